Source: an optimization exercise on an open RTL-to-GDS flow (aim: small area, a short achievable clock period and few clock cycles per item). Production flows keep margins and buffers that such runs may drop.
Where RTL was checked, it was by simulation tests only, not by an equivalence proof against the original.
The runs stand in the order in which they began. Some may have run side by side, so a run need not build on the results above it, and the first need not be the original design.
Some runs may be left out. An edit can pass the tests and still lose a function that they never use.
Function not checked in runs 2, 3, 7, 8, 11 to 17, 19, 20, 22, 24, 25, 33, 34, 42, 44 and 45: the RTL went through the layout flow alone.

[flow/design.v]
`default_nettype none
package bpc_pkg;
    localparam int ADC_BITS  = 10;
    localparam int COEF_BITS = 16;
    localparam int C12_BITS  = 14;
    localparam int OUT_BITS  = 12;
    localparam int CFG_ADDR_BITS = 2;
    localparam int STAGES = 7;
    typedef enum logic [CFG_ADDR_BITS-1:0] {
        REG_A0  = 2'd0,
        REG_B1  = 2'd1,
        REG_B2  = 2'd2,
        REG_C12 = 2'd3
    } cfg_reg_t;
    localparam logic signed [49:0] P_BIAS   = 50'sd4290772992;
    localparam logic signed [26:0] Y_OFFSET = 27'sd818400;
    localparam logic signed [26:0] Y_LOW    = -27'sd818400;
    localparam logic signed [26:0] Y_HIGH   = 27'sd3371807;
    localparam logic [22:0] P_RECIP = 23'd4198405;
    localparam int P_SHIFT = 32;
    localparam logic [21:0] T_W0    = 22'd3274035;
    localparam logic [11:0] T_STEP  = 12'd3200;
    localparam logic [22:0] T_RECIP = 23'd8027977;
    localparam int T_SHIFT = 33;
    localparam logic [11:0] T_BIAS  = 12'd1170;
    localparam logic [OUT_BITS-1:0] PRES_MAX = 12'd4095;
    localparam logic [OUT_BITS-1:0] PRES_MIN = 12'd0;
endpackage
`default_nettype wire
`default_nettype none
module barometer_pressure_compensation_unit (
    input  wire logic        clk,
    input  wire logic        rst_n,
    input  wire logic        s_tvalid,
    output logic             s_tready,
    input  wire logic [23:0] s_tdata,    
    output logic             m_tvalid,
    input  wire logic        m_tready,
    output logic [23:0]      m_tdata,    
    output logic [0:0]       m_tuser,    
    input  wire logic        cfg_we,
    input  wire logic [bpc_pkg::CFG_ADDR_BITS-1:0] cfg_addr,
    input  wire logic [bpc_pkg::COEF_BITS-1:0]     cfg_wdata
);
    localparam int N = bpc_pkg::STAGES;
    logic signed [15:0] a0_reg;
    logic signed [15:0] b1_reg;
    logic signed [15:0] b2_reg;
    logic signed [13:0] c12_reg;
    logic [N-1:0] vld_reg;
    logic [N-1:0] en;
    logic [9:0] p_in;
    logic [9:0] t_in;
    logic signed [26:0] bp_reg, bp_next;
    logic signed [26:0] bt_reg, bt_next;
    logic signed [24:0] ct_reg, ct_next;
    logic [9:0]         p1_reg;
    logic [21:0]        tw_reg, tw_next;
    logic signed [35:0] ctp_reg, ctp_next;
    logic signed [37:0] sum_reg, sum_next;
    logic [44:0]        tprod;
    logic [11:0]        tq_reg;
    logic signed [37:0] comp_reg, comp_next;
    logic [11:0]        t3_reg, t3_next;
    logic signed [49:0] x_full;
    logic signed [26:0] y_reg;
    logic [11:0]        t4_reg;
    logic               clip_lo_reg, clip_lo_next;
    logic               clip_hi_reg, clip_hi_next;
    logic [21:0]        yoff_reg, yoff_next;
    logic [11:0]        t5_reg;
    logic [44:0]        pprod;
    logic [11:0]        pres_reg, pres_next;
    logic               clip_reg;
    logic [11:0]        t6_reg;
    logic [11:0]        pres_out_reg;
    logic [11:0]        temp_out_reg;
    logic               clip_out_reg;
    assign p_in = s_tdata[9:0];
    assign t_in = s_tdata[19:10];
    always_comb
    begin
        en[N-1] = !vld_reg[N-1] || m_tready;
        for (int i = N - 2; i >= 0; i--)
        begin
            en[i] = !vld_reg[i] || en[i+1];
        end
    end
    assign s_tready = en[0];
    assign m_tvalid = vld_reg[N-1];
    assign m_tdata  = {temp_out_reg, pres_out_reg};
    assign m_tuser  = clip_out_reg;
    always_ff @(posedge clk or negedge rst_n)
    begin
        if (!rst_n)
        begin
            a0_reg  <= '0;
            b1_reg  <= '0;
            b2_reg  <= '0;
            c12_reg <= '0;
        end
        else if (cfg_we)
        begin
            case (cfg_addr)
                bpc_pkg::REG_A0:  a0_reg  <= cfg_wdata;
                bpc_pkg::REG_B1:  b1_reg  <= cfg_wdata;
                bpc_pkg::REG_B2:  b2_reg  <= cfg_wdata;
                bpc_pkg::REG_C12: c12_reg <= cfg_wdata[bpc_pkg::C12_BITS-1:0];
                default: ;
            endcase
        end
    end
    always_ff @(posedge clk or negedge rst_n)
    begin
        if (!rst_n)
        begin
            vld_reg <= '0;
        end
        else
        begin
            if (en[0])
            begin
                vld_reg[0] <= s_tvalid;
            end
            for (int i = 1; i < N; i++)
            begin
                if (en[i])
                begin
                    vld_reg[i] <= vld_reg[i-1];
                end
            end
        end
    end
    always_comb
    begin
        bp_next = 27'(b1_reg) * 27'($signed({1'b0, p_in}));
        bt_next = 27'(b2_reg) * 27'($signed({1'b0, t_in}));
        ct_next = 25'(c12_reg) * 25'($signed({1'b0, t_in}));
        tw_next = bpc_pkg::T_W0 - 22'(22'(t_in) * 22'(bpc_pkg::T_STEP));
    end
    always_comb
    begin
        ctp_next = 36'(ct_reg) * 36'($signed({1'b0, p1_reg}));
        sum_next = (38'(a0_reg) <<< 19) + (38'(bp_reg) <<< 9) + (38'(bt_reg) <<< 8);
        tprod    = 45'(tw_reg) * 45'(bpc_pkg::T_RECIP);
    end
    always_comb
    begin
        comp_next = sum_reg + 38'(ctp_reg);
        t3_next   = tq_reg - bpc_pkg::T_BIAS;
    end
    assign x_full = (50'(comp_reg) <<< 11) + (50'(comp_reg) <<< 5) + bpc_pkg::P_BIAS;
    always_comb
    begin
        clip_lo_next = y_reg < bpc_pkg::Y_LOW;
        clip_hi_next = y_reg > bpc_pkg::Y_HIGH;
        yoff_next    = 22'(y_reg + bpc_pkg::Y_OFFSET);
    end
    always_comb
    begin
        pprod = 45'(yoff_reg) * 45'(bpc_pkg::P_RECIP);
        if (clip_lo_reg)
        begin
            pres_next = bpc_pkg::PRES_MIN;
        end
        else if (clip_hi_reg)
        begin
            pres_next = bpc_pkg::PRES_MAX;
        end
        else
        begin
            pres_next = pprod[bpc_pkg::P_SHIFT+11:bpc_pkg::P_SHIFT];
        end
    end
    always_ff @(posedge clk)
    begin
        if (en[0])
        begin
            bp_reg <= bp_next;
            bt_reg <= bt_next;
            ct_reg <= ct_next;
            p1_reg <= p_in;
            tw_reg <= tw_next;
        end
        if (en[1])
        begin
            ctp_reg <= ctp_next;
            sum_reg <= sum_next;
            tq_reg  <= tprod[bpc_pkg::T_SHIFT+11:bpc_pkg::T_SHIFT];
        end
        if (en[2])
        begin
            comp_reg <= comp_next;
            t3_reg   <= t3_next;
        end
        if (en[3])
        begin
            y_reg  <= x_full[49:23];
            t4_reg <= t3_reg;
        end
        if (en[4])
        begin
            clip_lo_reg <= clip_lo_next;
            clip_hi_reg <= clip_hi_next;
            yoff_reg    <= yoff_next;
            t5_reg      <= t4_reg;
        end
        if (en[5])
        begin
            pres_reg <= pres_next;
            clip_reg <= clip_lo_reg || clip_hi_reg;
            t6_reg   <= t5_reg;
        end
        if (en[6])
        begin
            pres_out_reg <= pres_reg;
            clip_out_reg <= clip_reg;
            temp_out_reg <= t6_reg;
        end
    end
endmodule
`default_nettype wire
[flow/run.sh]
#!/bin/bash
# synth_recipe.tcl (not shown) runs the flow's synth.tcl, then flattens the netlist and writes it again
# the make line also repeats each setting of config.mk as NAME=value (left out here)
make -C /OpenROAD-flow-scripts/flow DESIGN_CONFIG=/design/flow/config.mk WORK_HOME=/design/flow/orfs CLKGATE_MAP_FILE= SYNTH_SCRIPT=/design/flow/synth_recipe.tcl finish
[flow/config.mk]
export PLATFORM = sky130hd
export DESIGN_NAME = barometer_pressure_compensation_unit
export DESIGN_NICKNAME = barometer_pressure_compensation_unit
export VERILOG_FILES = /design/flow/design.v
export SDC_FILE = /design/flow/constraint.sdc
export NUM_CORES = 4
export LEC_CHECK = 0
export CAP_MARGIN = 20
export CORE_MARGIN = 2
export CORE_UTILIZATION = 40
export SLEW_MARGIN = 20
[flow/constraint.sdc]
create_clock -name core_clock -period 7.5 [get_ports {clk}]
set_input_delay 1.5000 -clock core_clock [delete_from_list [all_inputs] [get_ports {clk}]]
set_output_delay 1.5000 -clock core_clock [all_outputs]
set_load 0.01 [all_outputs]
==> flow_metrics.py, run 1 <==
metrics = {
    "run_status": {
        "status": "complete, no violations",
    },
    "yosys": {
        "syn_nets": 6900,
        "synth_cell_types": 88,
        "ys_ff_latch": 426,
        "synth_comb_area_leader": "adder cells",
        "synth-edff-count": 357,
        "netlist_instances": 5290,
        "synthAdderAreaFrac_pct": 46.3,
        "synth-simple-area-share_pct": 10.5,
        "yosysWarnings": 1,
        "synth_area_mm2": 0.0552,
        "synth_compound_area_share_pct": 6.65,
        "syn-mean-instance-area_um2": 10.4,
        "async_flop_share_pct": 16.2,
        "synth_mux_area_share_pct": 1.32,
        "ys_seq_area_share_pct": 22.6,
        "synth-main-ff-cell": "edfxtp_1",
        "synth_xor_area_share_pct": 4.21,
    },
    "finish": {
        "final_nets": 6973,
        "most-common-layout-cells": "1112 x inv_1, 796 x fa_1, 767 x ha_1, 481 x nand2_1, 357 x edfxtp_1",
        "largest_reg_flops": 38,
        "fin_area_mm2": 0.0601,
        "drive_gt1_share_pct": 5.46,
        "synthToLayoutAreaGrowth_pct": 8.92,
        "layout_commonest_cell": "inv_1",
    },
    "cts": {
        "cts_resized": 0,
        "post_cts_buffers": 0,
        "root_buffer": "clkbuf_16",
        "clock_path_buffers": 3,
        "cts_inserted_buffers": 47,
        "cts_hold_buf": 0,
        "cts_tree": "built",
        "path_clk_slew_ns": 0.06,
        "clock_latency_ns": 0.64,
        "cts_htree_levels": 2,
        "numClockSinks": 426,
    },
    "floorplanning": {
        "core_mm2": 0.137,
        "die_area_mm2": 0.141,
        "dieWidth_um": 375,
        "rows": 136,
        "fp.dieH_um": 375,
        "start_util_pct": 40.2,
        "io_pins": 74,
    },
    "critical_path": {
        "cp.required_ns": 7.87,
        "start_kind": "flip-flop",
        "endpoint_kind": "flip-flop",
        "reg2reg_slack_ns": 0.58,
        "crit_fanout": 4,
        "worstSetupPathType": "flip-flop to flip-flop",
        "crit_arrival_ns": 7.29,
    },
    "place": {
        "gp_congestion": 0.902,
        "place_area_mm2": 0.0585,
        "port_buffers": 69,
        "hpwl_um": 96700,
    },
    "routing": {
        "drtIter0Drc": 1577,
        "vias": 35300,
        "wirelength_um": 117000,
        "vias_per_cell": 4.90,
        "wl_per_cell_um": 16.2,
        "drt_pass1_iterations": 5,
        "drc_errors": 0,
        "drtAntennaViolNets": 0,
    },
    "timing": {
        "worst_pin_slew_ns": 1.08,
        "tns_ns": 0,
        "clock_skew_ns": 0.0567,
        "rsz0062_at_grt": "false",
        "fin_crit_sh_pct": 92.3,
        "setup_viol": 0,
        "period_needed_ns": 6.92,
        "fmaxAchievable_ghz": 0.144,
        "hold_viol_final": 0,
        "slew_headroom_pct": 28.3,
        "slew_violations": 0,
    },
    "global_routing": {
        "grt_max_degree": 106,
        "grt_pass1_wl_um": 194000,
        "grt_pass1_vias": 37800,
        "grtUsageTotal_pct": 17.1,
        "overflow": 0,
        "grt_antenna_before_repair": 10,
    },
    "job": {
        "drv_cap": 0,
    },
    "min_path": {
        "hp-class": "flip-flop to flip-flop",
    },
}
worst max-delay path: stages, from the launching register on:
cell and delay, ns:
edfxtp_1 0.35, inv_1 0.13, fa_1 0.64, inv_1 0.12
ha_1 0.40, fa_1 0.54, fa_1 0.53, fa_1 0.55
inv_1 0.06, fa_1 0.48, ha_1 0.31, inv_1 0.05
ha_1 0.31, nand4_1 0.11, a2111oi_2 0.33, o21ai_1 0.22
a31oi_2 0.37, a21oi_2 0.14, o21a_1 0.22, a211o_1 0.32
o2111ai_2 0.27, a21oi_2 0.09, xnor2_1 0.14
final cells by class:
type,instances,area [µm²]
multi-input cells,3610,38100
diodes,1,2.50
fillers,13100,77000
clock buffers,59,1270
repair buffers,166,1590
well taps,1794,2240
inverters,1112,4170
flip-flops and latches,426,12400
clock inverters,29,317
per-layer routing:
| layer | global-route usage (%) | wire [µm] | vias up |
|---|---|---|---|
| met5 | 0 | 13 | - |
| met3 | 2.27 | 4970 | 167 |
| li1 | - | - | 17000 |
| met1 | 22.2 | 51600 | 17500 |
| met2 | 29.6 | 56300 | 601 |
| met4 | 5.32 | 3730 | 2 |
cells in the mapped netlist, drive strengths merged (10+ instances only):
cell     count  area share [%]
xnor2      180             2.9
o31ai       10            0.15
fa         796              29
or2         11            0.12
and2       339             3.8
a21o        86             1.2
a2111oi     10            0.18
mux2        62             1.3
dfrtp       69             3.1
o21a        32            0.44
o21bai      21            0.30
nand3       45            0.41
nand2      482             3.3
a31oi       18            0.24
clkbuf     135            0.92
a21oi      180             1.7
nor2       121            0.82
ha         767              17
nand4       25            0.28
edfxtp     357              19
xor2        85             1.3
a21boi      10            0.14
and3        14            0.17
o21ai       92            0.85
nor3        46            0.43
inv       1112             7.6
nand2b      28            0.32
o211ai      12            0.16
nor2b       28            0.32
metrics by stage:
stage                     setup WS [ns]  cells  utilization [%]  hold slack, ns
after floorplan                   0.300   5290                -           0.400
after global placement           0.0807   7108             42.7           0.402
after detailed placement         0.0209   7108             42.7           0.405
after CTS                         0.492   7196             43.8           0.416
after global routing              0.198   7196             43.8           0.420
final                             0.576   7197             43.8           0.411
cells by family (layout without fill, tap and decap cells):
kind of cell | count (synthesis) | after routing
buf+inv | 1254 | 1366
xor+xnor | 265 | 265
compound gates | 541 | 541
simple gates | 1176 | 1176
flops | 426 | 426
mux | 65 | 65
fa+ha+maj | 1563 | 1563
other cells | 0 | 1
final timing paths:
kind,start,endpoint,cells past startpoint
max in group asynchronous,rst_n,c12_reg[6]$_DFFE_PN0P_,2
min in group asynchronous,rst_n,vld_reg[6]$_DFFE_PN0P_,1
min,ctp_reg[6]$_DFFE_PP_,comp_reg[6]$_DFFE_PP_,0
max reg2reg,tw_reg[14]$_DFFE_PP_,tq_reg[11]$_DFFE_PP_,22
min reg2reg,ctp_reg[6]$_DFFE_PP_,comp_reg[6]$_DFFE_PP_,0
max,tw_reg[14]$_DFFE_PP_,tq_reg[11]$_DFFE_PP_,22
Testbench counts, summed over its fixed seeds: cycles 12,056, items 12,000.
Power of run 1 is left out: the tool's default activity adds up to more than one toggle a clock period on the data nets, which glitch-free logic cannot reach.
--- run 2: outline of the changes from run 1 ---
flow/design.v: 222 -> 1308 lines; modules unchanged: 0
  barometer_pressure_compensation_unit: edited, 191 -> 1288 lines, shown in part
  code outside the modules changed too, not shown
==> module barometer_pressure_compensation_unit as of run 2, first 57 of 1288 lines <==
module barometer_pressure_compensation_unit (
    input  wire logic        clk,
    input  wire logic        rst_n,
    input  wire logic        s_tvalid,
    output logic             s_tready,
    input  wire logic [23:0] s_tdata,
    output logic             m_tvalid,
    input  wire logic        m_tready,
    output logic [23:0]      m_tdata,
    output logic [0:0]       m_tuser,
    input  wire logic        cfg_we,
    input  wire logic [bpc_pkg::CFG_ADDR_BITS-1:0] cfg_addr,
    input  wire logic [bpc_pkg::COEF_BITS-1:0]     cfg_wdata
);
    logic signed [15:0] a0_reg;
    logic signed [15:0] b1_reg;
    logic signed [15:0] b2_reg;
    logic signed [13:0] c12_reg;
    logic [3:0]  vld;
    logic        en;
    logic [9:0]  p1_reg, t1_reg;
    logic [3:0]  tk;
    logic [11:0] temp_next;
    logic [25:0] x_next, x2_reg;
    logic [27:0] y_next, y2_reg;
    logic [9:0]  p2_reg;
    logic [11:0] temp2_reg;
    logic [43:0] ra3_reg, rb3_reg;
    logic [11:0] temp3_reg;
    logic [43:0] s_full;
    logic [25:0] v;
    logic [12:0] hl;
    logic [10:0] gr;
    logic        clip_lo4_reg, clip_hi4_reg;
    logic [11:0] h4_reg;
    logic [2:0]  k4_reg;
    logic [11:0] temp4_reg;
    logic [11:0] pres;
    assign en       = !vld[3] || m_tready;
    assign s_tready = en;
    assign m_tvalid = vld[3];
    assign m_tdata  = {temp4_reg, pres};
    assign m_tuser  = clip_lo4_reg || clip_hi4_reg;
    always_ff @(posedge clk or negedge rst_n)
    begin
        if (!rst_n)
        begin
            a0_reg  <= '0;
            b1_reg  <= '0;
            b2_reg  <= '0;
            c12_reg <= '0;
        end
        else if (cfg_we)
        begin
            case (cfg_addr)
                bpc_pkg::REG_A0:  a0_reg  <= cfg_wdata;
                bpc_pkg::REG_B1:  b1_reg  <= cfg_wdata;
--- a/flow/config.mk
+++ b/flow/config.mk
@@ -8,4 +8,5 @@
 export CAP_MARGIN = 20
 export CORE_MARGIN = 2
 export CORE_UTILIZATION = 40
+export SETUP_SLACK_MARGIN = 2.0
 export SLEW_MARGIN = 20
==> run 2 against run 1 <==
Still clean on timing, DRC and antenna; worst setup slack improved by 0.55 ns; area after synthesis decreased by 43%; critical path depth grew 6; via count down 44%; clock-buffer cell count is 19 lower; cell area down 40%; clock skew fell by 0.035 ns; highest routed layer is now met4; flip-flop and latch count fell by 147; routed wire length decreased by 38%; largest cell class unchanged; synthesized cell count shrank 46%.
==> flow_metrics.py, run 2 <==
metrics = {
    "timing": {
        "setup_viol": 0,
        "clock_skew_ns": 0.0213,
        "rsz0062_at_grt": "true",
        "fin_crit_sh_pct": 85.0,
        "period_needed_ns": 6.37,
        "worst_pin_slew_ns": 0.962,
        "tns_ns": 0,
        "slew_headroom_pct": 35.7,
        "fmaxAchievable_ghz": 0.157,
        "slew_violations": 0,
        "hold_viol_final": 0,
    },
    "yosys": {
        "ys_top_cells_by_count": "600 x inv_1, 535 x fa_1, 465 x and2_1, 213 x edfxtp_1, 204 x ha_1",
        "syn_nets": 3660,
        "yosysMostFrequentCell": "inv_1",
        "synthTopCellsByArea": "fa_1 34%, edfxtp_1 20%, and2_1 9.3%",
        "synth-main-ff-cell": "edfxtp_1",
        "ys_ff_latch": 279,
        "synth_cell_types": 68,
        "synth_area_mm2": 0.0313,
        "netlist_instances": 2874,
        "yosysWarnings": 1,
        "syn-mean-instance-area_um2": 10.9,
        "yosys.area.top_type": "fa_1",
        "synth_top_area_share_pct": 34.2,
        "async_flop_share_pct": 23.7,
        "ys_seq_area_share_pct": 25.7,
        "synth-edff-count": 213,
    },
    "floorplanning": {
        "core_mm2": 0.0775,
        "fp.dieH_um": 284,
        "start_util_pct": 40.4,
        "die_area_mm2": 0.0805,
        "io_pins": 74,
        "rows": 102,
        "dieWidth_um": 284,
    },
    "routing": {
        "drtIter0Drc": 815,
        "wl_per_cell_um": 17.7,
        "vias": 19900,
        "drc_errors": 0,
        "wirelength_um": 72400,
        "vias_per_cell": 4.86,
        "drtAntennaViolNets": 0,
        "drt_pass1_iterations": 5,
    },
    "cts": {
        "root_buffer": "clkbuf_16",
        "cts_inserted_buffers": 34,
        "cts_hold_buf": 0,
        "path_clk_slew_ns": 0.06,
        "clock_latency_ns": 0.56,
        "clock_path_buffers": 3,
        "numClockSinks": 279,
        "cts_htree_levels": 2,
        "cts_tree": "built",
    },
    "critical_path": {
        "worstSetupPathType": "flip-flop to flip-flop",
        "crit_arrival_ns": 6.68,
        "worst_path_max_delay_cell": "or4_4",
        "start_kind": "flip-flop",
        "crit_fanout": 5,
        "cp.required_ns": 7.81,
        "slowest_delay_ns": 0.43,
        "crit_buf_inv": 1,
        "endpoint_kind": "flip-flop",
        "cp_top_family": "compound AO/OA/AOI/OAI gates",
    },
    "global_routing": {
        "grt_antenna_before_repair": 0,
        "grt_max_degree": 168,
        "grt_pass1_vias": 22300,
        "grt_pass1_wl_um": 119000,
        "grtUsageTotal_pct": 18.4,
        "overflow": 0,
    },
    "finish": {
        "final_nets": 3810,
        "largest_reg_flops": 44,
        "most-common-layout-cells": "588 x inv_1, 496 x fa_1, 462 x and2_1, 213 x edfxtp_1, 175 x ha_1",
        "synthToLayoutAreaGrowth_pct": 15.6,
        "layout_commonest_cell": "inv_1",
        "n_antenna_cell": 0,
        "drive_gt1_share_pct": 14.1,
    },
    "place": {
        "hpwl_um": 52600,
        "gp_congestion": 0.867,
        "port_buffers": 69,
    },
    "job": {
        "drv_cap": 0,
    },
    "run_status": {
        "status": "complete, no violations",
    },
    "min_path": {
        "hp-class": "flip-flop to flip-flop",
    },
}
[run 2: timing repair]
action	4_1_cts	5_1_grt
resized for setup	90	117
pin swaps	33	85
cloned	1	0
endpoints found under the setup margin	32	28
setup buffers	87	37
endpoints found under the hold margin	0	0
[run 2: logic make-up after synthesis]
| family | count (synthesis) | share of synthesized area, % |
|---|---|---|
| flip-flops | 279 | 25.7 |
| AND/OR/NAND/NOR | 775 | 13.9 |
| XOR/XNOR | 95 | 2.66 |
| adder cells (fa/ha/maj) | 739 | 42.4 |
| buffers and inverters | 694 | 8.35 |
| multiplexers | 54 | 1.94 |
| AO/OA/AOI/OAI | 238 | 5.03 |
[run 2: layer usage]
metal | part of all wire (%) | global-route usage (%) | up-vias
li1 | - | - | 9189
met1 | 41 | 22.0 | 10200
met5 | 0 | 0 | -
met4 | 4.0 | 6.96 | 0
met2 | 52 | 33.9 | 352
met3 | 3.0 | 2.17 | 134
[run 2: layout make-up]
cell class	instances	area, µm²
fill	7092	41300
multi-input combinational	1901	21500
sequential	279	8050
inverter	600	2260
timing repair buffer	208	2000
tap	1040	1300
clock buffer	40	903
clock inverter	22	205
[run 2: per-stage QoR]
step                cells  util, %  cell area (µm²)  hold slack (ns)  setup WS, ns
finish               4090     46.7            36200            0.412          1.13
global route         4090     46.7            36200            0.423         0.842
CTS                  4053     45.7            35400            0.417          1.15
detailed placement   3903     42.8            33200            0.405         0.693
global placement     3903     42.8            33200            0.405         0.733
floorplan            2874        -            31400            0.400          1.51
[run 2: worst paths after layout]
kind	start	to	slack [ns]	cells past startpoint
max	rb3_reg[11]$_DFFE_PP_	k4_reg[2]$_DFFE_PP_	1.13	28
min	p1_reg[0]$_DFFE_PP_	p2_reg[0]$_DFFE_PP_	0.41	0
min reg2reg	p1_reg[0]$_DFFE_PP_	p2_reg[0]$_DFFE_PP_	0.41	0
max reg2reg	rb3_reg[11]$_DFFE_PP_	k4_reg[2]$_DFFE_PP_	1.13	28
max in group asynchronous	rst_n	b1_reg[0]$_DFFE_PN0P_	5.76	2
min in group asynchronous	rst_n	a0_reg[9]$_DFFE_PN0P_	1.14	2
Power of run 2 is left out for the same reason.
==> inputs of run 3 (changes only) <==
--- a/flow/config.mk
+++ b/flow/config.mk
@@ -8,5 +8,4 @@
 export CAP_MARGIN = 20
 export CORE_MARGIN = 2
 export CORE_UTILIZATION = 40
-export SETUP_SLACK_MARGIN = 2.0
 export SLEW_MARGIN = 20
==> run 3 against run 2 <==
Fmax shrank 8.2%; sequential share of layout area rose by 1.3 points; area after synthesis did not move; final cell count is 2.9% lower; clock-buffer cell count rose by 2; cell area is 5.4% lower; routed wire length is 8.2% lower; register-to-register slack lost 0.57 ns; global-route usage shrank 1.3 points; flip-flop and latch count unchanged; first-iteration DRC count down 11%; largest cell class unchanged; critical path depth increased by 1.
==> flow_metrics.py, run 3 <==
metrics = {
    "floorplanning": {
        "dieWidth_um": 284,
        "die_area_mm2": 0.0805,
        "start_util_pct": 40.4,
        "fp.dieH_um": 284,
        "io_pins": 74,
        "core_mm2": 0.0775,
        "rows": 102,
    },
    "critical_path": {
        "cp.required_ns": 7.79,
        "endpoint_kind": "flip-flop",
        "slowest_delay_ns": 0.63,
        "crit_fanout": 5,
        "worst_path_max_delay_cell": "or4b_2",
        "r2r_end": "k4_reg[2]$_DFFE_PP_",
        "worstSetupPathType": "flip-flop to flip-flop",
        "cp-startpoint": "ra3_reg[11]$_DFFE_PP_",
        "critPathCapture": "k4_reg[2]$_DFFE_PP_",
        "start_kind": "flip-flop",
        "r2r-start": "ra3_reg[11]$_DFFE_PP_",
        "cpMostUsedCell": "ha_1",
        "r2r_cells": 29,
        "crit_arrival_ns": 7.23,
        "reg2reg_slack_ns": 0.56,
    },
    "timing": {
        "fin_crit_sh_pct": 92.6,
        "period_needed_ns": 6.94,
        "clock_skew_ns": 0.0356,
        "whs_ns": 0.414,
        "tns_ns": 0,
        "worst_pin_slew_ns": 1.07,
        "slew_headroom_pct": 28.9,
        "rsz0062_at_grt": "false",
        "hold_viol_final": 0,
        "setup_viol": 0,
        "fmaxAchievable_ghz": 0.144,
        "slew_violations": 0,
    },
    "place": {
        "gp_congestion": 0.876,
        "hpwl_um": 52300,
        "dp_cells": 3907,
        "port_buffers": 69,
    },
    "yosys": {
        "synthTopCellsByArea": "fa_1 34%, edfxtp_1 20%, and2_1 9.3%",
        "synth_area_mm2": 0.0313,
        "ys_seq_area_share_pct": 25.7,
        "ys_top_cells_by_count": "600 x inv_1, 535 x fa_1, 465 x and2_1, 213 x edfxtp_1, 204 x ha_1",
        "syn-mean-instance-area_um2": 10.9,
        "async_flop_share_pct": 23.7,
        "synth_top_area_share_pct": 34.2,
        "synth-main-ff-cell": "edfxtp_1",
        "ys_ff_latch": 279,
        "yosysMostFrequentCell": "inv_1",
        "syn_nets": 3660,
        "netlist_instances": 2874,
        "synth_cell_types": 68,
        "yosysWarnings": 1,
        "yosys.area.top_type": "fa_1",
        "synth-edff-count": 213,
    },
    "cts": {
        "cts_htree_levels": 2,
        "cts_tree": "built",
        "clock_latency_ns": 0.57,
        "cts_hold_buf": 0,
        "cts_resized": 0,
        "post_cts_buffers": 0,
        "numClockSinks": 279,
        "root_buffer": "clkbuf_16",
        "path_clk_slew_ns": 0.06,
        "cts_inserted_buffers": 36,
        "clock_path_buffers": 3,
    },
    "finish": {
        "multiInputGateArea_mm2": 0.0207,
        "layout_commonest_cell": "inv_1",
        "final_cells": 3973,
        "fill_cells": 7337,
        "seq_area_mm2": 0.00805,
        "most-common-layout-cells": "600 x inv_1, 535 x fa_1, 465 x and2_1, 213 x edfxtp_1, 204 x ha_1",
        "largest_reg_flops": 44,
        "n_antenna_cell": 0,
        "drive_gt1_share_pct": 5.39,
        "synthToLayoutAreaGrowth_pct": 9.37,
        "fin_util_pct": 44.2,
        "final_nets": 3691,
    },
    "global_routing": {
        "grtUsageTotal_pct": 17.1,
        "grt_pass1_vias": 21500,
        "grt_pass1_wl_um": 112000,
        "grt_max_degree": 168,
        "overflow": 0,
        "grt_antenna_before_repair": 0,
    },
    "routing": {
        "wl_per_cell_um": 16.7,
        "vias_per_cell": 4.84,
        "wirelength_um": 66500,
        "drt_pass1_iterations": 5,
        "drtAntennaViolNets": 0,
        "drc_errors": 0,
        "drtIter0Drc": 723,
        "vias": 19200,
    },
    "min_path": {
        "min_path_cells": 0,
        "hp-class": "flip-flop to flip-flop",
    },
    "run_status": {
        "status": "complete, no violations",
    },
    "job": {
        "drv_cap": 0,
    },
}
## run 3: worst min-delay path by stage
stage	from	end	slack, ns
after global routing	temp2_reg[6]$_DFFE_PP_	temp3_reg[6]$_DFFE_PP_	0.42
after detailed placement	p1_reg[8]$_DFFE_PP_	p2_reg[8]$_DFFE_PP_	0.41
final	temp2_reg[4]$_DFFE_PP_	temp3_reg[4]$_DFFE_PP_	0.41
after global placement	p1_reg[8]$_DFFE_PP_	p2_reg[8]$_DFFE_PP_	0.41
after CTS	temp3_reg[3]$_DFFE_PP_	temp4_reg[3]$_DFFE_PP_	0.42
after floorplan	p1_reg[0]$_DFFE_PP_	p2_reg[0]$_DFFE_PP_	0.40
## run 3: cell families (layout without fill, tap and decap cells)
family / count (synthesis) / in the layout / share of synthesized area, %
DFF: 279 / 279 / 25.7
buffers and inverters: 694 / 753 / 8.35
AOI/OAI and AO/OA: 238 / 238 / 5.03
xor gates and xnor gates: 95 / 95 / 2.66
adders and majority gates: 739 / 739 / 42.4
muxes: 54 / 54 / 1.94
and+or+nand+nor: 775 / 775 / 13.9
## run 3: metrics by stage
| step | worst slack, ns | area (µm²) |
|---|---|---|
| after floorplan | 0.774 | 31300 |
| after CTS | 0.163 | 34200 |
| after global placement | 0.284 | 33100 |
| final | 0.557 | 34200 |
| after detailed placement | 0.199 | 33100 |
| after global routing | 0.0661 | 34200 |
## run 3: worst max-delay path: cells and delay by family, from the launching register on
family          cells  cell delay (ns)
compound gates     14             2.70
simple gates        9             2.30
fa+ha+maj           4             1.02
flops               1             0.38
xor+xnor            2             0.26
## run 3: final cells by class
| type | count | area share (%) |
|---|---|---|
| clock buffers | 42 | 2.79 |
| clock inverters | 24 | 0.483 |
| inverters | 600 | 6.58 |
| multi-input cells | 1901 | 60.4 |
| flip-flops and latches | 279 | 23.5 |
| well taps | 1040 | 3.80 |
| repair buffers | 87 | 2.43 |
## run 3: routing by layer
layer / vias up / wire length (µm) / GRT usage [%]
met5: - / 0 / 0
met4: 0 / 1750 / 4.81
met3: 105 / 2340 / 2.10
met2: 340 / 34000 / 30.9
met1: 9825 / 28400 / 21.5
li1: 8949 / - / -
Power of run 3 is left out for the same reason.
## Run 4: large edit since run 3, in outline
flow/design.v: 1308 -> 1270 lines; modules unchanged: 0
  barometer_pressure_compensation_unit: edited, 1288 -> 1250 lines, shown in part
==> module barometer_pressure_compensation_unit, changes in run 4, first 59 of 981 lines <==
@@ -16,25 +16,27 @@
     logic signed [15:0] b1_reg;
     logic signed [15:0] b2_reg;
     logic signed [13:0] c12_reg;
+    logic signed [17:0] b2x3_reg;     
+    logic signed [15:0] c12x3_reg;    
     logic [3:0]  vld;
     logic        en;
     logic [9:0]  p1_reg, t1_reg;
-    logic [3:0]  tk;
-    logic [11:0] temp_next;
+    logic [3:0]  tk_next, tk2_reg;
     logic [25:0] x_next, x2_reg;
     logic [27:0] y_next, y2_reg;
-    logic [9:0]  p2_reg;
-    logic [11:0] temp2_reg;
+    logic [9:0]  p2_reg, t2_reg;
+    logic [11:0] temp_next;
     logic [43:0] ra3_reg, rb3_reg;
     logic [11:0] temp3_reg;
     logic [43:0] s_full;
     logic [25:0] v;
-    logic [12:0] hl;
-    logic [10:0] gr;
     logic        clip_lo4_reg, clip_hi4_reg;
     logic [11:0] h4_reg;
-    logic [2:0]  k4_reg;
+    logic [12:0] hl4_reg;
     logic [11:0] temp4_reg;
+    logic [2:0]  g;
+    logic [9:0]  r;
+    logic        c;
     logic [11:0] pres;
     assign en       = !vld[3] || m_tready;
     assign s_tready = en;
@@ -45,18 +47,29 @@
     begin
         if (!rst_n)
         begin
-            a0_reg  <= '0;
-            b1_reg  <= '0;
-            b2_reg  <= '0;
-            c12_reg <= '0;
+            a0_reg    <= '0;
+            b1_reg    <= '0;
+            b2_reg    <= '0;
+            c12_reg   <= '0;
+            b2x3_reg  <= '0;
+            c12x3_reg <= '0;
         end
         else if (cfg_we)
         begin
             case (cfg_addr)
                 bpc_pkg::REG_A0:  a0_reg  <= cfg_wdata;
                 bpc_pkg::REG_B1:  b1_reg  <= cfg_wdata;
-                bpc_pkg::REG_B2:  b2_reg  <= cfg_wdata;
-                bpc_pkg::REG_C12: c12_reg <= cfg_wdata[bpc_pkg::C12_BITS-1:0];
+                bpc_pkg::REG_B2:
+                begin
==> run 4 against run 3 <==
Register-to-register slack improved by 0.92 ns; die area decreased by 1.3%; flip-flop and latch count increased by 42; critical path depth decreased by 16; sequential share of layout area increased by 3.5 points; area after synthesis decreased by 1.4%; cell area decreased by 1.1%; highest routed layer unchanged.
==> flow_metrics.py, run 4 <==
metrics = {
    "floorplanning": {
        "dieWidth_um": 282,
        "io_pins": 74,
        "core_mm2": 0.0762,
        "fp.dieH_um": 282,
        "rows": 101,
        "start_util_pct": 40.5,
        "die_area_mm2": 0.0794,
    },
    "yosys": {
        "async_flop_share_pct": 29.9,
        "netlist_instances": 2807,
        "synth_area_mm2": 0.0309,
        "synth-main-ff-cell": "edfxtp_1",
        "yosys.area.top_type": "fa_1",
        "yosysWarnings": 1,
        "synth_top_area_share_pct": 26.5,
        "ys_top_cells_by_count": "464 x inv_1, 409 x fa_1, 225 x edfxtp_1, 202 x mux2_2, 193 x nand2_1",
        "ys_seq_area_share_pct": 29.7,
        "synth_cell_types": 75,
        "syn_nets": 3446,
        "synthTopCellsByArea": "fa_1 27%, edfxtp_1 22%, dfrtp_1 7.8%",
        "ys_ff_latch": 321,
        "syn-mean-instance-area_um2": 11.0,
        "yosysMostFrequentCell": "inv_1",
        "synth-edff-count": 225,
    },
    "finish": {
        "largest_reg_flops": 44,
        "final_cells": 3862,
        "drive_gt1_share_pct": 11.6,
        "layout_commonest_cell": "inv_1",
        "n_antenna_cell": 0,
        "most-common-layout-cells": "464 x inv_1, 409 x fa_1, 225 x edfxtp_1, 202 x mux2_2, 193 x nand2_1",
        "synthToLayoutAreaGrowth_pct": 9.70,
        "final_nets": 3442,
    },
    "timing": {
        "clock_skew_ns": 0.0270,
        "setup_viol": 0,
        "tns_ns": 0,
        "worst_pin_slew_ns": 1.07,
        "rsz0062_at_grt": "false",
        "slew_violations": 0,
        "hold_viol_final": 0,
        "fin_crit_sh_pct": 80.4,
        "period_needed_ns": 6.03,
        "fmaxAchievable_ghz": 0.166,
        "slew_headroom_pct": 28.8,
    },
    "critical_path": {
        "cpMostUsedCell": "fa_1",
        "r2r-start": "p2_reg[2]$_DFFE_PP_",
        "r2r_end": "ra3_reg[26]$_DFFE_PP_",
        "cp.required_ns": 7.78,
        "slowest_delay_ns": 1.00,
        "r2r_cells": 13,
        "reg2reg_slack_ns": 1.47,
        "crit_fanout": 26,
        "worstSetupPathType": "flip-flop to flip-flop",
        "start_kind": "flip-flop",
        "endpoint_kind": "flip-flop",
        "worst_path_max_delay_cell": "edfxtp_1",
        "path_cells": "nand2_1, fa_1, fa_1, fa_1, fa_1, fa_1, fa_1, inv_1, fa_1, inv_1, fa_1, inv_1, fa_1",
        "crit_arrival_ns": 6.31,
    },
    "cts": {
        "numClockSinks": 321,
        "cts_hold_buf": 0,
        "root_buffer": "clkbuf_16",
        "clock_latency_ns": 0.56,
        "path_clk_slew_ns": 0.06,
        "cts_resized": 0,
        "clock_path_buffers": 3,
        "cts_inserted_buffers": 39,
        "post_cts_buffers": 0,
        "cts_tree": "built",
        "cts_htree_levels": 2,
    },
    "global_routing": {
        "overflow": 0,
        "grt_pass1_wl_um": 117000,
        "grt_max_degree": 81,
        "grt_pass1_vias": 21900,
        "grtUsageTotal_pct": 18.6,
        "grt_antenna_before_repair": 0,
    },
    "routing": {
        "wirelength_um": 71500,
        "vias_per_cell": 5.25,
        "drt_pass1_iterations": 6,
        "drtIter0Drc": 1065,
        "drc_errors": 0,
        "vias": 20300,
        "wl_per_cell_um": 18.5,
        "drtAntennaViolNets": 0,
    },
    "run_status": {
        "status": "complete, no violations",
    },
    "min_path": {
        "hold_path_end": "temp4_reg[2]$_DFFE_PP_",
        "hp-class": "flip-flop to flip-flop",
        "min_path_cells": 0,
        "worstHoldStart": "temp3_reg[2]$_DFFE_PP_",
    },
    "place": {
        "gp_congestion": 0.862,
        "hpwl_um": 54100,
        "dp_cells": 3792,
        "port_buffers": 69,
    },
    "job": {
        "drv_cap": 0,
    },
}
==> run 4: layout make-up <==
cell class / count / area (µm²)
clock inverter: 20 / 228
tap: 1030 / 1290
sequential: 321 / 9160
clock buffer: 50 / 1080
inverter: 464 / 1740
timing repair buffer: 98 / 906
multi-input combinational: 1879 / 19500
fill: 7061 / 42300
==> run 4: cell families (layout without fill, tap and decap cells) <==
family                     Yosys count  count (layout)  synth area share, %
muxes                              204             204                 7.43
AOI/OAI and AO/OA                  437             437                 9.81
and+or+nand+nor                    551             551                 9.04
buffers and inverters              607             632                 7.38
adders and majority gates          592             592                 33.9
xor gates and xnor gates            95              95                 2.72
DFF                                321             321                 29.7
==> run 4: worst max path at each step <==
stage	slack (ns)	from	end	depth (start not counted)
6_report	1.47	p2_reg[2]$_DFFE_PP_	ra3_reg[26]$_DFFE_PP_	13
5_1_grt	1.23	t1_reg[8]$_DFFE_PP_	x2_reg[24]$_DFFE_PP_	15
4_1_cts	1.46	p2_reg[2]$_DFFE_PP_	ra3_reg[26]$_DFFE_PP_	13
3_5_place_dp	1.49	p2_reg[2]$_DFFE_PP_	ra3_reg[26]$_DFFE_PP_	13
3_3_place_gp	1.55	p2_reg[2]$_DFFE_PP_	ra3_reg[26]$_DFFE_PP_	13
2_1_floorplan	1.58	m_tready	s_tready	1
==> run 4: metal layers <==
metal	vias to the layer above	routed length (µm)	global-route usage, %
met5	-	0	0
met3	184	3490	2.07
met2	629	34500	31.9
met1	10200	30500	23.8
li1	9304	-	-
met4	0	3010	7.88
==> run 4: critical path: cells and delay by family, from the launching register on <==
family | cells | cell delay (ns)
AND/OR/NAND/NOR | 1 | 0.18
adder cells (fa/ha/maj) | 9 | 4.30
flip-flops | 1 | 1.00
buffers and inverters | 3 | 0.23
==> run 4: stage by stage <==
stage                     util, %  cell area, µm²  worst slack (ns)  hold slack, ns
final                        44.4           33900              1.47           0.414
after CTS                    44.4           33900              1.46           0.419
after floorplan                 -           30900              1.58           0.400
after global placement       42.7           32600              1.55           0.405
after global routing         44.4           33900              1.23           0.426
after detailed placement     42.7           32600              1.49           0.405
Testbench counts for the RTL of run 4, summed over its fixed seeds: cycles 12,032, items 12,000.
Power of run 4 is left out for the same reason.
==> inputs of run 5 (changes only) <==
--- a/flow/config.mk
+++ b/flow/config.mk
@@ -8,4 +8,5 @@
 export CAP_MARGIN = 20
 export CORE_MARGIN = 2
 export CORE_UTILIZATION = 40
+export SETUP_SLACK_MARGIN = 2.5
 export SLEW_MARGIN = 20
==> run 5 against run 4 <==
Still clean on timing, DRC and antenna; register-to-register slack improved by 0.85 ns; synthesized cell count unchanged; first-iteration DRC count increased by 27%; cell area increased by 5.7%; utilization increased by 2.5 points; clock skew increased by 0.010 ns; via count increased by 2.5%; critical path depth decreased by 1; critical endpoint unchanged; highest routed layer unchanged.
==> flow_metrics.py, run 5 <==
metrics = {
    "finish": {
        "multiInputGateArea_mm2": 0.0201,
        "synthToLayoutAreaGrowth_pct": 15.9,
        "seq_area_mm2": 0.00916,
        "fin_util_pct": 47.0,
        "n_antenna_cell": 0,
        "fill_cells": 6852,
        "layout_commonest_cell": "inv_1",
        "final_nets": 3564,
        "most-common-layout-cells": "439 x inv_1, 333 x fa_1, 225 x edfxtp_1, 202 x mux2_2, 188 x nand2_1",
        "largest_reg_flops": 44,
        "drive_gt1_share_pct": 21.3,
    },
    "job": {
        "drv_cap": 0,
    },
    "timing": {
        "clock_skew_ns": 0.0374,
        "slew_headroom_pct": 34.4,
        "tns_ns": 0,
        "period_needed_ns": 5.17,
        "setup_viol": 0,
        "rsz0062_at_grt": "true",
        "worst_pin_slew_ns": 0.982,
        "slew_violations": 0,
        "fmaxAchievable_ghz": 0.193,
        "hold_viol_final": 0,
        "whs_ns": 0.417,
        "final.setup.worst_slack_ns": 2.33,
        "fin_crit_sh_pct": 69.0,
    },
    "yosys": {
        "ys_top_cells_by_count": "464 x inv_1, 409 x fa_1, 225 x edfxtp_1, 202 x mux2_2, 193 x nand2_1",
        "ys_seq_area_share_pct": 29.7,
        "synth_top_area_share_pct": 26.5,
        "synth_cell_types": 75,
        "yosysWarnings": 1,
        "synth-main-ff-cell": "edfxtp_1",
        "synthTopCellsByArea": "fa_1 27%, edfxtp_1 22%, dfrtp_1 7.8%",
        "yosysMostFrequentCell": "inv_1",
        "syn_nets": 3446,
        "yosys.area.top_type": "fa_1",
        "synth_area_mm2": 0.0309,
        "synth-edff-count": 225,
        "async_flop_share_pct": 29.9,
        "netlist_instances": 2807,
        "syn-mean-instance-area_um2": 11.0,
        "ys_ff_latch": 321,
    },
    "global_routing": {
        "grt_pass1_vias": 22400,
        "grt_antenna_before_repair": 0,
        "grt_max_degree": 82,
        "grt_pass1_wl_um": 121000,
        "grtUsageTotal_pct": 19.4,
        "overflow": 0,
    },
    "floorplanning": {
        "fp.dieH_um": 282,
        "start_util_pct": 40.5,
        "dieWidth_um": 282,
        "die_area_mm2": 0.0794,
        "io_pins": 74,
        "rows": 101,
        "core_mm2": 0.0762,
    },
    "critical_path": {
        "crit_arrival_ns": 5.45,
        "endpoint_kind": "flip-flop",
        "cpMostUsedCell": "fa_2",
        "worst_path_max_delay_cell": "fa_2",
        "slowest_delay_ns": 0.58,
        "cp.required_ns": 7.77,
        "crit_fanout": 4,
        "worstSetupPathType": "flip-flop to flip-flop",
        "start_kind": "flip-flop",
        "path_cells": "buf_12, buf_6, and2_4, fa_1, fa_1, fa_2, fa_2, fa_2, inv_2, fa_1, fa_2, fa_2",
    },
    "routing": {
        "vias": 20800,
        "wl_per_cell_um": 19.2,
        "drt_pass1_iterations": 8,
        "wirelength_um": 76400,
        "vias_per_cell": 5.22,
        "drtAntennaViolNets": 0,
        "drc_errors": 0,
        "drtIter0Drc": 1351,
    },
    "cts": {
        "numClockSinks": 321,
        "root_buffer": "clkbuf_16",
        "cts_tree": "built",
        "cts_inserted_buffers": 39,
        "cts_htree_levels": 2,
        "clock_path_buffers": 3,
        "cts_hold_buf": 0,
        "path_clk_slew_ns": 0.06,
        "clock_latency_ns": 0.56,
    },
    "place": {
        "port_buffers": 69,
        "gp_congestion": 0.885,
        "hpwl_um": 54300,
        "pre_cts_ws_ns": 1.76,
    },
    "min_path": {
        "hp-class": "flip-flop to flip-flop",
    },
    "run_status": {
        "status": "complete, no violations",
    },
}
-- run 5: cell types whose count changed in the layout (fill, tap and decap cells not counted), sizes merged --
| cell | previous run | this run |
|---|---|---|
| clkbuf | 50 | 52 |
| clkinvlp | 1 | 2 |
| bufbuf | 0 | 1 |
| bufinv | 4 | 3 |
| clkdlybuf4s50 | 68 | 57 |
| inv | 470 | 473 |
| buf | 30 | 152 |
| dlygate4sd2 | 0 | 4 |
| dlymetal6s2s | 0 | 1 |
-- run 5: logic make-up after synthesis --
| kind of cell | Yosys count | synth area share (%) |
|---|---|---|
| simple gates | 551 | 9.04 |
| mux | 204 | 7.43 |
| buf+inv | 607 | 7.38 |
| flops | 321 | 29.7 |
| xor+xnor | 95 | 2.72 |
| compound gates | 437 | 9.81 |
| fa+ha+maj | 592 | 33.9 |
-- run 5: layout make-up --
class	count	area share [%]
clock buffers	47	2.97
clock inverters	23	0.671
inverters	464	4.87
multi-input cells	1879	56.3
flip-flops and latches	321	25.6
well taps	1030	3.60
repair buffers	220	6.01
-- run 5: worst paths after layout --
path,from,endpoint,slack [ns],cells past startpoint
worst min-delay path,temp3_reg[0]$_DFFE_PP_,temp4_reg[0]$_DFFE_PP_,0.42,0
worst min register to register,temp3_reg[0]$_DFFE_PP_,temp4_reg[0]$_DFFE_PP_,0.42,0
max in group asynchronous,rst_n,c12x3_reg[0]$_DFFE_PN0P_,5.45,2
worst max register to register,p2_reg[1]$_DFFE_PP_,ra3_reg[26]$_DFFE_PP_,2.33,12
worst max-delay path,p2_reg[1]$_DFFE_PP_,ra3_reg[26]$_DFFE_PP_,2.33,12
min in group asynchronous,rst_n,b2x3_reg[13]$_DFFE_PN0P_,0.90,1
-- run 5: routing by layer --
metal | GRT usage [%] | part of all wire, %
met1 | 23.6 | 41
met2 | 34.8 | 50
met3 | 2.21 | 4.6
met4 | 7.98 | 4.3
met5 | 0 | 0
-- run 5: per-stage QoR --
step                instance area (µm²)  std cells
finish                            35800       3984
global route                      35800       3984
CTS                               35100       3948
detailed placement                32600       3794
global placement                  32600       3794
floorplan                         31000       2807
-- run 5: what timing repair did --
action	in CTS	in global routing
hold endpoints to repair	0	0
gates resized for setup	136	128
cloned	3	2
setup endpoints to repair	61	45
setup buffers	81	34
pin swaps	51	94
-- run 5: critical path: cells and delay by family, from the launching register on --
kind                       cells  cell delay, ns
adders and majority gates      8            3.95
buffers and inverters          3            0.34
DFF                            1            0.46
and+or+nand+nor                1            0.13
Power of run 5 is left out for the same reason.
==> inputs of run 6 (changes only) <==
--- a/flow/config.mk
+++ b/flow/config.mk
@@ -8,5 +8,5 @@
 export CAP_MARGIN = 20
 export CORE_MARGIN = 2
 export CORE_UTILIZATION = 40
-export SETUP_SLACK_MARGIN = 2.5
+export SETUP_SLACK_MARGIN = 3.5
 export SLEW_MARGIN = 20
==> run 6 against run 5 <==
Largest cell class unchanged; utilization increased by 2.4 points; global-route usage increased by 0.78 points; final cell count increased by 2.1%; via count increased by 1.8%; clock-buffer cell count increased by 4; fmax increased by 0.14%; die area unchanged.
==> flow_metrics.py, run 6 <==
metrics = {
    "global_routing": {
        "grt_max_degree": 84,
        "grt-busiest-layer": "met2",
        "grt_use_met2_pct": 36.2,
        "grt_pass1_wl_um": 125000,
        "overflow": 0,
        "grt_pass1_vias": 22800,
        "grt_antenna_before_repair": 0,
        "grtUsageMet1_pct": 24.0,
        "grtUsageTotal_pct": 20.2,
        "grt_use_met3_pct": 2.61,
    },
    "floorplanning": {
        "io_pins": 74,
        "core_mm2": 0.0762,
        "die_area_mm2": 0.0794,
        "start_util_pct": 40.5,
        "fp.dieH_um": 282,
        "dieWidth_um": 282,
        "rows": 101,
    },
    "yosys": {
        "yosysWarnings": 1,
        "synthTopCellsByArea": "fa_1 27%, edfxtp_1 22%, dfrtp_1 7.8%",
        "synthAdderAreaFrac_pct": 33.9,
        "synth-edff-count": 225,
        "synth_compound_area_share_pct": 9.81,
        "synth-main-ff-cell": "edfxtp_1",
        "synth_xor_area_share_pct": 2.72,
        "synth-simple-area-share_pct": 9.04,
        "synth_cell_types": 75,
        "synth_top_area_share_pct": 26.5,
        "ys_ff_latch": 321,
        "synth_comb_area_leader": "adder cells",
        "yosys.area.top_type": "fa_1",
        "yosysMostFrequentCell": "inv_1",
        "synth_mux_area_share_pct": 7.43,
        "syn-mean-instance-area_um2": 11.0,
        "async_flop_share_pct": 29.9,
        "syn_nets": 3446,
        "ys_seq_area_share_pct": 29.7,
        "synth_area_mm2": 0.0309,
        "netlist_instances": 2807,
        "ys_top_cells_by_count": "464 x inv_1, 409 x fa_1, 225 x edfxtp_1, 202 x mux2_2, 193 x nand2_1",
    },
    "critical_path": {
        "crit_fanout": 8,
        "path_cells": "and2_4, fa_2, fa_1, inv_2, fa_2, fa_1, fa_2, fa_2, inv_1, fa_1, inv_1, fa_2, inv_2, fa_2",
        "crit_arrival_ns": 5.45,
        "worst_path_max_delay_cell": "edfxtp_1",
        "start_kind": "flip-flop",
        "worstSetupPathType": "flip-flop to flip-flop",
        "cpMostUsedCell": "fa_2",
        "slowest_delay_ns": 0.57,
        "cp.required_ns": 7.79,
        "endpoint_kind": "flip-flop",
    },
    "timing": {
        "slew_violations": 0,
        "fin_crit_sh_pct": 68.9,
        "worst_pin_slew_ns": 0.988,
        "setup_viol": 0,
        "clock_skew_ns": 0.0237,
        "fmaxAchievable_ghz": 0.194,
        "period_needed_ns": 5.17,
        "hold_viol_final": 0,
        "slew_headroom_pct": 34.1,
        "tns_ns": 0,
        "rsz0062_at_grt": "true",
    },
    "routing": {
        "drtIter0Drc": 1194,
        "wirelength_um": 79700,
        "vias": 21200,
        "vias_per_cell": 5.21,
        "drt_pass1_iterations": 6,
        "drc_errors": 0,
        "wl_per_cell_um": 19.6,
        "drtAntennaViolNets": 0,
    },
    "cts": {
        "clock_path_buffers": 3,
        "path_clk_slew_ns": 0.06,
        "root_buffer": "clkbuf_16",
        "cts_htree_levels": 2,
        "clock_latency_ns": 0.56,
        "cts_tree": "built",
        "cts_inserted_buffers": 38,
        "numClockSinks": 321,
    },
    "finish": {
        "synthToLayoutAreaGrowth_pct": 21.8,
        "drive_gt1_share_pct": 30.9,
        "seq_area_mm2": 0.00916,
        "n_antenna_cell": 0,
        "multiInputGateArea_mm2": 0.0210,
        "final_nets": 3651,
        "fill_cells": 6711,
        "largest_reg_flops": 44,
        "layout_commonest_cell": "inv_1",
        "most-common-layout-cells": "401 x inv_1, 269 x fa_1, 225 x edfxtp_1, 200 x mux2_2, 188 x nand2_1",
        "final_cells": 4069,
    },
    "job": {
        "drv_cap": 0,
    },
    "place": {
        "hpwl_um": 54300,
        "gp_congestion": 0.862,
        "dp_cells": 3795,
        "port_buffers": 69,
    },
    "run_status": {
        "status": "complete, no violations",
    },
    "min_path": {
        "hp-class": "flip-flop to flip-flop",
    },
}
[run 6: cell counts after synthesis]
No cell type changed its count.
[run 6: routing by layer]
| metal | share of wire, % | up-vias |
|---|---|---|
| met4 | 5.2 | 0 |
| met1 | 40 | 10500 |
| met3 | 4.9 | 241 |
| li1 | - | 9727 |
| met2 | 50 | 717 |
| met5 | 0 | - |
[run 6: kinds of logic (layout without fill, tap and decap cells)]
kind of cell               after synthesis  count (layout)
adders and majority gates              592             592
AOI/OAI and AO/OA                      437             437
xor gates and xnor gates                95              95
and+or+nand+nor                        551             552
muxes                                  204             204
DFF                                    321             321
buffers and inverters                  607             838
[run 6: metrics by stage]
stage	util (%)	hold slack (ns)	setup WS (ns)	cell area [µm²]
final	49.3	0.415	2.33	37600
after global routing	49.3	0.422	2.22	37600
after CTS	47.9	0.413	2.35	36500
after detailed placement	43.4	0.405	1.88	33000
after global placement	43.4	0.405	1.91	33000
after floorplan	-	0.400	2.61	31600
[run 6: worst paths after layout]
path,from,to,slack [ns],cells past startpoint
max in group asynchronous,rst_n,c12x3_reg[3]$_DFFE_PN0P_,5.42,2
min in group asynchronous,rst_n,a0_reg[10]$_DFFE_PN0P_,0.85,1
worst min register to register,temp3_reg[7]$_DFFE_PP_,temp4_reg[7]$_DFFE_PP_,0.42,0
worst min-delay path,temp3_reg[7]$_DFFE_PP_,temp4_reg[7]$_DFFE_PP_,0.42,0
worst max register to register,x2_reg[21]$_DFFE_PP_,ra3_reg[26]$_DFFE_PP_,2.33,14
worst max-delay path,x2_reg[21]$_DFFE_PP_,ra3_reg[26]$_DFFE_PP_,2.33,14
[run 6: area by class of cell]
type                    instances  share of cell area (%)
multi-input cells            1880                    56.0
well taps                    1030                    3.43
clock inverters                16                   0.416
flip-flops and latches        321                    24.4
clock buffers                  51                    2.91
repair buffers                307                    8.26
inverters                     464                    4.65
[run 6: worst max-delay path: cells and delay by family (launching register included)]
family	cells	cell delay, ns
buffers and inverters	4	0.22
AND/OR/NAND/NOR	1	0.25
flip-flops	1	0.57
adder cells (fa/ha/maj)	9	3.86
[run 6: timing repair]
action,4_1_cts,5_1_grt
gates resized for setup,275,183
setup buffers,144,52
gates cloned,9,2
endpoints found under the hold margin,0,0
setup endpoints to repair,123,120
hold buffers,0,0
pin swaps,118,104
Power of run 6 is left out for the same reason.
## Run 7: large edit since run 6, in outline
flow/design.v: 1270 -> 1281 lines; modules unchanged: 0
  barometer_pressure_compensation_unit: edited, 1250 -> 1261 lines, shown in part
==> module barometer_pressure_compensation_unit, changes in run 7, first 62 of 463 lines <==
@@ -18,6 +18,9 @@
     logic signed [13:0] c12_reg;
     logic signed [17:0] b2x3_reg;     
     logic signed [15:0] c12x3_reg;    
+    logic [3:0]  ok_reg;
+    logic        a0_ok, b1_ok, b2_ok, c12_ok;
+    logic [15:0] a0_g, b1_g;
     logic [3:0]  vld;
     logic        en;
     logic [9:0]  p1_reg, t1_reg;
@@ -26,9 +29,11 @@
     logic [27:0] y_next, y2_reg;
     logic [9:0]  p2_reg, t2_reg;
     logic [11:0] temp_next;
-    logic [43:0] ra3_reg, rb3_reg;
+    logic [12:0]  lo_sum;
+    logic        c3_reg;
+    logic [32-1:0] ra3_reg, rb3_reg;
     logic [11:0] temp3_reg;
-    logic [43:0] s_full;
+    logic [32-1:0] s_full;
     logic [25:0] v;
     logic        clip_lo4_reg, clip_hi4_reg;
     logic [11:0] h4_reg;
@@ -46,15 +51,13 @@
     always_ff @(posedge clk or negedge rst_n)
     begin
         if (!rst_n)
-        begin
-            a0_reg    <= '0;
-            b1_reg    <= '0;
-            b2_reg    <= '0;
-            c12_reg   <= '0;
-            b2x3_reg  <= '0;
-            c12x3_reg <= '0;
-        end
+            ok_reg <= '0;
         else if (cfg_we)
+            ok_reg[cfg_addr] <= 1'b1;
+    end
+    always_ff @(posedge clk)
+    begin
+        if (cfg_we)
         begin
             case (cfg_addr)
                 bpc_pkg::REG_A0:  a0_reg  <= cfg_wdata;
@@ -74,6 +77,12 @@
             endcase
         end
     end
+    assign a0_ok  = ok_reg[bpc_pkg::REG_A0];
+    assign b1_ok  = ok_reg[bpc_pkg::REG_B1];
+    assign b2_ok  = ok_reg[bpc_pkg::REG_B2];
+    assign c12_ok = ok_reg[bpc_pkg::REG_C12];
+    assign a0_g   = a0_reg & {16{a0_ok}};
+    assign b1_g   = b1_reg & {16{b1_ok}};
     always_ff @(posedge clk or negedge rst_n)
     begin
         if (!rst_n)
@@ -81,9 +90,9 @@
         else if (en)
             vld <= {vld[2:0], s_tvalid};
--- a/flow/config.mk
+++ b/flow/config.mk
@@ -8,5 +8,5 @@
 export CAP_MARGIN = 20
 export CORE_MARGIN = 2
 export CORE_UTILIZATION = 40
-export SETUP_SLACK_MARGIN = 3.5
+export SETUP_SLACK_MARGIN = 2.5
 export SLEW_MARGIN = 20
==> run 7 against run 6 <==
Fmax rose by 0.92%; critical path type unchanged; hold slack improved by 0.0018 ns; critical path depth rose by 1; still clean; non-clock buffer count fell by 85; via count fell by 1.9%; clock skew fell by 0.0069 ns.
==> flow_metrics.py, run 7 <==
metrics = {
    "cts": {
        "root_buffer": "clkbuf_16",
        "path_clk_slew_ns": 0.06,
        "clock_path_buffers": 3,
        "cts_hold_buf": 0,
        "cts_tree": "built",
        "numClockSinks": 308,
        "cts_inserted_buffers": 37,
        "cts_htree_levels": 2,
        "clock_latency_ns": 0.58,
    },
    "finish": {
        "largest_reg_flops": 32,
        "multiInputGateArea_mm2": 0.0199,
        "n_antenna_cell": 0,
        "fill_cells": 6834,
        "layout_commonest_cell": "inv_1",
        "most-common-layout-cells": "405 x inv_1, 362 x nand2_1, 354 x fa_1, 300 x edfxtp_1, 171 x ha_1",
        "seq_area_mm2": 0.00921,
        "fin_util_pct": 46.7,
        "synthToLayoutAreaGrowth_pct": 15.7,
        "drive_gt1_share_pct": 17.2,
        "fin_area_mm2": 0.0354,
        "final_nets": 3583,
    },
    "global_routing": {
        "grt_antenna_before_repair": 0,
        "grt_max_degree": 79,
        "grt_pass1_vias": 22300,
        "grt_pass1_wl_um": 121000,
        "overflow": 0,
        "grtUsageTotal_pct": 19.7,
    },
    "yosys": {
        "yosys.area.top_type": "edfxtp_1",
        "synth_top_area_share_pct": 29.4,
        "yosysWarnings": 1,
        "syn-mean-instance-area_um2": 10.8,
        "synth_cell_types": 73,
        "ys_ff_latch": 308,
        "synthTopCellsByArea": "edfxtp_1 29%, fa_1 27%, ha_1 7.4%",
        "ys_top_cells_by_count": "418 x inv_1, 409 x fa_1, 366 x nand2_1, 300 x edfxtp_1, 182 x ha_1",
        "ys_seq_area_share_pct": 30.1,
        "netlist_instances": 2838,
        "synth_area_mm2": 0.0306,
        "synth-main-ff-cell": "edfxtp_1",
        "async_flop_share_pct": 2.60,
        "syn_nets": 3476,
        "synth-edff-count": 300,
        "yosysMostFrequentCell": "inv_1",
    },
    "critical_path": {
        "crit_arrival_ns": 5.44,
        "endpoint_kind": "flip-flop",
        "worstSetupPathType": "flip-flop to flip-flop",
        "crit_fanout": 6,
        "start_kind": "flip-flop",
        "cp.required_ns": 7.82,
    },
    "routing": {
        "drtIter0Drc": 1383,
        "drtAntennaViolNets": 0,
        "wirelength_um": 76900,
        "drt_pass1_iterations": 8,
        "vias": 20800,
        "drc_errors": 0,
        "vias_per_cell": 5.26,
        "wl_per_cell_um": 19.5,
    },
    "floorplanning": {
        "die_area_mm2": 0.0787,
        "core_mm2": 0.0758,
        "io_pins": 74,
        "rows": 101,
        "dieWidth_um": 281,
        "start_util_pct": 40.3,
        "fp.dieH_um": 281,
    },
    "place": {
        "port_buffers": 69,
        "gp_congestion": 0.889,
        "hpwl_um": 54600,
        "place_area_mm2": 0.0323,
    },
    "timing": {
        "setup_viol": 0,
        "slew_headroom_pct": 34.3,
        "period_needed_ns": 5.12,
        "slew_violations": 0,
        "tns_ns": 0,
        "worst_pin_slew_ns": 0.985,
        "fin_crit_sh_pct": 68.3,
        "rsz0062_at_grt": "true",
        "clock_skew_ns": 0.0168,
        "hold_viol_final": 0,
        "fmaxAchievable_ghz": 0.195,
    },
    "job": {
        "drv_cap": 0,
    },
    "run_status": {
        "status": "complete, no violations",
    },
    "min_path": {
        "hp-class": "flip-flop to flip-flop",
    },
}
==> run 7: cell types whose count changed after synthesis, sizes merged, moves of 46 or more <==
cell,change
nand2,+173
a22oi,-106
dfrtp,-88
edfxtp,+75
mux2,-74
a22o,+64
inv,-46
==> run 7: worst paths after layout <==
check                      cells after the start                    end  slack [ns]           startpoint
min in group asynchronous                      1  ok_reg[1]$_DFFE_PN0P_        1.30                rst_n
min                                            0    p2_reg[3]$_DFFE_PP_        0.42  p1_reg[3]$_DFFE_PP_
max                                           15  ra3_reg[14]$_DFFE_PP_        2.38  p2_reg[0]$_DFFE_PP_
max in group asynchronous                      1  ok_reg[3]$_DFFE_PN0P_        5.75                rst_n
min reg2reg                                    0    p2_reg[3]$_DFFE_PP_        0.42  p1_reg[3]$_DFFE_PP_
max reg2reg                                   15  ra3_reg[14]$_DFFE_PP_        2.38  p2_reg[0]$_DFFE_PP_
==> run 7: repair_timing <==
| item | CTS | global route |
|---|---|---|
| resized for setup | 142 | 82 |
| pin swaps | 52 | 68 |
| endpoints found under the setup margin | 70 | 36 |
| setup buffers | 83 | 26 |
| cloned | 8 | 1 |
==> run 7: cell type report <==
type                       instances  area share (%)
clock buffer                      42            2.76
clock inverter                    24           0.717
timing repair inverter             1          0.0212
sequential                       308            26.0
multi-input combinational       1957            56.1
timing repair buffer             222            6.52
inverter                         418            4.44
tap                              978            3.46
==> run 7: logic make-up (layout without fill, tap and decap cells) <==
logic type	after synthesis	count (layout)	share of synthesized area, %
and+or+nand+nor	747	747	11.7
adders and majority gates	591	591	34.2
buffers and inverters	573	707	7.03
AOI/OAI and AO/OA	366	366	8.53
DFF	308	308	30.1
muxes	155	155	5.61
xor gates and xnor gates	98	98	2.81
==> run 7: critical path: stages (launching register included) <==
cell,delay (ns)
edfxtp_1,0.42
buf_12,0.17
buf_6,0.14
nand2_1,0.09
fa_1,0.44
fa_1,0.49
fa_2,0.40
fa_1,0.56
fa_2,0.21
inv_2,0.04
fa_1,0.52
inv_1,0.06
fa_1,0.49
fa_2,0.35
inv_2,0.07
fa_2,0.42
==> run 7: per-layer routing <==
metal | vias to the layer above | global-route usage (%) | wire, µm
li1 | 9533 | - | -
met1 | 10300 | 24.5 | 31200
met2 | 755 | 34.2 | 37600
met3 | 220 | 2.57 | 4480
met4 | 0 | 8.83 | 3610
met5 | - | 0 | 0
==> run 7: metrics by stage <==
step           instances  hold slack [ns]  setup WS (ns)
6_report            3950            0.417           2.38
3_3_place_gp        3766            0.402           1.75
5_1_grt             3950            0.424           2.23
2_1_floorplan       2838            0.400           2.51
4_1_cts             3923            0.418           2.28
3_5_place_dp        3766            0.405           1.61
Power of run 7 is left out for the same reason.
==> inputs of run 8 (changes only) <==
==> flow/flow/run.sh (new file) <==
#!/bin/bash
# The standard layout, with the generic ABC pass inside Yosys's synth command
# skipped (SYNTH_ARGS=-noabc): the carry-save adder trees then reach the
# full-adder extraction as written, which leaves far fewer inverters between
# the full-adder cells. The registers and every later step are unchanged.
set -euo pipefail
bash standard.sh SYNTH_ARGS=-noabc finish > standard_flow.log 2>&1
==> flow/standard.sh (new file) <==
#!/bin/bash
# synth_recipe.tcl (not shown) runs the flow's synth.tcl, then flattens the netlist and writes it again
# the make line also repeats each setting of config.mk as NAME=value (left out here)
make -C /OpenROAD-flow-scripts/flow DESIGN_CONFIG=/design/flow/config.mk WORK_HOME=/design/flow/orfs CLKGATE_MAP_FILE= SYNTH_SCRIPT=/design/flow/synth_recipe.tcl "${@:-finish}"
removed: flow/run.sh
==> run 8 against run 7 <==
Still clean on timing, DRC and antenna; via count decreased by 3.2%; synthesized cell count decreased by 10%; final cell count decreased by 7.1%; critical path depth increased by 2; clock-buffer cell count increased by 3; non-clock buffer count decreased by 3; global-route usage increased by 0.45 points; fmax increased by 0.40%; first-iteration DRC count decreased by 12%; flip-flop and latch count unchanged; critical endpoint is now x2_reg[23]$_DFFE_PP_; largest cell class unchanged.
==> flow_metrics.py, run 8 <==
metrics = {
    "run_status": {
        "status": "complete, no violations",
    },
    "place": {
        "hpwl_um": 53600,
        "gp_congestion": 0.874,
        "port_buffers": 69,
        "dp_cells": 3475,
        "pre_cts_ws_ns": 1.57,
    },
    "finish": {
        "drive_gt1_share_pct": 21.5,
        "final_cells": 3670,
        "most-common-layout-cells": "305 x fa_1, 300 x edfxtp_1, 273 x and2_1, 179 x ha_1, 156 x inv_1",
        "synthToLayoutAreaGrowth_pct": 17.0,
        "n_antenna_cell": 0,
        "layout_commonest_cell": "fa_1",
        "final_nets": 3325,
        "largest_reg_flops": 32,
    },
    "cts": {
        "cts_inserted_buffers": 37,
        "cts_htree_levels": 2,
        "clock_path_buffers": 3,
        "clock_latency_ns": 0.57,
        "cts_tree": "built",
        "root_buffer": "clkbuf_16",
        "numClockSinks": 308,
        "cts_hold_buf": 0,
        "path_clk_slew_ns": 0.06,
    },
    "global_routing": {
        "grt_use_met2_pct": 35.3,
        "grt_use_met3_pct": 2.49,
        "grt_max_degree": 83,
        "grtUsageTotal_pct": 20.2,
        "grt-busiest-layer": "met2",
        "grt_pass1_vias": 21900,
        "grt_pass1_wl_um": 123000,
        "grtUsageMet1_pct": 24.9,
        "overflow": 0,
        "grt_antenna_before_repair": 0,
    },
    "yosys": {
        "synth-simple-area-share_pct": 13.1,
        "synth_compound_area_share_pct": 8.92,
        "synth-main-ff-cell": "edfxtp_1",
        "ys_seq_area_share_pct": 30.5,
        "synthTopCellsByArea": "edfxtp_1 30%, fa_1 27%, ha_1 8.2%",
        "synth_area_mm2": 0.0302,
        "async_flop_share_pct": 2.60,
        "syn-mean-instance-area_um2": 11.9,
        "ys_top_cells_by_count": "409 x fa_1, 300 x edfxtp_1, 275 x and2_1, 197 x ha_1, 160 x inv_1",
        "synth_cell_types": 63,
        "synth_comb_area_leader": "adder cells",
        "yosysWarnings": 1,
        "yosys.area.top_type": "edfxtp_1",
        "yosysMostFrequentCell": "fa_1",
        "synth_xor_area_share_pct": 2.87,
        "synth-edff-count": 300,
        "synth_mux_area_share_pct": 5.72,
        "synthAdderAreaFrac_pct": 35.3,
        "synth_top_area_share_pct": 29.8,
        "ys_ff_latch": 308,
        "syn_nets": 3201,
        "netlist_instances": 2548,
    },
    "critical_path": {
        "endpoint_kind": "flip-flop",
        "crit_arrival_ns": 5.41,
        "start_kind": "flip-flop",
        "cp.required_ns": 7.81,
        "slowest_delay_ns": 0.60,
        "crit_buf_inv": 2,
        "path_cells": "buf_6, clkbuf_16, mux2_2, a22oi_1, nor2b_1, fa_1, fa_1, fa_1, ha_4, nor4_2, o21bai_1, a31oi_2, nor2_1, o21a_1, o41a_1, a211oi_2, xnor2_2",
        "cp_top_family": "adder cells",
        "crit_fanout": 7,
        "worstSetupPathType": "flip-flop to flip-flop",
        "cpMostUsedCell": "fa_1",
        "worst_path_max_delay_cell": "fa_1",
    },
    "routing": {
        "vias_per_cell": 5.48,
        "drc_errors": 0,
        "drt_pass1_iterations": 6,
        "wl_per_cell_um": 21.6,
        "vias": 20100,
        "wirelength_um": 79200,
        "drtIter0Drc": 1215,
        "drtAntennaViolNets": 0,
    },
    "floorplanning": {
        "io_pins": 74,
        "die_area_mm2": 0.0777,
        "fp.dieH_um": 279,
        "dieWidth_um": 279,
        "core_mm2": 0.0746,
        "start_util_pct": 40.5,
        "rows": 100,
    },
    "timing": {
        "clock_skew_ns": 0.0271,
        "final.setup.worst_slack_ns": 2.40,
        "whs_ns": 0.419,
        "setup_viol": 0,
        "hold_viol_final": 0,
        "fin_crit_sh_pct": 68.0,
        "period_needed_ns": 5.10,
        "worst_pin_slew_ns": 1.00,
        "slew_violations": 0,
        "fmaxAchievable_ghz": 0.196,
        "tns_ns": 0,
        "rsz0062_at_grt": "true",
        "slew_headroom_pct": 33.4,
    },
    "job": {
        "drv_cap": 0,
    },
    "min_path": {
        "hp-class": "flip-flop to flip-flop",
    },
}
[run 8: worst paths after layout]
path,startpoint,endpoint,slack [ns],cells past startpoint
max,t1_reg[0]$_DFFE_PP_,x2_reg[23]$_DFFE_PP_,2.40,17
min reg2reg,p1_reg[7]$_DFFE_PP_,p2_reg[7]$_DFFE_PP_,0.42,0
min in group asynchronous,rst_n,vld[2]$_DFFE_PN0P_,1.23,1
min,p1_reg[7]$_DFFE_PP_,p2_reg[7]$_DFFE_PP_,0.42,0
max in group asynchronous,rst_n,ok_reg[2]$_DFFE_PN0P_,5.94,1
max reg2reg,t1_reg[0]$_DFFE_PP_,x2_reg[23]$_DFFE_PP_,2.40,17
[run 8: metal layers]
metal | share of wire (%) | up-vias
met1 | 41 | 10300
met2 | 50 | 615
met4 | 4.8 | 0
met3 | 4.9 | 203
li1 | - | 9045
met5 | 0 | -
[run 8: area by class of cell]
| type | count | area [µm²] |
|---|---|---|
| inverter | 160 | 601 |
| fill | 6648 | 39200 |
| tap | 969 | 1210 |
| timing repair buffer | 219 | 2350 |
| clock inverter | 23 | 223 |
| clock buffer | 45 | 998 |
| multi-input combinational | 1946 | 20800 |
| sequential | 308 | 9210 |
[run 8: kinds of logic (layout without fill, tap and decap cells)]
group           count (synthesis)  in the layout
xor+xnor                       99             99
flops                         308            308
mux                           154            154
compound gates                385            385
simple gates                  701            702
fa+ha+maj                     606            606
buf+inv                       295            447
[run 8: through the flow]
| stage | area [µm²] | util [%] |
|---|---|---|
| floorplan | 30300 | - |
| global placement | 31800 | 42.7 |
| detailed placement | 31800 | 42.7 |
| CTS | 34500 | 46.2 |
| global route | 35400 | 47.4 |
| finish | 35400 | 47.4 |
[run 8: timing repair]
| item | CTS | global route |
|---|---|---|
| endpoints found under the setup margin | 68 | 56 |
| setup buffers | 76 | 39 |
| gates cloned | 8 | 4 |
| pin swaps | 36 | 62 |
| gates resized for setup | 160 | 129 |
[run 8: worst reg2reg max path: stages (launching register included)]
cell and delay [ns]:
edfxtp_1 0.40, buf_6 0.16, clkbuf_16 0.17, mux2_2 0.33, a22oi_1 0.17, nor2b_1 0.11, fa_1 0.46, fa_1 0.46
fa_1 0.60, ha_4 0.24, nor4_2 0.28, o21bai_1 0.12, a31oi_2 0.26, nor2_1 0.09, o21a_1 0.18, o41a_1 0.38
a211oi_2 0.31, xnor2_2 0.13
Power of run 8 is left out for the same reason.
==> inputs of run 9 (changes only) <==
--- a/flow/design.v
+++ b/flow/design.v
@@ -44,23 +44,25 @@
     logic        en;
     logic [9:0]  p1_reg, t1_reg;
     logic [3:0]  tk_next, tk2_reg;
+    logic [11:0] temp_next;
     logic [25:0] x_next, x2_reg;
     logic [27:0] y_next, y2_reg;
     logic [9:0]  p2_reg, t2_reg;
-    logic [11:0] temp_next;
-    logic [12:0]  lo_sum;
+    logic [16:0]  lo_sum;
     logic        c3_reg;
-    logic [32-1:0] ra3_reg, rb3_reg;
+    logic [28-1:0] ra3_reg, rb3_reg;
     logic [11:0] temp3_reg;
-    logic [32-1:0] s_full;
+    logic [28-1:0] s_full;
     logic [25:0] v;
     logic        clip_lo4_reg, clip_hi4_reg;
+    logic [12:0] hl;
     logic [11:0] h4_reg;
-    logic [12:0] hl4_reg;
+    logic [2:0]  g4_reg;
+    logic        r4_ones_reg;
+    logic [2:0]  r4_low_reg;
     logic [11:0] temp4_reg;
-    logic [2:0]  g;
-    logic [9:0]  r;
     logic        c;
+    logic [12:0] q2;
     logic [11:0] pres;
     assign en       = !vld[3] || m_tready;
     assign s_tready = en;
@@ -1240,20 +1242,20 @@
                    + 4'(t1_reg >= 10'd659) + 4'(t1_reg >= 10'd766) + 4'(t1_reg >= 10'd873)
                    + 4'(t1_reg >= 10'd980);
     assign temp_next = bpc_pkg::T_BASE + 12'(tk2_reg) - 12'(t2_reg) - 12'({t2_reg, 1'b0});
-    assign lo_sum = {1'b0, tc_ra[12-1:0]} + {1'b0, tc_rb[12-1:0]};
-    assign s_full = ra3_reg + rb3_reg + 32'(c3_reg);
-    assign v      = s_full[32-1:6];
+    assign lo_sum = {1'b0, tc_ra[16-1:0]} + {1'b0, tc_rb[16-1:0]};
+    assign s_full = ra3_reg + rb3_reg + 28'(c3_reg);
+    assign v      = s_full[28-1:2];
+    assign hl     = 13'(v[21:10]) + 13'(v[9:0]);
     always_comb
     begin
-        g = hl4_reg[12:10];
-        r = hl4_reg[9:0];
-        c = (&r[9:3]) && (4'(r[2:0]) + 4'(g) >= 4'd7);
+        c  = r4_ones_reg && (4'(r4_low_reg) + 4'(g4_reg) >= 4'd7);
+        q2 = {h4_reg, 1'b1} + {9'd0, g4_reg, c};
         if (clip_lo4_reg)
             pres = 12'd0;
         else if (clip_hi4_reg)
             pres = 12'd4095;
         else
-            pres = h4_reg + 12'(g) + 12'(c);
+            pres = q2[12:1];
     end
     always_ff @(posedge clk)
     begin
@@ -1266,14 +1268,16 @@
             p2_reg       <= p1_reg;
             t2_reg       <= t1_reg;
             tk2_reg      <= tk_next;
-            c3_reg       <= lo_sum[12];
-            ra3_reg      <= tc_ra[43:12];
-            rb3_reg      <= tc_rb[43:12];
+            c3_reg       <= lo_sum[16];
+            ra3_reg      <= tc_ra[43:16];
+            rb3_reg      <= tc_rb[43:16];
             temp3_reg    <= temp_next;
             clip_lo4_reg <= v[25];
             clip_hi4_reg <= !v[25] && ((|v[24:22]) || (&v[21:12]));
             h4_reg       <= v[21:10];
-            hl4_reg      <= 13'(v[21:10]) + 13'(v[9:0]);
+            g4_reg       <= hl[12:10];
+            r4_ones_reg  <= &hl[9:3];
+            r4_low_reg   <= hl[2:0];
             temp4_reg    <= temp3_reg;
         end
     end
==> flow/run.sh (new file) <==
#!/bin/bash
# synth_recipe.tcl (not shown) runs the flow's synth.tcl, then flattens the netlist and writes it again
# the make line also repeats each setting of config.mk as NAME=value (left out here)
make -C /OpenROAD-flow-scripts/flow DESIGN_CONFIG=/design/flow/config.mk WORK_HOME=/design/flow/orfs CLKGATE_MAP_FILE= SYNTH_SCRIPT=/design/flow/synth_recipe.tcl finish
removed: flow/flow/run.sh
removed: flow/standard.sh
==> run 9 against run 8 <==
Final cell count is 6.0% higher; routed wire length is 1.7% lower; worst setup slack worse by 0.029 ns; area after synthesis is 0.47% lower; flip-flop and latch count is 14 lower; global-route usage is 0.43 points lower; largest cell class unchanged.
==> flow_metrics.py, run 9 <==
metrics = {
    "cts": {
        "cts_tree": "built",
        "root_buffer": "clkbuf_16",
        "numClockSinks": 294,
        "cts_inserted_buffers": 37,
        "clock_path_buffers": 3,
        "clock_latency_ns": 0.58,
        "path_clk_slew_ns": 0.06,
        "cts_hold_buf": 0,
        "cts_htree_levels": 2,
    },
    "floorplanning": {
        "core_mm2": 0.0744,
        "dieWidth_um": 278,
        "rows": 100,
        "fp.dieH_um": 278,
        "io_pins": 74,
        "die_area_mm2": 0.0774,
        "start_util_pct": 40.4,
    },
    "finish": {
        "layout_commonest_cell": "inv_1",
        "most-common-layout-cells": "384 x inv_1, 363 x nand2_1, 335 x fa_1, 286 x edfxtp_1, 173 x ha_1",
        "synthToLayoutAreaGrowth_pct": 15.6,
        "drive_gt1_share_pct": 18.1,
        "fin_util_pct": 46.7,
        "final_nets": 3531,
        "n_antenna_cell": 0,
    },
    "critical_path": {
        "endpoint_kind": "flip-flop",
        "crit_fanout": 6,
        "worstSetupPathType": "flip-flop to flip-flop",
        "start_kind": "flip-flop",
        "crit_arrival_ns": 5.42,
        "cp.required_ns": 7.79,
    },
    "routing": {
        "vias": 20600,
        "drt_pass1_iterations": 5,
        "drc_errors": 0,
        "drtIter0Drc": 1369,
        "drtAntennaViolNets": 0,
        "wirelength_um": 77900,
        "vias_per_cell": 5.29,
        "wl_per_cell_um": 20.0,
    },
    "global_routing": {
        "grt_pass1_vias": 21600,
        "grt_max_degree": 81,
        "grtUsageTotal_pct": 19.7,
        "grt_pass1_wl_um": 120000,
        "overflow": 0,
        "grt_antenna_before_repair": 0,
    },
    "timing": {
        "worst_pin_slew_ns": 0.987,
        "clock_skew_ns": 0.0318,
        "hold_viol_final": 0,
        "rsz0062_at_grt": "true",
        "fmaxAchievable_ghz": 0.195,
        "setup_viol": 0,
        "fin_crit_sh_pct": 68.4,
        "tns_ns": 0,
        "period_needed_ns": 5.13,
        "slew_headroom_pct": 34.1,
        "slew_violations": 0,
    },
    "place": {
        "hpwl_um": 55200,
        "gp_congestion": 0.883,
        "port_buffers": 69,
    },
    "yosys": {
        "yosys.area.top_type": "edfxtp_1",
        "synth_cell_types": 73,
        "yosysWarnings": 1,
        "syn_nets": 3426,
        "ys_ff_latch": 294,
        "synth_area_mm2": 0.0301,
        "yosysMostFrequentCell": "fa_1",
        "ys_seq_area_share_pct": 29.2,
        "synthTopCellsByArea": "edfxtp_1 29%, fa_1 27%, ha_1 7.6%",
        "ys_top_cells_by_count": "408 x fa_1, 393 x inv_1, 367 x nand2_1, 286 x edfxtp_1, 183 x ha_1",
        "synth-edff-count": 286,
        "synth_top_area_share_pct": 28.6,
        "async_flop_share_pct": 2.72,
        "netlist_instances": 2788,
        "syn-mean-instance-area_um2": 10.8,
        "synth-main-ff-cell": "edfxtp_1",
    },
    "job": {
        "drv_cap": 0,
    },
    "min_path": {
        "hp-class": "flip-flop to flip-flop",
    },
    "run_status": {
        "status": "complete, no violations",
    },
}
## run 9: changes by cell type after synthesis, sizes merged, moves of 13 or more
| cell | before | now |
|---|---|---|
| a22o | 8 | 134 |
| a22oi | 135 | 14 |
| and2 | 275 | 121 |
| clkbuf | 122 | 146 |
| edfxtp | 300 | 286 |
| ha | 197 | 183 |
| inv | 160 | 393 |
| nand2 | 87 | 367 |
| nand3 | 16 | 29 |
| nor2b | 151 | 39 |
## run 9: final timing paths
| kind | startpoint | to | slack [ns] | cells after the start |
|---|---|---|---|---|
| min | temp3_reg[6]$_DFFE_PP_ | temp4_reg[6]$_DFFE_PP_ | 0.42 | 0 |
| max reg2reg | p2_reg[2]$_DFFE_PP_ | ra3_reg[10]$_DFFE_PP_ | 2.37 | 12 |
| max | p2_reg[2]$_DFFE_PP_ | ra3_reg[10]$_DFFE_PP_ | 2.37 | 12 |
| min in group asynchronous | rst_n | ok_reg[2]$_DFFE_PN0P_ | 1.32 | 1 |
| min reg2reg | temp3_reg[6]$_DFFE_PP_ | temp4_reg[6]$_DFFE_PP_ | 0.42 | 0 |
| max in group asynchronous | rst_n | ok_reg[3]$_DFFE_PN0P_ | 5.68 | 1 |
## run 9: timing repair
action                                  in CTS  in global routing
endpoints found under the setup margin      73                 36
pin swaps                                   49                 57
gates cloned                                 5                  4
resized for setup                          141                 95
setup buffers                               77                 35
## run 9: logic make-up after synthesis
logic type | count (synthesis) | share of synthesized area, %
and+or+nand+nor | 729 | 11.4
adders and majority gates | 591 | 34.8
buffers and inverters | 551 | 6.88
AOI/OAI and AO/OA | 381 | 9.40
DFF | 294 | 29.2
muxes | 149 | 5.58
xor gates and xnor gates | 93 | 2.71
## run 9: cell type report
type / count / area [µm²]
clock buffers: 44 / 952
clock inverters: 24 / 219
fillers: 6681 / 39700
inverters: 393 / 1480
multi-input cells: 1943 / 19700
flip-flops and latches: 294 / 8790
well taps: 969 / 1210
repair buffers: 224 / 2370
## run 9: layer usage
layer,wire length (µm),part of all wire [%],up-vias,GRT usage [%]
met1,32100,41,10200,25.0
met4,3280,4.2,0,7.69
met2,37700,48,706,33.9
met3,4720,6.1,185,3.08
met5,0,0,-,0
li1,-,-,9468,-
## run 9: critical path: stages (launching register included)
cell      delay, ns
edfxtp_1       0.45
buf_12         0.18
buf_4          0.13
nand2_1        0.07
fa_1           0.44
fa_1           0.52
fa_1           0.45
fa_1           0.51
fa_2           0.58
inv_2          0.04
fa_1           0.48
fa_2           0.57
fa_2           0.43
## run 9: through the flow
step | setup slack (ns) | instance area (µm²) | cells | hold WS [ns]
after floorplan | 2.50 | 30100 | 2788 | 0.400
after global placement | 1.63 | 31700 | 3702 | 0.405
after detailed placement | 1.53 | 31700 | 3702 | 0.407
after CTS | 2.33 | 34100 | 3852 | 0.422
after global routing | 2.25 | 34800 | 3891 | 0.426
final | 2.37 | 34800 | 3891 | 0.419
Testbench counts for the RTL of run 9, summed over its fixed seeds: cycles 12,032, items 12,000.
Power of run 9 is left out for the same reason.
==> inputs of run 10 (changes only) <==
--- a/flow/config.mk
+++ b/flow/config.mk
@@ -5,6 +5,7 @@
 export SDC_FILE = /design/flow/constraint.sdc
 export NUM_CORES = 4
 export LEC_CHECK = 0
+export ABC_AREA = 1
 export CAP_MARGIN = 20
 export CORE_MARGIN = 2
 export CORE_UTILIZATION = 40
==> run 10 against run 9 <==
Area after synthesis shrank 0.41%; via count grew 10%; clock-buffer cell count shrank 1; worst setup slack gained 0.12 ns; die area shrank 0.41%; first-iteration DRC count grew 15%; register-to-register slack gained 0.12 ns; fmax grew 2.3%; critical path depth grew 2; global-route usage grew 1.3 points.
==> flow_metrics.py, run 10 <==
metrics = {
    "floorplanning": {
        "start_util_pct": 40.3,
        "fp.dieH_um": 278,
        "dieWidth_um": 278,
        "io_pins": 74,
        "die_area_mm2": 0.0771,
        "core_mm2": 0.0743,
        "rows": 100,
    },
    "yosys": {
        "ys_seq_area_share_pct": 29.3,
        "synth_area_mm2": 0.0299,
        "synth-main-ff-cell": "edfxtp_1",
        "yosysWarnings": 1,
        "yosysMostFrequentCell": "inv_1",
        "yosys.area.top_type": "edfxtp_1",
        "ys_ff_latch": 294,
        "ys_top_cells_by_count": "764 x inv_1, 604 x nand2_1, 408 x fa_1, 286 x edfxtp_1, 230 x a21oi_1",
        "netlist_instances": 3252,
        "syn_nets": 3890,
        "synth_top_area_share_pct": 28.7,
        "async_flop_share_pct": 2.72,
        "synthTopCellsByArea": "edfxtp_1 29%, fa_1 27%, inv_1 9.6%",
        "syn-mean-instance-area_um2": 9.21,
        "synth_cell_types": 51,
        "synth-edff-count": 286,
    },
    "cts": {
        "numClockSinks": 294,
        "cts_tree": "built",
        "clock_path_buffers": 3,
        "path_clk_slew_ns": 0.06,
        "root_buffer": "clkbuf_16",
        "cts_htree_levels": 2,
        "cts_hold_buf": 0,
        "clock_latency_ns": 0.57,
        "cts_inserted_buffers": 37,
    },
    "place": {
        "port_buffers": 69,
        "dp_cells": 4221,
        "hpwl_um": 63400,
        "gp_congestion": 0.961,
    },
    "timing": {
        "fin_crit_sh_pct": 66.8,
        "fmaxAchievable_ghz": 0.200,
        "slew_violations": 0,
        "clock_skew_ns": 0.0285,
        "tns_ns": 0,
        "setup_viol": 0,
        "whs_ns": 0.412,
        "rsz0062_at_grt": "true",
        "period_needed_ns": 5.01,
        "worst_pin_slew_ns": 0.931,
        "slew_headroom_pct": 37.9,
        "hold_viol_final": 0,
    },
    "critical_path": {
        "slowest_delay_ns": 0.57,
        "cpMostUsedCell": "fa_1",
        "crit_fanout": 13,
        "start_kind": "flip-flop",
        "worst_path_max_delay_cell": "fa_2",
        "cp_top_family": "adder cells",
        "path_cells": "buf_4, buf_12, nand2_1, inv_1, fa_1, inv_1, fa_1, fa_2, fa_1, fa_2, inv_1, fa_1, fa_1, fa_1",
        "cp.required_ns": 7.80,
        "crit_arrival_ns": 5.31,
        "worstSetupPathType": "flip-flop to flip-flop",
        "crit_buf_inv": 5,
        "endpoint_kind": "flip-flop",
    },
    "global_routing": {
        "grt_pass1_wl_um": 127000,
        "overflow": 0,
        "grtUsageTotal_pct": 21.0,
        "grt_max_degree": 76,
        "grt_antenna_before_repair": 0,
        "grt_pass1_vias": 23100,
    },
    "finish": {
        "layout_commonest_cell": "inv_1",
        "final_nets": 4089,
        "n_antenna_cell": 0,
        "synthToLayoutAreaGrowth_pct": 16.2,
        "drive_gt1_share_pct": 12.7,
        "final_cells": 4447,
        "most-common-layout-cells": "731 x inv_1, 596 x nand2_1, 356 x fa_1, 286 x edfxtp_1, 225 x a21oi_1",
    },
    "routing": {
        "drtAntennaViolNets": 0,
        "vias": 22700,
        "wirelength_um": 81500,
        "drt_pass1_iterations": 6,
        "wl_per_cell_um": 18.3,
        "drc_errors": 0,
        "vias_per_cell": 5.10,
        "drtIter0Drc": 1570,
    },
    "job": {
        "drv_cap": 0,
    },
    "min_path": {
        "hp-class": "flip-flop to flip-flop",
    },
    "run_status": {
        "status": "complete, no violations",
    },
}
run 10: repair_timing:
action | CTS | global route
setup endpoints to repair | 69 | 37
gates cloned | 1 | 1
pin swaps | 30 | 62
gates resized for setup | 121 | 106
hold endpoints to repair | 0 | 0
setup buffers | 80 | 78
run 10: logic make-up (layout without fill, tap and decap cells):
kind of cell	count (synthesis)	in the layout	share of synthesized area (%)
compound gates	514	514	9.85
xor+xnor	91	91	2.66
fa+ha+maj	591	591	34.9
buf+inv	861	1087	10.8
flops	294	294	29.3
simple gates	901	901	12.4
run 10: metrics by stage:
step,worst slack [ns],utilization [%],instance area [µm²]
final,2.49,46.8,34800
after global routing,2.33,46.8,34800
after CTS,2.43,45.5,33800
after detailed placement,1.69,42.6,31700
after global placement,1.74,42.6,31700
after floorplan,2.51,-,30100
run 10: final cells by class:
class / instances / area (µm²)
Inverter: 771 / 2950
Timing Repair Buffer: 250 / 2230
Multi-Input combinational cell: 2097 / 18500
Sequential cell: 294 / 8790
Fill cell: 7158 / 39500
Tap cell: 969 / 1210
Clock buffer: 43 / 970
Clock inverter: 23 / 186
run 10: layer usage:
metal	global-route usage [%]	up-vias	wire [µm]
li1	-	10700	-
met1	26.4	11000	32900
met2	37.2	791	40800
met3	2.92	166	4890
met4	6.79	0	2920
met5	0	-	0
run 10: final timing paths:
path | endpoint | slack (ns) | depth (start not counted) | startpoint
worst max-delay path | ra3_reg[10]$_DFFE_PP_ | 2.49 | 14 | p2_reg[1]$_DFFE_PP_
worst min-delay path | p2_reg[0]$_DFFE_PP_ | 0.41 | 0 | p1_reg[0]$_DFFE_PP_
worst max register to register | ra3_reg[10]$_DFFE_PP_ | 2.49 | 14 | p2_reg[1]$_DFFE_PP_
worst min register to register | p2_reg[0]$_DFFE_PP_ | 0.41 | 0 | p1_reg[0]$_DFFE_PP_
max in group asynchronous | ok_reg[2]$_DFFE_PN0P_ | 5.71 | 1 | rst_n
min in group asynchronous | ok_reg[3]$_DFFE_PN0P_ | 1.33 | 1 | rst_n
run 10: worst reg2reg max path, cell delays in order (launching register included):
cell and delay (ns):
edfxtp_1 0.38, buf_4 0.16, buf_12 0.14, nand2_1 0.07
inv_1 0.05, fa_1 0.50, inv_1 0.05, fa_1 0.43
fa_2 0.43, fa_1 0.53, fa_2 0.57, inv_1 0.06
fa_1 0.46, fa_1 0.53, fa_1 0.40
Power of run 10 is left out for the same reason.
--- run 11: outline of the changes from run 10 ---
flow/design.v: 1285 -> 1293 lines; modules unchanged: 0
  barometer_pressure_compensation_unit: edited, 1265 -> 1273 lines, shown in part
==> module barometer_pressure_compensation_unit, changes in run 11, first 35 of 1052 lines <==
@@ -29,11 +29,11 @@
     logic [25:0] x_next, x2_reg;
     logic [27:0] y_next, y2_reg;
     logic [9:0]  p2_reg, t2_reg;
-    logic [16:0]  lo_sum;
+    logic [12:0]  lo_sum;
     logic        c3_reg;
-    logic [28-1:0] ra3_reg, rb3_reg;
+    logic [32-1:0] ra3_reg, rb3_reg;
     logic [11:0] temp3_reg;
-    logic [28-1:0] s_full;
+    logic [32-1:0] s_full;
     logic [25:0] v;
     logic        clip_lo4_reg, clip_hi4_reg;
     logic [12:0] hl;
@@ -559,9 +559,9 @@
     wire tb_s0, tb_c0;
     assign {tb_c0, tb_s0} = {1'b0, x2_reg[2] & p2_reg[0]} + {1'b0, x2_reg[1] & p2_reg[1]} + {1'b0, x2_reg[0] & p2_reg[2]};
     wire tb_s1, tb_c1;
-    assign {tb_c1, tb_s1} = {1'b0, x2_reg[3] & p2_reg[0]} + {1'b0, x2_reg[2] & p2_reg[1]} + {1'b0, x2_reg[1] & p2_reg[2]};
+    assign {tb_c1, tb_s1} = {1'b0, 1'b1} + {1'b0, x2_reg[3] & p2_reg[0]} + {1'b0, x2_reg[2] & p2_reg[1]};
     wire tb_s2, tb_c2;
-    assign {tb_c2, tb_s2} = {1'b0, x2_reg[0] & p2_reg[3]} + {1'b0, tb_c0} + {1'b0, tb_s1};
+    assign {tb_c2, tb_s2} = {1'b0, x2_reg[1] & p2_reg[2]} + {1'b0, x2_reg[0] & p2_reg[3]} + {1'b0, tb_c0};
     wire tb_s3, tb_c3;
     assign {tb_c3, tb_s3} = {1'b0, x2_reg[4] & p2_reg[0]} + {1'b0, x2_reg[3] & p2_reg[1]} + {1'b0, x2_reg[2] & p2_reg[2]};
     wire tb_s4, tb_c4;
@@ -577,645 +577,653 @@
     wire tb_s9, tb_c9;
     assign {tb_c9, tb_s9} = {1'b0, tb_c4} + {1'b0, tb_s8};
     wire tb_s10, tb_c10;
-    assign {tb_c10, tb_s10} = {1'b0, x2_reg[6] & p2_reg[0]} + {1'b0, x2_reg[5] & p2_reg[1]} + {1'b0, x2_reg[4] & p2_reg[2]};
+    assign {tb_c10, tb_s10} = {1'b0, 1'b1} + {1'b0, x2_reg[6] & p2_reg[0]} + {1'b0, x2_reg[5] & p2_reg[1]};
     wire tb_s11, tb_c11;
-    assign {tb_c11, tb_s11} = {1'b0, x2_reg[3] & p2_reg[3]} + {1'b0, x2_reg[2] & p2_reg[4]} + {1'b0, x2_reg[1] & p2_reg[5]};
--- a/flow/config.mk
+++ b/flow/config.mk
@@ -9,5 +9,5 @@
 export CAP_MARGIN = 20
 export CORE_MARGIN = 2
 export CORE_UTILIZATION = 40
-export SETUP_SLACK_MARGIN = 2.5
+export SETUP_SLACK_MARGIN = 3.0
 export SLEW_MARGIN = 20
==> run 11 against run 10 <==
Clock-buffer cell count is 1 lower; utilization increased by 4.3 points; via count grew 9.0%; die area up 3.9%; non-clock buffer count up 158; final cell count is 9.8% higher; cell area up 14%; area after synthesis increased by 4.0%; synthesized cell count grew 6.4%; critical path depth up 1.
==> flow_metrics.py, run 11 <==
metrics = {
    "run_status": {
        "status": "complete, no violations",
    },
    "place": {
        "port_buffers": 69,
        "gp_congestion": 0.965,
        "hpwl_um": 64600,
    },
    "timing": {
        "setup_viol": 0,
        "period_needed_ns": 5.15,
        "worst_pin_slew_ns": 0.990,
        "hold_viol_final": 0,
        "tns_ns": 0,
        "slew_headroom_pct": 34.0,
        "fin_crit_sh_pct": 68.7,
        "fmaxAchievable_ghz": 0.194,
        "slew_violations": 0,
        "rsz0062_at_grt": "true",
        "clock_skew_ns": 0.0422,
    },
    "cts": {
        "root_buffer": "clkbuf_16",
        "numClockSinks": 306,
        "cts_htree_levels": 2,
        "clock_path_buffers": 3,
        "cts_tree": "built",
        "cts_inserted_buffers": 36,
        "path_clk_slew_ns": 0.06,
        "clock_latency_ns": 0.59,
    },
    "yosys": {
        "synth-simple-area-share_pct": 12.1,
        "netlist_instances": 3461,
        "synth_compound_area_share_pct": 10.0,
        "yosysMostFrequentCell": "inv_1",
        "synth-main-ff-cell": "edfxtp_1",
        "synth_comb_area_leader": "adder cells",
        "ys_ff_latch": 306,
        "async_flop_share_pct": 2.61,
        "yosysWarnings": 1,
        "synthAdderAreaFrac_pct": 33.9,
        "yosys.area.top_type": "edfxtp_1",
        "synth_area_mm2": 0.0311,
        "syn_nets": 4111,
        "ys_seq_area_share_pct": 29.4,
        "synth_top_area_share_pct": 28.7,
        "synth-edff-count": 298,
        "synth_xor_area_share_pct": 2.48,
        "synthTopCellsByArea": "edfxtp_1 29%, fa_1 26%, inv_1 11%",
        "synth_mux_area_share_pct": 0,
        "syn-mean-instance-area_um2": 8.99,
        "ys_top_cells_by_count": "911 x inv_1, 644 x nand2_1, 399 x fa_1, 298 x edfxtp_1, 208 x a21oi_1",
        "synth_cell_types": 58,
    },
    "job": {
        "drv_cap": 0,
    },
    "critical_path": {
        "path_cells": "ha_2, fa_1, nand2_1, o211ai_1, nand2_1, fa_2, o31ai_4, nand3_2, nor3_4, buf_6, buf_4, xor2_1, o21ai_1, inv_1, buf_2",
        "worstSetupPathType": "flip-flop to output port",
        "crit_fanout": 2,
        "crit_buf_inv": 4,
        "crit_arrival_ns": 3.65,
        "start_kind": "flip-flop",
        "worst_path_max_delay_cell": "fa_1",
        "cp.required_ns": 6.00,
        "slowest_delay_ns": 0.51,
        "cp_top_family": "adder cells",
        "endpoint_kind": "output port",
        "cpMostUsedCell": "nand2_1",
    },
    "floorplanning": {
        "start_util_pct": 40.3,
        "fp.dieH_um": 283,
        "core_mm2": 0.0772,
        "dieWidth_um": 283,
        "io_pins": 74,
        "rows": 102,
        "die_area_mm2": 0.0801,
    },
    "routing": {
        "vias_per_cell": 5.07,
        "drtAntennaViolNets": 0,
        "drtIter0Drc": 1765,
        "wirelength_um": 90800,
        "vias": 24700,
        "wl_per_cell_um": 18.6,
        "drt_pass1_iterations": 8,
        "drc_errors": 0,
    },
    "finish": {
        "synthToLayoutAreaGrowth_pct": 26.9,
        "n_antenna_cell": 0,
        "final_nets": 4467,
        "fill_cells": 6974,
        "drive_gt1_share_pct": 25.5,
        "most-common-layout-cells": "781 x inv_1, 587 x nand2_1, 298 x edfxtp_1, 262 x fa_1, 240 x buf_4",
        "layout_commonest_cell": "inv_1",
    },
    "global_routing": {
        "grtUsageTotal_pct": 22.2,
        "grt_pass1_vias": 25400,
        "grt_max_degree": 78,
        "grt_pass1_wl_um": 140000,
        "overflow": 0,
        "grt_antenna_before_repair": 0,
    },
    "min_path": {
        "hp-class": "flip-flop to flip-flop",
    },
}
-- run 11: cell types whose count changed in the layout (fill, tap and decap cells not counted), moves of 28 or more --
cell     previous run  this run
fa_1              356       262
buf_6              12        59
fa_2               52       137
inv_1             731       781
inv_2              27       108
buf_4             157       240
a21oi_2            10        46
ha_4                7        35
a21oi_1           225       157
-- run 11: path summary, 6_finish.rpt --
path | from | end | slack [ns] | depth (start not counted)
setup reg to reg | p2_reg[1]$_DFFE_PP_ | c3_reg$_DFFE_PP_ | 2.64 | 18
setup / recovery | g4_reg[0]$_DFFE_PP_ | m_tdata[7] | 2.35 | 15
min in group asynchronous | rst_n | ok_reg[3]$_DFFE_PN0P_ | 1.26 | 1
hold reg to reg | temp3_reg[11]$_DFFE_PP_ | temp4_reg[11]$_DFFE_PP_ | 0.42 | 0
max in group asynchronous | rst_n | ok_reg[2]$_DFFE_PN0P_ | 5.86 | 1
hold / removal | temp3_reg[11]$_DFFE_PP_ | temp4_reg[11]$_DFFE_PP_ | 0.42 | 0
-- run 11: cells by family after synthesis --
logic type,Yosys count
buffers and inverters,1010
AND/OR/NAND/NOR,927
adder cells (fa/ha/maj),603
AO/OA/AOI/OAI,527
flip-flops,306
XOR/XNOR,88
-- run 11: area by class of cell --
type | instances | area (µm²) | share of cell area [%]
Multi-Input combinational cell | 2147 | 20300 | 51.5
Sequential cell | 306 | 9150 | 23.2
Timing Repair Buffer | 408 | 3940 | 9.98
Inverter | 918 | 3550 | 9.00
Tap cell | 1040 | 1300 | 3.29
Clock buffer | 42 | 945 | 2.39
Clock inverter | 22 | 269 | 0.681
-- run 11: per-stage QoR --
| stage | utilization, % | hold WS (ns) | std cells | setup slack [ns] | area, µm² |
|---|---|---|---|---|---|
| 3_5_place_dp | 42.8 | 0.405 | 4501 | 1.86 | 33100 |
| 2_1_floorplan | - | 0.400 | 3461 | 2.87 | 31500 |
| 6_report | 51.2 | 0.417 | 4883 | 2.35 | 39500 |
| 3_3_place_gp | 42.8 | 0.403 | 4501 | 1.85 | 33100 |
| 4_1_cts | 49.0 | 0.418 | 4807 | 2.31 | 37900 |
| 5_1_grt | 51.2 | 0.423 | 4883 | 2.12 | 39500 |
-- run 11: per-layer routing --
| metal | global-route usage (%) | vias to the layer above | wire [µm] | share of wire (%) |
|---|---|---|---|---|
| met3 | 2.33 | 263 | 4720 | 5.2 |
| met5 | 0 | - | 0 | 0 |
| met1 | 27.8 | 12000 | 36900 | 41 |
| met4 | 8.83 | 0 | 4540 | 5.0 |
| met2 | 39.2 | 895 | 44600 | 49 |
| li1 | - | 11600 | - | - |
-- run 11: repair_timing --
item,in CTS,in global routing
gates cloned,7,4
resized for setup,457,289
setup buffers,235,72
hold buffers,0,0
endpoints found under the setup margin,97,76
pin swaps,180,173
Power of run 11 is left out for the same reason.
==> inputs of run 12 (changes only) <==
--- a/flow/config.mk
+++ b/flow/config.mk
@@ -9,5 +9,5 @@
 export CAP_MARGIN = 20
 export CORE_MARGIN = 2
 export CORE_UTILIZATION = 40
-export SETUP_SLACK_MARGIN = 3.0
+export SETUP_SLACK_MARGIN = 2.5
 export SLEW_MARGIN = 20
==> run 12 against run 11 <==
Register-to-register slack got worse by 0.08 ns; die area did not move; final cell count fell by 4.5%; critical path depth did not move; largest cell class unchanged; hold slack improved by 0.0011 ns; cell area fell by 9.5%; sequential share of layout area rose by 2.4 points.
==> flow_metrics.py, run 12 <==
metrics = {
    "timing": {
        "worst_pin_slew_ns": 0.897,
        "fin_crit_sh_pct": 66.2,
        "tns_ns": 0,
        "rsz0062_at_grt": "true",
        "clock_skew_ns": 0.0100,
        "slew_headroom_pct": 40.2,
        "period_needed_ns": 4.96,
        "slew_violations": 0,
        "hold_viol_final": 0,
        "setup_viol": 0,
        "fmaxAchievable_ghz": 0.201,
    },
    "critical_path": {
        "endpoint_kind": "output port",
        "cp.required_ns": 6.00,
        "slowest_delay_ns": 0.48,
        "path_cells": "ha_2, fa_1, nand2_1, o211ai_1, nand2_1, fa_2, o31ai_4, nand3_2, nor3_4, buf_6, inv_1, nor3_2, o31ai_2, inv_1, buf_2",
        "worst_path_max_delay_cell": "fa_1",
        "crit_arrival_ns": 3.46,
        "start_kind": "flip-flop",
        "worstSetupPathType": "flip-flop to output port",
        "crit_fanout": 3,
    },
    "cts": {
        "cts_hold_buf": 0,
        "numClockSinks": 306,
        "cts_htree_levels": 2,
        "path_clk_slew_ns": 0.06,
        "cts_tree": "built",
        "root_buffer": "clkbuf_16",
        "cts_inserted_buffers": 38,
        "clock_latency_ns": 0.57,
        "clock_path_buffers": 3,
    },
    "yosys": {
        "synth_xor_area_share_pct": 2.48,
        "syn_nets": 4111,
        "synth-edff-count": 298,
        "synth-main-ff-cell": "edfxtp_1",
        "async_flop_share_pct": 2.61,
        "synthTopCellsByArea": "edfxtp_1 29%, fa_1 26%, inv_1 11%",
        "synth_mux_area_share_pct": 0,
        "synth_area_mm2": 0.0311,
        "yosysMostFrequentCell": "inv_1",
        "synth_cell_types": 58,
        "ys_seq_area_share_pct": 29.4,
        "synth_compound_area_share_pct": 10.0,
        "syn-mean-instance-area_um2": 8.99,
        "synth-simple-area-share_pct": 12.1,
        "yosys.area.top_type": "edfxtp_1",
        "ys_top_cells_by_count": "911 x inv_1, 644 x nand2_1, 399 x fa_1, 298 x edfxtp_1, 208 x a21oi_1",
        "synthAdderAreaFrac_pct": 33.9,
        "yosysWarnings": 1,
        "ys_ff_latch": 306,
        "synth_top_area_share_pct": 28.7,
        "netlist_instances": 3461,
        "synth_comb_area_leader": "adder cells",
    },
    "global_routing": {
        "grt_max_degree": 74,
        "grt_pass1_wl_um": 132000,
        "grt_antenna_before_repair": 0,
        "grtUsageTotal_pct": 20.9,
        "overflow": 0,
        "grt_pass1_vias": 23800,
    },
    "routing": {
        "drt_pass1_iterations": 6,
        "drc_errors": 0,
        "wirelength_um": 83600,
        "drtIter0Drc": 1653,
        "vias": 23400,
        "drtAntennaViolNets": 0,
        "wl_per_cell_um": 17.9,
        "vias_per_cell": 5.02,
    },
    "finish": {
        "fin_area_mm2": 0.0357,
        "synthToLayoutAreaGrowth_pct": 14.8,
        "final_cells": 4663,
        "drive_gt1_share_pct": 10.6,
        "final_nets": 4246,
        "fin_util_pct": 46.3,
        "most-common-layout-cells": "878 x inv_1, 627 x nand2_1, 356 x fa_1, 298 x edfxtp_1, 201 x a21oi_1",
        "n_antenna_cell": 0,
        "layout_commonest_cell": "inv_1",
    },
    "floorplanning": {
        "dieWidth_um": 283,
        "rows": 102,
        "io_pins": 74,
        "fp.dieH_um": 283,
        "start_util_pct": 40.3,
        "core_mm2": 0.0772,
        "die_area_mm2": 0.0801,
    },
    "place": {
        "place_area_mm2": 0.0330,
        "dp_cells": 4502,
        "gp_congestion": 0.959,
        "hpwl_um": 64600,
        "port_buffers": 69,
    },
    "job": {
        "drv_cap": 0,
    },
    "run_status": {
        "status": "complete, no violations",
    },
    "min_path": {
        "hp-class": "flip-flop to flip-flop",
    },
}
-- run 12: cell counts after synthesis --
Identical to the previous run, type by type.
-- run 12: repair_timing --
action | 4_1_cts | 5_1_grt
pin swaps | 20 | 57
cloned | 2 | 2
setup buffers | 46 | 44
resized for setup | 100 | 137
setup endpoints to repair | 51 | 45
-- run 12: through the flow --
stage / setup WS [ns] / hold slack, ns
floorplan: 2.57 / 0.400
global placement: 1.76 / 0.401
detailed placement: 1.78 / 0.405
CTS: 2.37 / 0.413
global route: 2.25 / 0.423
finish: 2.54 / 0.418
-- run 12: cells by family (layout without fill, tap and decap cells) --
logic type	Yosys count	in the layout
AND/OR/NAND/NOR	927	927
XOR/XNOR	88	88
buffers and inverters	1010	1172
flip-flops	306	306
adder cells (fa/ha/maj)	603	603
AO/OA/AOI/OAI	527	527
-- run 12: final cells by class --
class	instances	area, µm²
repair buffers	187	1750
clock inverters	21	248
clock buffers	46	1040
multi-input cells	2145	18800
fillers	7374	41500
flip-flops and latches	306	9150
well taps	1040	1300
inverters	918	3490
-- run 12: critical path, delay by kind of cell, from the launching register on --
kind / cells / cell delay (ns)
adders and majority gates: 3 / 1.06
and+or+nand+nor: 5 / 0.60
AOI/OAI and AO/OA: 3 / 0.51
DFF: 1 / 0.38
buffers and inverters: 4 / 0.37
-- run 12: per-layer routing --
metal / global-route usage, % / vias to the layer above / routed length (µm)
met3: 2.35 / 209 / 4810
li1: - / 11100 / -
met4: 8.10 / 0 / 3660
met2: 36.3 / 821 / 40500
met5: 0 / - / 0
met1: 26.8 / 11200 / 34600
-- run 12: final timing paths --
kind	end	startpoint	slack, ns	cells after the start
max	m_tdata[9]	g4_reg[0]$_DFFE_PP_	2.54	15
min	temp4_reg[0]$_DFFE_PP_	temp3_reg[0]$_DFFE_PP_	0.42	0
max reg2reg	c3_reg$_DFFE_PP_	p2_reg[1]$_DFFE_PP_	2.56	18
min reg2reg	temp4_reg[0]$_DFFE_PP_	temp3_reg[0]$_DFFE_PP_	0.42	0
max in group asynchronous	ok_reg[3]$_DFFE_PN0P_	rst_n	5.80	1
min in group asynchronous	vld[3]$_DFFE_PN0P_	rst_n	1.29	1
Power of run 12 is left out for the same reason.
==> inputs of run 13 (changes only) <==
--- a/flow/design.v
+++ b/flow/design.v
@@ -48,11 +48,11 @@
     logic [25:0] x_next, x2_reg;
     logic [27:0] y_next, y2_reg;
     logic [9:0]  p2_reg, t2_reg;
-    logic [12:0]  lo_sum;
+    logic [16:0]  lo_sum;
     logic        c3_reg;
-    logic [32-1:0] ra3_reg, rb3_reg;
+    logic [28-1:0] ra3_reg, rb3_reg;
     logic [11:0] temp3_reg;
-    logic [32-1:0] s_full;
+    logic [28-1:0] s_full;
     logic [25:0] v;
     logic        clip_lo4_reg, clip_hi4_reg;
     logic [12:0] hl;
@@ -1250,9 +1250,9 @@
                    + 4'(t1_reg >= 10'd659) + 4'(t1_reg >= 10'd766) + 4'(t1_reg >= 10'd873)
                    + 4'(t1_reg >= 10'd980);
     assign temp_next = bpc_pkg::T_BASE + 12'(tk2_reg) - 12'(t2_reg) - 12'({t2_reg, 1'b0});
-    assign lo_sum = {1'b0, tc_ra[12-1:0]} + {1'b0, tc_rb[12-1:0]};
-    assign s_full = ra3_reg + rb3_reg + 32'(c3_reg);
-    assign v      = s_full[32-1:6];
+    assign lo_sum = {1'b0, tc_ra[16-1:0]} + {1'b0, tc_rb[16-1:0]};
+    assign s_full = ra3_reg + rb3_reg + 28'(c3_reg);
+    assign v      = s_full[28-1:2];
     assign hl     = 13'(v[21:10]) + 13'(v[9:0]);
     always_comb
     begin
@@ -1276,9 +1276,9 @@
             p2_reg       <= p1_reg;
             t2_reg       <= t1_reg;
             tk2_reg      <= tk_next;
-            c3_reg       <= lo_sum[12];
-            ra3_reg      <= tc_ra[43:12];
-            rb3_reg      <= tc_rb[43:12];
+            c3_reg       <= lo_sum[16];
+            ra3_reg      <= tc_ra[43:16];
+            rb3_reg      <= tc_rb[43:16];
             temp3_reg    <= temp_next;
             clip_lo4_reg <= v[25];
             clip_hi4_reg <= !v[25] && ((|v[24:22]) || (&v[21:12]));
==> run 13 against run 12 <==
Non-clock buffer count grew 28; die area shrank 1.6%; global-route usage grew 0.085 points; critical endpoint is now c3_reg$_DFFE_PP_; highest routed layer unchanged; area after synthesis shrank 1.6%; first-iteration DRC count shrank 2.4%; critical path depth grew 3; fmax shrank 1.4%.
==> flow_metrics.py, run 13 <==
metrics = {
    "run_status": {
        "status": "complete, no violations",
    },
    "global_routing": {
        "grt_max_degree": 76,
        "grt_antenna_before_repair": 0,
        "grt_pass1_vias": 23300,
        "grtUsageTotal_pct": 21.0,
        "overflow": 0,
        "grt_pass1_wl_um": 128000,
    },
    "yosys": {
        "ys_top_cells_by_count": "878 x inv_1, 616 x nand2_1, 399 x fa_1, 290 x edfxtp_1, 242 x a21oi_1",
        "synthTopCellsByArea": "edfxtp_1 28%, fa_1 26%, inv_1 11%",
        "synth_area_mm2": 0.0306,
        "syn-mean-instance-area_um2": 9.04,
        "yosysWarnings": 1,
        "syn_nets": 4039,
        "yosysMostFrequentCell": "inv_1",
        "synth_cell_types": 57,
        "async_flop_share_pct": 2.68,
        "ys_ff_latch": 298,
        "synth-main-ff-cell": "edfxtp_1",
        "synth_top_area_share_pct": 28.4,
        "ys_seq_area_share_pct": 29.1,
        "netlist_instances": 3389,
        "yosys.area.top_type": "edfxtp_1",
        "synth-edff-count": 290,
    },
    "finish": {
        "drive_gt1_share_pct": 11.6,
        "n_antenna_cell": 0,
        "largest_reg_flops": 28,
        "layout_commonest_cell": "inv_1",
        "fin_area_mm2": 0.0353,
        "synthToLayoutAreaGrowth_pct": 15.3,
        "most-common-layout-cells": "847 x inv_1, 597 x nand2_1, 359 x fa_1, 290 x edfxtp_1, 233 x a21oi_1",
        "final_nets": 4201,
    },
    "routing": {
        "drtAntennaViolNets": 0,
        "drtIter0Drc": 1614,
        "wl_per_cell_um": 18.0,
        "drt_pass1_iterations": 6,
        "wirelength_um": 82000,
        "vias": 22900,
        "drc_errors": 0,
        "vias_per_cell": 5.02,
    },
    "floorplanning": {
        "core_mm2": 0.0758,
        "dieWidth_um": 281,
        "rows": 101,
        "fp.dieH_um": 281,
        "die_area_mm2": 0.0788,
        "start_util_pct": 40.4,
        "io_pins": 74,
    },
    "timing": {
        "whs_ns": 0.414,
        "rsz0062_at_grt": "true",
        "hold_viol_final": 0,
        "slew_headroom_pct": 42.8,
        "slew_violations": 0,
        "clock_skew_ns": 0.0183,
        "tns_ns": 0,
        "worst_pin_slew_ns": 0.857,
        "setup_viol": 0,
        "period_needed_ns": 5.04,
        "fin_crit_sh_pct": 67.2,
        "fmaxAchievable_ghz": 0.199,
    },
    "critical_path": {
        "cp.required_ns": 7.79,
        "worstSetupPathType": "flip-flop to flip-flop",
        "start_kind": "flip-flop",
        "crit_arrival_ns": 5.32,
        "crit_fanout": 8,
        "endpoint_kind": "flip-flop",
    },
    "cts": {
        "clock_latency_ns": 0.55,
        "cts_inserted_buffers": 36,
        "path_clk_slew_ns": 0.06,
        "clock_path_buffers": 3,
        "cts_tree": "built",
        "root_buffer": "clkbuf_16",
        "cts_htree_levels": 2,
        "numClockSinks": 298,
    },
    "job": {
        "drv_cap": 0,
    },
    "place": {
        "port_buffers": 69,
        "place_area_mm2": 0.0324,
        "gp_congestion": 0.967,
        "hpwl_um": 63600,
    },
    "min_path": {
        "hp-class": "flip-flop to flip-flop",
    },
}
[run 13: changes by cell type after synthesis, sizes merged, moves of 6 or more]
cell    before  now
nand3       56   69
nand2      660  630
nor2       162  151
inv        915  886
edfxtp     298  290
a21oi      211  247
xnor2       25   19
o21ai       76   53
a31oi       35   10
nand4       10   17
[run 13: worst paths after layout]
check / slack, ns / cells after the start / from / to
worst min-delay path: 0.41 / 0 / temp3_reg[2]$_DFFE_PP_ / temp4_reg[2]$_DFFE_PP_
max in group asynchronous: 5.78 / 1 / rst_n / ok_reg[2]$_DFFE_PN0P_
worst max register to register: 2.46 / 18 / p2_reg[2]$_DFFE_PP_ / c3_reg$_DFFE_PP_
worst min register to register: 0.41 / 0 / temp3_reg[2]$_DFFE_PP_ / temp4_reg[2]$_DFFE_PP_
worst max-delay path: 2.46 / 18 / p2_reg[2]$_DFFE_PP_ / c3_reg$_DFFE_PP_
min in group asynchronous: 1.31 / 1 / rst_n / ok_reg[1]$_DFFE_PN0P_
[run 13: metal layers]
metal / GRT usage (%) / vias to the layer above / wire [µm]
met1: 26.6 / 11000 / 34000
met5: 0 / - / 0
met3: 2.44 / 165 / 4650
li1: - / 11000 / -
met4: 8.17 / 0 / 3410
met2: 36.7 / 745 / 40000
[run 13: what timing repair did]
item,in CTS,in global routing
hold buffers,0,0
setup endpoints to repair,64,46
cloned,0,2
setup buffers,74,44
pin swaps,16,50
resized for setup,89,131
[run 13: worst max-delay path: stages (launching register included)]
cell	delay, ns
edfxtp_1	0.44
buf_12	0.17
nand2_1	0.06
inv_1	0.06
fa_1	0.55
inv_2	0.05
fa_2	0.36
fa_2	0.35
fa_1	0.51
fa_1	0.42
inv_1	0.08
ha_2	0.18
inv_2	0.04
fa_1	0.52
inv_1	0.05
fa_1	0.52
ha_4	0.22
a21oi_2	0.12
o221ai_2	0.09
[run 13: layout make-up]
| class | count | area [µm²] |
|---|---|---|
| fillers | 7273 | 40500 |
| multi-input cells | 2111 | 18600 |
| flip-flops and latches | 298 | 8910 |
| inverters | 889 | 3380 |
| repair buffers | 215 | 2050 |
| well taps | 978 | 1220 |
| clock buffers | 43 | 948 |
| clock inverters | 19 | 195 |
[run 13: through the flow]
| stage | worst slack, ns | std cells | utilization (%) |
|---|---|---|---|
| detailed placement | 1.81 | 4371 | 42.7 |
| global route | 2.29 | 4553 | 46.6 |
| CTS | 2.39 | 4507 | 45.4 |
| floorplan | 2.50 | 3389 | - |
| global placement | 1.78 | 4371 | 42.7 |
| finish | 2.46 | 4553 | 46.6 |
[run 13: cells by family after synthesis]
kind of cell	share of synthesized area, %
and+or+nand+nor	12.2
xor gates and xnor gates	2.40
buffers and inverters	12.0
adders and majority gates	34.4
AOI/OAI and AO/OA	9.80
DFF	29.1
Power of run 13 is left out for the same reason.
==> inputs of run 14 (changes only) <==
--- a/flow/design.v
+++ b/flow/design.v
@@ -48,11 +48,11 @@
     logic [25:0] x_next, x2_reg;
     logic [27:0] y_next, y2_reg;
     logic [9:0]  p2_reg, t2_reg;
-    logic [16:0]  lo_sum;
+    logic [12:0]  lo_sum;
     logic        c3_reg;
-    logic [28-1:0] ra3_reg, rb3_reg;
+    logic [32-1:0] ra3_reg, rb3_reg;
     logic [11:0] temp3_reg;
-    logic [28-1:0] s_full;
+    logic [32-1:0] s_full;
     logic [25:0] v;
     logic        clip_lo4_reg, clip_hi4_reg;
     logic [12:0] hl;
@@ -1250,9 +1250,9 @@
                    + 4'(t1_reg >= 10'd659) + 4'(t1_reg >= 10'd766) + 4'(t1_reg >= 10'd873)
                    + 4'(t1_reg >= 10'd980);
     assign temp_next = bpc_pkg::T_BASE + 12'(tk2_reg) - 12'(t2_reg) - 12'({t2_reg, 1'b0});
-    assign lo_sum = {1'b0, tc_ra[16-1:0]} + {1'b0, tc_rb[16-1:0]};
-    assign s_full = ra3_reg + rb3_reg + 28'(c3_reg);
-    assign v      = s_full[28-1:2];
+    assign lo_sum = {1'b0, tc_ra[12-1:0]} + {1'b0, tc_rb[12-1:0]};
+    assign s_full = ra3_reg + rb3_reg + 32'(c3_reg);
+    assign v      = s_full[32-1:6];
     assign hl     = 13'(v[21:10]) + 13'(v[9:0]);
     always_comb
     begin
@@ -1276,9 +1276,9 @@
             p2_reg       <= p1_reg;
             t2_reg       <= t1_reg;
             tk2_reg      <= tk_next;
-            c3_reg       <= lo_sum[16];
-            ra3_reg      <= tc_ra[43:16];
-            rb3_reg      <= tc_rb[43:16];
+            c3_reg       <= lo_sum[12];
+            ra3_reg      <= tc_ra[43:12];
+            rb3_reg      <= tc_rb[43:12];
             temp3_reg    <= temp_next;
             clip_lo4_reg <= v[25];
             clip_hi4_reg <= !v[25] && ((|v[24:22]) || (&v[21:12]));
--- a/flow/config.mk
+++ b/flow/config.mk
@@ -8,6 +8,6 @@
 export ABC_AREA = 1
 export CAP_MARGIN = 20
 export CORE_MARGIN = 2
-export CORE_UTILIZATION = 40
+export CORE_UTILIZATION = 60
 export SETUP_SLACK_MARGIN = 2.5
 export SLEW_MARGIN = 20
==> run 14 against run 13 <==
Still clean; die area down 32%; via count grew 7.1%; register-to-register slack better by 0.07 ns; cell area is 0.49% higher; clock-buffer cell count down 2; global-route usage increased by 12 points; flip-flop and latch count rose by 8; highest routed layer unchanged.
==> flow_metrics.py, run 14 <==
metrics = {
    "cts": {
        "numClockSinks": 306,
        "path_clk_slew_ns": 0.06,
        "cts_tree": "built",
        "cts_htree_levels": 2,
        "clock_path_buffers": 3,
        "clock_latency_ns": 0.57,
        "root_buffer": "clkbuf_16",
        "cts_inserted_buffers": 35,
    },
    "finish": {
        "fill_cells": 3952,
        "fin_util_pct": 69.2,
        "layout_commonest_cell": "inv_1",
        "final_nets": 4281,
        "drive_gt1_share_pct": 11.8,
        "most-common-layout-cells": "877 x inv_1, 623 x nand2_1, 358 x fa_1, 298 x edfxtp_1, 202 x a21oi_1",
        "synthToLayoutAreaGrowth_pct": 14.0,
        "n_antenna_cell": 0,
    },
    "place": {
        "hpwl_um": 65900,
        "pre_cts_ws_ns": 1.71,
        "gp_congestion": 1.00,
        "port_buffers": 69,
    },
    "yosys": {
        "synth_cell_types": 58,
        "synth_area_mm2": 0.0311,
        "netlist_instances": 3461,
        "yosys.area.top_type": "edfxtp_1",
        "ys_ff_latch": 306,
        "ys_seq_area_share_pct": 29.4,
        "ys_top_cells_by_count": "911 x inv_1, 644 x nand2_1, 399 x fa_1, 298 x edfxtp_1, 208 x a21oi_1",
        "syn-mean-instance-area_um2": 8.99,
        "yosysMostFrequentCell": "inv_1",
        "async_flop_share_pct": 2.61,
        "synth-edff-count": 298,
        "synthTopCellsByArea": "edfxtp_1 29%, fa_1 26%, inv_1 11%",
        "yosysWarnings": 1,
        "syn_nets": 4111,
        "synth_top_area_share_pct": 28.7,
        "synth-main-ff-cell": "edfxtp_1",
    },
    "routing": {
        "drc_errors": 0,
        "drtAntennaViolNets": 0,
        "wirelength_um": 87300,
        "wl_per_cell_um": 20.1,
        "vias_per_cell": 5.65,
        "vias": 24500,
        "drtIter0Drc": 2077,
        "drt_pass1_iterations": 6,
    },
    "timing": {
        "whs_ns": 0.413,
        "setup_viol": 0,
        "final.setup.worst_slack_ns": 2.28,
        "period_needed_ns": 5.22,
        "worst_pin_slew_ns": 0.982,
        "slew_headroom_pct": 34.6,
        "fmaxAchievable_ghz": 0.192,
        "slew_violations": 0,
        "fin_crit_sh_pct": 69.6,
        "rsz0062_at_grt": "true",
        "clock_skew_ns": 0.0217,
        "hold_viol_final": 0,
        "tns_ns": 0,
    },
    "floorplanning": {
        "rows": 83,
        "core_mm2": 0.0513,
        "die_area_mm2": 0.0537,
        "dieWidth_um": 232,
        "fp.dieH_um": 232,
        "start_util_pct": 60.7,
        "io_pins": 74,
    },
    "global_routing": {
        "overflow": 0,
        "grtUsageTotal_pct": 32.7,
        "grt_pass1_wl_um": 135000,
        "grt_max_degree": 81,
        "grt_pass1_vias": 25700,
        "grt_antenna_before_repair": 0,
    },
    "critical_path": {
        "endpoint_kind": "output port",
        "crit_arrival_ns": 3.72,
        "start_kind": "flip-flop",
        "reg2reg_slack_ns": 2.53,
        "worstSetupPathType": "flip-flop to output port",
        "cp.required_ns": 6.00,
        "crit_fanout": 3,
    },
    "job": {
        "drv_cap": 0,
    },
    "min_path": {
        "hp-class": "flip-flop to flip-flop",
    },
    "run_status": {
        "status": "complete, no violations",
    },
}
run 14: cell types whose count changed after synthesis, sizes merged, moves of 5 or more:
cell    before  now
nand4       17   10
nand2      630  660
a21oi      247  211
nand3       69   56
a31oi       10   35
edfxtp     290  298
o21ai       53   76
xnor2       19   25
nor2       151  162
inv        886  915
clkbuf      71   76
run 14: area by class of cell:
cell class                      count  area, µm²  area share (%)
Clock inverter                     23        228           0.642
Tap cell                          680        851            2.40
Multi-Input combinational cell   2145      18800            53.0
Inverter                          918       3490            9.84
Timing Repair Buffer              225       2050            5.79
Sequential cell                   306       9150            25.8
Clock buffer                       41        920            2.59
run 14: cells by family after synthesis:
family / share of synthesized area (%)
and+or+nand+nor: 12.1
xor gates and xnor gates: 2.48
AOI/OAI and AO/OA: 10.0
DFF: 29.4
buffers and inverters: 12.2
adders and majority gates: 33.9
run 14: worst paths after layout:
path	from	end	cells past startpoint
min in group asynchronous	rst_n	ok_reg[2]$_DFFE_PN0P_	1
hold reg to reg	p1_reg[7]$_DFFE_PP_	p2_reg[7]$_DFFE_PP_	0
setup / recovery	g4_reg[0]$_DFFE_PP_	m_tdata[9]	14
setup reg to reg	p2_reg[1]$_DFFE_PP_	c3_reg$_DFFE_PP_	19
max in group asynchronous	rst_n	ok_reg[2]$_DFFE_PN0P_	1
hold / removal	p1_reg[7]$_DFFE_PP_	p2_reg[7]$_DFFE_PP_	0
run 14: critical path, stage by stage, from the launching register on:
cell,delay [ns]
edfxtp_1,0.40
ha_2,0.22
fa_2,0.54
nand2_2,0.05
o211ai_1,0.29
nand2_2,0.14
fa_2,0.41
o31ai_4,0.22
nand3_2,0.13
nor3_4,0.17
buf_6,0.14
a21oi_1,0.05
o31ai_1,0.19
inv_1,0.06
buf_2,0.14
run 14: through the flow:
step | std cells | area (µm²)
floorplan | 3461 | 31100
global placement | 4142 | 32500
global route | 4338 | 35500
CTS | 4272 | 34500
detailed placement | 4142 | 32500
finish | 4338 | 35500
run 14: repair_timing:
item,4_1_cts,5_1_grt
setup buffers,65,64
pin swaps,32,71
hold buffers,0,0
resized for setup,131,151
setup endpoints to repair,73,56
cloned,1,2
run 14: routing by layer:
| layer | share of wire, % | up-vias | track usage (%) |
|---|---|---|---|
| met5 | 0 | - | 0 |
| met4 | 5.8 | 0 | 17.2 |
| met3 | 6.6 | 327 | 4.37 |
| met2 | 50 | 1164 | 57.5 |
| met1 | 38 | 11800 | 39.1 |
| li1 | - | 11200 | - |
Power of run 14 is left out for the same reason.
## Run 15: large edit since run 14, in outline
flow/design.v: 1293 -> 1265 lines; modules unchanged: 0
  barometer_pressure_compensation_unit: edited, 1273 -> 1245 lines, shown in part
==> module barometer_pressure_compensation_unit, changes in run 15, first 53 of 395 lines <==
@@ -12,15 +12,15 @@
     input  wire logic [bpc_pkg::CFG_ADDR_BITS-1:0] cfg_addr,
     input  wire logic [bpc_pkg::COEF_BITS-1:0]     cfg_wdata
 );
-    logic signed [15:0] a0_reg;
-    logic signed [15:0] b1_reg;
+    logic [16:0] a0x_reg;     
+    logic [16:0] b1x_reg;     
     logic signed [15:0] b2_reg;
     logic signed [13:0] c12_reg;
     logic signed [17:0] b2x3_reg;     
     logic signed [15:0] c12x3_reg;    
     logic [3:0]  ok_reg;
     logic        a0_ok, b1_ok, b2_ok, c12_ok;
-    logic [15:0] a0_g, b1_g;
+    logic [16:0] a0_e, b1_e;
     logic [3:0]  vld;
     logic        en;
     logic [9:0]  p1_reg, t1_reg;
@@ -29,20 +29,16 @@
     logic [25:0] x_next, x2_reg;
     logic [27:0] y_next, y2_reg;
     logic [9:0]  p2_reg, t2_reg;
-    logic [12:0]  lo_sum;
-    logic        c3_reg;
-    logic [32-1:0] ra3_reg, rb3_reg;
+    logic [44-1:0] ra3_reg, rb3_reg;
     logic [11:0] temp3_reg;
-    logic [32-1:0] s_full;
+    logic [44-1:0] s_full;
     logic [25:0] v;
     logic        clip_lo4_reg, clip_hi4_reg;
     logic [12:0] hl;
     logic [11:0] h4_reg;
     logic [2:0]  g4_reg;
-    logic        r4_ones_reg;
-    logic [2:0]  r4_low_reg;
+    logic        c4_reg;
     logic [11:0] temp4_reg;
-    logic        c;
     logic [12:0] q2;
     logic [11:0] pres;
     assign en       = !vld[3] || m_tready;
@@ -62,8 +58,8 @@
         if (cfg_we)
         begin
             case (cfg_addr)
-                bpc_pkg::REG_A0:  a0_reg  <= cfg_wdata;
-                bpc_pkg::REG_B1:  b1_reg  <= cfg_wdata;
+                bpc_pkg::REG_A0:  a0x_reg <= 17'($signed(cfg_wdata)) + 17'd109248;
+                bpc_pkg::REG_B1:  b1x_reg <= 17'($signed(cfg_wdata)) + 17'd109248;
                 bpc_pkg::REG_B2:
                 begin
--- a/flow/config.mk
+++ b/flow/config.mk
@@ -8,6 +8,6 @@
 export ABC_AREA = 1
 export CAP_MARGIN = 20
 export CORE_MARGIN = 2
-export CORE_UTILIZATION = 60
+export CORE_UTILIZATION = 40
 export SETUP_SLACK_MARGIN = 2.5
 export SLEW_MARGIN = 20
==> run 15 against run 14 <==
Highest routed layer unchanged; still clean; worst setup slack improved by 0.25 ns; clock skew increased by 0.013 ns; register-to-register slack about the same; fmax increased by 4.9%; global-route usage decreased by 11 points.
==> flow_metrics.py, run 15 <==
metrics = {
    "run_status": {
        "status": "complete, no violations",
    },
    "floorplanning": {
        "rows": 103,
        "io_pins": 74,
        "dieWidth_um": 287,
        "die_area_mm2": 0.0824,
        "core_mm2": 0.0791,
        "fp.dieH_um": 287,
        "start_util_pct": 40.5,
    },
    "cts": {
        "path_clk_slew_ns": 0.06,
        "clock_latency_ns": 0.58,
        "root_buffer": "clkbuf_16",
        "clock_path_buffers": 3,
        "cts_tree": "built",
        "cts_htree_levels": 2,
        "numClockSinks": 323,
        "cts_inserted_buffers": 40,
    },
    "routing": {
        "dr_wl_met2_um": 43900,
        "drt_pass1_iterations": 5,
        "dr.max_layer_used": "met4",
        "vias": 24400,
        "wirelength_um": 88000,
        "drtAntennaViolNets": 0,
        "vias_per_cell": 5.03,
        "drt-met1-wl_um": 35900,
        "wl_per_cell_um": 18.1,
        "wl_met3_um": 4620,
        "drc_errors": 0,
        "drtIter0Drc": 1658,
    },
    "critical_path": {
        "endpoint_kind": "flip-flop",
        "crit_arrival_ns": 5.30,
        "cp-startpoint": "t1_reg[3]$_DFFE_PP_",
        "slowest_delay_ns": 0.59,
        "crit_fanout": 6,
        "r2r_cells": 21,
        "r2r_end": "x2_reg[20]$_DFFE_PP_",
        "reg2reg_slack_ns": 2.53,
        "cp.required_ns": 7.83,
        "r2r-start": "t1_reg[3]$_DFFE_PP_",
        "start_kind": "flip-flop",
        "critPathCapture": "x2_reg[20]$_DFFE_PP_",
        "path_cells": "inv_2, nor2_4, inv_2, nor2_1, buf_4, clkinvlp_4, o22ai_2, a21oi_1, fa_2, fa_1, fa_1, inv_1, ha_1, a21oi_2, o21ai_0, o21bai_1, a21oi_2, inv_1, a21oi_1, o21a_1, xnor2_1",
        "worstSetupPathType": "flip-flop to flip-flop",
        "worst_path_max_delay_cell": "edfxtp_1",
    },
    "yosys": {
        "synth_cell_types": 56,
        "synthTopCellsByArea": "edfxtp_1 30%, fa_1 25%, inv_1 11%",
        "ys_top_cells_by_count": "970 x inv_1, 584 x nand2_1, 399 x fa_1, 315 x edfxtp_1, 274 x a21oi_1",
        "synth-main-ff-cell": "edfxtp_1",
        "synth_area_mm2": 0.0320,
        "yosys.area.top_type": "edfxtp_1",
        "synth-edff-count": 315,
        "yosysMostFrequentCell": "inv_1",
        "async_flop_share_pct": 2.48,
        "syn-mean-instance-area_um2": 8.98,
        "netlist_instances": 3567,
        "syn_nets": 4216,
        "ys_seq_area_share_pct": 30.2,
        "synth_top_area_share_pct": 29.5,
        "yosysWarnings": 1,
        "ys_ff_latch": 323,
    },
    "timing": {
        "fin_crit_sh_pct": 66.3,
        "rsz0062_at_grt": "true",
        "worst_pin_slew_ns": 0.868,
        "slew_violations": 0,
        "fmaxAchievable_ghz": 0.201,
        "hold_viol_final": 0,
        "setup_viol": 0,
        "period_needed_ns": 4.97,
        "clock_skew_ns": 0.0344,
        "tns_ns": 0,
        "slew_headroom_pct": 42.2,
    },
    "place": {
        "gp_congestion": 0.944,
        "hpwl_um": 68400,
        "port_buffers": 69,
    },
    "finish": {
        "final_nets": 4424,
        "largest_reg_flops": 42,
        "fin_util_pct": 47.6,
        "n_antenna_cell": 0,
        "most-common-layout-cells": "932 x inv_1, 560 x nand2_1, 375 x fa_1, 315 x edfxtp_1, 247 x a21oi_1",
        "synthToLayoutAreaGrowth_pct": 17.5,
        "layout_commonest_cell": "inv_1",
        "drive_gt1_share_pct": 13.6,
        "fill_cells": 7562,
    },
    "global_routing": {
        "grt_pass1_vias": 25000,
        "grt_max_degree": 115,
        "grtUsageTotal_pct": 21.5,
        "grt_antenna_before_repair": 0,
        "grt_pass1_wl_um": 138000,
        "overflow": 0,
    },
    "job": {
        "drv_cap": 0,
    },
    "min_path": {
        "hp-class": "flip-flop to flip-flop",
        "worstHoldStart": "p1_reg[8]$_DFFE_PP_",
    },
}
-- run 15: worst max-delay path: cells and delay by family (launching register included) --
kind            cells  cell delay, ns
compound gates      8            1.24
flops               1            0.59
fa+ha+maj           4            1.87
simple gates        2            0.21
xor+xnor            1            0.20
buf+inv             6            0.63
-- run 15: worst min-delay path by stage --
stage,end,slack [ns],cells past startpoint
4_1_cts,p2_reg[8]$_DFFE_PP_,0.39,0
3_3_place_gp,p2_reg[7]$_DFFE_PP_,0.40,0
2_1_floorplan,p2_reg[0]$_DFFE_PP_,0.40,0
5_1_grt,p2_reg[8]$_DFFE_PP_,0.40,0
6_report,p2_reg[8]$_DFFE_PP_,0.39,0
3_5_place_dp,temp4_reg[9]$_DFFE_PP_,0.40,0
-- run 15: area by class of cell --
class                   instances  area [µm²]  area share [%]
clock inverters                24         248           0.658
clock buffers                  48        1050            2.80
flip-flops and latches        323        9660            25.7
repair buffers                242        2120            5.64
well taps                    1050        1310            3.49
inverters                     981        3770            10.0
multi-input cells            2187       19500            51.7
-- run 15: per-stage QoR --
step	hold slack, ns	area [µm²]	instances	setup WS (ns)
after detailed placement	0.405	34000	4637	1.72
after CTS	0.391	36200	4761	2.43
after floorplan	0.400	32000	3567	2.66
final	0.393	37600	4855	2.53
after global routing	0.399	37600	4855	2.16
after global placement	0.402	34000	4637	1.75
-- run 15: repair_timing --
action	CTS	global route
resized for setup	131	181
setup buffers	52	94
hold buffers	0	0
pin swaps	33	60
endpoints found under the setup margin	47	40
-- run 15: logic make-up (layout without fill, tap and decap cells) --
family | after synthesis | after routing | share of synthesized area, %
DFF | 323 | 323 | 30.2
AOI/OAI and AO/OA | 581 | 581 | 10.3
adders and majority gates | 602 | 602 | 32.9
buffers and inverters | 1057 | 1295 | 12.4
xor gates and xnor gates | 93 | 93 | 2.57
and+or+nand+nor | 911 | 911 | 11.7
-- run 15: metal layers --
metal / vias to the layer above / global-route usage, %
met2: 766 / 38.4
met5: - / 0
met1: 11900 / 26.7
met4: 0 / 7.63
met3: 208 / 2.52
li1: 11600 / -
Power of run 15 is left out for the same reason.
==> inputs of run 16 (changes only) <==
--- a/flow/design.v
+++ b/flow/design.v
@@ -48,9 +48,10 @@
     logic [25:0] x_next, x2_reg;
     logic [27:0] y_next, y2_reg;
     logic [9:0]  p2_reg, t2_reg;
-    logic [44-1:0] ra3_reg, rb3_reg;
+    logic        c3_reg;
+    logic [38-1:0] ra3_reg, rb3_reg;
     logic [11:0] temp3_reg;
-    logic [44-1:0] s_full;
+    logic [38-1:0] s_full;
     logic [25:0] v;
     logic        clip_lo4_reg, clip_hi4_reg;
     logic [12:0] hl;
@@ -1226,8 +1227,15 @@
                    + 4'(t1_reg >= 10'd659) + 4'(t1_reg >= 10'd766) + 4'(t1_reg >= 10'd873)
                    + 4'(t1_reg >= 10'd980);
     assign temp_next = bpc_pkg::T_BASE + 12'(tk2_reg) - 12'(t2_reg) - 12'({t2_reg, 1'b0});
-    assign s_full = ra3_reg + rb3_reg;
-    assign v      = s_full[44-1:18];
+    logic [6:0] lo_sum;
+    assign lo_sum = {1'b0, tc_ra[5:0]} + {1'b0, tc_rb[5:0]};
+    always_ff @(posedge clk)
+    begin
+        if (en)
+            c3_reg <= lo_sum[6];
+    end
+    assign s_full = ra3_reg + rb3_reg + 38'(c3_reg);
+    assign v      = s_full[38-1:12];
     assign hl     = 13'(v[21:10]) + 13'(v[9:0]);
     always_comb
     begin
@@ -1250,8 +1258,8 @@
             p2_reg       <= p1_reg;
             t2_reg       <= t1_reg;
             tk2_reg      <= tk_next;
-            ra3_reg      <= tc_ra[43:0];
-            rb3_reg      <= tc_rb[43:0];
+            ra3_reg      <= tc_ra[43:6];
+            rb3_reg      <= tc_rb[43:6];
             temp3_reg    <= temp_next;
             clip_lo4_reg <= v[25];
             clip_hi4_reg <= !v[25] && ((|v[24:22]) || (&v[21:12]));
==> run 16 against run 15 <==
Still clean on timing, DRC and antenna; sequential share of layout area up 0.25 points; area after synthesis is essentially flat; fmax is 2.7% higher; register-to-register slack improved by 0.13 ns; hold slack better by 0.021 ns; first-iteration DRC count is 3.2% lower; clock skew decreased by 0.00072 ns; cell area shrank 3.1%; die area barely moved; critical path type unchanged; highest routed layer unchanged.
==> flow_metrics.py, run 16 <==
metrics = {
    "timing": {
        "setup_viol": 0,
        "tns_ns": 0,
        "slew_headroom_pct": 38.8,
        "hold_viol_final": 0,
        "fin_crit_sh_pct": 64.6,
        "rsz0062_at_grt": "true",
        "fmaxAchievable_ghz": 0.207,
        "clock_skew_ns": 0.0337,
        "period_needed_ns": 4.84,
        "worst_pin_slew_ns": 0.917,
        "slew_violations": 0,
    },
    "yosys": {
        "synth-main-ff-cell": "edfxtp_1",
        "synth_cell_types": 50,
        "yosysMostFrequentCell": "inv_1",
        "synthTopCellsByArea": "edfxtp_1 29%, fa_1 25%, inv_1 12%",
        "synth_area_mm2": 0.0320,
        "netlist_instances": 3647,
        "ys_ff_latch": 316,
        "synth-edff-count": 308,
        "synth_top_area_share_pct": 28.9,
        "syn-mean-instance-area_um2": 8.79,
        "yosysWarnings": 1,
        "yosys.area.top_type": "edfxtp_1",
        "async_flop_share_pct": 2.53,
        "ys_seq_area_share_pct": 29.5,
        "ys_top_cells_by_count": "990 x inv_1, 678 x nand2_1, 399 x fa_1, 308 x edfxtp_1, 260 x a21oi_1",
        "syn_nets": 4296,
    },
    "routing": {
        "drtAntennaViolNets": 0,
        "vias_per_cell": 4.97,
        "drtIter0Drc": 1605,
        "drc_errors": 0,
        "wirelength_um": 84600,
        "drt_pass1_iterations": 5,
        "vias": 24100,
        "wl_per_cell_um": 17.4,
    },
    "floorplanning": {
        "io_pins": 74,
        "rows": 103,
        "fp.dieH_um": 287,
        "start_util_pct": 40.5,
        "die_area_mm2": 0.0824,
        "dieWidth_um": 287,
        "core_mm2": 0.0791,
    },
    "finish": {
        "final_nets": 4422,
        "fin_area_mm2": 0.0365,
        "most-common-layout-cells": "963 x inv_1, 661 x nand2_1, 378 x fa_1, 308 x edfxtp_1, 242 x a21oi_1",
        "synthToLayoutAreaGrowth_pct": 13.8,
        "largest_reg_flops": 37,
        "n_antenna_cell": 0,
        "layout_commonest_cell": "inv_1",
        "drive_gt1_share_pct": 9.45,
        "fill_cells": 7690,
        "fin_util_pct": 46.1,
    },
    "critical_path": {
        "endpoint_kind": "flip-flop",
        "crit_fanout": 13,
        "cp.required_ns": 7.81,
        "start_kind": "flip-flop",
        "crit_arrival_ns": 5.15,
        "worstSetupPathType": "flip-flop to flip-flop",
    },
    "cts": {
        "clock_path_buffers": 3,
        "path_clk_slew_ns": 0.06,
        "numClockSinks": 316,
        "root_buffer": "clkbuf_16",
        "cts_tree": "built",
        "clock_latency_ns": 0.56,
        "cts_inserted_buffers": 37,
        "cts_htree_levels": 2,
        "cts_hold_buf": 0,
    },
    "global_routing": {
        "grt_max_degree": 93,
        "grt_antenna_before_repair": 0,
        "grtUsageTotal_pct": 20.7,
        "overflow": 0,
        "grt_pass1_vias": 24700,
        "grt_pass1_wl_um": 134000,
    },
    "place": {
        "port_buffers": 69,
        "hpwl_um": 67000,
        "gp_congestion": 0.974,
        "place_area_mm2": 0.0339,
    },
    "min_path": {
        "hp-class": "flip-flop to flip-flop",
    },
    "run_status": {
        "status": "complete, no violations",
    },
    "job": {
        "drv_cap": 0,
    },
}
-- run 16: cell families (layout without fill, tap and decap cells) --
kind of cell	Yosys count	after routing	synth area share, %
AO/OA/AOI/OAI	533	533	9.50
XOR/XNOR	96	96	2.62
adder cells (fa/ha/maj)	602	602	32.9
buffers and inverters	1084	1237	12.7
flip-flops	316	316	29.5
AND/OR/NAND/NOR	1016	1016	12.8
-- run 16: metal layers --
metal / share of wire, % / vias up / track usage [%]
met5: 0 / - / 0
met4: 4.6 / 0 / 8.63
met3: 5.5 / 205 / 2.51
met2: 49 / 772 / 36.5
met1: 41 / 11500 / 25.8
li1: - / 11600 / -
-- run 16: layout make-up --
type / count / area [µm²] / share of cell area [%]
Timing Repair Buffer: 170 / 1550 / 4.26
Tap cell: 1050 / 1310 / 3.60
Clock buffer: 47 / 995 / 2.73
Timing Repair inverter: 1 / 7.51 / 0.0206
Multi-Input combinational cell: 2247 / 19100 / 52.5
Inverter: 1000 / 3800 / 10.4
Clock inverter: 19 / 206 / 0.566
Sequential cell: 316 / 9450 / 25.9
-- run 16: timing repair --
item | CTS | global route
setup endpoints to repair | 41 | 38
pin swaps | 5 | 19
gates cloned | 0 | 2
gates resized for setup | 45 | 155
setup buffers | 35 | 43
endpoints found under the hold margin | 0 | 0
-- run 16: final timing paths --
path                                      from                    end  slack (ns)  cells past startpoint
min reg2reg                p1_reg[8]$_DFFE_PP_    p2_reg[8]$_DFFE_PP_        0.41                      0
max                        p2_reg[6]$_DFFE_PP_  rb3_reg[24]$_DFFE_PP_        2.66                     15
max reg2reg                p2_reg[6]$_DFFE_PP_  rb3_reg[24]$_DFFE_PP_        2.66                     15
min in group asynchronous                rst_n     vld[3]$_DFFE_PN0P_        1.28                      1
max in group asynchronous                rst_n  ok_reg[2]$_DFFE_PN0P_        5.82                      1
min                        p1_reg[8]$_DFFE_PP_    p2_reg[8]$_DFFE_PP_        0.41                      0
-- run 16: worst max-delay path: stages (launching register included) --
cell	delay [ns]
edfxtp_1	0.50
buf_12	0.20
nand2_1	0.06
inv_1	0.06
fa_1	0.51
inv_1	0.06
fa_1	0.49
fa_2	0.40
fa_1	0.49
fa_2	0.39
fa_2	0.57
inv_1	0.05
ha_1	0.26
inv_1	0.05
fa_1	0.48
inv_1	0.04
-- run 16: per-stage QoR --
stage / cells / hold slack (ns) / setup slack (ns)
2_1_floorplan: 3647 / 0.400 / 2.66
3_3_place_gp: 4704 / 0.402 / 2.05
3_5_place_dp: 4704 / 0.405 / 2.03
4_1_cts: 4805 / 0.413 / 2.50
5_1_grt: 4850 / 0.422 / 2.41
6_report: 4850 / 0.415 / 2.66
Power of run 16 is left out for the same reason.
==> inputs of run 17 (changes only) <==
==> flow/design.v: back to that of run 13 <==
==> flow/flow/run.sh (new file) <==
#!/bin/bash
# The standard layout, with one step added between synthesis and floorplan:
# polarity.py removes inverters around the full-adder cells of the synthesized
# netlist (a full adder complements both outputs when its three inputs are
# complemented, so each fa cell can take its inputs in whichever polarity needs
# fewer inverters). Registers, cells other than inverters and every other step
# are the standard flow's.
set -euo pipefail
res=orfs/results/${FLOW_PLATFORM}/barometer_pressure_compensation_unit/base
bash standard.sh synth > standard_synth.log 2>&1
cp "$res/1_2_yosys.v" synth_netlist.v
python3 flow/polarity.py synth_netlist.v "$res/1_2_yosys.v" > polarity.log 2>&1
touch "$res/1_2_yosys.v"
bash standard.sh finish > standard_finish.log 2>&1
==> flow/flow/polarity.py (new file) <==
#!/usr/bin/env python3
"""Removes inverters around full-adder cells of a flat sky130 gate netlist.

A full adder is self-dual: complementing its three inputs complements both
outputs.  Each fa cell may therefore be "flipped" (inputs and outputs taken
in complemented form) without changing what the netlist computes.  The script
collapses the netlist's inverters, picks a flip for every fa cell by local
search so that as few signals as possible are needed in both polarities, and
writes the netlist back with one inverter per signal that still needs its
complement.  Flip-flops, ports and every other cell are left as they are.

usage: polarity.py IN.v OUT.v
"""
import re
import sys
import random

OUT_PINS = {"X", "Y", "Q", "Q_N", "SUM", "COUT", "HI", "LO", "GCLK"}
INV_RE = re.compile(r"^sky130_fd_sc_hd__(inv|clkinv)_\d+$")
FA_RE = re.compile(r"^sky130_fd_sc_hd__fa_\d+$")


def esc(net):
    """an escaped identifier ends at white space"""
    return net + " " if net.startswith("\\") else net


def parse(text):
    m = re.search(r"^\s*module\s+(\w+)\s*\((.*?)\);", text, re.S | re.M)
    ports = [p.strip() for p in m.group(2).split(",")]
    cell_re = re.compile(r"^  (sky130_fd_sc_hd__\w+)\s+(\S+)\s*\((.*?)\n  \);\n", re.S | re.M)
    cells = []
    spans = []
    for cm in cell_re.finditer(text):
        pins = {}
        for pm in re.finditer(r"\.(\w+)\(([^()]*)\)", cm.group(3)):
            pins[pm.group(1)] = pm.group(2).strip()
        cells.append([cm.group(1), cm.group(2), pins])
        spans.append((cm.start(), cm.end()))
    return ports, cells, spans


def main():
    src, dst = sys.argv[1], sys.argv[2]
    text = open(src).read()
    ports, cells, spans = parse(text)
    assert "assign" not in text, "netlist has assign statements"

    def is_port(net):
        base = net.lstrip("\\").split("[")[0].strip()
        return base in ports

    driver = {}            # net -> (cell index, pin)
    loads = {}             # net -> list of (cell index, pin)
    for i, (typ, name, pins) in enumerate(cells):
        for p, n in pins.items():
            if p in OUT_PINS:
                assert n not in driver, f"two drivers on {n}"
                driver[n] = (i, p)
            else:
                loads.setdefault(n, []).append((i, p))

    # inverters that may be collapsed: input driven by a cell, output feeding only cells
    inv = set()
    for i, (typ, name, pins) in enumerate(cells):
        if INV_RE.match(typ):
            a, y = pins["A"], pins["Y"]
            if a in driver and not is_port(a) and not is_port(y) and y in loads:
                inv.add(i)

    def root(net):
        pol = 0
        while net in driver and driver[net][0] in inv:
            net = cells[driver[net][0]][2]["A"]
            pol ^= 1
        return net, pol

    fa = [i for i, c in enumerate(cells) if FA_RE.match(c[0])]
    faidx = {i: k for k, i in enumerate(fa)}
    # requirements: for each root net, list of (fa index or -1, polarity)
    req = {}
    for i, (typ, name, pins) in enumerate(cells):
        if i in inv:
            continue
        for p, n in pins.items():
            if p in OUT_PINS:
                continue
            r, pol = root(n)
            req.setdefault(r, []).append((faidx.get(i, -1), pol, i, p))
    src_fa = {}
    for r in req:
        if r in driver and driver[r][0] in faidx:
            src_fa[r] = faidx[driver[r][0]]
    touch = [[] for _ in fa]
    for r, lst in req.items():
        ks = {k for k, _, _, _ in lst if k >= 0}
        if r in src_fa:
            ks.add(src_fa[r])
        for k in ks:
            touch[k].append(r)

    x = [0] * len(fa)

    def cost(r):
        sp = x[src_fa[r]] if r in src_fa else 0
        for k, pol, _, _ in req[r]:
            if (pol ^ (x[k] if k >= 0 else 0)) != sp:
                return 1
        return 0

    def total():
        return sum(cost(r) for r in req)

    start = total()
    best = list(x)
    best_cost = start
    rng = random.Random(1)
    for trial in range(8):
        if trial:
            x = [v if rng.random() < 0.8 else 1 - v for v in best]
        improved = True
        while improved:
            improved = False
            for k in range(len(fa)):
                rs = set(touch[k])
                before = sum(cost(r) for r in rs)
                x[k] ^= 1
                after = sum(cost(r) for r in rs)
                if after < before:
                    improved = True
                else:
                    x[k] ^= 1
        c = total()
        if c < best_cost:
            best, best_cost = list(x), c
    x = best

    # rewrite: drop collapsed inverters, add one inverter per root that needs it
    newpins = {}
    added = []
    decl = []
    for r, lst in req.items():
        sp = x[src_fa[r]] if r in src_fa else 0
        comp = None
        for k, pol, i, p in lst:
            need = pol ^ (x[k] if k >= 0 else 0)
            if need == sp:
                net = r
            else:
                if comp is None:
                    comp = f"polnet_{len(added)}"
                    added.append((r, comp))
                    decl.append(f"  wire {comp};\n")
                net = comp
            newpins.setdefault(i, {})[p] = net
    out = []
    last = 0
    for i, (s, e) in enumerate(spans):
        out.append(text[last:s])
        last = e
        if i in inv:
            continue
        typ, name, pins = cells[i]
        pins = dict(pins)
        pins.update(newpins.get(i, {}))
        body = ",\n".join(f"    .{p}({esc(n)})" for p, n in pins.items())
        out.append(f"  {typ} {name} (\n{body}\n  );\n")
    tail = text[last:]
    body = "".join(out)
    ins = "".join(f"  sky130_fd_sc_hd__inv_1 polinv_{j} (\n    .A({esc(r)}),\n    .Y({c})\n  );\n"
                  for j, (r, c) in enumerate(added))
    tail = tail.replace("endmodule", ins + "endmodule", 1)
    # declare the new nets after the module's port list declarations
    k = body.find("  wire ")
    body = body[:k] + "".join(decl) + body[k:]
    open(dst, "w").write(body + tail)
    print(f"fa cells {len(fa)}, flipped {sum(x)}; inverters collapsed {len(inv)}, "
          f"signals needing a complement {start} -> {best_cost}, inverters written {len(added)}")


main()
==> flow/standard.sh (new file) <==
#!/bin/bash
# synth_recipe.tcl (not shown) runs the flow's synth.tcl, then flattens the netlist and writes it again
# the make line also repeats each setting of config.mk as NAME=value (left out here)
make -C /OpenROAD-flow-scripts/flow DESIGN_CONFIG=/design/flow/config.mk WORK_HOME=/design/flow/orfs CLKGATE_MAP_FILE= SYNTH_SCRIPT=/design/flow/synth_recipe.tcl "${@:-finish}"
removed: flow/run.sh
==> run 17 against run 16 <==
Die area shrank 8.8%; area after synthesis shrank 9.0%; critical path depth rose by 1; highest routed layer unchanged.
==> flow_metrics.py, run 17 <==
metrics = {
    "finish": {
        "fill_cells": 6905,
        "seq_area_mm2": 0.00891,
        "layout_commonest_cell": "nand2_1",
        "drive_gt1_share_pct": 14.2,
        "synthToLayoutAreaGrowth_pct": 17.5,
        "final_cells": 4189,
        "n_antenna_cell": 0,
        "final_nets": 3852,
        "most-common-layout-cells": "603 x nand2_1, 472 x inv_1, 358 x fa_1, 290 x edfxtp_1, 228 x a21oi_1",
        "multiInputGateArea_mm2": 0.0187,
        "largest_reg_flops": 28,
    },
    "routing": {
        "vias_per_cell": 5.26,
        "wl_per_cell_um": 19.7,
        "wirelength_um": 82300,
        "drt_pass1_iterations": 5,
        "vias": 22100,
        "drc_errors": 0,
        "drtIter0Drc": 1578,
        "drtAntennaViolNets": 0,
    },
    "global_routing": {
        "grt_pass1_wl_um": 127000,
        "grt_max_degree": 77,
        "overflow": 0,
        "grt_antenna_before_repair": 0,
        "grt_pass1_vias": 22200,
        "grtUsageTotal_pct": 21.9,
    },
    "timing": {
        "fin_crit_sh_pct": 66.6,
        "fmaxAchievable_ghz": 0.200,
        "slew_headroom_pct": 36.7,
        "clock_skew_ns": 0.0459,
        "hold_viol_final": 0,
        "rsz0062_at_grt": "true",
        "tns_ns": 0,
        "setup_viol": 0,
        "worst_pin_slew_ns": 0.950,
        "final.setup.worst_slack_ns": 2.51,
        "period_needed_ns": 4.99,
        "slew_violations": 0,
    },
    "floorplanning": {
        "core_mm2": 0.0726,
        "start_util_pct": 40.2,
        "dieWidth_um": 274,
        "die_area_mm2": 0.0751,
        "rows": 99,
        "fp.dieH_um": 274,
        "io_pins": 74,
    },
    "yosys": {
        "netlist_instances": 3004,
        "syn-mean-instance-area_um2": 9.71,
        "syn_nets": 3654,
        "synth_area_mm2": 0.0292,
        "yosysWarnings": 1,
    },
    "critical_path": {
        "endpoint_kind": "output port",
        "crit_arrival_ns": 3.49,
        "reg2reg_slack_ns": 2.54,
        "cp.required_ns": 6.00,
        "worstSetupPathType": "flip-flop to output port",
        "crit_fanout": 3,
        "r2r_end": "y2_reg[25]$_DFFE_PP_",
        "r2r_cells": 21,
        "start_kind": "flip-flop",
        "r2r-start": "ok_reg[2]$_DFFE_PN0P_",
    },
    "job": {
        "drv_cap": 0,
    },
    "cts": {
        "cts_hold_buf": 0,
        "clock_latency_ns": 0.58,
        "cts_htree_levels": 2,
        "root_buffer": "clkbuf_16",
        "cts_tree": "built",
        "cts_inserted_buffers": 38,
        "numClockSinks": 298,
        "clock_path_buffers": 3,
        "path_clk_slew_ns": 0.07,
    },
    "place": {
        "dp_cells": 3971,
        "port_buffers": 69,
        "gp_congestion": 0.957,
        "hpwl_um": 63400,
        "pre_cts_ws_ns": 1.76,
    },
    "run_status": {
        "status": "complete, no violations",
    },
    "min_path": {
        "hp-class": "flip-flop to flip-flop",
        "hold_path_end": "p2_reg[2]$_DFFE_PP_",
        "min_path_cells": 0,
        "worstHoldStart": "p1_reg[2]$_DFFE_PP_",
    },
}
==> run 17: changes by cell type in the layout (fill, tap and decap cells not counted), sizes merged, moves of 11 or more <==
cell and delta:
a21oi -13, buf +80, inv -493, edfxtp -18, nor2 -36, nand2 -65
xnor2 -11, o21ai -13
==> run 17: worst max path at each step <==
stage	start	to	slack, ns	cells after the start
2_1_floorplan	p2_reg[1]$_DFFE_PP_	c3_reg$_DFFE_PP_	2.51	15
3_3_place_gp	ok_reg[3]$_DFFE_PN0P_	x2_reg[24]$_DFFE_PP_	1.78	18
4_1_cts	g4_reg[0]$_DFFE_PP_	m_tdata[11]	2.37	16
6_report	g4_reg[0]$_DFFE_PP_	m_tdata[11]	2.51	16
3_5_place_dp	t1_reg[6]$_DFFE_PP_	y2_reg[25]$_DFFE_PP_	1.76	19
5_1_grt	g4_reg[0]$_DFFE_PP_	m_tdata[11]	2.32	16
==> run 17: metal layers <==
| layer | global-route usage (%) | up-vias | routed length (µm) | part of all wire, % |
|---|---|---|---|---|
| li1 | - | 10300 | - | - |
| met1 | 27.5 | 10700 | 32900 | 40 |
| met2 | 38.4 | 909 | 40600 | 49 |
| met3 | 2.44 | 209 | 4700 | 5.7 |
| met4 | 9.10 | 0 | 4130 | 5.0 |
| met5 | 0 | - | 0 | 0 |
==> run 17: cell type report <==
| class | count | area share [%] |
|---|---|---|
| inverters | 504 | 5.67 |
| clock inverters | 25 | 0.624 |
| well taps | 959 | 3.50 |
| flip-flops and latches | 298 | 26.0 |
| multi-input cells | 2111 | 54.6 |
| clock buffers | 43 | 2.89 |
| repair buffers | 249 | 6.76 |
==> run 17: timing repair <==
action / in CTS / in global routing
pin swaps: 13 / 38
gates resized for setup: 117 / 122
setup buffers: 90 / 58
setup endpoints to repair: 69 / 39
endpoints found under the hold margin: 0 / 0
cloned: 1 / 1
==> run 17: worst max-delay path: stages (launching register included) <==
cell	delay, ns
edfxtp_1	0.42
ha_2	0.22
fa_1	0.48
o21a_1	0.14
nand3_2	0.06
nand2_2	0.07
nand2_2	0.06
fa_2	0.35
inv_2	0.08
a31oi_4	0.09
nor3_4	0.17
nand3_2	0.11
buf_6	0.14
nand3b_1	0.15
xor2_1	0.15
a21oi_1	0.12
buf_2	0.15
==> run 17: metrics by stage <==
| stage | area [µm²] | utilization [%] | hold slack, ns |
|---|---|---|---|
| 2_1_floorplan | 29300 | - | 0.400 |
| 3_3_place_gp | 31000 | 42.7 | 0.403 |
| 3_5_place_dp | 31000 | 42.7 | 0.405 |
| 4_1_cts | 33300 | 45.9 | 0.400 |
| 5_1_grt | 34300 | 47.2 | 0.408 |
| 6_report | 34300 | 47.2 | 0.401 |
Power of run 17 is left out for the same reason.
==> inputs of run 18 (changes only) <==
==> flow/design.v: back to that of run 9 <==
==> run 18 against run 17 <==
Clock-buffer cell count up 1; area after synthesis shrank 0.60%; highest routed layer unchanged; flip-flop and latch count decreased by 4; critical path depth unchanged; clock skew is 0.022 ns lower; via count is 1.2% lower; register-to-register slack worse by 0.05 ns; utilization grew 0.37 points; synthesized cell count is 0.13% lower; die area shrank 0.59%.
==> flow_metrics.py, run 18 <==
metrics = {
    "critical_path": {
        "worstSetupPathType": "flip-flop to output port",
        "r2r_cells": 13,
        "cp.depth": 16,
        "reg2reg_slack_ns": 2.49,
        "crit_fanout": 3,
        "start_kind": "flip-flop",
        "cp_top_family": "adder cells",
        "cp.required_ns": 6.00,
        "crit_arrival_ns": 3.53,
        "endpoint_kind": "output port",
        "crit_buf_inv": 5,
        "path_cells": "ha_2, fa_1, nand2_1, o211ai_1, nand2_1, fa_2, inv_2, a31oi_4, nor2_2, buf_4, buf_6, buf_6, nand4_1, xor2_1, a21oi_1, buf_2",
        "slowest_delay_ns": 0.48,
        "worst_path_max_delay_cell": "fa_1",
    },
    "routing": {
        "drtIter0Drc": 1664,
        "drtAntennaViolNets": 0,
        "vias_per_cell": 5.20,
        "wl_per_cell_um": 18.9,
        "drc_errors": 0,
        "wirelength_um": 79000,
        "vias": 21800,
        "drt_pass1_iterations": 6,
    },
    "global_routing": {
        "overflow": 0,
        "grt_pass1_vias": 22000,
        "grtUsageTotal_pct": 21.0,
        "grt_pass1_wl_um": 122000,
        "grt_max_degree": 78,
        "grt_antenna_before_repair": 0,
    },
    "cts": {
        "cts_inserted_buffers": 36,
        "cts_htree_levels": 2,
        "cts_tree": "built",
        "root_buffer": "clkbuf_16",
        "clock_latency_ns": 0.57,
        "numClockSinks": 294,
        "cts_hold_buf": 0,
        "path_clk_slew_ns": 0.06,
        "clock_path_buffers": 3,
    },
    "finish": {
        "most-common-layout-cells": "591 x nand2_1, 491 x inv_1, 333 x fa_1, 286 x edfxtp_1, 222 x a21oi_1",
        "synthToLayoutAreaGrowth_pct": 17.5,
        "drive_gt1_share_pct": 14.6,
        "final_nets": 3847,
        "layout_commonest_cell": "nand2_1",
    },
    "timing": {
        "setup_viol": 0,
        "worst_pin_slew_ns": 0.937,
        "slew_violations": 0,
        "clock_skew_ns": 0.0234,
        "slew_headroom_pct": 37.6,
        "period_needed_ns": 5.03,
        "rsz0062_at_grt": "true",
        "fmaxAchievable_ghz": 0.199,
        "hold_viol_final": 0,
        "tns_ns": 0,
        "fin_crit_sh_pct": 67.1,
    },
    "place": {
        "gp_congestion": 0.947,
        "hpwl_um": 60900,
        "port_buffers": 69,
    },
    "floorplanning": {
        "dieWidth_um": 273,
        "fp.dieH_um": 273,
        "io_pins": 74,
        "core_mm2": 0.0716,
        "die_area_mm2": 0.0747,
        "rows": 98,
        "start_util_pct": 40.5,
    },
    "min_path": {
        "min_path_cells": 0,
        "hp-class": "flip-flop to flip-flop",
    },
    "run_status": {
        "status": "complete, no violations",
    },
    "yosys": {
        "yosysWarnings": 1,
        "syn-mean-instance-area_um2": 9.67,
        "synth_area_mm2": 0.0290,
        "netlist_instances": 3000,
        "syn_nets": 3638,
    },
    "job": {
        "drv_cap": 0,
    },
}
[run 18: cell type report]
class                   count  area [µm²]
fillers                  6698       37500
clock inverters            20         228
diodes                      1        2.50
well taps                 950        1190
clock buffers              44         962
multi-input cells        2097       18500
flip-flops and latches    294        8790
inverters                 519        1990
repair buffers            261        2400
[run 18: worst register-to-register path, cell delays in order (launching register included)]
cell and delay (ns):
edfxtp_1 0.42, buf_12 0.17, buf_12 0.14, nand2_4 0.06
fa_1 0.44, fa_1 0.55, fa_2 0.38, fa_1 0.48
fa_2 0.36, fa_2 0.48, fa_1 0.49, inv_1 0.05
fa_2 0.34, fa_2 0.40
[run 18: through the flow]
stage          util, %  cells  hold WS [ns]  setup WS [ns]  area [µm²]
6_report          47.6   4186         0.416           2.47       34100
5_1_grt           47.6   4185         0.422           2.22       34100
4_1_cts           46.2   4125         0.416           2.41       33100
3_5_place_dp      42.9   3948         0.405           1.81       30700
3_3_place_gp      42.9   3948         0.403           1.86       30700
2_1_floorplan        -   3000         0.400           2.51       29100
[run 18: worst paths after layout]
check,start,endpoint
min reg2reg,temp3_reg[11]$_DFFE_PP_,temp4_reg[11]$_DFFE_PP_
max reg2reg,p2_reg[0]$_DFFE_PP_,ra3_reg[10]$_DFFE_PP_
min,temp3_reg[11]$_DFFE_PP_,temp4_reg[11]$_DFFE_PP_
min in group asynchronous,rst_n,ok_reg[1]$_DFFE_PN0P_
max,g4_reg[0]$_DFFE_PP_,m_tdata[11]
max in group asynchronous,rst_n,ok_reg[2]$_DFFE_PN0P_
[run 18: what timing repair did]
item / CTS / global route
pin swaps: 13 / 82
endpoints found under the hold margin: 0 / 0
gates cloned: 0 / 2
setup buffers: 113 / 58
setup endpoints to repair: 73 / 34
resized for setup: 77 / 140
[run 18: metal layers]
| metal | GRT usage, % | vias to the layer above | share of wire (%) |
|---|---|---|---|
| li1 | - | 10200 | - |
| met1 | 26.7 | 10600 | 41 |
| met2 | 36.7 | 824 | 50 |
| met3 | 3.02 | 168 | 5.9 |
| met4 | 7.10 | 0 | 3.9 |
| met5 | 0 | - | 0 |
Testbench counts for the RTL of run 18, summed over its fixed seeds: cycles 12,032, items 12,000.
Power of run 18 is left out for the same reason.
==> inputs of run 19 (changes only) <==
==> flow/design.v: back to that of run 13 <==
--- a/flow/flow/run.sh
+++ b/flow/flow/run.sh
@@ -4,11 +4,12 @@
 # netlist (a full adder complements both outputs when its three inputs are
 # complemented, so each fa cell can take its inputs in whichever polarity needs
 # fewer inverters). Registers, cells other than inverters and every other step
-# are the standard flow's.
+# are the standard flow's, except that the ports are buffered with buf_2 cells
+# (BUFFER_PORTS_ARGS) rather than the slow delay-buffer cell the resizer picks.
 set -euo pipefail
 res=orfs/results/${FLOW_PLATFORM}/barometer_pressure_compensation_unit/base
 bash standard.sh synth > standard_synth.log 2>&1
 cp "$res/1_2_yosys.v" synth_netlist.v
 python3 flow/polarity.py synth_netlist.v "$res/1_2_yosys.v" > polarity.log 2>&1
 touch "$res/1_2_yosys.v"
-bash standard.sh finish > standard_finish.log 2>&1
+bash standard.sh "BUFFER_PORTS_ARGS=-buffer_cell sky130_fd_sc_hd__buf_2" finish > standard_finish.log 2>&1
==> run 19 against run 18 <==
Still clean on timing, DRC and antenna; flip-flop and latch count up 4; clock skew rose by 0.0046 ns; routed wire length rose by 3.2%; worst setup slack better by 0.12 ns; sequential share of layout area increased by 0.54 points; cell area decreased by 0.71%.
==> flow_metrics.py, run 19 <==
metrics = {
    "global_routing": {
        "grt_use_met2_pct": 38.2,
        "grtUsageMet1_pct": 27.0,
        "grt-busiest-layer": "met2",
        "grt_pass1_wl_um": 126000,
        "grt_antenna_before_repair": 0,
        "grtUsageTotal_pct": 21.8,
        "grt_pass1_vias": 22100,
        "overflow": 0,
        "grt_use_met3_pct": 2.45,
        "grt_max_degree": 81,
    },
    "floorplanning": {
        "dieWidth_um": 274,
        "die_area_mm2": 0.0751,
        "fp.dieH_um": 274,
        "io_pins": 74,
        "start_util_pct": 40.2,
        "core_mm2": 0.0726,
        "rows": 99,
    },
    "timing": {
        "period_needed_ns": 4.91,
        "clock_skew_ns": 0.0280,
        "rsz0062_at_grt": "true",
        "fin_crit_sh_pct": 65.5,
        "worst_pin_slew_ns": 0.993,
        "fmaxAchievable_ghz": 0.204,
        "hold_viol_final": 0,
        "final.setup.worst_slack_ns": 2.59,
        "slew_violations": 0,
        "setup_viol": 0,
        "tns_ns": 0,
        "slew_headroom_pct": 33.8,
    },
    "routing": {
        "drtIter0Drc": 1763,
        "wl_per_cell_um": 19.5,
        "vias": 21900,
        "wirelength_um": 81500,
        "drt_pass1_iterations": 8,
        "drtAntennaViolNets": 0,
        "drc_errors": 0,
        "vias_per_cell": 5.25,
    },
    "critical_path": {
        "crit_buf_inv": 5,
        "crit_arrival_ns": 5.29,
        "cp.depth": 19,
        "path_cells": "nand2_2, nor2_4, clkinvlp_4, buf_12, o22ai_1, a21oi_1, fa_1, fa_2, fa_1, fa_1, inv_1, ha_4, inv_1, nor2_1, inv_1, nor4_4, nand2_1, o211ai_1, xor2_2",
        "worstSetupPathType": "flip-flop to flip-flop",
        "endpoint_kind": "flip-flop",
        "cp_top_family": "adder cells",
        "slowest_delay_ns": 0.54,
        "crit_fanout": 5,
        "cp.required_ns": 7.88,
        "start_kind": "flip-flop",
        "worst_path_max_delay_cell": "edfxtp_1",
        "r2r_cells": 19,
    },
    "cts": {
        "numClockSinks": 298,
        "path_clk_slew_ns": 0.06,
        "root_buffer": "clkbuf_16",
        "clock_latency_ns": 0.56,
        "cts_inserted_buffers": 36,
        "cts_htree_levels": 2,
        "cts_tree": "built",
        "clock_path_buffers": 3,
    },
    "yosys": {
        "netlist_instances": 3004,
        "synth_area_mm2": 0.0292,
        "yosysWarnings": 1,
        "syn_nets": 3654,
        "syn-mean-instance-area_um2": 9.71,
    },
    "finish": {
        "largest_reg_flops": 28,
        "n_antenna_cell": 0,
        "drive_gt1_share_pct": 15.3,
        "synthToLayoutAreaGrowth_pct": 16.0,
        "fin_util_pct": 46.6,
        "fin_area_mm2": 0.0338,
        "most-common-layout-cells": "599 x nand2_1, 475 x inv_1, 358 x fa_1, 290 x edfxtp_1, 233 x a21oi_1",
        "final_nets": 3838,
        "layout_commonest_cell": "nand2_1",
    },
    "place": {
        "place_area_mm2": 0.0306,
        "hpwl_um": 62800,
        "pre_cts_ws_ns": 1.66,
        "gp_congestion": 0.974,
        "port_buffers": 69,
    },
    "run_status": {
        "status": "complete, no violations",
    },
    "job": {
        "drv_cap": 0,
    },
    "min_path": {
        "hp-class": "flip-flop to flip-flop",
        "min_path_cells": 0,
    },
}
run 19: cell types whose count changed in the layout (fill, tap and decap cells not counted), sizes merged, moves of 8 or more:
cell           previous run  this run
buf                     194       233
o21ai                    82        53
a21oi                   235       247
inv                     512       496
fa                      408       399
ha                      183       204
o21bai                    5        13
nand2                   618       630
clkdlybuf4s50            63         0
run 19: metrics by stage:
stage	std cells	hold WS [ns]
detailed placement	3968	0.405
floorplan	3004	0.400
global placement	3968	0.401
global route	4172	0.422
finish	4172	0.416
CTS	4117	0.418
run 19: metal layers:
| metal | wire length, µm | vias to the layer above |
|---|---|---|
| li1 | - | 10200 |
| met1 | 32300 | 10600 |
| met2 | 40600 | 852 |
| met3 | 4580 | 199 |
| met4 | 4030 | 0 |
| met5 | 0 | - |
run 19: worst register-to-register path, stage by stage, from the launching register on:
cell	delay (ns)
edfxtp_1	0.54
nand2_2	0.24
nor2_4	0.25
clkinvlp_4	0.19
buf_12	0.16
o22ai_1	0.12
a21oi_1	0.08
fa_1	0.42
fa_2	0.42
fa_1	0.47
fa_1	0.41
inv_1	0.11
ha_4	0.14
inv_1	0.05
nor2_1	0.09
inv_1	0.10
nor4_4	0.28
nand2_1	0.08
o211ai_1	0.32
xor2_2	0.26
run 19: area by class of cell:
type / instances / area, µm²
Clock buffer: 47 / 973
Tap cell: 959 / 1200
Clock inverter: 16 / 190
Timing Repair Buffer: 237 / 1960
Multi-Input combinational cell: 2111 / 18700
Fill cell: 6930 / 38800
Inverter: 504 / 1940
Sequential cell: 298 / 8910
run 19: repair_timing:
item                       4_1_cts  5_1_grt
pin swaps                       10       39
gates cloned                     3        1
setup buffers                   83       54
gates resized for setup         85      125
setup endpoints to repair       72       46
hold buffers                     0        0
run 19: path summary, 6_finish.rpt:
check,from,to,slack [ns]
worst max register to register,t1_reg[0]$_DFFE_PP_,y2_reg[25]$_DFFE_PP_,2.59
min in group asynchronous,rst_n,ok_reg[2]$_DFFE_PN0P_,0.80
worst min register to register,p1_reg[1]$_DFFE_PP_,p2_reg[1]$_DFFE_PP_,0.42
max in group asynchronous,rst_n,ok_reg[3]$_DFFE_PN0P_,6.47
worst max-delay path,t1_reg[0]$_DFFE_PP_,y2_reg[25]$_DFFE_PP_,2.59
worst min-delay path,p1_reg[1]$_DFFE_PP_,p2_reg[1]$_DFFE_PP_,0.42
Power of run 19 is left out for the same reason.
==> inputs of run 20 (changes only) <==
--- a/flow/flow/run.sh
+++ b/flow/flow/run.sh
@@ -3,7 +3,8 @@
 # polarity.py removes inverters around the full-adder cells of the synthesized
 # netlist (a full adder complements both outputs when its three inputs are
 # complemented, so each fa cell can take its inputs in whichever polarity needs
-# fewer inverters). Registers, cells other than inverters and every other step
+# fewer inverters), and gives each fa cell's latest-arriving input its carry
+# input pin, the fastest of the three (the cell is symmetric in them). Registers, cells other than inverters and every other step
 # are the standard flow's, except that the ports are buffered with buf_2 cells
 # (BUFFER_PORTS_ARGS) rather than the slow delay-buffer cell the resizer picks.
 set -euo pipefail
--- a/flow/flow/polarity.py
+++ b/flow/flow/polarity.py
@@ -38,6 +38,76 @@
         cells.append([cm.group(1), cm.group(2), pins])
         spans.append((cm.start(), cm.end()))
     return ports, cells, spans
+
+
+# rough delays (ns) for ordering the inputs of each full adder: its carry input
+# is its fastest, so the latest-arriving signal goes there
+FA_SUM = {"A": 0.53, "B": 0.50, "CIN": 0.48}
+FA_COUT = {"A": 0.42, "B": 0.39, "CIN": 0.36}
+
+
+def permute_fa_inputs(final, is_port):
+    drv = {}
+    for key, (typ, name, pins) in final.items():
+        for p, n in pins.items():
+            if p in OUT_PINS:
+                drv[n] = key
+    seq = lambda t: ("dfrtp" in t or "dfxtp" in t or "edfxtp" in t or "dfstp" in t
+                     or "conb" in t or "dlx" in t)
+    arr = {}
+    state = {}
+
+    def arrival(net):
+        if net in arr:
+            return arr[net]
+        stack = [net]
+        while stack:
+            n = stack[-1]
+            if n in arr:
+                stack.pop()
+                continue
+            key = drv.get(n)
+            if key is None:
+                arr[n] = 1.7 if is_port(n) else 0.0
+                stack.pop()
+                continue
+            typ, name, pins = final[key]
+            if seq(typ):
+                arr[n] = 0.45
+                stack.pop()
+                continue
+            ins = [m for p, m in pins.items() if p not in OUT_PINS]
+            todo = [m for m in ins if m not in arr]
+            if todo:
+                if state.get(n) == "visiting":
+                    raise RuntimeError("combinational loop at " + n)
+                state[n] = "visiting"
+                stack.extend(todo)
+                continue
+            if FA_RE.match(typ):
+                order = sorted((pins["A"], pins["B"], pins["CIN"]), key=lambda m: arr[m])
+                a = dict(zip(("A", "B", "CIN"), order))
+                pins.update(a)
+                tsum = max(arr[a[p]] + FA_SUM[p] for p in a)
+                tco = max(arr[a[p]] + FA_COUT[p] for p in a)
+                arr[pins["SUM"]] = tsum
+                arr[pins["COUT"]] = tco
+            else:
+                d = 0.06 if INV_RE.match(typ) else (0.3 if "__ha_" in typ else 0.2)
+                t = max(arr[m] for m in ins) + d if ins else 0.0
+                for p, m in pins.items():
+                    if p in OUT_PINS:
+                        arr[m] = t
+            stack.pop()
+        return arr[net]
+
+    before = {k: (v[2]["A"], v[2]["B"], v[2]["CIN"]) for k, v in final.items() if FA_RE.match(v[0])}
+    for key, (typ, name, pins) in final.items():
+        for p, n in pins.items():
+            if p in OUT_PINS:
+                arrival(n)
+    return sum(1 for k, v in before.items()
+               if (final[k][2]["A"], final[k][2]["B"], final[k][2]["CIN"]) != v)
 
 
 def main():
@@ -153,6 +223,17 @@
                     decl.append(f"  wire {comp};\n")
                 net = comp
             newpins.setdefault(i, {})[p] = net
+    # final connections of every kept cell, and the added inverters
+    final = {}
+    for i, (typ, name, pins) in enumerate(cells):
+        if i in inv:
+            continue
+        p2 = dict(pins)
+        p2.update(newpins.get(i, {}))
+        final[i] = [typ, name, p2]
+    for j, (r, c) in enumerate(added):
+        final[("pol", j)] = ["sky130_fd_sc_hd__inv_1", f"polinv_{j}", {"A": r, "Y": c}]
+    permuted = permute_fa_inputs(final, is_port)
     out = []
     last = 0
     for i, (s, e) in enumerate(spans):
@@ -160,9 +241,7 @@
         last = e
         if i in inv:
             continue
-        typ, name, pins = cells[i]
-        pins = dict(pins)
-        pins.update(newpins.get(i, {}))
+        typ, name, pins = final[i]
         body = ",\n".join(f"    .{p}({esc(n)})" for p, n in pins.items())
         out.append(f"  {typ} {name} (\n{body}\n  );\n")
     tail = text[last:]
@@ -175,7 +254,8 @@
     body = body[:k] + "".join(decl) + body[k:]
     open(dst, "w").write(body + tail)
     print(f"fa cells {len(fa)}, flipped {sum(x)}; inverters collapsed {len(inv)}, "
-          f"signals needing a complement {start} -> {best_cost}, inverters written {len(added)}")
+          f"signals needing a complement {start} -> {best_cost}, inverters written {len(added)}; "
+          f"fa cells with inputs reordered {permuted}")
 
 
 main()
==> run 20 against run 19 <==
Still clean; non-clock buffer count fell by 19; cell area is 1.3% lower; final cell count shrank 0.46%; fmax down 0.12%; clock-buffer cell count shrank 10; register-to-register slack better by 0.06 ns; via count decreased by 1.4%; die area stayed put; first-iteration DRC count decreased by 7.6%; flip-flop and latch count unchanged; clock skew down 0.0072 ns; critical path type is now flip-flop to output port; critical endpoint is now m_tdata[11].
==> flow_metrics.py, run 20 <==
metrics = {
    "routing": {
        "vias": 21600,
        "drc_errors": 0,
        "wl_per_cell_um": 19.0,
        "wirelength_um": 79000,
        "vias_per_cell": 5.20,
        "drtAntennaViolNets": 0,
        "drtIter0Drc": 1629,
        "drt_pass1_iterations": 5,
    },
    "critical_path": {
        "endpoint_kind": "output port",
        "slowest_delay_ns": 0.49,
        "crit_arrival_ns": 3.42,
        "start_kind": "flip-flop",
        "cp.required_ns": 6.00,
        "cp_top_family": "adder cells",
        "crit_fanout": 4,
        "worstSetupPathType": "flip-flop to output port",
        "path_cells": "ha_2, fa_1, o21a_1, nand3_1, nand2_2, nand2_2, fa_2, inv_2, a31oi_4, nor3_4, nand3_2, nand3b_1, xor2_1, a21oi_1, buf_2",
        "crit_buf_inv": 2,
        "cpMostUsedCell": "nand2_2",
        "worst_path_max_delay_cell": "fa_1",
    },
    "run_status": {
        "status": "complete, no violations",
    },
    "cts": {
        "path_clk_slew_ns": 0.06,
        "clock_latency_ns": 0.56,
        "cts_inserted_buffers": 35,
        "cts_htree_levels": 2,
        "numClockSinks": 298,
        "root_buffer": "clkbuf_16",
        "cts_tree": "built",
        "clock_path_buffers": 3,
    },
    "finish": {
        "n_antenna_cell": 0,
        "fin_area_mm2": 0.0334,
        "most-common-layout-cells": "604 x nand2_1, 480 x inv_1, 377 x fa_1, 290 x edfxtp_1, 236 x a21oi_1",
        "fill_cells": 6946,
        "final_nets": 3818,
        "largest_reg_flops": 28,
        "synthToLayoutAreaGrowth_pct": 14.5,
        "drive_gt1_share_pct": 13.7,
        "layout_commonest_cell": "nand2_1",
    },
    "yosys": {
        "netlist_instances": 3004,
        "yosysWarnings": 1,
        "syn_nets": 3654,
        "syn-mean-instance-area_um2": 9.71,
        "synth_area_mm2": 0.0292,
    },
    "place": {
        "gp_congestion": 0.934,
        "pre_cts_ws_ns": 1.75,
        "place_area_mm2": 0.0306,
        "hpwl_um": 61400,
        "port_buffers": 69,
    },
    "global_routing": {
        "grt_pass1_wl_um": 124000,
        "grt_max_degree": 78,
        "grt_antenna_before_repair": 0,
        "grtUsageTotal_pct": 21.3,
        "grt_pass1_vias": 22300,
        "overflow": 0,
    },
    "timing": {
        "period_needed_ns": 4.92,
        "tns_ns": 0,
        "final.setup.worst_slack_ns": 2.58,
        "slew_headroom_pct": 42.8,
        "clock_skew_ns": 0.0208,
        "slew_violations": 0,
        "setup_viol": 0,
        "hold_viol_final": 0,
        "worst_pin_slew_ns": 0.858,
        "fin_crit_sh_pct": 65.6,
        "fmaxAchievable_ghz": 0.203,
        "rsz0062_at_grt": "true",
    },
    "floorplanning": {
        "fp.dieH_um": 274,
        "rows": 99,
        "core_mm2": 0.0726,
        "die_area_mm2": 0.0751,
        "start_util_pct": 40.2,
        "dieWidth_um": 274,
        "io_pins": 74,
    },
    "job": {
        "drv_cap": 0,
    },
    "min_path": {
        "hp-class": "flip-flop to flip-flop",
    },
}
==> run 20: changes by cell type in the layout (fill, tap and decap cells not counted), sizes merged <==
cell      previous run  this run
clkinvlp            13         8
bufbuf               3         1
inv                496       500
buf                233       216
clkinv               8        18
bufinv               3         4
clkbuf              48        38
==> run 20: repair_timing <==
item	4_1_cts	5_1_grt
resized for setup	73	87
hold buffers	0	0
endpoints found under the setup margin	64	24
gates cloned	1	0
setup buffers	90	33
pin swaps	13	23
==> run 20: worst register-to-register path: cells and delay by family, from the launching register on <==
kind / cells / cell delay, ns
buf+inv: 2 / 0.24
fa+ha+maj: 9 / 3.52
flops: 1 / 0.51
simple gates: 1 / 0.07
compound gates: 2 / 0.25
==> run 20: area by class of cell <==
cell class	instances	area [µm²]	area share, %
clock buffer	37	905	2.71
inverter	504	1920	5.76
sequential	298	8910	26.7
multi-input combinational	2111	18500	55.5
tap	959	1200	3.59
timing repair buffer	218	1670	5.01
clock inverter	26	267	0.798
==> run 20: layer usage <==
layer	part of all wire [%]	wire (µm)	global-route usage [%]
met1	41	32800	27.2
met2	49	38700	37.3
met3	5.5	4330	2.64
met4	4.0	3170	7.75
met5	0	0	0
==> run 20: final timing paths <==
path / from / end / slack [ns] / depth (start not counted)
min reg2reg: p1_reg[8]$_DFFE_PP_ / p2_reg[8]$_DFFE_PP_ / 0.41 / 0
min in group asynchronous: rst_n / ok_reg[3]$_DFFE_PN0P_ / 0.81 / 1
min: p1_reg[8]$_DFFE_PP_ / p2_reg[8]$_DFFE_PP_ / 0.41 / 0
max in group asynchronous: rst_n / ok_reg[2]$_DFFE_PN0P_ / 6.46 / 1
max reg2reg: x2_reg[8]$_DFFE_PP_ / c3_reg$_DFFE_PP_ / 2.65 / 14
max: r4_low_reg[0]$_DFFE_PP_ / m_tdata[11] / 2.58 / 15
==> run 20: through the flow <==
stage	instances	hold slack (ns)	util, %
2_1_floorplan	3004	0.400	-
3_3_place_gp	3966	0.400	42.1
3_5_place_dp	3966	0.405	42.1
4_1_cts	4120	0.405	45.2
5_1_grt	4153	0.426	46.0
6_report	4153	0.414	46.0
Power of run 20 is left out for the same reason.
==> inputs of run 21 (changes only) <==
--- a/flow/design.v
+++ b/flow/design.v
@@ -58,10 +58,8 @@
     logic [12:0] hl;
     logic [11:0] h4_reg;
     logic [2:0]  g4_reg;
-    logic        r4_ones_reg;
-    logic [2:0]  r4_low_reg;
+    logic        c4_reg;
     logic [11:0] temp4_reg;
-    logic        c;
     logic [12:0] q2;
     logic [11:0] pres;
     assign en       = !vld[3] || m_tready;
@@ -1256,8 +1254,7 @@
     assign hl     = 13'(v[21:10]) + 13'(v[9:0]);
     always_comb
     begin
-        c  = r4_ones_reg && (4'(r4_low_reg) + 4'(g4_reg) >= 4'd7);
-        q2 = {h4_reg, 1'b1} + {9'd0, g4_reg, c};
+        q2 = {h4_reg, 1'b1} + {9'd0, g4_reg, c4_reg};
         if (clip_lo4_reg)
             pres = 12'd0;
         else if (clip_hi4_reg)
@@ -1284,8 +1281,7 @@
             clip_hi4_reg <= !v[25] && ((|v[24:22]) || (&v[21:12]));
             h4_reg       <= v[21:10];
             g4_reg       <= hl[12:10];
-            r4_ones_reg  <= &hl[9:3];
-            r4_low_reg   <= hl[2:0];
+            c4_reg       <= (&hl[9:3]) && (4'(hl[2:0]) + 4'(hl[12:10]) >= 4'd7);
             temp4_reg    <= temp3_reg;
         end
     end
==> run 21 against run 20 <==
Non-clock buffer count grew 7; utilization up 0.37 points; worst setup slack got worse by 0.0071 ns; area after synthesis shrank 0.26%; critical path depth is 1 lower; cell area down 0.39%; flip-flop and latch count fell by 3; global-route usage rose by 0.24 points; fmax is 0.14% lower; critical path type is now flip-flop to flip-flop.
==> flow_metrics.py, run 21 <==
metrics = {
    "run_status": {
        "status": "complete, no violations",
    },
    "timing": {
        "tns_ns": 0,
        "rsz0062_at_grt": "true",
        "whs_ns": 0.407,
        "fmaxAchievable_ghz": 0.203,
        "hold_viol_final": 0,
        "fin_crit_sh_pct": 65.7,
        "clock_skew_ns": 0.0320,
        "slew_violations": 0,
        "setup_viol": 0,
        "period_needed_ns": 4.93,
        "worst_pin_slew_ns": 0.813,
        "slew_headroom_pct": 45.8,
    },
    "finish": {
        "final_nets": 3801,
        "fin_util_pct": 46.4,
        "drive_gt1_share_pct": 14.3,
        "most-common-layout-cells": "557 x nand2_1, 476 x inv_1, 375 x fa_1, 287 x edfxtp_1, 229 x a21oi_1",
        "layout_commonest_cell": "nand2_1",
        "largest_reg_flops": 28,
        "fill_cells": 6836,
        "synthToLayoutAreaGrowth_pct": 14.3,
    },
    "yosys": {
        "yosysWarnings": 1,
        "netlist_instances": 2976,
        "syn-mean-instance-area_um2": 9.78,
        "synth_area_mm2": 0.0291,
        "syn_nets": 3626,
    },
    "floorplanning": {
        "fp.dieH_um": 274,
        "die_area_mm2": 0.0749,
        "io_pins": 74,
        "core_mm2": 0.0717,
        "dieWidth_um": 274,
        "start_util_pct": 40.6,
        "rows": 98,
    },
    "routing": {
        "drtAntennaViolNets": 0,
        "drc_errors": 0,
        "vias_per_cell": 5.26,
        "wirelength_um": 80200,
        "drtIter0Drc": 1629,
        "wl_per_cell_um": 19.4,
        "drt_pass1_iterations": 7,
        "vias": 21700,
    },
    "cts": {
        "root_buffer": "clkbuf_16",
        "clock_path_buffers": 3,
        "clock_latency_ns": 0.57,
        "cts_inserted_buffers": 34,
        "path_clk_slew_ns": 0.07,
        "cts_tree": "built",
        "cts_htree_levels": 2,
        "numClockSinks": 295,
        "cts_hold_buf": 0,
    },
    "critical_path": {
        "r2r_cells": 14,
        "crit_fanout": 5,
        "endpoint_kind": "flip-flop",
        "crit_arrival_ns": 5.22,
        "cp.required_ns": 7.79,
        "start_kind": "flip-flop",
        "worstSetupPathType": "flip-flop to flip-flop",
    },
    "min_path": {
        "hp-class": "flip-flop to flip-flop",
        "min_path_cells": 0,
    },
    "place": {
        "gp_congestion": 0.946,
        "port_buffers": 69,
        "hpwl_um": 61200,
    },
    "global_routing": {
        "grt_antenna_before_repair": 1,
        "overflow": 0,
        "grt_pass1_vias": 22600,
        "grt_pass1_wl_um": 125000,
        "grtUsageTotal_pct": 21.6,
        "grt_max_degree": 86,
    },
    "job": {
        "drv_cap": 0,
    },
}
==> run 21: cell type report <==
class | count | area [µm²] | share of cell area [%]
diodes | 1 | 2.50 | 0.00752
clock buffers | 46 | 917 | 2.76
clock inverters | 15 | 103 | 0.308
inverters | 499 | 1910 | 5.75
multi-input cells | 2095 | 18600 | 55.8
flip-flops and latches | 295 | 8820 | 26.5
well taps | 950 | 1190 | 3.57
repair buffers | 225 | 1760 | 5.30
repair inverters | 1 | 5.00 | 0.0150
==> run 21: worst paths after layout <==
check / from / slack, ns / end
max: p2_reg[2]$_DFFE_PP_ / 2.57 / c3_reg$_DFFE_PP_
min: p1_reg[6]$_DFFE_PP_ / 0.41 / p2_reg[6]$_DFFE_PP_
max reg2reg: p2_reg[2]$_DFFE_PP_ / 2.57 / c3_reg$_DFFE_PP_
min reg2reg: p1_reg[6]$_DFFE_PP_ / 0.41 / p2_reg[6]$_DFFE_PP_
max in group asynchronous: rst_n / 6.38 / ok_reg[2]$_DFFE_PN0P_
min in group asynchronous: rst_n / 0.84 / ok_reg[1]$_DFFE_PN0P_
==> run 21: critical path, stage by stage (launching register included) <==
cell      delay (ns)
edfxtp_1        0.50
buf_12          0.19
nand2_1         0.07
fa_1            0.45
fa_2            0.39
fa_2            0.37
fa_1            0.47
fa_1            0.50
inv_1           0.04
ha_2            0.18
fa_1            0.48
fa_1            0.56
ha_4            0.21
a21oi_1         0.14
o221ai_1        0.11
==> run 21: stage by stage <==
step | setup slack, ns | instance area [µm²] | instances
finish | 2.57 | 33300 | 4127
global route | 2.45 | 33300 | 4126
CTS | 2.50 | 32600 | 4078
detailed placement | 1.70 | 30500 | 3930
global placement | 1.68 | 30500 | 3930
floorplan | 2.51 | 29100 | 2976
==> run 21: repair_timing <==
action	CTS	global route
setup buffers	84	46
cloned	3	2
pin swaps	9	19
gates resized for setup	86	88
endpoints found under the setup margin	55	17
==> run 21: routing by layer <==
layer	up-vias	GRT usage [%]	part of all wire [%]
li1	10200	-	-
met1	10500	27.3	41
met2	834	36.9	48
met3	185	2.82	6.2
met4	0	9.75	4.6
met5	-	0	0
Testbench counts for the RTL of run 21, summed over its fixed seeds: cycles 12,032, items 12,000.
Power of run 21 is left out for the same reason.
==> inputs of run 22 (changes only) <==
--- a/flow/design.v
+++ b/flow/design.v
@@ -58,8 +58,10 @@
     logic [12:0] hl;
     logic [11:0] h4_reg;
     logic [2:0]  g4_reg;
-    logic        c4_reg;
+    logic        r4_ones_reg;
+    logic [2:0]  r4_low_reg;
     logic [11:0] temp4_reg;
+    logic        c;
     logic [12:0] q2;
     logic [11:0] pres;
     assign en       = !vld[3] || m_tready;
@@ -1254,7 +1256,8 @@
     assign hl     = 13'(v[21:10]) + 13'(v[9:0]);
     always_comb
     begin
-        q2 = {h4_reg, 1'b1} + {9'd0, g4_reg, c4_reg};
+        c  = r4_ones_reg && (4'(r4_low_reg) + 4'(g4_reg) >= 4'd7);
+        q2 = {h4_reg, 1'b1} + {9'd0, g4_reg, c};
         if (clip_lo4_reg)
             pres = 12'd0;
         else if (clip_hi4_reg)
@@ -1281,7 +1284,8 @@
             clip_hi4_reg <= !v[25] && ((|v[24:22]) || (&v[21:12]));
             h4_reg       <= v[21:10];
             g4_reg       <= hl[12:10];
-            c4_reg       <= (&hl[9:3]) && (4'(hl[2:0]) + 4'(hl[12:10]) >= 4'd7);
+            r4_ones_reg  <= &hl[9:3];
+            r4_low_reg   <= hl[2:0];
             temp4_reg    <= temp3_reg;
         end
     end
--- a/flow/flow/run.sh
+++ b/flow/flow/run.sh
@@ -6,11 +6,13 @@
 # fewer inverters), and gives each fa cell's latest-arriving input its carry
 # input pin, the fastest of the three (the cell is symmetric in them). Registers, cells other than inverters and every other step
 # are the standard flow's, except that the ports are buffered with buf_2 cells
-# (BUFFER_PORTS_ARGS) rather than the slow delay-buffer cell the resizer picks.
+# (BUFFER_PORTS_ARGS) rather than the slow delay-buffer cell the resizer picks,
+# and that after global routing the resizer downsizes gates off the critical
+# paths (RECOVER_POWER).
 set -euo pipefail
 res=orfs/results/${FLOW_PLATFORM}/barometer_pressure_compensation_unit/base
 bash standard.sh synth > standard_synth.log 2>&1
 cp "$res/1_2_yosys.v" synth_netlist.v
 python3 flow/polarity.py synth_netlist.v "$res/1_2_yosys.v" > polarity.log 2>&1
 touch "$res/1_2_yosys.v"
-bash standard.sh "BUFFER_PORTS_ARGS=-buffer_cell sky130_fd_sc_hd__buf_2" finish > standard_finish.log 2>&1
+bash standard.sh "BUFFER_PORTS_ARGS=-buffer_cell sky130_fd_sc_hd__buf_2" RECOVER_POWER=100 finish > standard_finish.log 2>&1
==> run 22 against run 21 <==
Now fails the layout checks on capacitance limit, slew limit; fmax is 17% lower; worst setup slack worse by 1.0 ns; sequential share of layout area up 0.41 points; hold slack better by 0.0081 ns; utilization shrank 0.77 points; cell area down 0.49%; area after synthesis increased by 0.26%; register-to-register slack got worse by 1.0 ns; routed wire length shrank 1.3%; first-iteration DRC count grew 6.6%; synthesized cell count grew 0.94%; highest routed layer unchanged.
==> flow_metrics.py, run 22 <==
metrics = {
    "critical_path": {
        "r2r_cells": 14,
        "r2r-start": "p2_reg[8]$_DFFE_PP_",
        "cp.depth": 14,
        "worstSetupPathType": "flip-flop to flip-flop",
        "cp.required_ns": 7.78,
        "crit_buf_inv": 3,
        "path_cells": "clkbuf_1, clkbuf_1, nand2_1, fa_1, fa_1, fa_1, fa_1, inv_1, ha_1, fa_1, fa_1, ha_1, a21oi_1, o221ai_1",
        "endpoint_kind": "flip-flop",
        "slowest_delay_ns": 0.95,
        "worst_path_max_delay_cell": "clkbuf_1",
        "cp_top_family": "adder cells",
        "crit_arrival_ns": 6.23,
        "crit_fanout": 22,
        "cpMostUsedCell": "fa_1",
        "start_kind": "flip-flop",
        "cp-startpoint": "p2_reg[8]$_DFFE_PP_",
    },
    "routing": {
        "drt-met1-wl_um": 32700,
        "wl_per_cell_um": 19.1,
        "vias": 21700,
        "drc_errors": 0,
        "drtAntennaViolNets": 0,
        "vias_per_cell": 5.22,
        "dr_wl_met2_um": 38800,
        "drtIter0Drc": 1737,
        "wirelength_um": 79200,
        "dr.max_layer_used": "met4",
        "wl_met3_um": 4460,
        "drt_pass1_iterations": 6,
    },
    "timing": {
        "fin_crit_sh_pct": 79.4,
        "worst_pin_slew_ns": 2.93,
        "slew_headroom_pct": -95.7,
        "slew_violations": 111,
        "tns_ns": 0,
        "fmaxAchievable_ghz": 0.168,
        "hold_viol_final": 0,
        "clock_skew_ns": 0.0220,
        "rsz0062_at_grt": "true",
        "setup_viol": 0,
        "period_needed_ns": 5.95,
    },
    "place": {
        "gp_congestion": 0.934,
        "port_buffers": 69,
        "hpwl_um": 61400,
    },
    "cts": {
        "clock_latency_ns": 0.56,
        "cts_hold_buf": 0,
        "path_clk_slew_ns": 0.06,
        "cts_inserted_buffers": 35,
        "cts_htree_levels": 2,
        "root_buffer": "clkbuf_16",
        "cts_tree": "built",
        "numClockSinks": 298,
        "clock_path_buffers": 3,
    },
    "finish": {
        "drive_gt1_share_pct": 10.9,
        "most-common-layout-cells": "612 x nand2_1, 481 x inv_1, 379 x fa_1, 290 x edfxtp_1, 241 x a21oi_1",
        "largest_reg_flops": 28,
        "fill_cells": 7010,
        "layout_commonest_cell": "nand2_1",
        "n_antenna_cell": 0,
        "final_nets": 3818,
        "synthToLayoutAreaGrowth_pct": 13.5,
    },
    "global_routing": {
        "grt_max_degree": 78,
        "overflow": 0,
        "grt_antenna_before_repair": 0,
        "grtUsageTotal_pct": 21.3,
        "grt_pass1_wl_um": 124000,
        "grt_pass1_vias": 22300,
    },
    "yosys": {
        "syn_nets": 3654,
        "syn-mean-instance-area_um2": 9.71,
        "synth_area_mm2": 0.0292,
        "yosysWarnings": 1,
        "netlist_instances": 3004,
    },
    "floorplanning": {
        "fp.dieH_um": 274,
        "dieWidth_um": 274,
        "start_util_pct": 40.2,
        "die_area_mm2": 0.0751,
        "rows": 99,
        "io_pins": 74,
        "core_mm2": 0.0726,
    },
    "job": {
        "drv_cap": 2,
    },
    "min_path": {
        "hp-class": "flip-flop to flip-flop",
        "worstHoldStart": "temp3_reg[4]$_DFFE_PP_",
        "min_path_cells": 0,
    },
    "run_status": {
        "violatedChecks": "capacitance limit, slew limit",
        "status": "complete, but fails checks",
    },
}
## run 22: stage by stage
step / cell area [µm²] / hold WS (ns) / util [%] / instances / setup WS [ns]
6_report: 33100 / 0.415 / 45.6 / 4153 / 1.55
5_1_grt: 33100 / 0.426 / 45.6 / 4153 / 1.37
4_1_cts: 32800 / 0.405 / 45.2 / 4120 / 2.43
3_5_place_dp: 30600 / 0.405 / 42.1 / 3966 / 1.75
3_3_place_gp: 30600 / 0.400 / 42.1 / 3966 / 1.81
2_1_floorplan: 29200 / 0.400 / - / 3004 / 2.52
## run 22: layer usage
layer	up-vias	global-route usage (%)
met1	10500	27.2
met3	167	2.64
met2	775	37.3
met4	0	7.75
met5	-	0
li1	10200	-
## run 22: layout make-up
type,instances,area (µm²),share of cell area (%)
inverter,504,1920,5.81
multi-input combinational,2111,18400,55.5
clock inverter,26,267,0.805
tap,959,1200,3.62
sequential,298,8910,26.9
timing repair buffer,218,1530,4.62
clock buffer,37,905,2.73
## run 22: repair_timing
action	CTS	global route
setup endpoints to repair	64	24
endpoints found under the hold margin	0	0
pin swaps	13	23
gates resized for setup	73	87
setup buffers	90	33
gates cloned	1	0
## run 22: path summary, 6_finish.rpt
path                                     endpoint  slack (ns)
max                              c3_reg$_DFFE_PP_        1.55
min                        temp4_reg[4]$_DFFE_PP_        0.41
max reg2reg                      c3_reg$_DFFE_PP_        1.55
min reg2reg                temp4_reg[4]$_DFFE_PP_        0.41
max in group asynchronous   ok_reg[2]$_DFFE_PN0P_        6.13
min in group asynchronous   ok_reg[3]$_DFFE_PN0P_        0.93
Power of run 22 is left out for the same reason.
==> inputs of run 23 (changes only) <==
--- a/flow/design.v
+++ b/flow/design.v
@@ -58,10 +58,8 @@
     logic [12:0] hl;
     logic [11:0] h4_reg;
     logic [2:0]  g4_reg;
-    logic        r4_ones_reg;
-    logic [2:0]  r4_low_reg;
+    logic        c4_reg;
     logic [11:0] temp4_reg;
-    logic        c;
     logic [12:0] q2;
     logic [11:0] pres;
     assign en       = !vld[3] || m_tready;
@@ -1256,8 +1254,7 @@
     assign hl     = 13'(v[21:10]) + 13'(v[9:0]);
     always_comb
     begin
-        c  = r4_ones_reg && (4'(r4_low_reg) + 4'(g4_reg) >= 4'd7);
-        q2 = {h4_reg, 1'b1} + {9'd0, g4_reg, c};
+        q2 = {h4_reg, 1'b1} + {9'd0, g4_reg, c4_reg};
         if (clip_lo4_reg)
             pres = 12'd0;
         else if (clip_hi4_reg)
@@ -1284,8 +1281,7 @@
             clip_hi4_reg <= !v[25] && ((|v[24:22]) || (&v[21:12]));
             h4_reg       <= v[21:10];
             g4_reg       <= hl[12:10];
-            r4_ones_reg  <= &hl[9:3];
-            r4_low_reg   <= hl[2:0];
+            c4_reg       <= (&hl[9:3]) && (4'(hl[2:0]) + 4'(hl[12:10]) >= 4'd7);
             temp4_reg    <= temp3_reg;
         end
     end
==> flow/flow/run.sh (replaced) <==
#!/bin/bash
# The standard layout, with one step added between synthesis and floorplan:
# polarity.py removes inverters around the full-adder cells of the synthesized
# netlist (a full adder complements both outputs when its three inputs are
# complemented, so each fa cell can take its inputs in whichever polarity needs
# fewer inverters), and gives each fa cell's latest-arriving input its carry
# input pin, the fastest of the three (the cell is symmetric in them). Registers, cells other than inverters and every other step
# are the standard flow's, except that the ports are buffered with buf_2 cells
# (BUFFER_PORTS_ARGS) rather than the slow delay-buffer cell the resizer picks.
set -euo pipefail
res=orfs/results/${FLOW_PLATFORM}/barometer_pressure_compensation_unit/base
bash standard.sh synth > standard_synth.log 2>&1
cp "$res/1_2_yosys.v" synth_netlist.v
python3 flow/polarity.py synth_netlist.v "$res/1_2_yosys.v" > polarity.log 2>&1
touch "$res/1_2_yosys.v"
bash standard.sh "BUFFER_PORTS_ARGS=-buffer_cell sky130_fd_sc_hd__buf_2" finish > standard_finish.log 2>&1
--- a/flow/config.mk
+++ b/flow/config.mk
@@ -9,5 +9,5 @@
 export CAP_MARGIN = 20
 export CORE_MARGIN = 2
 export CORE_UTILIZATION = 40
-export SETUP_SLACK_MARGIN = 2.5
+export SETUP_SLACK_MARGIN = 2.8
 export SLEW_MARGIN = 20
==> run 23 against run 22 <==
The run now finishes clean; sequential share of layout area fell by 2.1 points; critical path type unchanged; final cell count grew 1.4%; non-clock buffer count up 91; flip-flop and latch count shrank 3; via count is 2.6% higher; area after synthesis is 0.26% lower; hold slack lost 0.0032 ns; clock-buffer cell count up 3; global-route usage is 0.36 points higher; utilization rose by 3.9 points; largest cell class unchanged; synthesized cell count is 0.93% lower; worst setup slack better by 1.1 ns.
==> flow_metrics.py, run 23 <==
metrics = {
    "routing": {
        "drc_errors": 0,
        "vias_per_cell": 5.28,
        "drtAntennaViolNets": 0,
        "drt_pass1_iterations": 8,
        "wl_per_cell_um": 19.6,
        "drtIter0Drc": 1595,
        "vias": 22200,
        "wirelength_um": 82500,
    },
    "global_routing": {
        "grt_pass1_vias": 22600,
        "grt_pass1_wl_um": 126000,
        "grtUsageTotal_pct": 21.7,
        "grt_max_degree": 80,
        "grt_antenna_before_repair": 0,
        "overflow": 0,
    },
    "job": {
        "drv_cap": 0,
    },
    "critical_path": {
        "reg2reg_slack_ns": 2.63,
        "endpoint_kind": "flip-flop",
        "cp.required_ns": 7.78,
        "start_kind": "flip-flop",
        "r2r_cells": 15,
        "worstSetupPathType": "flip-flop to flip-flop",
        "crit_fanout": 7,
        "cp-startpoint": "p2_reg[2]$_DFFE_PP_",
        "critPathCapture": "c3_reg$_DFFE_PP_",
        "crit_arrival_ns": 5.15,
        "r2r-start": "p2_reg[2]$_DFFE_PP_",
        "r2r_end": "c3_reg$_DFFE_PP_",
    },
    "cts": {
        "cts_tree": "built",
        "cts_inserted_buffers": 35,
        "root_buffer": "clkbuf_16",
        "numClockSinks": 295,
        "cts_htree_levels": 2,
        "clock_latency_ns": 0.55,
        "clock_path_buffers": 3,
        "path_clk_slew_ns": 0.07,
    },
    "run_status": {
        "status": "complete, no violations",
    },
    "finish": {
        "final_nets": 3885,
        "n_antenna_cell": 0,
        "largest_reg_flops": 28,
        "drive_gt1_share_pct": 25.2,
        "layout_commonest_cell": "nand2_1",
        "most-common-layout-cells": "510 x nand2_1, 444 x inv_1, 297 x fa_1, 287 x edfxtp_1, 202 x a21oi_1",
        "final_cells": 4210,
        "synthToLayoutAreaGrowth_pct": 22.0,
    },
    "yosys": {
        "yosysWarnings": 1,
        "syn-mean-instance-area_um2": 9.78,
        "synth_area_mm2": 0.0291,
        "syn_nets": 3626,
        "netlist_instances": 2976,
    },
    "floorplanning": {
        "fp.dieH_um": 274,
        "core_mm2": 0.0717,
        "io_pins": 74,
        "dieWidth_um": 274,
        "die_area_mm2": 0.0749,
        "start_util_pct": 40.6,
        "rows": 98,
    },
    "place": {
        "gp_congestion": 0.977,
        "dp_cells": 3929,
        "hpwl_um": 60700,
        "port_buffers": 69,
    },
    "timing": {
        "hold_viol_final": 0,
        "clock_skew_ns": 0.0203,
        "fin_crit_sh_pct": 65.0,
        "worst_pin_slew_ns": 0.937,
        "fmaxAchievable_ghz": 0.205,
        "slew_violations": 0,
        "rsz0062_at_grt": "true",
        "whs_ns": 0.411,
        "period_needed_ns": 4.87,
        "setup_viol": 0,
        "tns_ns": 0,
        "slew_headroom_pct": 37.5,
    },
    "min_path": {
        "hp-class": "flip-flop to flip-flop",
    },
}
-- run 23: cell types whose count changed in the layout (fill, tap and decap cells not counted), moves of 27 or more --
| cell | before | now |
|---|---|---|
| inv_1 | 481 | 444 |
| a21oi_2 | 6 | 33 |
| ha_1 | 199 | 151 |
| fa_2 | 20 | 102 |
| buf_4 | 106 | 194 |
| fa_1 | 379 | 297 |
| a21oi_1 | 241 | 202 |
| ha_4 | 5 | 46 |
| nand2_2 | 14 | 54 |
| clkbuf_1 | 61 | 5 |
| nand2_1 | 612 | 510 |
| buf_2 | 29 | 69 |
-- run 23: final cells by class --
cell class              instances  area [µm²]
clock inverters                22         154
fillers                      6599       36200
well taps                     950        1190
flip-flops and latches        295        8820
multi-input cells            2095       20000
repair buffers                309        2510
inverters                     499        1940
clock buffers                  40         895
-- run 23: what timing repair did --
action	CTS	global route
setup buffers	128	87
cloned	3	1
resized for setup	180	356
hold buffers	0	0
pin swaps	28	157
endpoints found under the setup margin	76	55
-- run 23: how the worst min path moves through the flow --
stage / endpoint / from / cells past startpoint
floorplan: p2_reg[0]$_DFFE_PP_ / p1_reg[0]$_DFFE_PP_ / 0
global placement: p2_reg[7]$_DFFE_PP_ / p1_reg[7]$_DFFE_PP_ / 0
detailed placement: temp4_reg[7]$_DFFE_PP_ / temp3_reg[7]$_DFFE_PP_ / 0
CTS: p2_reg[3]$_DFFE_PP_ / p1_reg[3]$_DFFE_PP_ / 0
global route: p2_reg[3]$_DFFE_PP_ / p1_reg[3]$_DFFE_PP_ / 0
finish: p2_reg[3]$_DFFE_PP_ / p1_reg[3]$_DFFE_PP_ / 0
-- run 23: routing by layer --
metal	vias to the layer above	wire, µm	track usage [%]
met5	-	0	0
met4	0	4180	9.62
met1	10900	33300	27.6
met3	236	4990	2.80
met2	822	40100	37.1
li1	10300	-	-
-- run 23: worst max-delay path: stages (launching register included) --
cell and delay [ns]:
edfxtp_1 0.49, buf_6 0.19, buf_4 0.14, buf_8 0.14
nand2_4 0.05, fa_1 0.42, fa_1 0.49, fa_1 0.52
fa_1 0.50, inv_1 0.04, ha_2 0.17, fa_1 0.46
fa_1 0.57, ha_4 0.22, a21oi_2 0.10, o221ai_1 0.11
-- run 23: through the flow --
stage               util [%]  setup WS, ns  area (µm²)
detailed placement      42.5          1.89       30500
floorplan                  -          2.75       29300
global placement        42.5          1.93       30500
CTS                     46.5          2.62       33300
finish                  49.5          2.63       35500
global route            49.5          2.49       35500
Testbench counts for the RTL of run 23, summed over its fixed seeds: cycles 12,032, items 12,000.
Power of run 23 is left out for the same reason.
==> inputs of run 24 (changes only) <==
--- a/flow/design.v
+++ b/flow/design.v
@@ -31,15 +31,15 @@
     input  wire logic [bpc_pkg::CFG_ADDR_BITS-1:0] cfg_addr,
     input  wire logic [bpc_pkg::COEF_BITS-1:0]     cfg_wdata
 );
-    logic signed [15:0] a0_reg;
-    logic signed [15:0] b1_reg;
+    logic [16:0] a0x_reg;     
+    logic [16:0] b1x_reg;     
     logic signed [15:0] b2_reg;
     logic signed [13:0] c12_reg;
     logic signed [17:0] b2x3_reg;     
     logic signed [15:0] c12x3_reg;    
     logic [3:0]  ok_reg;
     logic        a0_ok, b1_ok, b2_ok, c12_ok;
-    logic [15:0] a0_g, b1_g;
+    logic [16:0] a0_e, b1_e;
     logic [3:0]  vld;
     logic        en;
     logic [9:0]  p1_reg, t1_reg;
@@ -48,11 +48,10 @@
     logic [25:0] x_next, x2_reg;
     logic [27:0] y_next, y2_reg;
     logic [9:0]  p2_reg, t2_reg;
-    logic [16:0]  lo_sum;
     logic        c3_reg;
-    logic [28-1:0] ra3_reg, rb3_reg;
+    logic [36-1:0] ra3_reg, rb3_reg;
     logic [11:0] temp3_reg;
-    logic [28-1:0] s_full;
+    logic [36-1:0] s_full;
     logic [25:0] v;
     logic        clip_lo4_reg, clip_hi4_reg;
     logic [12:0] hl;
@@ -79,8 +78,8 @@
         if (cfg_we)
         begin
             case (cfg_addr)
-                bpc_pkg::REG_A0:  a0_reg  <= cfg_wdata;
-                bpc_pkg::REG_B1:  b1_reg  <= cfg_wdata;
+                bpc_pkg::REG_A0:  a0x_reg <= 17'($signed(cfg_wdata)) + 17'd109248;
+                bpc_pkg::REG_B1:  b1x_reg <= 17'($signed(cfg_wdata)) + 17'd109248;
                 bpc_pkg::REG_B2:
                 begin
                     b2_reg   <= cfg_wdata;
@@ -100,8 +99,8 @@
     assign b1_ok  = ok_reg[bpc_pkg::REG_B1];
     assign b2_ok  = ok_reg[bpc_pkg::REG_B2];
     assign c12_ok = ok_reg[bpc_pkg::REG_C12];
-    assign a0_g   = a0_reg & {16{a0_ok}};
-    assign b1_g   = b1_reg & {16{b1_ok}};
+    assign a0_e   = a0_ok ? a0x_reg : 17'd109248;
+    assign b1_e   = b1_ok ? b1x_reg : 17'd109248;
     always_ff @(posedge clk or negedge rst_n)
     begin
         if (!rst_n)
@@ -328,7 +327,7 @@
     wire ta_s8, ta_c8;
     assign {ta_c8, ta_s8} = {1'b0, ta_s6} + {1'b0, ta_c5} + {1'b0, ta_s7};
     wire ta_s9, ta_c9;
-    assign {ta_c9, ta_s9} = {1'b0, b1_g[0]} + {1'b0, ta_pp_0_9} + {1'b0, ta_pp_1_7};
+    assign {ta_c9, ta_s9} = {1'b0, b1_e[0]} + {1'b0, ta_pp_0_9} + {1'b0, ta_pp_1_7};
     wire ta_s10, ta_c10;
     assign {ta_c10, ta_s10} = {1'b0, ta_pp_2_5} + {1'b0, ta_pp_3_3} + {1'b0, ta_pp_4_1};
     wire ta_s11, ta_c11;
@@ -336,7 +335,7 @@
     wire ta_s12, ta_c12;
     assign {ta_c12, ta_s12} = {1'b0, ta_c7} + {1'b0, ta_s11};
     wire ta_s13, ta_c13;
-    assign {ta_c13, ta_s13} = {1'b0, b1_g[1]} + {1'b0, ta_pp_0_10} + {1'b0, ta_pp_1_8};
+    assign {ta_c13, ta_s13} = {1'b0, b1_e[1]} + {1'b0, ta_pp_0_10} + {1'b0, ta_pp_1_8};
     wire ta_s14, ta_c14;
     assign {ta_c14, ta_s14} = {1'b0, ta_pp_2_6} + {1'b0, ta_pp_3_4} + {1'b0, ta_pp_4_2};
     wire ta_s15, ta_c15;
@@ -344,7 +343,7 @@
     wire ta_s16, ta_c16;
     assign {ta_c16, ta_s16} = {1'b0, ta_s14} + {1'b0, ta_c11} + {1'b0, ta_s15};
     wire ta_s17, ta_c17;
-    assign {ta_c17, ta_s17} = {1'b0, b1_g[2]} + {1'b0, ta_pp_0_11} + {1'b0, ta_pp_1_9};
+    assign {ta_c17, ta_s17} = {1'b0, b1_e[2]} + {1'b0, ta_pp_0_11} + {1'b0, ta_pp_1_9};
     wire ta_s18, ta_c18;
     assign {ta_c18, ta_s18} = {1'b0, ta_pp_2_7} + {1'b0, ta_pp_3_5} + {1'b0, ta_pp_4_3};
     wire ta_s19, ta_c19;
@@ -352,7 +351,7 @@
     wire ta_s20, ta_c20;
     assign {ta_c20, ta_s20} = {1'b0, ta_s18} + {1'b0, ta_c15} + {1'b0, ta_s19};
     wire ta_s21, ta_c21;
-    assign {ta_c21, ta_s21} = {1'b0, b1_g[3]} + {1'b0, ta_pp_0_12} + {1'b0, ta_pp_1_10};
+    assign {ta_c21, ta_s21} = {1'b0, b1_e[3]} + {1'b0, ta_pp_0_12} + {1'b0, ta_pp_1_10};
     wire ta_s22, ta_c22;
     assign {ta_c22, ta_s22} = {1'b0, ta_pp_2_8} + {1'b0, ta_pp_3_6} + {1'b0, ta_pp_4_4};
     wire ta_s23, ta_c23;
@@ -360,7 +359,7 @@
     wire ta_s24, ta_c24;
     assign {ta_c24, ta_s24} = {1'b0, ta_s22} + {1'b0, ta_c19} + {1'b0, ta_s23};
     wire ta_s25, ta_c25;
-    assign {ta_c25, ta_s25} = {1'b0, b1_g[4]} + {1'b0, ta_pp_0_13} + {1'b0, ta_pp_1_11};
+    assign {ta_c25, ta_s25} = {1'b0, b1_e[4]} + {1'b0, ta_pp_0_13} + {1'b0, ta_pp_1_11};
     wire ta_s26, ta_c26;
     assign {ta_c26, ta_s26} = {1'b0, ta_pp_2_9} + {1'b0, ta_pp_3_7} + {1'b0, ta_pp_4_5};
     wire ta_s27, ta_c27;
@@ -368,7 +367,7 @@
     wire ta_s28, ta_c28;
     assign {ta_c28, ta_s28} = {1'b0, ta_s26} + {1'b0, ta_c23} + {1'b0, ta_s27};
     wire ta_s29, ta_c29;
-    assign {ta_c29, ta_s29} = {1'b0, b1_g[5]} + {1'b0, ta_pp_0_14} + {1'b0, ta_pp_1_12};
+    assign {ta_c29, ta_s29} = {1'b0, b1_e[5]} + {1'b0, ta_pp_0_14} + {1'b0, ta_pp_1_12};
     wire ta_s30, ta_c30;
     assign {ta_c30, ta_s30} = {1'b0, ta_pp_2_10} + {1'b0, ta_pp_3_8} + {1'b0, ta_pp_4_6};
     wire ta_s31, ta_c31;
@@ -376,65 +375,55 @@
     wire ta_s32, ta_c32;
     assign {ta_c32, ta_s32} = {1'b0, ta_s30} + {1'b0, ta_c27} + {1'b0, ta_s31};
     wire ta_s33, ta_c33;
-    assign {ta_c33, ta_s33} = {1'b0, b1_g[6]} + {1'b0, 1'b1} + {1'b0, ~(ta_pp_0_15)};
+    assign {ta_c33, ta_s33} = {1'b0, b1_e[6]} + {1'b0, ~(ta_pp_0_15)} + {1'b0, ta_pp_1_13};
     wire ta_s34, ta_c34;
-    assign {ta_c34, ta_s34} = {1'b0, ta_pp_1_13} + {1'b0, ta_pp_2_11} + {1'b0, ta_pp_3_9};
+    assign {ta_c34, ta_s34} = {1'b0, ta_pp_2_11} + {1'b0, ta_pp_3_9} + {1'b0, ta_pp_4_7};
     wire ta_s35, ta_c35;
-    assign {ta_c35, ta_s35} = {1'b0, ta_pp_4_7} + {1'b0, ta_c29} + {1'b0, ta_c30};
+    assign {ta_c35, ta_s35} = {1'b0, ta_c29} + {1'b0, ta_c30} + {1'b0, ta_s33};
     wire ta_s36, ta_c36;
-    assign {ta_c36, ta_s36} = {1'b0, ta_s33} + {1'b0, ta_s34} + {1'b0, ta_c31};
+    assign {ta_c36, ta_s36} = {1'b0, ta_s34} + {1'b0, ta_c31} + {1'b0, ta_s35};
     wire ta_s37, ta_c37;
-    assign {ta_c37, ta_s37} = {1'b0, ta_s35} + {1'b0, ta_c32} + {1'b0, ta_s36};
+    assign {ta_c37, ta_s37} = {1'b0, b1_e[7]} + {1'b0, ta_pp_1_14} + {1'b0, ta_pp_2_12};
     wire ta_s38, ta_c38;
-    assign {ta_c38, ta_s38} = {1'b0, b1_g[7]} + {1'b0, 1'b1} + {1'b0, ta_pp_1_14};
+    assign {ta_c38, ta_s38} = {1'b0, ta_pp_3_10} + {1'b0, ta_pp_4_8} + {1'b0, ta_c33};
     wire ta_s39, ta_c39;
-    assign {ta_c39, ta_s39} = {1'b0, ta_pp_2_12} + {1'b0, ta_pp_3_10} + {1'b0, ta_pp_4_8};
+    assign {ta_c39, ta_s39} = {1'b0, ta_c34} + {1'b0, ta_s37} + {1'b0, ta_c35};
     wire ta_s40, ta_c40;
-    assign {ta_c40, ta_s40} = {1'b0, ta_c33} + {1'b0, ta_c34} + {1'b0, ta_s38};
+    assign {ta_c40, ta_s40} = {1'b0, ta_s38} + {1'b0, ta_c36} + {1'b0, ta_s39};
     wire ta_s41, ta_c41;
-    assign {ta_c41, ta_s41} = {1'b0, ta_s39} + {1'b0, ta_c35} + {1'b0, ta_s40};
+    assign {ta_c41, ta_s41} = {1'b0, b1_e[8]} + {1'b0, ~(ta_pp_1_15)} + {1'b0, ta_pp_2_13};
     wire ta_s42, ta_c42;
-    assign {ta_c42, ta_s42} = {1'b0, ta_c36} + {1'b0, ta_s41};
+    assign {ta_c42, ta_s42} = {1'b0, ta_pp_3_11} + {1'b0, ta_pp_4_9} + {1'b0, ta_c37};
     wire ta_s43, ta_c43;
-    assign {ta_c43, ta_s43} = {1'b0, b1_g[8]} + {1'b0, ~(ta_pp_1_15)} + {1'b0, ta_pp_2_13};
+    assign {ta_c43, ta_s43} = {1'b0, ta_s41} + {1'b0, ta_c38} + {1'b0, ta_s42};
     wire ta_s44, ta_c44;
-    assign {ta_c44, ta_s44} = {1'b0, ta_pp_3_11} + {1'b0, ta_pp_4_9} + {1'b0, ta_c38};
+    assign {ta_c44, ta_s44} = {1'b0, ta_c39} + {1'b0, ta_s43};
     wire ta_s45, ta_c45;
-    assign {ta_c45, ta_s45} = {1'b0, ta_c39} + {1'b0, ta_s43} + {1'b0, ta_c40};
+    assign {ta_c45, ta_s45} = {1'b0, b1_e[9]} + {1'b0, ta_pp_2_14} + {1'b0, ta_pp_3_12};
     wire ta_s46, ta_c46;
-    assign {ta_c46, ta_s46} = {1'b0, ta_s44} + {1'b0, ta_c41} + {1'b0, ta_s45};
+    assign {ta_c46, ta_s46} = {1'b0, ta_pp_4_10} + {1'b0, ta_c41} + {1'b0, ta_s45};
     wire ta_s47, ta_c47;
-    assign {ta_c47, ta_s47} = {1'b0, b1_g[9]} + {1'b0, 1'b1} + {1'b0, ta_pp_2_14};
+    assign {ta_c47, ta_s47} = {1'b0, ta_c42} + {1'b0, ta_s46} + {1'b0, ta_c43};
     wire ta_s48, ta_c48;
-    assign {ta_c48, ta_s48} = {1'b0, ta_pp_3_12} + {1'b0, ta_pp_4_10} + {1'b0, ta_c43};
+    assign {ta_c48, ta_s48} = {1'b0, b1_e[10]} + {1'b0, ~(ta_pp_2_15)} + {1'b0, ta_pp_3_13};
     wire ta_s49, ta_c49;
-    assign {ta_c49, ta_s49} = {1'b0, ta_s47} + {1'b0, ta_c44} + {1'b0, ta_s48};
+    assign {ta_c49, ta_s49} = {1'b0, ta_pp_4_11} + {1'b0, ta_c45} + {1'b0, ta_s48};
     wire ta_s50, ta_c50;
-    assign {ta_c50, ta_s50} = {1'b0, ta_c45} + {1'b0, ta_s49};
+    assign {ta_c50, ta_s50} = {1'b0, ta_c46} + {1'b0, ta_s49};
     wire ta_s51, ta_c51;
-    assign {ta_c51, ta_s51} = {1'b0, b1_g[10]} + {1'b0, ~(ta_pp_2_15)} + {1'b0, ta_pp_3_13};
+    assign {ta_c51, ta_s51} = {1'b0, b1_e[11]} + {1'b0, ta_pp_3_14} + {1'b0, ta_pp_4_12};
     wire ta_s52, ta_c52;
-    assign {ta_c52, ta_s52} = {1'b0, ta_pp_4_11} + {1'b0, ta_c47} + {1'b0, ta_s51};
+    assign {ta_c52, ta_s52} = {1'b0, ta_c48} + {1'b0, ta_s51} + {1'b0, ta_c49};
     wire ta_s53, ta_c53;
-    assign {ta_c53, ta_s53} = {1'b0, ta_c48} + {1'b0, ta_s52} + {1'b0, ta_c49};
+    assign {ta_c53, ta_s53} = {1'b0, b1_e[12]} + {1'b0, ~(ta_pp_3_15)} + {1'b0, ta_pp_4_13};
     wire ta_s54, ta_c54;
-    assign {ta_c54, ta_s54} = {1'b0, b1_g[11]} + {1'b0, 1'b1} + {1'b0, ta_pp_3_14};
+    assign {ta_c54, ta_s54} = {1'b0, ta_c51} + {1'b0, ta_s53};
     wire ta_s55, ta_c55;
-    assign {ta_c55, ta_s55} = {1'b0, ta_pp_4_12} + {1'b0, ta_c51} + {1'b0, ta_s54};
+    assign {ta_c55, ta_s55} = {1'b0, b1_e[13]} + {1'b0, ta_pp_4_14} + {1'b0, ta_c53};
     wire ta_s56, ta_c56;
-    assign {ta_c56, ta_s56} = {1'b0, ta_c52} + {1'b0, ta_s55};
-    wire ta_s57, ta_c57;
-    assign {ta_c57, ta_s57} = {1'b0, b1_g[12]} + {1'b0, ~(ta_pp_3_15)} + {1'b0, ta_pp_4_13};
-    wire ta_s58, ta_c58;
-    assign {ta_c58, ta_s58} = {1'b0, ta_c54} + {1'b0, ta_s57} + {1'b0, ta_c55};
-    wire ta_s59, ta_c59;
-    assign {ta_c59, ta_s59} = {1'b0, b1_g[13]} + {1'b0, 1'b1} + {1'b0, ta_pp_4_14};
-    wire ta_s60, ta_c60;
-    assign {ta_c60, ta_s60} = {1'b0, ta_c57} + {1'b0, ta_s59};
-    wire ta_s61, ta_c61;
-    assign {ta_c61, ta_s61} = {1'b0, b1_g[14]} + {1'b0, ~(ta_pp_4_15)} + {1'b0, ta_c59};
-    wire [25:0] ta_ra = {1'b1, ~(b1_g[15]), ta_c60, ta_c58, ta_c56, ta_c53, ta_c50, ta_c46, ta_c42, ta_c37, ta_s37, ta_c28, ta_c24, ta_c20, ta_c16, ta_c12, ta_c8, ta_s8, ta_c3, ta_s3, ta_c0, ta_s0, ta_pp_0_3, ta_pp_0_2, ta_pp_0_1, ta_pp_0_0};
-    wire [25:0] ta_rb = {1'b0, ta_c61, ta_s61, ta_s60, ta_s58, ta_s56, ta_s53, ta_s50, ta_s46, ta_s42, 1'b0, ta_s32, ta_s28, ta_s24, ta_s20, ta_s16, ta_s12, 1'b0, ta_s5, 1'b0, ta_s1, 1'b0, ta_pp_1_1, ta_pp_1_0, 1'b0, 1'b0};
+    assign {ta_c56, ta_s56} = {1'b0, b1_e[14]} + {1'b0, ~(ta_pp_4_15)};
+    wire [25:0] ta_ra = {b1_e[16], b1_e[15], ta_c55, ta_c54, ta_c52, ta_c50, ta_c47, ta_c44, ta_c40, ta_s40, ta_c32, ta_c28, ta_c24, ta_c20, ta_c16, ta_c12, ta_c8, ta_s8, ta_c3, ta_s3, ta_c0, ta_s0, ta_pp_0_3, ta_pp_0_2, ta_pp_0_1, ta_pp_0_0};
+    wire [25:0] ta_rb = {1'b0, ta_c56, ta_s56, ta_s55, ta_s54, ta_s52, ta_s50, ta_s47, ta_s44, 1'b0, ta_s36, ta_s32, ta_s28, ta_s24, ta_s20, ta_s16, ta_s12, 1'b0, ta_s5, 1'b0, ta_s1, 1'b0, ta_pp_1_1, ta_pp_1_0, 1'b0, 1'b0};
     wire ty_s0, ty_c0;
     assign {ty_c0, ty_s0} = {1'b0, ty_pp_0_4} + {1'b0, ty_pp_1_2} + {1'b0, ty_pp_2_0};
     wire ty_s1, ty_c1;
@@ -466,7 +455,7 @@
     wire ty_s14, ty_c14;
     assign {ty_c14, ty_s14} = {1'b0, ty_s12} + {1'b0, ty_c10} + {1'b0, ty_s13};
     wire ty_s15, ty_c15;
-    assign {ty_c15, ty_s15} = {1'b0, a0_g[0]} + {1'b0, ty_pp_0_11} + {1'b0, ty_pp_1_9};
+    assign {ty_c15, ty_s15} = {1'b0, a0_e[0]} + {1'b0, ty_pp_0_11} + {1'b0, ty_pp_1_9};
     wire ty_s16, ty_c16;
     assign {ty_c16, ty_s16} = {1'b0, ty_pp_2_7} + {1'b0, ty_pp_3_5} + {1'b0, ty_pp_4_3};
     wire ty_s17, ty_c17;
@@ -474,7 +463,7 @@
     wire ty_s18, ty_c18;
     assign {ty_c18, ty_s18} = {1'b0, ty_c13} + {1'b0, ty_s17};
     wire ty_s19, ty_c19;
-    assign {ty_c19, ty_s19} = {1'b0, a0_g[1]} + {1'b0, ty_pp_0_12} + {1'b0, ty_pp_1_10};
+    assign {ty_c19, ty_s19} = {1'b0, a0_e[1]} + {1'b0, ty_pp_0_12} + {1'b0, ty_pp_1_10};
     wire ty_s20, ty_c20;
     assign {ty_c20, ty_s20} = {1'b0, ty_pp_2_8} + {1'b0, ty_pp_3_6} + {1'b0, ty_pp_4_4};
     wire ty_s21, ty_c21;
@@ -482,7 +471,7 @@
     wire ty_s22, ty_c22;
     assign {ty_c22, ty_s22} = {1'b0, ty_s20} + {1'b0, ty_c17} + {1'b0, ty_s21};
     wire ty_s23, ty_c23;
-    assign {ty_c23, ty_s23} = {1'b0, a0_g[2]} + {1'b0, ty_pp_0_13} + {1'b0, ty_pp_1_11};
+    assign {ty_c23, ty_s23} = {1'b0, a0_e[2]} + {1'b0, ty_pp_0_13} + {1'b0, ty_pp_1_11};
     wire ty_s24, ty_c24;
     assign {ty_c24, ty_s24} = {1'b0, ty_pp_2_9} + {1'b0, ty_pp_3_7} + {1'b0, ty_pp_4_5};
     wire ty_s25, ty_c25;
@@ -490,7 +479,7 @@
     wire ty_s26, ty_c26;
     assign {ty_c26, ty_s26} = {1'b0, ty_s24} + {1'b0, ty_c21} + {1'b0, ty_s25};
     wire ty_s27, ty_c27;
-    assign {ty_c27, ty_s27} = {1'b0, a0_g[3]} + {1'b0, ty_pp_0_14} + {1'b0, ty_pp_1_12};
+    assign {ty_c27, ty_s27} = {1'b0, a0_e[3]} + {1'b0, ty_pp_0_14} + {1'b0, ty_pp_1_12};
     wire ty_s28, ty_c28;
     assign {ty_c28, ty_s28} = {1'b0, ty_pp_2_10} + {1'b0, ty_pp_3_8} + {1'b0, ty_pp_4_6};
     wire ty_s29, ty_c29;
@@ -498,7 +487,7 @@
     wire ty_s30, ty_c30;
     assign {ty_c30, ty_s30} = {1'b0, ty_s28} + {1'b0, ty_c25} + {1'b0, ty_s29};
     wire ty_s31, ty_c31;
-    assign {ty_c31, ty_s31} = {1'b0, a0_g[4]} + {1'b0, ty_pp_0_15} + {1'b0, ty_pp_1_13};
+    assign {ty_c31, ty_s31} = {1'b0, a0_e[4]} + {1'b0, ty_pp_0_15} + {1'b0, ty_pp_1_13};
     wire ty_s32, ty_c32;
     assign {ty_c32, ty_s32} = {1'b0, ty_pp_2_11} + {1'b0, ty_pp_3_9} + {1'b0, ty_pp_4_7};
     wire ty_s33, ty_c33;
@@ -506,7 +495,7 @@
     wire ty_s34, ty_c34;
     assign {ty_c34, ty_s34} = {1'b0, ty_s32} + {1'b0, ty_c29} + {1'b0, ty_s33};
     wire ty_s35, ty_c35;
-    assign {ty_c35, ty_s35} = {1'b0, a0_g[5]} + {1'b0, ty_pp_0_16} + {1'b0, ty_pp_1_14};
+    assign {ty_c35, ty_s35} = {1'b0, a0_e[5]} + {1'b0, ty_pp_0_16} + {1'b0, ty_pp_1_14};
     wire ty_s36, ty_c36;
     assign {ty_c36, ty_s36} = {1'b0, ty_pp_2_12} + {1'b0, ty_pp_3_10} + {1'b0, ty_pp_4_8};
     wire ty_s37, ty_c37;
@@ -514,65 +503,55 @@
     wire ty_s38, ty_c38;
     assign {ty_c38, ty_s38} = {1'b0, ty_s36} + {1'b0, ty_c33} + {1'b0, ty_s37};
     wire ty_s39, ty_c39;
-    assign {ty_c39, ty_s39} = {1'b0, a0_g[6]} + {1'b0, 1'b1} + {1'b0, ~(ty_pp_0_17)};
+    assign {ty_c39, ty_s39} = {1'b0, a0_e[6]} + {1'b0, ~(ty_pp_0_17)} + {1'b0, ty_pp_1_15};
     wire ty_s40, ty_c40;
-    assign {ty_c40, ty_s40} = {1'b0, ty_pp_1_15} + {1'b0, ty_pp_2_13} + {1'b0, ty_pp_3_11};
+    assign {ty_c40, ty_s40} = {1'b0, ty_pp_2_13} + {1'b0, ty_pp_3_11} + {1'b0, ty_pp_4_9};
     wire ty_s41, ty_c41;
-    assign {ty_c41, ty_s41} = {1'b0, ty_pp_4_9} + {1'b0, ty_c35} + {1'b0, ty_c36};
+    assign {ty_c41, ty_s41} = {1'b0, ty_c35} + {1'b0, ty_c36} + {1'b0, ty_s39};
     wire ty_s42, ty_c42;
-    assign {ty_c42, ty_s42} = {1'b0, ty_s39} + {1'b0, ty_s40} + {1'b0, ty_c37};
+    assign {ty_c42, ty_s42} = {1'b0, ty_s40} + {1'b0, ty_c37} + {1'b0, ty_s41};
     wire ty_s43, ty_c43;
-    assign {ty_c43, ty_s43} = {1'b0, ty_s41} + {1'b0, ty_c38} + {1'b0, ty_s42};
+    assign {ty_c43, ty_s43} = {1'b0, a0_e[7]} + {1'b0, ty_pp_1_16} + {1'b0, ty_pp_2_14};
     wire ty_s44, ty_c44;
-    assign {ty_c44, ty_s44} = {1'b0, a0_g[7]} + {1'b0, 1'b1} + {1'b0, ty_pp_1_16};
+    assign {ty_c44, ty_s44} = {1'b0, ty_pp_3_12} + {1'b0, ty_pp_4_10} + {1'b0, ty_c39};
     wire ty_s45, ty_c45;
-    assign {ty_c45, ty_s45} = {1'b0, ty_pp_2_14} + {1'b0, ty_pp_3_12} + {1'b0, ty_pp_4_10};
+    assign {ty_c45, ty_s45} = {1'b0, ty_c40} + {1'b0, ty_s43} + {1'b0, ty_c41};
     wire ty_s46, ty_c46;
-    assign {ty_c46, ty_s46} = {1'b0, ty_c39} + {1'b0, ty_c40} + {1'b0, ty_s44};
+    assign {ty_c46, ty_s46} = {1'b0, ty_s44} + {1'b0, ty_c42} + {1'b0, ty_s45};
     wire ty_s47, ty_c47;
-    assign {ty_c47, ty_s47} = {1'b0, ty_s45} + {1'b0, ty_c41} + {1'b0, ty_s46};
+    assign {ty_c47, ty_s47} = {1'b0, a0_e[8]} + {1'b0, ~(ty_pp_1_17)} + {1'b0, ty_pp_2_15};
     wire ty_s48, ty_c48;
-    assign {ty_c48, ty_s48} = {1'b0, ty_c42} + {1'b0, ty_s47};
+    assign {ty_c48, ty_s48} = {1'b0, ty_pp_3_13} + {1'b0, ty_pp_4_11} + {1'b0, ty_c43};
     wire ty_s49, ty_c49;
-    assign {ty_c49, ty_s49} = {1'b0, a0_g[8]} + {1'b0, ~(ty_pp_1_17)} + {1'b0, ty_pp_2_15};
+    assign {ty_c49, ty_s49} = {1'b0, ty_s47} + {1'b0, ty_c44} + {1'b0, ty_s48};
     wire ty_s50, ty_c50;
-    assign {ty_c50, ty_s50} = {1'b0, ty_pp_3_13} + {1'b0, ty_pp_4_11} + {1'b0, ty_c44};
+    assign {ty_c50, ty_s50} = {1'b0, ty_c45} + {1'b0, ty_s49};
     wire ty_s51, ty_c51;
-    assign {ty_c51, ty_s51} = {1'b0, ty_c45} + {1'b0, ty_s49} + {1'b0, ty_c46};
+    assign {ty_c51, ty_s51} = {1'b0, a0_e[9]} + {1'b0, ty_pp_2_16} + {1'b0, ty_pp_3_14};
     wire ty_s52, ty_c52;
-    assign {ty_c52, ty_s52} = {1'b0, ty_s50} + {1'b0, ty_c47} + {1'b0, ty_s51};
+    assign {ty_c52, ty_s52} = {1'b0, ty_pp_4_12} + {1'b0, ty_c47} + {1'b0, ty_s51};
     wire ty_s53, ty_c53;
-    assign {ty_c53, ty_s53} = {1'b0, a0_g[9]} + {1'b0, 1'b1} + {1'b0, ty_pp_2_16};
+    assign {ty_c53, ty_s53} = {1'b0, ty_c48} + {1'b0, ty_s52} + {1'b0, ty_c49};
     wire ty_s54, ty_c54;
-    assign {ty_c54, ty_s54} = {1'b0, ty_pp_3_14} + {1'b0, ty_pp_4_12} + {1'b0, ty_c49};
+    assign {ty_c54, ty_s54} = {1'b0, a0_e[10]} + {1'b0, ~(ty_pp_2_17)} + {1'b0, ty_pp_3_15};
     wire ty_s55, ty_c55;
-    assign {ty_c55, ty_s55} = {1'b0, ty_s53} + {1'b0, ty_c50} + {1'b0, ty_s54};
+    assign {ty_c55, ty_s55} = {1'b0, ty_pp_4_13} + {1'b0, ty_c51} + {1'b0, ty_s54};
     wire ty_s56, ty_c56;
-    assign {ty_c56, ty_s56} = {1'b0, ty_c51} + {1'b0, ty_s55};
+    assign {ty_c56, ty_s56} = {1'b0, ty_c52} + {1'b0, ty_s55};
     wire ty_s57, ty_c57;
-    assign {ty_c57, ty_s57} = {1'b0, a0_g[10]} + {1'b0, ~(ty_pp_2_17)} + {1'b0, ty_pp_3_15};
+    assign {ty_c57, ty_s57} = {1'b0, a0_e[11]} + {1'b0, ty_pp_3_16} + {1'b0, ty_pp_4_14};
     wire ty_s58, ty_c58;
-    assign {ty_c58, ty_s58} = {1'b0, ty_pp_4_13} + {1'b0, ty_c53} + {1'b0, ty_s57};
+    assign {ty_c58, ty_s58} = {1'b0, ty_c54} + {1'b0, ty_s57} + {1'b0, ty_c55};
     wire ty_s59, ty_c59;
-    assign {ty_c59, ty_s59} = {1'b0, ty_c54} + {1'b0, ty_s58} + {1'b0, ty_c55};
+    assign {ty_c59, ty_s59} = {1'b0, a0_e[12]} + {1'b0, ~(ty_pp_3_17)} + {1'b0, ty_pp_4_15};
     wire ty_s60, ty_c60;
-    assign {ty_c60, ty_s60} = {1'b0, a0_g[11]} + {1'b0, 1'b1} + {1'b0, ty_pp_3_16};
+    assign {ty_c60, ty_s60} = {1'b0, ty_c57} + {1'b0, ty_s59};
     wire ty_s61, ty_c61;
-    assign {ty_c61, ty_s61} = {1'b0, ty_pp_4_14} + {1'b0, ty_c57} + {1'b0, ty_s60};
+    assign {ty_c61, ty_s61} = {1'b0, a0_e[13]} + {1'b0, ty_pp_4_16} + {1'b0, ty_c59};
     wire ty_s62, ty_c62;
-    assign {ty_c62, ty_s62} = {1'b0, ty_c58} + {1'b0, ty_s61};
-    wire ty_s63, ty_c63;
-    assign {ty_c63, ty_s63} = {1'b0, a0_g[12]} + {1'b0, ~(ty_pp_3_17)} + {1'b0, ty_pp_4_15};
-    wire ty_s64, ty_c64;
-    assign {ty_c64, ty_s64} = {1'b0, ty_c60} + {1'b0, ty_s63} + {1'b0, ty_c61};
-    wire ty_s65, ty_c65;
-    assign {ty_c65, ty_s65} = {1'b0, a0_g[13]} + {1'b0, 1'b1} + {1'b0, ty_pp_4_16};
-    wire ty_s66, ty_c66;
-    assign {ty_c66, ty_s66} = {1'b0, ty_c63} + {1'b0, ty_s65};
-    wire ty_s67, ty_c67;
-    assign {ty_c67, ty_s67} = {1'b0, a0_g[14]} + {1'b0, ~(ty_pp_4_17)} + {1'b0, ty_c65};
-    wire [27:0] ty_ra = {1'b1, ~(a0_g[15]), ty_c66, ty_c64, ty_c62, ty_c59, ty_c56, ty_c52, ty_c48, ty_c43, ty_s43, ty_c34, ty_c30, ty_c26, ty_c22, ty_c18, ty_c14, ty_c11, ty_c8, ty_s8, ty_c3, ty_s3, ty_c0, ty_s0, ty_pp_0_3, ty_pp_0_2, ty_pp_0_1, ty_pp_0_0};
-    wire [27:0] ty_rb = {1'b0, ty_c67, ty_s67, ty_s66, ty_s64, ty_s62, ty_s59, ty_s56, ty_s52, ty_s48, 1'b0, ty_s38, ty_s34, ty_s30, ty_s26, ty_s22, ty_s18, ty_s14, ty_s11, 1'b0, ty_s5, 1'b0, ty_s1, 1'b0, ty_pp_1_1, ty_pp_1_0, 1'b0, 1'b0};
+    assign {ty_c62, ty_s62} = {1'b0, a0_e[14]} + {1'b0, ~(ty_pp_4_17)};
+    wire [27:0] ty_ra = {a0_e[16], a0_e[15], ty_c61, ty_c60, ty_c58, ty_c56, ty_c53, ty_c50, ty_c46, ty_s46, ty_c38, ty_c34, ty_c30, ty_c26, ty_c22, ty_c18, ty_c14, ty_c11, ty_c8, ty_s8, ty_c3, ty_s3, ty_c0, ty_s0, ty_pp_0_3, ty_pp_0_2, ty_pp_0_1, ty_pp_0_0};
+    wire [27:0] ty_rb = {1'b0, ty_c62, ty_s62, ty_s61, ty_s60, ty_s58, ty_s56, ty_s53, ty_s50, 1'b0, ty_s42, ty_s38, ty_s34, ty_s30, ty_s26, ty_s22, ty_s18, ty_s14, ty_s11, 1'b0, ty_s5, 1'b0, ty_s1, 1'b0, ty_pp_1_1, ty_pp_1_0, 1'b0, 1'b0};
     wire tb_s0, tb_c0;
     assign {tb_c0, tb_s0} = {1'b0, x2_reg[2] & p2_reg[0]} + {1'b0, x2_reg[1] & p2_reg[1]} + {1'b0, x2_reg[0] & p2_reg[2]};
     wire tb_s1, tb_c1;
@@ -1248,9 +1227,15 @@
                    + 4'(t1_reg >= 10'd659) + 4'(t1_reg >= 10'd766) + 4'(t1_reg >= 10'd873)
                    + 4'(t1_reg >= 10'd980);
     assign temp_next = bpc_pkg::T_BASE + 12'(tk2_reg) - 12'(t2_reg) - 12'({t2_reg, 1'b0});
-    assign lo_sum = {1'b0, tc_ra[16-1:0]} + {1'b0, tc_rb[16-1:0]};
-    assign s_full = ra3_reg + rb3_reg + 28'(c3_reg);
-    assign v      = s_full[28-1:2];
+    logic [8:0] lo_sum;
+    assign lo_sum = {1'b0, tc_ra[7:0]} + {1'b0, tc_rb[7:0]};
+    always_ff @(posedge clk)
+    begin
+        if (en)
+            c3_reg <= lo_sum[8];
+    end
+    assign s_full = ra3_reg + rb3_reg + 36'(c3_reg);
+    assign v      = s_full[36-1:10];
     assign hl     = 13'(v[21:10]) + 13'(v[9:0]);
     always_comb
     begin
@@ -1273,9 +1258,8 @@
             p2_reg       <= p1_reg;
             t2_reg       <= t1_reg;
             tk2_reg      <= tk_next;
-            c3_reg       <= lo_sum[16];
-            ra3_reg      <= tc_ra[43:16];
-            rb3_reg      <= tc_rb[43:16];
+            ra3_reg      <= tc_ra[43:8];
+            rb3_reg      <= tc_rb[43:8];
             temp3_reg    <= temp_next;
             clip_lo4_reg <= v[25];
             clip_hi4_reg <= !v[25] && ((|v[24:22]) || (&v[21:12]));
--- a/flow/config.mk
+++ b/flow/config.mk
@@ -9,5 +9,5 @@
 export CAP_MARGIN = 20
 export CORE_MARGIN = 2
 export CORE_UTILIZATION = 40
-export SETUP_SLACK_MARGIN = 2.8
+export SETUP_SLACK_MARGIN = 2.5
 export SLEW_MARGIN = 20
==> run 24 against run 23 <==
Still clean; non-clock buffer count shrank 72; synthesized cell count grew 0.34%; area after synthesis grew 1.5%; critical endpoint is now c4_reg$_DFFE_PP_.
==> flow_metrics.py, run 24 <==
metrics = {
    "routing": {
        "wl_met3_um": 5070,
        "vias_per_cell": 5.32,
        "wl_per_cell_um": 19.9,
        "vias": 22100,
        "dr.max_layer_used": "met4",
        "drtAntennaViolNets": 0,
        "wirelength_um": 82600,
        "drtIter0Drc": 1925,
        "drt_pass1_iterations": 6,
        "drc_errors": 0,
        "drt-met1-wl_um": 32800,
        "dr_wl_met2_um": 39900,
    },
    "place": {
        "place_area_mm2": 0.0310,
        "port_buffers": 69,
        "hpwl_um": 63000,
        "gp_congestion": 0.948,
        "dp_cells": 3957,
    },
    "min_path": {
        "hp-class": "flip-flop to flip-flop",
        "worstHoldStart": "p1_reg[0]$_DFFE_PP_",
    },
    "finish": {
        "most-common-layout-cells": "526 x nand2_1, 483 x inv_1, 386 x fa_1, 305 x edfxtp_1, 216 x a21oi_1",
        "final_cells": 4159,
        "fin_area_mm2": 0.0342,
        "layout_commonest_cell": "nand2_1",
        "synthToLayoutAreaGrowth_pct": 15.7,
        "n_antenna_cell": 0,
        "drive_gt1_share_pct": 15.2,
        "final_nets": 3821,
    },
    "critical_path": {
        "worst_path_max_delay_cell": "fa_1",
        "start_kind": "flip-flop",
        "worstSetupPathType": "flip-flop to flip-flop",
        "cp-startpoint": "rb3_reg[7]$_DFFE_PP_",
        "r2r_end": "c4_reg$_DFFE_PP_",
        "cp.depth": 30,
        "r2r-start": "rb3_reg[7]$_DFFE_PP_",
        "crit_fanout": 3,
        "critPathCapture": "c4_reg$_DFFE_PP_",
        "cp.required_ns": 7.90,
        "r2r_cells": 30,
        "reg2reg_slack_ns": 2.55,
        "endpoint_kind": "flip-flop",
        "crit_buf_inv": 4,
        "cp_top_family": "simple AND/OR/NAND/NOR gates",
        "slowest_delay_ns": 0.47,
        "cpMostUsedCell": "nor2_1",
        "crit_arrival_ns": 5.35,
    },
    "timing": {
        "setup_viol": 0,
        "hold_viol_final": 0,
        "rsz0062_at_grt": "true",
        "fmaxAchievable_ghz": 0.202,
        "period_needed_ns": 4.95,
        "slew_violations": 0,
        "worst_pin_slew_ns": 0.866,
        "slew_headroom_pct": 42.2,
        "clock_skew_ns": 0.0301,
        "fin_crit_sh_pct": 66.1,
        "tns_ns": 0,
    },
    "yosys": {
        "netlist_instances": 2986,
        "syn-mean-instance-area_um2": 9.89,
        "syn_nets": 3635,
        "synth_area_mm2": 0.0295,
        "yosysWarnings": 1,
    },
    "floorplanning": {
        "core_mm2": 0.0731,
        "start_util_pct": 40.4,
        "fp.dieH_um": 276,
        "dieWidth_um": 276,
        "die_area_mm2": 0.0760,
        "io_pins": 74,
        "rows": 99,
    },
    "cts": {
        "path_clk_slew_ns": 0.06,
        "clock_path_buffers": 3,
        "cts_htree_levels": 2,
        "numClockSinks": 313,
        "clock_latency_ns": 0.56,
        "cts_tree": "built",
        "root_buffer": "clkbuf_16",
        "cts_hold_buf": 0,
        "cts_inserted_buffers": 36,
    },
    "global_routing": {
        "grt_antenna_before_repair": 0,
        "grtUsageTotal_pct": 22.0,
        "overflow": 0,
        "grt_pass1_wl_um": 128000,
        "grt_pass1_vias": 22600,
        "grt_max_degree": 85,
    },
    "job": {
        "drv_cap": 0,
    },
    "run_status": {
        "status": "complete, no violations",
    },
}
-- run 24: changes by cell type in the layout (fill, tap and decap cells not counted), sizes merged, moves of 15 or more --
cell	previous run	this run
nand2	584	563
a31oi	13	33
nand4	23	8
buf	307	237
inv	488	504
edfxtp	287	305
-- run 24: how the worst min path moves through the flow --
stage | to | slack (ns) | depth (start not counted)
after floorplan | p2_reg[0]$_DFFE_PP_ | 0.40 | 0
after global placement | p2_reg[5]$_DFFE_PP_ | 0.40 | 0
after detailed placement | temp4_reg[0]$_DFFE_PP_ | 0.40 | 0
after CTS | p2_reg[2]$_DFFE_PP_ | 0.42 | 0
after global routing | temp4_reg[11]$_DFFE_PP_ | 0.42 | 0
final | p2_reg[0]$_DFFE_PP_ | 0.42 | 0
-- run 24: worst register-to-register path, delay by kind of cell, from the launching register on --
| family | cells | cell delay, ns |
|---|---|---|
| AOI/OAI and AO/OA | 7 | 1.00 |
| xor gates and xnor gates | 1 | 0.10 |
| adders and majority gates | 4 | 1.31 |
| buffers and inverters | 4 | 0.36 |
| DFF | 1 | 0.42 |
| and+or+nand+nor | 14 | 1.62 |
-- run 24: per-stage QoR --
step / hold slack (ns) / worst slack (ns) / utilization [%]
floorplan: 0.400 / 2.69 / -
global placement: 0.401 / 1.66 / 42.4
detailed placement: 0.405 / 1.70 / 42.4
CTS: 0.416 / 2.48 / 45.3
global route: 0.421 / 2.18 / 46.8
finish: 0.417 / 2.55 / 46.8
-- run 24: layout make-up --
cell class	instances	area, µm²
well taps	959	1200
clock inverters	19	245
repair buffers	237	1780
fillers	6847	38900
inverters	511	1960
clock buffers	47	985
flip-flops and latches	313	9360
multi-input cells	2073	18700
-- run 24: timing repair --
action                                  4_1_cts  5_1_grt
setup buffers                                73       63
gates resized for setup                      77      134
pin swaps                                    13       52
endpoints found under the setup margin       62       25
cloned                                        0        0
-- run 24: layer usage --
layer	vias to the layer above	global-route usage, %
met5	-	0
met3	203	3.17
met1	10800	27.3
met2	869	37.3
li1	10200	-
met4	0	11.5
Power of run 24 is left out for the same reason.
--- run 25: outline of the changes from run 24 ---
flow/design.v: 1273 -> 1296 lines; modules unchanged: 0
  barometer_pressure_compensation_unit: edited, 1253 -> 1276 lines, shown in part
==> module barometer_pressure_compensation_unit, changes in run 25, first 48 of 507 lines <==
@@ -12,23 +12,25 @@
     input  wire logic [bpc_pkg::CFG_ADDR_BITS-1:0] cfg_addr,
     input  wire logic [bpc_pkg::COEF_BITS-1:0]     cfg_wdata
 );
-    logic [16:0] a0x_reg;     
-    logic [16:0] b1x_reg;     
+    logic signed [15:0] a0_reg;
+    logic signed [15:0] b1_reg;
     logic signed [15:0] b2_reg;
     logic signed [13:0] c12_reg;
     logic signed [17:0] b2x3_reg;     
     logic signed [15:0] c12x3_reg;    
     logic [3:0]  ok_reg;
     logic        a0_ok, b1_ok, b2_ok, c12_ok;
-    logic [16:0] a0_e, b1_e;
+    logic [15:0] a0_g, b1_g;
     logic [3:0]  vld;
     logic        en;
     logic [9:0]  p1_reg, t1_reg;
+    logic [4:0]  ts1_reg, ts2_reg, ts3_reg;    
     logic [3:0]  tk_next, tk2_reg;
     logic [11:0] temp_next;
     logic [25:0] x_next, x2_reg;
     logic [27:0] y_next, y2_reg;
     logic [9:0]  p2_reg, t2_reg;
+    logic [8:0]  lo_sum;
     logic        c3_reg;
     logic [36-1:0] ra3_reg, rb3_reg;
     logic [11:0] temp3_reg;
@@ -59,8 +61,8 @@
         if (cfg_we)
         begin
             case (cfg_addr)
-                bpc_pkg::REG_A0:  a0x_reg <= 17'($signed(cfg_wdata)) + 17'd109248;
-                bpc_pkg::REG_B1:  b1x_reg <= 17'($signed(cfg_wdata)) + 17'd109248;
+                bpc_pkg::REG_A0:  a0_reg  <= cfg_wdata;
+                bpc_pkg::REG_B1:  b1_reg  <= cfg_wdata;
                 bpc_pkg::REG_B2:
                 begin
                     b2_reg   <= cfg_wdata;
@@ -80,8 +82,8 @@
     assign b1_ok  = ok_reg[bpc_pkg::REG_B1];
     assign b2_ok  = ok_reg[bpc_pkg::REG_B2];
     assign c12_ok = ok_reg[bpc_pkg::REG_C12];
-    assign a0_e   = a0_ok ? a0x_reg : 17'd109248;
-    assign b1_e   = b1_ok ? b1x_reg : 17'd109248;
+    assign a0_g   = a0_reg & {16{a0_ok}};
+    assign b1_g   = b1_reg & {16{b1_ok}};
==> run 25 against run 24 <==
Non-clock buffer count fell by 94; synthesized cell count rose by 1.7%; clock skew fell by 0.0023 ns; routed wire length fell by 4.7%; worst setup slack improved by 0.044 ns; register-to-register slack improved by 0.04 ns; cell area barely moved; clock-buffer cell count rose by 1; via count fell by 1.6%; hold slack got worse by 0.0039 ns; sequential share of layout area rose by 1.1 points; global-route usage fell by 1.4 points; critical endpoint unchanged.
==> flow_metrics.py, run 25 <==
metrics = {
    "cts": {
        "clock_latency_ns": 0.57,
        "numClockSinks": 326,
        "cts_tree": "built",
        "cts_htree_levels": 2,
        "path_clk_slew_ns": 0.06,
        "root_buffer": "clkbuf_16",
        "cts_inserted_buffers": 40,
        "clock_path_buffers": 3,
    },
    "critical_path": {
        "r2r_cells": 29,
        "crit_arrival_ns": 5.32,
        "reg2reg_slack_ns": 2.59,
        "crit_fanout": 5,
        "worst_path_max_delay_cell": "fa_1",
        "worstSetupPathType": "flip-flop to flip-flop",
        "start_kind": "flip-flop",
        "cpMostUsedCell": "nand2_1",
        "slowest_delay_ns": 0.47,
        "r2r-start": "rb3_reg[16]$_DFFE_PP_",
        "r2r_end": "c4_reg$_DFFE_PP_",
        "endpoint_kind": "flip-flop",
        "cp.required_ns": 7.91,
    },
    "floorplanning": {
        "fp.dieH_um": 278,
        "io_pins": 74,
        "start_util_pct": 40.4,
        "core_mm2": 0.0744,
        "die_area_mm2": 0.0774,
        "rows": 100,
        "dieWidth_um": 278,
    },
    "routing": {
        "drc_errors": 0,
        "drtIter0Drc": 1643,
        "wirelength_um": 78800,
        "wl_per_cell_um": 19.1,
        "vias": 21800,
        "drt_pass1_iterations": 5,
        "vias_per_cell": 5.27,
        "drtAntennaViolNets": 0,
    },
    "yosys": {
        "syn-mean-instance-area_um2": 9.90,
        "syn_nets": 3686,
        "netlist_instances": 3036,
        "yosysWarnings": 1,
        "synth_area_mm2": 0.0301,
    },
    "finish": {
        "seq_area_mm2": 0.00976,
        "final_nets": 3785,
        "most-common-layout-cells": "545 x nand2_1, 482 x inv_1, 396 x fa_1, 318 x edfxtp_1, 236 x a21oi_1",
        "drive_gt1_share_pct": 11.7,
        "n_antenna_cell": 0,
        "synthToLayoutAreaGrowth_pct": 13.8,
        "multiInputGateArea_mm2": 0.0189,
        "fill_cells": 6961,
        "layout_commonest_cell": "nand2_1",
    },
    "place": {
        "gp_congestion": 0.969,
        "hpwl_um": 61600,
        "port_buffers": 69,
        "pre_cts_ws_ns": 1.88,
    },
    "global_routing": {
        "grt_antenna_before_repair": 0,
        "grt_pass1_vias": 22500,
        "grt_use_met2_pct": 34.8,
        "grt_pass1_wl_um": 125000,
        "grt-busiest-layer": "met2",
        "grt_max_degree": 94,
        "grt_use_met3_pct": 3.27,
        "grtUsageMet1_pct": 27.1,
        "overflow": 0,
        "grtUsageTotal_pct": 20.6,
    },
    "timing": {
        "clock_skew_ns": 0.0278,
        "final.setup.worst_slack_ns": 2.59,
        "slew_headroom_pct": 36.0,
        "slew_violations": 0,
        "fmaxAchievable_ghz": 0.204,
        "period_needed_ns": 4.91,
        "rsz0062_at_grt": "true",
        "fin_crit_sh_pct": 65.5,
        "setup_viol": 0,
        "tns_ns": 0,
        "worst_pin_slew_ns": 0.960,
        "hold_viol_final": 0,
    },
    "min_path": {
        "hp-class": "flip-flop to flip-flop",
        "hold_path_end": "temp4_reg[7]$_DFFE_PP_",
        "worstHoldStart": "temp3_reg[7]$_DFFE_PP_",
        "min_path_cells": 0,
    },
    "job": {
        "drv_cap": 0,
    },
    "run_status": {
        "status": "complete, no violations",
    },
}
## run 25: layout make-up
cell class	instances	share of cell area, %
multi-input combinational	2119	55.2
sequential	326	28.5
inverter	504	5.69
tap	969	3.55
clock buffer	48	3.11
timing repair buffer	143	2.90
clock inverter	22	0.966
timing repair inverter	1	0.0146
## run 25: metal layers
| layer | share of wire (%) | up-vias |
|---|---|---|
| li1 | - | 10300 |
| met1 | 43 | 10700 |
| met2 | 48 | 694 |
| met3 | 5.5 | 130 |
| met4 | 3.1 | 0 |
| met5 | 0 | - |
## run 25: critical path: cells and delay by family, from the launching register on
kind / cells / cell delay, ns
XOR/XNOR: 2 / 0.34
AO/OA/AOI/OAI: 5 / 0.74
AND/OR/NAND/NOR: 15 / 1.73
adder cells (fa/ha/maj): 4 / 1.40
buffers and inverters: 3 / 0.20
flip-flops: 1 / 0.37
## run 25: through the flow
stage | instance area (µm²) | instances | hold WS (ns) | utilization, %
2_1_floorplan | 30100 | 3036 | 0.400 | -
3_3_place_gp | 31400 | 4003 | 0.402 | 42.2
3_5_place_dp | 31400 | 4003 | 0.406 | 42.2
4_1_cts | 33100 | 4079 | 0.414 | 44.4
5_1_grt | 34200 | 4132 | 0.421 | 45.9
6_report | 34200 | 4132 | 0.413 | 45.9
## run 25: worst max path at each step
| stage | startpoint | end | slack, ns |
|---|---|---|---|
| global placement | ra3_reg[0]$_DFFE_PP_ | c4_reg$_DFFE_PP_ | 1.89 |
| finish | rb3_reg[16]$_DFFE_PP_ | c4_reg$_DFFE_PP_ | 2.59 |
| detailed placement | ra3_reg[0]$_DFFE_PP_ | c4_reg$_DFFE_PP_ | 1.88 |
| CTS | ra3_reg[0]$_DFFE_PP_ | c4_reg$_DFFE_PP_ | 2.33 |
| floorplan | ok_reg[2]$_DFFE_PN0P_ | y2_reg[26]$_DFFE_PP_ | 2.64 |
| global route | rb3_reg[2]$_DFFE_PP_ | c4_reg$_DFFE_PP_ | 2.30 |
## run 25: repair_timing
action / 4_1_cts / 5_1_grt
setup buffers: 6 / 52
setup endpoints to repair: 56 / 47
pin swaps: 2 / 33
gates cloned: 0 / 1
hold buffers: 0 / 0
endpoints found under the hold margin: 0 / 0
resized for setup: 46 / 143
Power of run 25 is left out for the same reason.
==> inputs of run 26 (changes only) <==
==> flow/design.v: back to that of run 21 <==
--- a/flow/config.mk
+++ b/flow/config.mk
@@ -9,5 +9,5 @@
 export CAP_MARGIN = 20
 export CORE_MARGIN = 2
 export CORE_UTILIZATION = 40
-export SETUP_SLACK_MARGIN = 2.5
+export SETUP_SLACK_MARGIN = 2.65
 export SLEW_MARGIN = 20
==> run 26 against run 25 <==
Critical path type unchanged; still clean; fmax rose by 1.7%; hold slack got worse by 0.0025 ns; via count up 0.56%.
==> flow_metrics.py, run 26 <==
metrics = {
    "run_status": {
        "status": "complete, no violations",
    },
    "critical_path": {
        "worstSetupPathType": "flip-flop to flip-flop",
        "r2r_end": "y2_reg[25]$_DFFE_PP_",
        "reg2reg_slack_ns": 2.67,
        "endpoint_kind": "flip-flop",
        "crit_fanout": 8,
        "r2r-start": "t1_reg[3]$_DFFE_PP_",
        "slowest_delay_ns": 0.51,
        "start_kind": "flip-flop",
        "worst_path_max_delay_cell": "edfxtp_1",
        "cp.required_ns": 7.79,
        "r2r_cells": 19,
        "crit_arrival_ns": 5.12,
        "path_cells": "buf_4, nand2_4, nor2_4, clkinvlp_4, o22ai_1, a21oi_1, fa_2, fa_1, fa_1, fa_1, inv_1, ha_2, nand2_1, nor3_1, inv_1, nor3_2, nand4_1, nand3_1, xor2_1",
        "cpMostUsedCell": "fa_1",
    },
    "finish": {
        "n_antenna_cell": 0,
        "fin_area_mm2": 0.0344,
        "final_nets": 3851,
        "multiInputGateArea_mm2": 0.0190,
        "layout_commonest_cell": "nand2_1",
        "fill_cells": 6681,
        "seq_area_mm2": 0.00882,
        "drive_gt1_share_pct": 19.5,
        "largest_reg_flops": 28,
        "fin_util_pct": 47.9,
        "synthToLayoutAreaGrowth_pct": 18.0,
        "most-common-layout-cells": "542 x nand2_1, 460 x inv_1, 335 x fa_1, 287 x edfxtp_1, 221 x a21oi_1",
    },
    "yosys": {
        "synth_area_mm2": 0.0291,
        "yosysWarnings": 1,
        "syn-mean-instance-area_um2": 9.78,
        "netlist_instances": 2976,
        "syn_nets": 3626,
    },
    "floorplanning": {
        "rows": 98,
        "fp.dieH_um": 274,
        "dieWidth_um": 274,
        "io_pins": 74,
        "core_mm2": 0.0717,
        "start_util_pct": 40.6,
        "die_area_mm2": 0.0749,
    },
    "global_routing": {
        "grt_antenna_before_repair": 0,
        "grt_max_degree": 74,
        "grtUsageTotal_pct": 21.7,
        "overflow": 0,
        "grt_pass1_wl_um": 125000,
        "grt_pass1_vias": 22500,
    },
    "min_path": {
        "hold_path_end": "p2_reg[9]$_DFFE_PP_",
        "hp-class": "flip-flop to flip-flop",
        "worstHoldStart": "p1_reg[9]$_DFFE_PP_",
        "min_path_cells": 0,
    },
    "timing": {
        "slew_violations": 0,
        "tns_ns": 0,
        "fmaxAchievable_ghz": 0.207,
        "clock_skew_ns": 0.0173,
        "rsz0062_at_grt": "true",
        "setup_viol": 0,
        "hold_viol_final": 0,
        "fin_crit_sh_pct": 64.4,
        "worst_pin_slew_ns": 0.896,
        "period_needed_ns": 4.83,
        "slew_headroom_pct": 40.3,
    },
    "routing": {
        "vias_per_cell": 5.24,
        "drt_pass1_iterations": 7,
        "drtAntennaViolNets": 0,
        "vias": 21900,
        "drc_errors": 0,
        "wirelength_um": 80700,
        "drtIter0Drc": 1524,
        "wl_per_cell_um": 19.3,
    },
    "place": {
        "hpwl_um": 61300,
        "gp_congestion": 0.957,
        "place_area_mm2": 0.0305,
        "port_buffers": 69,
    },
    "cts": {
        "clock_latency_ns": 0.55,
        "clock_path_buffers": 3,
        "root_buffer": "clkbuf_16",
        "cts_inserted_buffers": 34,
        "cts_hold_buf": 0,
        "path_clk_slew_ns": 0.06,
        "cts_tree": "built",
        "numClockSinks": 295,
        "cts_htree_levels": 2,
    },
    "job": {
        "drv_cap": 0,
    },
}
## run 26: area by class of cell
| class | count | area share (%) |
|---|---|---|
| Multi-Input combinational cell | 2095 | 55.4 |
| Sequential cell | 295 | 25.7 |
| Tap cell | 950 | 3.46 |
| Clock buffer | 43 | 2.72 |
| Clock inverter | 18 | 0.430 |
| Inverter | 499 | 5.62 |
| Timing Repair Buffer | 276 | 6.66 |
## run 26: stage by stage
stage / hold slack [ns] / std cells / worst slack, ns
4_1_cts: 0.413 / 4121 / 2.63
5_1_grt: 0.415 / 4176 / 2.53
3_3_place_gp: 0.400 / 3932 / 1.94
3_5_place_dp: 0.405 / 3932 / 1.84
6_report: 0.410 / 4176 / 2.67
2_1_floorplan: 0.400 / 2976 / 2.65
## run 26: metal layers
metal | wire, µm | GRT usage [%]
met1 | 32700 | 27.5
met2 | 39400 | 37.2
met3 | 4840 | 2.69
met4 | 3750 | 9.58
met5 | 0 | 0
## run 26: worst max-delay path, delay by kind of cell (launching register included)
| family | cells | cell delay, ns |
|---|---|---|
| adders and majority gates | 5 | 2.12 |
| DFF | 1 | 0.51 |
| buffers and inverters | 4 | 0.58 |
| and+or+nand+nor | 7 | 0.90 |
| xor gates and xnor gates | 1 | 0.07 |
| AOI/OAI and AO/OA | 2 | 0.36 |
## run 26: what timing repair did
item	4_1_cts	5_1_grt
gates cloned	4	0
gates resized for setup	138	174
setup buffers	124	55
endpoints found under the setup margin	66	41
pin swaps	25	63
## run 26: worst max-delay path by stage
stage                        startpoint                    to  slack [ns]  cells past startpoint
floorplan           p2_reg[2]$_DFFE_PP_      c3_reg$_DFFE_PP_        2.65                     15
global placement    t1_reg[4]$_DFFE_PP_  x2_reg[23]$_DFFE_PP_        1.94                     19
detailed placement  t1_reg[4]$_DFFE_PP_  x2_reg[23]$_DFFE_PP_        1.84                     19
CTS                 t1_reg[3]$_DFFE_PP_  x2_reg[23]$_DFFE_PP_        2.63                     19
global route        t1_reg[3]$_DFFE_PP_  y2_reg[25]$_DFFE_PP_        2.53                     19
finish              t1_reg[3]$_DFFE_PP_  y2_reg[25]$_DFFE_PP_        2.67                     19
Testbench counts for the RTL of run 26, summed over its fixed seeds: cycles 12,032, items 12,000.
Power of run 26 is left out for the same reason.
==> inputs of run 27 (changes only) <==
--- a/flow/config.mk
+++ b/flow/config.mk
@@ -9,5 +9,5 @@
 export CAP_MARGIN = 20
 export CORE_MARGIN = 2
 export CORE_UTILIZATION = 40
-export SETUP_SLACK_MARGIN = 2.65
+export SETUP_SLACK_MARGIN = 2.2
 export SLEW_MARGIN = 20
==> run 27 against run 26 <==
Critical path depth shrank 6; die area stayed put; area after synthesis stayed put; final cell count shrank 2.8%; global-route usage down 0.77 points; synthesized cell count stayed put; via count fell by 2.8%; largest cell class unchanged.
==> flow_metrics.py, run 27 <==
metrics = {
    "yosys": {
        "synth_area_mm2": 0.0291,
        "yosysWarnings": 1,
        "syn_nets": 3626,
        "syn-mean-instance-area_um2": 9.78,
        "netlist_instances": 2976,
    },
    "timing": {
        "tns_ns": 0,
        "slew_violations": 0,
        "fmaxAchievable_ghz": 0.194,
        "hold_viol_final": 0,
        "slew_headroom_pct": 35.1,
        "setup_viol": 0,
        "clock_skew_ns": 0.0446,
        "fin_crit_sh_pct": 68.9,
        "period_needed_ns": 5.17,
        "rsz0062_at_grt": "true",
        "worst_pin_slew_ns": 0.974,
        "whs_ns": 0.414,
    },
    "cts": {
        "clock_path_buffers": 3,
        "cts_inserted_buffers": 36,
        "root_buffer": "clkbuf_16",
        "cts_htree_levels": 2,
        "clock_latency_ns": 0.59,
        "cts_tree": "built",
        "numClockSinks": 295,
        "path_clk_slew_ns": 0.06,
    },
    "floorplanning": {
        "fp.dieH_um": 274,
        "core_mm2": 0.0717,
        "rows": 98,
        "dieWidth_um": 274,
        "die_area_mm2": 0.0749,
        "io_pins": 74,
        "start_util_pct": 40.6,
    },
    "critical_path": {
        "worstSetupPathType": "flip-flop to flip-flop",
        "cp.required_ns": 7.81,
        "crit_buf_inv": 1,
        "cp_top_family": "adder cells",
        "crit_arrival_ns": 5.48,
        "cpMostUsedCell": "fa_1",
        "crit_fanout": 10,
        "start_kind": "flip-flop",
        "path_cells": "nand2_1, fa_1, fa_1, fa_1, fa_1, fa_1, inv_1, ha_1, fa_1, fa_1, ha_1, a21oi_1, o221ai_1",
        "worst_path_max_delay_cell": "edfxtp_1",
        "endpoint_kind": "flip-flop",
        "slowest_delay_ns": 0.63,
    },
    "routing": {
        "drtIter0Drc": 1660,
        "wl_per_cell_um": 19.0,
        "drt_pass1_iterations": 7,
        "wirelength_um": 77300,
        "vias": 21300,
        "drc_errors": 0,
        "drtAntennaViolNets": 0,
        "vias_per_cell": 5.24,
    },
    "global_routing": {
        "overflow": 0,
        "grt_antenna_before_repair": 0,
        "grtUsageTotal_pct": 20.9,
        "grt_max_degree": 130,
        "grt_pass1_wl_um": 121000,
        "grt_pass1_vias": 21900,
    },
    "job": {
        "drv_cap": 0,
    },
    "finish": {
        "largest_reg_flops": 28,
        "fin_area_mm2": 0.0325,
        "synthToLayoutAreaGrowth_pct": 11.6,
        "most-common-layout-cells": "561 x nand2_1, 485 x inv_1, 396 x fa_1, 287 x edfxtp_1, 232 x a21oi_1",
        "layout_commonest_cell": "nand2_1",
        "final_nets": 3736,
        "fill_cells": 6919,
        "n_antenna_cell": 0,
        "final_cells": 4060,
        "drive_gt1_share_pct": 10.5,
    },
    "run_status": {
        "status": "complete, no violations",
    },
    "place": {
        "dp_cells": 3928,
        "gp_congestion": 0.978,
        "port_buffers": 69,
        "place_area_mm2": 0.0305,
        "hpwl_um": 60900,
    },
    "min_path": {
        "hp-class": "flip-flop to flip-flop",
    },
}
[run 27: area by class of cell]
cell class | count | area [µm²] | share of cell area [%]
sequential | 295 | 8820 | 27.2
clock buffer | 46 | 938 | 2.89
multi-input combinational | 2095 | 18300 | 56.3
clock inverter | 16 | 193 | 0.593
timing repair buffer | 159 | 1140 | 3.52
inverter | 499 | 1910 | 5.87
tap | 950 | 1190 | 3.66
[run 27: repair_timing]
action | 4_1_cts | 5_1_grt
pin swaps | 1 | 7
setup buffers | 8 | 62
setup endpoints to repair | 16 | 24
hold buffers | 0 | 0
resized for setup | 12 | 71
endpoints found under the hold margin | 0 | 0
[run 27: through the flow]
stage               setup WS [ns]  utilization, %
global route                 2.09            45.3
finish                       2.33            45.3
floorplan                    2.42               -
global placement             1.78            42.5
CTS                          2.10            44.2
detailed placement           1.76            42.5
[run 27: final timing paths]
path	cells past startpoint	from	to	slack [ns]
setup / recovery	13	x2_reg[9]$_DFFE_PP_	c3_reg$_DFFE_PP_	2.33
hold / removal	0	temp3_reg[11]$_DFFE_PP_	temp4_reg[11]$_DFFE_PP_	0.41
setup reg to reg	13	x2_reg[9]$_DFFE_PP_	c3_reg$_DFFE_PP_	2.33
hold reg to reg	0	temp3_reg[11]$_DFFE_PP_	temp4_reg[11]$_DFFE_PP_	0.41
max in group asynchronous	1	rst_n	vld[3]$_DFFE_PN0P_	6.42
min in group asynchronous	1	rst_n	ok_reg[2]$_DFFE_PN0P_	0.81
[run 27: worst reg2reg max path, stage by stage (launching register included)]
cell and delay (ns):
edfxtp_1 0.63, nand2_1 0.15, fa_1 0.46, fa_1 0.45, fa_1 0.48, fa_1 0.42
fa_1 0.54, inv_1 0.05, ha_1 0.21, fa_1 0.50, fa_1 0.42, ha_1 0.34
a21oi_1 0.15, o221ai_1 0.12
[run 27: routing by layer]
| layer | share of wire [%] | GRT usage (%) |
|---|---|---|
| met1 | 42 | 27.0 |
| met2 | 49 | 36.0 |
| met3 | 6.1 | 2.68 |
| met4 | 3.7 | 7.55 |
| met5 | 0 | 0 |
Power of run 27 is left out for the same reason.
==> inputs of run 28 (changes only) <==
--- a/flow/config.mk
+++ b/flow/config.mk
@@ -9,5 +9,6 @@
 export CAP_MARGIN = 20
 export CORE_MARGIN = 2
 export CORE_UTILIZATION = 40
-export SETUP_SLACK_MARGIN = 2.2
+export CTS_BUF_LIST = sky130_fd_sc_hd__clkbuf_8
+export SETUP_SLACK_MARGIN = 2.5
 export SLEW_MARGIN = 20
==> run 28 against run 27 <==
Die area stayed put; hold slack worse by 0.011 ns; via count is 2.5% higher; synthesized cell count stayed put; cell area is 2.4% higher; non-clock buffer count is 64 higher; flip-flop and latch count stayed put; first-iteration DRC count is 0.60% lower; critical path depth is 5 higher; routed wire length is 3.4% higher; worst setup slack better by 0.28 ns; register-to-register slack better by 0.28 ns.
==> flow_metrics.py, run 28 <==
metrics = {
    "place": {
        "port_buffers": 69,
        "place_area_mm2": 0.0305,
        "gp_congestion": 0.946,
        "hpwl_um": 61200,
    },
    "min_path": {
        "worstHoldStart": "p1_reg[6]$_DFFE_PP_",
        "min_path_cells": 0,
        "hp-class": "flip-flop to flip-flop",
    },
    "critical_path": {
        "cpMostUsedCell": "fa_1",
        "cp-startpoint": "ok_reg[3]$_DFFE_PN0P_",
        "cp.depth": 18,
        "r2r-start": "ok_reg[3]$_DFFE_PN0P_",
        "crit_buf_inv": 5,
        "cp.required_ns": 7.99,
        "slowest_delay_ns": 0.54,
        "start_kind": "flip-flop",
        "worstSetupPathType": "flip-flop to flip-flop",
        "crit_fanout": 9,
        "path_cells": "clkinvlp_4, buf_4, buf_4, nor2_4, inv_1, nor2_1, a221oi_1, fa_1, fa_1, fa_1, fa_1, inv_1, ha_4, nand2_1, nor4_2, nand4_1, nand3_1, xor2_1",
        "crit_arrival_ns": 5.38,
        "worst_path_max_delay_cell": "fa_1",
        "endpoint_kind": "flip-flop",
        "reg2reg_slack_ns": 2.61,
        "cp_top_family": "adder cells",
        "r2r_cells": 18,
    },
    "cts": {
        "cts_htree_levels": 2,
        "clock_latency_ns": 0.67,
        "cts_hold_buf": 0,
        "clock_path_buffers": 3,
        "cts_tree": "built",
        "root_buffer": "clkbuf_8",
        "numClockSinks": 295,
        "cts_inserted_buffers": 52,
        "path_clk_slew_ns": 0.07,
    },
    "finish": {
        "most-common-layout-cells": "558 x nand2_1, 492 x inv_1, 376 x fa_1, 287 x edfxtp_1, 228 x a21oi_1",
        "synthToLayoutAreaGrowth_pct": 14.4,
        "final_nets": 3817,
        "largest_reg_flops": 28,
        "layout_commonest_cell": "nand2_1",
        "fin_area_mm2": 0.0333,
        "drive_gt1_share_pct": 14.9,
    },
    "global_routing": {
        "grt_pass1_vias": 22600,
        "grt_pass1_wl_um": 125000,
        "overflow": 0,
        "grt_max_degree": 86,
        "grt_antenna_before_repair": 3,
        "grtUsageTotal_pct": 21.6,
    },
    "job": {
        "drv_cap": 0,
    },
    "routing": {
        "wl_per_cell_um": 19.2,
        "drtIter0Drc": 1650,
        "drtAntennaViolNets": 0,
        "vias_per_cell": 5.25,
        "wirelength_um": 79900,
        "drt_pass1_iterations": 5,
        "drc_errors": 0,
        "vias": 21800,
    },
    "floorplanning": {
        "io_pins": 74,
        "fp.dieH_um": 274,
        "die_area_mm2": 0.0749,
        "dieWidth_um": 274,
        "rows": 98,
        "start_util_pct": 40.6,
        "core_mm2": 0.0717,
    },
    "timing": {
        "slew_headroom_pct": 46.9,
        "clock_skew_ns": 0.0693,
        "rsz0062_at_grt": "true",
        "worst_pin_slew_ns": 0.796,
        "hold_viol_final": 0,
        "period_needed_ns": 4.89,
        "slew_violations": 0,
        "fmaxAchievable_ghz": 0.204,
        "setup_viol": 0,
        "tns_ns": 0,
        "fin_crit_sh_pct": 65.2,
    },
    "yosys": {
        "syn-mean-instance-area_um2": 9.78,
        "synth_area_mm2": 0.0291,
        "netlist_instances": 2976,
        "syn_nets": 3626,
        "yosysWarnings": 1,
    },
    "run_status": {
        "status": "complete, no violations",
    },
}
-- run 28: cell types whose count changed in the layout (fill, tap and decap cells not counted), moves of 6 or more --
cell / change
fa_1: -20
inv_1: +7
inv_2: +9
nor2_1: -7
ha_4: +6
nor2_4: +7
fa_2: +20
clkbuf_8: +54
clkbuf_1: -10
clkbuf_16: -35
ha_1: -7
buf_4: +59
-- run 28: final cells by class --
cell class / count / area (µm²)
diodes: 1 / 2.50
multi-input cells: 2095 / 18600
well taps: 950 / 1190
flip-flops and latches: 295 / 8820
clock inverters: 37 / 269
repair inverters: 1 / 7.51
inverters: 499 / 1910
clock buffers: 54 / 743
fillers: 6868 / 38500
repair buffers: 223 / 1740
-- run 28: worst paths after layout --
check                                             end
max in group asynchronous       ok_reg[2]$_DFFE_PN0P_
worst min-delay path              p2_reg[6]$_DFFE_PP_
worst min register to register    p2_reg[6]$_DFFE_PP_
worst max register to register   x2_reg[24]$_DFFE_PP_
min in group asynchronous          vld[2]$_DFFE_PN0P_
worst max-delay path             x2_reg[24]$_DFFE_PP_
-- run 28: metal layers --
layer / routed length (µm) / global-route usage (%) / up-vias
li1: - / - / 10200
met1: 32500 / 27.3 / 10600
met2: 38500 / 36.9 / 839
met3: 5150 / 3.02 / 221
met4: 3760 / 9.30 / 2
met5: 17 / 0 / -
-- run 28: worst reg2reg max path, delay by kind of cell, from the launching register on --
family	cells	cell delay, ns
compound gates	1	0.09
xor+xnor	1	0.20
fa+ha+maj	5	2.19
buf+inv	5	0.77
flops	1	0.48
simple gates	6	1.04
-- run 28: through the flow --
step / instances / util, % / hold WS [ns] / worst slack [ns]
after detailed placement: 3930 / 42.5 / 0.405 / 1.70
after CTS: 4105 / 45.3 / 0.403 / 2.50
after global routing: 4155 / 46.4 / 0.420 / 2.45
after global placement: 3930 / 42.5 / 0.402 / 1.68
final: 4155 / 46.4 / 0.402 / 2.61
after floorplan: 2976 / - / 0.400 / 2.51
-- run 28: timing repair --
item / 4_1_cts / 5_1_grt
setup buffers: 82 / 47
endpoints found under the hold margin: 0 / 0
endpoints found under the setup margin: 56 / 16
resized for setup: 88 / 88
gates cloned: 2 / 2
pin swaps: 9 / 25
Power of run 28 is left out for the same reason.
==> inputs of run 29 (changes only) <==
--- a/flow/config.mk
+++ b/flow/config.mk
@@ -9,6 +9,6 @@
 export CAP_MARGIN = 20
 export CORE_MARGIN = 2
 export CORE_UTILIZATION = 40
-export CTS_BUF_LIST = sky130_fd_sc_hd__clkbuf_8
+export CTS_BUF_LIST = sky130_fd_sc_hd__clkbuf_4
 export SETUP_SLACK_MARGIN = 2.5
 export SLEW_MARGIN = 20
==> run 29 against run 28 <==
Flip-flop and latch count unchanged; cell area up 0.21%; area after synthesis unchanged; die area unchanged; synthesized cell count unchanged; critical path type unchanged; hold slack about the same; sequential share of layout area down 0.052 points; clock skew up 0.0091 ns; fmax up 0.45%; via count up 0.87%; global-route usage up 0.096 points.
==> flow_metrics.py, run 29 <==
metrics = {
    "floorplanning": {
        "die_area_mm2": 0.0749,
        "dieWidth_um": 274,
        "io_pins": 74,
        "start_util_pct": 40.6,
        "core_mm2": 0.0717,
        "rows": 98,
        "fp.dieH_um": 274,
    },
    "cts": {
        "cts_tree": "built",
        "root_buffer": "clkbuf_4",
        "clock_latency_ns": 0.85,
        "path_clk_slew_ns": 0.06,
        "cts_hold_buf": 0,
        "cts_inserted_buffers": 82,
        "clock_path_buffers": 3,
        "numClockSinks": 295,
        "cts_htree_levels": 3,
    },
    "timing": {
        "fin_crit_sh_pct": 64.9,
        "setup_viol": 0,
        "period_needed_ns": 4.87,
        "hold_viol_final": 0,
        "worst_pin_slew_ns": 0.815,
        "fmaxAchievable_ghz": 0.205,
        "clock_skew_ns": 0.0783,
        "slew_headroom_pct": 45.7,
        "tns_ns": 0,
        "rsz0062_at_grt": "false",
        "slew_violations": 0,
    },
    "routing": {
        "drt-met1-wl_um": 32800,
        "drtIter0Drc": 1459,
        "vias_per_cell": 5.23,
        "drt_pass1_iterations": 6,
        "vias": 22000,
        "wirelength_um": 80500,
        "drtAntennaViolNets": 0,
        "dr_wl_met2_um": 39100,
        "wl_per_cell_um": 19.1,
        "dr.max_layer_used": "met5",
        "wl_met3_um": 4950,
        "drc_errors": 0,
    },
    "run_status": {
        "status": "complete, no violations",
    },
    "place": {
        "port_buffers": 69,
        "hpwl_um": 61200,
        "gp_congestion": 0.946,
    },
    "global_routing": {
        "grt_max_degree": 86,
        "grt_antenna_before_repair": 4,
        "overflow": 0,
        "grtUsageTotal_pct": 21.7,
        "grt_pass1_vias": 23000,
        "grt_pass1_wl_um": 126000,
    },
    "finish": {
        "layout_commonest_cell": "nand2_1",
        "final_nets": 3850,
        "largest_reg_flops": 28,
        "drive_gt1_share_pct": 17.2,
        "synthToLayoutAreaGrowth_pct": 14.6,
        "most-common-layout-cells": "556 x nand2_1, 473 x inv_1, 371 x fa_1, 287 x edfxtp_1, 225 x a21oi_1",
        "fill_cells": 6891,
    },
    "min_path": {
        "hp-class": "flip-flop to flip-flop",
    },
    "critical_path": {
        "crit_arrival_ns": 5.39,
        "cp.required_ns": 8.02,
        "crit_fanout": 26,
        "reg2reg_slack_ns": 2.63,
        "endpoint_kind": "flip-flop",
        "worstSetupPathType": "flip-flop to flip-flop",
        "start_kind": "flip-flop",
    },
    "yosys": {
        "yosysWarnings": 1,
        "syn-mean-instance-area_um2": 9.78,
        "syn_nets": 3626,
        "synth_area_mm2": 0.0291,
        "netlist_instances": 2976,
    },
    "job": {
        "drv_cap": 0,
    },
}
run 29: cell types whose count changed in the layout (fill, tap and decap cells not counted), sizes merged:
cell and delta:
clkbuf +63, inv -17, clkinv +10, bufinv -4
buf +3, diode +3, bufbuf -1, clkinvlp +1
run 29: cell type report:
class / instances / area (µm²) / area share, %
Antenna cell: 4 / 10.0 / 0.0300
Clock buffer: 116 / 871 / 2.61
Clock inverter: 27 / 150 / 0.450
Inverter: 499 / 1920 / 5.75
Multi-Input combinational cell: 2095 / 18600 / 55.9
Sequential cell: 295 / 8820 / 26.5
Tap cell: 950 / 1190 / 3.56
Timing Repair Buffer: 226 / 1750 / 5.24
Timing Repair inverter: 1 / 7.51 / 0.0225
run 29: path summary, 6_finish.rpt:
kind                                     endpoint              startpoint  cells past startpoint
min                        temp4_reg[6]$_DFFE_PP_  temp3_reg[6]$_DFFE_PP_                      0
min reg2reg                temp4_reg[6]$_DFFE_PP_  temp3_reg[6]$_DFFE_PP_                      0
min in group asynchronous   ok_reg[0]$_DFFE_PN0P_                   rst_n                      1
max reg2reg                      c3_reg$_DFFE_PP_     p2_reg[8]$_DFFE_PP_                     14
max                              c3_reg$_DFFE_PP_     p2_reg[8]$_DFFE_PP_                     14
max in group asynchronous   ok_reg[1]$_DFFE_PN0P_                   rst_n                      1
run 29: through the flow:
| stage | hold WS [ns] | utilization, % | cell area (µm²) | instances | setup slack, ns |
|---|---|---|---|---|---|
| 6_report | 0.402 | 46.5 | 33300 | 4213 | 2.63 |
| 5_1_grt | 0.420 | 46.5 | 33300 | 4213 | 2.42 |
| 4_1_cts | 0.394 | 45.5 | 32600 | 4167 | 2.50 |
| 3_5_place_dp | 0.405 | 42.5 | 30500 | 3930 | 1.70 |
| 3_3_place_gp | 0.402 | 42.5 | 30500 | 3930 | 1.68 |
| 2_1_floorplan | 0.400 | - | 29100 | 2976 | 2.51 |
run 29: critical path, cell delays in order, from the launching register on:
cell      delay, ns
edfxtp_1       0.34
buf_6          0.25
nand2_1        0.12
fa_1           0.47
fa_2           0.39
fa_2           0.40
fa_1           0.47
fa_1           0.50
inv_1          0.04
ha_2           0.18
fa_1           0.46
fa_1           0.54
ha_4           0.22
a21oi_2        0.12
o221ai_1       0.10
run 29: repair_timing:
action	in CTS	in global routing
pin swaps	12	23
setup endpoints to repair	51	17
gates resized for setup	100	87
setup buffers	92	40
gates cloned	2	2
run 29: per-layer routing:
| layer | GRT usage (%) | vias to the layer above |
|---|---|---|
| li1 | - | 10300 |
| met1 | 27.2 | 10700 |
| met2 | 36.8 | 835 |
| met3 | 3.46 | 212 |
| met4 | 9.68 | 2 |
| met5 | 0 | - |
Power of run 29 is left out for the same reason.
==> inputs of run 30 (changes only) <==
--- a/flow/config.mk
+++ b/flow/config.mk
@@ -9,6 +9,7 @@
 export CAP_MARGIN = 20
 export CORE_MARGIN = 2
 export CORE_UTILIZATION = 40
-export CTS_BUF_LIST = sky130_fd_sc_hd__clkbuf_4
+export CTS_CLUSTER_DIAMETER = 60
+export CTS_CLUSTER_SIZE = 30
 export SETUP_SLACK_MARGIN = 2.5
 export SLEW_MARGIN = 20
==> run 30 against run 29 <==
Still clean on timing, DRC and antenna; non-clock buffer count shrank 6; clock-buffer cell count shrank 86; worst setup slack lost 0.038 ns; first-iteration DRC count grew 16%; critical path depth shrank 1; clock skew shrank 0.058 ns; hold slack gained 0.015 ns; routed wire length shrank 1.4%; die area is the same; cell area grew 0.34%; final cell count shrank 2.4%; critical endpoint is now rb3_reg[16]$_DFFE_PP_; largest cell class unchanged.
==> flow_metrics.py, run 30 <==
metrics = {
    "run_status": {
        "status": "complete, no violations",
    },
    "timing": {
        "rsz0062_at_grt": "true",
        "fin_crit_sh_pct": 65.4,
        "period_needed_ns": 4.91,
        "slew_headroom_pct": 46.6,
        "worst_pin_slew_ns": 0.802,
        "final.setup.worst_slack_ns": 2.59,
        "tns_ns": 0,
        "fmaxAchievable_ghz": 0.204,
        "slew_violations": 0,
        "clock_skew_ns": 0.0200,
        "setup_viol": 0,
        "hold_viol_final": 0,
    },
    "critical_path": {
        "worstSetupPathType": "flip-flop to flip-flop",
        "path_cells": "buf_4, buf_4, bufbuf_16, nand2_1, fa_1, fa_1, fa_1, fa_1, fa_1, inv_1, ha_1, fa_1, fa_1",
        "crit_arrival_ns": 5.25,
        "r2r_end": "rb3_reg[16]$_DFFE_PP_",
        "reg2reg_slack_ns": 2.59,
        "cpMostUsedCell": "fa_1",
        "worst_path_max_delay_cell": "fa_1",
        "r2r_cells": 13,
        "endpoint_kind": "flip-flop",
        "start_kind": "flip-flop",
        "crit_fanout": 13,
        "r2r-start": "p2_reg[7]$_DFFE_PP_",
        "slowest_delay_ns": 0.52,
        "cp.required_ns": 7.84,
    },
    "global_routing": {
        "grt_antenna_before_repair": 2,
        "grt_pass1_wl_um": 125000,
        "overflow": 0,
        "grt_max_degree": 86,
        "grt_pass1_vias": 22500,
        "grtUsageTotal_pct": 21.4,
    },
    "finish": {
        "multiInputGateArea_mm2": 0.0186,
        "largest_reg_flops": 28,
        "final_nets": 3790,
        "seq_area_mm2": 0.00882,
        "drive_gt1_share_pct": 14.9,
        "synthToLayoutAreaGrowth_pct": 15.0,
        "layout_commonest_cell": "nand2_1",
        "fin_util_pct": 46.6,
        "fill_cells": 6801,
        "most-common-layout-cells": "557 x nand2_1, 474 x inv_1, 367 x fa_1, 287 x edfxtp_1, 226 x a21oi_1",
    },
    "place": {
        "gp_congestion": 0.946,
        "pre_cts_ws_ns": 1.70,
        "hpwl_um": 61200,
        "port_buffers": 69,
    },
    "cts": {
        "path_clk_slew_ns": 0.09,
        "numClockSinks": 295,
        "root_buffer": "clkbuf_16",
        "cts_tree": "built",
        "cts_inserted_buffers": 29,
        "clock_path_buffers": 3,
        "clock_latency_ns": 0.60,
        "cts_htree_levels": 1,
    },
    "min_path": {
        "hold_path_end": "p2_reg[5]$_DFFE_PP_",
        "min_path_cells": 0,
        "worstHoldStart": "p1_reg[5]$_DFFE_PP_",
        "hp-class": "flip-flop to flip-flop",
    },
    "yosys": {
        "syn-mean-instance-area_um2": 9.78,
        "yosysWarnings": 1,
        "netlist_instances": 2976,
        "syn_nets": 3626,
        "synth_area_mm2": 0.0291,
    },
    "routing": {
        "vias_per_cell": 5.25,
        "drt_pass1_iterations": 6,
        "wl_per_cell_um": 19.3,
        "drtAntennaViolNets": 0,
        "vias": 21600,
        "drtIter0Drc": 1698,
        "wirelength_um": 79400,
        "drc_errors": 0,
    },
    "floorplanning": {
        "rows": 98,
        "die_area_mm2": 0.0749,
        "fp.dieH_um": 274,
        "start_util_pct": 40.6,
        "core_mm2": 0.0717,
        "io_pins": 74,
        "dieWidth_um": 274,
    },
    "job": {
        "drv_cap": 0,
    },
}
[run 30: per-stage QoR]
step	std cells	hold slack [ns]	cell area [µm²]
after floorplan	2976	0.400	29100
after global placement	3930	0.402	30500
after detailed placement	3930	0.405	30500
after CTS	4077	0.412	32800
after global routing	4112	0.430	33500
final	4113	0.418	33500
[run 30: final cells by class]
cell class                 count  share of cell area [%]
inverter                     499                    5.74
sequential                   295                    26.4
tap                          950                    3.55
clock inverter                23                    1.27
clock buffer                  30                    2.21
timing repair buffer         220                    5.21
antenna                        1                 0.00748
multi-input combinational   2095                    55.6
[run 30: how the worst max path moves through the flow]
stage          slack, ns             startpoint                    end  cells after the start
2_1_floorplan       2.51    p2_reg[6]$_DFFE_PP_       c3_reg$_DFFE_PP_                     15
3_3_place_gp        1.68    t1_reg[2]$_DFFE_PP_   x2_reg[23]$_DFFE_PP_                     18
3_5_place_dp        1.70    t1_reg[2]$_DFFE_PP_   x2_reg[23]$_DFFE_PP_                     18
4_1_cts             2.49  ok_reg[3]$_DFFE_PN0P_   x2_reg[24]$_DFFE_PP_                     17
5_1_grt             2.45    t1_reg[7]$_DFFE_PP_   x2_reg[24]$_DFFE_PP_                     18
6_report            2.59    p2_reg[7]$_DFFE_PP_  rb3_reg[16]$_DFFE_PP_                     13
[run 30: critical path, delay by kind of cell (launching register included)]
family        cells  cell delay [ns]
fa+ha+maj         8             3.55
buf+inv           4             0.60
flops             1             0.41
simple gates      1             0.08
[run 30: metal layers]
layer  part of all wire (%)  vias to the layer above  GRT usage, %
met1                     41                    10500          27.3
met5                      0                        -             0
met4                    4.1                        0          8.37
met2                     49                      809          37.1
met3                    6.0                      165          2.37
li1                       -                    10100             -
[run 30: timing repair]
action,in CTS,in global routing
pin swaps,10,28
endpoints found under the setup margin,53,23
setup buffers,91,35
endpoints found under the hold margin,0,0
gates cloned,3,0
hold buffers,0,0
gates resized for setup,98,91
Power of run 30 is left out for the same reason.
==> inputs of run 31 (changes only) <==
--- a/flow/config.mk
+++ b/flow/config.mk
@@ -9,7 +9,7 @@
 export CAP_MARGIN = 20
 export CORE_MARGIN = 2
 export CORE_UTILIZATION = 40
-export CTS_CLUSTER_DIAMETER = 60
-export CTS_CLUSTER_SIZE = 30
+export CTS_BUF_LIST = sky130_fd_sc_hd__clkbuf_4
+export PLACE_DENSITY = 0.75
 export SETUP_SLACK_MARGIN = 2.5
 export SLEW_MARGIN = 20
==> run 31 against run 30 <==
Still clean; sequential share of layout area grew 0.079 points; utilization shrank 0.14 points; first-iteration DRC count grew 40%; clock skew grew 0.092 ns; cell area shrank 0.30%; final cell count grew 2.2%; routed wire length shrank 2.0%; flip-flop and latch count is the same; area after synthesis is the same; global-route usage shrank 0.91 points; non-clock buffer count grew 5; hold slack lost 0.052 ns; critical path type unchanged; critical endpoint is now c3_reg$_DFFE_PP_.
==> flow_metrics.py, run 31 <==
metrics = {
    "finish": {
        "largest_reg_flops": 28,
        "synthToLayoutAreaGrowth_pct": 14.6,
        "multiInputGateArea_mm2": 0.0186,
        "drive_gt1_share_pct": 17.4,
        "fin_area_mm2": 0.0334,
        "fill_cells": 6549,
        "most-common-layout-cells": "555 x nand2_1, 464 x inv_1, 365 x fa_1, 287 x edfxtp_1, 227 x a21oi_1",
        "seq_area_mm2": 0.00882,
        "final_cells": 4203,
        "layout_commonest_cell": "nand2_1",
        "final_nets": 3844,
    },
    "critical_path": {
        "crit_fanout": 8,
        "r2r-start": "p2_reg[1]$_DFFE_PP_",
        "cp.required_ns": 7.98,
        "r2r_end": "c3_reg$_DFFE_PP_",
        "reg2reg_slack_ns": 2.51,
        "crit_arrival_ns": 5.47,
        "cp-startpoint": "p2_reg[1]$_DFFE_PP_",
        "r2r_cells": 14,
        "worstSetupPathType": "flip-flop to flip-flop",
        "start_kind": "flip-flop",
        "endpoint_kind": "flip-flop",
    },
    "timing": {
        "rsz0062_at_grt": "true",
        "slew_violations": 0,
        "whs_ns": 0.365,
        "fmaxAchievable_ghz": 0.200,
        "worst_pin_slew_ns": 0.973,
        "hold_viol_final": 0,
        "setup_viol": 0,
        "period_needed_ns": 4.99,
        "tns_ns": 0,
        "clock_skew_ns": 0.112,
        "fin_crit_sh_pct": 66.6,
        "slew_headroom_pct": 35.1,
    },
    "min_path": {
        "hp-class": "flip-flop to flip-flop",
        "hold_path_end": "p2_reg[8]$_DFFE_PP_",
        "min_path_cells": 0,
        "worstHoldStart": "p1_reg[8]$_DFFE_PP_",
    },
    "global_routing": {
        "grt_max_degree": 132,
        "grt_pass1_wl_um": 121000,
        "grt_antenna_before_repair": 2,
        "overflow": 0,
        "grt_pass1_vias": 23000,
        "grtUsageTotal_pct": 20.5,
    },
    "floorplanning": {
        "dieWidth_um": 274,
        "die_area_mm2": 0.0749,
        "start_util_pct": 40.6,
        "core_mm2": 0.0717,
        "fp.dieH_um": 274,
        "rows": 98,
        "io_pins": 74,
    },
    "cts": {
        "cts_inserted_buffers": 78,
        "path_clk_slew_ns": 0.06,
        "root_buffer": "clkbuf_4",
        "cts_htree_levels": 3,
        "numClockSinks": 295,
        "cts_hold_buf": 0,
        "clock_latency_ns": 0.84,
        "cts_tree": "built",
        "clock_path_buffers": 3,
    },
    "place": {
        "dp_cells": 3926,
        "gp_congestion": 0.975,
        "place_area_mm2": 0.0305,
        "hpwl_um": 57700,
        "port_buffers": 69,
    },
    "routing": {
        "drc_errors": 0,
        "wirelength_um": 77800,
        "wl_per_cell_um": 18.5,
        "drtAntennaViolNets": 0,
        "vias": 22500,
        "drtIter0Drc": 2376,
        "drt_pass1_iterations": 5,
        "vias_per_cell": 5.36,
    },
    "yosys": {
        "syn-mean-instance-area_um2": 9.78,
        "yosysWarnings": 1,
        "netlist_instances": 2976,
        "syn_nets": 3626,
        "synth_area_mm2": 0.0291,
    },
    "job": {
        "drv_cap": 0,
    },
    "run_status": {
        "status": "complete, no violations",
    },
}
run 31: worst max-delay path by stage:
| stage | slack (ns) | to |
|---|---|---|
| finish | 2.51 | c3_reg$_DFFE_PP_ |
| global route | 2.43 | c3_reg$_DFFE_PP_ |
| CTS | 2.49 | x2_reg[23]$_DFFE_PP_ |
| detailed placement | 1.63 | x2_reg[23]$_DFFE_PP_ |
| floorplan | 2.51 | c3_reg$_DFFE_PP_ |
| global placement | 1.74 | x2_reg[23]$_DFFE_PP_ |
run 31: timing repair:
action | CTS | global route
pin swaps | 6 | 27
cloned | 3 | 2
setup endpoints to repair | 70 | 30
setup buffers | 75 | 58
gates resized for setup | 69 | 129
run 31: final cells by class:
class                      instances  share of cell area (%)
antenna                            2                  0.0150
clock buffer                     110                    2.48
clock inverter                    27                   0.626
inverter                         499                    5.76
multi-input combinational       2095                    55.9
sequential                       295                    26.4
tap                              950                    3.56
timing repair buffer             225                    5.27
run 31: routing by layer:
| metal | track usage (%) | up-vias | share of wire (%) |
|---|---|---|---|
| met1 | 25.4 | 10700 | 38 |
| li1 | - | 10300 | - |
| met3 | 3.58 | 271 | 8.9 |
| met2 | 34.9 | 1257 | 48 |
| met5 | 0 | - | 0 |
| met4 | 9.15 | 0 | 5.3 |
run 31: metrics by stage:
| step | util, % | worst slack, ns |
|---|---|---|
| after global routing | 46.5 | 2.43 |
| final | 46.5 | 2.51 |
| after global placement | 42.5 | 1.74 |
| after detailed placement | 42.5 | 1.63 |
| after floorplan | - | 2.51 |
| after CTS | 45.2 | 2.49 |
run 31: critical path: stages (launching register included):
cell      delay (ns)
edfxtp_1        0.47
buf_12          0.17
nand2_4         0.05
fa_2            0.35
fa_2            0.37
fa_1            0.54
fa_1            0.45
fa_1            0.56
inv_2           0.05
ha_4            0.16
fa_1            0.47
fa_1            0.56
ha_4            0.22
a21oi_2         0.12
o221ai_1        0.10
Power of run 31 is left out for the same reason.
==> inputs of run 32 (changes only) <==
--- a/flow/config.mk
+++ b/flow/config.mk
@@ -10,6 +10,6 @@
 export CORE_MARGIN = 2
 export CORE_UTILIZATION = 40
 export CTS_BUF_LIST = sky130_fd_sc_hd__clkbuf_4
-export PLACE_DENSITY = 0.75
+export GPL_TIMING_DRIVEN = 1
 export SETUP_SLACK_MARGIN = 2.5
 export SLEW_MARGIN = 20
==> run 32 against run 31 <==
Clock-buffer cell count up 6; clock skew is 0.033 ns lower; global-route usage up 1.2 points; register-to-register slack gained 0.12 ns; first-iteration DRC count decreased by 39%; highest routed layer is now met5.
==> flow_metrics.py, run 32 <==
metrics = {
    "routing": {
        "drtIter0Drc": 1459,
        "drc_errors": 0,
        "wirelength_um": 80500,
        "vias_per_cell": 5.23,
        "vias": 22000,
        "wl_per_cell_um": 19.1,
        "drtAntennaViolNets": 0,
        "drt_pass1_iterations": 6,
    },
    "global_routing": {
        "grtUsageTotal_pct": 21.7,
        "grt_antenna_before_repair": 4,
        "grt_pass1_vias": 23000,
        "grt_max_degree": 86,
        "grt_pass1_wl_um": 126000,
        "overflow": 0,
    },
    "critical_path": {
        "worstSetupPathType": "flip-flop to flip-flop",
        "crit_buf_inv": 2,
        "cp.required_ns": 8.02,
        "start_kind": "flip-flop",
        "worst_path_max_delay_cell": "fa_1",
        "crit_arrival_ns": 5.39,
        "slowest_delay_ns": 0.54,
        "endpoint_kind": "flip-flop",
        "cpMostUsedCell": "fa_1",
        "path_cells": "buf_6, nand2_1, fa_1, fa_2, fa_2, fa_1, fa_1, inv_1, ha_2, fa_1, fa_1, ha_4, a21oi_2, o221ai_1",
        "crit_fanout": 26,
        "cp_top_family": "adder cells",
    },
    "floorplanning": {
        "fp.dieH_um": 274,
        "dieWidth_um": 274,
        "start_util_pct": 40.6,
        "core_mm2": 0.0717,
        "die_area_mm2": 0.0749,
        "rows": 98,
        "io_pins": 74,
    },
    "finish": {
        "layout_commonest_cell": "nand2_1",
        "drive_gt1_share_pct": 17.2,
        "fin_area_mm2": 0.0333,
        "largest_reg_flops": 28,
        "most-common-layout-cells": "556 x nand2_1, 473 x inv_1, 371 x fa_1, 287 x edfxtp_1, 225 x a21oi_1",
        "fill_cells": 6891,
        "final_nets": 3850,
        "synthToLayoutAreaGrowth_pct": 14.6,
    },
    "run_status": {
        "status": "complete, no violations",
    },
    "place": {
        "gp_congestion": 0.946,
        "place_area_mm2": 0.0305,
        "hpwl_um": 61200,
        "pre_cts_ws_ns": 1.70,
        "port_buffers": 69,
    },
    "job": {
        "drv_cap": 0,
    },
    "cts": {
        "clock_latency_ns": 0.85,
        "numClockSinks": 295,
        "cts_tree": "built",
        "clock_path_buffers": 3,
        "cts_hold_buf": 0,
        "cts_inserted_buffers": 82,
        "cts_htree_levels": 3,
        "path_clk_slew_ns": 0.06,
        "root_buffer": "clkbuf_4",
    },
    "yosys": {
        "syn-mean-instance-area_um2": 9.78,
        "netlist_instances": 2976,
        "yosysWarnings": 1,
        "synth_area_mm2": 0.0291,
        "syn_nets": 3626,
    },
    "timing": {
        "setup_viol": 0,
        "tns_ns": 0,
        "hold_viol_final": 0,
        "final.setup.worst_slack_ns": 2.63,
        "period_needed_ns": 4.87,
        "slew_violations": 0,
        "worst_pin_slew_ns": 0.815,
        "fmaxAchievable_ghz": 0.205,
        "rsz0062_at_grt": "false",
        "clock_skew_ns": 0.0783,
        "fin_crit_sh_pct": 64.9,
        "slew_headroom_pct": 45.7,
    },
    "min_path": {
        "hp-class": "flip-flop to flip-flop",
    },
}
[run 32: repair_timing]
item / CTS / global route
setup endpoints to repair: 51 / 17
resized for setup: 100 / 87
cloned: 2 / 2
pin swaps: 12 / 23
setup buffers: 92 / 40
[run 32: worst paths after layout]
path	start	to	slack [ns]	depth (start not counted)
hold / removal	temp3_reg[6]$_DFFE_PP_	temp4_reg[6]$_DFFE_PP_	0.40	0
hold reg to reg	temp3_reg[6]$_DFFE_PP_	temp4_reg[6]$_DFFE_PP_	0.40	0
setup reg to reg	p2_reg[8]$_DFFE_PP_	c3_reg$_DFFE_PP_	2.63	14
min in group asynchronous	rst_n	ok_reg[0]$_DFFE_PN0P_	0.56	1
setup / recovery	p2_reg[8]$_DFFE_PP_	c3_reg$_DFFE_PP_	2.63	14
max in group asynchronous	rst_n	ok_reg[1]$_DFFE_PN0P_	6.67	1
[run 32: area by class of cell]
class	instances	area [µm²]	share of cell area (%)
flip-flops and latches	295	8820	26.5
well taps	950	1190	3.56
clock buffers	116	871	2.61
multi-input cells	2095	18600	55.9
repair inverters	1	7.51	0.0225
clock inverters	27	150	0.450
repair buffers	226	1750	5.24
diodes	4	10.0	0.0300
inverters	499	1920	5.75
[run 32: layer usage]
layer / global-route usage, % / wire length [µm] / up-vias
li1: - / - / 10300
met4: 9.68 / 3650 / 2
met2: 36.8 / 39100 / 835
met1: 27.2 / 32800 / 10700
met5: 0 / 12 / -
met3: 3.46 / 4950 / 212
[run 32: worst reg2reg max path, delay by kind of cell, from the launching register on]
family                     cells  cell delay, ns
buffers and inverters          2            0.29
DFF                            1            0.34
and+or+nand+nor                1            0.13
adders and majority gates      9            3.63
AOI/OAI and AO/OA              2            0.22
[run 32: through the flow]
stage,cells,util (%),hold WS (ns)
6_report,4213,46.5,0.402
3_3_place_gp,3930,42.5,0.402
5_1_grt,4213,46.5,0.420
3_5_place_dp,3930,42.5,0.405
2_1_floorplan,2976,-,0.400
4_1_cts,4167,45.5,0.394
Power of run 32 is left out for the same reason.
==> inputs of run 33 (changes only) <==
--- a/flow/design.v
+++ b/flow/design.v
@@ -48,11 +48,11 @@
     logic [25:0] x_next, x2_reg;
     logic [27:0] y_next, y2_reg;
     logic [9:0]  p2_reg, t2_reg;
-    logic [16:0]  lo_sum;
+    logic [18:0]  lo_sum;
     logic        c3_reg;
-    logic [28-1:0] ra3_reg, rb3_reg;
+    logic [26-1:0] ra3_reg, rb3_reg;
     logic [11:0] temp3_reg;
-    logic [28-1:0] s_full;
+    logic [26-1:0] s_full;
     logic [25:0] v;
     logic        clip_lo4_reg, clip_hi4_reg;
     logic [12:0] hl;
@@ -1248,9 +1248,9 @@
                    + 4'(t1_reg >= 10'd659) + 4'(t1_reg >= 10'd766) + 4'(t1_reg >= 10'd873)
                    + 4'(t1_reg >= 10'd980);
     assign temp_next = bpc_pkg::T_BASE + 12'(tk2_reg) - 12'(t2_reg) - 12'({t2_reg, 1'b0});
-    assign lo_sum = {1'b0, tc_ra[16-1:0]} + {1'b0, tc_rb[16-1:0]};
-    assign s_full = ra3_reg + rb3_reg + 28'(c3_reg);
-    assign v      = s_full[28-1:2];
+    assign lo_sum = {1'b0, tc_ra[18-1:0]} + {1'b0, tc_rb[18-1:0]};
+    assign s_full = ra3_reg + rb3_reg + 26'(c3_reg);
+    assign v      = s_full[26-1:0];
     assign hl     = 13'(v[21:10]) + 13'(v[9:0]);
     always_comb
     begin
@@ -1273,9 +1273,9 @@
             p2_reg       <= p1_reg;
             t2_reg       <= t1_reg;
             tk2_reg      <= tk_next;
-            c3_reg       <= lo_sum[16];
-            ra3_reg      <= tc_ra[43:16];
-            rb3_reg      <= tc_rb[43:16];
+            c3_reg       <= lo_sum[18];
+            ra3_reg      <= tc_ra[43:18];
+            rb3_reg      <= tc_rb[43:18];
             temp3_reg    <= temp_next;
             clip_lo4_reg <= v[25];
             clip_hi4_reg <= !v[25] && ((|v[24:22]) || (&v[21:12]));
--- a/flow/config.mk
+++ b/flow/config.mk
@@ -10,6 +10,5 @@
 export CORE_MARGIN = 2
 export CORE_UTILIZATION = 40
 export CTS_BUF_LIST = sky130_fd_sc_hd__clkbuf_4
-export GPL_TIMING_DRIVEN = 1
 export SETUP_SLACK_MARGIN = 2.5
 export SLEW_MARGIN = 20
==> run 33 against run 32 <==
Still clean on timing, DRC and antenna; hold slack better by 0.00077 ns; clock skew is 0.012 ns lower; global-route usage is 0.095 points lower; non-clock buffer count is 7 higher; cell area is 0.83% lower; first-iteration DRC count is 17% higher; clock-buffer cell count is 10 lower; final cell count is 0.28% lower; critical path type unchanged.
==> flow_metrics.py, run 33 <==
metrics = {
    "yosys": {
        "syn-mean-instance-area_um2": 9.71,
        "synth_area_mm2": 0.0288,
        "netlist_instances": 2971,
        "yosysWarnings": 1,
        "syn_nets": 3622,
    },
    "place": {
        "place_area_mm2": 0.0302,
        "hpwl_um": 60000,
        "gp_congestion": 0.966,
        "port_buffers": 69,
    },
    "finish": {
        "largest_reg_flops": 28,
        "fin_util_pct": 46.3,
        "fill_cells": 6760,
        "drive_gt1_share_pct": 16.2,
        "final_nets": 3846,
        "multiInputGateArea_mm2": 0.0184,
        "most-common-layout-cells": "570 x nand2_1, 459 x inv_1, 380 x fa_1, 283 x edfxtp_1, 240 x a21oi_1",
        "synthToLayoutAreaGrowth_pct": 14.7,
        "fin_area_mm2": 0.0331,
        "seq_area_mm2": 0.00870,
        "layout_commonest_cell": "nand2_1",
    },
    "routing": {
        "wl_per_cell_um": 18.9,
        "drc_errors": 0,
        "drtAntennaViolNets": 0,
        "vias": 21800,
        "drt_pass1_iterations": 5,
        "vias_per_cell": 5.19,
        "wirelength_um": 79200,
        "drtIter0Drc": 1702,
    },
    "timing": {
        "fmaxAchievable_ghz": 0.196,
        "hold_viol_final": 0,
        "fin_crit_sh_pct": 67.9,
        "tns_ns": 0,
        "period_needed_ns": 5.09,
        "clock_skew_ns": 0.0665,
        "rsz0062_at_grt": "true",
        "worst_pin_slew_ns": 0.886,
        "slew_violations": 0,
        "setup_viol": 0,
        "slew_headroom_pct": 41.0,
    },
    "cts": {
        "cts_htree_levels": 3,
        "path_clk_slew_ns": 0.07,
        "cts_tree": "built",
        "root_buffer": "clkbuf_4",
        "clock_latency_ns": 0.82,
        "cts_inserted_buffers": 77,
        "clock_path_buffers": 3,
        "numClockSinks": 291,
    },
    "floorplanning": {
        "die_area_mm2": 0.0743,
        "fp.dieH_um": 273,
        "start_util_pct": 40.3,
        "core_mm2": 0.0715,
        "io_pins": 74,
        "dieWidth_um": 273,
        "rows": 98,
    },
    "min_path": {
        "min_path_cells": 0,
        "hp-class": "flip-flop to flip-flop",
        "worstHoldStart": "temp3_reg[6]$_DFFE_PP_",
        "hold_path_end": "temp4_reg[6]$_DFFE_PP_",
    },
    "critical_path": {
        "worst_path_max_delay_cell": "fa_1",
        "cp.required_ns": 8.04,
        "r2r-start": "p2_reg[1]$_DFFE_PP_",
        "slowest_delay_ns": 0.55,
        "r2r_cells": 17,
        "worstSetupPathType": "flip-flop to flip-flop",
        "endpoint_kind": "flip-flop",
        "path_cells": "buf_6, buf_12, nand2_4, fa_1, fa_1, fa_1, fa_1, fa_1, inv_2, fa_1, fa_1, ha_1, nand2_1, inv_2, nand3_2, o21bai_1, nand3_1",
        "cpMostUsedCell": "fa_1",
        "r2r_end": "c3_reg$_DFFE_PP_",
        "crit_fanout": 5,
        "crit_arrival_ns": 5.64,
        "start_kind": "flip-flop",
        "reg2reg_slack_ns": 2.41,
    },
    "global_routing": {
        "grt_pass1_wl_um": 124000,
        "overflow": 0,
        "grt_max_degree": 72,
        "grt_antenna_before_repair": 1,
        "grtUsageTotal_pct": 21.6,
        "grt_pass1_vias": 22700,
    },
    "run_status": {
        "status": "complete, no violations",
    },
    "job": {
        "drv_cap": 0,
    },
}
## run 33: cell count changes in the layout (fill, tap and decap cells not counted), moves of 6 or more
cell | before | now
nand4_1 | 21 | 14
o21bai_1 | 1 | 8
nand2_1 | 556 | 570
o21ai_1 | 12 | 6
a21oi_1 | 225 | 240
o31ai_1 | 10 | 4
fa_1 | 371 | 380
nor3_1 | 27 | 19
fa_2 | 28 | 21
clkbuf_4 | 116 | 106
inv_2 | 15 | 22
nand3_1 | 55 | 67
inv_1 | 473 | 459
## run 33: timing repair
action                                  in CTS  in global routing
endpoints found under the setup margin      52                 30
pin swaps                                    8                 14
hold buffers                                 0                  0
setup buffers                               85                 52
gates cloned                                 4                  3
resized for setup                           89                 91
## run 33: how the worst max path moves through the flow
stage               cells past startpoint                  start              endpoint
finish                                 17    p2_reg[1]$_DFFE_PP_      c3_reg$_DFFE_PP_
global route                           17    p2_reg[1]$_DFFE_PP_      c3_reg$_DFFE_PP_
CTS                                    20    t1_reg[6]$_DFFE_PP_  x2_reg[24]$_DFFE_PP_
detailed placement                     19  ok_reg[3]$_DFFE_PN0P_  x2_reg[24]$_DFFE_PP_
global placement                       19  ok_reg[3]$_DFFE_PN0P_  x2_reg[24]$_DFFE_PP_
floorplan                              17    p2_reg[6]$_DFFE_PP_      c3_reg$_DFFE_PP_
## run 33: routing by layer
metal  global-route usage [%]  part of all wire (%)
met1                     27.0                    41
met2                     36.8                    48
met3                     4.07                   6.8
met4                     8.68                   4.3
met5                        0                     0
## run 33: area by class of cell
cell class | instances | share of cell area [%]
sequential | 291 | 26.3
antenna | 1 | 0.00757
multi-input combinational | 2099 | 55.6
clock inverter | 28 | 0.556
clock buffer | 106 | 2.41
inverter | 492 | 5.71
timing repair buffer | 233 | 5.84
timing repair inverter | 1 | 0.0227
tap | 950 | 3.59
## run 33: metrics by stage
step | hold slack (ns) | cells | setup slack (ns)
2_1_floorplan | 0.400 | 2971 | 2.50
3_3_place_gp | 0.400 | 3922 | 1.87
3_5_place_dp | 0.407 | 3922 | 1.88
4_1_cts | 0.397 | 4145 | 2.45
5_1_grt | 0.419 | 4201 | 2.19
6_report | 0.403 | 4201 | 2.41
## run 33: critical path: cells and delay by family, from the launching register on
kind            cells  cell delay, ns
simple gates        4            0.26
fa+ha+maj           8            3.79
buf+inv             4            0.34
flops               1            0.37
compound gates      1            0.10
Power of run 33 is left out for the same reason.
==> inputs of run 34 (changes only) <==
--- a/flow/design.v
+++ b/flow/design.v
@@ -43,7 +43,7 @@
     logic [3:0]  vld;
     logic        en;
     logic [9:0]  p1_reg, t1_reg;
-    logic [3:0]  tk_next, tk2_reg;
+    logic [3:0]  tk;
     logic [11:0] temp_next;
     logic [25:0] x_next, x2_reg;
     logic [27:0] y_next, y2_reg;
@@ -51,7 +51,7 @@
     logic [18:0]  lo_sum;
     logic        c3_reg;
     logic [26-1:0] ra3_reg, rb3_reg;
-    logic [11:0] temp3_reg;
+    logic [9:0]  t3_reg;
     logic [26-1:0] s_full;
     logic [25:0] v;
     logic        clip_lo4_reg, clip_hi4_reg;
@@ -1243,11 +1243,11 @@
     wire [43:0] tc_rb = {tc_s78, tc_s76, tc_s74, tc_s72, tc_s70, tc_s68, tc_s66, tc_s64, tc_s62, tc_s60, tc_s58, tc_s56, tc_s54, tc_s52, tc_s50, tc_s48, tc_s46, tc_s44, tc_s42, tc_s40, tc_s38, tc_s36, tc_s34, tc_s32, tc_s30, tc_s28, tc_s26, tc_s24, tc_s22, tc_s20, tc_s18, tc_s16, tc_s14, tc_s12, tc_s10, tc_s8, tc_s6, 1'b0, tc_s2, tc_s1, tc_s0, tb_rb[2], tb_rb[1], tb_rb[0]};
     assign x_next = ta_ra + ta_rb;
     assign y_next = ty_ra + ty_rb;
-    assign tk_next = 4'(t1_reg >= 10'd17)  + 4'(t1_reg >= 10'd124) + 4'(t1_reg >= 10'd231)
-                   + 4'(t1_reg >= 10'd338) + 4'(t1_reg >= 10'd445) + 4'(t1_reg >= 10'd552)
-                   + 4'(t1_reg >= 10'd659) + 4'(t1_reg >= 10'd766) + 4'(t1_reg >= 10'd873)
-                   + 4'(t1_reg >= 10'd980);
-    assign temp_next = bpc_pkg::T_BASE + 12'(tk2_reg) - 12'(t2_reg) - 12'({t2_reg, 1'b0});
+    assign tk = 4'(t3_reg >= 10'd17)  + 4'(t3_reg >= 10'd124) + 4'(t3_reg >= 10'd231)
+              + 4'(t3_reg >= 10'd338) + 4'(t3_reg >= 10'd445) + 4'(t3_reg >= 10'd552)
+              + 4'(t3_reg >= 10'd659) + 4'(t3_reg >= 10'd766) + 4'(t3_reg >= 10'd873)
+              + 4'(t3_reg >= 10'd980);
+    assign temp_next = bpc_pkg::T_BASE + 12'(tk) - 12'(t3_reg) - 12'({t3_reg, 1'b0});
     assign lo_sum = {1'b0, tc_ra[18-1:0]} + {1'b0, tc_rb[18-1:0]};
     assign s_full = ra3_reg + rb3_reg + 26'(c3_reg);
     assign v      = s_full[26-1:0];
@@ -1272,17 +1272,16 @@
             y2_reg       <= y_next;
             p2_reg       <= p1_reg;
             t2_reg       <= t1_reg;
-            tk2_reg      <= tk_next;
             c3_reg       <= lo_sum[18];
             ra3_reg      <= tc_ra[43:18];
             rb3_reg      <= tc_rb[43:18];
-            temp3_reg    <= temp_next;
+            t3_reg       <= t2_reg;
             clip_lo4_reg <= v[25];
             clip_hi4_reg <= !v[25] && ((|v[24:22]) || (&v[21:12]));
             h4_reg       <= v[21:10];
             g4_reg       <= hl[12:10];
             c4_reg       <= (&hl[9:3]) && (4'(hl[2:0]) + 4'(hl[12:10]) >= 4'd7);
-            temp4_reg    <= temp3_reg;
+            temp4_reg    <= temp_next;
         end
     end
 endmodule
==> run 34 against run 33 <==
Still clean on timing, DRC and antenna; die area rose by 1.1%; critical path depth rose by 3; hold slack got worse by 0.0019 ns; critical endpoint unchanged; largest cell class unchanged; highest routed layer unchanged.
==> flow_metrics.py, run 34 <==
metrics = {
    "critical_path": {
        "crit_fanout": 14,
        "r2r_end": "c3_reg$_DFFE_PP_",
        "r2r_cells": 20,
        "cp_top_family": "adder cells",
        "reg2reg_slack_ns": 2.02,
        "cp.required_ns": 8.12,
        "start_kind": "flip-flop",
        "cpMostUsedCell": "fa_1",
        "path_cells": "buf_6, buf_4, buf_12, nand2_1, fa_1, fa_2, fa_1, fa_1, fa_1, inv_1, ha_2, fa_1, fa_1, ha_4, nand2_2, inv_2, nand3_2, nor3_2, nand2_1, o311ai_2",
        "crit_arrival_ns": 6.11,
        "worstSetupPathType": "flip-flop to flip-flop",
        "cp-startpoint": "p2_reg[1]$_DFFE_PP_",
        "cp.depth": 20,
        "worst_path_max_delay_cell": "fa_1",
        "r2r-start": "p2_reg[1]$_DFFE_PP_",
        "endpoint_kind": "flip-flop",
        "crit_buf_inv": 5,
        "slowest_delay_ns": 0.52,
    },
    "finish": {
        "layout_commonest_cell": "nand2_1",
        "fin_util_pct": 45.6,
        "final_nets": 3895,
        "drive_gt1_share_pct": 14.8,
        "most-common-layout-cells": "560 x nand2_1, 456 x inv_1, 372 x fa_1, 277 x edfxtp_1, 255 x a21oi_1",
        "largest_reg_flops": 28,
        "final_cells": 4217,
        "synthToLayoutAreaGrowth_pct": 13.4,
    },
    "min_path": {
        "hold_path_end": "t3_reg[6]$_DFFE_PP_",
        "worstHoldStart": "t2_reg[6]$_DFFE_PP_",
        "hp-class": "flip-flop to flip-flop",
        "min_path_cells": 0,
    },
    "yosys": {
        "syn-mean-instance-area_um2": 9.72,
        "netlist_instances": 3000,
        "syn_nets": 3693,
        "yosysWarnings": 1,
        "synth_area_mm2": 0.0292,
    },
    "cts": {
        "cts_tree": "built",
        "root_buffer": "clkbuf_4",
        "clock_path_buffers": 3,
        "cts_htree_levels": 3,
        "numClockSinks": 285,
        "path_clk_slew_ns": 0.07,
        "clock_latency_ns": 0.84,
        "cts_inserted_buffers": 79,
    },
    "timing": {
        "worst_pin_slew_ns": 0.934,
        "fmaxAchievable_ghz": 0.182,
        "slew_violations": 0,
        "hold_viol_final": 0,
        "slew_headroom_pct": 37.7,
        "fin_crit_sh_pct": 73.1,
        "rsz0062_at_grt": "true",
        "setup_viol": 0,
        "period_needed_ns": 5.48,
        "clock_skew_ns": 0.0528,
        "tns_ns": 0,
    },
    "floorplanning": {
        "die_area_mm2": 0.0751,
        "rows": 99,
        "io_pins": 74,
        "dieWidth_um": 274,
        "start_util_pct": 40.2,
        "core_mm2": 0.0726,
        "fp.dieH_um": 274,
    },
    "routing": {
        "wirelength_um": 75100,
        "drc_errors": 0,
        "drtIter0Drc": 1758,
        "drt_pass1_iterations": 6,
        "wl_per_cell_um": 17.8,
        "vias": 21900,
        "drtAntennaViolNets": 0,
        "vias_per_cell": 5.19,
    },
    "global_routing": {
        "grt_max_degree": 74,
        "grt_antenna_before_repair": 1,
        "grt_pass1_wl_um": 118000,
        "overflow": 0,
        "grtUsageTotal_pct": 20.2,
        "grt_pass1_vias": 22000,
    },
    "place": {
        "dp_cells": 3958,
        "gp_congestion": 0.991,
        "port_buffers": 69,
        "hpwl_um": 58000,
    },
    "job": {
        "drv_cap": 0,
    },
    "run_status": {
        "status": "complete, no violations",
    },
}
run 34: cell types whose count changed in the layout (fill, tap and decap cells not counted), sizes merged, moves of 10 or more:
cell	delta
nor2	-26
ha	+45
nor3	+16
a21oi	+10
buf	-13
run 34: routing by layer:
layer / routed length [µm] / part of all wire (%) / vias up / global-route usage (%)
met5: 0 / 0 / - / 0
met4: 3210 / 4.3 / 0 / 8.98
met3: 5020 / 6.7 / 202 / 3.28
met2: 35600 / 47 / 875 / 33.8
met1: 31300 / 42 / 10400 / 25.7
li1: - / - / 10400 / -
run 34: area by class of cell:
cell class	instances	area, µm²
inverter	484	1850
clock inverter	34	236
clock buffer	101	758
timing repair buffer	214	1670
multi-input combinational	2138	18800
sequential	285	8520
fill	6986	39500
antenna	2	5.00
tap	959	1200
run 34: stage by stage:
stage          hold slack [ns]  setup slack [ns]  cell area (µm²)
2_1_floorplan            0.400              2.35            29300
3_3_place_gp             0.402              1.63            30600
3_5_place_dp             0.405              1.62            30600
4_1_cts                  0.374              2.06            32300
5_1_grt                  0.384              1.84            33100
6_report                 0.401              2.02            33100
run 34: repair_timing:
action / CTS / global route
resized for setup: 36 / 95
setup buffers: 62 / 60
pin swaps: 6 / 14
hold buffers: 0 / 0
endpoints found under the setup margin: 54 / 43
gates cloned: 0 / 0
run 34: worst max path at each step:
stage                             endpoint  slack (ns)
final                     c3_reg$_DFFE_PP_        2.02
after global routing      c3_reg$_DFFE_PP_        1.84
after CTS                 c3_reg$_DFFE_PP_        2.06
after detailed placement  c3_reg$_DFFE_PP_        1.62
after global placement    c3_reg$_DFFE_PP_        1.63
after floorplan           c3_reg$_DFFE_PP_        2.35
Power of run 34 is left out for the same reason.
==> inputs of run 35 (changes only) <==
==> flow/design.v: back to that of run 21 <==
--- a/flow/config.mk
+++ b/flow/config.mk
@@ -6,9 +6,9 @@
 export NUM_CORES = 4
 export LEC_CHECK = 0
 export ABC_AREA = 1
-export CAP_MARGIN = 20
+export CAP_MARGIN = 5
 export CORE_MARGIN = 2
 export CORE_UTILIZATION = 40
 export CTS_BUF_LIST = sky130_fd_sc_hd__clkbuf_4
 export SETUP_SLACK_MARGIN = 2.5
-export SLEW_MARGIN = 20
+export SLEW_MARGIN = 5
==> run 35 against run 34 <==
Utilization increased by 0.93 points; largest cell class unchanged; critical endpoint unchanged; flip-flop and latch count increased by 10; clock-buffer cell count grew 15.
==> flow_metrics.py, run 35 <==
metrics = {
    "run_status": {
        "status": "complete, no violations",
    },
    "global_routing": {
        "grt_max_degree": 86,
        "grt_pass1_vias": 23000,
        "grtUsageTotal_pct": 21.7,
        "grt_pass1_wl_um": 126000,
        "grt_antenna_before_repair": 4,
        "overflow": 0,
    },
    "routing": {
        "drt_pass1_iterations": 6,
        "drtIter0Drc": 1459,
        "drtAntennaViolNets": 0,
        "wl_per_cell_um": 19.1,
        "vias": 22000,
        "drc_errors": 0,
        "vias_per_cell": 5.23,
        "wirelength_um": 80500,
    },
    "cts": {
        "clock_latency_ns": 0.85,
        "root_buffer": "clkbuf_4",
        "path_clk_slew_ns": 0.06,
        "cts_hold_buf": 0,
        "cts_inserted_buffers": 82,
        "clock_path_buffers": 3,
        "cts_htree_levels": 3,
        "cts_tree": "built",
        "numClockSinks": 295,
    },
    "critical_path": {
        "endpoint_kind": "flip-flop",
        "start_kind": "flip-flop",
        "crit_fanout": 26,
        "reg2reg_slack_ns": 2.63,
        "cp.required_ns": 8.02,
        "crit_arrival_ns": 5.39,
        "worstSetupPathType": "flip-flop to flip-flop",
    },
    "floorplanning": {
        "core_mm2": 0.0717,
        "io_pins": 74,
        "dieWidth_um": 274,
        "start_util_pct": 40.6,
        "die_area_mm2": 0.0749,
        "fp.dieH_um": 274,
        "rows": 98,
    },
    "timing": {
        "fmaxAchievable_ghz": 0.205,
        "final.setup.worst_slack_ns": 2.63,
        "clock_skew_ns": 0.0783,
        "whs_ns": 0.402,
        "fin_crit_sh_pct": 64.9,
        "slew_headroom_pct": 45.7,
        "period_needed_ns": 4.87,
        "setup_viol": 0,
        "slew_violations": 0,
        "rsz0062_at_grt": "false",
        "hold_viol_final": 0,
        "tns_ns": 0,
        "worst_pin_slew_ns": 0.815,
    },
    "finish": {
        "final_nets": 3850,
        "largest_reg_flops": 28,
        "layout_commonest_cell": "nand2_1",
        "most-common-layout-cells": "556 x nand2_1, 473 x inv_1, 371 x fa_1, 287 x edfxtp_1, 225 x a21oi_1",
        "synthToLayoutAreaGrowth_pct": 14.6,
        "fin_area_mm2": 0.0333,
        "drive_gt1_share_pct": 17.2,
    },
    "yosys": {
        "syn_nets": 3626,
        "synth_area_mm2": 0.0291,
        "netlist_instances": 2976,
        "yosysWarnings": 1,
        "syn-mean-instance-area_um2": 9.78,
    },
    "job": {
        "drv_cap": 0,
    },
    "place": {
        "port_buffers": 69,
        "gp_congestion": 0.946,
        "hpwl_um": 61200,
        "pre_cts_ws_ns": 1.70,
        "place_area_mm2": 0.0305,
    },
    "min_path": {
        "hp-class": "flip-flop to flip-flop",
    },
}
## run 35: timing repair
action	in CTS	in global routing
gates cloned	2	2
gates resized for setup	100	87
setup endpoints to repair	51	17
setup buffers	92	40
pin swaps	12	23
## run 35: worst paths after layout
check | cells past startpoint | to | start
setup / recovery | 14 | c3_reg$_DFFE_PP_ | p2_reg[8]$_DFFE_PP_
hold / removal | 0 | temp4_reg[6]$_DFFE_PP_ | temp3_reg[6]$_DFFE_PP_
setup reg to reg | 14 | c3_reg$_DFFE_PP_ | p2_reg[8]$_DFFE_PP_
hold reg to reg | 0 | temp4_reg[6]$_DFFE_PP_ | temp3_reg[6]$_DFFE_PP_
max in group asynchronous | 1 | ok_reg[1]$_DFFE_PN0P_ | rst_n
min in group asynchronous | 1 | ok_reg[0]$_DFFE_PN0P_ | rst_n
## run 35: cell type report
type                            count  area (µm²)
Clock inverter                     27         150
Tap cell                          950        1190
Sequential cell                   295        8820
Fill cell                        6891       38400
Clock buffer                      116         871
Multi-Input combinational cell   2095       18600
Timing Repair Buffer              226        1750
Antenna cell                        4        10.0
Timing Repair inverter              1        7.51
Inverter                          499        1920
## run 35: critical path, cell delays in order (launching register included)
cell,delay [ns]
edfxtp_1,0.34
buf_6,0.25
nand2_1,0.12
fa_1,0.47
fa_2,0.39
fa_2,0.40
fa_1,0.47
fa_1,0.50
inv_1,0.04
ha_2,0.18
fa_1,0.46
fa_1,0.54
ha_4,0.22
a21oi_2,0.12
o221ai_1,0.10
## run 35: layer usage
layer	routed length, µm	share of wire, %	vias to the layer above	GRT usage (%)
met5	12	0.015	-	0
met4	3650	4.5	2	9.68
met3	4950	6.2	212	3.46
met2	39100	49	835	36.8
met1	32800	41	10700	27.2
li1	-	-	10300	-
## run 35: per-stage QoR
step	utilization (%)	instances
6_report	46.5	4213
5_1_grt	46.5	4213
4_1_cts	45.5	4167
3_5_place_dp	42.5	3930
3_3_place_gp	42.5	3930
2_1_floorplan	-	2976
Testbench counts for the RTL of run 35, summed over its fixed seeds: cycles 12,032, items 12,000.
Power of run 35 is left out for the same reason.
==> inputs of run 36 (changes only) <==
--- a/flow/config.mk
+++ b/flow/config.mk
@@ -5,10 +5,9 @@
 export SDC_FILE = /design/flow/constraint.sdc
 export NUM_CORES = 4
 export LEC_CHECK = 0
-export ABC_AREA = 1
-export CAP_MARGIN = 5
+export CAP_MARGIN = 20
 export CORE_MARGIN = 2
 export CORE_UTILIZATION = 40
 export CTS_BUF_LIST = sky130_fd_sc_hd__clkbuf_4
 export SETUP_SLACK_MARGIN = 2.5
-export SLEW_MARGIN = 5
+export SLEW_MARGIN = 20
==> run 36 against run 35 <==
Fmax shrank 5.1%; clock-buffer cell count shrank 11; routed wire length shrank 0.14%; first-iteration DRC count grew 4.5%; non-clock buffer count grew 40; final cell count shrank 4.6%; hold slack gained 0.013 ns; sequential share of layout area shrank 1.4 points; clock skew grew 0.039 ns; global-route usage shrank 1.3 points.
==> flow_metrics.py, run 36 <==
metrics = {
    "run_status": {
        "status": "complete, no violations",
    },
    "global_routing": {
        "grt_max_degree": 79,
        "grt_use_met2_pct": 34.7,
        "grt_pass1_wl_um": 123000,
        "grt_antenna_before_repair": 1,
        "grt_use_met3_pct": 2.86,
        "grt-busiest-layer": "met2",
        "grt_pass1_vias": 22300,
        "overflow": 0,
        "grtUsageTotal_pct": 20.4,
        "grtUsageMet1_pct": 25.9,
    },
    "place": {
        "pre_cts_ws_ns": 1.65,
        "hpwl_um": 54700,
        "gp_congestion": 0.877,
        "port_buffers": 69,
    },
    "cts": {
        "clock_path_buffers": 3,
        "clock_latency_ns": 0.91,
        "cts_htree_levels": 3,
        "path_clk_slew_ns": 0.07,
        "cts_inserted_buffers": 81,
        "numClockSinks": 295,
        "cts_tree": "built",
        "root_buffer": "clkbuf_4",
    },
    "timing": {
        "hold_viol_final": 0,
        "slew_violations": 0,
        "rsz0062_at_grt": "true",
        "fin_crit_sh_pct": 68.4,
        "final.setup.worst_slack_ns": 2.37,
        "worst_pin_slew_ns": 0.950,
        "clock_skew_ns": 0.117,
        "period_needed_ns": 5.13,
        "slew_headroom_pct": 36.6,
        "setup_viol": 0,
        "tns_ns": 0,
        "fmaxAchievable_ghz": 0.195,
    },
    "yosys": {
        "yosysWarnings": 1,
        "synth_area_mm2": 0.0301,
        "syn-mean-instance-area_um2": 10.8,
        "netlist_instances": 2781,
        "syn_nets": 3431,
    },
    "critical_path": {
        "path_cells": "buf_4, and2_1, fa_1, fa_2, fa_2, fa_1, fa_1, ha_2, fa_1, fa_1, ha_1, nand4_1, a21oi_1, a211o_1",
        "worst_path_max_delay_cell": "edfxtp_1",
        "reg2reg_slack_ns": 2.37,
        "slowest_delay_ns": 0.58,
        "r2r-start": "p2_reg[3]$_DFFE_PP_",
        "cpMostUsedCell": "fa_1",
        "cp_top_family": "adder cells",
        "worstSetupPathType": "flip-flop to flip-flop",
        "start_kind": "flip-flop",
        "r2r_end": "c3_reg$_DFFE_PP_",
        "r2r_cells": 14,
        "endpoint_kind": "flip-flop",
        "crit_fanout": 7,
        "crit_arrival_ns": 5.71,
        "cp.required_ns": 8.08,
        "crit_buf_inv": 1,
    },
    "floorplanning": {
        "core_mm2": 0.0744,
        "start_util_pct": 40.4,
        "dieWidth_um": 278,
        "fp.dieH_um": 278,
        "io_pins": 74,
        "rows": 100,
        "die_area_mm2": 0.0774,
    },
    "routing": {
        "drt_pass1_iterations": 8,
        "wirelength_um": 80400,
        "vias": 21300,
        "drc_errors": 0,
        "drtIter0Drc": 1525,
        "drtAntennaViolNets": 0,
        "vias_per_cell": 5.30,
        "wl_per_cell_um": 20.0,
    },
    "finish": {
        "layout_commonest_cell": "nand2_1",
        "most-common-layout-cells": "410 x nand2_1, 332 x fa_1, 287 x edfxtp_1, 233 x inv_1, 205 x and2_1",
        "final_nets": 3637,
        "synthToLayoutAreaGrowth_pct": 17.0,
        "largest_reg_flops": 28,
        "drive_gt1_share_pct": 22.8,
        "fill_cells": 6712,
        "fin_util_pct": 47.3,
    },
    "min_path": {
        "hp-class": "flip-flop to flip-flop",
        "hold_path_end": "p2_reg[5]$_DFFE_PP_",
        "min_path_cells": 0,
        "worstHoldStart": "p1_reg[5]$_DFFE_PP_",
    },
    "job": {
        "drv_cap": 0,
    },
}
run 36: cell type report:
type                            instances  area [µm²]  area share [%]
Multi-Input combinational cell       2101       20600            58.7
Sequential cell                       295        8820            25.1
Timing Repair Buffer                  266        2480            7.06
Tap cell                              969        1210            3.45
Inverter                              240         908            2.58
Clock buffer                          105         788            2.24
Clock inverter                         39         315           0.896
Timing Repair inverter                  2        12.5          0.0356
Antenna cell                            1        2.50         0.00711
run 36: what timing repair did:
action | CTS | global route
setup buffers | 110 | 45
hold buffers | 0 | 0
gates cloned | 9 | 6
endpoints found under the setup margin | 51 | 30
pin swaps | 53 | 74
gates resized for setup | 107 | 164
run 36: metal layers:
layer	routed length [µm]	share of wire [%]
met4	3370	4.2
met1	32900	41
met3	5130	6.4
met5	0	0
met2	39100	49
run 36: through the flow:
step                      instance area [µm²]  std cells  hold slack [ns]
after CTS                               34000       3966            0.389
final                                   35200       4018            0.416
after floorplan                         30100       2781            0.400
after global routing                    35200       4018            0.411
after detailed placement                31400       3703            0.405
after global placement                  31400       3703            0.403
run 36: worst max path at each step:
stage,slack [ns],depth (start not counted),endpoint,startpoint
after floorplan,2.50,14,c3_reg$_DFFE_PP_,p2_reg[4]$_DFFE_PP_
after global placement,1.75,12,c3_reg$_DFFE_PP_,p2_reg[1]$_DFFE_PP_
after detailed placement,1.65,12,c3_reg$_DFFE_PP_,p2_reg[1]$_DFFE_PP_
after CTS,2.40,20,y2_reg[26]$_DFFE_PP_,t1_reg[0]$_DFFE_PP_
after global routing,2.17,23,c4_reg$_DFFE_PP_,ra3_reg[5]$_DFFE_PP_
final,2.37,14,c3_reg$_DFFE_PP_,p2_reg[3]$_DFFE_PP_
Power of run 36 is left out for the same reason.
==> inputs of run 37 (changes only) <==
--- a/flow/config.mk
+++ b/flow/config.mk
@@ -5,9 +5,10 @@
 export SDC_FILE = /design/flow/constraint.sdc
 export NUM_CORES = 4
 export LEC_CHECK = 0
+export ABC_AREA = 1
 export CAP_MARGIN = 20
 export CORE_MARGIN = 2
 export CORE_UTILIZATION = 40
 export CTS_BUF_LIST = sky130_fd_sc_hd__clkbuf_4
-export SETUP_SLACK_MARGIN = 2.5
+export SETUP_SLACK_MARGIN = 2.6
 export SLEW_MARGIN = 20
==> run 37 against run 36 <==
Global-route usage is 1.3 points higher; largest cell class unchanged; highest routed layer is now met5; die area is 3.2% lower; synthesized cell count is 7.0% higher; still clean.
==> flow_metrics.py, run 37 <==
metrics = {
    "global_routing": {
        "grtUsageTotal_pct": 21.7,
        "overflow": 0,
        "grt_pass1_wl_um": 125000,
        "grt_antenna_before_repair": 3,
        "grt_pass1_vias": 22600,
        "grt_max_degree": 78,
    },
    "cts": {
        "cts_htree_levels": 3,
        "path_clk_slew_ns": 0.06,
        "cts_inserted_buffers": 81,
        "clock_path_buffers": 3,
        "root_buffer": "clkbuf_4",
        "cts_tree": "built",
        "clock_latency_ns": 0.88,
        "cts_hold_buf": 0,
        "numClockSinks": 295,
    },
    "timing": {
        "slew_headroom_pct": 38.4,
        "clock_skew_ns": 0.0885,
        "fmaxAchievable_ghz": 0.206,
        "fin_crit_sh_pct": 64.8,
        "setup_viol": 0,
        "worst_pin_slew_ns": 0.925,
        "slew_violations": 0,
        "hold_viol_final": 0,
        "period_needed_ns": 4.86,
        "rsz0062_at_grt": "true",
        "tns_ns": 0,
    },
    "finish": {
        "final_nets": 3884,
        "seq_area_mm2": 0.00882,
        "synthToLayoutAreaGrowth_pct": 17.3,
        "fin_util_pct": 47.6,
        "largest_reg_flops": 28,
        "fill_cells": 6726,
        "layout_commonest_cell": "nand2_1",
        "most-common-layout-cells": "544 x nand2_1, 461 x inv_1, 344 x fa_1, 287 x edfxtp_1, 224 x a21oi_1",
        "multiInputGateArea_mm2": 0.0190,
        "drive_gt1_share_pct": 20.2,
        "fin_area_mm2": 0.0341,
        "final_cells": 4242,
    },
    "floorplanning": {
        "core_mm2": 0.0717,
        "die_area_mm2": 0.0749,
        "io_pins": 74,
        "fp.dieH_um": 274,
        "dieWidth_um": 274,
        "rows": 98,
        "start_util_pct": 40.6,
    },
    "critical_path": {
        "start_kind": "flip-flop",
        "cp.required_ns": 8.05,
        "endpoint_kind": "flip-flop",
        "worstSetupPathType": "flip-flop to flip-flop",
        "crit_fanout": 4,
        "crit_arrival_ns": 5.41,
    },
    "job": {
        "drv_cap": 0,
    },
    "routing": {
        "drtAntennaViolNets": 0,
        "drt_pass1_iterations": 6,
        "drc_errors": 0,
        "wirelength_um": 81600,
        "wl_per_cell_um": 19.2,
        "vias": 22200,
        "vias_per_cell": 5.24,
        "drtIter0Drc": 1602,
    },
    "place": {
        "gp_congestion": 0.970,
        "hpwl_um": 60700,
        "place_area_mm2": 0.0305,
        "port_buffers": 69,
        "dp_cells": 3928,
    },
    "min_path": {
        "hp-class": "flip-flop to flip-flop",
    },
    "yosys": {
        "yosysWarnings": 1,
        "netlist_instances": 2976,
        "synth_area_mm2": 0.0291,
        "syn-mean-instance-area_um2": 9.78,
        "syn_nets": 3626,
    },
    "run_status": {
        "status": "complete, no violations",
    },
}
[run 37: changes by cell type in the layout (fill, tap and decap cells not counted), sizes merged, moves of 96 or more]
cell | before | now
inv | 244 | 490
and2 | 210 | 3
nand2 | 412 | 584
a21oi | 81 | 240
o22ai | 1 | 125
mux2 | 96 | 0
[run 37: area by class of cell]
class                   count  share of cell area [%]
flip-flops and latches    295                    25.8
well taps                 950                    3.48
clock inverters            28                   0.608
multi-input cells        2096                    55.5
diodes                      1                 0.00733
clock buffers             112                    2.46
inverters                 499                    5.64
repair buffers            261                    6.42
[run 37: through the flow]
step / hold WS, ns / setup slack, ns
2_1_floorplan: 0.400 / 2.60
3_3_place_gp: 0.403 / 1.85
3_5_place_dp: 0.405 / 1.84
4_1_cts: 0.411 / 2.60
5_1_grt: 0.420 / 2.48
6_report: 0.412 / 2.64
[run 37: timing repair]
item                                    in CTS  in global routing
endpoints found under the setup margin      75                 41
pin swaps                                   11                 49
gates resized for setup                    102                194
setup buffers                               97                 70
gates cloned                                 4                  2
endpoints found under the hold margin        0                  0
[run 37: worst max-delay path: stages (launching register included)]
cell      delay [ns]
edfxtp_1        0.38
buf_6           0.15
buf_4           0.13
nand2_1         0.08
fa_2            0.46
fa_2            0.37
fa_2            0.35
fa_1            0.49
fa_1            0.51
inv_2           0.05
ha_4            0.15
fa_1            0.49
fa_1            0.57
ha_4            0.22
a21oi_2         0.13
o221ai_1        0.11
[run 37: path summary, 6_finish.rpt]
path | start | endpoint | slack, ns | cells after the start
min in group asynchronous | rst_n | ok_reg[3]$_DFFE_PN0P_ | 0.49 | 1
worst min-delay path | temp3_reg[4]$_DFFE_PP_ | temp4_reg[4]$_DFFE_PP_ | 0.41 | 0
worst max register to register | p2_reg[0]$_DFFE_PP_ | c3_reg$_DFFE_PP_ | 2.64 | 15
max in group asynchronous | rst_n | ok_reg[0]$_DFFE_PN0P_ | 6.70 | 1
worst max-delay path | p2_reg[0]$_DFFE_PP_ | c3_reg$_DFFE_PP_ | 2.64 | 15
worst min register to register | temp3_reg[4]$_DFFE_PP_ | temp4_reg[4]$_DFFE_PP_ | 0.41 | 0
[run 37: metal layers]
layer / GRT usage (%) / up-vias / wire length [µm]
li1: - / 10400 / -
met4: 9.61 / 4 / 3600
met2: 37.5 / 851 / 40200
met1: 26.8 / 10800 / 32600
met3: 3.54 / 204 / 5170
met5: 0 / - / 34
Power of run 37 is left out for the same reason.
==> inputs of run 38 (changes only) <==
--- a/flow/config.mk
+++ b/flow/config.mk
@@ -10,5 +10,5 @@
 export CORE_MARGIN = 2
 export CORE_UTILIZATION = 40
 export CTS_BUF_LIST = sky130_fd_sc_hd__clkbuf_4
-export SETUP_SLACK_MARGIN = 2.6
+export SETUP_SLACK_MARGIN = 2.4
 export SLEW_MARGIN = 20
==> run 38 against run 37 <==
Still clean; fmax down 3.0%; first-iteration DRC count is 0.50% higher; clock skew grew 0.031 ns; register-to-register slack got worse by 0.15 ns; die area unchanged; clock-buffer cell count increased by 9; synthesized cell count did not move; via count is 0.88% lower; utilization down 1.2 points; area after synthesis unchanged.
==> flow_metrics.py, run 38 <==
metrics = {
    "cts": {
        "cts_hold_buf": 0,
        "root_buffer": "clkbuf_4",
        "cts_tree": "built",
        "clock_path_buffers": 3,
        "cts_htree_levels": 3,
        "clock_latency_ns": 0.89,
        "numClockSinks": 295,
        "path_clk_slew_ns": 0.07,
        "cts_inserted_buffers": 84,
    },
    "yosys": {
        "syn_nets": 3626,
        "yosysWarnings": 1,
        "syn-mean-instance-area_um2": 9.78,
        "synth_area_mm2": 0.0291,
        "netlist_instances": 2976,
    },
    "finish": {
        "final_nets": 3833,
        "most-common-layout-cells": "558 x nand2_1, 473 x inv_1, 373 x fa_1, 287 x edfxtp_1, 228 x a21oi_1",
        "layout_commonest_cell": "nand2_1",
        "drive_gt1_share_pct": 16.5,
        "largest_reg_flops": 28,
        "synthToLayoutAreaGrowth_pct": 14.3,
    },
    "critical_path": {
        "crit_fanout": 7,
        "worstSetupPathType": "flip-flop to flip-flop",
        "endpoint_kind": "flip-flop",
        "cp.required_ns": 8.01,
        "reg2reg_slack_ns": 2.48,
        "crit_arrival_ns": 5.53,
        "start_kind": "flip-flop",
    },
    "global_routing": {
        "grtUsageTotal_pct": 21.8,
        "grt_max_degree": 130,
        "grt_pass1_wl_um": 125000,
        "grt_antenna_before_repair": 3,
        "overflow": 0,
        "grt_pass1_vias": 22600,
    },
    "routing": {
        "wl_per_cell_um": 19.1,
        "wirelength_um": 80300,
        "vias_per_cell": 5.25,
        "drc_errors": 0,
        "drtIter0Drc": 1610,
        "vias": 22000,
        "drt_pass1_iterations": 6,
        "drtAntennaViolNets": 0,
    },
    "timing": {
        "clock_skew_ns": 0.120,
        "final.setup.worst_slack_ns": 2.48,
        "worst_pin_slew_ns": 0.987,
        "setup_viol": 0,
        "slew_headroom_pct": 34.2,
        "fin_crit_sh_pct": 66.9,
        "rsz0062_at_grt": "true",
        "fmaxAchievable_ghz": 0.199,
        "slew_violations": 0,
        "period_needed_ns": 5.02,
        "tns_ns": 0,
        "hold_viol_final": 0,
    },
    "place": {
        "pre_cts_ws_ns": 1.76,
        "hpwl_um": 60900,
        "port_buffers": 69,
        "gp_congestion": 0.978,
    },
    "floorplanning": {
        "dieWidth_um": 274,
        "io_pins": 74,
        "start_util_pct": 40.6,
        "core_mm2": 0.0717,
        "fp.dieH_um": 274,
        "die_area_mm2": 0.0749,
        "rows": 98,
    },
    "min_path": {
        "hp-class": "flip-flop to flip-flop",
    },
    "job": {
        "drv_cap": 0,
    },
    "run_status": {
        "status": "complete, no violations",
    },
}
-- run 38: area by class of cell --
type                    instances  area (µm²)
repair buffers                207        1670
diodes                          3        7.51
clock inverters                26         224
inverters                     499        1930
multi-input cells            2095       18500
clock buffers                 121         908
well taps                     950        1190
fillers                      6887       38500
repair inverters                1        5.00
flip-flops and latches        295        8820
-- run 38: stage by stage --
stage / util [%] / cell area, µm² / hold WS (ns) / instances
after floorplan: - / 29100 / 0.400 / 2976
after global placement: 42.5 / 30500 / 0.401 / 3928
after detailed placement: 42.5 / 30500 / 0.405 / 3928
after CTS: 45.2 / 32500 / 0.407 / 4142
after global routing: 46.4 / 33300 / 0.415 / 4196
final: 46.4 / 33300 / 0.401 / 4197
-- run 38: worst max-delay path, stage by stage, from the launching register on --
cell and delay (ns):
edfxtp_1 0.39, buf_12 0.14, buf_4 0.13, nand2_1 0.07
fa_1 0.40, fa_2 0.43, fa_2 0.42, fa_1 0.41
fa_1 0.54, inv_1 0.05, ha_1 0.21, fa_1 0.45
fa_1 0.55, ha_4 0.22, a21oi_1 0.14, o221ai_1 0.12
-- run 38: final timing paths --
path,startpoint,to,cells past startpoint
setup / recovery,p2_reg[5]$_DFFE_PP_,c3_reg$_DFFE_PP_,15
hold / removal,p1_reg[6]$_DFFE_PP_,p2_reg[6]$_DFFE_PP_,0
setup reg to reg,p2_reg[5]$_DFFE_PP_,c3_reg$_DFFE_PP_,15
hold reg to reg,p1_reg[6]$_DFFE_PP_,p2_reg[6]$_DFFE_PP_,0
max in group asynchronous,rst_n,ok_reg[3]$_DFFE_PN0P_,1
min in group asynchronous,rst_n,ok_reg[0]$_DFFE_PN0P_,1
-- run 38: repair_timing --
item	CTS	global route
resized for setup	60	108
cloned	3	2
setup buffers	64	50
endpoints found under the setup margin	34	24
pin swaps	5	18
-- run 38: metal layers --
layer	track usage [%]	share of wire, %	vias to the layer above
met5	0	0	-
met4	9.09	4.4	0
met3	3.33	6.2	191
met2	37.4	49	851
met1	27.3	40	10700
li1	-	-	10300
Power of run 38 is left out for the same reason.
==> inputs of run 39 (changes only) <==
==> flow/flow/run.sh (replaced) <==
#!/bin/bash
# The standard layout, with one step added between synthesis and floorplan.
# polarity.py rewrites the synthesized netlist without changing its function:
#  - a full adder complements both outputs when its three inputs are
#    complemented, so each fa cell takes its inputs in whichever polarity needs
#    fewer inverters; a half adder whose inputs are both wanted complemented
#    is rebuilt as an xor2 and a nor2 of those complements;
#  - each fa cell's latest-arriving input goes to its carry-input pin, the
#    fastest of the three (the cell is symmetric in them).
# Registers and every other step are the standard flow's, except that the
# ports are buffered with buf_2 cells (BUFFER_PORTS_ARGS) rather than the slow
# delay-buffer cell the resizer picks. Each tool's output is logged here.
set -euo pipefail
res=orfs/results/${FLOW_PLATFORM}/barometer_pressure_compensation_unit/base
bash standard.sh synth > standard_synth.log 2>&1
cp "$res/1_2_yosys.v" synth_netlist.v
python3 flow/polarity.py synth_netlist.v "$res/1_2_yosys.v" > polarity.log 2>&1
touch "$res/1_2_yosys.v"
bash standard.sh "BUFFER_PORTS_ARGS=-buffer_cell sky130_fd_sc_hd__buf_2" finish > standard_finish.log 2>&1
--- a/flow/flow/polarity.py
+++ b/flow/flow/polarity.py
@@ -7,7 +7,11 @@
 collapses the netlist's inverters, picks a flip for every fa cell by local
 search so that as few signals as possible are needed in both polarities, and
 writes the netlist back with one inverter per signal that still needs its
-complement.  Flip-flops, ports and every other cell are left as they are.
+complement.  A half adder may likewise take both inputs complemented: it is then
+written as an xor2 (same sum) and a nor2 (same carry) of the complements.
+Last, each full adder's latest-arriving input (by rough delays) is moved to its
+carry-input pin, the fastest.  Flip-flops, ports and every other cell are left
+as they are.
 
 usage: polarity.py IN.v OUT.v
 """
@@ -18,6 +22,7 @@
 OUT_PINS = {"X", "Y", "Q", "Q_N", "SUM", "COUT", "HI", "LO", "GCLK"}
 INV_RE = re.compile(r"^sky130_fd_sc_hd__(inv|clkinv)_\d+$")
 FA_RE = re.compile(r"^sky130_fd_sc_hd__fa_\d+$")
+HA_RE = re.compile(r"^sky130_fd_sc_hd__ha_\d+$")
 
 
 def esc(net):
@@ -145,7 +150,9 @@
             pol ^= 1
         return net, pol
 
-    fa = [i for i, c in enumerate(cells) if FA_RE.match(c[0])]
+    # flippable cells: a full adder flips its outputs with its inputs; a half
+    # adder fed complemented inputs is rebuilt as xor2 + nor2, outputs unchanged
+    fa = [i for i, c in enumerate(cells) if FA_RE.match(c[0]) or HA_RE.match(c[0])]
     faidx = {i: k for k, i in enumerate(fa)}
     # requirements: for each root net, list of (fa index or -1, polarity)
     req = {}
@@ -159,7 +166,7 @@
             req.setdefault(r, []).append((faidx.get(i, -1), pol, i, p))
     src_fa = {}
     for r in req:
-        if r in driver and driver[r][0] in faidx:
+        if r in driver and driver[r][0] in faidx and FA_RE.match(cells[driver[r][0]][0]):
             src_fa[r] = faidx[driver[r][0]]
     touch = [[] for _ in fa]
     for r, lst in req.items():
@@ -242,6 +249,16 @@
         if i in inv:
             continue
         typ, name, pins = final[i]
+        if HA_RE.match(typ) and x[faidx[i]]:
+            a, b = esc(pins["A"]), esc(pins["B"])
+            if "SUM" in pins:
+                out.append(f"  sky130_fd_sc_hd__xor2_1 {name} (\n    .A({a}),\n    .B({b}),\n"
+                           f"    .X({esc(pins['SUM'])})\n  );\n")
+            if "COUT" in pins:
+                nm = name + "_nor " if name.startswith("\\") else name + "_nor"
+                out.append(f"  sky130_fd_sc_hd__nor2_1 {nm} (\n    .A({a}),\n    .B({b}),\n"
+                           f"    .Y({esc(pins['COUT'])})\n  );\n")
+            continue
         body = ",\n".join(f"    .{p}({esc(n)})" for p, n in pins.items())
         out.append(f"  {typ} {name} (\n{body}\n  );\n")
     tail = text[last:]
@@ -253,7 +270,7 @@
     k = body.find("  wire ")
     body = body[:k] + "".join(decl) + body[k:]
     open(dst, "w").write(body + tail)
-    print(f"fa cells {len(fa)}, flipped {sum(x)}; inverters collapsed {len(inv)}, "
+    print(f"fa and ha cells {len(fa)}, flipped {sum(x)}; inverters collapsed {len(inv)}, "
           f"signals needing a complement {start} -> {best_cost}, inverters written {len(added)}; "
           f"fa cells with inputs reordered {permuted}")
 
--- a/flow/config.mk
+++ b/flow/config.mk
@@ -10,5 +10,5 @@
 export CORE_MARGIN = 2
 export CORE_UTILIZATION = 40
 export CTS_BUF_LIST = sky130_fd_sc_hd__clkbuf_4
-export SETUP_SLACK_MARGIN = 2.4
+export SETUP_SLACK_MARGIN = 2.5
 export SLEW_MARGIN = 20
==> run 39 against run 38 <==
Still clean; first-iteration DRC count up 14%; critical endpoint unchanged; highest routed layer is now met5; worst setup slack better by 0.095 ns; utilization about the same; critical path type unchanged; synthesized cell count down 0.71%; via count about the same.
==> flow_metrics.py, run 39 <==
metrics = {
    "run_status": {
        "status": "complete, no violations",
    },
    "yosys": {
        "syn-mean-instance-area_um2": 9.73,
        "syn_nets": 3538,
        "netlist_instances": 2955,
        "yosysWarnings": 1,
        "synth_area_mm2": 0.0288,
    },
    "critical_path": {
        "slowest_delay_ns": 0.56,
        "cp_top_family": "adder cells",
        "crit_fanout": 26,
        "endpoint_kind": "flip-flop",
        "r2r-start": "p2_reg[5]$_DFFE_PP_",
        "worst_path_max_delay_cell": "fa_1",
        "cp.required_ns": 8.00,
        "crit_arrival_ns": 5.42,
        "crit_buf_inv": 1,
        "reg2reg_slack_ns": 2.58,
        "worstSetupPathType": "flip-flop to flip-flop",
        "r2r_cells": 13,
        "start_kind": "flip-flop",
        "path_cells": "buf_8, nand2_1, fa_1, fa_1, fa_2, fa_1, fa_1, nor2_2, fa_1, fa_1, ha_4, a21oi_1, o221ai_1",
        "r2r_end": "c3_reg$_DFFE_PP_",
        "cpMostUsedCell": "fa_1",
    },
    "timing": {
        "fin_crit_sh_pct": 65.6,
        "slew_headroom_pct": 45.4,
        "whs_ns": 0.409,
        "period_needed_ns": 4.92,
        "final.setup.worst_slack_ns": 2.58,
        "setup_viol": 0,
        "clock_skew_ns": 0.0896,
        "slew_violations": 0,
        "worst_pin_slew_ns": 0.819,
        "tns_ns": 0,
        "fmaxAchievable_ghz": 0.203,
        "hold_viol_final": 0,
        "rsz0062_at_grt": "true",
    },
    "cts": {
        "clock_latency_ns": 0.84,
        "cts_htree_levels": 3,
        "cts_hold_buf": 0,
        "path_clk_slew_ns": 0.07,
        "cts_inserted_buffers": 81,
        "numClockSinks": 295,
        "root_buffer": "clkbuf_4",
        "clock_path_buffers": 3,
        "cts_tree": "built",
    },
    "routing": {
        "drtAntennaViolNets": 0,
        "wirelength_um": 80700,
        "drtIter0Drc": 1835,
        "drc_errors": 0,
        "vias": 22100,
        "drt_pass1_iterations": 6,
        "wl_per_cell_um": 19.3,
        "vias_per_cell": 5.26,
    },
    "finish": {
        "drive_gt1_share_pct": 17.2,
        "final_cells": 4191,
        "synthToLayoutAreaGrowth_pct": 15.1,
        "largest_reg_flops": 28,
        "layout_commonest_cell": "nand2_1",
        "final_nets": 3758,
        "most-common-layout-cells": "553 x nand2_1, 387 x inv_1, 382 x fa_1, 287 x edfxtp_1, 227 x a21oi_1",
    },
    "floorplanning": {
        "die_area_mm2": 0.0740,
        "start_util_pct": 40.3,
        "io_pins": 74,
        "fp.dieH_um": 272,
        "dieWidth_um": 272,
        "core_mm2": 0.0714,
        "rows": 98,
    },
    "min_path": {
        "hp-class": "flip-flop to flip-flop",
        "hold_path_end": "temp4_reg[0]$_DFFE_PP_",
        "worstHoldStart": "temp3_reg[0]$_DFFE_PP_",
        "min_path_cells": 0,
    },
    "global_routing": {
        "grt_antenna_before_repair": 2,
        "overflow": 0,
        "grt_pass1_wl_um": 125000,
        "grt_max_degree": 79,
        "grtUsageTotal_pct": 21.8,
        "grt_pass1_vias": 22800,
    },
    "place": {
        "hpwl_um": 61000,
        "pre_cts_ws_ns": 1.95,
        "port_buffers": 69,
        "dp_cells": 3909,
        "gp_congestion": 0.948,
    },
    "job": {
        "drv_cap": 0,
    },
}
[run 39: what timing repair did]
item / in CTS / in global routing
hold endpoints to repair: 0 / 0
setup buffers: 61 / 68
setup endpoints to repair: 52 / 25
gates resized for setup: 77 / 126
gates cloned: 2 / 2
pin swaps: 7 / 31
[run 39: area by class of cell]
type                       count  area (µm²)
inverter                     414        1600
sequential                   295        8820
multi-input combinational   2159       18600
timing repair buffer         224        1770
clock inverter                38         250
antenna                        1        2.50
clock buffer                 110         826
tap                          950        1190
fill                        6879       38300
[run 39: per-layer routing]
| layer | global-route usage [%] | vias up | share of wire, % |
|---|---|---|---|
| li1 | - | 10300 | - |
| met1 | 27.3 | 10700 | 41 |
| met2 | 37.0 | 835 | 48 |
| met3 | 3.54 | 218 | 6.2 |
| met4 | 9.96 | 4 | 4.8 |
| met5 | 0 | - | 0.028 |
[run 39: per-stage QoR]
step | instance area, µm² | util (%)
CTS | 32000 | 44.9
floorplan | 28800 | -
global placement | 30100 | 42.2
finish | 33100 | 46.4
global route | 33100 | 46.4
detailed placement | 30100 | 42.2
[run 39: worst max path at each step]
stage,cells after the start,slack (ns),end,startpoint
global placement,20,1.90,y2_reg[24]$_DFFE_PP_,t1_reg[2]$_DFFE_PP_
CTS,17,2.49,x2_reg[23]$_DFFE_PP_,t1_reg[3]$_DFFE_PP_
detailed placement,21,1.95,y2_reg[24]$_DFFE_PP_,t1_reg[9]$_DFFE_PP_
finish,13,2.58,c3_reg$_DFFE_PP_,p2_reg[5]$_DFFE_PP_
global route,23,2.45,x2_reg[22]$_DFFE_PP_,t1_reg[3]$_DFFE_PP_
floorplan,14,2.51,c3_reg$_DFFE_PP_,p2_reg[7]$_DFFE_PP_
Power of run 39 is left out for the same reason.
==> inputs of run 40 (changes only) <==
--- a/flow/config.mk
+++ b/flow/config.mk
@@ -10,5 +10,6 @@
 export CORE_MARGIN = 2
 export CORE_UTILIZATION = 40
 export CTS_BUF_LIST = sky130_fd_sc_hd__clkbuf_4
+export PLACE_DENSITY = 0.5
 export SETUP_SLACK_MARGIN = 2.5
 export SLEW_MARGIN = 20
==> run 40 against run 39 <==
Still clean; fmax shrank 0.44%; synthesized cell count unchanged; largest cell class unchanged; clock-buffer cell count rose by 5; routed wire length is 8.9% higher; via count up 0.86%; register-to-register slack worse by 0.02 ns.
==> flow_metrics.py, run 40 <==
metrics = {
    "floorplanning": {
        "die_area_mm2": 0.0740,
        "dieWidth_um": 272,
        "io_pins": 74,
        "fp.dieH_um": 272,
        "start_util_pct": 40.3,
        "rows": 98,
        "core_mm2": 0.0714,
    },
    "critical_path": {
        "cp_top_family": "adder cells",
        "cp.required_ns": 8.10,
        "r2r_end": "y2_reg[23]$_DFFE_PP_",
        "critPathCapture": "y2_reg[23]$_DFFE_PP_",
        "reg2reg_slack_ns": 2.56,
        "r2r_cells": 20,
        "slowest_delay_ns": 0.53,
        "r2r-start": "ok_reg[2]$_DFFE_PN0P_",
        "crit_arrival_ns": 5.54,
        "crit_fanout": 14,
        "start_kind": "flip-flop",
        "worst_path_max_delay_cell": "fa_1",
        "crit_buf_inv": 6,
        "cp-startpoint": "ok_reg[2]$_DFFE_PN0P_",
        "worstSetupPathType": "flip-flop to flip-flop",
        "cp.depth": 20,
        "path_cells": "clkinvlp_4, buf_12, nor2_4, clkinvlp_4, buf_4, buf_4, o22ai_1, a21oi_1, fa_1, fa_1, fa_1, inv_1, ha_2, a21oi_2, o21ai_0, a21oi_1, nand3_2, nand2_1, o211ai_1, xor2_1",
        "endpoint_kind": "flip-flop",
        "cpMostUsedCell": "fa_1",
    },
    "timing": {
        "worst_pin_slew_ns": 0.979,
        "fin_crit_sh_pct": 65.9,
        "slew_violations": 0,
        "hold_viol_final": 0,
        "fmaxAchievable_ghz": 0.202,
        "tns_ns": 0,
        "rsz0062_at_grt": "true",
        "setup_viol": 0,
        "clock_skew_ns": 0.0876,
        "slew_headroom_pct": 34.7,
        "period_needed_ns": 4.94,
    },
    "global_routing": {
        "overflow": 0,
        "grt_max_degree": 88,
        "grt_pass1_vias": 23200,
        "grt_pass1_wl_um": 134000,
        "grt_antenna_before_repair": 2,
        "grtUsageTotal_pct": 23.6,
    },
    "finish": {
        "seq_area_mm2": 0.00882,
        "multiInputGateArea_mm2": 0.0187,
        "synthToLayoutAreaGrowth_pct": 15.6,
        "drive_gt1_share_pct": 18.1,
        "fill_cells": 6861,
        "largest_reg_flops": 28,
        "layout_commonest_cell": "nand2_1",
        "final_nets": 3768,
        "most-common-layout-cells": "553 x nand2_1, 381 x inv_1, 373 x fa_1, 287 x edfxtp_1, 227 x a21oi_1",
    },
    "place": {
        "gp_congestion": 0.939,
        "hpwl_um": 67300,
        "port_buffers": 69,
    },
    "cts": {
        "numClockSinks": 295,
        "clock_path_buffers": 3,
        "cts_tree": "built",
        "clock_latency_ns": 0.87,
        "cts_hold_buf": 0,
        "root_buffer": "clkbuf_4",
        "cts_inserted_buffers": 82,
        "cts_htree_levels": 3,
        "path_clk_slew_ns": 0.06,
    },
    "routing": {
        "vias_per_cell": 5.30,
        "drtIter0Drc": 1615,
        "wirelength_um": 87900,
        "vias": 22200,
        "drt_pass1_iterations": 5,
        "drtAntennaViolNets": 0,
        "wl_per_cell_um": 21.0,
        "drc_errors": 0,
    },
    "run_status": {
        "status": "complete, no violations",
    },
    "yosys": {
        "syn_nets": 3538,
        "syn-mean-instance-area_um2": 9.73,
        "synth_area_mm2": 0.0288,
        "netlist_instances": 2955,
        "yosysWarnings": 1,
    },
    "min_path": {
        "hp-class": "flip-flop to flip-flop",
    },
    "job": {
        "drv_cap": 0,
    },
}
-- run 40: area by class of cell --
cell class	count	share of cell area, %
Antenna cell	2	0.0151
Clock buffer	115	2.60
Clock inverter	25	0.463
Inverter	414	4.88
Multi-Input combinational cell	2159	56.3
Sequential cell	295	26.5
Tap cell	950	3.58
Timing Repair Buffer	233	5.61
-- run 40: metal layers --
metal  GRT usage, %  up-vias  share of wire, %
met5              0        -             0.015
met1           29.5    11000                41
met3           3.18      167               5.1
met4           8.75        2               3.3
li1               -    10300                 -
met2           41.7      756                51
-- run 40: timing repair --
item,CTS,global route
pin swaps,6,32
gates resized for setup,87,139
setup buffers,75,58
cloned,1,5
endpoints found under the setup margin,35,32
-- run 40: through the flow --
| stage | instance area [µm²] | hold WS [ns] | cells | util, % | worst slack (ns) |
|---|---|---|---|---|---|
| after CTS | 32100 | 0.415 | 4128 | 45.0 | 2.48 |
| after global routing | 33200 | 0.421 | 4193 | 46.6 | 2.39 |
| after global placement | 30200 | 0.401 | 3912 | 42.3 | 1.74 |
| final | 33200 | 0.412 | 4193 | 46.6 | 2.56 |
| after detailed placement | 30200 | 0.405 | 3912 | 42.3 | 1.78 |
| after floorplan | 28800 | 0.400 | 2955 | - | 2.51 |
-- run 40: worst min-delay path by stage --
| stage | cells past startpoint | startpoint | endpoint | slack (ns) |
|---|---|---|---|---|
| final | 0 | temp3_reg[1]$_DFFE_PP_ | temp4_reg[1]$_DFFE_PP_ | 0.41 |
| after global routing | 0 | p1_reg[6]$_DFFE_PP_ | p2_reg[6]$_DFFE_PP_ | 0.42 |
| after CTS | 0 | temp3_reg[1]$_DFFE_PP_ | temp4_reg[1]$_DFFE_PP_ | 0.42 |
| after detailed placement | 0 | p1_reg[6]$_DFFE_PP_ | p2_reg[6]$_DFFE_PP_ | 0.40 |
| after global placement | 0 | temp3_reg[9]$_DFFE_PP_ | temp4_reg[9]$_DFFE_PP_ | 0.40 |
| after floorplan | 0 | p1_reg[0]$_DFFE_PP_ | p2_reg[0]$_DFFE_PP_ | 0.40 |
Power of run 40 is left out for the same reason.
==> inputs of run 41 (changes only) <==
--- a/flow/config.mk
+++ b/flow/config.mk
@@ -10,6 +10,6 @@
 export CORE_MARGIN = 2
 export CORE_UTILIZATION = 40
 export CTS_BUF_LIST = sky130_fd_sc_hd__clkbuf_4
-export PLACE_DENSITY = 0.5
+export GPL_ROUTABILITY_DRIVEN = 0
 export SETUP_SLACK_MARGIN = 2.5
 export SLEW_MARGIN = 20
==> run 41 against run 40 <==
Routed wire length down 12%; clock skew up 0.0021 ns; critical path type unchanged; final cell count down 0.52%; global-route usage down 2.7 points; non-clock buffer count down 29; critical path depth down 2; fmax up 1.3%; die area unchanged; hold slack worse by 0.0073 ns; first-iteration DRC count up 23%; worst setup slack better by 0.062 ns.
==> flow_metrics.py, run 41 <==
metrics = {
    "critical_path": {
        "r2r_end": "x2_reg[23]$_DFFE_PP_",
        "crit_arrival_ns": 5.48,
        "endpoint_kind": "flip-flop",
        "reg2reg_slack_ns": 2.62,
        "cp.required_ns": 8.10,
        "cp-startpoint": "t1_reg[3]$_DFFE_PP_",
        "critPathCapture": "x2_reg[23]$_DFFE_PP_",
        "start_kind": "flip-flop",
        "worstSetupPathType": "flip-flop to flip-flop",
        "r2r-start": "t1_reg[3]$_DFFE_PP_",
        "r2r_cells": 18,
        "crit_fanout": 8,
    },
    "cts": {
        "clock_latency_ns": 0.90,
        "path_clk_slew_ns": 0.07,
        "root_buffer": "clkbuf_4",
        "cts_hold_buf": 0,
        "cts_htree_levels": 3,
        "numClockSinks": 295,
        "cts_inserted_buffers": 82,
        "cts_tree": "built",
        "clock_path_buffers": 3,
    },
    "routing": {
        "wirelength_um": 77300,
        "vias_per_cell": 5.28,
        "drc_errors": 0,
        "drt_pass1_iterations": 8,
        "drtAntennaViolNets": 0,
        "wl_per_cell_um": 18.5,
        "vias": 22000,
        "drtIter0Drc": 1987,
    },
    "finish": {
        "final_nets": 3740,
        "largest_reg_flops": 28,
        "most-common-layout-cells": "559 x nand2_1, 392 x inv_1, 382 x fa_1, 287 x edfxtp_1, 230 x a21oi_1",
        "drive_gt1_share_pct": 16.1,
        "seq_area_mm2": 0.00882,
        "synthToLayoutAreaGrowth_pct": 14.4,
        "multiInputGateArea_mm2": 0.0185,
        "fill_cells": 6829,
        "layout_commonest_cell": "nand2_1",
    },
    "yosys": {
        "syn-mean-instance-area_um2": 9.73,
        "yosysWarnings": 1,
        "synth_area_mm2": 0.0288,
        "netlist_instances": 2955,
        "syn_nets": 3538,
    },
    "min_path": {
        "hp-class": "flip-flop to flip-flop",
    },
    "job": {
        "drv_cap": 0,
    },
    "floorplanning": {
        "die_area_mm2": 0.0740,
        "rows": 98,
        "core_mm2": 0.0714,
        "start_util_pct": 40.3,
        "dieWidth_um": 272,
        "fp.dieH_um": 272,
        "io_pins": 74,
    },
    "timing": {
        "whs_ns": 0.405,
        "fmaxAchievable_ghz": 0.205,
        "clock_skew_ns": 0.0897,
        "period_needed_ns": 4.88,
        "fin_crit_sh_pct": 65.1,
        "rsz0062_at_grt": "true",
        "worst_pin_slew_ns": 0.924,
        "tns_ns": 0,
        "slew_violations": 0,
        "hold_viol_final": 0,
        "slew_headroom_pct": 38.4,
        "setup_viol": 0,
    },
    "place": {
        "port_buffers": 69,
        "hpwl_um": 58100,
    },
    "global_routing": {
        "grt_pass1_vias": 22300,
        "grt_antenna_before_repair": 4,
        "grt_max_degree": 74,
        "overflow": 0,
        "grt_pass1_wl_um": 121000,
        "grtUsageTotal_pct": 20.9,
    },
    "run_status": {
        "status": "complete, no violations",
    },
}
run 41: final cells by class:
type	count	area share (%)
antenna	5	0.0380
inverter	414	4.82
clock buffer	113	2.58
clock inverter	30	0.593
timing repair inverter	1	0.0152
sequential	295	26.8
multi-input combinational	2159	56.4
timing repair buffer	204	5.13
tap	950	3.61
run 41: how the worst min path moves through the flow:
stage	start	to	slack (ns)	depth (start not counted)
6_report	p1_reg[5]$_DFFE_PP_	p2_reg[5]$_DFFE_PP_	0.40	0
5_1_grt	p1_reg[8]$_DFFE_PP_	p2_reg[8]$_DFFE_PP_	0.40	0
4_1_cts	p1_reg[8]$_DFFE_PP_	p2_reg[8]$_DFFE_PP_	0.39	0
3_5_place_dp	p1_reg[8]$_DFFE_PP_	p2_reg[8]$_DFFE_PP_	0.40	0
3_3_place_gp	p1_reg[9]$_DFFE_PP_	p2_reg[9]$_DFFE_PP_	0.40	0
2_1_floorplan	p1_reg[0]$_DFFE_PP_	p2_reg[0]$_DFFE_PP_	0.40	0
run 41: per-stage QoR:
| step | setup slack (ns) | std cells | util, % | cell area (µm²) |
|---|---|---|---|---|
| finish | 2.62 | 4171 | 46.1 | 32900 |
| global route | 2.43 | 4170 | 46.1 | 32900 |
| CTS | 2.45 | 4111 | 44.8 | 32000 |
| detailed placement | 1.98 | 3907 | 42.2 | 30100 |
| global placement | 2.02 | 3907 | 42.2 | 30100 |
| floorplan | 2.51 | 2955 | - | 28800 |
run 41: layer usage:
| metal | vias up | part of all wire (%) | GRT usage (%) |
|---|---|---|---|
| met1 | 10500 | 40 | 25.8 |
| li1 | 10200 | - | - |
| met3 | 234 | 7.5 | 3.98 |
| met4 | 2 | 5.1 | 9.70 |
| met2 | 998 | 48 | 35.4 |
| met5 | - | 0.018 | 0 |
run 41: timing repair:
| item | CTS | global route |
|---|---|---|
| resized for setup | 59 | 111 |
| pin swaps | 2 | 20 |
| setup buffers | 58 | 50 |
| endpoints found under the setup margin | 44 | 22 |
| cloned | 3 | 5 |
run 41: worst max-delay path, cell delays in order, from the launching register on:
cell,delay (ns)
edfxtp_1,0.52
buf_4,0.21
nand2_1,0.13
nor2_1,0.06
buf_4,0.17
inv_1,0.25
o22ai_1,0.12
a21oi_1,0.16
fa_1,0.47
fa_1,0.53
fa_1,0.53
inv_1,0.05
ha_1,0.33
nand2_1,0.15
nor4_1,0.43
nand3_1,0.15
nand3_2,0.12
a31oi_1,0.09
xor2_1,0.16
Power of run 41 is left out for the same reason.
==> inputs of run 42 (changes only) <==
--- a/flow/design.v
+++ b/flow/design.v
@@ -48,11 +48,11 @@
     logic [25:0] x_next, x2_reg;
     logic [27:0] y_next, y2_reg;
     logic [9:0]  p2_reg, t2_reg;
-    logic [16:0]  lo_sum;
+    logic [14:0]  lo_sum;
     logic        c3_reg;
-    logic [28-1:0] ra3_reg, rb3_reg;
+    logic [30-1:0] ra3_reg, rb3_reg;
     logic [11:0] temp3_reg;
-    logic [28-1:0] s_full;
+    logic [30-1:0] s_full;
     logic [25:0] v;
     logic        clip_lo4_reg, clip_hi4_reg;
     logic [12:0] hl;
@@ -1248,9 +1248,9 @@
                    + 4'(t1_reg >= 10'd659) + 4'(t1_reg >= 10'd766) + 4'(t1_reg >= 10'd873)
                    + 4'(t1_reg >= 10'd980);
     assign temp_next = bpc_pkg::T_BASE + 12'(tk2_reg) - 12'(t2_reg) - 12'({t2_reg, 1'b0});
-    assign lo_sum = {1'b0, tc_ra[16-1:0]} + {1'b0, tc_rb[16-1:0]};
-    assign s_full = ra3_reg + rb3_reg + 28'(c3_reg);
-    assign v      = s_full[28-1:2];
+    assign lo_sum = {1'b0, tc_ra[14-1:0]} + {1'b0, tc_rb[14-1:0]};
+    assign s_full = ra3_reg + rb3_reg + 30'(c3_reg);
+    assign v      = s_full[30-1:4];
     assign hl     = 13'(v[21:10]) + 13'(v[9:0]);
     always_comb
     begin
@@ -1273,9 +1273,9 @@
             p2_reg       <= p1_reg;
             t2_reg       <= t1_reg;
             tk2_reg      <= tk_next;
-            c3_reg       <= lo_sum[16];
-            ra3_reg      <= tc_ra[43:16];
-            rb3_reg      <= tc_rb[43:16];
+            c3_reg       <= lo_sum[14];
+            ra3_reg      <= tc_ra[43:14];
+            rb3_reg      <= tc_rb[43:14];
             temp3_reg    <= temp_next;
             clip_lo4_reg <= v[25];
             clip_hi4_reg <= !v[25] && ((|v[24:22]) || (&v[21:12]));
==> run 42 against run 41 <==
Still clean; area after synthesis increased by 1.0%; first-iteration DRC count is 1.6% lower; register-to-register slack improved by 0.02 ns; worst setup slack improved by 0.021 ns.
==> flow_metrics.py, run 42 <==
metrics = {
    "cts": {
        "root_buffer": "clkbuf_4",
        "clock_latency_ns": 0.86,
        "cts_tree": "built",
        "numClockSinks": 299,
        "cts_hold_buf": 0,
        "clock_path_buffers": 3,
        "cts_inserted_buffers": 82,
        "cts_htree_levels": 3,
        "path_clk_slew_ns": 0.06,
    },
    "yosys": {
        "yosysWarnings": 1,
        "syn_nets": 3626,
        "syn-mean-instance-area_um2": 9.53,
        "netlist_instances": 3049,
        "synth_area_mm2": 0.0290,
    },
    "timing": {
        "slew_headroom_pct": 44.2,
        "hold_viol_final": 0,
        "tns_ns": 0,
        "fmaxAchievable_ghz": 0.206,
        "final.setup.worst_slack_ns": 2.64,
        "slew_violations": 0,
        "clock_skew_ns": 0.0733,
        "period_needed_ns": 4.86,
        "setup_viol": 0,
        "rsz0062_at_grt": "true",
        "worst_pin_slew_ns": 0.837,
        "fin_crit_sh_pct": 64.8,
    },
    "global_routing": {
        "overflow": 0,
        "grt_pass1_vias": 22400,
        "grtUsageTotal_pct": 21.0,
        "grt_pass1_wl_um": 121000,
        "grt_max_degree": 82,
        "grt_antenna_before_repair": 1,
    },
    "routing": {
        "drt-met1-wl_um": 30800,
        "wl_per_cell_um": 18.4,
        "drtIter0Drc": 1956,
        "vias_per_cell": 5.24,
        "wirelength_um": 78500,
        "dr_wl_met2_um": 38300,
        "drc_errors": 0,
        "vias": 22400,
        "drt_pass1_iterations": 6,
        "wl_met3_um": 5590,
        "drtAntennaViolNets": 0,
        "dr.max_layer_used": "met4",
    },
    "place": {
        "dp_cells": 4000,
        "hpwl_um": 60000,
        "port_buffers": 69,
        "pre_cts_ws_ns": 1.96,
    },
    "floorplanning": {
        "io_pins": 74,
        "dieWidth_um": 273,
        "fp.dieH_um": 273,
        "rows": 98,
        "core_mm2": 0.0717,
        "start_util_pct": 40.5,
        "die_area_mm2": 0.0748,
    },
    "finish": {
        "drive_gt1_share_pct": 17.5,
        "synthToLayoutAreaGrowth_pct": 15.4,
        "fin_util_pct": 46.7,
        "most-common-layout-cells": "612 x nand2_1, 406 x inv_1, 375 x fa_1, 291 x edfxtp_1, 230 x a21oi_1",
        "final_cells": 4273,
        "fill_cells": 6886,
        "layout_commonest_cell": "nand2_1",
        "final_nets": 3834,
    },
    "critical_path": {
        "start_kind": "flip-flop",
        "cp.required_ns": 8.10,
        "crit_fanout": 7,
        "endpoint_kind": "flip-flop",
        "reg2reg_slack_ns": 2.64,
        "crit_arrival_ns": 5.46,
        "worstSetupPathType": "flip-flop to flip-flop",
    },
    "run_status": {
        "status": "complete, no violations",
    },
    "job": {
        "drv_cap": 0,
    },
    "min_path": {
        "hp-class": "flip-flop to flip-flop",
    },
}
[run 42: routing by layer]
layer | vias up | track usage (%)
met5 | - | 0
met4 | 0 | 9.62
met3 | 233 | 3.81
met2 | 980 | 36.4
met1 | 10700 | 25.3
li1 | 10500 | -
[run 42: timing repair]
item                                    4_1_cts  5_1_grt
endpoints found under the setup margin       56       34
cloned                                        2        4
hold endpoints to repair                      0        0
setup buffers                                44       73
resized for setup                            48      197
pin swaps                                     2       45
[run 42: path summary, 6_finish.rpt]
kind,cells past startpoint,from,endpoint
worst min-delay path,0,p1_reg[8]$_DFFE_PP_,p2_reg[8]$_DFFE_PP_
worst min register to register,0,p1_reg[8]$_DFFE_PP_,p2_reg[8]$_DFFE_PP_
worst max register to register,20,t1_reg[4]$_DFFE_PP_,x2_reg[24]$_DFFE_PP_
worst max-delay path,20,t1_reg[4]$_DFFE_PP_,x2_reg[24]$_DFFE_PP_
min in group asynchronous,1,rst_n,ok_reg[0]$_DFFE_PN0P_
max in group asynchronous,1,rst_n,ok_reg[3]$_DFFE_PN0P_
[run 42: layout make-up]
type                    count  area, µm²  area share (%)
multi-input cells        2223      18900            56.5
flip-flops and latches    299       8940            26.7
inverters                 438       1680            5.03
repair buffers            211       1670            4.98
well taps                 950       1190            3.55
clock buffers             111        833            2.49
clock inverters            38        260           0.777
repair inverters            2       12.5          0.0373
diodes                      1       2.50         0.00747
[run 42: stage by stage]
| step | cell area, µm² | hold WS (ns) |
|---|---|---|
| detailed placement | 30400 | 0.406 |
| floorplan | 29100 | 0.400 |
| global route | 33500 | 0.398 |
| global placement | 30400 | 0.400 |
| finish | 33500 | 0.399 |
| CTS | 32200 | 0.384 |
[run 42: worst max-delay path, cell delays in order, from the launching register on]
cell and delay, ns:
edfxtp_1 0.51, inv_1 0.12, nor2_2 0.15, inv_2 0.09
nor2_4 0.23, inv_2 0.14, o22ai_1 0.17, a21oi_1 0.08
fa_2 0.38, fa_1 0.38, fa_1 0.47, fa_1 0.52
inv_1 0.07, ha_4 0.30, nand2_2 0.09, nor4_4 0.30
nand3_1 0.13, nand3_2 0.11, a21oi_1 0.07, o21bai_1 0.17
xor2_1 0.10
Power of run 42 is left out for the same reason.
==> inputs of run 43 (changes only) <==
--- a/flow/design.v
+++ b/flow/design.v
@@ -48,11 +48,11 @@
     logic [25:0] x_next, x2_reg;
     logic [27:0] y_next, y2_reg;
     logic [9:0]  p2_reg, t2_reg;
-    logic [14:0]  lo_sum;
+    logic [16:0]  lo_sum;
     logic        c3_reg;
-    logic [30-1:0] ra3_reg, rb3_reg;
+    logic [28-1:0] ra3_reg, rb3_reg;
     logic [11:0] temp3_reg;
-    logic [30-1:0] s_full;
+    logic [28-1:0] s_full;
     logic [25:0] v;
     logic        clip_lo4_reg, clip_hi4_reg;
     logic [12:0] hl;
@@ -1248,9 +1248,9 @@
                    + 4'(t1_reg >= 10'd659) + 4'(t1_reg >= 10'd766) + 4'(t1_reg >= 10'd873)
                    + 4'(t1_reg >= 10'd980);
     assign temp_next = bpc_pkg::T_BASE + 12'(tk2_reg) - 12'(t2_reg) - 12'({t2_reg, 1'b0});
-    assign lo_sum = {1'b0, tc_ra[14-1:0]} + {1'b0, tc_rb[14-1:0]};
-    assign s_full = ra3_reg + rb3_reg + 30'(c3_reg);
-    assign v      = s_full[30-1:4];
+    assign lo_sum = {1'b0, tc_ra[16-1:0]} + {1'b0, tc_rb[16-1:0]};
+    assign s_full = ra3_reg + rb3_reg + 28'(c3_reg);
+    assign v      = s_full[28-1:2];
     assign hl     = 13'(v[21:10]) + 13'(v[9:0]);
     always_comb
     begin
@@ -1273,9 +1273,9 @@
             p2_reg       <= p1_reg;
             t2_reg       <= t1_reg;
             tk2_reg      <= tk_next;
-            c3_reg       <= lo_sum[14];
-            ra3_reg      <= tc_ra[43:14];
-            rb3_reg      <= tc_rb[43:14];
+            c3_reg       <= lo_sum[16];
+            ra3_reg      <= tc_ra[43:16];
+            rb3_reg      <= tc_rb[43:16];
             temp3_reg    <= temp_next;
             clip_lo4_reg <= v[25];
             clip_hi4_reg <= !v[25] && ((|v[24:22]) || (&v[21:12]));
--- a/flow/config.mk
+++ b/flow/config.mk
@@ -8,7 +8,7 @@
 export ABC_AREA = 1
 export CAP_MARGIN = 20
 export CORE_MARGIN = 2
-export CORE_UTILIZATION = 40
+export CORE_UTILIZATION = 50
 export CTS_BUF_LIST = sky130_fd_sc_hd__clkbuf_4
 export GPL_ROUTABILITY_DRIVEN = 0
 export SETUP_SLACK_MARGIN = 2.5
==> run 43 against run 42 <==
Still clean on timing, DRC and antenna; routed wire length about the same; utilization increased by 12 points; flip-flop and latch count shrank 4; sequential share of layout area increased by 0.057 points; global-route usage increased by 5.1 points.
==> flow_metrics.py, run 43 <==
metrics = {
    "yosys": {
        "syn-mean-instance-area_um2": 9.73,
        "syn_nets": 3538,
        "yosysWarnings": 1,
        "netlist_instances": 2955,
        "synth_area_mm2": 0.0288,
    },
    "place": {
        "port_buffers": 69,
        "dp_cells": 3711,
        "hpwl_um": 59400,
    },
    "critical_path": {
        "worstSetupPathType": "flip-flop to flip-flop",
        "crit_fanout": 8,
        "endpoint_kind": "flip-flop",
        "start_kind": "flip-flop",
        "crit_arrival_ns": 5.54,
        "cp.required_ns": 8.09,
        "r2r_cells": 18,
    },
    "timing": {
        "worst_pin_slew_ns": 0.879,
        "rsz0062_at_grt": "true",
        "hold_viol_final": 0,
        "clock_skew_ns": 0.0486,
        "period_needed_ns": 4.95,
        "setup_viol": 0,
        "fin_crit_sh_pct": 66.0,
        "slew_violations": 0,
        "tns_ns": 0,
        "whs_ns": 0.386,
        "fmaxAchievable_ghz": 0.202,
        "slew_headroom_pct": 41.4,
    },
    "routing": {
        "vias": 22500,
        "drtAntennaViolNets": 0,
        "wl_per_cell_um": 19.7,
        "wirelength_um": 78400,
        "vias_per_cell": 5.65,
        "drt_pass1_iterations": 11,
        "drc_errors": 0,
        "drtIter0Drc": 2834,
    },
    "cts": {
        "cts_inserted_buffers": 79,
        "clock_latency_ns": 0.87,
        "clock_path_buffers": 3,
        "numClockSinks": 295,
        "cts_htree_levels": 3,
        "path_clk_slew_ns": 0.07,
        "cts_tree": "built",
        "root_buffer": "clkbuf_4",
    },
    "job": {
        "drv_cap": 0,
    },
    "finish": {
        "synthToLayoutAreaGrowth_pct": 14.8,
        "fin_util_pct": 58.3,
        "layout_commonest_cell": "nand2_1",
        "largest_reg_flops": 28,
        "seq_area_mm2": 0.00882,
        "fill_cells": 4864,
        "most-common-layout-cells": "549 x nand2_1, 390 x inv_1, 376 x fa_1, 287 x edfxtp_1, 222 x a21oi_1",
        "final_cells": 3976,
        "drive_gt1_share_pct": 17.7,
        "final_nets": 3747,
        "multiInputGateArea_mm2": 0.0189,
    },
    "global_routing": {
        "grt_antenna_before_repair": 2,
        "grtUsageTotal_pct": 26.1,
        "grt_pass1_vias": 22700,
        "grt_pass1_wl_um": 121000,
        "overflow": 0,
        "grt_max_degree": 73,
    },
    "floorplanning": {
        "die_area_mm2": 0.0594,
        "fp.dieH_um": 244,
        "dieWidth_um": 244,
        "io_pins": 74,
        "rows": 87,
        "core_mm2": 0.0566,
        "start_util_pct": 50.8,
    },
    "run_status": {
        "status": "complete, no violations",
    },
    "min_path": {
        "hp-class": "flip-flop to flip-flop",
        "min_path_cells": 0,
    },
}
[run 43: metal layers]
layer / wire, µm / global-route usage (%)
met3: 5630 / 4.45
met1: 30100 / 32.1
met2: 37800 / 44.9
met5: 0 / 0
met4: 4940 / 12.3
[run 43: layout make-up]
type                            count  area share [%]
Antenna cell                        2          0.0152
Clock buffer                      111            2.53
Clock inverter                     24           0.523
Inverter                          414            4.82
Multi-Input combinational cell   2159            57.4
Sequential cell                   295            26.7
Tap cell                          756            2.87
Timing Repair Buffer              215            5.14
[run 43: critical path: stages, from the launching register on]
cell and delay, ns:
edfxtp_1 0.53, buf_4 0.20, nor2_1 0.11, inv_1 0.13, nor2_4 0.25, inv_1 0.20
o22ai_1 0.18, a21oi_1 0.10, fa_1 0.46, fa_1 0.41, fa_1 0.45, fa_1 0.47
xor2_2 0.22, nand2_1 0.15, nor4_2 0.30, nand3_1 0.14, nand3_2 0.14, a31oi_1 0.10
xor2_1 0.16
[run 43: repair_timing]
item | CTS | global route
pin swaps | 4 | 44
setup endpoints to repair | 44 | 32
resized for setup | 74 | 182
cloned | 1 | 3
hold buffers | 0 | 0
setup buffers | 51 | 73
[run 43: worst paths after layout]
kind	to	from	slack, ns
max	x2_reg[23]$_DFFE_PP_	t1_reg[9]$_DFFE_PP_	2.55
min	p2_reg[6]$_DFFE_PP_	p1_reg[6]$_DFFE_PP_	0.39
max reg2reg	x2_reg[23]$_DFFE_PP_	t1_reg[9]$_DFFE_PP_	2.55
min reg2reg	p2_reg[6]$_DFFE_PP_	p1_reg[6]$_DFFE_PP_	0.39
max in group asynchronous	ok_reg[3]$_DFFE_PN0P_	rst_n	6.71
min in group asynchronous	ok_reg[0]$_DFFE_PN0P_	rst_n	0.51
[run 43: through the flow]
step	cell area (µm²)	worst slack (ns)
final	33000	2.55
after global routing	33000	2.39
after CTS	31600	2.47
after detailed placement	29900	1.85
after global placement	29900	1.86
after floorplan	28800	2.51
Testbench counts for the RTL of run 43, summed over its fixed seeds: cycles 12,032, items 12,000.
Power of run 43 is left out for the same reason.
==> inputs of run 44 (changes only) <==
==> flow/design.v: back to that of run 25 <==
--- a/flow/config.mk
+++ b/flow/config.mk
@@ -8,7 +8,7 @@
 export ABC_AREA = 1
 export CAP_MARGIN = 20
 export CORE_MARGIN = 2
-export CORE_UTILIZATION = 50
+export CORE_UTILIZATION = 40
 export CTS_BUF_LIST = sky130_fd_sc_hd__clkbuf_4
 export GPL_ROUTABILITY_DRIVEN = 0
 export SETUP_SLACK_MARGIN = 2.5
==> run 44 against run 43 <==
Cell area increased by 1.2%; sequential share of layout area increased by 2.5 points; highest routed layer is now met5; first-iteration DRC count decreased by 35%; routed wire length decreased by 2.8%; critical path type unchanged; utilization decreased by 13 points; via count decreased by 1.2%.
==> flow_metrics.py, run 44 <==
metrics = {
    "timing": {
        "fmaxAchievable_ghz": 0.205,
        "slew_violations": 0,
        "period_needed_ns": 4.88,
        "tns_ns": 0,
        "worst_pin_slew_ns": 0.943,
        "hold_viol_final": 0,
        "setup_viol": 0,
        "rsz0062_at_grt": "true",
        "fin_crit_sh_pct": 65.1,
        "slew_headroom_pct": 37.1,
        "clock_skew_ns": 0.0968,
    },
    "critical_path": {
        "cp-startpoint": "ok_reg[2]$_DFFE_PN0P_",
        "r2r_cells": 20,
        "cp_top_family": "adder cells",
        "r2r-start": "ok_reg[2]$_DFFE_PN0P_",
        "r2r_end": "y2_reg[26]$_DFFE_PP_",
        "path_cells": "buf_8, nand2_8, inv_1, a221oi_2, fa_1, fa_1, fa_1, fa_1, inv_1, nand2_1, o22ai_1, a21oi_1, nand3_2, nand3_1, nand2_1, nand2_1, inv_1, o21ai_0, nand2_1, xor2_1",
        "worst_path_max_delay_cell": "fa_1",
        "start_kind": "flip-flop",
        "reg2reg_slack_ns": 2.62,
        "cp.required_ns": 8.04,
        "worstSetupPathType": "flip-flop to flip-flop",
        "slowest_delay_ns": 0.59,
        "crit_buf_inv": 4,
        "crit_arrival_ns": 5.43,
        "crit_fanout": 17,
        "endpoint_kind": "flip-flop",
    },
    "min_path": {
        "hold_path_end": "p2_reg[9]$_DFFE_PP_",
        "hp-class": "flip-flop to flip-flop",
        "worstHoldStart": "p1_reg[9]$_DFFE_PP_",
        "min_path_cells": 0,
    },
    "routing": {
        "drtAntennaViolNets": 0,
        "wl_per_cell_um": 18.2,
        "drtIter0Drc": 1849,
        "drt_pass1_iterations": 9,
        "drc_errors": 0,
        "vias": 22200,
        "wirelength_um": 76200,
        "vias_per_cell": 5.31,
    },
    "yosys": {
        "synth_area_mm2": 0.0297,
        "yosysWarnings": 1,
        "syn-mean-instance-area_um2": 9.88,
        "netlist_instances": 3007,
        "syn_nets": 3595,
    },
    "global_routing": {
        "grt_antenna_before_repair": 2,
        "grt_pass1_wl_um": 120000,
        "grt_pass1_vias": 22400,
        "grt_max_degree": 96,
        "overflow": 0,
        "grtUsageTotal_pct": 19.9,
    },
    "finish": {
        "most-common-layout-cells": "550 x nand2_1, 398 x fa_1, 396 x inv_1, 318 x edfxtp_1, 239 x a21oi_1",
        "layout_commonest_cell": "nand2_1",
        "synthToLayoutAreaGrowth_pct": 12.4,
        "drive_gt1_share_pct": 13.1,
        "final_nets": 3730,
        "fill_cells": 6958,
    },
    "cts": {
        "clock_latency_ns": 0.89,
        "cts_inserted_buffers": 90,
        "numClockSinks": 326,
        "clock_path_buffers": 3,
        "cts_htree_levels": 3,
        "cts_tree": "built",
        "path_clk_slew_ns": 0.08,
        "cts_hold_buf": 0,
        "root_buffer": "clkbuf_4",
    },
    "job": {
        "drv_cap": 0,
    },
    "floorplanning": {
        "core_mm2": 0.0732,
        "start_util_pct": 40.6,
        "fp.dieH_um": 277,
        "die_area_mm2": 0.0765,
        "dieWidth_um": 277,
        "rows": 99,
        "io_pins": 74,
    },
    "place": {
        "hpwl_um": 58000,
        "port_buffers": 69,
    },
    "run_status": {
        "status": "complete, no violations",
    },
}
==> run 44: cell types whose count changed in the layout (fill, tap and decap cells not counted), moves of 17 or more <==
cell / before / now
nor2_1: 185 / 213
fa_1: 376 / 398
buf_4: 123 / 47
fa_2: 23 / 1
edfxtp_1: 287 / 318
nor2_4: 28 / 2
ha_1: 110 / 130
a21oi_1: 222 / 239
==> run 44: how the worst max path moves through the flow <==
stage                            to  slack [ns]  cells past startpoint
2_1_floorplan  y2_reg[26]$_DFFE_PP_        2.64                     23
3_5_place_dp       c4_reg$_DFFE_PP_        2.00                     29
4_1_cts            c4_reg$_DFFE_PP_        2.38                     32
6_report       y2_reg[26]$_DFFE_PP_        2.62                     20
3_3_place_gp       c4_reg$_DFFE_PP_        2.06                     29
5_1_grt            c4_reg$_DFFE_PP_        2.41                     28
==> run 44: stage by stage <==
| step | area (µm²) | setup WS, ns | hold WS [ns] | instances | util (%) |
|---|---|---|---|---|---|
| floorplan | 29700 | 2.64 | 0.400 | 3007 | - |
| global placement | 31100 | 2.06 | 0.401 | 3962 | 42.4 |
| detailed placement | 31100 | 2.00 | 0.405 | 3962 | 42.4 |
| CTS | 32600 | 2.38 | 0.363 | 4144 | 44.5 |
| global route | 33400 | 2.41 | 0.406 | 4179 | 45.6 |
| finish | 33400 | 2.62 | 0.376 | 4179 | 45.6 |
==> run 44: area by class of cell <==
type	instances	area (µm²)	share of cell area (%)
multi-input cells	2179	18600	55.8
well taps	959	1200	3.59
inverters	415	1580	4.73
clock inverters	42	345	1.03
diodes	1	2.50	0.00749
flip-flops and latches	326	9760	29.2
clock buffers	127	953	2.86
repair inverters	1	5.00	0.0150
repair buffers	129	901	2.70
==> run 44: timing repair <==
item / 4_1_cts / 5_1_grt
pin swaps: 2 / 11
gates resized for setup: 35 / 113
endpoints found under the setup margin: 50 / 41
setup buffers: 13 / 33
cloned: 0 / 1
hold endpoints to repair: 0 / 0
==> run 44: layer usage <==
metal	track usage (%)	vias up	part of all wire (%)
met3	3.63	220	7.2
met1	24.8	10700	40
li1	-	10400	-
met2	33.7	941	48
met5	0	-	0.025
met4	8.90	2	4.4
Power of run 44 is left out for the same reason.
==> inputs of run 45 (changes only) <==
==> flow/design.v: back to that of run 24 <==
==> run 45 against run 44 <==
Still clean on timing, DRC and antenna; via count fell by 0.97%; sequential share of layout area fell by 1.5 points; flip-flop and latch count fell by 13; final cell count rose by 1.2%; die area fell by 1.7%; hold slack improved by 0.0061 ns; worst setup slack got worse by 0.063 ns; clock skew fell by 0.011 ns; critical path type unchanged.
==> flow_metrics.py, run 45 <==
metrics = {
    "timing": {
        "fin_crit_sh_pct": 66.0,
        "period_needed_ns": 4.95,
        "hold_viol_final": 0,
        "worst_pin_slew_ns": 0.847,
        "clock_skew_ns": 0.0854,
        "slew_headroom_pct": 43.6,
        "slew_violations": 0,
        "rsz0062_at_grt": "true",
        "fmaxAchievable_ghz": 0.202,
        "setup_viol": 0,
        "tns_ns": 0,
    },
    "critical_path": {
        "endpoint_kind": "flip-flop",
        "worstSetupPathType": "flip-flop to flip-flop",
        "cpMostUsedCell": "nand2_2",
        "slowest_delay_ns": 0.48,
        "start_kind": "flip-flop",
        "crit_fanout": 2,
        "worst_path_max_delay_cell": "fa_1",
        "crit_arrival_ns": 5.65,
        "cp.required_ns": 8.20,
    },
    "finish": {
        "fill_cells": 6973,
        "drive_gt1_share_pct": 16.9,
        "fin_area_mm2": 0.0338,
        "fin_util_pct": 46.5,
        "final_nets": 3786,
        "most-common-layout-cells": "525 x nand2_1, 399 x inv_1, 391 x fa_1, 305 x edfxtp_1, 222 x a21oi_1",
        "layout_commonest_cell": "nand2_1",
        "synthToLayoutAreaGrowth_pct": 15.7,
    },
    "job": {
        "drv_cap": 0,
    },
    "min_path": {
        "hp-class": "flip-flop to flip-flop",
    },
    "global_routing": {
        "grt_max_degree": 90,
        "overflow": 0,
        "grtUsageTotal_pct": 20.7,
        "grt_pass1_wl_um": 121000,
        "grt_pass1_vias": 22300,
        "grt_antenna_before_repair": 3,
    },
    "routing": {
        "vias_per_cell": 5.19,
        "dr.max_layer_used": "met5",
        "wirelength_um": 77300,
        "wl_met3_um": 5330,
        "wl_per_cell_um": 18.3,
        "dr_wl_met2_um": 38200,
        "drtIter0Drc": 1864,
        "drt-met1-wl_um": 30500,
        "drc_errors": 0,
        "vias": 22000,
        "drtAntennaViolNets": 0,
        "drt_pass1_iterations": 9,
    },
    "place": {
        "place_area_mm2": 0.0306,
        "hpwl_um": 59400,
        "port_buffers": 69,
    },
    "floorplanning": {
        "io_pins": 74,
        "dieWidth_um": 274,
        "core_mm2": 0.0726,
        "start_util_pct": 40.2,
        "fp.dieH_um": 274,
        "die_area_mm2": 0.0752,
        "rows": 99,
    },
    "yosys": {
        "yosysWarnings": 1,
        "syn_nets": 3546,
        "syn-mean-instance-area_um2": 9.86,
        "netlist_instances": 2962,
        "synth_area_mm2": 0.0292,
    },
    "cts": {
        "clock_latency_ns": 0.87,
        "numClockSinks": 313,
        "root_buffer": "clkbuf_4",
        "cts_htree_levels": 3,
        "cts_inserted_buffers": 85,
        "clock_path_buffers": 3,
        "cts_tree": "built",
        "path_clk_slew_ns": 0.08,
    },
    "run_status": {
        "status": "complete, no violations",
    },
}
## run 45: repair_timing
item,4_1_cts,5_1_grt
setup buffers,63,84
endpoints found under the setup margin,60,35
resized for setup,66,120
hold buffers,0,0
pin swaps,8,48
cloned,0,1
## run 45: area by class of cell
class                   instances  area (µm²)  share of cell area (%)
multi-input cells            2136       18600                    55.0
well taps                     959        1200                    3.55
repair buffers                242        1940                    5.76
inverters                     424        1620                    4.81
clock inverters                37         215                   0.637
diodes                          5        12.5                  0.0370
clock buffers                 114         856                    2.53
flip-flops and latches        313        9360                    27.7
## run 45: layer usage
layer,GRT usage (%),vias up
li1,-,10300
met1,25.4,10500
met2,36.1,923
met3,3.43,242
met4,8.92,2
met5,0,-
## run 45: per-stage QoR
| step | hold slack, ns | worst slack [ns] | cells |
|---|---|---|---|
| floorplan | 0.400 | 2.69 | 2962 |
| global placement | 0.402 | 1.80 | 3926 |
| detailed placement | 0.405 | 1.82 | 3926 |
| CTS | 0.370 | 2.48 | 4140 |
| global route | 0.386 | 2.12 | 4229 |
| finish | 0.382 | 2.55 | 4230 |
## run 45: final timing paths
kind                                      startpoint                    end  slack (ns)  cells past startpoint
worst max-delay path            ra3_reg[6]$_DFFE_PP_       c4_reg$_DFFE_PP_        2.55                     34
worst min-delay path             p1_reg[8]$_DFFE_PP_    p2_reg[8]$_DFFE_PP_        0.38                      0
worst max register to register  ra3_reg[6]$_DFFE_PP_       c4_reg$_DFFE_PP_        2.55                     34
worst min register to register   p1_reg[8]$_DFFE_PP_    p2_reg[8]$_DFFE_PP_        0.38                      0
max in group asynchronous                      rst_n  ok_reg[2]$_DFFE_PN0P_        6.71                      1
min in group asynchronous                      rst_n     vld[3]$_DFFE_PN0P_        0.51                      1
## run 45: worst max-delay path: cells and delay by family, from the launching register on
kind,cells,cell delay [ns]
fa+ha+maj,5,1.51
xor+xnor,1,0.09
flops,1,0.44
buf+inv,4,0.22
compound gates,7,1.01
simple gates,17,1.48
Power of run 45 is left out for the same reason.

re-timing with driven ports:
How much do the figures lean on ideal ports? The routed layouts below were timed once more, with nothing changed but the port constraints.
Step 1: set_driving_cell puts a clkbuf_16 on clk and a buf_2 on each other input, an assumption about the parent block.
Step 2, shift: input delay + t, output delay - t, t = (earliest + latest rising clock arrival at the registers) / 2. This alone moves slack from input paths to output paths.
Slacks: ideal / step 1 / step 2; pairs: ideal / step 1.
| run | shift t [ns] | setup WS [ns] | worst slew at a driven data input, ns | cell pins on the clock port's net |
|---|---|---|---|---|
| run 1 | 0.682 | 0.576 / 0.576 / -0.047 | 0.04 | 1 |
| run 2 | 0.611 | 1.127 / 1.127 / 1.127 | 0.04 | 1 |
| run 3 | 0.622 | 0.557 / 0.557 / 0.557 | 0.04 | 1 |
| run 4 | 0.605 | 1.472 / 1.472 / 1.472 | 0.04 | 1 |
| run 5 | 0.610 | 2.326 / 2.326 / 2.326 | 0.04 | 1 |
| run 6 | 0.612 | 2.333 / 2.333 / 2.333 | 0.04 | 1 |
| run 7 | 0.635 | 2.380 / 2.374 / 2.380 | 0.04 | 1 |
| run 8 | 0.615 | 2.400 / 2.343 / 2.400 | 0.04 | 1 |
| run 9 | 0.632 | 2.371 / 2.371 / 2.232 | 0.06 | 1 |
| run 10 | 0.622 | 2.488 / 2.480 / 2.488 | 0.04 | 1 |
| run 11 | 0.629 | 2.346 / 2.283 / 2.643 | 0.04 | 1 |
| run 12 | 0.623 | 2.536 / 2.474 / 2.560 | 0.05 | 1 |
| run 13 | 0.605 | 2.463 / 2.463 / 2.463 | 0.05 | 1 |
| run 14 | 0.617 | 2.280 / 2.219 / 2.534 | 0.04 | 1 |
| run 15 | 0.635 | 2.526 / 2.526 / 2.526 | 0.04 | 1 |
| run 16 | 0.608 | 2.658 / 2.658 / 2.658 | 0.05 | 1 |
| run 17 | 0.621 | 2.506 / 2.441 / 2.541 | 0.04 | 1 |
| run 18 | 0.621 | 2.466 / 2.406 / 2.491 | 0.04 | 1 |
| run 19 | 0.613 | 2.587 / 2.537 / 2.587 | 0.04 | 1 |
| run 20 | 0.613 | 2.581 / 2.516 / 2.647 | 0.05 | 1 |
| run 21 | 0.617 | 2.574 / 2.574 / 2.574 | 0.04 | 1 |
| run 22 | 0.614 | 1.547 / 1.547 / 1.547 | 0.05 | 1 |
| run 23 | 0.601 | 2.628 / 2.628 / 2.628 | 0.04 | 1 |
| run 24 | 0.609 | 2.545 / 2.545 / 2.545 | 0.05 | 1 |
| run 25 | 0.614 | 2.589 / 2.589 / 2.589 | 0.05 | 1 |
| run 26 | 0.606 | 2.670 / 2.670 / 2.670 | 0.05 | 1 |
| run 27 | 0.621 | 2.334 / 2.334 / 2.334 | 0.04 | 1 |
| run 28 | 0.695 | 2.610 / 2.610 / 2.610 | 0.04 | 1 |
| run 29 | 0.868 | 2.632 / 2.632 / 2.632 | 0.04 | 1 |
| run 30 | 0.641 | 2.594 / 2.594 / 2.594 | 0.04 | 1 |
| run 31 | 0.839 | 2.507 / 2.507 / 2.507 | 0.05 | 1 |
| run 32 | 0.868 | 2.632 / 2.632 / 2.632 | 0.04 | 1 |
| run 33 | 0.849 | 2.406 / 2.406 / 2.406 | 0.05 | 1 |
| run 34 | 0.861 | 2.017 / 2.017 / 2.017 | 0.07 | 1 |
| run 35 | 0.868 | 2.632 / 2.632 / 2.632 | 0.04 | 1 |
| run 36 | 0.904 | 2.368 / 2.368 / 2.368 | 0.04 | 1 |
| run 37 | 0.883 | 2.636 / 2.636 / 2.636 | 0.04 | 1 |
| run 38 | 0.886 | 2.484 / 2.484 / 2.484 | 0.04 | 1 |
| run 39 | 0.852 | 2.579 / 2.579 / 2.579 | 0.04 | 1 |
| run 40 | 0.881 | 2.558 / 2.558 / 2.558 | 0.03 | 1 |
| run 41 | 0.915 | 2.620 / 2.620 / 2.620 | 0.06 | 1 |
| run 42 | 0.880 | 2.641 / 2.641 / 2.641 | 0.05 | 1 |
| run 43 | 0.891 | 2.549 / 2.549 / 2.549 | 0.04 | 1 |
| run 44 | 0.896 | 2.616 / 2.616 / 2.616 | 0.05 | 1 |
| run 45 | 0.885 | 2.553 / 2.553 / 2.553 | 0.05 | 1 |
With both steps, setup timing fails in run 1, where it was met with ideal ports. The setup slack of run 1, which loses most, moves by 0.000 ns with the drivers and by -0.623 ns with both steps.
